What follows belongs to an exercise in optimizing a design on an open flow for small area, a short achievable clock period and few clock cycles per item; a production flow would make more cautious choices. RTL that was checked went through simulation tests only; none was proved equivalent to the original. The runs stand in the order in which they began. Some may have run side by side, so a run need not build on the results above it, and the first need not be the original design. Some runs may be left out. An edit can pass the tests and still lose a function that they never use. No functional check of the RTL was part of runs 7 and 14. Power figures rest on the tool's default switching activity, not on a simulated workload.

===== design/flow/design.v =====
module mult_pipe_mac #(
  parameter int AW    = 18,
  parameter int BW    = 18,
  parameter int LAT   = 3,
  parameter int GUARD = 8
) (
  input  logic                   clk,
  input  logic                   rst,
  input  logic                   in_valid,
  output logic                   in_ready,
  input  logic [AW-1:0]          in_a,
  input  logic [BW-1:0]          in_b,
  input  logic                   in_signed,
  input  logic [1:0]             in_mode,
  output logic                   out_valid,
  input  logic                   out_ready,
  output logic [AW+BW+GUARD-1:0] out_data,
  output logic                   out_ovf
);
  logic        stall_s;
  logic        s1_valid_r;
  logic [17:0] s1_a_r;
  logic [17:0] s1_b_r;
  logic        s1_signed_r;
  logic [1:0]  s1_mode_r;
  logic        s2_valid_r;
  logic        s2_signed_r;
  logic [1:0]  s2_mode_r;
  logic [44:0] cs0_r;
  logic [44:0] cs1_r;
  logic        out_valid_r;
  logic [43:0] out_data_r;
  logic        out_ovf_r;
  logic [43:0] acc_r;
  logic        x18_s, y18_s;
  logic [44:0] accx_s;
  logic [44:0] sum_s;
  logic pp_0_0;
  logic pp_0_1;
  logic pp_0_10;
  logic pp_0_11;
  logic pp_0_12;
  logic pp_0_13;
  logic pp_0_14;
  logic pp_0_15;
  logic pp_0_16;
  logic pp_0_17;
  logic pp_0_18;
  logic pp_0_2;
  logic pp_0_3;
  logic pp_0_4;
  logic pp_0_5;
  logic pp_0_6;
  logic pp_0_7;
  logic pp_0_8;
  logic pp_0_9;
  logic pp_10_0;
  logic pp_10_1;
  logic pp_10_10;
  logic pp_10_11;
  logic pp_10_12;
  logic pp_10_13;
  logic pp_10_14;
  logic pp_10_15;
  logic pp_10_16;
  logic pp_10_17;
  logic pp_10_18;
  logic pp_10_2;
  logic pp_10_3;
  logic pp_10_4;
  logic pp_10_5;
  logic pp_10_6;
  logic pp_10_7;
  logic pp_10_8;
  logic pp_10_9;
  logic pp_11_0;
  logic pp_11_1;
  logic pp_11_10;
  logic pp_11_11;
  logic pp_11_12;
  logic pp_11_13;
  logic pp_11_14;
  logic pp_11_15;
  logic pp_11_16;
  logic pp_11_17;
  logic pp_11_18;
  logic pp_11_2;
  logic pp_11_3;
  logic pp_11_4;
  logic pp_11_5;
  logic pp_11_6;
  logic pp_11_7;
  logic pp_11_8;
  logic pp_11_9;
  logic pp_12_0;
  logic pp_12_1;
  logic pp_12_10;
  logic pp_12_11;
  logic pp_12_12;
  logic pp_12_13;
  logic pp_12_14;
  logic pp_12_15;
  logic pp_12_16;
  logic pp_12_17;
  logic pp_12_18;
  logic pp_12_2;
  logic pp_12_3;
  logic pp_12_4;
  logic pp_12_5;
  logic pp_12_6;
  logic pp_12_7;
  logic pp_12_8;
  logic pp_12_9;
  logic pp_13_0;
  logic pp_13_1;
  logic pp_13_10;
  logic pp_13_11;
  logic pp_13_12;
  logic pp_13_13;
  logic pp_13_14;
  logic pp_13_15;
  logic pp_13_16;
  logic pp_13_17;
  logic pp_13_18;
  logic pp_13_2;
  logic pp_13_3;
  logic pp_13_4;
  logic pp_13_5;
  logic pp_13_6;
  logic pp_13_7;
  logic pp_13_8;
  logic pp_13_9;
  logic pp_14_0;
  logic pp_14_1;
  logic pp_14_10;
  logic pp_14_11;
  logic pp_14_12;
  logic pp_14_13;
  logic pp_14_14;
  logic pp_14_15;
  logic pp_14_16;
  logic pp_14_17;
  logic pp_14_18;
  logic pp_14_2;
  logic pp_14_3;
  logic pp_14_4;
  logic pp_14_5;
  logic pp_14_6;
  logic pp_14_7;
  logic pp_14_8;
  logic pp_14_9;
  logic pp_15_0;
  logic pp_15_1;
  logic pp_15_10;
  logic pp_15_11;
  logic pp_15_12;
  logic pp_15_13;
  logic pp_15_14;
  logic pp_15_15;
  logic pp_15_16;
  logic pp_15_17;
  logic pp_15_18;
  logic pp_15_2;
  logic pp_15_3;
  logic pp_15_4;
  logic pp_15_5;
  logic pp_15_6;
  logic pp_15_7;
  logic pp_15_8;
  logic pp_15_9;
  logic pp_16_0;
  logic pp_16_1;
  logic pp_16_10;
  logic pp_16_11;
  logic pp_16_12;
  logic pp_16_13;
  logic pp_16_14;
  logic pp_16_15;
  logic pp_16_16;
  logic pp_16_17;
  logic pp_16_18;
  logic pp_16_2;
  logic pp_16_3;
  logic pp_16_4;
  logic pp_16_5;
  logic pp_16_6;
  logic pp_16_7;
  logic pp_16_8;
  logic pp_16_9;
  logic pp_17_0;
  logic pp_17_1;
  logic pp_17_10;
  logic pp_17_11;
  logic pp_17_12;
  logic pp_17_13;
  logic pp_17_14;
  logic pp_17_15;
  logic pp_17_16;
  logic pp_17_17;
  logic pp_17_18;
  logic pp_17_2;
  logic pp_17_3;
  logic pp_17_4;
  logic pp_17_5;
  logic pp_17_6;
  logic pp_17_7;
  logic pp_17_8;
  logic pp_17_9;
  logic pp_18_0;
  logic pp_18_1;
  logic pp_18_10;
  logic pp_18_11;
  logic pp_18_12;
  logic pp_18_13;
  logic pp_18_14;
  logic pp_18_15;
  logic pp_18_16;
  logic pp_18_17;
  logic pp_18_18;
  logic pp_18_2;
  logic pp_18_3;
  logic pp_18_4;
  logic pp_18_5;
  logic pp_18_6;
  logic pp_18_7;
  logic pp_18_8;
  logic pp_18_9;
  logic pp_1_0;
  logic pp_1_1;
  logic pp_1_10;
  logic pp_1_11;
  logic pp_1_12;
  logic pp_1_13;
  logic pp_1_14;
  logic pp_1_15;
  logic pp_1_16;
  logic pp_1_17;
  logic pp_1_18;
  logic pp_1_2;
  logic pp_1_3;
  logic pp_1_4;
  logic pp_1_5;
  logic pp_1_6;
  logic pp_1_7;
  logic pp_1_8;
  logic pp_1_9;
  logic pp_2_0;
  logic pp_2_1;
  logic pp_2_10;
  logic pp_2_11;
  logic pp_2_12;
  logic pp_2_13;
  logic pp_2_14;
  logic pp_2_15;
  logic pp_2_16;
  logic pp_2_17;
  logic pp_2_18;
  logic pp_2_2;
  logic pp_2_3;
  logic pp_2_4;
  logic pp_2_5;
  logic pp_2_6;
  logic pp_2_7;
  logic pp_2_8;
  logic pp_2_9;
  logic pp_3_0;
  logic pp_3_1;
  logic pp_3_10;
  logic pp_3_11;
  logic pp_3_12;
  logic pp_3_13;
  logic pp_3_14;
  logic pp_3_15;
  logic pp_3_16;
  logic pp_3_17;
  logic pp_3_18;
  logic pp_3_2;
  logic pp_3_3;
  logic pp_3_4;
  logic pp_3_5;
  logic pp_3_6;
  logic pp_3_7;
  logic pp_3_8;
  logic pp_3_9;
  logic pp_4_0;
  logic pp_4_1;
  logic pp_4_10;
  logic pp_4_11;
  logic pp_4_12;
  logic pp_4_13;
  logic pp_4_14;
  logic pp_4_15;
  logic pp_4_16;
  logic pp_4_17;
  logic pp_4_18;
  logic pp_4_2;
  logic pp_4_3;
  logic pp_4_4;
  logic pp_4_5;
  logic pp_4_6;
  logic pp_4_7;
  logic pp_4_8;
  logic pp_4_9;
  logic pp_5_0;
  logic pp_5_1;
  logic pp_5_10;
  logic pp_5_11;
  logic pp_5_12;
  logic pp_5_13;
  logic pp_5_14;
  logic pp_5_15;
  logic pp_5_16;
  logic pp_5_17;
  logic pp_5_18;
  logic pp_5_2;
  logic pp_5_3;
  logic pp_5_4;
  logic pp_5_5;
  logic pp_5_6;
  logic pp_5_7;
  logic pp_5_8;
  logic pp_5_9;
  logic pp_6_0;
  logic pp_6_1;
  logic pp_6_10;
  logic pp_6_11;
  logic pp_6_12;
  logic pp_6_13;
  logic pp_6_14;
  logic pp_6_15;
  logic pp_6_16;
  logic pp_6_17;
  logic pp_6_18;
  logic pp_6_2;
  logic pp_6_3;
  logic pp_6_4;
  logic pp_6_5;
  logic pp_6_6;
  logic pp_6_7;
  logic pp_6_8;
  logic pp_6_9;
  logic pp_7_0;
  logic pp_7_1;
  logic pp_7_10;
  logic pp_7_11;
  logic pp_7_12;
  logic pp_7_13;
  logic pp_7_14;
  logic pp_7_15;
  logic pp_7_16;
  logic pp_7_17;
  logic pp_7_18;
  logic pp_7_2;
  logic pp_7_3;
  logic pp_7_4;
  logic pp_7_5;
  logic pp_7_6;
  logic pp_7_7;
  logic pp_7_8;
  logic pp_7_9;
  logic pp_8_0;
  logic pp_8_1;
  logic pp_8_10;
  logic pp_8_11;
  logic pp_8_12;
  logic pp_8_13;
  logic pp_8_14;
  logic pp_8_15;
  logic pp_8_16;
  logic pp_8_17;
  logic pp_8_18;
  logic pp_8_2;
  logic pp_8_3;
  logic pp_8_4;
  logic pp_8_5;
  logic pp_8_6;
  logic pp_8_7;
  logic pp_8_8;
  logic pp_8_9;
  logic pp_9_0;
  logic pp_9_1;
  logic pp_9_10;
  logic pp_9_11;
  logic pp_9_12;
  logic pp_9_13;
  logic pp_9_14;
  logic pp_9_15;
  logic pp_9_16;
  logic pp_9_17;
  logic pp_9_18;
  logic pp_9_2;
  logic pp_9_3;
  logic pp_9_4;
  logic pp_9_5;
  logic pp_9_6;
  logic pp_9_7;
  logic pp_9_8;
  logic pp_9_9;
  logic ta_fc0;
  logic ta_fc1;
  logic ta_fc10;
  logic ta_fc100;
  logic ta_fc101;
  logic ta_fc102;
  logic ta_fc103;
  logic ta_fc104;
  logic ta_fc105;
  logic ta_fc106;
  logic ta_fc107;
  logic ta_fc108;
  logic ta_fc109;
  logic ta_fc11;
  logic ta_fc110;
  logic ta_fc111;
  logic ta_fc112;
  logic ta_fc113;
  logic ta_fc114;
  logic ta_fc115;
  logic ta_fc116;
  logic ta_fc117;
  logic ta_fc118;
  logic ta_fc119;
  logic ta_fc12;
  logic ta_fc120;
  logic ta_fc121;
  logic ta_fc122;
  logic ta_fc123;
  logic ta_fc124;
  logic ta_fc125;
  logic ta_fc126;
  logic ta_fc127;
  logic ta_fc128;
  logic ta_fc129;
  logic ta_fc13;
  logic ta_fc130;
  logic ta_fc131;
  logic ta_fc132;
  logic ta_fc133;
  logic ta_fc134;
  logic ta_fc135;
  logic ta_fc136;
  logic ta_fc137;
  logic ta_fc138;
  logic ta_fc139;
  logic ta_fc14;
  logic ta_fc140;
  logic ta_fc141;
  logic ta_fc142;
  logic ta_fc143;
  logic ta_fc144;
  logic ta_fc145;
  logic ta_fc146;
  logic ta_fc147;
  logic ta_fc148;
  logic ta_fc149;
  logic ta_fc15;
  logic ta_fc150;
  logic ta_fc151;
  logic ta_fc152;
  logic ta_fc153;
  logic ta_fc154;
  logic ta_fc155;
  logic ta_fc156;
  logic ta_fc157;
  logic ta_fc158;
  logic ta_fc159;
  logic ta_fc16;
  logic ta_fc160;
  logic ta_fc161;
  logic ta_fc162;
  logic ta_fc163;
  logic ta_fc164;
  logic ta_fc165;
  logic ta_fc166;
  logic ta_fc167;
  logic ta_fc168;
  logic ta_fc169;
  logic ta_fc17;
  logic ta_fc170;
  logic ta_fc171;
  logic ta_fc172;
  logic ta_fc173;
  logic ta_fc174;
  logic ta_fc175;
  logic ta_fc176;
  logic ta_fc177;
  logic ta_fc178;
  logic ta_fc179;
  logic ta_fc18;
  logic ta_fc180;
  logic ta_fc181;
  logic ta_fc182;
  logic ta_fc183;
  logic ta_fc184;
  logic ta_fc185;
  logic ta_fc186;
  logic ta_fc187;
  logic ta_fc188;
  logic ta_fc189;
  logic ta_fc19;
  logic ta_fc190;
  logic ta_fc191;
  logic ta_fc192;
  logic ta_fc193;
  logic ta_fc194;
  logic ta_fc195;
  logic ta_fc196;
  logic ta_fc197;
  logic ta_fc198;
  logic ta_fc199;
  logic ta_fc2;
  logic ta_fc20;
  logic ta_fc200;
  logic ta_fc201;
  logic ta_fc202;
  logic ta_fc203;
  logic ta_fc204;
  logic ta_fc205;
  logic ta_fc206;
  logic ta_fc207;
  logic ta_fc208;
  logic ta_fc209;
  logic ta_fc21;
  logic ta_fc210;
  logic ta_fc211;
  logic ta_fc212;
  logic ta_fc213;
  logic ta_fc214;
  logic ta_fc215;
  logic ta_fc216;
  logic ta_fc217;
  logic ta_fc218;
  logic ta_fc219;
  logic ta_fc22;
  logic ta_fc220;
  logic ta_fc221;
  logic ta_fc222;
  logic ta_fc223;
  logic ta_fc224;
  logic ta_fc225;
  logic ta_fc226;
  logic ta_fc227;
  logic ta_fc228;
  logic ta_fc229;
  logic ta_fc23;
  logic ta_fc230;
  logic ta_fc231;
  logic ta_fc232;
  logic ta_fc233;
  logic ta_fc234;
  logic ta_fc235;
  logic ta_fc236;
  logic ta_fc237;
  logic ta_fc238;
  logic ta_fc239;
  logic ta_fc24;
  logic ta_fc240;
  logic ta_fc241;
  logic ta_fc242;
  logic ta_fc243;
  logic ta_fc244;
  logic ta_fc245;
  logic ta_fc246;
  logic ta_fc247;
  logic ta_fc248;
  logic ta_fc249;
  logic ta_fc25;
  logic ta_fc250;
  logic ta_fc251;
  logic ta_fc252;
  logic ta_fc253;
  logic ta_fc254;
  logic ta_fc255;
  logic ta_fc256;
  logic ta_fc257;
  logic ta_fc258;
  logic ta_fc259;
  logic ta_fc26;
  logic ta_fc260;
  logic ta_fc261;
  logic ta_fc262;
  logic ta_fc263;
  logic ta_fc264;
  logic ta_fc265;
  logic ta_fc266;
  logic ta_fc267;
  logic ta_fc268;
  logic ta_fc269;
  logic ta_fc27;
  logic ta_fc270;
  logic ta_fc271;
  logic ta_fc272;
  logic ta_fc273;
  logic ta_fc274;
  logic ta_fc275;
  logic ta_fc276;
  logic ta_fc277;
  logic ta_fc278;
  logic ta_fc279;
  logic ta_fc28;
  logic ta_fc280;
  logic ta_fc281;
  logic ta_fc282;
  logic ta_fc283;
  logic ta_fc284;
  logic ta_fc285;
  logic ta_fc286;
  logic ta_fc287;
  logic ta_fc288;
  logic ta_fc29;
  logic ta_fc3;
  logic ta_fc30;
  logic ta_fc31;
  logic ta_fc32;
  logic ta_fc33;
  logic ta_fc34;
  logic ta_fc35;
  logic ta_fc36;
  logic ta_fc37;
  logic ta_fc38;
  logic ta_fc39;
  logic ta_fc4;
  logic ta_fc40;
  logic ta_fc41;
  logic ta_fc42;
  logic ta_fc43;
  logic ta_fc44;
  logic ta_fc45;
  logic ta_fc46;
  logic ta_fc47;
  logic ta_fc48;
  logic ta_fc49;
  logic ta_fc5;
  logic ta_fc50;
  logic ta_fc51;
  logic ta_fc52;
  logic ta_fc53;
  logic ta_fc54;
  logic ta_fc55;
  logic ta_fc56;
  logic ta_fc57;
  logic ta_fc58;
  logic ta_fc59;
  logic ta_fc6;
  logic ta_fc60;
  logic ta_fc61;
  logic ta_fc62;
  logic ta_fc63;
  logic ta_fc64;
  logic ta_fc65;
  logic ta_fc66;
  logic ta_fc67;
  logic ta_fc68;
  logic ta_fc69;
  logic ta_fc7;
  logic ta_fc70;
  logic ta_fc71;
  logic ta_fc72;
  logic ta_fc73;
  logic ta_fc74;
  logic ta_fc75;
  logic ta_fc76;
  logic ta_fc77;
  logic ta_fc78;
  logic ta_fc79;
  logic ta_fc8;
  logic ta_fc80;
  logic ta_fc81;
  logic ta_fc82;
  logic ta_fc83;
  logic ta_fc84;
  logic ta_fc85;
  logic ta_fc86;
  logic ta_fc87;
  logic ta_fc88;
  logic ta_fc89;
  logic ta_fc9;
  logic ta_fc90;
  logic ta_fc91;
  logic ta_fc92;
  logic ta_fc93;
  logic ta_fc94;
  logic ta_fc95;
  logic ta_fc96;
  logic ta_fc97;
  logic ta_fc98;
  logic ta_fc99;
  logic ta_fs0;
  logic ta_fs1;
  logic ta_fs10;
  logic ta_fs100;
  logic ta_fs101;
  logic ta_fs102;
  logic ta_fs103;
  logic ta_fs104;
  logic ta_fs105;
  logic ta_fs106;
  logic ta_fs107;
  logic ta_fs108;
  logic ta_fs109;
  logic ta_fs11;
  logic ta_fs110;
  logic ta_fs111;
  logic ta_fs112;
  logic ta_fs113;
  logic ta_fs114;
  logic ta_fs115;
  logic ta_fs116;
  logic ta_fs117;
  logic ta_fs118;
  logic ta_fs119;
  logic ta_fs12;
  logic ta_fs120;
  logic ta_fs121;
  logic ta_fs122;
  logic ta_fs123;
  logic ta_fs124;
  logic ta_fs125;
  logic ta_fs126;
  logic ta_fs127;
  logic ta_fs128;
  logic ta_fs129;
  logic ta_fs13;
  logic ta_fs130;
  logic ta_fs131;
  logic ta_fs132;
  logic ta_fs133;
  logic ta_fs134;
  logic ta_fs135;
  logic ta_fs136;
  logic ta_fs137;
  logic ta_fs138;
  logic ta_fs139;
  logic ta_fs14;
  logic ta_fs140;
  logic ta_fs141;
  logic ta_fs142;
  logic ta_fs143;
  logic ta_fs144;
  logic ta_fs145;
  logic ta_fs146;
  logic ta_fs147;
  logic ta_fs148;
  logic ta_fs149;
  logic ta_fs15;
  logic ta_fs150;
  logic ta_fs151;
  logic ta_fs152;
  logic ta_fs153;
  logic ta_fs154;
  logic ta_fs155;
  logic ta_fs156;
  logic ta_fs157;
  logic ta_fs158;
  logic ta_fs159;
  logic ta_fs16;
  logic ta_fs160;
  logic ta_fs161;
  logic ta_fs162;
  logic ta_fs163;
  logic ta_fs164;
  logic ta_fs165;
  logic ta_fs166;
  logic ta_fs167;
  logic ta_fs168;
  logic ta_fs169;
  logic ta_fs17;
  logic ta_fs170;
  logic ta_fs171;
  logic ta_fs172;
  logic ta_fs173;
  logic ta_fs174;
  logic ta_fs175;
  logic ta_fs176;
  logic ta_fs177;
  logic ta_fs178;
  logic ta_fs179;
  logic ta_fs18;
  logic ta_fs180;
  logic ta_fs181;
  logic ta_fs182;
  logic ta_fs183;
  logic ta_fs184;
  logic ta_fs185;
  logic ta_fs186;
  logic ta_fs187;
  logic ta_fs188;
  logic ta_fs189;
  logic ta_fs19;
  logic ta_fs190;
  logic ta_fs191;
  logic ta_fs192;
  logic ta_fs193;
  logic ta_fs194;
  logic ta_fs195;
  logic ta_fs196;
  logic ta_fs197;
  logic ta_fs198;
  logic ta_fs199;
  logic ta_fs2;
  logic ta_fs20;
  logic ta_fs200;
  logic ta_fs201;
  logic ta_fs202;
  logic ta_fs203;
  logic ta_fs204;
  logic ta_fs205;
  logic ta_fs206;
  logic ta_fs207;
  logic ta_fs208;
  logic ta_fs209;
  logic ta_fs21;
  logic ta_fs210;
  logic ta_fs211;
  logic ta_fs212;
  logic ta_fs213;
  logic ta_fs214;
  logic ta_fs215;
  logic ta_fs216;
  logic ta_fs217;
  logic ta_fs218;
  logic ta_fs219;
  logic ta_fs22;
  logic ta_fs220;
  logic ta_fs221;
  logic ta_fs222;
  logic ta_fs223;
  logic ta_fs224;
  logic ta_fs225;
  logic ta_fs226;
  logic ta_fs227;
  logic ta_fs228;
  logic ta_fs229;
  logic ta_fs23;
  logic ta_fs230;
  logic ta_fs231;
  logic ta_fs232;
  logic ta_fs233;
  logic ta_fs234;
  logic ta_fs235;
  logic ta_fs236;
  logic ta_fs237;
  logic ta_fs238;
  logic ta_fs239;
  logic ta_fs24;
  logic ta_fs240;
  logic ta_fs241;
  logic ta_fs242;
  logic ta_fs243;
  logic ta_fs244;
  logic ta_fs245;
  logic ta_fs246;
  logic ta_fs247;
  logic ta_fs248;
  logic ta_fs249;
  logic ta_fs25;
  logic ta_fs250;
  logic ta_fs251;
  logic ta_fs252;
  logic ta_fs253;
  logic ta_fs254;
  logic ta_fs255;
  logic ta_fs256;
  logic ta_fs257;
  logic ta_fs258;
  logic ta_fs259;
  logic ta_fs26;
  logic ta_fs260;
  logic ta_fs261;
  logic ta_fs262;
  logic ta_fs263;
  logic ta_fs264;
  logic ta_fs265;
  logic ta_fs266;
  logic ta_fs267;
  logic ta_fs268;
  logic ta_fs269;
  logic ta_fs27;
  logic ta_fs270;
  logic ta_fs271;
  logic ta_fs272;
  logic ta_fs273;
  logic ta_fs274;
  logic ta_fs275;
  logic ta_fs276;
  logic ta_fs277;
  logic ta_fs278;
  logic ta_fs279;
  logic ta_fs28;
  logic ta_fs280;
  logic ta_fs281;
  logic ta_fs282;
  logic ta_fs283;
  logic ta_fs284;
  logic ta_fs285;
  logic ta_fs286;
  logic ta_fs287;
  logic ta_fs288;
  logic ta_fs29;
  logic ta_fs3;
  logic ta_fs30;
  logic ta_fs31;
  logic ta_fs32;
  logic ta_fs33;
  logic ta_fs34;
  logic ta_fs35;
  logic ta_fs36;
  logic ta_fs37;
  logic ta_fs38;
  logic ta_fs39;
  logic ta_fs4;
  logic ta_fs40;
  logic ta_fs41;
  logic ta_fs42;
  logic ta_fs43;
  logic ta_fs44;
  logic ta_fs45;
  logic ta_fs46;
  logic ta_fs47;
  logic ta_fs48;
  logic ta_fs49;
  logic ta_fs5;
  logic ta_fs50;
  logic ta_fs51;
  logic ta_fs52;
  logic ta_fs53;
  logic ta_fs54;
  logic ta_fs55;
  logic ta_fs56;
  logic ta_fs57;
  logic ta_fs58;
  logic ta_fs59;
  logic ta_fs6;
  logic ta_fs60;
  logic ta_fs61;
  logic ta_fs62;
  logic ta_fs63;
  logic ta_fs64;
  logic ta_fs65;
  logic ta_fs66;
  logic ta_fs67;
  logic ta_fs68;
  logic ta_fs69;
  logic ta_fs7;
  logic ta_fs70;
  logic ta_fs71;
  logic ta_fs72;
  logic ta_fs73;
  logic ta_fs74;
  logic ta_fs75;
  logic ta_fs76;
  logic ta_fs77;
  logic ta_fs78;
  logic ta_fs79;
  logic ta_fs8;
  logic ta_fs80;
  logic ta_fs81;
  logic ta_fs82;
  logic ta_fs83;
  logic ta_fs84;
  logic ta_fs85;
  logic ta_fs86;
  logic ta_fs87;
  logic ta_fs88;
  logic ta_fs89;
  logic ta_fs9;
  logic ta_fs90;
  logic ta_fs91;
  logic ta_fs92;
  logic ta_fs93;
  logic ta_fs94;
  logic ta_fs95;
  logic ta_fs96;
  logic ta_fs97;
  logic ta_fs98;
  logic ta_fs99;
  logic ta_hc0;
  logic ta_hc1;
  logic ta_hc10;
  logic ta_hc11;
  logic ta_hc12;
  logic ta_hc13;
  logic ta_hc14;
  logic ta_hc15;
  logic ta_hc16;
  logic ta_hc2;
  logic ta_hc3;
  logic ta_hc4;
  logic ta_hc5;
  logic ta_hc6;
  logic ta_hc7;
  logic ta_hc8;
  logic ta_hc9;
  logic ta_hs0;
  logic ta_hs1;
  logic ta_hs10;
  logic ta_hs11;
  logic ta_hs12;
  logic ta_hs13;
  logic ta_hs14;
  logic ta_hs15;
  logic ta_hs16;
  logic ta_hs2;
  logic ta_hs3;
  logic ta_hs4;
  logic ta_hs5;
  logic ta_hs6;
  logic ta_hs7;
  logic ta_hs8;
  logic ta_hs9;
  logic tb_fc0;
  logic tb_fc1;
  logic tb_fc10;
  logic tb_fc11;
  logic tb_fc12;
  logic tb_fc13;
  logic tb_fc14;
  logic tb_fc15;
  logic tb_fc16;
  logic tb_fc17;
  logic tb_fc18;
  logic tb_fc19;
  logic tb_fc2;
  logic tb_fc20;
  logic tb_fc21;
  logic tb_fc22;
  logic tb_fc23;
  logic tb_fc24;
  logic tb_fc25;
  logic tb_fc26;
  logic tb_fc27;
  logic tb_fc28;
  logic tb_fc29;
  logic tb_fc3;
  logic tb_fc30;
  logic tb_fc31;
  logic tb_fc32;
  logic tb_fc33;
  logic tb_fc34;
  logic tb_fc4;
  logic tb_fc5;
  logic tb_fc6;
  logic tb_fc7;
  logic tb_fc8;
  logic tb_fc9;
  logic tb_fs0;
  logic tb_fs1;
  logic tb_fs10;
  logic tb_fs11;
  logic tb_fs12;
  logic tb_fs13;
  logic tb_fs14;
  logic tb_fs15;
  logic tb_fs16;
  logic tb_fs17;
  logic tb_fs18;
  logic tb_fs19;
  logic tb_fs2;
  logic tb_fs20;
  logic tb_fs21;
  logic tb_fs22;
  logic tb_fs23;
  logic tb_fs24;
  logic tb_fs25;
  logic tb_fs26;
  logic tb_fs27;
  logic tb_fs28;
  logic tb_fs29;
  logic tb_fs3;
  logic tb_fs30;
  logic tb_fs31;
  logic tb_fs32;
  logic tb_fs33;
  logic tb_fs34;
  logic tb_fs4;
  logic tb_fs5;
  logic tb_fs6;
  logic tb_fs7;
  logic tb_fs8;
  logic tb_fs9;
  logic tb_hc0;
  logic tb_hc1;
  logic tb_hc2;
  logic tb_hc3;
  logic tb_hc4;
  logic tb_hc5;
  logic tb_hc6;
  logic tb_hc7;
  logic tb_hc8;
  logic tb_hs0;
  logic tb_hs1;
  logic tb_hs2;
  logic tb_hs3;
  logic tb_hs4;
  logic tb_hs5;
  logic tb_hs6;
  logic tb_hs7;
  logic tb_hs8;
  assign stall_s  = out_valid_r && !out_ready;
  assign in_ready = rst || !stall_s;
  always_ff @(posedge clk) begin
    if (rst)           s1_valid_r <= 1'b0;
    else if (!stall_s) s1_valid_r <= in_valid;
    if (!stall_s) begin
      s1_a_r      <= in_a;
      s1_b_r      <= in_b;
      s1_signed_r <= in_signed;
      s1_mode_r   <= in_mode;
    end
  end
  assign x18_s = s1_signed_r & s1_a_r[17];
  assign y18_s = s1_signed_r & s1_b_r[17];
  assign pp_0_0 = s1_a_r[0] & s1_b_r[0];
  assign pp_0_1 = s1_a_r[0] & s1_b_r[1];
  assign pp_0_2 = s1_a_r[0] & s1_b_r[2];
  assign pp_0_3 = s1_a_r[0] & s1_b_r[3];
  assign pp_0_4 = s1_a_r[0] & s1_b_r[4];
  assign pp_0_5 = s1_a_r[0] & s1_b_r[5];
  assign pp_0_6 = s1_a_r[0] & s1_b_r[6];
  assign pp_0_7 = s1_a_r[0] & s1_b_r[7];
  assign pp_0_8 = s1_a_r[0] & s1_b_r[8];
  assign pp_0_9 = s1_a_r[0] & s1_b_r[9];
  assign pp_0_10 = s1_a_r[0] & s1_b_r[10];
  assign pp_0_11 = s1_a_r[0] & s1_b_r[11];
  assign pp_0_12 = s1_a_r[0] & s1_b_r[12];
  assign pp_0_13 = s1_a_r[0] & s1_b_r[13];
  assign pp_0_14 = s1_a_r[0] & s1_b_r[14];
  assign pp_0_15 = s1_a_r[0] & s1_b_r[15];
  assign pp_0_16 = s1_a_r[0] & s1_b_r[16];
  assign pp_0_17 = s1_a_r[0] & s1_b_r[17];
  assign pp_0_18 = ~(s1_a_r[0] & y18_s);
  assign pp_1_0 = s1_a_r[1] & s1_b_r[0];
  assign pp_1_1 = s1_a_r[1] & s1_b_r[1];
  assign pp_1_2 = s1_a_r[1] & s1_b_r[2];
  assign pp_1_3 = s1_a_r[1] & s1_b_r[3];
  assign pp_1_4 = s1_a_r[1] & s1_b_r[4];
  assign pp_1_5 = s1_a_r[1] & s1_b_r[5];
  assign pp_1_6 = s1_a_r[1] & s1_b_r[6];
  assign pp_1_7 = s1_a_r[1] & s1_b_r[7];
  assign pp_1_8 = s1_a_r[1] & s1_b_r[8];
  assign pp_1_9 = s1_a_r[1] & s1_b_r[9];
  assign pp_1_10 = s1_a_r[1] & s1_b_r[10];
  assign pp_1_11 = s1_a_r[1] & s1_b_r[11];
  assign pp_1_12 = s1_a_r[1] & s1_b_r[12];
  assign pp_1_13 = s1_a_r[1] & s1_b_r[13];
  assign pp_1_14 = s1_a_r[1] & s1_b_r[14];
  assign pp_1_15 = s1_a_r[1] & s1_b_r[15];
  assign pp_1_16 = s1_a_r[1] & s1_b_r[16];
  assign pp_1_17 = s1_a_r[1] & s1_b_r[17];
  assign pp_1_18 = ~(s1_a_r[1] & y18_s);
  assign pp_2_0 = s1_a_r[2] & s1_b_r[0];
  assign pp_2_1 = s1_a_r[2] & s1_b_r[1];
  assign pp_2_2 = s1_a_r[2] & s1_b_r[2];
  assign pp_2_3 = s1_a_r[2] & s1_b_r[3];
  assign pp_2_4 = s1_a_r[2] & s1_b_r[4];
  assign pp_2_5 = s1_a_r[2] & s1_b_r[5];
  assign pp_2_6 = s1_a_r[2] & s1_b_r[6];
  assign pp_2_7 = s1_a_r[2] & s1_b_r[7];
  assign pp_2_8 = s1_a_r[2] & s1_b_r[8];
  assign pp_2_9 = s1_a_r[2] & s1_b_r[9];
  assign pp_2_10 = s1_a_r[2] & s1_b_r[10];
  assign pp_2_11 = s1_a_r[2] & s1_b_r[11];
  assign pp_2_12 = s1_a_r[2] & s1_b_r[12];
  assign pp_2_13 = s1_a_r[2] & s1_b_r[13];
  assign pp_2_14 = s1_a_r[2] & s1_b_r[14];
  assign pp_2_15 = s1_a_r[2] & s1_b_r[15];
  assign pp_2_16 = s1_a_r[2] & s1_b_r[16];
  assign pp_2_17 = s1_a_r[2] & s1_b_r[17];
  assign pp_2_18 = ~(s1_a_r[2] & y18_s);
  assign pp_3_0 = s1_a_r[3] & s1_b_r[0];
  assign pp_3_1 = s1_a_r[3] & s1_b_r[1];
  assign pp_3_2 = s1_a_r[3] & s1_b_r[2];
  assign pp_3_3 = s1_a_r[3] & s1_b_r[3];
  assign pp_3_4 = s1_a_r[3] & s1_b_r[4];
  assign pp_3_5 = s1_a_r[3] & s1_b_r[5];
  assign pp_3_6 = s1_a_r[3] & s1_b_r[6];
  assign pp_3_7 = s1_a_r[3] & s1_b_r[7];
  assign pp_3_8 = s1_a_r[3] & s1_b_r[8];
  assign pp_3_9 = s1_a_r[3] & s1_b_r[9];
  assign pp_3_10 = s1_a_r[3] & s1_b_r[10];
  assign pp_3_11 = s1_a_r[3] & s1_b_r[11];
  assign pp_3_12 = s1_a_r[3] & s1_b_r[12];
  assign pp_3_13 = s1_a_r[3] & s1_b_r[13];
  assign pp_3_14 = s1_a_r[3] & s1_b_r[14];
  assign pp_3_15 = s1_a_r[3] & s1_b_r[15];
  assign pp_3_16 = s1_a_r[3] & s1_b_r[16];
  assign pp_3_17 = s1_a_r[3] & s1_b_r[17];
  assign pp_3_18 = ~(s1_a_r[3] & y18_s);
  assign pp_4_0 = s1_a_r[4] & s1_b_r[0];
  assign pp_4_1 = s1_a_r[4] & s1_b_r[1];
  assign pp_4_2 = s1_a_r[4] & s1_b_r[2];
  assign pp_4_3 = s1_a_r[4] & s1_b_r[3];
  assign pp_4_4 = s1_a_r[4] & s1_b_r[4];
  assign pp_4_5 = s1_a_r[4] & s1_b_r[5];
  assign pp_4_6 = s1_a_r[4] & s1_b_r[6];
  assign pp_4_7 = s1_a_r[4] & s1_b_r[7];
  assign pp_4_8 = s1_a_r[4] & s1_b_r[8];
  assign pp_4_9 = s1_a_r[4] & s1_b_r[9];
  assign pp_4_10 = s1_a_r[4] & s1_b_r[10];
  assign pp_4_11 = s1_a_r[4] & s1_b_r[11];
  assign pp_4_12 = s1_a_r[4] & s1_b_r[12];
  assign pp_4_13 = s1_a_r[4] & s1_b_r[13];
  assign pp_4_14 = s1_a_r[4] & s1_b_r[14];
  assign pp_4_15 = s1_a_r[4] & s1_b_r[15];
  assign pp_4_16 = s1_a_r[4] & s1_b_r[16];
  assign pp_4_17 = s1_a_r[4] & s1_b_r[17];
  assign pp_4_18 = ~(s1_a_r[4] & y18_s);
  assign pp_5_0 = s1_a_r[5] & s1_b_r[0];
  assign pp_5_1 = s1_a_r[5] & s1_b_r[1];
  assign pp_5_2 = s1_a_r[5] & s1_b_r[2];
  assign pp_5_3 = s1_a_r[5] & s1_b_r[3];
  assign pp_5_4 = s1_a_r[5] & s1_b_r[4];
  assign pp_5_5 = s1_a_r[5] & s1_b_r[5];
  assign pp_5_6 = s1_a_r[5] & s1_b_r[6];
  assign pp_5_7 = s1_a_r[5] & s1_b_r[7];
  assign pp_5_8 = s1_a_r[5] & s1_b_r[8];
  assign pp_5_9 = s1_a_r[5] & s1_b_r[9];
  assign pp_5_10 = s1_a_r[5] & s1_b_r[10];
  assign pp_5_11 = s1_a_r[5] & s1_b_r[11];
  assign pp_5_12 = s1_a_r[5] & s1_b_r[12];
  assign pp_5_13 = s1_a_r[5] & s1_b_r[13];
  assign pp_5_14 = s1_a_r[5] & s1_b_r[14];
  assign pp_5_15 = s1_a_r[5] & s1_b_r[15];
  assign pp_5_16 = s1_a_r[5] & s1_b_r[16];
  assign pp_5_17 = s1_a_r[5] & s1_b_r[17];
  assign pp_5_18 = ~(s1_a_r[5] & y18_s);
  assign pp_6_0 = s1_a_r[6] & s1_b_r[0];
  assign pp_6_1 = s1_a_r[6] & s1_b_r[1];
  assign pp_6_2 = s1_a_r[6] & s1_b_r[2];
  assign pp_6_3 = s1_a_r[6] & s1_b_r[3];
  assign pp_6_4 = s1_a_r[6] & s1_b_r[4];
  assign pp_6_5 = s1_a_r[6] & s1_b_r[5];
  assign pp_6_6 = s1_a_r[6] & s1_b_r[6];
  assign pp_6_7 = s1_a_r[6] & s1_b_r[7];
  assign pp_6_8 = s1_a_r[6] & s1_b_r[8];
  assign pp_6_9 = s1_a_r[6] & s1_b_r[9];
  assign pp_6_10 = s1_a_r[6] & s1_b_r[10];
  assign pp_6_11 = s1_a_r[6] & s1_b_r[11];
  assign pp_6_12 = s1_a_r[6] & s1_b_r[12];
  assign pp_6_13 = s1_a_r[6] & s1_b_r[13];
  assign pp_6_14 = s1_a_r[6] & s1_b_r[14];
  assign pp_6_15 = s1_a_r[6] & s1_b_r[15];
  assign pp_6_16 = s1_a_r[6] & s1_b_r[16];
  assign pp_6_17 = s1_a_r[6] & s1_b_r[17];
  assign pp_6_18 = ~(s1_a_r[6] & y18_s);
  assign pp_7_0 = s1_a_r[7] & s1_b_r[0];
  assign pp_7_1 = s1_a_r[7] & s1_b_r[1];
  assign pp_7_2 = s1_a_r[7] & s1_b_r[2];
  assign pp_7_3 = s1_a_r[7] & s1_b_r[3];
  assign pp_7_4 = s1_a_r[7] & s1_b_r[4];
  assign pp_7_5 = s1_a_r[7] & s1_b_r[5];
  assign pp_7_6 = s1_a_r[7] & s1_b_r[6];
  assign pp_7_7 = s1_a_r[7] & s1_b_r[7];
  assign pp_7_8 = s1_a_r[7] & s1_b_r[8];
  assign pp_7_9 = s1_a_r[7] & s1_b_r[9];
  assign pp_7_10 = s1_a_r[7] & s1_b_r[10];
  assign pp_7_11 = s1_a_r[7] & s1_b_r[11];
  assign pp_7_12 = s1_a_r[7] & s1_b_r[12];
  assign pp_7_13 = s1_a_r[7] & s1_b_r[13];
  assign pp_7_14 = s1_a_r[7] & s1_b_r[14];
  assign pp_7_15 = s1_a_r[7] & s1_b_r[15];
  assign pp_7_16 = s1_a_r[7] & s1_b_r[16];
  assign pp_7_17 = s1_a_r[7] & s1_b_r[17];
  assign pp_7_18 = ~(s1_a_r[7] & y18_s);
  assign pp_8_0 = s1_a_r[8] & s1_b_r[0];
  assign pp_8_1 = s1_a_r[8] & s1_b_r[1];
  assign pp_8_2 = s1_a_r[8] & s1_b_r[2];
  assign pp_8_3 = s1_a_r[8] & s1_b_r[3];
  assign pp_8_4 = s1_a_r[8] & s1_b_r[4];
  assign pp_8_5 = s1_a_r[8] & s1_b_r[5];
  assign pp_8_6 = s1_a_r[8] & s1_b_r[6];
  assign pp_8_7 = s1_a_r[8] & s1_b_r[7];
  assign pp_8_8 = s1_a_r[8] & s1_b_r[8];
  assign pp_8_9 = s1_a_r[8] & s1_b_r[9];
  assign pp_8_10 = s1_a_r[8] & s1_b_r[10];
  assign pp_8_11 = s1_a_r[8] & s1_b_r[11];
  assign pp_8_12 = s1_a_r[8] & s1_b_r[12];
  assign pp_8_13 = s1_a_r[8] & s1_b_r[13];
  assign pp_8_14 = s1_a_r[8] & s1_b_r[14];
  assign pp_8_15 = s1_a_r[8] & s1_b_r[15];
  assign pp_8_16 = s1_a_r[8] & s1_b_r[16];
  assign pp_8_17 = s1_a_r[8] & s1_b_r[17];
  assign pp_8_18 = ~(s1_a_r[8] & y18_s);
  assign pp_9_0 = s1_a_r[9] & s1_b_r[0];
  assign pp_9_1 = s1_a_r[9] & s1_b_r[1];
  assign pp_9_2 = s1_a_r[9] & s1_b_r[2];
  assign pp_9_3 = s1_a_r[9] & s1_b_r[3];
  assign pp_9_4 = s1_a_r[9] & s1_b_r[4];
  assign pp_9_5 = s1_a_r[9] & s1_b_r[5];
  assign pp_9_6 = s1_a_r[9] & s1_b_r[6];
  assign pp_9_7 = s1_a_r[9] & s1_b_r[7];
  assign pp_9_8 = s1_a_r[9] & s1_b_r[8];
  assign pp_9_9 = s1_a_r[9] & s1_b_r[9];
  assign pp_9_10 = s1_a_r[9] & s1_b_r[10];
  assign pp_9_11 = s1_a_r[9] & s1_b_r[11];
  assign pp_9_12 = s1_a_r[9] & s1_b_r[12];
  assign pp_9_13 = s1_a_r[9] & s1_b_r[13];
  assign pp_9_14 = s1_a_r[9] & s1_b_r[14];
  assign pp_9_15 = s1_a_r[9] & s1_b_r[15];
  assign pp_9_16 = s1_a_r[9] & s1_b_r[16];
  assign pp_9_17 = s1_a_r[9] & s1_b_r[17];
  assign pp_9_18 = ~(s1_a_r[9] & y18_s);
  assign pp_10_0 = s1_a_r[10] & s1_b_r[0];
  assign pp_10_1 = s1_a_r[10] & s1_b_r[1];
  assign pp_10_2 = s1_a_r[10] & s1_b_r[2];
  assign pp_10_3 = s1_a_r[10] & s1_b_r[3];
  assign pp_10_4 = s1_a_r[10] & s1_b_r[4];
  assign pp_10_5 = s1_a_r[10] & s1_b_r[5];
  assign pp_10_6 = s1_a_r[10] & s1_b_r[6];
  assign pp_10_7 = s1_a_r[10] & s1_b_r[7];
  assign pp_10_8 = s1_a_r[10] & s1_b_r[8];
  assign pp_10_9 = s1_a_r[10] & s1_b_r[9];
  assign pp_10_10 = s1_a_r[10] & s1_b_r[10];
  assign pp_10_11 = s1_a_r[10] & s1_b_r[11];
  assign pp_10_12 = s1_a_r[10] & s1_b_r[12];
  assign pp_10_13 = s1_a_r[10] & s1_b_r[13];
  assign pp_10_14 = s1_a_r[10] & s1_b_r[14];
  assign pp_10_15 = s1_a_r[10] & s1_b_r[15];
  assign pp_10_16 = s1_a_r[10] & s1_b_r[16];
  assign pp_10_17 = s1_a_r[10] & s1_b_r[17];
  assign pp_10_18 = ~(s1_a_r[10] & y18_s);
  assign pp_11_0 = s1_a_r[11] & s1_b_r[0];
  assign pp_11_1 = s1_a_r[11] & s1_b_r[1];
  assign pp_11_2 = s1_a_r[11] & s1_b_r[2];
  assign pp_11_3 = s1_a_r[11] & s1_b_r[3];
  assign pp_11_4 = s1_a_r[11] & s1_b_r[4];
  assign pp_11_5 = s1_a_r[11] & s1_b_r[5];
  assign pp_11_6 = s1_a_r[11] & s1_b_r[6];
  assign pp_11_7 = s1_a_r[11] & s1_b_r[7];
  assign pp_11_8 = s1_a_r[11] & s1_b_r[8];
  assign pp_11_9 = s1_a_r[11] & s1_b_r[9];
  assign pp_11_10 = s1_a_r[11] & s1_b_r[10];
  assign pp_11_11 = s1_a_r[11] & s1_b_r[11];
  assign pp_11_12 = s1_a_r[11] & s1_b_r[12];
  assign pp_11_13 = s1_a_r[11] & s1_b_r[13];
  assign pp_11_14 = s1_a_r[11] & s1_b_r[14];
  assign pp_11_15 = s1_a_r[11] & s1_b_r[15];
  assign pp_11_16 = s1_a_r[11] & s1_b_r[16];
  assign pp_11_17 = s1_a_r[11] & s1_b_r[17];
  assign pp_11_18 = ~(s1_a_r[11] & y18_s);
  assign pp_12_0 = s1_a_r[12] & s1_b_r[0];
  assign pp_12_1 = s1_a_r[12] & s1_b_r[1];
  assign pp_12_2 = s1_a_r[12] & s1_b_r[2];
  assign pp_12_3 = s1_a_r[12] & s1_b_r[3];
  assign pp_12_4 = s1_a_r[12] & s1_b_r[4];
  assign pp_12_5 = s1_a_r[12] & s1_b_r[5];
  assign pp_12_6 = s1_a_r[12] & s1_b_r[6];
  assign pp_12_7 = s1_a_r[12] & s1_b_r[7];
  assign pp_12_8 = s1_a_r[12] & s1_b_r[8];
  assign pp_12_9 = s1_a_r[12] & s1_b_r[9];
  assign pp_12_10 = s1_a_r[12] & s1_b_r[10];
  assign pp_12_11 = s1_a_r[12] & s1_b_r[11];
  assign pp_12_12 = s1_a_r[12] & s1_b_r[12];
  assign pp_12_13 = s1_a_r[12] & s1_b_r[13];
  assign pp_12_14 = s1_a_r[12] & s1_b_r[14];
  assign pp_12_15 = s1_a_r[12] & s1_b_r[15];
  assign pp_12_16 = s1_a_r[12] & s1_b_r[16];
  assign pp_12_17 = s1_a_r[12] & s1_b_r[17];
  assign pp_12_18 = ~(s1_a_r[12] & y18_s);
  assign pp_13_0 = s1_a_r[13] & s1_b_r[0];
  assign pp_13_1 = s1_a_r[13] & s1_b_r[1];
  assign pp_13_2 = s1_a_r[13] & s1_b_r[2];
  assign pp_13_3 = s1_a_r[13] & s1_b_r[3];
  assign pp_13_4 = s1_a_r[13] & s1_b_r[4];
  assign pp_13_5 = s1_a_r[13] & s1_b_r[5];
  assign pp_13_6 = s1_a_r[13] & s1_b_r[6];
  assign pp_13_7 = s1_a_r[13] & s1_b_r[7];
  assign pp_13_8 = s1_a_r[13] & s1_b_r[8];
  assign pp_13_9 = s1_a_r[13] & s1_b_r[9];
  assign pp_13_10 = s1_a_r[13] & s1_b_r[10];
  assign pp_13_11 = s1_a_r[13] & s1_b_r[11];
  assign pp_13_12 = s1_a_r[13] & s1_b_r[12];
  assign pp_13_13 = s1_a_r[13] & s1_b_r[13];
  assign pp_13_14 = s1_a_r[13] & s1_b_r[14];
  assign pp_13_15 = s1_a_r[13] & s1_b_r[15];
  assign pp_13_16 = s1_a_r[13] & s1_b_r[16];
  assign pp_13_17 = s1_a_r[13] & s1_b_r[17];
  assign pp_13_18 = ~(s1_a_r[13] & y18_s);
  assign pp_14_0 = s1_a_r[14] & s1_b_r[0];
  assign pp_14_1 = s1_a_r[14] & s1_b_r[1];
  assign pp_14_2 = s1_a_r[14] & s1_b_r[2];
  assign pp_14_3 = s1_a_r[14] & s1_b_r[3];
  assign pp_14_4 = s1_a_r[14] & s1_b_r[4];
  assign pp_14_5 = s1_a_r[14] & s1_b_r[5];
  assign pp_14_6 = s1_a_r[14] & s1_b_r[6];
  assign pp_14_7 = s1_a_r[14] & s1_b_r[7];
  assign pp_14_8 = s1_a_r[14] & s1_b_r[8];
  assign pp_14_9 = s1_a_r[14] & s1_b_r[9];
  assign pp_14_10 = s1_a_r[14] & s1_b_r[10];
  assign pp_14_11 = s1_a_r[14] & s1_b_r[11];
  assign pp_14_12 = s1_a_r[14] & s1_b_r[12];
  assign pp_14_13 = s1_a_r[14] & s1_b_r[13];
  assign pp_14_14 = s1_a_r[14] & s1_b_r[14];
  assign pp_14_15 = s1_a_r[14] & s1_b_r[15];
  assign pp_14_16 = s1_a_r[14] & s1_b_r[16];
  assign pp_14_17 = s1_a_r[14] & s1_b_r[17];
  assign pp_14_18 = ~(s1_a_r[14] & y18_s);
  assign pp_15_0 = s1_a_r[15] & s1_b_r[0];
  assign pp_15_1 = s1_a_r[15] & s1_b_r[1];
  assign pp_15_2 = s1_a_r[15] & s1_b_r[2];
  assign pp_15_3 = s1_a_r[15] & s1_b_r[3];
  assign pp_15_4 = s1_a_r[15] & s1_b_r[4];
  assign pp_15_5 = s1_a_r[15] & s1_b_r[5];
  assign pp_15_6 = s1_a_r[15] & s1_b_r[6];
  assign pp_15_7 = s1_a_r[15] & s1_b_r[7];
  assign pp_15_8 = s1_a_r[15] & s1_b_r[8];
  assign pp_15_9 = s1_a_r[15] & s1_b_r[9];
  assign pp_15_10 = s1_a_r[15] & s1_b_r[10];
  assign pp_15_11 = s1_a_r[15] & s1_b_r[11];
  assign pp_15_12 = s1_a_r[15] & s1_b_r[12];
  assign pp_15_13 = s1_a_r[15] & s1_b_r[13];
  assign pp_15_14 = s1_a_r[15] & s1_b_r[14];
  assign pp_15_15 = s1_a_r[15] & s1_b_r[15];
  assign pp_15_16 = s1_a_r[15] & s1_b_r[16];
  assign pp_15_17 = s1_a_r[15] & s1_b_r[17];
  assign pp_15_18 = ~(s1_a_r[15] & y18_s);
  assign pp_16_0 = s1_a_r[16] & s1_b_r[0];
  assign pp_16_1 = s1_a_r[16] & s1_b_r[1];
  assign pp_16_2 = s1_a_r[16] & s1_b_r[2];
  assign pp_16_3 = s1_a_r[16] & s1_b_r[3];
  assign pp_16_4 = s1_a_r[16] & s1_b_r[4];
  assign pp_16_5 = s1_a_r[16] & s1_b_r[5];
  assign pp_16_6 = s1_a_r[16] & s1_b_r[6];
  assign pp_16_7 = s1_a_r[16] & s1_b_r[7];
  assign pp_16_8 = s1_a_r[16] & s1_b_r[8];
  assign pp_16_9 = s1_a_r[16] & s1_b_r[9];
  assign pp_16_10 = s1_a_r[16] & s1_b_r[10];
  assign pp_16_11 = s1_a_r[16] & s1_b_r[11];
  assign pp_16_12 = s1_a_r[16] & s1_b_r[12];
  assign pp_16_13 = s1_a_r[16] & s1_b_r[13];
  assign pp_16_14 = s1_a_r[16] & s1_b_r[14];
  assign pp_16_15 = s1_a_r[16] & s1_b_r[15];
  assign pp_16_16 = s1_a_r[16] & s1_b_r[16];
  assign pp_16_17 = s1_a_r[16] & s1_b_r[17];
  assign pp_16_18 = ~(s1_a_r[16] & y18_s);
  assign pp_17_0 = s1_a_r[17] & s1_b_r[0];
  assign pp_17_1 = s1_a_r[17] & s1_b_r[1];
  assign pp_17_2 = s1_a_r[17] & s1_b_r[2];
  assign pp_17_3 = s1_a_r[17] & s1_b_r[3];
  assign pp_17_4 = s1_a_r[17] & s1_b_r[4];
  assign pp_17_5 = s1_a_r[17] & s1_b_r[5];
  assign pp_17_6 = s1_a_r[17] & s1_b_r[6];
  assign pp_17_7 = s1_a_r[17] & s1_b_r[7];
  assign pp_17_8 = s1_a_r[17] & s1_b_r[8];
  assign pp_17_9 = s1_a_r[17] & s1_b_r[9];
  assign pp_17_10 = s1_a_r[17] & s1_b_r[10];
  assign pp_17_11 = s1_a_r[17] & s1_b_r[11];
  assign pp_17_12 = s1_a_r[17] & s1_b_r[12];
  assign pp_17_13 = s1_a_r[17] & s1_b_r[13];
  assign pp_17_14 = s1_a_r[17] & s1_b_r[14];
  assign pp_17_15 = s1_a_r[17] & s1_b_r[15];
  assign pp_17_16 = s1_a_r[17] & s1_b_r[16];
  assign pp_17_17 = s1_a_r[17] & s1_b_r[17];
  assign pp_17_18 = ~(s1_a_r[17] & y18_s);
  assign pp_18_0 = ~(x18_s & s1_b_r[0]);
  assign pp_18_1 = ~(x18_s & s1_b_r[1]);
  assign pp_18_2 = ~(x18_s & s1_b_r[2]);
  assign pp_18_3 = ~(x18_s & s1_b_r[3]);
  assign pp_18_4 = ~(x18_s & s1_b_r[4]);
  assign pp_18_5 = ~(x18_s & s1_b_r[5]);
  assign pp_18_6 = ~(x18_s & s1_b_r[6]);
  assign pp_18_7 = ~(x18_s & s1_b_r[7]);
  assign pp_18_8 = ~(x18_s & s1_b_r[8]);
  assign pp_18_9 = ~(x18_s & s1_b_r[9]);
  assign pp_18_10 = ~(x18_s & s1_b_r[10]);
  assign pp_18_11 = ~(x18_s & s1_b_r[11]);
  assign pp_18_12 = ~(x18_s & s1_b_r[12]);
  assign pp_18_13 = ~(x18_s & s1_b_r[13]);
  assign pp_18_14 = ~(x18_s & s1_b_r[14]);
  assign pp_18_15 = ~(x18_s & s1_b_r[15]);
  assign pp_18_16 = ~(x18_s & s1_b_r[16]);
  assign pp_18_17 = ~(x18_s & s1_b_r[17]);
  assign pp_18_18 = x18_s & y18_s;
  assign ta_hs0 = pp_0_2 ^ pp_1_1;
  assign ta_hc0 = pp_0_2 & pp_1_1;
  assign ta_fs0 = pp_0_3 ^ pp_1_2 ^ pp_2_1;
  assign ta_fc0 = (pp_0_3 & pp_1_2) | (pp_2_1 & (pp_0_3 ^ pp_1_2));
  assign ta_hs1 = pp_3_0 ^ ta_hc0;
  assign ta_hc1 = pp_3_0 & ta_hc0;
  assign ta_fs1 = pp_0_4 ^ pp_1_3 ^ pp_2_2;
  assign ta_fc1 = (pp_0_4 & pp_1_3) | (pp_2_2 & (pp_0_4 ^ pp_1_3));
  assign ta_fs2 = pp_3_1 ^ pp_4_0 ^ ta_fc0;
  assign ta_fc2 = (pp_3_1 & pp_4_0) | (ta_fc0 & (pp_3_1 ^ pp_4_0));
  assign ta_hs2 = ta_hc1 ^ ta_fs1;
  assign ta_hc2 = ta_hc1 & ta_fs1;
  assign ta_fs3 = pp_0_5 ^ pp_1_4 ^ pp_2_3;
  assign ta_fc3 = (pp_0_5 & pp_1_4) | (pp_2_3 & (pp_0_5 ^ pp_1_4));
  assign ta_fs4 = pp_3_2 ^ pp_4_1 ^ pp_5_0;
  assign ta_fc4 = (pp_3_2 & pp_4_1) | (pp_5_0 & (pp_3_2 ^ pp_4_1));
  assign ta_fs5 = ta_fc1 ^ ta_fs3 ^ ta_fs4;
  assign ta_fc5 = (ta_fc1 & ta_fs3) | (ta_fs4 & (ta_fc1 ^ ta_fs3));
  assign ta_hs3 = ta_hc2 ^ ta_fc2;
  assign ta_hc3 = ta_hc2 & ta_fc2;
  assign ta_fs6 = pp_0_6 ^ pp_1_5 ^ pp_2_4;
  assign ta_fc6 = (pp_0_6 & pp_1_5) | (pp_2_4 & (pp_0_6 ^ pp_1_5));
  assign ta_fs7 = pp_3_3 ^ pp_4_2 ^ pp_5_1;
  assign ta_fc7 = (pp_3_3 & pp_4_2) | (pp_5_1 & (pp_3_3 ^ pp_4_2));
  assign ta_fs8 = pp_6_0 ^ ta_fc3 ^ ta_fc4;
  assign ta_fc8 = (pp_6_0 & ta_fc3) | (ta_fc4 & (pp_6_0 ^ ta_fc3));
  assign ta_fs9 = ta_fs6 ^ ta_fs7 ^ ta_fc5;
  assign ta_fc9 = (ta_fs6 & ta_fs7) | (ta_fc5 & (ta_fs6 ^ ta_fs7));
  assign ta_hs4 = ta_fs8 ^ ta_hc3;
  assign ta_hc4 = ta_fs8 & ta_hc3;
  assign ta_fs10 = pp_0_7 ^ pp_1_6 ^ pp_2_5;
  assign ta_fc10 = (pp_0_7 & pp_1_6) | (pp_2_5 & (pp_0_7 ^ pp_1_6));
  assign ta_fs11 = pp_3_4 ^ pp_4_3 ^ pp_5_2;
  assign ta_fc11 = (pp_3_4 & pp_4_3) | (pp_5_2 & (pp_3_4 ^ pp_4_3));
  assign ta_fs12 = pp_6_1 ^ pp_7_0 ^ ta_fc6;
  assign ta_fc12 = (pp_6_1 & pp_7_0) | (ta_fc6 & (pp_6_1 ^ pp_7_0));
  assign ta_fs13 = ta_fc7 ^ ta_fs10 ^ ta_fs11;
  assign ta_fc13 = (ta_fc7 & ta_fs10) | (ta_fs11 & (ta_fc7 ^ ta_fs10));
  assign ta_fs14 = ta_fc8 ^ ta_fs12 ^ ta_fs13;
  assign ta_fc14 = (ta_fc8 & ta_fs12) | (ta_fs13 & (ta_fc8 ^ ta_fs12));
  assign ta_hs5 = ta_fc9 ^ ta_hc4;
  assign ta_hc5 = ta_fc9 & ta_hc4;
  assign ta_fs15 = pp_0_8 ^ pp_1_7 ^ pp_2_6;
  assign ta_fc15 = (pp_0_8 & pp_1_7) | (pp_2_6 & (pp_0_8 ^ pp_1_7));
  assign ta_fs16 = pp_3_5 ^ pp_4_4 ^ pp_5_3;
  assign ta_fc16 = (pp_3_5 & pp_4_4) | (pp_5_3 & (pp_3_5 ^ pp_4_4));
  assign ta_fs17 = pp_6_2 ^ pp_7_1 ^ pp_8_0;
  assign ta_fc17 = (pp_6_2 & pp_7_1) | (pp_8_0 & (pp_6_2 ^ pp_7_1));
  assign ta_fs18 = ta_fc10 ^ ta_fc11 ^ ta_fs15;
  assign ta_fc18 = (ta_fc10 & ta_fc11) | (ta_fs15 & (ta_fc10 ^ ta_fc11));
  assign ta_fs19 = ta_fs16 ^ ta_fs17 ^ ta_fc12;
  assign ta_fc19 = (ta_fs16 & ta_fs17) | (ta_fc12 & (ta_fs16 ^ ta_fs17));
  assign ta_fs20 = ta_fc13 ^ ta_fs18 ^ ta_fs19;
  assign ta_fc20 = (ta_fc13 & ta_fs18) | (ta_fs19 & (ta_fc13 ^ ta_fs18));
  assign ta_hs6 = ta_fc14 ^ ta_hc5;
  assign ta_hc6 = ta_fc14 & ta_hc5;
  assign ta_fs21 = pp_0_9 ^ pp_1_8 ^ pp_2_7;
  assign ta_fc21 = (pp_0_9 & pp_1_8) | (pp_2_7 & (pp_0_9 ^ pp_1_8));
  assign ta_fs22 = pp_3_6 ^ pp_4_5 ^ pp_5_4;
  assign ta_fc22 = (pp_3_6 & pp_4_5) | (pp_5_4 & (pp_3_6 ^ pp_4_5));
  assign ta_fs23 = pp_6_3 ^ pp_7_2 ^ pp_8_1;
  assign ta_fc23 = (pp_6_3 & pp_7_2) | (pp_8_1 & (pp_6_3 ^ pp_7_2));
  assign ta_fs24 = pp_9_0 ^ ta_fc15 ^ ta_fc16;
  assign ta_fc24 = (pp_9_0 & ta_fc15) | (ta_fc16 & (pp_9_0 ^ ta_fc15));
  assign ta_fs25 = ta_fc17 ^ ta_fs21 ^ ta_fs22;
  assign ta_fc25 = (ta_fc17 & ta_fs21) | (ta_fs22 & (ta_fc17 ^ ta_fs21));
  assign ta_fs26 = ta_fs23 ^ ta_fc18 ^ ta_fs24;
  assign ta_fc26 = (ta_fs23 & ta_fc18) | (ta_fs24 & (ta_fs23 ^ ta_fc18));
  assign ta_fs27 = ta_fs25 ^ ta_fc19 ^ ta_fs26;
  assign ta_fc27 = (ta_fs25 & ta_fc19) | (ta_fs26 & (ta_fs25 ^ ta_fc19));
  assign ta_hs7 = ta_fc20 ^ ta_hc6;
  assign ta_hc7 = ta_fc20 & ta_hc6;
  assign ta_fs28 = pp_0_10 ^ pp_1_9 ^ pp_2_8;
  assign ta_fc28 = (pp_0_10 & pp_1_9) | (pp_2_8 & (pp_0_10 ^ pp_1_9));
  assign ta_fs29 = pp_3_7 ^ pp_4_6 ^ pp_5_5;
  assign ta_fc29 = (pp_3_7 & pp_4_6) | (pp_5_5 & (pp_3_7 ^ pp_4_6));
  assign ta_fs30 = pp_6_4 ^ pp_7_3 ^ pp_8_2;
  assign ta_fc30 = (pp_6_4 & pp_7_3) | (pp_8_2 & (pp_6_4 ^ pp_7_3));
  assign ta_fs31 = pp_9_1 ^ pp_10_0 ^ ta_fc21;
  assign ta_fc31 = (pp_9_1 & pp_10_0) | (ta_fc21 & (pp_9_1 ^ pp_10_0));
  assign ta_fs32 = ta_fc22 ^ ta_fc23 ^ ta_fs28;
  assign ta_fc32 = (ta_fc22 & ta_fc23) | (ta_fs28 & (ta_fc22 ^ ta_fc23));
  assign ta_fs33 = ta_fs29 ^ ta_fs30 ^ ta_fc24;
  assign ta_fc33 = (ta_fs29 & ta_fs30) | (ta_fc24 & (ta_fs29 ^ ta_fs30));
  assign ta_fs34 = ta_fc25 ^ ta_fs31 ^ ta_fs32;
  assign ta_fc34 = (ta_fc25 & ta_fs31) | (ta_fs32 & (ta_fc25 ^ ta_fs31));
  assign ta_fs35 = ta_fc26 ^ ta_fs33 ^ ta_fs34;
  assign ta_fc35 = (ta_fc26 & ta_fs33) | (ta_fs34 & (ta_fc26 ^ ta_fs33));
  assign ta_hs8 = ta_fc27 ^ ta_fs35;
  assign ta_hc8 = ta_fc27 & ta_fs35;
  assign ta_fs36 = pp_0_11 ^ pp_1_10 ^ pp_2_9;
  assign ta_fc36 = (pp_0_11 & pp_1_10) | (pp_2_9 & (pp_0_11 ^ pp_1_10));
  assign ta_fs37 = pp_3_8 ^ pp_4_7 ^ pp_5_6;
  assign ta_fc37 = (pp_3_8 & pp_4_7) | (pp_5_6 & (pp_3_8 ^ pp_4_7));
  assign ta_fs38 = pp_6_5 ^ pp_7_4 ^ pp_8_3;
  assign ta_fc38 = (pp_6_5 & pp_7_4) | (pp_8_3 & (pp_6_5 ^ pp_7_4));
  assign ta_fs39 = pp_9_2 ^ pp_10_1 ^ pp_11_0;
  assign ta_fc39 = (pp_9_2 & pp_10_1) | (pp_11_0 & (pp_9_2 ^ pp_10_1));
  assign ta_fs40 = ta_fc28 ^ ta_fc29 ^ ta_fc30;
  assign ta_fc40 = (ta_fc28 & ta_fc29) | (ta_fc30 & (ta_fc28 ^ ta_fc29));
  assign ta_fs41 = ta_fs36 ^ ta_fs37 ^ ta_fs38;
  assign ta_fc41 = (ta_fs36 & ta_fs37) | (ta_fs38 & (ta_fs36 ^ ta_fs37));
  assign ta_fs42 = ta_fs39 ^ ta_fc31 ^ ta_fc32;
  assign ta_fc42 = (ta_fs39 & ta_fc31) | (ta_fc32 & (ta_fs39 ^ ta_fc31));
  assign ta_fs43 = ta_fs40 ^ ta_fs41 ^ ta_fc33;
  assign ta_fc43 = (ta_fs40 & ta_fs41) | (ta_fc33 & (ta_fs40 ^ ta_fs41));
  assign ta_fs44 = ta_fc34 ^ ta_fs42 ^ ta_fs43;
  assign ta_fc44 = (ta_fc34 & ta_fs42) | (ta_fs43 & (ta_fc34 ^ ta_fs42));
  assign ta_hs9 = ta_fc35 ^ ta_fs44;
  assign ta_hc9 = ta_fc35 & ta_fs44;
  assign ta_fs45 = pp_0_12 ^ pp_1_11 ^ pp_2_10;
  assign ta_fc45 = (pp_0_12 & pp_1_11) | (pp_2_10 & (pp_0_12 ^ pp_1_11));
  assign ta_fs46 = pp_3_9 ^ pp_4_8 ^ pp_5_7;
  assign ta_fc46 = (pp_3_9 & pp_4_8) | (pp_5_7 & (pp_3_9 ^ pp_4_8));
  assign ta_fs47 = pp_6_6 ^ pp_7_5 ^ pp_8_4;
  assign ta_fc47 = (pp_6_6 & pp_7_5) | (pp_8_4 & (pp_6_6 ^ pp_7_5));
  assign ta_fs48 = pp_9_3 ^ pp_10_2 ^ pp_11_1;
  assign ta_fc48 = (pp_9_3 & pp_10_2) | (pp_11_1 & (pp_9_3 ^ pp_10_2));
  assign ta_fs49 = pp_12_0 ^ ta_fc36 ^ ta_fc37;
  assign ta_fc49 = (pp_12_0 & ta_fc36) | (ta_fc37 & (pp_12_0 ^ ta_fc36));
  assign ta_fs50 = ta_fc38 ^ ta_fc39 ^ ta_fs45;
  assign ta_fc50 = (ta_fc38 & ta_fc39) | (ta_fs45 & (ta_fc38 ^ ta_fc39));
  assign ta_fs51 = ta_fs46 ^ ta_fs47 ^ ta_fs48;
  assign ta_fc51 = (ta_fs46 & ta_fs47) | (ta_fs48 & (ta_fs46 ^ ta_fs47));
  assign ta_fs52 = ta_fc40 ^ ta_fc41 ^ ta_fs49;
  assign ta_fc52 = (ta_fc40 & ta_fc41) | (ta_fs49 & (ta_fc40 ^ ta_fc41));
  assign ta_fs53 = ta_fs50 ^ ta_fs51 ^ ta_fc42;
  assign ta_fc53 = (ta_fs50 & ta_fs51) | (ta_fc42 & (ta_fs50 ^ ta_fs51));
  assign ta_fs54 = ta_fs52 ^ ta_fc43 ^ ta_fs53;
  assign ta_fc54 = (ta_fs52 & ta_fc43) | (ta_fs53 & (ta_fs52 ^ ta_fc43));
  assign ta_hs10 = ta_fc44 ^ ta_fs54;
  assign ta_hc10 = ta_fc44 & ta_fs54;
  assign ta_fs55 = pp_0_13 ^ pp_1_12 ^ pp_2_11;
  assign ta_fc55 = (pp_0_13 & pp_1_12) | (pp_2_11 & (pp_0_13 ^ pp_1_12));
  assign ta_fs56 = pp_3_10 ^ pp_4_9 ^ pp_5_8;
  assign ta_fc56 = (pp_3_10 & pp_4_9) | (pp_5_8 & (pp_3_10 ^ pp_4_9));
  assign ta_fs57 = pp_6_7 ^ pp_7_6 ^ pp_8_5;
  assign ta_fc57 = (pp_6_7 & pp_7_6) | (pp_8_5 & (pp_6_7 ^ pp_7_6));
  assign ta_fs58 = pp_9_4 ^ pp_10_3 ^ pp_11_2;
  assign ta_fc58 = (pp_9_4 & pp_10_3) | (pp_11_2 & (pp_9_4 ^ pp_10_3));
  assign ta_fs59 = pp_12_1 ^ pp_13_0 ^ ta_fc45;
  assign ta_fc59 = (pp_12_1 & pp_13_0) | (ta_fc45 & (pp_12_1 ^ pp_13_0));
  assign ta_fs60 = ta_fc46 ^ ta_fc47 ^ ta_fc48;
  assign ta_fc60 = (ta_fc46 & ta_fc47) | (ta_fc48 & (ta_fc46 ^ ta_fc47));
  assign ta_fs61 = ta_fs55 ^ ta_fs56 ^ ta_fs57;
  assign ta_fc61 = (ta_fs55 & ta_fs56) | (ta_fs57 & (ta_fs55 ^ ta_fs56));
  assign ta_fs62 = ta_fs58 ^ ta_fc49 ^ ta_fc50;
  assign ta_fc62 = (ta_fs58 & ta_fc49) | (ta_fc50 & (ta_fs58 ^ ta_fc49));
  assign ta_fs63 = ta_fc51 ^ ta_fs59 ^ ta_fs60;
  assign ta_fc63 = (ta_fc51 & ta_fs59) | (ta_fs60 & (ta_fc51 ^ ta_fs59));
  assign ta_fs64 = ta_fs61 ^ ta_fc52 ^ ta_fs62;
  assign ta_fc64 = (ta_fs61 & ta_fc52) | (ta_fs62 & (ta_fs61 ^ ta_fc52));
  assign ta_fs65 = ta_fs63 ^ ta_fc53 ^ ta_fs64;
  assign ta_fc65 = (ta_fs63 & ta_fc53) | (ta_fs64 & (ta_fs63 ^ ta_fc53));
  assign ta_hs11 = ta_fc54 ^ ta_fs65;
  assign ta_hc11 = ta_fc54 & ta_fs65;
  assign ta_fs66 = pp_0_14 ^ pp_1_13 ^ pp_2_12;
  assign ta_fc66 = (pp_0_14 & pp_1_13) | (pp_2_12 & (pp_0_14 ^ pp_1_13));
  assign ta_fs67 = pp_3_11 ^ pp_4_10 ^ pp_5_9;
  assign ta_fc67 = (pp_3_11 & pp_4_10) | (pp_5_9 & (pp_3_11 ^ pp_4_10));
  assign ta_fs68 = pp_6_8 ^ pp_7_7 ^ pp_8_6;
  assign ta_fc68 = (pp_6_8 & pp_7_7) | (pp_8_6 & (pp_6_8 ^ pp_7_7));
  assign ta_fs69 = pp_9_5 ^ pp_10_4 ^ pp_11_3;
  assign ta_fc69 = (pp_9_5 & pp_10_4) | (pp_11_3 & (pp_9_5 ^ pp_10_4));
  assign ta_fs70 = pp_12_2 ^ pp_13_1 ^ pp_14_0;
  assign ta_fc70 = (pp_12_2 & pp_13_1) | (pp_14_0 & (pp_12_2 ^ pp_13_1));
  assign ta_fs71 = ta_fc55 ^ ta_fc56 ^ ta_fc57;
  assign ta_fc71 = (ta_fc55 & ta_fc56) | (ta_fc57 & (ta_fc55 ^ ta_fc56));
  assign ta_fs72 = ta_fc58 ^ ta_fs66 ^ ta_fs67;
  assign ta_fc72 = (ta_fc58 & ta_fs66) | (ta_fs67 & (ta_fc58 ^ ta_fs66));
  assign ta_fs73 = ta_fs68 ^ ta_fs69 ^ ta_fs70;
  assign ta_fc73 = (ta_fs68 & ta_fs69) | (ta_fs70 & (ta_fs68 ^ ta_fs69));
  assign ta_fs74 = ta_fc59 ^ ta_fc60 ^ ta_fc61;
  assign ta_fc74 = (ta_fc59 & ta_fc60) | (ta_fc61 & (ta_fc59 ^ ta_fc60));
  assign ta_fs75 = ta_fs71 ^ ta_fs72 ^ ta_fs73;
  assign ta_fc75 = (ta_fs71 & ta_fs72) | (ta_fs73 & (ta_fs71 ^ ta_fs72));
  assign ta_fs76 = ta_fc62 ^ ta_fc63 ^ ta_fs74;
  assign ta_fc76 = (ta_fc62 & ta_fc63) | (ta_fs74 & (ta_fc62 ^ ta_fc63));
  assign ta_fs77 = ta_fs75 ^ ta_fc64 ^ ta_fs76;
  assign ta_fc77 = (ta_fs75 & ta_fc64) | (ta_fs76 & (ta_fs75 ^ ta_fc64));
  assign ta_hs12 = ta_fc65 ^ ta_fs77;
  assign ta_hc12 = ta_fc65 & ta_fs77;
  assign ta_fs78 = pp_0_15 ^ pp_1_14 ^ pp_2_13;
  assign ta_fc78 = (pp_0_15 & pp_1_14) | (pp_2_13 & (pp_0_15 ^ pp_1_14));
  assign ta_fs79 = pp_3_12 ^ pp_4_11 ^ pp_5_10;
  assign ta_fc79 = (pp_3_12 & pp_4_11) | (pp_5_10 & (pp_3_12 ^ pp_4_11));
  assign ta_fs80 = pp_6_9 ^ pp_7_8 ^ pp_8_7;
  assign ta_fc80 = (pp_6_9 & pp_7_8) | (pp_8_7 & (pp_6_9 ^ pp_7_8));
  assign ta_fs81 = pp_9_6 ^ pp_10_5 ^ pp_11_4;
  assign ta_fc81 = (pp_9_6 & pp_10_5) | (pp_11_4 & (pp_9_6 ^ pp_10_5));
  assign ta_fs82 = pp_12_3 ^ pp_13_2 ^ pp_14_1;
  assign ta_fc82 = (pp_12_3 & pp_13_2) | (pp_14_1 & (pp_12_3 ^ pp_13_2));
  assign ta_fs83 = pp_15_0 ^ ta_fc66 ^ ta_fc67;
  assign ta_fc83 = (pp_15_0 & ta_fc66) | (ta_fc67 & (pp_15_0 ^ ta_fc66));
  assign ta_fs84 = ta_fc68 ^ ta_fc69 ^ ta_fc70;
  assign ta_fc84 = (ta_fc68 & ta_fc69) | (ta_fc70 & (ta_fc68 ^ ta_fc69));
  assign ta_fs85 = ta_fs78 ^ ta_fs79 ^ ta_fs80;
  assign ta_fc85 = (ta_fs78 & ta_fs79) | (ta_fs80 & (ta_fs78 ^ ta_fs79));
  assign ta_fs86 = ta_fs81 ^ ta_fs82 ^ ta_fc71;
  assign ta_fc86 = (ta_fs81 & ta_fs82) | (ta_fc71 & (ta_fs81 ^ ta_fs82));
  assign ta_fs87 = ta_fc72 ^ ta_fc73 ^ ta_fs83;
  assign ta_fc87 = (ta_fc72 & ta_fc73) | (ta_fs83 & (ta_fc72 ^ ta_fc73));
  assign ta_fs88 = ta_fs84 ^ ta_fs85 ^ ta_fc74;
  assign ta_fc88 = (ta_fs84 & ta_fs85) | (ta_fc74 & (ta_fs84 ^ ta_fs85));
  assign ta_fs89 = ta_fs86 ^ ta_fc75 ^ ta_fs87;
  assign ta_fc89 = (ta_fs86 & ta_fc75) | (ta_fs87 & (ta_fs86 ^ ta_fc75));
  assign ta_fs90 = ta_fc76 ^ ta_fs88 ^ ta_fs89;
  assign ta_fc90 = (ta_fc76 & ta_fs88) | (ta_fs89 & (ta_fc76 ^ ta_fs88));
  assign ta_hs13 = ta_fc77 ^ ta_fs90;
  assign ta_hc13 = ta_fc77 & ta_fs90;
  assign ta_fs91 = pp_0_16 ^ pp_1_15 ^ pp_2_14;
  assign ta_fc91 = (pp_0_16 & pp_1_15) | (pp_2_14 & (pp_0_16 ^ pp_1_15));
  assign ta_fs92 = pp_3_13 ^ pp_4_12 ^ pp_5_11;
  assign ta_fc92 = (pp_3_13 & pp_4_12) | (pp_5_11 & (pp_3_13 ^ pp_4_12));
  assign ta_fs93 = pp_6_10 ^ pp_7_9 ^ pp_8_8;
  assign ta_fc93 = (pp_6_10 & pp_7_9) | (pp_8_8 & (pp_6_10 ^ pp_7_9));
  assign ta_fs94 = pp_9_7 ^ pp_10_6 ^ pp_11_5;
  assign ta_fc94 = (pp_9_7 & pp_10_6) | (pp_11_5 & (pp_9_7 ^ pp_10_6));
  assign ta_fs95 = pp_12_4 ^ pp_13_3 ^ pp_14_2;
  assign ta_fc95 = (pp_12_4 & pp_13_3) | (pp_14_2 & (pp_12_4 ^ pp_13_3));
  assign ta_fs96 = pp_15_1 ^ pp_16_0 ^ ta_fc78;
  assign ta_fc96 = (pp_15_1 & pp_16_0) | (ta_fc78 & (pp_15_1 ^ pp_16_0));
  assign ta_fs97 = ta_fc79 ^ ta_fc80 ^ ta_fc81;
  assign ta_fc97 = (ta_fc79 & ta_fc80) | (ta_fc81 & (ta_fc79 ^ ta_fc80));
  assign ta_fs98 = ta_fc82 ^ ta_fs91 ^ ta_fs92;
  assign ta_fc98 = (ta_fc82 & ta_fs91) | (ta_fs92 & (ta_fc82 ^ ta_fs91));
  assign ta_fs99 = ta_fs93 ^ ta_fs94 ^ ta_fs95;
  assign ta_fc99 = (ta_fs93 & ta_fs94) | (ta_fs95 & (ta_fs93 ^ ta_fs94));
  assign ta_fs100 = ta_fc83 ^ ta_fc84 ^ ta_fc85;
  assign ta_fc100 = (ta_fc83 & ta_fc84) | (ta_fc85 & (ta_fc83 ^ ta_fc84));
  assign ta_fs101 = ta_fs96 ^ ta_fs97 ^ ta_fs98;
  assign ta_fc101 = (ta_fs96 & ta_fs97) | (ta_fs98 & (ta_fs96 ^ ta_fs97));
  assign ta_fs102 = ta_fs99 ^ ta_fc86 ^ ta_fc87;
  assign ta_fc102 = (ta_fs99 & ta_fc86) | (ta_fc87 & (ta_fs99 ^ ta_fc86));
  assign ta_fs103 = ta_fs100 ^ ta_fs101 ^ ta_fc88;
  assign ta_fc103 = (ta_fs100 & ta_fs101) | (ta_fc88 & (ta_fs100 ^ ta_fs101));
  assign ta_fs104 = ta_fc89 ^ ta_fs102 ^ ta_fs103;
  assign ta_fc104 = (ta_fc89 & ta_fs102) | (ta_fs103 & (ta_fc89 ^ ta_fs102));
  assign ta_hs14 = ta_fc90 ^ ta_hc13;
  assign ta_hc14 = ta_fc90 & ta_hc13;
  assign ta_fs105 = pp_0_17 ^ pp_1_16 ^ pp_2_15;
  assign ta_fc105 = (pp_0_17 & pp_1_16) | (pp_2_15 & (pp_0_17 ^ pp_1_16));
  assign ta_fs106 = pp_3_14 ^ pp_4_13 ^ pp_5_12;
  assign ta_fc106 = (pp_3_14 & pp_4_13) | (pp_5_12 & (pp_3_14 ^ pp_4_13));
  assign ta_fs107 = pp_6_11 ^ pp_7_10 ^ pp_8_9;
  assign ta_fc107 = (pp_6_11 & pp_7_10) | (pp_8_9 & (pp_6_11 ^ pp_7_10));
  assign ta_fs108 = pp_9_8 ^ pp_10_7 ^ pp_11_6;
  assign ta_fc108 = (pp_9_8 & pp_10_7) | (pp_11_6 & (pp_9_8 ^ pp_10_7));
  assign ta_fs109 = pp_12_5 ^ pp_13_4 ^ pp_14_3;
  assign ta_fc109 = (pp_12_5 & pp_13_4) | (pp_14_3 & (pp_12_5 ^ pp_13_4));
  assign ta_fs110 = pp_15_2 ^ pp_16_1 ^ pp_17_0;
  assign ta_fc110 = (pp_15_2 & pp_16_1) | (pp_17_0 & (pp_15_2 ^ pp_16_1));
  assign ta_fs111 = ta_fc91 ^ ta_fc92 ^ ta_fc93;
  assign ta_fc111 = (ta_fc91 & ta_fc92) | (ta_fc93 & (ta_fc91 ^ ta_fc92));
  assign ta_fs112 = ta_fc94 ^ ta_fc95 ^ ta_fs105;
  assign ta_fc112 = (ta_fc94 & ta_fc95) | (ta_fs105 & (ta_fc94 ^ ta_fc95));
  assign ta_fs113 = ta_fs106 ^ ta_fs107 ^ ta_fs108;
  assign ta_fc113 = (ta_fs106 & ta_fs107) | (ta_fs108 & (ta_fs106 ^ ta_fs107));
  assign ta_fs114 = ta_fs109 ^ ta_fs110 ^ ta_fc96;
  assign ta_fc114 = (ta_fs109 & ta_fs110) | (ta_fc96 & (ta_fs109 ^ ta_fs110));
  assign ta_fs115 = ta_fc97 ^ ta_fc98 ^ ta_fc99;
  assign ta_fc115 = (ta_fc97 & ta_fc98) | (ta_fc99 & (ta_fc97 ^ ta_fc98));
  assign ta_fs116 = ta_fs111 ^ ta_fs112 ^ ta_fs113;
  assign ta_fc116 = (ta_fs111 & ta_fs112) | (ta_fs113 & (ta_fs111 ^ ta_fs112));
  assign ta_fs117 = ta_fc100 ^ ta_fs114 ^ ta_fc101;
  assign ta_fc117 = (ta_fc100 & ta_fs114) | (ta_fc101 & (ta_fc100 ^ ta_fs114));
  assign ta_fs118 = ta_fs115 ^ ta_fs116 ^ ta_fc102;
  assign ta_fc118 = (ta_fs115 & ta_fs116) | (ta_fc102 & (ta_fs115 ^ ta_fs116));
  assign ta_fs119 = ta_fs117 ^ ta_fc103 ^ ta_fs118;
  assign ta_fc119 = (ta_fs117 & ta_fc103) | (ta_fs118 & (ta_fs117 ^ ta_fc103));
  assign ta_hs15 = ta_fc104 ^ ta_fs119;
  assign ta_hc15 = ta_fc104 & ta_fs119;
  assign ta_fs120 = pp_0_18 ^ pp_1_17 ^ pp_2_16;
  assign ta_fc120 = (pp_0_18 & pp_1_17) | (pp_2_16 & (pp_0_18 ^ pp_1_17));
  assign ta_fs121 = pp_3_15 ^ pp_4_14 ^ pp_5_13;
  assign ta_fc121 = (pp_3_15 & pp_4_14) | (pp_5_13 & (pp_3_15 ^ pp_4_14));
  assign ta_fs122 = pp_6_12 ^ pp_7_11 ^ pp_8_10;
  assign ta_fc122 = (pp_6_12 & pp_7_11) | (pp_8_10 & (pp_6_12 ^ pp_7_11));
  assign ta_fs123 = pp_9_9 ^ pp_10_8 ^ pp_11_7;
  assign ta_fc123 = (pp_9_9 & pp_10_8) | (pp_11_7 & (pp_9_9 ^ pp_10_8));
  assign ta_fs124 = pp_12_6 ^ pp_13_5 ^ pp_14_4;
  assign ta_fc124 = (pp_12_6 & pp_13_5) | (pp_14_4 & (pp_12_6 ^ pp_13_5));
  assign ta_fs125 = pp_15_3 ^ pp_16_2 ^ pp_17_1;
  assign ta_fc125 = (pp_15_3 & pp_16_2) | (pp_17_1 & (pp_15_3 ^ pp_16_2));
  assign ta_fs126 = pp_18_0 ^ ta_fc105 ^ ta_fc106;
  assign ta_fc126 = (pp_18_0 & ta_fc105) | (ta_fc106 & (pp_18_0 ^ ta_fc105));
  assign ta_fs127 = ta_fc107 ^ ta_fc108 ^ ta_fc109;
  assign ta_fc127 = (ta_fc107 & ta_fc108) | (ta_fc109 & (ta_fc107 ^ ta_fc108));
  assign ta_fs128 = ta_fc110 ^ ta_fs120 ^ ta_fs121;
  assign ta_fc128 = (ta_fc110 & ta_fs120) | (ta_fs121 & (ta_fc110 ^ ta_fs120));
  assign ta_fs129 = ta_fs122 ^ ta_fs123 ^ ta_fs124;
  assign ta_fc129 = (ta_fs122 & ta_fs123) | (ta_fs124 & (ta_fs122 ^ ta_fs123));
  assign ta_fs130 = ta_fs125 ^ ta_fc111 ^ ta_fc112;
  assign ta_fc130 = (ta_fs125 & ta_fc111) | (ta_fc112 & (ta_fs125 ^ ta_fc111));
  assign ta_fs131 = ta_fc113 ^ ta_fs126 ^ ta_fs127;
  assign ta_fc131 = (ta_fc113 & ta_fs126) | (ta_fs127 & (ta_fc113 ^ ta_fs126));
  assign ta_fs132 = ta_fs128 ^ ta_fs129 ^ ta_fc114;
  assign ta_fc132 = (ta_fs128 & ta_fs129) | (ta_fc114 & (ta_fs128 ^ ta_fs129));
  assign ta_fs133 = ta_fc115 ^ ta_fc116 ^ ta_fs130;
  assign ta_fc133 = (ta_fc115 & ta_fc116) | (ta_fs130 & (ta_fc115 ^ ta_fc116));
  assign ta_fs134 = ta_fs131 ^ ta_fs132 ^ ta_fc117;
  assign ta_fc134 = (ta_fs131 & ta_fs132) | (ta_fc117 & (ta_fs131 ^ ta_fs132));
  assign ta_fs135 = ta_fs133 ^ ta_fc118 ^ ta_fs134;
  assign ta_fc135 = (ta_fs133 & ta_fc118) | (ta_fs134 & (ta_fs133 ^ ta_fc118));
  assign ta_hs16 = ta_fc119 ^ ta_fs135;
  assign ta_hc16 = ta_fc119 & ta_fs135;
  assign ta_fs136 = 1'b1 ^ pp_1_18 ^ pp_2_17;
  assign ta_fc136 = (1'b1 & pp_1_18) | (pp_2_17 & (1'b1 ^ pp_1_18));
  assign ta_fs137 = pp_3_16 ^ pp_4_15 ^ pp_5_14;
  assign ta_fc137 = (pp_3_16 & pp_4_15) | (pp_5_14 & (pp_3_16 ^ pp_4_15));
  assign ta_fs138 = pp_6_13 ^ pp_7_12 ^ pp_8_11;
  assign ta_fc138 = (pp_6_13 & pp_7_12) | (pp_8_11 & (pp_6_13 ^ pp_7_12));
  assign ta_fs139 = pp_9_10 ^ pp_10_9 ^ pp_11_8;
  assign ta_fc139 = (pp_9_10 & pp_10_9) | (pp_11_8 & (pp_9_10 ^ pp_10_9));
  assign ta_fs140 = pp_12_7 ^ pp_13_6 ^ pp_14_5;
  assign ta_fc140 = (pp_12_7 & pp_13_6) | (pp_14_5 & (pp_12_7 ^ pp_13_6));
  assign ta_fs141 = pp_15_4 ^ pp_16_3 ^ pp_17_2;
  assign ta_fc141 = (pp_15_4 & pp_16_3) | (pp_17_2 & (pp_15_4 ^ pp_16_3));
  assign ta_fs142 = pp_18_1 ^ ta_fc120 ^ ta_fc121;
  assign ta_fc142 = (pp_18_1 & ta_fc120) | (ta_fc121 & (pp_18_1 ^ ta_fc120));
  assign ta_fs143 = ta_fc122 ^ ta_fc123 ^ ta_fc124;
  assign ta_fc143 = (ta_fc122 & ta_fc123) | (ta_fc124 & (ta_fc122 ^ ta_fc123));
  assign ta_fs144 = ta_fc125 ^ ta_fs136 ^ ta_fs137;
  assign ta_fc144 = (ta_fc125 & ta_fs136) | (ta_fs137 & (ta_fc125 ^ ta_fs136));
  assign ta_fs145 = ta_fs138 ^ ta_fs139 ^ ta_fs140;
  assign ta_fc145 = (ta_fs138 & ta_fs139) | (ta_fs140 & (ta_fs138 ^ ta_fs139));
  assign ta_fs146 = ta_fs141 ^ ta_fc126 ^ ta_fc127;
  assign ta_fc146 = (ta_fs141 & ta_fc126) | (ta_fc127 & (ta_fs141 ^ ta_fc126));
  assign ta_fs147 = ta_fc128 ^ ta_fc129 ^ ta_fs142;
  assign ta_fc147 = (ta_fc128 & ta_fc129) | (ta_fs142 & (ta_fc128 ^ ta_fc129));
  assign ta_fs148 = ta_fs143 ^ ta_fs144 ^ ta_fs145;
  assign ta_fc148 = (ta_fs143 & ta_fs144) | (ta_fs145 & (ta_fs143 ^ ta_fs144));
  assign ta_fs149 = ta_fc130 ^ ta_fc131 ^ ta_fs146;
  assign ta_fc149 = (ta_fc130 & ta_fc131) | (ta_fs146 & (ta_fc130 ^ ta_fc131));
  assign ta_fs150 = ta_fs147 ^ ta_fs148 ^ ta_fc132;
  assign ta_fc150 = (ta_fs147 & ta_fs148) | (ta_fc132 & (ta_fs147 ^ ta_fs148));
  assign ta_fs151 = ta_fc133 ^ ta_fs149 ^ ta_fs150;
  assign ta_fc151 = (ta_fc133 & ta_fs149) | (ta_fs150 & (ta_fc133 ^ ta_fs149));
  assign ta_fs152 = ta_fc134 ^ ta_fs151 ^ ta_fc135;
  assign ta_fc152 = (ta_fc134 & ta_fs151) | (ta_fc135 & (ta_fc134 ^ ta_fs151));
  assign ta_fs153 = pp_2_18 ^ pp_3_17 ^ pp_4_16;
  assign ta_fc153 = (pp_2_18 & pp_3_17) | (pp_4_16 & (pp_2_18 ^ pp_3_17));
  assign ta_fs154 = pp_5_15 ^ pp_6_14 ^ pp_7_13;
  assign ta_fc154 = (pp_5_15 & pp_6_14) | (pp_7_13 & (pp_5_15 ^ pp_6_14));
  assign ta_fs155 = pp_8_12 ^ pp_9_11 ^ pp_10_10;
  assign ta_fc155 = (pp_8_12 & pp_9_11) | (pp_10_10 & (pp_8_12 ^ pp_9_11));
  assign ta_fs156 = pp_11_9 ^ pp_12_8 ^ pp_13_7;
  assign ta_fc156 = (pp_11_9 & pp_12_8) | (pp_13_7 & (pp_11_9 ^ pp_12_8));
  assign ta_fs157 = pp_14_6 ^ pp_15_5 ^ pp_16_4;
  assign ta_fc157 = (pp_14_6 & pp_15_5) | (pp_16_4 & (pp_14_6 ^ pp_15_5));
  assign ta_fs158 = pp_17_3 ^ pp_18_2 ^ ta_fc136;
  assign ta_fc158 = (pp_17_3 & pp_18_2) | (ta_fc136 & (pp_17_3 ^ pp_18_2));
  assign ta_fs159 = ta_fc137 ^ ta_fc138 ^ ta_fc139;
  assign ta_fc159 = (ta_fc137 & ta_fc138) | (ta_fc139 & (ta_fc137 ^ ta_fc138));
  assign ta_fs160 = ta_fc140 ^ ta_fc141 ^ ta_fs153;
  assign ta_fc160 = (ta_fc140 & ta_fc141) | (ta_fs153 & (ta_fc140 ^ ta_fc141));
  assign ta_fs161 = ta_fs154 ^ ta_fs155 ^ ta_fs156;
  assign ta_fc161 = (ta_fs154 & ta_fs155) | (ta_fs156 & (ta_fs154 ^ ta_fs155));
  assign ta_fs162 = ta_fs157 ^ ta_fc142 ^ ta_fc143;
  assign ta_fc162 = (ta_fs157 & ta_fc142) | (ta_fc143 & (ta_fs157 ^ ta_fc142));
  assign ta_fs163 = ta_fc144 ^ ta_fc145 ^ ta_fs158;
  assign ta_fc163 = (ta_fc144 & ta_fc145) | (ta_fs158 & (ta_fc144 ^ ta_fc145));
  assign ta_fs164 = ta_fs159 ^ ta_fs160 ^ ta_fs161;
  assign ta_fc164 = (ta_fs159 & ta_fs160) | (ta_fs161 & (ta_fs159 ^ ta_fs160));
  assign ta_fs165 = ta_fc146 ^ ta_fc147 ^ ta_fs162;
  assign ta_fc165 = (ta_fc146 & ta_fc147) | (ta_fs162 & (ta_fc146 ^ ta_fc147));
  assign ta_fs166 = ta_fc148 ^ ta_fs163 ^ ta_fs164;
  assign ta_fc166 = (ta_fc148 & ta_fs163) | (ta_fs164 & (ta_fc148 ^ ta_fs163));
  assign ta_fs167 = ta_fc149 ^ ta_fs165 ^ ta_fc150;
  assign ta_fc167 = (ta_fc149 & ta_fs165) | (ta_fc150 & (ta_fc149 ^ ta_fs165));
  assign ta_fs168 = ta_fs166 ^ ta_fc151 ^ ta_fs167;
  assign ta_fc168 = (ta_fs166 & ta_fc151) | (ta_fs167 & (ta_fs166 ^ ta_fc151));
  assign ta_fs169 = pp_3_18 ^ pp_4_17 ^ pp_5_16;
  assign ta_fc169 = (pp_3_18 & pp_4_17) | (pp_5_16 & (pp_3_18 ^ pp_4_17));
  assign ta_fs170 = pp_6_15 ^ pp_7_14 ^ pp_8_13;
  assign ta_fc170 = (pp_6_15 & pp_7_14) | (pp_8_13 & (pp_6_15 ^ pp_7_14));
  assign ta_fs171 = pp_9_12 ^ pp_10_11 ^ pp_11_10;
  assign ta_fc171 = (pp_9_12 & pp_10_11) | (pp_11_10 & (pp_9_12 ^ pp_10_11));
  assign ta_fs172 = pp_12_9 ^ pp_13_8 ^ pp_14_7;
  assign ta_fc172 = (pp_12_9 & pp_13_8) | (pp_14_7 & (pp_12_9 ^ pp_13_8));
  assign ta_fs173 = pp_15_6 ^ pp_16_5 ^ pp_17_4;
  assign ta_fc173 = (pp_15_6 & pp_16_5) | (pp_17_4 & (pp_15_6 ^ pp_16_5));
  assign ta_fs174 = pp_18_3 ^ ta_fc153 ^ ta_fc154;
  assign ta_fc174 = (pp_18_3 & ta_fc153) | (ta_fc154 & (pp_18_3 ^ ta_fc153));
  assign ta_fs175 = ta_fc155 ^ ta_fc156 ^ ta_fc157;
  assign ta_fc175 = (ta_fc155 & ta_fc156) | (ta_fc157 & (ta_fc155 ^ ta_fc156));
  assign ta_fs176 = ta_fs169 ^ ta_fs170 ^ ta_fs171;
  assign ta_fc176 = (ta_fs169 & ta_fs170) | (ta_fs171 & (ta_fs169 ^ ta_fs170));
  assign ta_fs177 = ta_fs172 ^ ta_fs173 ^ ta_fc158;
  assign ta_fc177 = (ta_fs172 & ta_fs173) | (ta_fc158 & (ta_fs172 ^ ta_fs173));
  assign ta_fs178 = ta_fc159 ^ ta_fc160 ^ ta_fc161;
  assign ta_fc178 = (ta_fc159 & ta_fc160) | (ta_fc161 & (ta_fc159 ^ ta_fc160));
  assign ta_fs179 = ta_fs174 ^ ta_fs175 ^ ta_fs176;
  assign ta_fc179 = (ta_fs174 & ta_fs175) | (ta_fs176 & (ta_fs174 ^ ta_fs175));
  assign ta_fs180 = ta_fc162 ^ ta_fc163 ^ ta_fs177;
  assign ta_fc180 = (ta_fc162 & ta_fc163) | (ta_fs177 & (ta_fc162 ^ ta_fc163));
  assign ta_fs181 = ta_fc164 ^ ta_fs178 ^ ta_fs179;
  assign ta_fc181 = (ta_fc164 & ta_fs178) | (ta_fs179 & (ta_fc164 ^ ta_fs178));
  assign ta_fs182 = ta_fc165 ^ ta_fs180 ^ ta_fc166;
  assign ta_fc182 = (ta_fc165 & ta_fs180) | (ta_fc166 & (ta_fc165 ^ ta_fs180));
  assign ta_fs183 = ta_fs181 ^ ta_fc167 ^ ta_fs182;
  assign ta_fc183 = (ta_fs181 & ta_fc167) | (ta_fs182 & (ta_fs181 ^ ta_fc167));
  assign ta_fs184 = pp_4_18 ^ pp_5_17 ^ pp_6_16;
  assign ta_fc184 = (pp_4_18 & pp_5_17) | (pp_6_16 & (pp_4_18 ^ pp_5_17));
  assign ta_fs185 = pp_7_15 ^ pp_8_14 ^ pp_9_13;
  assign ta_fc185 = (pp_7_15 & pp_8_14) | (pp_9_13 & (pp_7_15 ^ pp_8_14));
  assign ta_fs186 = pp_10_12 ^ pp_11_11 ^ pp_12_10;
  assign ta_fc186 = (pp_10_12 & pp_11_11) | (pp_12_10 & (pp_10_12 ^ pp_11_11));
  assign ta_fs187 = pp_13_9 ^ pp_14_8 ^ pp_15_7;
  assign ta_fc187 = (pp_13_9 & pp_14_8) | (pp_15_7 & (pp_13_9 ^ pp_14_8));
  assign ta_fs188 = pp_16_6 ^ pp_17_5 ^ pp_18_4;
  assign ta_fc188 = (pp_16_6 & pp_17_5) | (pp_18_4 & (pp_16_6 ^ pp_17_5));
  assign ta_fs189 = ta_fc169 ^ ta_fc170 ^ ta_fc171;
  assign ta_fc189 = (ta_fc169 & ta_fc170) | (ta_fc171 & (ta_fc169 ^ ta_fc170));
  assign ta_fs190 = ta_fc172 ^ ta_fc173 ^ ta_fs184;
  assign ta_fc190 = (ta_fc172 & ta_fc173) | (ta_fs184 & (ta_fc172 ^ ta_fc173));
  assign ta_fs191 = ta_fs185 ^ ta_fs186 ^ ta_fs187;
  assign ta_fc191 = (ta_fs185 & ta_fs186) | (ta_fs187 & (ta_fs185 ^ ta_fs186));
  assign ta_fs192 = ta_fs188 ^ ta_fc174 ^ ta_fc175;
  assign ta_fc192 = (ta_fs188 & ta_fc174) | (ta_fc175 & (ta_fs188 ^ ta_fc174));
  assign ta_fs193 = ta_fc176 ^ ta_fs189 ^ ta_fs190;
  assign ta_fc193 = (ta_fc176 & ta_fs189) | (ta_fs190 & (ta_fc176 ^ ta_fs189));
  assign ta_fs194 = ta_fs191 ^ ta_fc177 ^ ta_fc178;
  assign ta_fc194 = (ta_fs191 & ta_fc177) | (ta_fc178 & (ta_fs191 ^ ta_fc177));
  assign ta_fs195 = ta_fs192 ^ ta_fc179 ^ ta_fs193;
  assign ta_fc195 = (ta_fs192 & ta_fc179) | (ta_fs193 & (ta_fs192 ^ ta_fc179));
  assign ta_fs196 = ta_fc180 ^ ta_fs194 ^ ta_fc181;
  assign ta_fc196 = (ta_fc180 & ta_fs194) | (ta_fc181 & (ta_fc180 ^ ta_fs194));
  assign ta_fs197 = ta_fs195 ^ ta_fc182 ^ ta_fs196;
  assign ta_fc197 = (ta_fs195 & ta_fc182) | (ta_fs196 & (ta_fs195 ^ ta_fc182));
  assign ta_fs198 = pp_5_18 ^ pp_6_17 ^ pp_7_16;
  assign ta_fc198 = (pp_5_18 & pp_6_17) | (pp_7_16 & (pp_5_18 ^ pp_6_17));
  assign ta_fs199 = pp_8_15 ^ pp_9_14 ^ pp_10_13;
  assign ta_fc199 = (pp_8_15 & pp_9_14) | (pp_10_13 & (pp_8_15 ^ pp_9_14));
  assign ta_fs200 = pp_11_12 ^ pp_12_11 ^ pp_13_10;
  assign ta_fc200 = (pp_11_12 & pp_12_11) | (pp_13_10 & (pp_11_12 ^ pp_12_11));
  assign ta_fs201 = pp_14_9 ^ pp_15_8 ^ pp_16_7;
  assign ta_fc201 = (pp_14_9 & pp_15_8) | (pp_16_7 & (pp_14_9 ^ pp_15_8));
  assign ta_fs202 = pp_17_6 ^ pp_18_5 ^ ta_fc184;
  assign ta_fc202 = (pp_17_6 & pp_18_5) | (ta_fc184 & (pp_17_6 ^ pp_18_5));
  assign ta_fs203 = ta_fc185 ^ ta_fc186 ^ ta_fc187;
  assign ta_fc203 = (ta_fc185 & ta_fc186) | (ta_fc187 & (ta_fc185 ^ ta_fc186));
  assign ta_fs204 = ta_fc188 ^ ta_fs198 ^ ta_fs199;
  assign ta_fc204 = (ta_fc188 & ta_fs198) | (ta_fs199 & (ta_fc188 ^ ta_fs198));
  assign ta_fs205 = ta_fs200 ^ ta_fs201 ^ ta_fc189;
  assign ta_fc205 = (ta_fs200 & ta_fs201) | (ta_fc189 & (ta_fs200 ^ ta_fs201));
  assign ta_fs206 = ta_fc190 ^ ta_fc191 ^ ta_fs202;
  assign ta_fc206 = (ta_fc190 & ta_fc191) | (ta_fs202 & (ta_fc190 ^ ta_fc191));
  assign ta_fs207 = ta_fs203 ^ ta_fs204 ^ ta_fc192;
  assign ta_fc207 = (ta_fs203 & ta_fs204) | (ta_fc192 & (ta_fs203 ^ ta_fs204));
  assign ta_fs208 = ta_fs205 ^ ta_fc193 ^ ta_fs206;
  assign ta_fc208 = (ta_fs205 & ta_fc193) | (ta_fs206 & (ta_fs205 ^ ta_fc193));
  assign ta_fs209 = ta_fc194 ^ ta_fs207 ^ ta_fc195;
  assign ta_fc209 = (ta_fc194 & ta_fs207) | (ta_fc195 & (ta_fc194 ^ ta_fs207));
  assign ta_fs210 = ta_fs208 ^ ta_fc196 ^ ta_fs209;
  assign ta_fc210 = (ta_fs208 & ta_fc196) | (ta_fs209 & (ta_fs208 ^ ta_fc196));
  assign ta_fs211 = pp_6_18 ^ pp_7_17 ^ pp_8_16;
  assign ta_fc211 = (pp_6_18 & pp_7_17) | (pp_8_16 & (pp_6_18 ^ pp_7_17));
  assign ta_fs212 = pp_9_15 ^ pp_10_14 ^ pp_11_13;
  assign ta_fc212 = (pp_9_15 & pp_10_14) | (pp_11_13 & (pp_9_15 ^ pp_10_14));
  assign ta_fs213 = pp_12_12 ^ pp_13_11 ^ pp_14_10;
  assign ta_fc213 = (pp_12_12 & pp_13_11) | (pp_14_10 & (pp_12_12 ^ pp_13_11));
  assign ta_fs214 = pp_15_9 ^ pp_16_8 ^ pp_17_7;
  assign ta_fc214 = (pp_15_9 & pp_16_8) | (pp_17_7 & (pp_15_9 ^ pp_16_8));
  assign ta_fs215 = pp_18_6 ^ ta_fc198 ^ ta_fc199;
  assign ta_fc215 = (pp_18_6 & ta_fc198) | (ta_fc199 & (pp_18_6 ^ ta_fc198));
  assign ta_fs216 = ta_fc200 ^ ta_fc201 ^ ta_fs211;
  assign ta_fc216 = (ta_fc200 & ta_fc201) | (ta_fs211 & (ta_fc200 ^ ta_fc201));
  assign ta_fs217 = ta_fs212 ^ ta_fs213 ^ ta_fs214;
  assign ta_fc217 = (ta_fs212 & ta_fs213) | (ta_fs214 & (ta_fs212 ^ ta_fs213));
  assign ta_fs218 = ta_fc202 ^ ta_fc203 ^ ta_fc204;
  assign ta_fc218 = (ta_fc202 & ta_fc203) | (ta_fc204 & (ta_fc202 ^ ta_fc203));
  assign ta_fs219 = ta_fs215 ^ ta_fs216 ^ ta_fs217;
  assign ta_fc219 = (ta_fs215 & ta_fs216) | (ta_fs217 & (ta_fs215 ^ ta_fs216));
  assign ta_fs220 = ta_fc205 ^ ta_fc206 ^ ta_fs218;
  assign ta_fc220 = (ta_fc205 & ta_fc206) | (ta_fs218 & (ta_fc205 ^ ta_fc206));
  assign ta_fs221 = ta_fs219 ^ ta_fc207 ^ ta_fc208;
  assign ta_fc221 = (ta_fs219 & ta_fc207) | (ta_fc208 & (ta_fs219 ^ ta_fc207));
  assign ta_fs222 = ta_fs220 ^ ta_fc209 ^ ta_fs221;
  assign ta_fc222 = (ta_fs220 & ta_fc209) | (ta_fs221 & (ta_fs220 ^ ta_fc209));
  assign ta_fs223 = pp_7_18 ^ pp_8_17 ^ pp_9_16;
  assign ta_fc223 = (pp_7_18 & pp_8_17) | (pp_9_16 & (pp_7_18 ^ pp_8_17));
  assign ta_fs224 = pp_10_15 ^ pp_11_14 ^ pp_12_13;
  assign ta_fc224 = (pp_10_15 & pp_11_14) | (pp_12_13 & (pp_10_15 ^ pp_11_14));
  assign ta_fs225 = pp_13_12 ^ pp_14_11 ^ pp_15_10;
  assign ta_fc225 = (pp_13_12 & pp_14_11) | (pp_15_10 & (pp_13_12 ^ pp_14_11));
  assign ta_fs226 = pp_16_9 ^ pp_17_8 ^ pp_18_7;
  assign ta_fc226 = (pp_16_9 & pp_17_8) | (pp_18_7 & (pp_16_9 ^ pp_17_8));
  assign ta_fs227 = ta_fc211 ^ ta_fc212 ^ ta_fc213;
  assign ta_fc227 = (ta_fc211 & ta_fc212) | (ta_fc213 & (ta_fc211 ^ ta_fc212));
  assign ta_fs228 = ta_fc214 ^ ta_fs223 ^ ta_fs224;
  assign ta_fc228 = (ta_fc214 & ta_fs223) | (ta_fs224 & (ta_fc214 ^ ta_fs223));
  assign ta_fs229 = ta_fs225 ^ ta_fs226 ^ ta_fc215;
  assign ta_fc229 = (ta_fs225 & ta_fs226) | (ta_fc215 & (ta_fs225 ^ ta_fs226));
  assign ta_fs230 = ta_fc216 ^ ta_fc217 ^ ta_fs227;
  assign ta_fc230 = (ta_fc216 & ta_fc217) | (ta_fs227 & (ta_fc216 ^ ta_fc217));
  assign ta_fs231 = ta_fs228 ^ ta_fc218 ^ ta_fs229;
  assign ta_fc231 = (ta_fs228 & ta_fc218) | (ta_fs229 & (ta_fs228 ^ ta_fc218));
  assign ta_fs232 = ta_fc219 ^ ta_fs230 ^ ta_fc220;
  assign ta_fc232 = (ta_fc219 & ta_fs230) | (ta_fc220 & (ta_fc219 ^ ta_fs230));
  assign ta_fs233 = ta_fs231 ^ ta_fc221 ^ ta_fs232;
  assign ta_fc233 = (ta_fs231 & ta_fc221) | (ta_fs232 & (ta_fs231 ^ ta_fc221));
  assign ta_fs234 = pp_8_18 ^ pp_9_17 ^ pp_10_16;
  assign ta_fc234 = (pp_8_18 & pp_9_17) | (pp_10_16 & (pp_8_18 ^ pp_9_17));
  assign ta_fs235 = pp_11_15 ^ pp_12_14 ^ pp_13_13;
  assign ta_fc235 = (pp_11_15 & pp_12_14) | (pp_13_13 & (pp_11_15 ^ pp_12_14));
  assign ta_fs236 = pp_14_12 ^ pp_15_11 ^ pp_16_10;
  assign ta_fc236 = (pp_14_12 & pp_15_11) | (pp_16_10 & (pp_14_12 ^ pp_15_11));
  assign ta_fs237 = pp_17_9 ^ pp_18_8 ^ ta_fc223;
  assign ta_fc237 = (pp_17_9 & pp_18_8) | (ta_fc223 & (pp_17_9 ^ pp_18_8));
  assign ta_fs238 = ta_fc224 ^ ta_fc225 ^ ta_fc226;
  assign ta_fc238 = (ta_fc224 & ta_fc225) | (ta_fc226 & (ta_fc224 ^ ta_fc225));
  assign ta_fs239 = ta_fs234 ^ ta_fs235 ^ ta_fs236;
  assign ta_fc239 = (ta_fs234 & ta_fs235) | (ta_fs236 & (ta_fs234 ^ ta_fs235));
  assign ta_fs240 = ta_fc227 ^ ta_fc228 ^ ta_fs237;
  assign ta_fc240 = (ta_fc227 & ta_fc228) | (ta_fs237 & (ta_fc227 ^ ta_fc228));
  assign ta_fs241 = ta_fs238 ^ ta_fs239 ^ ta_fc229;
  assign ta_fc241 = (ta_fs238 & ta_fs239) | (ta_fc229 & (ta_fs238 ^ ta_fs239));
  assign ta_fs242 = ta_fc230 ^ ta_fs240 ^ ta_fc231;
  assign ta_fc242 = (ta_fc230 & ta_fs240) | (ta_fc231 & (ta_fc230 ^ ta_fs240));
  assign ta_fs243 = ta_fs241 ^ ta_fc232 ^ ta_fs242;
  assign ta_fc243 = (ta_fs241 & ta_fc232) | (ta_fs242 & (ta_fs241 ^ ta_fc232));
  assign ta_fs244 = pp_9_18 ^ pp_10_17 ^ pp_11_16;
  assign ta_fc244 = (pp_9_18 & pp_10_17) | (pp_11_16 & (pp_9_18 ^ pp_10_17));
  assign ta_fs245 = pp_12_15 ^ pp_13_14 ^ pp_14_13;
  assign ta_fc245 = (pp_12_15 & pp_13_14) | (pp_14_13 & (pp_12_15 ^ pp_13_14));
  assign ta_fs246 = pp_15_12 ^ pp_16_11 ^ pp_17_10;
  assign ta_fc246 = (pp_15_12 & pp_16_11) | (pp_17_10 & (pp_15_12 ^ pp_16_11));
  assign ta_fs247 = pp_18_9 ^ ta_fc234 ^ ta_fc235;
  assign ta_fc247 = (pp_18_9 & ta_fc234) | (ta_fc235 & (pp_18_9 ^ ta_fc234));
  assign ta_fs248 = ta_fc236 ^ ta_fs244 ^ ta_fs245;
  assign ta_fc248 = (ta_fc236 & ta_fs244) | (ta_fs245 & (ta_fc236 ^ ta_fs244));
  assign ta_fs249 = ta_fs246 ^ ta_fc237 ^ ta_fc238;
  assign ta_fc249 = (ta_fs246 & ta_fc237) | (ta_fc238 & (ta_fs246 ^ ta_fc237));
  assign ta_fs250 = ta_fc239 ^ ta_fs247 ^ ta_fs248;
  assign ta_fc250 = (ta_fc239 & ta_fs247) | (ta_fs248 & (ta_fc239 ^ ta_fs247));
  assign ta_fs251 = ta_fc240 ^ ta_fs249 ^ ta_fs250;
  assign ta_fc251 = (ta_fc240 & ta_fs249) | (ta_fs250 & (ta_fc240 ^ ta_fs249));
  assign ta_fs252 = ta_fc241 ^ ta_fs251 ^ ta_fc242;
  assign ta_fc252 = (ta_fc241 & ta_fs251) | (ta_fc242 & (ta_fc241 ^ ta_fs251));
  assign ta_fs253 = pp_10_18 ^ pp_11_17 ^ pp_12_16;
  assign ta_fc253 = (pp_10_18 & pp_11_17) | (pp_12_16 & (pp_10_18 ^ pp_11_17));
  assign ta_fs254 = pp_13_15 ^ pp_14_14 ^ pp_15_13;
  assign ta_fc254 = (pp_13_15 & pp_14_14) | (pp_15_13 & (pp_13_15 ^ pp_14_14));
  assign ta_fs255 = pp_16_12 ^ pp_17_11 ^ pp_18_10;
  assign ta_fc255 = (pp_16_12 & pp_17_11) | (pp_18_10 & (pp_16_12 ^ pp_17_11));
  assign ta_fs256 = ta_fc244 ^ ta_fc245 ^ ta_fc246;
  assign ta_fc256 = (ta_fc244 & ta_fc245) | (ta_fc246 & (ta_fc244 ^ ta_fc245));
  assign ta_fs257 = ta_fs253 ^ ta_fs254 ^ ta_fs255;
  assign ta_fc257 = (ta_fs253 & ta_fs254) | (ta_fs255 & (ta_fs253 ^ ta_fs254));
  assign ta_fs258 = ta_fc247 ^ ta_fc248 ^ ta_fs256;
  assign ta_fc258 = (ta_fc247 & ta_fc248) | (ta_fs256 & (ta_fc247 ^ ta_fc248));
  assign ta_fs259 = ta_fs257 ^ ta_fc249 ^ ta_fc250;
  assign ta_fc259 = (ta_fs257 & ta_fc249) | (ta_fc250 & (ta_fs257 ^ ta_fc249));
  assign ta_fs260 = ta_fs258 ^ ta_fc251 ^ ta_fs259;
  assign ta_fc260 = (ta_fs258 & ta_fc251) | (ta_fs259 & (ta_fs258 ^ ta_fc251));
  assign ta_fs261 = pp_11_18 ^ pp_12_17 ^ pp_13_16;
  assign ta_fc261 = (pp_11_18 & pp_12_17) | (pp_13_16 & (pp_11_18 ^ pp_12_17));
  assign ta_fs262 = pp_14_15 ^ pp_15_14 ^ pp_16_13;
  assign ta_fc262 = (pp_14_15 & pp_15_14) | (pp_16_13 & (pp_14_15 ^ pp_15_14));
  assign ta_fs263 = pp_17_12 ^ pp_18_11 ^ ta_fc253;
  assign ta_fc263 = (pp_17_12 & pp_18_11) | (ta_fc253 & (pp_17_12 ^ pp_18_11));
  assign ta_fs264 = ta_fc254 ^ ta_fc255 ^ ta_fs261;
  assign ta_fc264 = (ta_fc254 & ta_fc255) | (ta_fs261 & (ta_fc254 ^ ta_fc255));
  assign ta_fs265 = ta_fs262 ^ ta_fc256 ^ ta_fc257;
  assign ta_fc265 = (ta_fs262 & ta_fc256) | (ta_fc257 & (ta_fs262 ^ ta_fc256));
  assign ta_fs266 = ta_fs263 ^ ta_fs264 ^ ta_fc258;
  assign ta_fc266 = (ta_fs263 & ta_fs264) | (ta_fc258 & (ta_fs263 ^ ta_fs264));
  assign ta_fs267 = ta_fs265 ^ ta_fc259 ^ ta_fs266;
  assign ta_fc267 = (ta_fs265 & ta_fc259) | (ta_fs266 & (ta_fs265 ^ ta_fc259));
  assign ta_fs268 = pp_12_18 ^ pp_13_17 ^ pp_14_16;
  assign ta_fc268 = (pp_12_18 & pp_13_17) | (pp_14_16 & (pp_12_18 ^ pp_13_17));
  assign ta_fs269 = pp_15_15 ^ pp_16_14 ^ pp_17_13;
  assign ta_fc269 = (pp_15_15 & pp_16_14) | (pp_17_13 & (pp_15_15 ^ pp_16_14));
  assign ta_fs270 = pp_18_12 ^ ta_fc261 ^ ta_fc262;
  assign ta_fc270 = (pp_18_12 & ta_fc261) | (ta_fc262 & (pp_18_12 ^ ta_fc261));
  assign ta_fs271 = ta_fs268 ^ ta_fs269 ^ ta_fc263;
  assign ta_fc271 = (ta_fs268 & ta_fs269) | (ta_fc263 & (ta_fs268 ^ ta_fs269));
  assign ta_fs272 = ta_fc264 ^ ta_fs270 ^ ta_fc265;
  assign ta_fc272 = (ta_fc264 & ta_fs270) | (ta_fc265 & (ta_fc264 ^ ta_fs270));
  assign ta_fs273 = ta_fs271 ^ ta_fc266 ^ ta_fs272;
  assign ta_fc273 = (ta_fs271 & ta_fc266) | (ta_fs272 & (ta_fs271 ^ ta_fc266));
  assign ta_fs274 = pp_13_18 ^ pp_14_17 ^ pp_15_16;
  assign ta_fc274 = (pp_13_18 & pp_14_17) | (pp_15_16 & (pp_13_18 ^ pp_14_17));
  assign ta_fs275 = pp_16_15 ^ pp_17_14 ^ pp_18_13;
  assign ta_fc275 = (pp_16_15 & pp_17_14) | (pp_18_13 & (pp_16_15 ^ pp_17_14));
  assign ta_fs276 = ta_fc268 ^ ta_fc269 ^ ta_fs274;
  assign ta_fc276 = (ta_fc268 & ta_fc269) | (ta_fs274 & (ta_fc268 ^ ta_fc269));
  assign ta_fs277 = ta_fs275 ^ ta_fc270 ^ ta_fs276;
  assign ta_fc277 = (ta_fs275 & ta_fc270) | (ta_fs276 & (ta_fs275 ^ ta_fc270));
  assign ta_fs278 = ta_fc271 ^ ta_fs277 ^ ta_fc272;
  assign ta_fc278 = (ta_fc271 & ta_fs277) | (ta_fc272 & (ta_fc271 ^ ta_fs277));
  assign ta_fs279 = pp_14_18 ^ pp_15_17 ^ pp_16_16;
  assign ta_fc279 = (pp_14_18 & pp_15_17) | (pp_16_16 & (pp_14_18 ^ pp_15_17));
  assign ta_fs280 = pp_17_15 ^ pp_18_14 ^ ta_fc274;
  assign ta_fc280 = (pp_17_15 & pp_18_14) | (ta_fc274 & (pp_17_15 ^ pp_18_14));
  assign ta_fs281 = ta_fc275 ^ ta_fs279 ^ ta_fc276;
  assign ta_fc281 = (ta_fc275 & ta_fs279) | (ta_fc276 & (ta_fc275 ^ ta_fs279));
  assign ta_fs282 = ta_fs280 ^ ta_fc277 ^ ta_fs281;
  assign ta_fc282 = (ta_fs280 & ta_fc277) | (ta_fs281 & (ta_fs280 ^ ta_fc277));
  assign ta_fs283 = pp_15_18 ^ pp_16_17 ^ pp_17_16;
  assign ta_fc283 = (pp_15_18 & pp_16_17) | (pp_17_16 & (pp_15_18 ^ pp_16_17));
  assign ta_fs284 = pp_18_15 ^ ta_fc279 ^ ta_fs283;
  assign ta_fc284 = (pp_18_15 & ta_fc279) | (ta_fs283 & (pp_18_15 ^ ta_fc279));
  assign ta_fs285 = ta_fc280 ^ ta_fs284 ^ ta_fc281;
  assign ta_fc285 = (ta_fc280 & ta_fs284) | (ta_fc281 & (ta_fc280 ^ ta_fs284));
  assign ta_fs286 = pp_16_18 ^ pp_17_17 ^ pp_18_16;
  assign ta_fc286 = (pp_16_18 & pp_17_17) | (pp_18_16 & (pp_16_18 ^ pp_17_17));
  assign ta_fs287 = ta_fc283 ^ ta_fs286 ^ ta_fc284;
  assign ta_fc287 = (ta_fc283 & ta_fs286) | (ta_fc284 & (ta_fc283 ^ ta_fs286));
  assign ta_fs288 = pp_17_18 ^ pp_18_17 ^ ta_fc286;
  assign ta_fc288 = (pp_17_18 & pp_18_17) | (ta_fc286 & (pp_17_18 ^ pp_18_17));
  always_ff @(posedge clk) begin
    if (rst)           s2_valid_r <= 1'b0;
    else if (!stall_s) s2_valid_r <= s1_valid_r;
    if (!stall_s) begin
      s2_signed_r <= s1_signed_r;
      s2_mode_r   <= s1_mode_r;
      cs0_r[0] <= pp_0_0;
      cs0_r[1] <= pp_0_1;
      cs1_r[1] <= pp_1_0;
      cs0_r[2] <= pp_2_0;
      cs1_r[2] <= ta_hs0;
      cs0_r[3] <= ta_fs0;
      cs1_r[3] <= ta_hs1;
      cs0_r[4] <= ta_fs2;
      cs1_r[4] <= ta_hs2;
      cs0_r[5] <= ta_fs5;
      cs1_r[5] <= ta_hs3;
      cs0_r[6] <= ta_fs9;
      cs1_r[6] <= ta_hs4;
      cs0_r[7] <= ta_fs14;
      cs1_r[7] <= ta_hs5;
      cs0_r[8] <= ta_fs20;
      cs1_r[8] <= ta_hs6;
      cs0_r[9] <= ta_fs27;
      cs1_r[9] <= ta_hs7;
      cs0_r[10] <= ta_hc7;
      cs1_r[10] <= ta_hs8;
      cs0_r[11] <= ta_hc8;
      cs1_r[11] <= ta_hs9;
      cs0_r[12] <= ta_hc9;
      cs1_r[12] <= ta_hs10;
      cs0_r[13] <= ta_hc10;
      cs1_r[13] <= ta_hs11;
      cs0_r[14] <= ta_hc11;
      cs1_r[14] <= ta_hs12;
      cs0_r[15] <= ta_hc12;
      cs1_r[15] <= ta_hs13;
      cs0_r[16] <= ta_fs104;
      cs1_r[16] <= ta_hs14;
      cs0_r[17] <= ta_hc14;
      cs1_r[17] <= ta_hs15;
      cs0_r[18] <= ta_hc15;
      cs1_r[18] <= ta_hs16;
      cs0_r[19] <= ta_fs152;
      cs1_r[19] <= ta_hc16;
      cs0_r[20] <= ta_fc152;
      cs1_r[20] <= ta_fs168;
      cs0_r[21] <= ta_fc168;
      cs1_r[21] <= ta_fs183;
      cs0_r[22] <= ta_fc183;
      cs1_r[22] <= ta_fs197;
      cs0_r[23] <= ta_fc197;
      cs1_r[23] <= ta_fs210;
      cs0_r[24] <= ta_fc210;
      cs1_r[24] <= ta_fs222;
      cs0_r[25] <= ta_fc222;
      cs1_r[25] <= ta_fs233;
      cs0_r[26] <= ta_fc233;
      cs1_r[26] <= ta_fs243;
      cs0_r[27] <= ta_fc243;
      cs1_r[27] <= ta_fs252;
      cs0_r[28] <= ta_fc252;
      cs1_r[28] <= ta_fs260;
      cs0_r[29] <= ta_fc260;
      cs1_r[29] <= ta_fs267;
      cs0_r[30] <= ta_fc267;
      cs1_r[30] <= ta_fs273;
      cs0_r[31] <= ta_fc273;
      cs1_r[31] <= ta_fs278;
      cs0_r[32] <= ta_fc278;
      cs1_r[32] <= ta_fs282;
      cs0_r[33] <= ta_fc282;
      cs1_r[33] <= ta_fs285;
      cs0_r[34] <= ta_fc285;
      cs1_r[34] <= ta_fs287;
      cs0_r[35] <= ta_fc287;
      cs1_r[35] <= ta_fs288;
      cs0_r[36] <= pp_18_18;
      cs1_r[36] <= ta_fc288;
    end
  end
  assign accx_s = (s2_mode_r == 2'b01) ? {s2_signed_r & acc_r[43], acc_r} : '0;
  assign tb_hs0 = accx_s[1] ^ cs0_r[1];
  assign tb_hc0 = accx_s[1] & cs0_r[1];
  assign tb_fs0 = accx_s[2] ^ cs0_r[2] ^ cs1_r[2];
  assign tb_fc0 = (accx_s[2] & cs0_r[2]) | (cs1_r[2] & (accx_s[2] ^ cs0_r[2]));
  assign tb_fs1 = accx_s[3] ^ cs0_r[3] ^ cs1_r[3];
  assign tb_fc1 = (accx_s[3] & cs0_r[3]) | (cs1_r[3] & (accx_s[3] ^ cs0_r[3]));
  assign tb_fs2 = accx_s[4] ^ cs0_r[4] ^ cs1_r[4];
  assign tb_fc2 = (accx_s[4] & cs0_r[4]) | (cs1_r[4] & (accx_s[4] ^ cs0_r[4]));
  assign tb_fs3 = accx_s[5] ^ cs0_r[5] ^ cs1_r[5];
  assign tb_fc3 = (accx_s[5] & cs0_r[5]) | (cs1_r[5] & (accx_s[5] ^ cs0_r[5]));
  assign tb_fs4 = accx_s[6] ^ cs0_r[6] ^ cs1_r[6];
  assign tb_fc4 = (accx_s[6] & cs0_r[6]) | (cs1_r[6] & (accx_s[6] ^ cs0_r[6]));
  assign tb_fs5 = accx_s[7] ^ cs0_r[7] ^ cs1_r[7];
  assign tb_fc5 = (accx_s[7] & cs0_r[7]) | (cs1_r[7] & (accx_s[7] ^ cs0_r[7]));
  assign tb_fs6 = accx_s[8] ^ cs0_r[8] ^ cs1_r[8];
  assign tb_fc6 = (accx_s[8] & cs0_r[8]) | (cs1_r[8] & (accx_s[8] ^ cs0_r[8]));
  assign tb_fs7 = accx_s[9] ^ cs0_r[9] ^ cs1_r[9];
  assign tb_fc7 = (accx_s[9] & cs0_r[9]) | (cs1_r[9] & (accx_s[9] ^ cs0_r[9]));
  assign tb_fs8 = accx_s[10] ^ cs0_r[10] ^ cs1_r[10];
  assign tb_fc8 = (accx_s[10] & cs0_r[10]) | (cs1_r[10] & (accx_s[10] ^ cs0_r[10]));
  assign tb_fs9 = accx_s[11] ^ cs0_r[11] ^ cs1_r[11];
  assign tb_fc9 = (accx_s[11] & cs0_r[11]) | (cs1_r[11] & (accx_s[11] ^ cs0_r[11]));
  assign tb_fs10 = accx_s[12] ^ cs0_r[12] ^ cs1_r[12];
  assign tb_fc10 = (accx_s[12] & cs0_r[12]) | (cs1_r[12] & (accx_s[12] ^ cs0_r[12]));
  assign tb_fs11 = accx_s[13] ^ cs0_r[13] ^ cs1_r[13];
  assign tb_fc11 = (accx_s[13] & cs0_r[13]) | (cs1_r[13] & (accx_s[13] ^ cs0_r[13]));
  assign tb_fs12 = accx_s[14] ^ cs0_r[14] ^ cs1_r[14];
  assign tb_fc12 = (accx_s[14] & cs0_r[14]) | (cs1_r[14] & (accx_s[14] ^ cs0_r[14]));
  assign tb_fs13 = accx_s[15] ^ cs0_r[15] ^ cs1_r[15];
  assign tb_fc13 = (accx_s[15] & cs0_r[15]) | (cs1_r[15] & (accx_s[15] ^ cs0_r[15]));
  assign tb_fs14 = accx_s[16] ^ cs0_r[16] ^ cs1_r[16];
  assign tb_fc14 = (accx_s[16] & cs0_r[16]) | (cs1_r[16] & (accx_s[16] ^ cs0_r[16]));
  assign tb_fs15 = accx_s[17] ^ cs0_r[17] ^ cs1_r[17];
  assign tb_fc15 = (accx_s[17] & cs0_r[17]) | (cs1_r[17] & (accx_s[17] ^ cs0_r[17]));
  assign tb_fs16 = accx_s[18] ^ cs0_r[18] ^ cs1_r[18];
  assign tb_fc16 = (accx_s[18] & cs0_r[18]) | (cs1_r[18] & (accx_s[18] ^ cs0_r[18]));
  assign tb_fs17 = accx_s[19] ^ cs0_r[19] ^ cs1_r[19];
  assign tb_fc17 = (accx_s[19] & cs0_r[19]) | (cs1_r[19] & (accx_s[19] ^ cs0_r[19]));
  assign tb_fs18 = accx_s[20] ^ cs0_r[20] ^ cs1_r[20];
  assign tb_fc18 = (accx_s[20] & cs0_r[20]) | (cs1_r[20] & (accx_s[20] ^ cs0_r[20]));
  assign tb_fs19 = accx_s[21] ^ cs0_r[21] ^ cs1_r[21];
  assign tb_fc19 = (accx_s[21] & cs0_r[21]) | (cs1_r[21] & (accx_s[21] ^ cs0_r[21]));
  assign tb_fs20 = accx_s[22] ^ cs0_r[22] ^ cs1_r[22];
  assign tb_fc20 = (accx_s[22] & cs0_r[22]) | (cs1_r[22] & (accx_s[22] ^ cs0_r[22]));
  assign tb_fs21 = accx_s[23] ^ cs0_r[23] ^ cs1_r[23];
  assign tb_fc21 = (accx_s[23] & cs0_r[23]) | (cs1_r[23] & (accx_s[23] ^ cs0_r[23]));
  assign tb_fs22 = accx_s[24] ^ cs0_r[24] ^ cs1_r[24];
  assign tb_fc22 = (accx_s[24] & cs0_r[24]) | (cs1_r[24] & (accx_s[24] ^ cs0_r[24]));
  assign tb_fs23 = accx_s[25] ^ cs0_r[25] ^ cs1_r[25];
  assign tb_fc23 = (accx_s[25] & cs0_r[25]) | (cs1_r[25] & (accx_s[25] ^ cs0_r[25]));
  assign tb_fs24 = accx_s[26] ^ cs0_r[26] ^ cs1_r[26];
  assign tb_fc24 = (accx_s[26] & cs0_r[26]) | (cs1_r[26] & (accx_s[26] ^ cs0_r[26]));
  assign tb_fs25 = accx_s[27] ^ cs0_r[27] ^ cs1_r[27];
  assign tb_fc25 = (accx_s[27] & cs0_r[27]) | (cs1_r[27] & (accx_s[27] ^ cs0_r[27]));
  assign tb_fs26 = accx_s[28] ^ cs0_r[28] ^ cs1_r[28];
  assign tb_fc26 = (accx_s[28] & cs0_r[28]) | (cs1_r[28] & (accx_s[28] ^ cs0_r[28]));
  assign tb_fs27 = accx_s[29] ^ cs0_r[29] ^ cs1_r[29];
  assign tb_fc27 = (accx_s[29] & cs0_r[29]) | (cs1_r[29] & (accx_s[29] ^ cs0_r[29]));
  assign tb_fs28 = accx_s[30] ^ cs0_r[30] ^ cs1_r[30];
  assign tb_fc28 = (accx_s[30] & cs0_r[30]) | (cs1_r[30] & (accx_s[30] ^ cs0_r[30]));
  assign tb_fs29 = accx_s[31] ^ cs0_r[31] ^ cs1_r[31];
  assign tb_fc29 = (accx_s[31] & cs0_r[31]) | (cs1_r[31] & (accx_s[31] ^ cs0_r[31]));
  assign tb_fs30 = accx_s[32] ^ cs0_r[32] ^ cs1_r[32];
  assign tb_fc30 = (accx_s[32] & cs0_r[32]) | (cs1_r[32] & (accx_s[32] ^ cs0_r[32]));
  assign tb_fs31 = accx_s[33] ^ cs0_r[33] ^ cs1_r[33];
  assign tb_fc31 = (accx_s[33] & cs0_r[33]) | (cs1_r[33] & (accx_s[33] ^ cs0_r[33]));
  assign tb_fs32 = accx_s[34] ^ cs0_r[34] ^ cs1_r[34];
  assign tb_fc32 = (accx_s[34] & cs0_r[34]) | (cs1_r[34] & (accx_s[34] ^ cs0_r[34]));
  assign tb_fs33 = accx_s[35] ^ cs0_r[35] ^ cs1_r[35];
  assign tb_fc33 = (accx_s[35] & cs0_r[35]) | (cs1_r[35] & (accx_s[35] ^ cs0_r[35]));
  assign tb_fs34 = accx_s[36] ^ cs0_r[36] ^ cs1_r[36];
  assign tb_fc34 = (accx_s[36] & cs0_r[36]) | (cs1_r[36] & (accx_s[36] ^ cs0_r[36]));
  assign tb_hs1 = 1'b1 ^ accx_s[37];
  assign tb_hc1 = 1'b1 & accx_s[37];
  assign tb_hs2 = 1'b1 ^ accx_s[38];
  assign tb_hc2 = 1'b1 & accx_s[38];
  assign tb_hs3 = 1'b1 ^ accx_s[39];
  assign tb_hc3 = 1'b1 & accx_s[39];
  assign tb_hs4 = 1'b1 ^ accx_s[40];
  assign tb_hc4 = 1'b1 & accx_s[40];
  assign tb_hs5 = 1'b1 ^ accx_s[41];
  assign tb_hc5 = 1'b1 & accx_s[41];
  assign tb_hs6 = 1'b1 ^ accx_s[42];
  assign tb_hc6 = 1'b1 & accx_s[42];
  assign tb_hs7 = 1'b1 ^ accx_s[43];
  assign tb_hc7 = 1'b1 & accx_s[43];
  assign tb_hs8 = 1'b1 ^ accx_s[44];
  assign tb_hc8 = 1'b1 & accx_s[44];
  assign sum_s = {tb_hc7, tb_hc6, tb_hc5, tb_hc4, tb_hc3, tb_hc2, tb_hc1, tb_fc34, tb_fc33, tb_fc32, tb_fc31, tb_fc30, tb_fc29, tb_fc28, tb_fc27, tb_fc26, tb_fc25, tb_fc24, tb_fc23, tb_fc22, tb_fc21, tb_fc20, tb_fc19, tb_fc18, tb_fc17, tb_fc16, tb_fc15, tb_fc14, tb_fc13, tb_fc12, tb_fc11, tb_fc10, tb_fc9, tb_fc8, tb_fc7, tb_fc6, tb_fc5, tb_fc4, tb_fc3, tb_fc2, tb_fc1, tb_fc0, tb_fs0, cs1_r[1], accx_s[0]}
                + {tb_hs8, tb_hs7, tb_hs6, tb_hs5, tb_hs4, tb_hs3, tb_hs2, tb_hs1, tb_fs34, tb_fs33, tb_fs32, tb_fs31, tb_fs30, tb_fs29, tb_fs28, tb_fs27, tb_fs26, tb_fs25, tb_fs24, tb_fs23, tb_fs22, tb_fs21, tb_fs20, tb_fs19, tb_fs18, tb_fs17, tb_fs16, tb_fs15, tb_fs14, tb_fs13, tb_fs12, tb_fs11, tb_fs10, tb_fs9, tb_fs8, tb_fs7, tb_fs6, tb_fs5, tb_fs4, tb_fs3, tb_fs2, tb_fs1, tb_hc0, tb_hs0, cs0_r[0]};
  always_ff @(posedge clk) begin
    if (rst)           out_valid_r <= 1'b0;
    else if (!stall_s) out_valid_r <= s2_valid_r;
    if (!stall_s && s2_valid_r) begin
      out_data_r <= sum_s[43:0];
      out_ovf_r  <= (s2_mode_r == 2'b01) && (s2_signed_r ? (sum_s[44] ^ sum_s[43]) : sum_s[44]);
    end
    if (rst)
      acc_r <= '0;
    else if (!stall_s && s2_valid_r && (s2_mode_r == 2'b01 || s2_mode_r == 2'b10))
      acc_r <= sum_s[43:0];
  end
  assign out_valid = out_valid_r;
  assign out_data  = out_data_r;
  assign out_ovf   = out_ovf_r;
endmodule

===== design/flow/constraint.sdc =====
create_clock -name core_clock -period 8.0 [get_ports {clk}]
set_input_delay 1.6000 -clock core_clock [delete_from_list [all_inputs] [get_ports {clk}]]
set_output_delay 1.6000 -clock core_clock [all_outputs]
set_load 0.01 [all_outputs]

===== design/flow/config.mk =====
export PLATFORM = sky130hd
export DESIGN_NAME = mult_pipe_mac
export DESIGN_NICKNAME = mult_pipe_mac
export VERILOG_FILES = /design/flow/design.v
export SDC_FILE = /design/flow/constraint.sdc
export NUM_CORES = 4
export LEC_CHECK = 0
export CAP_MARGIN = 20
export CORE_MARGIN = 2
export CORE_UTILIZATION = 40
export SLEW_MARGIN = 20

===== design/flow/run.sh =====
#!/bin/bash
# synth_recipe.tcl (not shown) runs the flow's synth.tcl, then flattens the netlist and writes it again
# the make line also repeats each setting of config.mk as NAME=value (left out here)
make -C /OpenROAD-flow-scripts/flow DESIGN_CONFIG=/design/flow/config.mk WORK_HOME=/design/flow/orfs CLKGATE_MAP_FILE= SYNTH_SCRIPT=/design/flow/synth_recipe.tcl finish

==> summary.md, run 1 <==
| Metric | Value |
|---|---|
| Number of global-route vias before repair | `13937` |
| PwrDens | `349 nW/um2` |
| FFs w/ async S/R, synth | `0` |
| Hold_buf cts | `0` |
| Max-cap viol count | `0` |
| Max-slew violations | `0` |
| Sequential share of power | `0.260` |
| Synth warnings | `1` |
| Tmin final | `5.45 ns` |
| Root Buffer | `clkbuf_16` |
| P_int | `4180 uW` |
| Synth-to-Final Area Change | `11.3%` |
| Setup-failing EPs final | `0` |
| Yosys top cell area share | `0.340` |
| Top cells by count, synth | `324 x fa_1, 291 x nand2_1, 231 x inv_1` |
| Gr usage total | `0.195` |
| Row cnt | `80` |
| Clock skew | `0.0405 ns` |
| DRT antenna net count | `0` |
| Maximum VDD drop | `0.000167 V` |
| GP Congestion | `0.887` |
| Worst setup EP type | `primary output` |
| Critical-path maximum fanout | `42` |
| DR vias | `12833` |
| Synth area leaders | `fa_1 34%, edfxtp_1 25%, nand2_1 5.7%` |
| IO Port Bufs | `89` |
| Worst Max-Slew Pin Slew | `1.05 ns` |
| Leak | `0.00896 uW` |
| Sink Count | `207` |
| Crit path DAT | `3.85 ns` |
| First-pass GRT wire length | `76400 um` |
| Largest net degree at the start of global routing | `63` |
| Placed wire-length estimate | `33300 um` |
| F_max | `0.184 GHz` |
| Die Width | `223 um` |
| Final hold violation count | `0` |
| Worst setup SP type | `primary input` |
| Num CTS Buffers | `23` |
| Initial DRC count | `933` |
| Status | `timing/DRC/antenna clean` |
| H-tree lvl count | `1` |
| Routed WL per cell | `19.1 um` |
| Critical path class | `primary input to primary output` |
| P_sw | `3240 uW` |
| Postcts setup bufs | `0` |
| Layout cell share with drive strength beyond 1 | `0.0453` |
| Setup TNS | `0 ns` |
| #FFs+latches synth | `207` |
| Routed wire length | `46800 um` |
| Yosys top cell by area | `fa_1` |
| Number of flops mapped to enable cells by yosys | `160` |
| Hold crit path type | `register to register` |
| Post-synth top flop | `edfxtp_1` |
| Worst-path clk slew | `0.06 ns` |
| Die Height | `223 um` |
| Synth Cell Area | `19100 um2` |
| Mean Syn Cell Area | `10.7 um2` |
| Cell with the most instances after synthesis | `fa_1` |
| Post-Route Utilization | `0.448` |
| Worst Path Required | `6.40 ns` |
| Pre-antenna DRT Iters | `6` |
| Final Cycle Share | `0.681` |
| Worst rel slew slack | `0.297` |
| Clock share of power | `0.146` |
| Io pins | `90` |
| DRC | `0` |
| Die ar. | `49500 um2` |
| Fin nets | `2245` |
| RSZ-0062 raised after global routing | `no` |
| Worst-Skew Late Latency | `0.55 ns` |
| CTS tree | `built` |
| Logic pwr share | `0.593` |
| Switching share of power | `0.437` |
| Synth unique cells | `68` |
| Max clock buf depth | `3` |
| Post-synthesis cell count | `1792` |
| Seq/Total Area, Yosys | `0.301` |
| Core Area | `47400 um2` |
| Initial Util | `0.403` |
| Post_cts resized | `0` |
| Via/cell ratio | `5.25` |
| GRT Residual Overflow | `0` |
| Initial antenna violation count | `0` |
| Antenna diode count | `0` |
[metrics by stage]
stage	hold WS [ns]	cells	power (uW)	instance area, um2	worst slack (ns)
CTS	0.431	2446	7470	21300	2.53
global placement	0.415	2404	6240	20500	2.57
floorplan	0.400	1792	5040	19100	0.365
detailed placement	0.411	2404	6350	20500	2.52
finish	0.433	2446	7420	21300	2.55
global route	0.433	2446	8160	21300	2.41
[power groups by stage]
stage	Clock [uW]	Sequential [uW]	Combinational, uW
final	1080	1930	4400
after global routing	1160	1960	5040
after CTS	1120	1940	4420
after detailed placement	0	1960	4390
after global placement	0	1960	4280
after floorplan	0	1890	3150
[worst paths after layout]
kind / from / to / slack [ns] / depth (start not counted)
worst max-delay path: rst / in_ready / 2.55 / 5
worst min-delay path: s1_mode_r[1] / s2_mode_r[1] / 0.43 / 0
worst max register to register: s1_b_r[7] / cs1_r[17] / 3.35 / 9
worst min register to register: s1_mode_r[1] / s2_mode_r[1] / 0.43 / 0
[per-layer routing]
| metal | track usage | vias to the layer above | part of all wire |
|---|---|---|---|
| met5 | 0 | - | 0 |
| met4 | 0.0658 | 0 | 0.034 |
| met3 | 0.0264 | 118 | 0.063 |
| met2 | 0.310 | 465 | 0.45 |
| met1 | 0.275 | 6468 | 0.45 |
| li1 | - | 5782 | - |
[kinds of logic (layout without fill, tap and decap cells)]
kind of cell	Yosys count	count (layout)	share of synthesized area
buffers and inverters	336	375	0.0662
xor gates and xnor gates	39	39	0.0179
DFF	207	207	0.301
adders and majority gates	388	388	0.381
and+or+nand+nor	620	620	0.160
AOI/OAI and AO/OA	199	199	0.0722
muxes	3	3	0.00157
[layout by cell type (no fill, tap or decap), types with 3 or more instances in the layout]
| cell | netlist | layout |
|---|---|---|
| xor2_1 | 13 | 13 |
| inv_6 | 0 | 3 |
| nand2b_1 | 7 | 5 |
| nor2_1 | 25 | 25 |
| fa_1 | 324 | 324 |
| xnor2_1 | 26 | 26 |
| and3_1 | 47 | 47 |
| a31oi_1 | 13 | 13 |
| or3_1 | 8 | 8 |
| buf_4 | 0 | 13 |
| a21o_1 | 26 | 26 |
| a211oi_1 | 3 | 3 |
| a211o_1 | 3 | 3 |
| nor3_1 | 14 | 14 |
| o21bai_1 | 7 | 7 |
| clkdlybuf4s50_1 | 0 | 89 |
| ha_1 | 64 | 63 |
| clkinvlp_4 | 0 | 3 |
| clkinv_2 | 0 | 5 |
| a221oi_1 | 3 | 3 |
| dfxtp_1 | 47 | 47 |
| inv_1 | 231 | 231 |
| or4_1 | 4 | 4 |
| nand2_1 | 291 | 291 |
| o21ai_0 | 19 | 19 |
| mux2i_1 | 3 | 3 |
| nand3_1 | 32 | 32 |
| a21oi_2 | 3 | 3 |
| o21a_1 | 4 | 4 |
| a21oi_1 | 68 | 68 |
| clkbuf_16 | 0 | 24 |
| a31o_2 | 7 | 7 |
| o211ai_1 | 10 | 10 |
| and2_1 | 166 | 165 |
| nand4_1 | 10 | 10 |
| edfxtp_1 | 160 | 160 |
[layout make-up]
cell class / instances / area, um2
Sequential cell: 207 / 5750
Multi-Input combinational cell: 1249 / 12100
Fill cell: 4511 / 26200
Clock buffer: 27 / 632
Timing Repair Buffer: 102 / 988
Clock inverter: 15 / 151
Inverter: 231 / 867
Tap cell: 615 / 769
[critical path: stages]
cell             delay [ns]
clkdlybuf4s50_1        0.46
buf_4                  0.40
inv_1                  0.57
nand2b_1               0.24
clkdlybuf4s50_1        0.56
[registers in the layout, summed over array words and instances (netlist names)]
register,cells
out_ovf_r,1
s1_mode_r,2
s1_b_r,18
out_data_r,44
s2_valid_r,1
s1_valid_r,1
s2_mode_r,2
cs0_r,37
s1_signed_r,1
cs1_r,36
out_valid_r,1
s2_signed_r,1
s1_a_r,18
acc_r,44
Testbench counts, summed over its fixed seeds: cycles 32,024, items 32,000.
==> inputs of run 2 (changes only) <==
==> design/flow/design.v (replaced) <==
module mult_pipe_mac #(
  parameter int AW    = 18,
  parameter int BW    = 18,
  parameter int LAT   = 3,
  parameter int GUARD = 8
) (
  input  logic                   clk,
  input  logic                   rst,
  input  logic                   in_valid,
  output logic                   in_ready,
  input  logic [AW-1:0]          in_a,
  input  logic [BW-1:0]          in_b,
  input  logic                   in_signed,
  input  logic [1:0]             in_mode,
  output logic                   out_valid,
  input  logic                   out_ready,
  output logic [AW+BW+GUARD-1:0] out_data,
  output logic                   out_ovf
);
  logic        stall_s;
  logic        s1_valid_r;
  logic [17:0] s1_a_r;
  logic [17:0] s1_b_r;
  logic        s1_signed_r;
  logic [1:0]  s1_mode_r;
  logic        s2_valid_r;
  logic        s2_signed_r;
  logic [1:0]  s2_mode_r;
  logic [44:0] cs0_r;
  logic [44:0] cs1_r;
  logic        out_valid_r;
  logic [43:0] out_data_r;
  logic        out_ovf_r;
  logic [43:0] acc_r;
  logic        x18_s, y18_s;
  logic        s1_x18_r, s1_y18_r;
  logic [9:0]  s1_bo_r, s1_bt_r, s1_bn_r;   
  logic        in_bx_s;
  logic [44:0] accx_s;
  logic [44:0] sum_s;
  logic pp_0_0;
  logic pp_0_1;
  logic pp_0_2;
  logic pp_0_3;
  logic pp_0_4;
  logic pp_0_5;
  logic pp_0_6;
  logic pp_0_7;
  logic pp_0_8;
  logic pp_0_9;
  logic pp_0_10;
  logic pp_0_11;
  logic pp_0_12;
  logic pp_0_13;
  logic pp_0_14;
  logic pp_0_15;
  logic pp_0_16;
  logic pp_0_17;
  logic pp_0_18;
  logic pp_0_19;
  logic pp_0_20;
  logic pp_1_0;
  logic pp_1_1;
  logic pp_1_2;
  logic pp_1_3;
  logic pp_1_4;
  logic pp_1_5;
  logic pp_1_6;
  logic pp_1_7;
  logic pp_1_8;
  logic pp_1_9;
  logic pp_1_10;
  logic pp_1_11;
  logic pp_1_12;
  logic pp_1_13;
  logic pp_1_14;
  logic pp_1_15;
  logic pp_1_16;
  logic pp_1_17;
  logic pp_1_18;
  logic pp_1_19;
  logic pp_1_20;
  logic pp_2_0;
  logic pp_2_1;
  logic pp_2_2;
  logic pp_2_3;
  logic pp_2_4;
  logic pp_2_5;
  logic pp_2_6;
  logic pp_2_7;
  logic pp_2_8;
  logic pp_2_9;
  logic pp_2_10;
  logic pp_2_11;
  logic pp_2_12;
  logic pp_2_13;
  logic pp_2_14;
  logic pp_2_15;
  logic pp_2_16;
  logic pp_2_17;
  logic pp_2_18;
  logic pp_2_19;
  logic pp_2_20;
  logic pp_3_0;
  logic pp_3_1;
  logic pp_3_2;
  logic pp_3_3;
  logic pp_3_4;
  logic pp_3_5;
  logic pp_3_6;
  logic pp_3_7;
  logic pp_3_8;
  logic pp_3_9;
  logic pp_3_10;
  logic pp_3_11;
  logic pp_3_12;
  logic pp_3_13;
  logic pp_3_14;
  logic pp_3_15;
  logic pp_3_16;
  logic pp_3_17;
  logic pp_3_18;
  logic pp_3_19;
  logic pp_3_20;
  logic pp_4_0;
  logic pp_4_1;
  logic pp_4_2;
  logic pp_4_3;
  logic pp_4_4;
  logic pp_4_5;
  logic pp_4_6;
  logic pp_4_7;
  logic pp_4_8;
  logic pp_4_9;
  logic pp_4_10;
  logic pp_4_11;
  logic pp_4_12;
  logic pp_4_13;
  logic pp_4_14;
  logic pp_4_15;
  logic pp_4_16;
  logic pp_4_17;
  logic pp_4_18;
  logic pp_4_19;
  logic pp_4_20;
  logic pp_5_0;
  logic pp_5_1;
  logic pp_5_2;
  logic pp_5_3;
  logic pp_5_4;
  logic pp_5_5;
  logic pp_5_6;
  logic pp_5_7;
  logic pp_5_8;
  logic pp_5_9;
  logic pp_5_10;
  logic pp_5_11;
  logic pp_5_12;
  logic pp_5_13;
  logic pp_5_14;
  logic pp_5_15;
  logic pp_5_16;
  logic pp_5_17;
  logic pp_5_18;
  logic pp_5_19;
  logic pp_5_20;
  logic pp_6_0;
  logic pp_6_1;
  logic pp_6_2;
  logic pp_6_3;
  logic pp_6_4;
  logic pp_6_5;
  logic pp_6_6;
  logic pp_6_7;
  logic pp_6_8;
  logic pp_6_9;
  logic pp_6_10;
  logic pp_6_11;
  logic pp_6_12;
  logic pp_6_13;
  logic pp_6_14;
  logic pp_6_15;
  logic pp_6_16;
  logic pp_6_17;
  logic pp_6_18;
  logic pp_6_19;
  logic pp_6_20;
  logic pp_7_0;
  logic pp_7_1;
  logic pp_7_2;
  logic pp_7_3;
  logic pp_7_4;
  logic pp_7_5;
  logic pp_7_6;
  logic pp_7_7;
  logic pp_7_8;
  logic pp_7_9;
  logic pp_7_10;
  logic pp_7_11;
  logic pp_7_12;
  logic pp_7_13;
  logic pp_7_14;
  logic pp_7_15;
  logic pp_7_16;
  logic pp_7_17;
  logic pp_7_18;
  logic pp_7_19;
  logic pp_7_20;
  logic pp_8_0;
  logic pp_8_1;
  logic pp_8_2;
  logic pp_8_3;
  logic pp_8_4;
  logic pp_8_5;
  logic pp_8_6;
  logic pp_8_7;
  logic pp_8_8;
  logic pp_8_9;
  logic pp_8_10;
  logic pp_8_11;
  logic pp_8_12;
  logic pp_8_13;
  logic pp_8_14;
  logic pp_8_15;
  logic pp_8_16;
  logic pp_8_17;
  logic pp_8_18;
  logic pp_8_19;
  logic pp_8_20;
  logic pp_9_0;
  logic pp_9_1;
  logic pp_9_2;
  logic pp_9_3;
  logic pp_9_4;
  logic pp_9_5;
  logic pp_9_6;
  logic pp_9_7;
  logic pp_9_8;
  logic pp_9_9;
  logic pp_9_10;
  logic pp_9_11;
  logic pp_9_12;
  logic pp_9_13;
  logic pp_9_14;
  logic pp_9_15;
  logic pp_9_16;
  logic pp_9_17;
  logic pp_9_18;
  logic pp_9_19;
  logic pp_9_20;
  logic ta_hs0;
  logic ta_hc0;
  logic ta_hs1;
  logic ta_hc1;
  logic ta_fs0;
  logic ta_fc0;
  logic ta_hs2;
  logic ta_hc2;
  logic ta_fs1;
  logic ta_fc1;
  logic ta_hs3;
  logic ta_hc3;
  logic ta_fs2;
  logic ta_fc2;
  logic ta_fs3;
  logic ta_fc3;
  logic ta_hs4;
  logic ta_hc4;
  logic ta_fs4;
  logic ta_fc4;
  logic ta_fs5;
  logic ta_fc5;
  logic ta_hs5;
  logic ta_hc5;
  logic ta_fs6;
  logic ta_fc6;
  logic ta_fs7;
  logic ta_fc7;
  logic ta_fs8;
  logic ta_fc8;
  logic ta_hs6;
  logic ta_hc6;
  logic ta_fs9;
  logic ta_fc9;
  logic ta_fs10;
  logic ta_fc10;
  logic ta_fs11;
  logic ta_fc11;
  logic ta_hs7;
  logic ta_hc7;
  logic ta_fs12;
  logic ta_fc12;
  logic ta_fs13;
  logic ta_fc13;
  logic ta_fs14;
  logic ta_fc14;
  logic ta_fs15;
  logic ta_fc15;
  logic ta_hs8;
  logic ta_hc8;
  logic ta_fs16;
  logic ta_fc16;
  logic ta_fs17;
  logic ta_fc17;
  logic ta_fs18;
  logic ta_fc18;
  logic ta_fs19;
  logic ta_fc19;
  logic ta_hs9;
  logic ta_hc9;
  logic ta_fs20;
  logic ta_fc20;
  logic ta_fs21;
  logic ta_fc21;
  logic ta_fs22;
  logic ta_fc22;
  logic ta_fs23;
  logic ta_fc23;
  logic ta_fs24;
  logic ta_fc24;
  logic ta_hs10;
  logic ta_hc10;
  logic ta_fs25;
  logic ta_fc25;
  logic ta_fs26;
  logic ta_fc26;
  logic ta_fs27;
  logic ta_fc27;
  logic ta_fs28;
  logic ta_fc28;
  logic ta_fs29;
  logic ta_fc29;
  logic ta_hs11;
  logic ta_hc11;
  logic ta_fs30;
  logic ta_fc30;
  logic ta_fs31;
  logic ta_fc31;
  logic ta_fs32;
  logic ta_fc32;
  logic ta_fs33;
  logic ta_fc33;
  logic ta_fs34;
  logic ta_fc34;
  logic ta_fs35;
  logic ta_fc35;
  logic ta_hs12;
  logic ta_hc12;
  logic ta_fs36;
  logic ta_fc36;
  logic ta_fs37;
  logic ta_fc37;
  logic ta_fs38;
  logic ta_fc38;
  logic ta_fs39;
  logic ta_fc39;
  logic ta_fs40;
  logic ta_fc40;
  logic ta_fs41;
  logic ta_fc41;
  logic ta_hs13;
  logic ta_hc13;
  logic ta_fs42;
  logic ta_fc42;
  logic ta_fs43;
  logic ta_fc43;
  logic ta_fs44;
  logic ta_fc44;
  logic ta_fs45;
  logic ta_fc45;
  logic ta_fs46;
  logic ta_fc46;
  logic ta_fs47;
  logic ta_fc47;
  logic ta_fs48;
  logic ta_fc48;
  logic ta_hs14;
  logic ta_hc14;
  logic ta_fs49;
  logic ta_fc49;
  logic ta_fs50;
  logic ta_fc50;
  logic ta_fs51;
  logic ta_fc51;
  logic ta_fs52;
  logic ta_fc52;
  logic ta_fs53;
  logic ta_fc53;
  logic ta_fs54;
  logic ta_fc54;
  logic ta_fs55;
  logic ta_fc55;
  logic ta_hs15;
  logic ta_hc15;
  logic ta_fs56;
  logic ta_fc56;
  logic ta_fs57;
  logic ta_fc57;
  logic ta_fs58;
  logic ta_fc58;
  logic ta_fs59;
  logic ta_fc59;
  logic ta_fs60;
  logic ta_fc60;
  logic ta_fs61;
  logic ta_fc61;
  logic ta_fs62;
  logic ta_fc62;
  logic ta_fs63;
  logic ta_fc63;
  logic ta_hs16;
  logic ta_hc16;
  logic ta_fs64;
  logic ta_fc64;
  logic ta_fs65;
  logic ta_fc65;
  logic ta_fs66;
  logic ta_fc66;
  logic ta_fs67;
  logic ta_fc67;
  logic ta_fs68;
  logic ta_fc68;
  logic ta_fs69;
  logic ta_fc69;
  logic ta_fs70;
  logic ta_fc70;
  logic ta_fs71;
  logic ta_fc71;
  logic ta_hs17;
  logic ta_hc17;
  logic ta_ks0;
  logic ta_kc0;
  logic ta_fs72;
  logic ta_fc72;
  logic ta_fs73;
  logic ta_fc73;
  logic ta_fs74;
  logic ta_fc74;
  logic ta_fs75;
  logic ta_fc75;
  logic ta_fs76;
  logic ta_fc76;
  logic ta_fs77;
  logic ta_fc77;
  logic ta_fs78;
  logic ta_fc78;
  logic ta_fs79;
  logic ta_fc79;
  logic ta_ks1;
  logic ta_kc1;
  logic ta_fs80;
  logic ta_fc80;
  logic ta_fs81;
  logic ta_fc81;
  logic ta_fs82;
  logic ta_fc82;
  logic ta_fs83;
  logic ta_fc83;
  logic ta_fs84;
  logic ta_fc84;
  logic ta_fs85;
  logic ta_fc85;
  logic ta_fs86;
  logic ta_fc86;
  logic ta_hs18;
  logic ta_hc18;
  logic ta_fs87;
  logic ta_fc87;
  logic ta_fs88;
  logic ta_fc88;
  logic ta_fs89;
  logic ta_fc89;
  logic ta_fs90;
  logic ta_fc90;
  logic ta_fs91;
  logic ta_fc91;
  logic ta_fs92;
  logic ta_fc92;
  logic ta_fs93;
  logic ta_fc93;
  logic ta_fs94;
  logic ta_fc94;
  logic ta_ks2;
  logic ta_kc2;
  logic ta_fs95;
  logic ta_fc95;
  logic ta_fs96;
  logic ta_fc96;
  logic ta_fs97;
  logic ta_fc97;
  logic ta_fs98;
  logic ta_fc98;
  logic ta_fs99;
  logic ta_fc99;
  logic ta_fs100;
  logic ta_fc100;
  logic ta_hs19;
  logic ta_hc19;
  logic ta_fs101;
  logic ta_fc101;
  logic ta_fs102;
  logic ta_fc102;
  logic ta_fs103;
  logic ta_fc103;
  logic ta_fs104;
  logic ta_fc104;
  logic ta_fs105;
  logic ta_fc105;
  logic ta_fs106;
  logic ta_fc106;
  logic ta_fs107;
  logic ta_fc107;
  logic ta_ks3;
  logic ta_kc3;
  logic ta_fs108;
  logic ta_fc108;
  logic ta_fs109;
  logic ta_fc109;
  logic ta_fs110;
  logic ta_fc110;
  logic ta_fs111;
  logic ta_fc111;
  logic ta_fs112;
  logic ta_fc112;
  logic ta_hs20;
  logic ta_hc20;
  logic ta_fs113;
  logic ta_fc113;
  logic ta_fs114;
  logic ta_fc114;
  logic ta_fs115;
  logic ta_fc115;
  logic ta_fs116;
  logic ta_fc116;
  logic ta_fs117;
  logic ta_fc117;
  logic ta_fs118;
  logic ta_fc118;
  logic ta_ks4;
  logic ta_kc4;
  logic ta_fs119;
  logic ta_fc119;
  logic ta_fs120;
  logic ta_fc120;
  logic ta_fs121;
  logic ta_fc121;
  logic ta_fs122;
  logic ta_fc122;
  logic ta_hs21;
  logic ta_hc21;
  logic ta_fs123;
  logic ta_fc123;
  logic ta_fs124;
  logic ta_fc124;
  logic ta_fs125;
  logic ta_fc125;
  logic ta_fs126;
  logic ta_fc126;
  logic ta_fs127;
  logic ta_fc127;
  logic ta_ks5;
  logic ta_kc5;
  logic ta_fs128;
  logic ta_fc128;
  logic ta_fs129;
  logic ta_fc129;
  logic ta_fs130;
  logic ta_fc130;
  logic ta_hs22;
  logic ta_hc22;
  logic ta_fs131;
  logic ta_fc131;
  logic ta_fs132;
  logic ta_fc132;
  logic ta_fs133;
  logic ta_fc133;
  logic ta_fs134;
  logic ta_fc134;
  logic ta_ks6;
  logic ta_kc6;
  logic ta_fs135;
  logic ta_fc135;
  logic ta_fs136;
  logic ta_fc136;
  logic ta_hs23;
  logic ta_hc23;
  logic ta_fs137;
  logic ta_fc137;
  logic ta_fs138;
  logic ta_fc138;
  logic ta_fs139;
  logic ta_fc139;
  logic ta_ks7;
  logic ta_kc7;
  logic ta_fs140;
  logic ta_fc140;
  logic ta_hs24;
  logic ta_hc24;
  logic ta_fs141;
  logic ta_fc141;
  logic ta_fs142;
  logic ta_fc142;
  logic ta_ks8;
  logic ta_kc8;
  logic ta_hs25;
  logic ta_hc25;
  logic ta_fs143;
  logic ta_fc143;
  logic ta_ks9;
  logic ta_kc9;
  logic tb_hs0;
  logic tb_hc0;
  logic tb_hs1;
  logic tb_hc1;
  logic tb_fs0;
  logic tb_fc0;
  logic tb_fs1;
  logic tb_fc1;
  logic tb_fs2;
  logic tb_fc2;
  logic tb_fs3;
  logic tb_fc3;
  logic tb_fs4;
  logic tb_fc4;
  logic tb_fs5;
  logic tb_fc5;
  logic tb_fs6;
  logic tb_fc6;
  logic tb_fs7;
  logic tb_fc7;
  logic tb_fs8;
  logic tb_fc8;
  logic tb_fs9;
  logic tb_fc9;
  logic tb_fs10;
  logic tb_fc10;
  logic tb_fs11;
  logic tb_fc11;
  logic tb_fs12;
  logic tb_fc12;
  logic tb_fs13;
  logic tb_fc13;
  logic tb_fs14;
  logic tb_fc14;
  logic tb_fs15;
  logic tb_fc15;
  logic tb_fs16;
  logic tb_fc16;
  logic tb_fs17;
  logic tb_fc17;
  logic tb_fs18;
  logic tb_fc18;
  logic tb_fs19;
  logic tb_fc19;
  logic tb_fs20;
  logic tb_fc20;
  logic tb_fs21;
  logic tb_fc21;
  logic tb_fs22;
  logic tb_fc22;
  logic tb_fs23;
  logic tb_fc23;
  logic tb_fs24;
  logic tb_fc24;
  logic tb_fs25;
  logic tb_fc25;
  logic tb_fs26;
  logic tb_fc26;
  logic tb_fs27;
  logic tb_fc27;
  logic tb_fs28;
  logic tb_fc28;
  logic tb_fs29;
  logic tb_fc29;
  logic tb_fs30;
  logic tb_fc30;
  logic tb_fs31;
  logic tb_fc31;
  logic tb_fs32;
  logic tb_fc32;
  logic tb_fs33;
  logic tb_fc33;
  logic tb_fs34;
  logic tb_fc34;
  logic tb_hs2;
  logic tb_hc2;
  logic tb_fs35;
  logic tb_fc35;
  logic tb_ks0;
  logic tb_kc0;
  logic tb_ks1;
  logic tb_kc1;
  logic tb_ks2;
  logic tb_kc2;
  logic tb_ks3;
  logic tb_kc3;
  logic tb_ks4;
  logic tb_kc4;
  logic tb_ks5;
  logic tb_kc5;
  assign stall_s  = out_valid_r && !out_ready;
  assign in_ready = !stall_s;
  always_ff @(posedge clk) begin
    if (rst)           s1_valid_r <= 1'b0;
    else if (!stall_s) s1_valid_r <= in_valid;
    if (!stall_s) begin
      s1_a_r      <= in_a;
      s1_b_r      <= in_b;
      s1_signed_r <= in_signed;
      s1_mode_r   <= in_mode;
      s1_x18_r    <= in_signed & in_a[17];
      s1_y18_r    <= in_signed & in_b[17];
      s1_bo_r[0] <= in_b[0] ^ 1'b0;
      s1_bt_r[0] <= (in_b[1] & ~in_b[0] & ~1'b0) | (~in_b[1] & in_b[0] & 1'b0);
      s1_bn_r[0] <= in_b[1];
      s1_bo_r[1] <= in_b[2] ^ in_b[1];
      s1_bt_r[1] <= (in_b[3] & ~in_b[2] & ~in_b[1]) | (~in_b[3] & in_b[2] & in_b[1]);
      s1_bn_r[1] <= in_b[3];
      s1_bo_r[2] <= in_b[4] ^ in_b[3];
      s1_bt_r[2] <= (in_b[5] & ~in_b[4] & ~in_b[3]) | (~in_b[5] & in_b[4] & in_b[3]);
      s1_bn_r[2] <= in_b[5];
      s1_bo_r[3] <= in_b[6] ^ in_b[5];
      s1_bt_r[3] <= (in_b[7] & ~in_b[6] & ~in_b[5]) | (~in_b[7] & in_b[6] & in_b[5]);
      s1_bn_r[3] <= in_b[7];
      s1_bo_r[4] <= in_b[8] ^ in_b[7];
      s1_bt_r[4] <= (in_b[9] & ~in_b[8] & ~in_b[7]) | (~in_b[9] & in_b[8] & in_b[7]);
      s1_bn_r[4] <= in_b[9];
      s1_bo_r[5] <= in_b[10] ^ in_b[9];
      s1_bt_r[5] <= (in_b[11] & ~in_b[10] & ~in_b[9]) | (~in_b[11] & in_b[10] & in_b[9]);
      s1_bn_r[5] <= in_b[11];
      s1_bo_r[6] <= in_b[12] ^ in_b[11];
      s1_bt_r[6] <= (in_b[13] & ~in_b[12] & ~in_b[11]) | (~in_b[13] & in_b[12] & in_b[11]);
      s1_bn_r[6] <= in_b[13];
      s1_bo_r[7] <= in_b[14] ^ in_b[13];
      s1_bt_r[7] <= (in_b[15] & ~in_b[14] & ~in_b[13]) | (~in_b[15] & in_b[14] & in_b[13]);
      s1_bn_r[7] <= in_b[15];
      s1_bo_r[8] <= in_b[16] ^ in_b[15];
      s1_bt_r[8] <= (in_b[17] & ~in_b[16] & ~in_b[15]) | (~in_b[17] & in_b[16] & in_b[15]);
      s1_bn_r[8] <= in_b[17];
      s1_bo_r[9] <= in_bx_s ^ in_b[17];
      s1_bt_r[9] <= (in_bx_s & ~in_bx_s & ~in_b[17]) | (~in_bx_s & in_bx_s & in_b[17]);
      s1_bn_r[9] <= in_bx_s;
    end
  end
  assign in_bx_s = in_signed & in_b[17];
  assign x18_s = s1_x18_r;
  assign y18_s = s1_y18_r;
  assign pp_0_0 = ((s1_bo_r[0] & s1_a_r[0]) ^ s1_bn_r[0]);
  mpm_bs u_pp_0_1 (.one(s1_bo_r[0]), .two(s1_bt_r[0]), .neg(s1_bn_r[0]), .x(s1_a_r[1]), .xm(s1_a_r[0]), .p(pp_0_1));
  mpm_bs u_pp_0_2 (.one(s1_bo_r[0]), .two(s1_bt_r[0]), .neg(s1_bn_r[0]), .x(s1_a_r[2]), .xm(s1_a_r[1]), .p(pp_0_2));
  mpm_bs u_pp_0_3 (.one(s1_bo_r[0]), .two(s1_bt_r[0]), .neg(s1_bn_r[0]), .x(s1_a_r[3]), .xm(s1_a_r[2]), .p(pp_0_3));
  mpm_bs u_pp_0_4 (.one(s1_bo_r[0]), .two(s1_bt_r[0]), .neg(s1_bn_r[0]), .x(s1_a_r[4]), .xm(s1_a_r[3]), .p(pp_0_4));
  mpm_bs u_pp_0_5 (.one(s1_bo_r[0]), .two(s1_bt_r[0]), .neg(s1_bn_r[0]), .x(s1_a_r[5]), .xm(s1_a_r[4]), .p(pp_0_5));
  mpm_bs u_pp_0_6 (.one(s1_bo_r[0]), .two(s1_bt_r[0]), .neg(s1_bn_r[0]), .x(s1_a_r[6]), .xm(s1_a_r[5]), .p(pp_0_6));
  mpm_bs u_pp_0_7 (.one(s1_bo_r[0]), .two(s1_bt_r[0]), .neg(s1_bn_r[0]), .x(s1_a_r[7]), .xm(s1_a_r[6]), .p(pp_0_7));
  mpm_bs u_pp_0_8 (.one(s1_bo_r[0]), .two(s1_bt_r[0]), .neg(s1_bn_r[0]), .x(s1_a_r[8]), .xm(s1_a_r[7]), .p(pp_0_8));
  mpm_bs u_pp_0_9 (.one(s1_bo_r[0]), .two(s1_bt_r[0]), .neg(s1_bn_r[0]), .x(s1_a_r[9]), .xm(s1_a_r[8]), .p(pp_0_9));
  mpm_bs u_pp_0_10 (.one(s1_bo_r[0]), .two(s1_bt_r[0]), .neg(s1_bn_r[0]), .x(s1_a_r[10]), .xm(s1_a_r[9]), .p(pp_0_10));
  mpm_bs u_pp_0_11 (.one(s1_bo_r[0]), .two(s1_bt_r[0]), .neg(s1_bn_r[0]), .x(s1_a_r[11]), .xm(s1_a_r[10]), .p(pp_0_11));
  mpm_bs u_pp_0_12 (.one(s1_bo_r[0]), .two(s1_bt_r[0]), .neg(s1_bn_r[0]), .x(s1_a_r[12]), .xm(s1_a_r[11]), .p(pp_0_12));
  mpm_bs u_pp_0_13 (.one(s1_bo_r[0]), .two(s1_bt_r[0]), .neg(s1_bn_r[0]), .x(s1_a_r[13]), .xm(s1_a_r[12]), .p(pp_0_13));
  mpm_bs u_pp_0_14 (.one(s1_bo_r[0]), .two(s1_bt_r[0]), .neg(s1_bn_r[0]), .x(s1_a_r[14]), .xm(s1_a_r[13]), .p(pp_0_14));
  mpm_bs u_pp_0_15 (.one(s1_bo_r[0]), .two(s1_bt_r[0]), .neg(s1_bn_r[0]), .x(s1_a_r[15]), .xm(s1_a_r[14]), .p(pp_0_15));
  mpm_bs u_pp_0_16 (.one(s1_bo_r[0]), .two(s1_bt_r[0]), .neg(s1_bn_r[0]), .x(s1_a_r[16]), .xm(s1_a_r[15]), .p(pp_0_16));
  mpm_bs u_pp_0_17 (.one(s1_bo_r[0]), .two(s1_bt_r[0]), .neg(s1_bn_r[0]), .x(s1_a_r[17]), .xm(s1_a_r[16]), .p(pp_0_17));
  mpm_bs u_pp_0_18 (.one(s1_bo_r[0]), .two(s1_bt_r[0]), .neg(s1_bn_r[0]), .x(x18_s), .xm(s1_a_r[17]), .p(pp_0_18));
  mpm_bs u_pp_0_19 (.one(s1_bo_r[0]), .two(s1_bt_r[0]), .neg(s1_bn_r[0]), .x(x18_s), .xm(x18_s), .p(pp_0_19));
  mpm_bsn u_pp_0_20 (.one(s1_bo_r[0]), .two(s1_bt_r[0]), .neg(s1_bn_r[0]), .x(x18_s), .xm(x18_s), .p(pp_0_20));
  assign pp_1_0 = ((s1_bo_r[1] & s1_a_r[0]) ^ s1_bn_r[1]);
  mpm_bs u_pp_1_1 (.one(s1_bo_r[1]), .two(s1_bt_r[1]), .neg(s1_bn_r[1]), .x(s1_a_r[1]), .xm(s1_a_r[0]), .p(pp_1_1));
  mpm_bs u_pp_1_2 (.one(s1_bo_r[1]), .two(s1_bt_r[1]), .neg(s1_bn_r[1]), .x(s1_a_r[2]), .xm(s1_a_r[1]), .p(pp_1_2));
  mpm_bs u_pp_1_3 (.one(s1_bo_r[1]), .two(s1_bt_r[1]), .neg(s1_bn_r[1]), .x(s1_a_r[3]), .xm(s1_a_r[2]), .p(pp_1_3));
  mpm_bs u_pp_1_4 (.one(s1_bo_r[1]), .two(s1_bt_r[1]), .neg(s1_bn_r[1]), .x(s1_a_r[4]), .xm(s1_a_r[3]), .p(pp_1_4));
  mpm_bs u_pp_1_5 (.one(s1_bo_r[1]), .two(s1_bt_r[1]), .neg(s1_bn_r[1]), .x(s1_a_r[5]), .xm(s1_a_r[4]), .p(pp_1_5));
  mpm_bs u_pp_1_6 (.one(s1_bo_r[1]), .two(s1_bt_r[1]), .neg(s1_bn_r[1]), .x(s1_a_r[6]), .xm(s1_a_r[5]), .p(pp_1_6));
  mpm_bs u_pp_1_7 (.one(s1_bo_r[1]), .two(s1_bt_r[1]), .neg(s1_bn_r[1]), .x(s1_a_r[7]), .xm(s1_a_r[6]), .p(pp_1_7));
  mpm_bs u_pp_1_8 (.one(s1_bo_r[1]), .two(s1_bt_r[1]), .neg(s1_bn_r[1]), .x(s1_a_r[8]), .xm(s1_a_r[7]), .p(pp_1_8));
  mpm_bs u_pp_1_9 (.one(s1_bo_r[1]), .two(s1_bt_r[1]), .neg(s1_bn_r[1]), .x(s1_a_r[9]), .xm(s1_a_r[8]), .p(pp_1_9));
  mpm_bs u_pp_1_10 (.one(s1_bo_r[1]), .two(s1_bt_r[1]), .neg(s1_bn_r[1]), .x(s1_a_r[10]), .xm(s1_a_r[9]), .p(pp_1_10));
  mpm_bs u_pp_1_11 (.one(s1_bo_r[1]), .two(s1_bt_r[1]), .neg(s1_bn_r[1]), .x(s1_a_r[11]), .xm(s1_a_r[10]), .p(pp_1_11));
  mpm_bs u_pp_1_12 (.one(s1_bo_r[1]), .two(s1_bt_r[1]), .neg(s1_bn_r[1]), .x(s1_a_r[12]), .xm(s1_a_r[11]), .p(pp_1_12));
  mpm_bs u_pp_1_13 (.one(s1_bo_r[1]), .two(s1_bt_r[1]), .neg(s1_bn_r[1]), .x(s1_a_r[13]), .xm(s1_a_r[12]), .p(pp_1_13));
  mpm_bs u_pp_1_14 (.one(s1_bo_r[1]), .two(s1_bt_r[1]), .neg(s1_bn_r[1]), .x(s1_a_r[14]), .xm(s1_a_r[13]), .p(pp_1_14));
  mpm_bs u_pp_1_15 (.one(s1_bo_r[1]), .two(s1_bt_r[1]), .neg(s1_bn_r[1]), .x(s1_a_r[15]), .xm(s1_a_r[14]), .p(pp_1_15));
  mpm_bs u_pp_1_16 (.one(s1_bo_r[1]), .two(s1_bt_r[1]), .neg(s1_bn_r[1]), .x(s1_a_r[16]), .xm(s1_a_r[15]), .p(pp_1_16));
  mpm_bs u_pp_1_17 (.one(s1_bo_r[1]), .two(s1_bt_r[1]), .neg(s1_bn_r[1]), .x(s1_a_r[17]), .xm(s1_a_r[16]), .p(pp_1_17));
  mpm_bs u_pp_1_18 (.one(s1_bo_r[1]), .two(s1_bt_r[1]), .neg(s1_bn_r[1]), .x(x18_s), .xm(s1_a_r[17]), .p(pp_1_18));
  mpm_bs u_pp_1_19 (.one(s1_bo_r[1]), .two(s1_bt_r[1]), .neg(s1_bn_r[1]), .x(x18_s), .xm(x18_s), .p(pp_1_19));
  mpm_bsn u_pp_1_20 (.one(s1_bo_r[1]), .two(s1_bt_r[1]), .neg(s1_bn_r[1]), .x(x18_s), .xm(x18_s), .p(pp_1_20));
  assign pp_2_0 = ((s1_bo_r[2] & s1_a_r[0]) ^ s1_bn_r[2]);
  mpm_bs u_pp_2_1 (.one(s1_bo_r[2]), .two(s1_bt_r[2]), .neg(s1_bn_r[2]), .x(s1_a_r[1]), .xm(s1_a_r[0]), .p(pp_2_1));
  mpm_bs u_pp_2_2 (.one(s1_bo_r[2]), .two(s1_bt_r[2]), .neg(s1_bn_r[2]), .x(s1_a_r[2]), .xm(s1_a_r[1]), .p(pp_2_2));
  mpm_bs u_pp_2_3 (.one(s1_bo_r[2]), .two(s1_bt_r[2]), .neg(s1_bn_r[2]), .x(s1_a_r[3]), .xm(s1_a_r[2]), .p(pp_2_3));
  mpm_bs u_pp_2_4 (.one(s1_bo_r[2]), .two(s1_bt_r[2]), .neg(s1_bn_r[2]), .x(s1_a_r[4]), .xm(s1_a_r[3]), .p(pp_2_4));
  mpm_bs u_pp_2_5 (.one(s1_bo_r[2]), .two(s1_bt_r[2]), .neg(s1_bn_r[2]), .x(s1_a_r[5]), .xm(s1_a_r[4]), .p(pp_2_5));
  mpm_bs u_pp_2_6 (.one(s1_bo_r[2]), .two(s1_bt_r[2]), .neg(s1_bn_r[2]), .x(s1_a_r[6]), .xm(s1_a_r[5]), .p(pp_2_6));
  mpm_bs u_pp_2_7 (.one(s1_bo_r[2]), .two(s1_bt_r[2]), .neg(s1_bn_r[2]), .x(s1_a_r[7]), .xm(s1_a_r[6]), .p(pp_2_7));
  mpm_bs u_pp_2_8 (.one(s1_bo_r[2]), .two(s1_bt_r[2]), .neg(s1_bn_r[2]), .x(s1_a_r[8]), .xm(s1_a_r[7]), .p(pp_2_8));
  mpm_bs u_pp_2_9 (.one(s1_bo_r[2]), .two(s1_bt_r[2]), .neg(s1_bn_r[2]), .x(s1_a_r[9]), .xm(s1_a_r[8]), .p(pp_2_9));
  mpm_bs u_pp_2_10 (.one(s1_bo_r[2]), .two(s1_bt_r[2]), .neg(s1_bn_r[2]), .x(s1_a_r[10]), .xm(s1_a_r[9]), .p(pp_2_10));
  mpm_bs u_pp_2_11 (.one(s1_bo_r[2]), .two(s1_bt_r[2]), .neg(s1_bn_r[2]), .x(s1_a_r[11]), .xm(s1_a_r[10]), .p(pp_2_11));
  mpm_bs u_pp_2_12 (.one(s1_bo_r[2]), .two(s1_bt_r[2]), .neg(s1_bn_r[2]), .x(s1_a_r[12]), .xm(s1_a_r[11]), .p(pp_2_12));
  mpm_bs u_pp_2_13 (.one(s1_bo_r[2]), .two(s1_bt_r[2]), .neg(s1_bn_r[2]), .x(s1_a_r[13]), .xm(s1_a_r[12]), .p(pp_2_13));
  mpm_bs u_pp_2_14 (.one(s1_bo_r[2]), .two(s1_bt_r[2]), .neg(s1_bn_r[2]), .x(s1_a_r[14]), .xm(s1_a_r[13]), .p(pp_2_14));
  mpm_bs u_pp_2_15 (.one(s1_bo_r[2]), .two(s1_bt_r[2]), .neg(s1_bn_r[2]), .x(s1_a_r[15]), .xm(s1_a_r[14]), .p(pp_2_15));
  mpm_bs u_pp_2_16 (.one(s1_bo_r[2]), .two(s1_bt_r[2]), .neg(s1_bn_r[2]), .x(s1_a_r[16]), .xm(s1_a_r[15]), .p(pp_2_16));
  mpm_bs u_pp_2_17 (.one(s1_bo_r[2]), .two(s1_bt_r[2]), .neg(s1_bn_r[2]), .x(s1_a_r[17]), .xm(s1_a_r[16]), .p(pp_2_17));
  mpm_bs u_pp_2_18 (.one(s1_bo_r[2]), .two(s1_bt_r[2]), .neg(s1_bn_r[2]), .x(x18_s), .xm(s1_a_r[17]), .p(pp_2_18));
  mpm_bs u_pp_2_19 (.one(s1_bo_r[2]), .two(s1_bt_r[2]), .neg(s1_bn_r[2]), .x(x18_s), .xm(x18_s), .p(pp_2_19));
  mpm_bsn u_pp_2_20 (.one(s1_bo_r[2]), .two(s1_bt_r[2]), .neg(s1_bn_r[2]), .x(x18_s), .xm(x18_s), .p(pp_2_20));
  assign pp_3_0 = ((s1_bo_r[3] & s1_a_r[0]) ^ s1_bn_r[3]);
  mpm_bs u_pp_3_1 (.one(s1_bo_r[3]), .two(s1_bt_r[3]), .neg(s1_bn_r[3]), .x(s1_a_r[1]), .xm(s1_a_r[0]), .p(pp_3_1));
  mpm_bs u_pp_3_2 (.one(s1_bo_r[3]), .two(s1_bt_r[3]), .neg(s1_bn_r[3]), .x(s1_a_r[2]), .xm(s1_a_r[1]), .p(pp_3_2));
  mpm_bs u_pp_3_3 (.one(s1_bo_r[3]), .two(s1_bt_r[3]), .neg(s1_bn_r[3]), .x(s1_a_r[3]), .xm(s1_a_r[2]), .p(pp_3_3));
  mpm_bs u_pp_3_4 (.one(s1_bo_r[3]), .two(s1_bt_r[3]), .neg(s1_bn_r[3]), .x(s1_a_r[4]), .xm(s1_a_r[3]), .p(pp_3_4));
  mpm_bs u_pp_3_5 (.one(s1_bo_r[3]), .two(s1_bt_r[3]), .neg(s1_bn_r[3]), .x(s1_a_r[5]), .xm(s1_a_r[4]), .p(pp_3_5));
  mpm_bs u_pp_3_6 (.one(s1_bo_r[3]), .two(s1_bt_r[3]), .neg(s1_bn_r[3]), .x(s1_a_r[6]), .xm(s1_a_r[5]), .p(pp_3_6));
  mpm_bs u_pp_3_7 (.one(s1_bo_r[3]), .two(s1_bt_r[3]), .neg(s1_bn_r[3]), .x(s1_a_r[7]), .xm(s1_a_r[6]), .p(pp_3_7));
  mpm_bs u_pp_3_8 (.one(s1_bo_r[3]), .two(s1_bt_r[3]), .neg(s1_bn_r[3]), .x(s1_a_r[8]), .xm(s1_a_r[7]), .p(pp_3_8));
  mpm_bs u_pp_3_9 (.one(s1_bo_r[3]), .two(s1_bt_r[3]), .neg(s1_bn_r[3]), .x(s1_a_r[9]), .xm(s1_a_r[8]), .p(pp_3_9));
  mpm_bs u_pp_3_10 (.one(s1_bo_r[3]), .two(s1_bt_r[3]), .neg(s1_bn_r[3]), .x(s1_a_r[10]), .xm(s1_a_r[9]), .p(pp_3_10));
  mpm_bs u_pp_3_11 (.one(s1_bo_r[3]), .two(s1_bt_r[3]), .neg(s1_bn_r[3]), .x(s1_a_r[11]), .xm(s1_a_r[10]), .p(pp_3_11));
  mpm_bs u_pp_3_12 (.one(s1_bo_r[3]), .two(s1_bt_r[3]), .neg(s1_bn_r[3]), .x(s1_a_r[12]), .xm(s1_a_r[11]), .p(pp_3_12));
  mpm_bs u_pp_3_13 (.one(s1_bo_r[3]), .two(s1_bt_r[3]), .neg(s1_bn_r[3]), .x(s1_a_r[13]), .xm(s1_a_r[12]), .p(pp_3_13));
  mpm_bs u_pp_3_14 (.one(s1_bo_r[3]), .two(s1_bt_r[3]), .neg(s1_bn_r[3]), .x(s1_a_r[14]), .xm(s1_a_r[13]), .p(pp_3_14));
  mpm_bs u_pp_3_15 (.one(s1_bo_r[3]), .two(s1_bt_r[3]), .neg(s1_bn_r[3]), .x(s1_a_r[15]), .xm(s1_a_r[14]), .p(pp_3_15));
  mpm_bs u_pp_3_16 (.one(s1_bo_r[3]), .two(s1_bt_r[3]), .neg(s1_bn_r[3]), .x(s1_a_r[16]), .xm(s1_a_r[15]), .p(pp_3_16));
  mpm_bs u_pp_3_17 (.one(s1_bo_r[3]), .two(s1_bt_r[3]), .neg(s1_bn_r[3]), .x(s1_a_r[17]), .xm(s1_a_r[16]), .p(pp_3_17));
  mpm_bs u_pp_3_18 (.one(s1_bo_r[3]), .two(s1_bt_r[3]), .neg(s1_bn_r[3]), .x(x18_s), .xm(s1_a_r[17]), .p(pp_3_18));
  mpm_bs u_pp_3_19 (.one(s1_bo_r[3]), .two(s1_bt_r[3]), .neg(s1_bn_r[3]), .x(x18_s), .xm(x18_s), .p(pp_3_19));
  mpm_bsn u_pp_3_20 (.one(s1_bo_r[3]), .two(s1_bt_r[3]), .neg(s1_bn_r[3]), .x(x18_s), .xm(x18_s), .p(pp_3_20));
  assign pp_4_0 = ((s1_bo_r[4] & s1_a_r[0]) ^ s1_bn_r[4]);
  mpm_bs u_pp_4_1 (.one(s1_bo_r[4]), .two(s1_bt_r[4]), .neg(s1_bn_r[4]), .x(s1_a_r[1]), .xm(s1_a_r[0]), .p(pp_4_1));
  mpm_bs u_pp_4_2 (.one(s1_bo_r[4]), .two(s1_bt_r[4]), .neg(s1_bn_r[4]), .x(s1_a_r[2]), .xm(s1_a_r[1]), .p(pp_4_2));
  mpm_bs u_pp_4_3 (.one(s1_bo_r[4]), .two(s1_bt_r[4]), .neg(s1_bn_r[4]), .x(s1_a_r[3]), .xm(s1_a_r[2]), .p(pp_4_3));
  mpm_bs u_pp_4_4 (.one(s1_bo_r[4]), .two(s1_bt_r[4]), .neg(s1_bn_r[4]), .x(s1_a_r[4]), .xm(s1_a_r[3]), .p(pp_4_4));
  mpm_bs u_pp_4_5 (.one(s1_bo_r[4]), .two(s1_bt_r[4]), .neg(s1_bn_r[4]), .x(s1_a_r[5]), .xm(s1_a_r[4]), .p(pp_4_5));
  mpm_bs u_pp_4_6 (.one(s1_bo_r[4]), .two(s1_bt_r[4]), .neg(s1_bn_r[4]), .x(s1_a_r[6]), .xm(s1_a_r[5]), .p(pp_4_6));
  mpm_bs u_pp_4_7 (.one(s1_bo_r[4]), .two(s1_bt_r[4]), .neg(s1_bn_r[4]), .x(s1_a_r[7]), .xm(s1_a_r[6]), .p(pp_4_7));
  mpm_bs u_pp_4_8 (.one(s1_bo_r[4]), .two(s1_bt_r[4]), .neg(s1_bn_r[4]), .x(s1_a_r[8]), .xm(s1_a_r[7]), .p(pp_4_8));
  mpm_bs u_pp_4_9 (.one(s1_bo_r[4]), .two(s1_bt_r[4]), .neg(s1_bn_r[4]), .x(s1_a_r[9]), .xm(s1_a_r[8]), .p(pp_4_9));
  mpm_bs u_pp_4_10 (.one(s1_bo_r[4]), .two(s1_bt_r[4]), .neg(s1_bn_r[4]), .x(s1_a_r[10]), .xm(s1_a_r[9]), .p(pp_4_10));
  mpm_bs u_pp_4_11 (.one(s1_bo_r[4]), .two(s1_bt_r[4]), .neg(s1_bn_r[4]), .x(s1_a_r[11]), .xm(s1_a_r[10]), .p(pp_4_11));
  mpm_bs u_pp_4_12 (.one(s1_bo_r[4]), .two(s1_bt_r[4]), .neg(s1_bn_r[4]), .x(s1_a_r[12]), .xm(s1_a_r[11]), .p(pp_4_12));
  mpm_bs u_pp_4_13 (.one(s1_bo_r[4]), .two(s1_bt_r[4]), .neg(s1_bn_r[4]), .x(s1_a_r[13]), .xm(s1_a_r[12]), .p(pp_4_13));
  mpm_bs u_pp_4_14 (.one(s1_bo_r[4]), .two(s1_bt_r[4]), .neg(s1_bn_r[4]), .x(s1_a_r[14]), .xm(s1_a_r[13]), .p(pp_4_14));
  mpm_bs u_pp_4_15 (.one(s1_bo_r[4]), .two(s1_bt_r[4]), .neg(s1_bn_r[4]), .x(s1_a_r[15]), .xm(s1_a_r[14]), .p(pp_4_15));
  mpm_bs u_pp_4_16 (.one(s1_bo_r[4]), .two(s1_bt_r[4]), .neg(s1_bn_r[4]), .x(s1_a_r[16]), .xm(s1_a_r[15]), .p(pp_4_16));
  mpm_bs u_pp_4_17 (.one(s1_bo_r[4]), .two(s1_bt_r[4]), .neg(s1_bn_r[4]), .x(s1_a_r[17]), .xm(s1_a_r[16]), .p(pp_4_17));
  mpm_bs u_pp_4_18 (.one(s1_bo_r[4]), .two(s1_bt_r[4]), .neg(s1_bn_r[4]), .x(x18_s), .xm(s1_a_r[17]), .p(pp_4_18));
  mpm_bs u_pp_4_19 (.one(s1_bo_r[4]), .two(s1_bt_r[4]), .neg(s1_bn_r[4]), .x(x18_s), .xm(x18_s), .p(pp_4_19));
  mpm_bsn u_pp_4_20 (.one(s1_bo_r[4]), .two(s1_bt_r[4]), .neg(s1_bn_r[4]), .x(x18_s), .xm(x18_s), .p(pp_4_20));
  assign pp_5_0 = ((s1_bo_r[5] & s1_a_r[0]) ^ s1_bn_r[5]);
  mpm_bs u_pp_5_1 (.one(s1_bo_r[5]), .two(s1_bt_r[5]), .neg(s1_bn_r[5]), .x(s1_a_r[1]), .xm(s1_a_r[0]), .p(pp_5_1));
  mpm_bs u_pp_5_2 (.one(s1_bo_r[5]), .two(s1_bt_r[5]), .neg(s1_bn_r[5]), .x(s1_a_r[2]), .xm(s1_a_r[1]), .p(pp_5_2));
  mpm_bs u_pp_5_3 (.one(s1_bo_r[5]), .two(s1_bt_r[5]), .neg(s1_bn_r[5]), .x(s1_a_r[3]), .xm(s1_a_r[2]), .p(pp_5_3));
  mpm_bs u_pp_5_4 (.one(s1_bo_r[5]), .two(s1_bt_r[5]), .neg(s1_bn_r[5]), .x(s1_a_r[4]), .xm(s1_a_r[3]), .p(pp_5_4));
  mpm_bs u_pp_5_5 (.one(s1_bo_r[5]), .two(s1_bt_r[5]), .neg(s1_bn_r[5]), .x(s1_a_r[5]), .xm(s1_a_r[4]), .p(pp_5_5));
  mpm_bs u_pp_5_6 (.one(s1_bo_r[5]), .two(s1_bt_r[5]), .neg(s1_bn_r[5]), .x(s1_a_r[6]), .xm(s1_a_r[5]), .p(pp_5_6));
  mpm_bs u_pp_5_7 (.one(s1_bo_r[5]), .two(s1_bt_r[5]), .neg(s1_bn_r[5]), .x(s1_a_r[7]), .xm(s1_a_r[6]), .p(pp_5_7));
  mpm_bs u_pp_5_8 (.one(s1_bo_r[5]), .two(s1_bt_r[5]), .neg(s1_bn_r[5]), .x(s1_a_r[8]), .xm(s1_a_r[7]), .p(pp_5_8));
  mpm_bs u_pp_5_9 (.one(s1_bo_r[5]), .two(s1_bt_r[5]), .neg(s1_bn_r[5]), .x(s1_a_r[9]), .xm(s1_a_r[8]), .p(pp_5_9));
  mpm_bs u_pp_5_10 (.one(s1_bo_r[5]), .two(s1_bt_r[5]), .neg(s1_bn_r[5]), .x(s1_a_r[10]), .xm(s1_a_r[9]), .p(pp_5_10));
  mpm_bs u_pp_5_11 (.one(s1_bo_r[5]), .two(s1_bt_r[5]), .neg(s1_bn_r[5]), .x(s1_a_r[11]), .xm(s1_a_r[10]), .p(pp_5_11));
  mpm_bs u_pp_5_12 (.one(s1_bo_r[5]), .two(s1_bt_r[5]), .neg(s1_bn_r[5]), .x(s1_a_r[12]), .xm(s1_a_r[11]), .p(pp_5_12));
  mpm_bs u_pp_5_13 (.one(s1_bo_r[5]), .two(s1_bt_r[5]), .neg(s1_bn_r[5]), .x(s1_a_r[13]), .xm(s1_a_r[12]), .p(pp_5_13));
  mpm_bs u_pp_5_14 (.one(s1_bo_r[5]), .two(s1_bt_r[5]), .neg(s1_bn_r[5]), .x(s1_a_r[14]), .xm(s1_a_r[13]), .p(pp_5_14));
  mpm_bs u_pp_5_15 (.one(s1_bo_r[5]), .two(s1_bt_r[5]), .neg(s1_bn_r[5]), .x(s1_a_r[15]), .xm(s1_a_r[14]), .p(pp_5_15));
  mpm_bs u_pp_5_16 (.one(s1_bo_r[5]), .two(s1_bt_r[5]), .neg(s1_bn_r[5]), .x(s1_a_r[16]), .xm(s1_a_r[15]), .p(pp_5_16));
  mpm_bs u_pp_5_17 (.one(s1_bo_r[5]), .two(s1_bt_r[5]), .neg(s1_bn_r[5]), .x(s1_a_r[17]), .xm(s1_a_r[16]), .p(pp_5_17));
  mpm_bs u_pp_5_18 (.one(s1_bo_r[5]), .two(s1_bt_r[5]), .neg(s1_bn_r[5]), .x(x18_s), .xm(s1_a_r[17]), .p(pp_5_18));
  mpm_bs u_pp_5_19 (.one(s1_bo_r[5]), .two(s1_bt_r[5]), .neg(s1_bn_r[5]), .x(x18_s), .xm(x18_s), .p(pp_5_19));
  mpm_bsn u_pp_5_20 (.one(s1_bo_r[5]), .two(s1_bt_r[5]), .neg(s1_bn_r[5]), .x(x18_s), .xm(x18_s), .p(pp_5_20));
  assign pp_6_0 = ((s1_bo_r[6] & s1_a_r[0]) ^ s1_bn_r[6]);
  mpm_bs u_pp_6_1 (.one(s1_bo_r[6]), .two(s1_bt_r[6]), .neg(s1_bn_r[6]), .x(s1_a_r[1]), .xm(s1_a_r[0]), .p(pp_6_1));
  mpm_bs u_pp_6_2 (.one(s1_bo_r[6]), .two(s1_bt_r[6]), .neg(s1_bn_r[6]), .x(s1_a_r[2]), .xm(s1_a_r[1]), .p(pp_6_2));
  mpm_bs u_pp_6_3 (.one(s1_bo_r[6]), .two(s1_bt_r[6]), .neg(s1_bn_r[6]), .x(s1_a_r[3]), .xm(s1_a_r[2]), .p(pp_6_3));
  mpm_bs u_pp_6_4 (.one(s1_bo_r[6]), .two(s1_bt_r[6]), .neg(s1_bn_r[6]), .x(s1_a_r[4]), .xm(s1_a_r[3]), .p(pp_6_4));
  mpm_bs u_pp_6_5 (.one(s1_bo_r[6]), .two(s1_bt_r[6]), .neg(s1_bn_r[6]), .x(s1_a_r[5]), .xm(s1_a_r[4]), .p(pp_6_5));
  mpm_bs u_pp_6_6 (.one(s1_bo_r[6]), .two(s1_bt_r[6]), .neg(s1_bn_r[6]), .x(s1_a_r[6]), .xm(s1_a_r[5]), .p(pp_6_6));
  mpm_bs u_pp_6_7 (.one(s1_bo_r[6]), .two(s1_bt_r[6]), .neg(s1_bn_r[6]), .x(s1_a_r[7]), .xm(s1_a_r[6]), .p(pp_6_7));
  mpm_bs u_pp_6_8 (.one(s1_bo_r[6]), .two(s1_bt_r[6]), .neg(s1_bn_r[6]), .x(s1_a_r[8]), .xm(s1_a_r[7]), .p(pp_6_8));
  mpm_bs u_pp_6_9 (.one(s1_bo_r[6]), .two(s1_bt_r[6]), .neg(s1_bn_r[6]), .x(s1_a_r[9]), .xm(s1_a_r[8]), .p(pp_6_9));
  mpm_bs u_pp_6_10 (.one(s1_bo_r[6]), .two(s1_bt_r[6]), .neg(s1_bn_r[6]), .x(s1_a_r[10]), .xm(s1_a_r[9]), .p(pp_6_10));
  mpm_bs u_pp_6_11 (.one(s1_bo_r[6]), .two(s1_bt_r[6]), .neg(s1_bn_r[6]), .x(s1_a_r[11]), .xm(s1_a_r[10]), .p(pp_6_11));
  mpm_bs u_pp_6_12 (.one(s1_bo_r[6]), .two(s1_bt_r[6]), .neg(s1_bn_r[6]), .x(s1_a_r[12]), .xm(s1_a_r[11]), .p(pp_6_12));
  mpm_bs u_pp_6_13 (.one(s1_bo_r[6]), .two(s1_bt_r[6]), .neg(s1_bn_r[6]), .x(s1_a_r[13]), .xm(s1_a_r[12]), .p(pp_6_13));
  mpm_bs u_pp_6_14 (.one(s1_bo_r[6]), .two(s1_bt_r[6]), .neg(s1_bn_r[6]), .x(s1_a_r[14]), .xm(s1_a_r[13]), .p(pp_6_14));
  mpm_bs u_pp_6_15 (.one(s1_bo_r[6]), .two(s1_bt_r[6]), .neg(s1_bn_r[6]), .x(s1_a_r[15]), .xm(s1_a_r[14]), .p(pp_6_15));
  mpm_bs u_pp_6_16 (.one(s1_bo_r[6]), .two(s1_bt_r[6]), .neg(s1_bn_r[6]), .x(s1_a_r[16]), .xm(s1_a_r[15]), .p(pp_6_16));
  mpm_bs u_pp_6_17 (.one(s1_bo_r[6]), .two(s1_bt_r[6]), .neg(s1_bn_r[6]), .x(s1_a_r[17]), .xm(s1_a_r[16]), .p(pp_6_17));
  mpm_bs u_pp_6_18 (.one(s1_bo_r[6]), .two(s1_bt_r[6]), .neg(s1_bn_r[6]), .x(x18_s), .xm(s1_a_r[17]), .p(pp_6_18));
  mpm_bs u_pp_6_19 (.one(s1_bo_r[6]), .two(s1_bt_r[6]), .neg(s1_bn_r[6]), .x(x18_s), .xm(x18_s), .p(pp_6_19));
  mpm_bsn u_pp_6_20 (.one(s1_bo_r[6]), .two(s1_bt_r[6]), .neg(s1_bn_r[6]), .x(x18_s), .xm(x18_s), .p(pp_6_20));
  assign pp_7_0 = ((s1_bo_r[7] & s1_a_r[0]) ^ s1_bn_r[7]);
  mpm_bs u_pp_7_1 (.one(s1_bo_r[7]), .two(s1_bt_r[7]), .neg(s1_bn_r[7]), .x(s1_a_r[1]), .xm(s1_a_r[0]), .p(pp_7_1));
  mpm_bs u_pp_7_2 (.one(s1_bo_r[7]), .two(s1_bt_r[7]), .neg(s1_bn_r[7]), .x(s1_a_r[2]), .xm(s1_a_r[1]), .p(pp_7_2));
  mpm_bs u_pp_7_3 (.one(s1_bo_r[7]), .two(s1_bt_r[7]), .neg(s1_bn_r[7]), .x(s1_a_r[3]), .xm(s1_a_r[2]), .p(pp_7_3));
  mpm_bs u_pp_7_4 (.one(s1_bo_r[7]), .two(s1_bt_r[7]), .neg(s1_bn_r[7]), .x(s1_a_r[4]), .xm(s1_a_r[3]), .p(pp_7_4));
  mpm_bs u_pp_7_5 (.one(s1_bo_r[7]), .two(s1_bt_r[7]), .neg(s1_bn_r[7]), .x(s1_a_r[5]), .xm(s1_a_r[4]), .p(pp_7_5));
  mpm_bs u_pp_7_6 (.one(s1_bo_r[7]), .two(s1_bt_r[7]), .neg(s1_bn_r[7]), .x(s1_a_r[6]), .xm(s1_a_r[5]), .p(pp_7_6));
  mpm_bs u_pp_7_7 (.one(s1_bo_r[7]), .two(s1_bt_r[7]), .neg(s1_bn_r[7]), .x(s1_a_r[7]), .xm(s1_a_r[6]), .p(pp_7_7));
  mpm_bs u_pp_7_8 (.one(s1_bo_r[7]), .two(s1_bt_r[7]), .neg(s1_bn_r[7]), .x(s1_a_r[8]), .xm(s1_a_r[7]), .p(pp_7_8));
  mpm_bs u_pp_7_9 (.one(s1_bo_r[7]), .two(s1_bt_r[7]), .neg(s1_bn_r[7]), .x(s1_a_r[9]), .xm(s1_a_r[8]), .p(pp_7_9));
  mpm_bs u_pp_7_10 (.one(s1_bo_r[7]), .two(s1_bt_r[7]), .neg(s1_bn_r[7]), .x(s1_a_r[10]), .xm(s1_a_r[9]), .p(pp_7_10));
  mpm_bs u_pp_7_11 (.one(s1_bo_r[7]), .two(s1_bt_r[7]), .neg(s1_bn_r[7]), .x(s1_a_r[11]), .xm(s1_a_r[10]), .p(pp_7_11));
  mpm_bs u_pp_7_12 (.one(s1_bo_r[7]), .two(s1_bt_r[7]), .neg(s1_bn_r[7]), .x(s1_a_r[12]), .xm(s1_a_r[11]), .p(pp_7_12));
  mpm_bs u_pp_7_13 (.one(s1_bo_r[7]), .two(s1_bt_r[7]), .neg(s1_bn_r[7]), .x(s1_a_r[13]), .xm(s1_a_r[12]), .p(pp_7_13));
  mpm_bs u_pp_7_14 (.one(s1_bo_r[7]), .two(s1_bt_r[7]), .neg(s1_bn_r[7]), .x(s1_a_r[14]), .xm(s1_a_r[13]), .p(pp_7_14));
  mpm_bs u_pp_7_15 (.one(s1_bo_r[7]), .two(s1_bt_r[7]), .neg(s1_bn_r[7]), .x(s1_a_r[15]), .xm(s1_a_r[14]), .p(pp_7_15));
  mpm_bs u_pp_7_16 (.one(s1_bo_r[7]), .two(s1_bt_r[7]), .neg(s1_bn_r[7]), .x(s1_a_r[16]), .xm(s1_a_r[15]), .p(pp_7_16));
  mpm_bs u_pp_7_17 (.one(s1_bo_r[7]), .two(s1_bt_r[7]), .neg(s1_bn_r[7]), .x(s1_a_r[17]), .xm(s1_a_r[16]), .p(pp_7_17));
  mpm_bs u_pp_7_18 (.one(s1_bo_r[7]), .two(s1_bt_r[7]), .neg(s1_bn_r[7]), .x(x18_s), .xm(s1_a_r[17]), .p(pp_7_18));
  mpm_bs u_pp_7_19 (.one(s1_bo_r[7]), .two(s1_bt_r[7]), .neg(s1_bn_r[7]), .x(x18_s), .xm(x18_s), .p(pp_7_19));
  mpm_bsn u_pp_7_20 (.one(s1_bo_r[7]), .two(s1_bt_r[7]), .neg(s1_bn_r[7]), .x(x18_s), .xm(x18_s), .p(pp_7_20));
  assign pp_8_0 = ((s1_bo_r[8] & s1_a_r[0]) ^ s1_bn_r[8]);
  mpm_bs u_pp_8_1 (.one(s1_bo_r[8]), .two(s1_bt_r[8]), .neg(s1_bn_r[8]), .x(s1_a_r[1]), .xm(s1_a_r[0]), .p(pp_8_1));
  mpm_bs u_pp_8_2 (.one(s1_bo_r[8]), .two(s1_bt_r[8]), .neg(s1_bn_r[8]), .x(s1_a_r[2]), .xm(s1_a_r[1]), .p(pp_8_2));
  mpm_bs u_pp_8_3 (.one(s1_bo_r[8]), .two(s1_bt_r[8]), .neg(s1_bn_r[8]), .x(s1_a_r[3]), .xm(s1_a_r[2]), .p(pp_8_3));
  mpm_bs u_pp_8_4 (.one(s1_bo_r[8]), .two(s1_bt_r[8]), .neg(s1_bn_r[8]), .x(s1_a_r[4]), .xm(s1_a_r[3]), .p(pp_8_4));
  mpm_bs u_pp_8_5 (.one(s1_bo_r[8]), .two(s1_bt_r[8]), .neg(s1_bn_r[8]), .x(s1_a_r[5]), .xm(s1_a_r[4]), .p(pp_8_5));
  mpm_bs u_pp_8_6 (.one(s1_bo_r[8]), .two(s1_bt_r[8]), .neg(s1_bn_r[8]), .x(s1_a_r[6]), .xm(s1_a_r[5]), .p(pp_8_6));
  mpm_bs u_pp_8_7 (.one(s1_bo_r[8]), .two(s1_bt_r[8]), .neg(s1_bn_r[8]), .x(s1_a_r[7]), .xm(s1_a_r[6]), .p(pp_8_7));
  mpm_bs u_pp_8_8 (.one(s1_bo_r[8]), .two(s1_bt_r[8]), .neg(s1_bn_r[8]), .x(s1_a_r[8]), .xm(s1_a_r[7]), .p(pp_8_8));
  mpm_bs u_pp_8_9 (.one(s1_bo_r[8]), .two(s1_bt_r[8]), .neg(s1_bn_r[8]), .x(s1_a_r[9]), .xm(s1_a_r[8]), .p(pp_8_9));
  mpm_bs u_pp_8_10 (.one(s1_bo_r[8]), .two(s1_bt_r[8]), .neg(s1_bn_r[8]), .x(s1_a_r[10]), .xm(s1_a_r[9]), .p(pp_8_10));
  mpm_bs u_pp_8_11 (.one(s1_bo_r[8]), .two(s1_bt_r[8]), .neg(s1_bn_r[8]), .x(s1_a_r[11]), .xm(s1_a_r[10]), .p(pp_8_11));
  mpm_bs u_pp_8_12 (.one(s1_bo_r[8]), .two(s1_bt_r[8]), .neg(s1_bn_r[8]), .x(s1_a_r[12]), .xm(s1_a_r[11]), .p(pp_8_12));
  mpm_bs u_pp_8_13 (.one(s1_bo_r[8]), .two(s1_bt_r[8]), .neg(s1_bn_r[8]), .x(s1_a_r[13]), .xm(s1_a_r[12]), .p(pp_8_13));
  mpm_bs u_pp_8_14 (.one(s1_bo_r[8]), .two(s1_bt_r[8]), .neg(s1_bn_r[8]), .x(s1_a_r[14]), .xm(s1_a_r[13]), .p(pp_8_14));
  mpm_bs u_pp_8_15 (.one(s1_bo_r[8]), .two(s1_bt_r[8]), .neg(s1_bn_r[8]), .x(s1_a_r[15]), .xm(s1_a_r[14]), .p(pp_8_15));
  mpm_bs u_pp_8_16 (.one(s1_bo_r[8]), .two(s1_bt_r[8]), .neg(s1_bn_r[8]), .x(s1_a_r[16]), .xm(s1_a_r[15]), .p(pp_8_16));
  mpm_bs u_pp_8_17 (.one(s1_bo_r[8]), .two(s1_bt_r[8]), .neg(s1_bn_r[8]), .x(s1_a_r[17]), .xm(s1_a_r[16]), .p(pp_8_17));
  mpm_bs u_pp_8_18 (.one(s1_bo_r[8]), .two(s1_bt_r[8]), .neg(s1_bn_r[8]), .x(x18_s), .xm(s1_a_r[17]), .p(pp_8_18));
  mpm_bs u_pp_8_19 (.one(s1_bo_r[8]), .two(s1_bt_r[8]), .neg(s1_bn_r[8]), .x(x18_s), .xm(x18_s), .p(pp_8_19));
  mpm_bsn u_pp_8_20 (.one(s1_bo_r[8]), .two(s1_bt_r[8]), .neg(s1_bn_r[8]), .x(x18_s), .xm(x18_s), .p(pp_8_20));
  assign pp_9_0 = ((s1_bo_r[9] & s1_a_r[0]) ^ s1_bn_r[9]);
  mpm_bs u_pp_9_1 (.one(s1_bo_r[9]), .two(s1_bt_r[9]), .neg(s1_bn_r[9]), .x(s1_a_r[1]), .xm(s1_a_r[0]), .p(pp_9_1));
  mpm_bs u_pp_9_2 (.one(s1_bo_r[9]), .two(s1_bt_r[9]), .neg(s1_bn_r[9]), .x(s1_a_r[2]), .xm(s1_a_r[1]), .p(pp_9_2));
  mpm_bs u_pp_9_3 (.one(s1_bo_r[9]), .two(s1_bt_r[9]), .neg(s1_bn_r[9]), .x(s1_a_r[3]), .xm(s1_a_r[2]), .p(pp_9_3));
  mpm_bs u_pp_9_4 (.one(s1_bo_r[9]), .two(s1_bt_r[9]), .neg(s1_bn_r[9]), .x(s1_a_r[4]), .xm(s1_a_r[3]), .p(pp_9_4));
  mpm_bs u_pp_9_5 (.one(s1_bo_r[9]), .two(s1_bt_r[9]), .neg(s1_bn_r[9]), .x(s1_a_r[5]), .xm(s1_a_r[4]), .p(pp_9_5));
  mpm_bs u_pp_9_6 (.one(s1_bo_r[9]), .two(s1_bt_r[9]), .neg(s1_bn_r[9]), .x(s1_a_r[6]), .xm(s1_a_r[5]), .p(pp_9_6));
  mpm_bs u_pp_9_7 (.one(s1_bo_r[9]), .two(s1_bt_r[9]), .neg(s1_bn_r[9]), .x(s1_a_r[7]), .xm(s1_a_r[6]), .p(pp_9_7));
  mpm_bs u_pp_9_8 (.one(s1_bo_r[9]), .two(s1_bt_r[9]), .neg(s1_bn_r[9]), .x(s1_a_r[8]), .xm(s1_a_r[7]), .p(pp_9_8));
  mpm_bs u_pp_9_9 (.one(s1_bo_r[9]), .two(s1_bt_r[9]), .neg(s1_bn_r[9]), .x(s1_a_r[9]), .xm(s1_a_r[8]), .p(pp_9_9));
  mpm_bs u_pp_9_10 (.one(s1_bo_r[9]), .two(s1_bt_r[9]), .neg(s1_bn_r[9]), .x(s1_a_r[10]), .xm(s1_a_r[9]), .p(pp_9_10));
  mpm_bs u_pp_9_11 (.one(s1_bo_r[9]), .two(s1_bt_r[9]), .neg(s1_bn_r[9]), .x(s1_a_r[11]), .xm(s1_a_r[10]), .p(pp_9_11));
  mpm_bs u_pp_9_12 (.one(s1_bo_r[9]), .two(s1_bt_r[9]), .neg(s1_bn_r[9]), .x(s1_a_r[12]), .xm(s1_a_r[11]), .p(pp_9_12));
  mpm_bs u_pp_9_13 (.one(s1_bo_r[9]), .two(s1_bt_r[9]), .neg(s1_bn_r[9]), .x(s1_a_r[13]), .xm(s1_a_r[12]), .p(pp_9_13));
  mpm_bs u_pp_9_14 (.one(s1_bo_r[9]), .two(s1_bt_r[9]), .neg(s1_bn_r[9]), .x(s1_a_r[14]), .xm(s1_a_r[13]), .p(pp_9_14));
  mpm_bs u_pp_9_15 (.one(s1_bo_r[9]), .two(s1_bt_r[9]), .neg(s1_bn_r[9]), .x(s1_a_r[15]), .xm(s1_a_r[14]), .p(pp_9_15));
  mpm_bs u_pp_9_16 (.one(s1_bo_r[9]), .two(s1_bt_r[9]), .neg(s1_bn_r[9]), .x(s1_a_r[16]), .xm(s1_a_r[15]), .p(pp_9_16));
  mpm_bs u_pp_9_17 (.one(s1_bo_r[9]), .two(s1_bt_r[9]), .neg(s1_bn_r[9]), .x(s1_a_r[17]), .xm(s1_a_r[16]), .p(pp_9_17));
  mpm_bs u_pp_9_18 (.one(s1_bo_r[9]), .two(s1_bt_r[9]), .neg(s1_bn_r[9]), .x(x18_s), .xm(s1_a_r[17]), .p(pp_9_18));
  mpm_bs u_pp_9_19 (.one(s1_bo_r[9]), .two(s1_bt_r[9]), .neg(s1_bn_r[9]), .x(x18_s), .xm(x18_s), .p(pp_9_19));
  mpm_bsn u_pp_9_20 (.one(s1_bo_r[9]), .two(s1_bt_r[9]), .neg(s1_bn_r[9]), .x(x18_s), .xm(x18_s), .p(pp_9_20));
  mpm_ha u_ta_ha0 (.a(pp_0_2), .b(pp_1_0), .s(ta_hs0), .co(ta_hc0));
  mpm_ha u_ta_ha1 (.a(pp_0_3), .b(pp_1_1), .s(ta_hs1), .co(ta_hc1));
  mpm_fa u_ta_fa0 (.a(pp_0_4), .b(pp_1_2), .c(pp_2_0), .s(ta_fs0), .co(ta_fc0));
  mpm_ha u_ta_ha2 (.a(s1_bn_r[2]), .b(ta_hc1), .s(ta_hs2), .co(ta_hc2));
  mpm_fa u_ta_fa1 (.a(pp_0_5), .b(pp_1_3), .c(pp_2_1), .s(ta_fs1), .co(ta_fc1));
  mpm_ha u_ta_ha3 (.a(ta_fc0), .b(ta_hc2), .s(ta_hs3), .co(ta_hc3));
  mpm_fa u_ta_fa2 (.a(pp_0_6), .b(pp_1_4), .c(pp_2_2), .s(ta_fs2), .co(ta_fc2));
  mpm_fa u_ta_fa3 (.a(pp_3_0), .b(s1_bn_r[3]), .c(ta_fc1), .s(ta_fs3), .co(ta_fc3));
  mpm_ha u_ta_ha4 (.a(ta_fs2), .b(ta_hc3), .s(ta_hs4), .co(ta_hc4));
  mpm_fa u_ta_fa4 (.a(pp_0_7), .b(pp_1_5), .c(pp_2_3), .s(ta_fs4), .co(ta_fc4));
  mpm_fa u_ta_fa5 (.a(pp_3_1), .b(ta_fc2), .c(ta_fs4), .s(ta_fs5), .co(ta_fc5));
  mpm_ha u_ta_ha5 (.a(ta_fc3), .b(ta_hc4), .s(ta_hs5), .co(ta_hc5));
  mpm_fa u_ta_fa6 (.a(pp_0_8), .b(pp_1_6), .c(pp_2_4), .s(ta_fs6), .co(ta_fc6));
  mpm_fa u_ta_fa7 (.a(pp_3_2), .b(pp_4_0), .c(s1_bn_r[4]), .s(ta_fs7), .co(ta_fc7));
  mpm_fa u_ta_fa8 (.a(ta_fc4), .b(ta_fs6), .c(ta_fs7), .s(ta_fs8), .co(ta_fc8));
  mpm_ha u_ta_ha6 (.a(ta_fc5), .b(ta_fs8), .s(ta_hs6), .co(ta_hc6));
  mpm_fa u_ta_fa9 (.a(pp_0_9), .b(pp_1_7), .c(pp_2_5), .s(ta_fs9), .co(ta_fc9));
  mpm_fa u_ta_fa10 (.a(pp_3_3), .b(pp_4_1), .c(ta_fc6), .s(ta_fs10), .co(ta_fc10));
  mpm_fa u_ta_fa11 (.a(ta_fc7), .b(ta_fs9), .c(ta_fc8), .s(ta_fs11), .co(ta_fc11));
  mpm_ha u_ta_ha7 (.a(ta_fs10), .b(ta_hc6), .s(ta_hs7), .co(ta_hc7));
  mpm_fa u_ta_fa12 (.a(pp_0_10), .b(pp_1_8), .c(pp_2_6), .s(ta_fs12), .co(ta_fc12));
  mpm_fa u_ta_fa13 (.a(pp_3_4), .b(pp_4_2), .c(pp_5_0), .s(ta_fs13), .co(ta_fc13));
  mpm_fa u_ta_fa14 (.a(s1_bn_r[5]), .b(ta_fc9), .c(ta_fs12), .s(ta_fs14), .co(ta_fc14));
  mpm_fa u_ta_fa15 (.a(ta_fs13), .b(ta_fc10), .c(ta_fs14), .s(ta_fs15), .co(ta_fc15));
  mpm_ha u_ta_ha8 (.a(ta_fc11), .b(ta_hc7), .s(ta_hs8), .co(ta_hc8));
  mpm_fa u_ta_fa16 (.a(pp_0_11), .b(pp_1_9), .c(pp_2_7), .s(ta_fs16), .co(ta_fc16));
  mpm_fa u_ta_fa17 (.a(pp_3_5), .b(pp_4_3), .c(pp_5_1), .s(ta_fs17), .co(ta_fc17));
  mpm_fa u_ta_fa18 (.a(ta_fc12), .b(ta_fc13), .c(ta_fs16), .s(ta_fs18), .co(ta_fc18));
  mpm_fa u_ta_fa19 (.a(ta_fs17), .b(ta_fc14), .c(ta_fs18), .s(ta_fs19), .co(ta_fc19));
  mpm_ha u_ta_ha9 (.a(ta_fc15), .b(ta_fs19), .s(ta_hs9), .co(ta_hc9));
  mpm_fa u_ta_fa20 (.a(pp_0_12), .b(pp_1_10), .c(pp_2_8), .s(ta_fs20), .co(ta_fc20));
  mpm_fa u_ta_fa21 (.a(pp_3_6), .b(pp_4_4), .c(pp_5_2), .s(ta_fs21), .co(ta_fc21));
  mpm_fa u_ta_fa22 (.a(pp_6_0), .b(s1_bn_r[6]), .c(ta_fc16), .s(ta_fs22), .co(ta_fc22));
  mpm_fa u_ta_fa23 (.a(ta_fc17), .b(ta_fs20), .c(ta_fs21), .s(ta_fs23), .co(ta_fc23));
  mpm_fa u_ta_fa24 (.a(ta_fc18), .b(ta_fs22), .c(ta_fs23), .s(ta_fs24), .co(ta_fc24));
  mpm_ha u_ta_ha10 (.a(ta_fc19), .b(ta_fs24), .s(ta_hs10), .co(ta_hc10));
  mpm_fa u_ta_fa25 (.a(pp_0_13), .b(pp_1_11), .c(pp_2_9), .s(ta_fs25), .co(ta_fc25));
  mpm_fa u_ta_fa26 (.a(pp_3_7), .b(pp_4_5), .c(pp_5_3), .s(ta_fs26), .co(ta_fc26));
  mpm_fa u_ta_fa27 (.a(pp_6_1), .b(ta_fc20), .c(ta_fc21), .s(ta_fs27), .co(ta_fc27));
  mpm_fa u_ta_fa28 (.a(ta_fs25), .b(ta_fs26), .c(ta_fc22), .s(ta_fs28), .co(ta_fc28));
  mpm_fa u_ta_fa29 (.a(ta_fc23), .b(ta_fs27), .c(ta_fs28), .s(ta_fs29), .co(ta_fc29));
  mpm_ha u_ta_ha11 (.a(ta_fc24), .b(ta_hc10), .s(ta_hs11), .co(ta_hc11));
  mpm_fa u_ta_fa30 (.a(pp_0_14), .b(pp_1_12), .c(pp_2_10), .s(ta_fs30), .co(ta_fc30));
  mpm_fa u_ta_fa31 (.a(pp_3_8), .b(pp_4_6), .c(pp_5_4), .s(ta_fs31), .co(ta_fc31));
  mpm_fa u_ta_fa32 (.a(pp_6_2), .b(pp_7_0), .c(s1_bn_r[7]), .s(ta_fs32), .co(ta_fc32));
  mpm_fa u_ta_fa33 (.a(ta_fc25), .b(ta_fc26), .c(ta_fs30), .s(ta_fs33), .co(ta_fc33));
  mpm_fa u_ta_fa34 (.a(ta_fs31), .b(ta_fs32), .c(ta_fc27), .s(ta_fs34), .co(ta_fc34));
  mpm_fa u_ta_fa35 (.a(ta_fs33), .b(ta_fc28), .c(ta_fs34), .s(ta_fs35), .co(ta_fc35));
  mpm_ha u_ta_ha12 (.a(ta_fc29), .b(ta_fs35), .s(ta_hs12), .co(ta_hc12));
  mpm_fa u_ta_fa36 (.a(pp_0_15), .b(pp_1_13), .c(pp_2_11), .s(ta_fs36), .co(ta_fc36));
  mpm_fa u_ta_fa37 (.a(pp_3_9), .b(pp_4_7), .c(pp_5_5), .s(ta_fs37), .co(ta_fc37));
  mpm_fa u_ta_fa38 (.a(pp_6_3), .b(pp_7_1), .c(ta_fc30), .s(ta_fs38), .co(ta_fc38));
  mpm_fa u_ta_fa39 (.a(ta_fc31), .b(ta_fc32), .c(ta_fs36), .s(ta_fs39), .co(ta_fc39));
  mpm_fa u_ta_fa40 (.a(ta_fs37), .b(ta_fc33), .c(ta_fs38), .s(ta_fs40), .co(ta_fc40));
  mpm_fa u_ta_fa41 (.a(ta_fs39), .b(ta_fc34), .c(ta_fs40), .s(ta_fs41), .co(ta_fc41));
  mpm_ha u_ta_ha13 (.a(ta_fc35), .b(ta_fs41), .s(ta_hs13), .co(ta_hc13));
  mpm_fa u_ta_fa42 (.a(pp_0_16), .b(pp_1_14), .c(pp_2_12), .s(ta_fs42), .co(ta_fc42));
  mpm_fa u_ta_fa43 (.a(pp_3_10), .b(pp_4_8), .c(pp_5_6), .s(ta_fs43), .co(ta_fc43));
  mpm_fa u_ta_fa44 (.a(pp_6_4), .b(pp_7_2), .c(pp_8_0), .s(ta_fs44), .co(ta_fc44));
  mpm_fa u_ta_fa45 (.a(s1_bn_r[8]), .b(ta_fc36), .c(ta_fc37), .s(ta_fs45), .co(ta_fc45));
  mpm_fa u_ta_fa46 (.a(ta_fs42), .b(ta_fs43), .c(ta_fs44), .s(ta_fs46), .co(ta_fc46));
  mpm_fa u_ta_fa47 (.a(ta_fc38), .b(ta_fc39), .c(ta_fs45), .s(ta_fs47), .co(ta_fc47));
  mpm_fa u_ta_fa48 (.a(ta_fs46), .b(ta_fc40), .c(ta_fs47), .s(ta_fs48), .co(ta_fc48));
  mpm_ha u_ta_ha14 (.a(ta_fc41), .b(ta_fs48), .s(ta_hs14), .co(ta_hc14));
  mpm_fa u_ta_fa49 (.a(pp_0_17), .b(pp_1_15), .c(pp_2_13), .s(ta_fs49), .co(ta_fc49));
  mpm_fa u_ta_fa50 (.a(pp_3_11), .b(pp_4_9), .c(pp_5_7), .s(ta_fs50), .co(ta_fc50));
  mpm_fa u_ta_fa51 (.a(pp_6_5), .b(pp_7_3), .c(pp_8_1), .s(ta_fs51), .co(ta_fc51));
  mpm_fa u_ta_fa52 (.a(ta_fc42), .b(ta_fc43), .c(ta_fc44), .s(ta_fs52), .co(ta_fc52));
  mpm_fa u_ta_fa53 (.a(ta_fs49), .b(ta_fs50), .c(ta_fs51), .s(ta_fs53), .co(ta_fc53));
  mpm_fa u_ta_fa54 (.a(ta_fc45), .b(ta_fc46), .c(ta_fs52), .s(ta_fs54), .co(ta_fc54));
  mpm_fa u_ta_fa55 (.a(ta_fs53), .b(ta_fc47), .c(ta_fs54), .s(ta_fs55), .co(ta_fc55));
  mpm_ha u_ta_ha15 (.a(ta_fc48), .b(ta_fs55), .s(ta_hs15), .co(ta_hc15));
  mpm_fa u_ta_fa56 (.a(pp_0_18), .b(pp_1_16), .c(pp_2_14), .s(ta_fs56), .co(ta_fc56));
  mpm_fa u_ta_fa57 (.a(pp_3_12), .b(pp_4_10), .c(pp_5_8), .s(ta_fs57), .co(ta_fc57));
  mpm_fa u_ta_fa58 (.a(pp_6_6), .b(pp_7_4), .c(pp_8_2), .s(ta_fs58), .co(ta_fc58));
  mpm_fa u_ta_fa59 (.a(pp_9_0), .b(s1_bn_r[9]), .c(ta_fc49), .s(ta_fs59), .co(ta_fc59));
  mpm_fa u_ta_fa60 (.a(ta_fc50), .b(ta_fc51), .c(ta_fs56), .s(ta_fs60), .co(ta_fc60));
  mpm_fa u_ta_fa61 (.a(ta_fs57), .b(ta_fs58), .c(ta_fc52), .s(ta_fs61), .co(ta_fc61));
  mpm_fa u_ta_fa62 (.a(ta_fc53), .b(ta_fs59), .c(ta_fs60), .s(ta_fs62), .co(ta_fc62));
  mpm_fa u_ta_fa63 (.a(ta_fc54), .b(ta_fs61), .c(ta_fs62), .s(ta_fs63), .co(ta_fc63));
  mpm_ha u_ta_ha16 (.a(ta_fc55), .b(ta_fs63), .s(ta_hs16), .co(ta_hc16));
  mpm_fa u_ta_fa64 (.a(pp_0_19), .b(pp_1_17), .c(pp_2_15), .s(ta_fs64), .co(ta_fc64));
  mpm_fa u_ta_fa65 (.a(pp_3_13), .b(pp_4_11), .c(pp_5_9), .s(ta_fs65), .co(ta_fc65));
  mpm_fa u_ta_fa66 (.a(pp_6_7), .b(pp_7_5), .c(pp_8_3), .s(ta_fs66), .co(ta_fc66));
  mpm_fa u_ta_fa67 (.a(pp_9_1), .b(ta_fc56), .c(ta_fc57), .s(ta_fs67), .co(ta_fc67));
  mpm_fa u_ta_fa68 (.a(ta_fc58), .b(ta_fs64), .c(ta_fs65), .s(ta_fs68), .co(ta_fc68));
  mpm_fa u_ta_fa69 (.a(ta_fs66), .b(ta_fc59), .c(ta_fc60), .s(ta_fs69), .co(ta_fc69));
  mpm_fa u_ta_fa70 (.a(ta_fs67), .b(ta_fs68), .c(ta_fc61), .s(ta_fs70), .co(ta_fc70));
  mpm_fa u_ta_fa71 (.a(ta_fc62), .b(ta_fs69), .c(ta_fs70), .s(ta_fs71), .co(ta_fc71));
  mpm_ha u_ta_ha17 (.a(ta_fc63), .b(ta_fs71), .s(ta_hs17), .co(ta_hc17));
  assign ta_ks0 = ~(pp_0_20 ^ pp_1_18);
  assign ta_kc0 = pp_0_20 | pp_1_18;
  mpm_fa u_ta_fa72 (.a(pp_2_16), .b(pp_3_14), .c(pp_4_12), .s(ta_fs72), .co(ta_fc72));
  mpm_fa u_ta_fa73 (.a(pp_5_10), .b(pp_6_8), .c(pp_7_6), .s(ta_fs73), .co(ta_fc73));
  mpm_fa u_ta_fa74 (.a(pp_8_4), .b(pp_9_2), .c(ta_ks0), .s(ta_fs74), .co(ta_fc74));
  mpm_fa u_ta_fa75 (.a(ta_fc64), .b(ta_fc65), .c(ta_fc66), .s(ta_fs75), .co(ta_fc75));
  mpm_fa u_ta_fa76 (.a(ta_fs72), .b(ta_fs73), .c(ta_fs74), .s(ta_fs76), .co(ta_fc76));
  mpm_fa u_ta_fa77 (.a(ta_fc67), .b(ta_fc68), .c(ta_fs75), .s(ta_fs77), .co(ta_fc77));
  mpm_fa u_ta_fa78 (.a(ta_fs76), .b(ta_fc69), .c(ta_fs77), .s(ta_fs78), .co(ta_fc78));
  mpm_fa u_ta_fa79 (.a(ta_fc70), .b(ta_fs78), .c(ta_fc71), .s(ta_fs79), .co(ta_fc79));
  assign ta_ks1 = ~(pp_1_19 ^ pp_2_17);
  assign ta_kc1 = pp_1_19 | pp_2_17;
  mpm_fa u_ta_fa80 (.a(pp_3_15), .b(pp_4_13), .c(pp_5_11), .s(ta_fs80), .co(ta_fc80));
  mpm_fa u_ta_fa81 (.a(pp_6_9), .b(pp_7_7), .c(pp_8_5), .s(ta_fs81), .co(ta_fc81));
  mpm_fa u_ta_fa82 (.a(pp_9_3), .b(ta_kc0), .c(ta_ks1), .s(ta_fs82), .co(ta_fc82));
  mpm_fa u_ta_fa83 (.a(ta_fc72), .b(ta_fc73), .c(ta_fs80), .s(ta_fs83), .co(ta_fc83));
  mpm_fa u_ta_fa84 (.a(ta_fs81), .b(ta_fc74), .c(ta_fs82), .s(ta_fs84), .co(ta_fc84));
  mpm_fa u_ta_fa85 (.a(ta_fc75), .b(ta_fs83), .c(ta_fc76), .s(ta_fs85), .co(ta_fc85));
  mpm_fa u_ta_fa86 (.a(ta_fs84), .b(ta_fc77), .c(ta_fs85), .s(ta_fs86), .co(ta_fc86));
  mpm_ha u_ta_ha18 (.a(ta_fc78), .b(ta_fs86), .s(ta_hs18), .co(ta_hc18));
  mpm_fa u_ta_fa87 (.a(pp_1_20), .b(pp_2_18), .c(pp_3_16), .s(ta_fs87), .co(ta_fc87));
  mpm_fa u_ta_fa88 (.a(pp_4_14), .b(pp_5_12), .c(pp_6_10), .s(ta_fs88), .co(ta_fc88));
  mpm_fa u_ta_fa89 (.a(pp_7_8), .b(pp_8_6), .c(pp_9_4), .s(ta_fs89), .co(ta_fc89));
  mpm_fa u_ta_fa90 (.a(ta_kc1), .b(ta_fc80), .c(ta_fc81), .s(ta_fs90), .co(ta_fc90));
  mpm_fa u_ta_fa91 (.a(ta_fs87), .b(ta_fs88), .c(ta_fs89), .s(ta_fs91), .co(ta_fc91));
  mpm_fa u_ta_fa92 (.a(ta_fc82), .b(ta_fc83), .c(ta_fs90), .s(ta_fs92), .co(ta_fc92));
  mpm_fa u_ta_fa93 (.a(ta_fs91), .b(ta_fc84), .c(ta_fs92), .s(ta_fs93), .co(ta_fc93));
  mpm_fa u_ta_fa94 (.a(ta_fc85), .b(ta_fs93), .c(ta_fc86), .s(ta_fs94), .co(ta_fc94));
  assign ta_ks2 = ~(pp_2_19 ^ pp_3_17);
  assign ta_kc2 = pp_2_19 | pp_3_17;
  mpm_fa u_ta_fa95 (.a(pp_4_15), .b(pp_5_13), .c(pp_6_11), .s(ta_fs95), .co(ta_fc95));
  mpm_fa u_ta_fa96 (.a(pp_7_9), .b(pp_8_7), .c(pp_9_5), .s(ta_fs96), .co(ta_fc96));
  mpm_fa u_ta_fa97 (.a(ta_ks2), .b(ta_fc87), .c(ta_fc88), .s(ta_fs97), .co(ta_fc97));
  mpm_fa u_ta_fa98 (.a(ta_fc89), .b(ta_fs95), .c(ta_fs96), .s(ta_fs98), .co(ta_fc98));
  mpm_fa u_ta_fa99 (.a(ta_fc90), .b(ta_fc91), .c(ta_fs97), .s(ta_fs99), .co(ta_fc99));
  mpm_fa u_ta_fa100 (.a(ta_fs98), .b(ta_fc92), .c(ta_fs99), .s(ta_fs100), .co(ta_fc100));
  mpm_ha u_ta_ha19 (.a(ta_fc93), .b(ta_fs100), .s(ta_hs19), .co(ta_hc19));
  mpm_fa u_ta_fa101 (.a(pp_2_20), .b(pp_3_18), .c(pp_4_16), .s(ta_fs101), .co(ta_fc101));
  mpm_fa u_ta_fa102 (.a(pp_5_14), .b(pp_6_12), .c(pp_7_10), .s(ta_fs102), .co(ta_fc102));
  mpm_fa u_ta_fa103 (.a(pp_8_8), .b(pp_9_6), .c(ta_kc2), .s(ta_fs103), .co(ta_fc103));
  mpm_fa u_ta_fa104 (.a(ta_fc95), .b(ta_fc96), .c(ta_fs101), .s(ta_fs104), .co(ta_fc104));
  mpm_fa u_ta_fa105 (.a(ta_fs102), .b(ta_fs103), .c(ta_fc97), .s(ta_fs105), .co(ta_fc105));
  mpm_fa u_ta_fa106 (.a(ta_fc98), .b(ta_fs104), .c(ta_fc99), .s(ta_fs106), .co(ta_fc106));
  mpm_fa u_ta_fa107 (.a(ta_fs105), .b(ta_fc100), .c(ta_fs106), .s(ta_fs107), .co(ta_fc107));
  assign ta_ks3 = ~(pp_3_19 ^ pp_4_17);
  assign ta_kc3 = pp_3_19 | pp_4_17;
  mpm_fa u_ta_fa108 (.a(pp_5_15), .b(pp_6_13), .c(pp_7_11), .s(ta_fs108), .co(ta_fc108));
  mpm_fa u_ta_fa109 (.a(pp_8_9), .b(pp_9_7), .c(ta_ks3), .s(ta_fs109), .co(ta_fc109));
  mpm_fa u_ta_fa110 (.a(ta_fc101), .b(ta_fc102), .c(ta_fs108), .s(ta_fs110), .co(ta_fc110));
  mpm_fa u_ta_fa111 (.a(ta_fc103), .b(ta_fs109), .c(ta_fc104), .s(ta_fs111), .co(ta_fc111));
  mpm_fa u_ta_fa112 (.a(ta_fs110), .b(ta_fc105), .c(ta_fs111), .s(ta_fs112), .co(ta_fc112));
  mpm_ha u_ta_ha20 (.a(ta_fc106), .b(ta_fs112), .s(ta_hs20), .co(ta_hc20));
  mpm_fa u_ta_fa113 (.a(pp_3_20), .b(pp_4_18), .c(pp_5_16), .s(ta_fs113), .co(ta_fc113));
  mpm_fa u_ta_fa114 (.a(pp_6_14), .b(pp_7_12), .c(pp_8_10), .s(ta_fs114), .co(ta_fc114));
  mpm_fa u_ta_fa115 (.a(pp_9_8), .b(ta_kc3), .c(ta_fc108), .s(ta_fs115), .co(ta_fc115));
  mpm_fa u_ta_fa116 (.a(ta_fs113), .b(ta_fs114), .c(ta_fc109), .s(ta_fs116), .co(ta_fc116));
  mpm_fa u_ta_fa117 (.a(ta_fc110), .b(ta_fs115), .c(ta_fs116), .s(ta_fs117), .co(ta_fc117));
  mpm_fa u_ta_fa118 (.a(ta_fc111), .b(ta_fs117), .c(ta_fc112), .s(ta_fs118), .co(ta_fc118));
  assign ta_ks4 = ~(pp_4_19 ^ pp_5_17);
  assign ta_kc4 = pp_4_19 | pp_5_17;
  mpm_fa u_ta_fa119 (.a(pp_6_15), .b(pp_7_13), .c(pp_8_11), .s(ta_fs119), .co(ta_fc119));
  mpm_fa u_ta_fa120 (.a(pp_9_9), .b(ta_ks4), .c(ta_fc113), .s(ta_fs120), .co(ta_fc120));
  mpm_fa u_ta_fa121 (.a(ta_fc114), .b(ta_fs119), .c(ta_fc115), .s(ta_fs121), .co(ta_fc121));
  mpm_fa u_ta_fa122 (.a(ta_fs120), .b(ta_fc116), .c(ta_fs121), .s(ta_fs122), .co(ta_fc122));
  mpm_ha u_ta_ha21 (.a(ta_fc117), .b(ta_fs122), .s(ta_hs21), .co(ta_hc21));
  mpm_fa u_ta_fa123 (.a(pp_4_20), .b(pp_5_18), .c(pp_6_16), .s(ta_fs123), .co(ta_fc123));
  mpm_fa u_ta_fa124 (.a(pp_7_14), .b(pp_8_12), .c(pp_9_10), .s(ta_fs124), .co(ta_fc124));
  mpm_fa u_ta_fa125 (.a(ta_kc4), .b(ta_fc119), .c(ta_fs123), .s(ta_fs125), .co(ta_fc125));
  mpm_fa u_ta_fa126 (.a(ta_fs124), .b(ta_fc120), .c(ta_fs125), .s(ta_fs126), .co(ta_fc126));
  mpm_fa u_ta_fa127 (.a(ta_fc121), .b(ta_fs126), .c(ta_fc122), .s(ta_fs127), .co(ta_fc127));
  assign ta_ks5 = ~(pp_5_19 ^ pp_6_17);
  assign ta_kc5 = pp_5_19 | pp_6_17;
  mpm_fa u_ta_fa128 (.a(pp_7_15), .b(pp_8_13), .c(pp_9_11), .s(ta_fs128), .co(ta_fc128));
  mpm_fa u_ta_fa129 (.a(ta_ks5), .b(ta_fc123), .c(ta_fc124), .s(ta_fs129), .co(ta_fc129));
  mpm_fa u_ta_fa130 (.a(ta_fs128), .b(ta_fc125), .c(ta_fs129), .s(ta_fs130), .co(ta_fc130));
  mpm_ha u_ta_ha22 (.a(ta_fc126), .b(ta_fs130), .s(ta_hs22), .co(ta_hc22));
  mpm_fa u_ta_fa131 (.a(pp_5_20), .b(pp_6_18), .c(pp_7_16), .s(ta_fs131), .co(ta_fc131));
  mpm_fa u_ta_fa132 (.a(pp_8_14), .b(pp_9_12), .c(ta_kc5), .s(ta_fs132), .co(ta_fc132));
  mpm_fa u_ta_fa133 (.a(ta_fc128), .b(ta_fs131), .c(ta_fs132), .s(ta_fs133), .co(ta_fc133));
  mpm_fa u_ta_fa134 (.a(ta_fc129), .b(ta_fs133), .c(ta_fc130), .s(ta_fs134), .co(ta_fc134));
  assign ta_ks6 = ~(pp_6_19 ^ pp_7_17);
  assign ta_kc6 = pp_6_19 | pp_7_17;
  mpm_fa u_ta_fa135 (.a(pp_8_15), .b(pp_9_13), .c(ta_ks6), .s(ta_fs135), .co(ta_fc135));
  mpm_fa u_ta_fa136 (.a(ta_fc131), .b(ta_fc132), .c(ta_fs135), .s(ta_fs136), .co(ta_fc136));
  mpm_ha u_ta_ha23 (.a(ta_fc133), .b(ta_fs136), .s(ta_hs23), .co(ta_hc23));
  mpm_fa u_ta_fa137 (.a(pp_6_20), .b(pp_7_18), .c(pp_8_16), .s(ta_fs137), .co(ta_fc137));
  mpm_fa u_ta_fa138 (.a(pp_9_14), .b(ta_kc6), .c(ta_fs137), .s(ta_fs138), .co(ta_fc138));
  mpm_fa u_ta_fa139 (.a(ta_fc135), .b(ta_fs138), .c(ta_fc136), .s(ta_fs139), .co(ta_fc139));
  assign ta_ks7 = ~(pp_7_19 ^ pp_8_17);
  assign ta_kc7 = pp_7_19 | pp_8_17;
  mpm_fa u_ta_fa140 (.a(pp_9_15), .b(ta_ks7), .c(ta_fc137), .s(ta_fs140), .co(ta_fc140));
  mpm_ha u_ta_ha24 (.a(ta_fc138), .b(ta_fs140), .s(ta_hs24), .co(ta_hc24));
  mpm_fa u_ta_fa141 (.a(pp_7_20), .b(pp_8_18), .c(pp_9_16), .s(ta_fs141), .co(ta_fc141));
  mpm_fa u_ta_fa142 (.a(ta_kc7), .b(ta_fs141), .c(ta_fc140), .s(ta_fs142), .co(ta_fc142));
  assign ta_ks8 = ~(pp_8_19 ^ pp_9_17);
  assign ta_kc8 = pp_8_19 | pp_9_17;
  mpm_ha u_ta_ha25 (.a(ta_ks8), .b(ta_fc141), .s(ta_hs25), .co(ta_hc25));
  mpm_fa u_ta_fa143 (.a(pp_8_20), .b(pp_9_18), .c(ta_kc8), .s(ta_fs143), .co(ta_fc143));
  assign ta_ks9 = ~(pp_9_19 ^ ta_fc143);
  assign ta_kc9 = pp_9_19 | ta_fc143;
  always_ff @(posedge clk) begin
    if (rst)           s2_valid_r <= 1'b0;
    else if (!stall_s) s2_valid_r <= s1_valid_r;
    if (!stall_s) begin
      s2_signed_r <= s1_signed_r;
      s2_mode_r   <= s1_mode_r;
      cs0_r[0] <= pp_0_0;
      cs1_r[0] <= s1_bn_r[0];
      cs0_r[1] <= pp_0_1;
      cs0_r[2] <= s1_bn_r[1];
      cs1_r[2] <= ta_hs0;
      cs0_r[3] <= ta_hc0;
      cs1_r[3] <= ta_hs1;
      cs0_r[4] <= ta_fs0;
      cs1_r[4] <= ta_hs2;
      cs0_r[5] <= ta_fs1;
      cs1_r[5] <= ta_hs3;
      cs0_r[6] <= ta_fs3;
      cs1_r[6] <= ta_hs4;
      cs0_r[7] <= ta_fs5;
      cs1_r[7] <= ta_hs5;
      cs0_r[8] <= ta_hc5;
      cs1_r[8] <= ta_hs6;
      cs0_r[9] <= ta_fs11;
      cs1_r[9] <= ta_hs7;
      cs0_r[10] <= ta_fs15;
      cs1_r[10] <= ta_hs8;
      cs0_r[11] <= ta_hc8;
      cs1_r[11] <= ta_hs9;
      cs0_r[12] <= ta_hc9;
      cs1_r[12] <= ta_hs10;
      cs0_r[13] <= ta_fs29;
      cs1_r[13] <= ta_hs11;
      cs0_r[14] <= ta_hc11;
      cs1_r[14] <= ta_hs12;
      cs0_r[15] <= ta_hc12;
      cs1_r[15] <= ta_hs13;
      cs0_r[16] <= ta_hc13;
      cs1_r[16] <= ta_hs14;
      cs0_r[17] <= ta_hc14;
      cs1_r[17] <= ta_hs15;
      cs0_r[18] <= ta_hc15;
      cs1_r[18] <= ta_hs16;
      cs0_r[19] <= ta_hc16;
      cs1_r[19] <= ta_hs17;
      cs0_r[20] <= ta_fs79;
      cs1_r[20] <= ta_hc17;
      cs0_r[21] <= ta_fc79;
      cs1_r[21] <= ta_hs18;
      cs0_r[22] <= ta_fs94;
      cs1_r[22] <= ta_hc18;
      cs0_r[23] <= ta_fc94;
      cs1_r[23] <= ta_hs19;
      cs0_r[24] <= ta_fs107;
      cs1_r[24] <= ta_hc19;
      cs0_r[25] <= ta_fc107;
      cs1_r[25] <= ta_hs20;
      cs0_r[26] <= ta_fs118;
      cs1_r[26] <= ta_hc20;
      cs0_r[27] <= ta_fc118;
      cs1_r[27] <= ta_hs21;
      cs0_r[28] <= ta_fs127;
      cs1_r[28] <= ta_hc21;
      cs0_r[29] <= ta_fc127;
      cs1_r[29] <= ta_hs22;
      cs0_r[30] <= ta_fs134;
      cs1_r[30] <= ta_hc22;
      cs0_r[31] <= ta_fc134;
      cs1_r[31] <= ta_hs23;
      cs0_r[32] <= ta_fs139;
      cs1_r[32] <= ta_hc23;
      cs0_r[33] <= ta_fc139;
      cs1_r[33] <= ta_hs24;
      cs0_r[34] <= ta_fs142;
      cs1_r[34] <= ta_hc24;
      cs0_r[35] <= ta_fc142;
      cs1_r[35] <= ta_hs25;
      cs0_r[36] <= ta_fs143;
      cs1_r[36] <= ta_hc25;
      cs0_r[37] <= ta_ks9;
      cs0_r[38] <= pp_9_20;
      cs1_r[38] <= ta_kc9;
    end
  end
  assign accx_s = (s2_mode_r == 2'b01) ? {s2_signed_r & acc_r[43], acc_r} : '0;
  mpm_ha u_tb_ha0 (.a(accx_s[0]), .b(cs0_r[0]), .s(tb_hs0), .co(tb_hc0));
  mpm_ha u_tb_ha1 (.a(accx_s[1]), .b(cs0_r[1]), .s(tb_hs1), .co(tb_hc1));
  mpm_fa u_tb_fa0 (.a(accx_s[2]), .b(cs0_r[2]), .c(cs1_r[2]), .s(tb_fs0), .co(tb_fc0));
  mpm_fa u_tb_fa1 (.a(accx_s[3]), .b(cs0_r[3]), .c(cs1_r[3]), .s(tb_fs1), .co(tb_fc1));
  mpm_fa u_tb_fa2 (.a(accx_s[4]), .b(cs0_r[4]), .c(cs1_r[4]), .s(tb_fs2), .co(tb_fc2));
  mpm_fa u_tb_fa3 (.a(accx_s[5]), .b(cs0_r[5]), .c(cs1_r[5]), .s(tb_fs3), .co(tb_fc3));
  mpm_fa u_tb_fa4 (.a(accx_s[6]), .b(cs0_r[6]), .c(cs1_r[6]), .s(tb_fs4), .co(tb_fc4));
  mpm_fa u_tb_fa5 (.a(accx_s[7]), .b(cs0_r[7]), .c(cs1_r[7]), .s(tb_fs5), .co(tb_fc5));
  mpm_fa u_tb_fa6 (.a(accx_s[8]), .b(cs0_r[8]), .c(cs1_r[8]), .s(tb_fs6), .co(tb_fc6));
  mpm_fa u_tb_fa7 (.a(accx_s[9]), .b(cs0_r[9]), .c(cs1_r[9]), .s(tb_fs7), .co(tb_fc7));
  mpm_fa u_tb_fa8 (.a(accx_s[10]), .b(cs0_r[10]), .c(cs1_r[10]), .s(tb_fs8), .co(tb_fc8));
  mpm_fa u_tb_fa9 (.a(accx_s[11]), .b(cs0_r[11]), .c(cs1_r[11]), .s(tb_fs9), .co(tb_fc9));
  mpm_fa u_tb_fa10 (.a(accx_s[12]), .b(cs0_r[12]), .c(cs1_r[12]), .s(tb_fs10), .co(tb_fc10));
  mpm_fa u_tb_fa11 (.a(accx_s[13]), .b(cs0_r[13]), .c(cs1_r[13]), .s(tb_fs11), .co(tb_fc11));
  mpm_fa u_tb_fa12 (.a(accx_s[14]), .b(cs0_r[14]), .c(cs1_r[14]), .s(tb_fs12), .co(tb_fc12));
  mpm_fa u_tb_fa13 (.a(accx_s[15]), .b(cs0_r[15]), .c(cs1_r[15]), .s(tb_fs13), .co(tb_fc13));
  mpm_fa u_tb_fa14 (.a(accx_s[16]), .b(cs0_r[16]), .c(cs1_r[16]), .s(tb_fs14), .co(tb_fc14));
  mpm_fa u_tb_fa15 (.a(accx_s[17]), .b(cs0_r[17]), .c(cs1_r[17]), .s(tb_fs15), .co(tb_fc15));
  mpm_fa u_tb_fa16 (.a(accx_s[18]), .b(cs0_r[18]), .c(cs1_r[18]), .s(tb_fs16), .co(tb_fc16));
  mpm_fa u_tb_fa17 (.a(accx_s[19]), .b(cs0_r[19]), .c(cs1_r[19]), .s(tb_fs17), .co(tb_fc17));
  mpm_fa u_tb_fa18 (.a(accx_s[20]), .b(cs0_r[20]), .c(cs1_r[20]), .s(tb_fs18), .co(tb_fc18));
  mpm_fa u_tb_fa19 (.a(accx_s[21]), .b(cs0_r[21]), .c(cs1_r[21]), .s(tb_fs19), .co(tb_fc19));
  mpm_fa u_tb_fa20 (.a(accx_s[22]), .b(cs0_r[22]), .c(cs1_r[22]), .s(tb_fs20), .co(tb_fc20));
  mpm_fa u_tb_fa21 (.a(accx_s[23]), .b(cs0_r[23]), .c(cs1_r[23]), .s(tb_fs21), .co(tb_fc21));
  mpm_fa u_tb_fa22 (.a(accx_s[24]), .b(cs0_r[24]), .c(cs1_r[24]), .s(tb_fs22), .co(tb_fc22));
  mpm_fa u_tb_fa23 (.a(accx_s[25]), .b(cs0_r[25]), .c(cs1_r[25]), .s(tb_fs23), .co(tb_fc23));
  mpm_fa u_tb_fa24 (.a(accx_s[26]), .b(cs0_r[26]), .c(cs1_r[26]), .s(tb_fs24), .co(tb_fc24));
  mpm_fa u_tb_fa25 (.a(accx_s[27]), .b(cs0_r[27]), .c(cs1_r[27]), .s(tb_fs25), .co(tb_fc25));
  mpm_fa u_tb_fa26 (.a(accx_s[28]), .b(cs0_r[28]), .c(cs1_r[28]), .s(tb_fs26), .co(tb_fc26));
  mpm_fa u_tb_fa27 (.a(accx_s[29]), .b(cs0_r[29]), .c(cs1_r[29]), .s(tb_fs27), .co(tb_fc27));
  mpm_fa u_tb_fa28 (.a(accx_s[30]), .b(cs0_r[30]), .c(cs1_r[30]), .s(tb_fs28), .co(tb_fc28));
  mpm_fa u_tb_fa29 (.a(accx_s[31]), .b(cs0_r[31]), .c(cs1_r[31]), .s(tb_fs29), .co(tb_fc29));
  mpm_fa u_tb_fa30 (.a(accx_s[32]), .b(cs0_r[32]), .c(cs1_r[32]), .s(tb_fs30), .co(tb_fc30));
  mpm_fa u_tb_fa31 (.a(accx_s[33]), .b(cs0_r[33]), .c(cs1_r[33]), .s(tb_fs31), .co(tb_fc31));
  mpm_fa u_tb_fa32 (.a(accx_s[34]), .b(cs0_r[34]), .c(cs1_r[34]), .s(tb_fs32), .co(tb_fc32));
  mpm_fa u_tb_fa33 (.a(accx_s[35]), .b(cs0_r[35]), .c(cs1_r[35]), .s(tb_fs33), .co(tb_fc33));
  mpm_fa u_tb_fa34 (.a(accx_s[36]), .b(cs0_r[36]), .c(cs1_r[36]), .s(tb_fs34), .co(tb_fc34));
  mpm_ha u_tb_ha2 (.a(accx_s[37]), .b(cs0_r[37]), .s(tb_hs2), .co(tb_hc2));
  mpm_fa u_tb_fa35 (.a(accx_s[38]), .b(cs0_r[38]), .c(cs1_r[38]), .s(tb_fs35), .co(tb_fc35));
  assign tb_ks0 = ~(accx_s[39] ^ tb_fc35);
  assign tb_kc0 = accx_s[39] | tb_fc35;
  assign tb_ks1 = ~(accx_s[40] ^ tb_kc0);
  assign tb_kc1 = accx_s[40] | tb_kc0;
  assign tb_ks2 = ~(accx_s[41] ^ tb_kc1);
  assign tb_kc2 = accx_s[41] | tb_kc1;
  assign tb_ks3 = ~(accx_s[42] ^ tb_kc2);
  assign tb_kc3 = accx_s[42] | tb_kc2;
  assign tb_ks4 = ~(accx_s[43] ^ tb_kc3);
  assign tb_kc4 = accx_s[43] | tb_kc3;
  assign tb_ks5 = ~(accx_s[44] ^ tb_kc4);
  assign tb_kc5 = accx_s[44] | tb_kc4;
  assign sum_s = {tb_ks5, tb_ks4, tb_ks3, tb_ks2, tb_ks1, tb_ks0, tb_fs35, tb_fc34, tb_fc33, tb_fc32, tb_fc31, tb_fc30, tb_fc29, tb_fc28, tb_fc27, tb_fc26, tb_fc25, tb_fc24, tb_fc23, tb_fc22, tb_fc21, tb_fc20, tb_fc19, tb_fc18, tb_fc17, tb_fc16, tb_fc15, tb_fc14, tb_fc13, tb_fc12, tb_fc11, tb_fc10, tb_fc9, tb_fc8, tb_fc7, tb_fc6, tb_fc5, tb_fc4, tb_fc3, tb_fc2, tb_fc1, tb_fc0, tb_fs0, tb_hc0, cs1_r[0]}
                + {1'b0, 1'b0, 1'b0, 1'b0, 1'b0, 1'b0, tb_hc2, tb_hs2, tb_fs34, tb_fs33, tb_fs32, tb_fs31, tb_fs30, tb_fs29, tb_fs28, tb_fs27, tb_fs26, tb_fs25, tb_fs24, tb_fs23, tb_fs22, tb_fs21, tb_fs20, tb_fs19, tb_fs18, tb_fs17, tb_fs16, tb_fs15, tb_fs14, tb_fs13, tb_fs12, tb_fs11, tb_fs10, tb_fs9, tb_fs8, tb_fs7, tb_fs6, tb_fs5, tb_fs4, tb_fs3, tb_fs2, tb_fs1, tb_hc1, tb_hs1, tb_hs0};
  always_ff @(posedge clk) begin
    if (rst)           out_valid_r <= 1'b0;
    else if (!stall_s) out_valid_r <= s2_valid_r;
    if (!stall_s && s2_valid_r) begin
      out_data_r <= sum_s[43:0];
      out_ovf_r  <= (s2_mode_r == 2'b01) && (s2_signed_r ? (sum_s[44] ^ sum_s[43]) : sum_s[44]);
    end
    if (rst)
      acc_r <= '0;
    else if (!stall_s && s2_valid_r && (s2_mode_r == 2'b01 || s2_mode_r == 2'b10))
      acc_r <= sum_s[43:0];
  end
  assign out_valid = out_valid_r;
  assign out_data  = out_data_r;
  assign out_ovf   = out_ovf_r;
endmodule
module mpm_fa (input logic a, input logic b, input logic c, output logic s, output logic co);
  assign {co, s} = a + b + c;
endmodule
module mpm_ha (input logic a, input logic b, output logic s, output logic co);
  assign {co, s} = a + b;
endmodule
module mpm_bs (input logic one, input logic two, input logic neg, input logic x, input logic xm,
               output logic p);
  assign p = ((one & x) | (two & xm)) ^ neg;
endmodule
module mpm_bsn (input logic one, input logic two, input logic neg, input logic x, input logic xm,
                output logic p);
  assign p = ~(((one & x) | (two & xm)) ^ neg);
endmodule
--- a/design/flow/config.mk
+++ b/design/flow/config.mk
@@ -9,3 +9,5 @@
 export CORE_MARGIN = 2
 export CORE_UTILIZATION = 40
+export SETUP_SLACK_MARGIN = 3.5
 export SLEW_MARGIN = 20
+export SYNTH_HIERARCHICAL = 1
==> summary.md, run 2 <==
| Metric | Value |
|---|---|
| Initial Util | `0.405 (+0.00280)` |
| Crit path DAT | `2.73 ns (-1.12 ns)` |
| Post-synthesis cell count | `1501 (-16%)` |
| RR Startpoint | `s2_mode_r[1]` |
| Worst rel slew slack | `0.338 (+0.0410)` |
| Synth-to-Final Area Change | `15.9%` |
| Crit path from | `out_ready` |
| Via/cell ratio | `5.37 (+2.4%)` |
| Root Buffer | `clkbuf_16` |
| Worst Path Required | `6.40 ns (about the same)` |
| Switching share of power | `0.419 (-0.0175)` |
| H-tree lvl count | `1 (unchanged)` |
| Most frequent cells in the layout | `224 x xnor2_1, 200 x a22oi_2, 175 x edfxtp_1` |
| Die Height | `219 um (-1.7%)` |
| Worst hold path depth | `0 (unchanged)` |
| Synth area leaders | `edfxtp_1 29%, fa_1 20%, a22oi_2 14%` |
| Die ar. | `47800 um2 (-3.4%)` |
| Seq/Total Area, Yosys | `0.336 (+0.0353)` |
| Critical-path maximum fanout | `13 (-69%)` |
| CTS tree | `built` |
| Hold Path Sink | `s2_mode_r[1]` |
| Synth unique cells | `53 (-22%)` |
| IO Port Bufs | `89 (unchanged)` |
| Layout cell share with drive strength beyond 1 | `0.196 (+0.151)` |
| #FFs+latches synth | `222 (+7.2%)` |
| Gr usage total | `0.199 (+0.00432)` |
| FFs w/ async S/R, synth | `0 (unchanged)` |
| Number of flops mapped to enable cells by yosys | `175 (+9.4%)` |
| F_max | `0.231 GHz (+26%)` |
| DRT antenna net count | `0 (unchanged)` |
| Initial DRC count | `789 (-15%)` |
| Mean Syn Cell Area | `12.3 um2 (+15%)` |
| Routed WL per cell | `20.5 um (+7.2%)` |
| Final Cycle Share | `0.542 (-0.139)` |
| Leak | `0.00756 uW (-16%)` |
| Worst Max-Slew Pin Slew | `0.993 ns (-0.0593 ns)` |
| P_int | `4750 uW (+14%)` |
| Row cnt | `78 (-2.5%)` |
| Antenna diode count | `0 (unchanged)` |
| Worst-Skew Late Latency | `0.53 ns (-0.02 ns)` |
| First-pass GRT wire length | `73900 um (-3.2%)` |
| GRT Residual Overflow | `0 (unchanged)` |
| Post-Route Utilization | `0.470 (+0.0218)` |
| Max clock buf depth | `3 (unchanged)` |
| Io pins | `90 (unchanged)` |
| Num CTS Buffers | `24 (+4.3%)` |
| Max-slew violations | `0 (unchanged)` |
| Synth warnings | `7 (+6)` |
| Sequential share of power | `0.254 (-0.006)` |
| Fin nets | `1968 (-12%)` |
| DR vias | `12237 (-4.6%)` |
| P_sw | `3430 uW (+5.8%)` |
| Setup-failing EPs final | `0 (unchanged)` |
| Clock share of power | `0.135 (-0.011)` |
| Cell with the most instances after synthesis | `xnor2_1` |
| Routed wire length | `46700 um (-0.17%)` |
| RSZ-0062 raised after global routing | `no` |
| Top Registers | `acc_r x44, out_data_r x44, cs0_r x39` |
| Yosys top cell by area | `edfxtp_1` |
| Pre-antenna DRT Iters | `5 (-1)` |
| Yosys top cell area share | `0.285 (-0.0545)` |
| Worst setup SP type | `primary input` |
| Placed wire-length estimate | `31500 um (-5.5%)` |
| Initial antenna violation count | `0 (unchanged)` |
| Worst setup EP type | `primary output` |
| Max-cap viol count | `0 (unchanged)` |
| Most common cell after layout, fill and taps aside | `xnor2_1` |
| Top cells by count, synth | `225 x xnor2_1, 200 x a22oi_2, 181 x fa_1` |
| Die Width | `219 um (-1.7%)` |
| R2R depth | `15 (+6)` |
| Status | `timing/DRC/antenna clean` |
| FF-to-FF End | `out_data_r[30]` |
| Largest net degree at the start of global routing | `72 (+14%)` |
| Min-delay src | `s1_mode_r[1]` |
| Final hold violation count | `0 (unchanged)` |
| Logic pwr share | `0.611 (+0.018)` |
| Clock skew | `0.00721 ns (-0.0333 ns)` |
| Post-synth top flop | `edfxtp_1` |
| R2R setup slack | `3.75 ns (+0.40 ns)` |
| Critical path class | `primary input to primary output` |
| Worst-path clk slew | `0.06 ns (about the same)` |
| Hold slack | `0.425 ns (-0.00759 ns)` |
| Hold crit path type | `register to register` |
| Maximum VDD drop | `0.000218 V (+30%)` |
| PwrDens | `383 nW/um2 (+9.7%)` |
| GP Congestion | `0.889 (+0.28%)` |
| Setup TNS | `0 ns (unchanged)` |
| DRC | `0 (unchanged)` |
| Sink Count | `222 (+7.2%)` |
| Core Area | `45500 um2 (-4.1%)` |
| Number of global-route vias before repair | `12888 (-7.5%)` |
| Synth Cell Area | `18400 um2 (-3.5%)` |
| Tmin final | `4.33 ns (-1.11 ns)` |
| Hold_buf cts | `0 (unchanged)` |
-- run 2: cell types whose count changed after synthesis, sizes merged, moves of 20 or more --
| cell | before | now |
|---|---|---|
| xnor2 | 26 | 225 |
| inv | 231 | 61 |
| nand2 | 291 | 122 |
| fa | 324 | 181 |
| a22oi | 0 | 200 |
| ha | 64 | 84 |
| and2 | 168 | 45 |
| and3 | 47 | 5 |
| a21oi | 71 | 91 |
| clkbuf | 101 | 27 |
-- run 2: cells by family after synthesis --
family,count (synthesis),share of synthesized area
compound gates,383,0.195
simple gates,279,0.0735
fa+ha+maj,265,0.254
xor+xnor,257,0.122
flops,222,0.336
buf+inv,92,0.0189
mux,2,0.00109
other cells,1,0.000203
-- run 2: power by group through the flow --
stage,Sequential [uW],Combinational [uW],Clock (uW)
2_1_floorplan,2210,3260,0
3_3_place_gp,2110,4790,0
3_5_place_dp,2110,4860,0
4_1_cts,2080,4900,1140
5_1_grt,2110,5670,1180
6_report,2080,5000,1100
-- run 2: Yosys stat by module (local to each module, per instance) --
module,cells inside,cell area [um2],times used,flip-flops and latches
mpm_bs,2,21.3,190,0
mpm_bsn,2,21.3,10,0
mpm_fa,1,20.0,180,0
mpm_ha,1,12.5,29,0
mult_pipe_mac,892,10200,1,222
-- run 2: area by class of cell --
cell class	count	area (um2)
Fill cell	4125	24100
Clock inverter	11	111
Timing Repair Buffer	145	1340
Sequential cell	222	6200
Clock buffer	33	676
Inverter	61	229
Multi-Input combinational cell	1206	12100
Tap cell	600	751
-- run 2: worst max path at each step --
stage	end	slack [ns]
2_1_floorplan	cs0_r[20]	3.29
6_report	in_ready	3.67
3_5_place_dp	in_ready	3.32
4_1_cts	out_ovf_r	3.53
3_3_place_gp	in_ready	3.33
5_1_grt	out_data_r[30]	3.48
-- run 2: what timing repair did --
action	in CTS	in global routing
gates cloned	0	1
gates resized for setup	2	18
setup buffers	0	1
endpoints found under the hold margin	0	0
endpoints found under the setup margin	4	10
pin swaps	0	3
-- run 2: metal layers --
layer	wire [um]	vias up	track usage
li1	-	5712	-
met1	21700	6102	0.281
met2	21300	344	0.318
met3	2580	79	0.0287
met4	1130	0	0.0581
met5	0	-	0
-- run 2: worst max-delay path: stages --
cell and delay (ns):
clkdlybuf4s50_1 0.46, nand2b_4 0.27, dlygate4sd2_1 0.40
-- run 2: per-stage QoR --
| stage | area, um2 | worst slack (ns) | power, uW | cells |
|---|---|---|---|---|
| floorplan | 18500 | 3.29 | 5480 | 1520 |
| global placement | 20500 | 3.33 | 6890 | 2232 |
| detailed placement | 20500 | 3.32 | 6970 | 2232 |
| CTS | 21300 | 3.53 | 8130 | 2276 |
| global route | 21400 | 3.48 | 8950 | 2278 |
| finish | 21400 | 3.67 | 8180 | 2278 |
Testbench counts for the RTL of run 2, summed over its fixed seeds: cycles 32,024, items 32,000.
==> inputs of run 3 (changes only) <==
--- a/design/flow/config.mk
+++ b/design/flow/config.mk
@@ -9,5 +9,5 @@
 export CORE_MARGIN = 2
 export CORE_UTILIZATION = 40
-export SETUP_SLACK_MARGIN = 3.5
+export SETUP_SLACK_MARGIN = 4.8
 export SLEW_MARGIN = 20
 export SYNTH_HIERARCHICAL = 1
==> summary.md, run 3 <==
| Metric | Value |
|---|---|
| Status | `timing/DRC/antenna clean` |
| Placed insts | `2231 (-0.045%)` |
| Hold slack | `0.431 ns (+0.00535 ns)` |
| Yosys top cell by area | `edfxtp_1` |
| Io pins | `90 (unchanged)` |
| Design area | `24600 um2 (+15%)` |
| Worst-Skew Late Latency | `0.54 ns (about the same)` |
| Post-synthesis cell count | `1501 (unchanged)` |
| Hold crit path type | `register to register` |
| Placed wire-length estimate | `32300 um (+2.5%)` |
| Critical path class | `register to register` |
| First-pass GRT wire length | `80000 um (+8.1%)` |
| Setup TNS | `0 ns (unchanged)` |
| Setup-failing EPs final | `0 (unchanged)` |
| Tmin final | `3.99 ns (-0.348 ns)` |
| F_max | `0.251 GHz (+8.7%)` |
| DRT antenna net count | `0 (unchanged)` |
| Critical-path maximum fanout | `23 (+10)` |
| Most common cell after layout, fill and taps aside | `a22oi_2` |
| Finished Layout Cells | `2405 (+5.6%)` |
| Max-slew violations | `0 (unchanged)` |
| Leak | `0.00872 uW (+15%)` |
| RSZ-0062 raised after global routing | `yes` |
| PwrDens | `417 nW/um2 (+8.9%)` |
| Initial Util | `0.405 (unchanged)` |
| Post-Route Utilization | `0.541 (+0.0715)` |
| Routed WL per cell | `21.8 um (+6.5%)` |
| #FFs+latches synth | `222 (unchanged)` |
| Via/cell ratio | `5.41 (+0.66%)` |
| Final Cycle Share | `0.498 (-0.0434)` |
| Max clock buf depth | `3 (unchanged)` |
| GP Congestion | `0.856 (-3.8%)` |
| Worst hold path depth | `0 (unchanged)` |
| Die Width | `219 um (unchanged)` |
| Slowest CP cell | `fa_1` |
| Final hold violation count | `0 (unchanged)` |
| Worst rel slew slack | `0.306 (-0.0315)` |
| Initial DRC count | `766 (-2.9%)` |
| Die Height | `219 um (unchanged)` |
| Max-cap viol count | `0 (unchanged)` |
| FFs w/ async S/R, synth | `0 (unchanged)` |
| Top cells by count, synth | `225 x xnor2_1, 200 x a22oi_2, 181 x fa_1` |
| Synth-to-Final Area Change | `33.6%` |
| Clock skew | `0.0203 ns (+0.0131 ns)` |
| Worst Path Required | `8.38 ns (+1.98 ns)` |
| Worst Max-Slew Pin Slew | `1.04 ns (+0.0472 ns)` |
| Num CTS Buffers | `25 (+4.2%)` |
| Die ar. | `47800 um2 (unchanged)` |
| R2R depth | `16 (+1)` |
| IO Port Bufs | `89 (unchanged)` |
| R2R setup slack | `4.01 ns (+0.26 ns)` |
| GRT Residual Overflow | `0 (unchanged)` |
| Core Area | `45500 um2 (unchanged)` |
| Antenna diode count | `0 (unchanged)` |
| Sink Count | `222 (unchanged)` |
| Most frequent cells in the layout | `200 x a22oi_2, 193 x xnor2_1, 175 x edfxtp_1` |
| Top Registers | `acc_r x44, out_data_r x44, cs0_r x39` |
| Worst path cell trace | `ha_4 -> buf_12 -> buf_16 -> and2_1 -> fa_1 -> ha_4 -> a21o_1 -> a21o_1 -> a21oi_2 -> o211ai_1 -> a21oi_4 -> o21ai_4 -> a21o_2 -> and3_2 -> or3b_1 -> mux2i_1` |
| Seq/Total Area, Yosys | `0.336 (unchanged)` |
| Worst setup EP type | `register` |
| Delay-heaviest family, CP | `compound AO/OA/AOI/OAI gates` |
| Maximum VDD drop | `0.000205 V (-5.5%)` |
| Gr usage total | `0.217 (+0.0180)` |
| Pre-antenna DRT Iters | `7 (+2)` |
| Largest net degree at the start of global routing | `75 (+4.2%)` |
| Post-synth top flop | `edfxtp_1` |
| Stages on worst setup path | `16 (+13)` |
| Number of flops mapped to enable cells by yosys | `175 (unchanged)` |
| Synth Cell Area | `18400 um2 (unchanged)` |
| Mean Syn Cell Area | `12.3 um2 (unchanged)` |
| Number of global-route vias before repair | `13661 (+6.0%)` |
| Fin nets | `2095 (+6.5%)` |
| Worst-path clk slew | `0.07 ns (about the same)` |
| Routed wire length | `52500 um (+12%)` |
| Hold_buf cts | `0 (unchanged)` |
| DRC | `0 (unchanged)` |
| Row cnt | `78 (unchanged)` |
| H-tree lvl count | `1 (unchanged)` |
| Worst setup SP type | `register` |
| Root Buffer | `clkbuf_16` |
| DR vias | `13004 (+6.3%)` |
| Yosys top cell area share | `0.285 (unchanged)` |
| Synth area leaders | `edfxtp_1 29%, fa_1 20%, a22oi_2 14%` |
| Cell with the most instances after synthesis | `xnor2_1` |
| Synth unique cells | `53 (unchanged)` |
| Cell Area, Placed | `20800 um2 (+1.7%)` |
| Synth warnings | `7 (unchanged)` |
| Crit path buf inv count | `2 (unchanged)` |
| Initial antenna violation count | `1 (+1)` |
| Crit path DAT | `4.37 ns (+1.64 ns)` |
| CP peak stage delay | `0.61 ns (+0.15 ns)` |
| Layout cell share with drive strength beyond 1 | `0.384 (+0.188)` |
| CTS tree | `built` |
run 3: cell counts after synthesis:
No cell type changed its count.
run 3: layout make-up:
type	count	area (um2)
clock inverters	11	120
well taps	600	751
repair buffers	271	3080
multi-input cells	1206	13500
flip-flops and latches	222	6200
inverters	61	235
fillers	3806	20900
clock buffers	34	711
run 3: final timing paths:
path	startpoint	to
setup / recovery	s2_mode_r[0]	out_ovf_r
hold / removal	s1_signed_r	s2_signed_r
setup reg to reg	s2_mode_r[0]	out_ovf_r
hold reg to reg	s1_signed_r	s2_signed_r
run 3: what timing repair did:
action | CTS | global route
cloned | 11 | 2
pin swaps | 114 | 92
endpoints found under the setup margin | 234 | 189
gates resized for setup | 235 | 138
setup buffers | 64 | 52
run 3: kinds of logic (layout without fill, tap and decap cells):
logic type	Yosys count	after routing	share of synthesized area
AOI/OAI and AO/OA	383	383	0.195
DFF	222	222	0.336
muxes	2	2	0.00109
adders and majority gates	265	265	0.254
other	1	20	0.000203
and+or+nand+nor	279	279	0.0735
xor gates and xnor gates	257	257	0.122
buffers and inverters	92	377	0.0189
run 3: metal layers:
| metal | share of wire | wire length, um | GRT usage | vias to the layer above |
|---|---|---|---|---|
| met5 | 0 | 0 | 0 | - |
| met4 | 0.025 | 1310 | 0.0664 | 0 |
| met3 | 0.055 | 2910 | 0.0317 | 85 |
| met2 | 0.47 | 24900 | 0.352 | 363 |
| met1 | 0.45 | 23400 | 0.300 | 6587 |
| li1 | - | - | - | 5969 |
run 3: worst register-to-register path, delay by kind of cell, from the launching register on:
kind | cells | cell delay (ns)
buffers and inverters | 2 | 0.29
adders and majority gates | 3 | 1.10
DFF | 1 | 0.41
AOI/OAI and AO/OA | 7 | 1.20
muxes | 1 | 0.14
and+or+nand+nor | 3 | 0.71
run 3: Yosys stat by module (local to each module, per instance):
| module | flops+latches | area (um2) |
|---|---|---|
| mpm_bs | 0 | 21.3 |
| mpm_bsn | 0 | 21.3 |
| mpm_fa | 0 | 20.0 |
| mpm_ha | 0 | 12.5 |
| mult_pipe_mac | 222 | 10200 |
run 3: per-stage QoR:
step	total power, uW	setup slack, ns
floorplan	5800	3.29
global placement	7170	3.34
detailed placement	7280	3.32
CTS	9350	4.00
global route	11100	3.81
finish	10300	4.01
run 3: report_power, final:
group          total, uW  switching (uW)  leakage (uW)  internal, uW
sequential          2110             160       0.00219          1940
clock               1150             466      0.000410           689
combinational       7000            3620       0.00613          3380
==> inputs of run 4 (changes only) <==
--- a/design/flow/config.mk
+++ b/design/flow/config.mk
@@ -9,5 +9,5 @@
 export CORE_MARGIN = 2
 export CORE_UTILIZATION = 40
-export SETUP_SLACK_MARGIN = 4.8
+export SETUP_SLACK_MARGIN = 4.4
 export SLEW_MARGIN = 20
 export SYNTH_HIERARCHICAL = 1
==> summary.md, run 4 <==
| Metric | Value |
|---|---|
| Antenna diode count | `0 (unchanged)` |
| Worst-path clk slew | `0.06 ns (about the same)` |
| DRT antenna net count | `0 (unchanged)` |
| Most frequent cells in the layout | `212 x xnor2_1, 200 x a22oi_2, 175 x edfxtp_1` |
| Final Cycle Share | `0.497 (-0.00149)` |
| Most common cell after layout, fill and taps aside | `xnor2_1` |
| Status | `timing/DRC/antenna clean` |
| H-tree lvl count | `1 (unchanged)` |
| Pre-antenna DRT Iters | `5 (-2)` |
| Setup TNS | `0 ns (unchanged)` |
| Clock skew | `0.0145 ns (-0.00575 ns)` |
| #FFs+latches synth | `222 (unchanged)` |
| Initial antenna violation count | `0 (-1)` |
| Multi-input gate area | `13200 um2 (-2.7%)` |
| Root Buffer | `clkbuf_16` |
| FFs w/ async S/R, synth | `0 (unchanged)` |
| IO Port Bufs | `89 (unchanged)` |
| Initial DRC count | `844 (+10%)` |
| Number of global-route vias before repair | `13348 (-2.3%)` |
| Top Registers | `acc_r x44, out_data_r x44, cs0_r x39` |
| Layout cell share with drive strength beyond 1 | `0.350 (-0.0348)` |
| Fin nets | `2064 (-1.5%)` |
| Maximum VDD drop | `0.000191 V (-7.1%)` |
| Leak | `0.00847 uW (-2.9%)` |
| Crit path DAT | `4.28 ns (-0.09 ns)` |
| Top cells by count, synth | `225 x xnor2_1, 200 x a22oi_2, 181 x fa_1` |
| PwrDens | `408 nW/um2 (-2.1%)` |
| Number of flops mapped to enable cells by yosys | `175 (unchanged)` |
| Placed wire-length estimate | `31900 um (-1.1%)` |
| Max-slew violations | `0 (unchanged)` |
| Synth-to-Final Area Change | `30.0%` |
| DRC | `0 (unchanged)` |
| Worst setup EP type | `register` |
| CTS tree | `built` |
| Finished Layout Cells | `2376 (-1.2%)` |
| Cell with the most instances after synthesis | `xnor2_1` |
| Hold_buf cts | `0 (unchanged)` |
| Worst Max-Slew Pin Slew | `1.12 ns (+0.0777 ns)` |
| Synth warnings | `7 (unchanged)` |
| Yosys top cell by area | `edfxtp_1` |
| Worst setup SP type | `register` |
| Row cnt | `78 (unchanged)` |
| Final hold violation count | `0 (unchanged)` |
| Via/cell ratio | `5.42 (+0.20%)` |
| Synth Cell Area | `18400 um2 (unchanged)` |
| GRT Residual Overflow | `0 (unchanged)` |
| DR vias | `12873 (-1.0%)` |
| Yosys top cell area share | `0.285 (unchanged)` |
| Seq. cell area | `6200 um2 (unchanged)` |
| Placed insts | `2230 (-0.045%)` |
| Worst-Skew Late Latency | `0.55 ns (about the same)` |
| F_max | `0.252 GHz (+0.30%)` |
| First-pass GRT wire length | `79000 um (-1.2%)` |
| Seq/Total Area, Yosys | `0.336 (unchanged)` |
| Hold crit path type | `register to register` |
| Routed WL per cell | `21.8 um (-0.11%)` |
| Post-synthesis cell count | `1501 (unchanged)` |
| Setup-failing EPs final | `0 (unchanged)` |
| Num CTS Buffers | `26 (+4.0%)` |
| Die ar. | `47800 um2 (unchanged)` |
| Post-synth top flop | `edfxtp_1` |
| Routed wire length | `51800 um (-1.3%)` |
| Max clock buf depth | `3 (unchanged)` |
| Critical path class | `register to register` |
| Gr usage total | `0.215 (-0.00219)` |
| Max-cap viol count | `0 (unchanged)` |
| Sink Count | `222 (unchanged)` |
| Critical-path maximum fanout | `7 (-70%)` |
| Tmin final | `3.98 ns (-0.0119 ns)` |
| Core Area | `45500 um2 (unchanged)` |
| FILL cells | `3896 (+2.4%)` |
| Synth unique cells | `53 (unchanged)` |
| Die Height | `219 um (unchanged)` |
| Largest net degree at the start of global routing | `79 (+5.3%)` |
| Die Width | `219 um (unchanged)` |
| Worst Path Required | `8.30 ns (-0.08 ns)` |
| Worst rel slew slack | `0.255 (-0.0518)` |
| Initial Util | `0.405 (unchanged)` |
| RSZ-0062 raised after global routing | `yes` |
| Synth area leaders | `edfxtp_1 29%, fa_1 20%, a22oi_2 14%` |
| Mean Syn Cell Area | `12.3 um2 (unchanged)` |
| Io pins | `90 (unchanged)` |
| GP Congestion | `0.855 (about the same)` |
[run 4: changes by cell type in the layout (fill, tap and decap cells not counted), sizes merged, moves of 2 or more]
| cell | previous run | this run |
|---|---|---|
| nand2b | 10 | 12 |
| clkinv | 5 | 7 |
| bufbuf | 3 | 6 |
| buf | 180 | 141 |
| clkbuf | 36 | 38 |
[run 4: modules after synthesis (local to each module, per instance)]
module	cell area, um2	flops+latches	copies in the design	cells inside
mpm_bs	21.3	0	190	2
mpm_bsn	21.3	0	10	2
mpm_fa	20.0	0	180	1
mpm_ha	12.5	0	29	1
mult_pipe_mac	10200	222	1	892
[run 4: timing repair]
action                     in CTS  in global routing
setup endpoints to repair     137                 72
resized for setup             175                130
setup buffers                  50                 33
gates cloned                   11                  4
pin swaps                      65                 80
[run 4: layer usage]
layer  track usage  up-vias  share of wire
li1              -     5906              -
met1         0.303     6546           0.45
met2         0.349      338           0.47
met3        0.0266       83          0.050
met4        0.0574        0          0.028
met5             0        -              0
[run 4: cell type report]
cell class,instances,area share
multi-input combinational,1208,0.550
sequential,222,0.259
timing repair buffer,237,0.113
clock buffer,34,0.0314
tap,600,0.0313
inverter,61,0.00982
clock inverter,14,0.00559
[run 4: final timing paths]
kind	slack (ns)	to	depth (start not counted)	start
setup reg to reg	4.02	out_data_r[40]	14	s2_mode_r[0]
setup / recovery	4.02	out_data_r[40]	14	s2_mode_r[0]
hold reg to reg	0.42	s2_mode_r[1]	0	s1_mode_r[1]
hold / removal	0.42	s2_mode_r[1]	0	s1_mode_r[1]
[run 4: worst max-delay path, cell delays in order, from the launching register on]
cell and delay (ns):
edfxtp_1 0.42, ha_4 0.25, buf_12 0.16, and2_4 0.14, fa_1 0.51, ha_4 0.32
nand2_2 0.06, or3_4 0.37, a2111o_1 0.39, a31oi_4 0.23, a21oi_4 0.10, o21ai_2 0.18
a21oi_2 0.10, or3_4 0.38, and2_1 0.14
[run 4: kinds of logic after synthesis]
kind of cell               count (synthesis)  synth area share
other                                      1          0.000203
and+or+nand+nor                          279            0.0735
adders and majority gates                265             0.254
muxes                                      2           0.00109
DFF                                      222             0.336
AOI/OAI and AO/OA                        383             0.195
buffers and inverters                     92            0.0189
xor gates and xnor gates                 257             0.122
[run 4: report_power, final]
part	total (uW)	internal, uW	switching (uW)
clock network	1210	703	503
registers	2100	1940	161
logic	6470	3080	3390
total	9780	5730	4050
[run 4: through the flow]
| stage | utilization | hold slack, ns | worst slack [ns] | power, uW | area, um2 |
|---|---|---|---|---|---|
| 2_1_floorplan | - | 0.400 | 3.29 | 5730 | 18900 |
| 3_3_place_gp | 0.455 | 0.404 | 2.88 | 7070 | 20700 |
| 3_5_place_dp | 0.455 | 0.411 | 2.88 | 7180 | 20700 |
| 4_1_cts | 0.507 | 0.420 | 3.98 | 9090 | 23100 |
| 5_1_grt | 0.527 | 0.439 | 3.89 | 10500 | 24000 |
| 6_report | 0.527 | 0.420 | 4.02 | 9780 | 24000 |
==> inputs of run 5 (changes only) <==
--- a/design/flow/config.mk
+++ b/design/flow/config.mk
@@ -9,5 +9,5 @@
 export CORE_MARGIN = 2
 export CORE_UTILIZATION = 40
-export SETUP_SLACK_MARGIN = 4.4
+export SETUP_SLACK_MARGIN = 4.0
 export SLEW_MARGIN = 20
 export SYNTH_HIERARCHICAL = 1
==> summary.md, run 5 <==
| Metric | Value |
|---|---|
| Max-cap viol count | `0 (unchanged)` |
| Critical path class | `register to register` |
| Design area | `22300 um2 (-6.8%)` |
| Initial antenna violation count | `0 (unchanged)` |
| Core Area | `45500 um2 (unchanged)` |
| Io pins | `90 (unchanged)` |
| Yosys top cell by area | `edfxtp_1` |
| FF-to-FF End | `out_ovf_r` |
| Initial DRC count | `815 (-3.4%)` |
| Synth warnings | `7 (unchanged)` |
| Crit path DAT | `4.37 ns (+0.09 ns)` |
| Worst hold path depth | `0 (unchanged)` |
| Worst path cell trace | `ha_4 -> buf_12 -> and2_4 -> fa_1 -> ha_4 -> nand2_1 -> or3_1 -> a2111o_1 -> a31oi_4 -> a21oi_4 -> o21ai_4 -> a21o_2 -> a21oi_2 -> or3b_1 -> mux2i_1` |
| Antenna diode count | `0 (unchanged)` |
| Via/cell ratio | `5.42 (about the same)` |
| PwrDens | `398 nW/um2 (-2.5%)` |
| Maximum VDD drop | `0.000178 V (-6.6%)` |
| CP peak stage delay | `0.53 ns (+0.02 ns)` |
| Synth unique cells | `53 (unchanged)` |
| Setup-failing EPs final | `0 (unchanged)` |
| Routed wire length | `49000 um (-5.5%)` |
| Final hold violation count | `0 (unchanged)` |
| Yosys top cell area share | `0.285 (unchanged)` |
| Crit path buf inv count | `1 (unchanged)` |
| Placed wire-length estimate | `31700 um (-0.72%)` |
| Number of global-route vias before repair | `13301 (-0.35%)` |
| Cell Area, Placed | `20500 um2 (-0.93%)` |
| Tmin final | `3.98 ns (+0.00130 ns)` |
| Largest family of logic cells by synthesized area | `adder cells` |
| Slowest CP cell | `fa_1` |
| Layout cell share with drive strength beyond 1 | `0.267 (-0.0828)` |
| Most common cell after layout, fill and taps aside | `xnor2_1` |
| Final Cycle Share | `0.497 (about the same)` |
| RSZ-0062 raised after global routing | `yes` |
| Multi-input gate area | `12700 um2 (-4.0%)` |
| Max-slew violations | `0 (unchanged)` |
| Post-synthesis cell count | `1501 (unchanged)` |
| Final WS setup | `4.02 ns (-0.00130 ns)` |
| Worst Max-Slew Pin Slew | `1.05 ns (-0.0632 ns)` |
| Hold Path Sink | `s2_signed_r` |
| Worst setup SP type | `register` |
| Mean Syn Cell Area | `12.3 um2 (unchanged)` |
| Cell with the most instances after synthesis | `xnor2_1` |
| Post-synthesis compound-gate area fraction | `0.195 (unchanged)` |
| GRT Residual Overflow | `0 (unchanged)` |
| RR Startpoint | `s2_mode_r[0]` |
| R2R depth | `15 (+1)` |
| Max clock buf depth | `3 (unchanged)` |
| Fin nets | `2007 (-2.8%)` |
| Gr usage total | `0.208 (-0.00694)` |
| Worst setup EP type | `register` |
| Routed WL per cell | `21.2 um (-3.0%)` |
| DR vias | `12543 (-2.6%)` |
| Post-synth top flop | `edfxtp_1` |
| Row cnt | `78 (unchanged)` |
| Worst-path clk slew | `0.06 ns (about the same)` |
| FFs w/ async S/R, synth | `0 (unchanged)` |
| XOR/XNOR Fraction of Synth Area | `0.122 (unchanged)` |
| Most used cell, CP | `ha_4` |
| Seq/Total Area, Yosys | `0.336 (unchanged)` |
| Synth area leaders | `edfxtp_1 29%, fa_1 20%, a22oi_2 14%` |
| H-tree lvl count | `1 (unchanged)` |
| DRT antenna net count | `0 (unchanged)` |
| Sink Count | `222 (unchanged)` |
| Mux cell area share after synthesis | `0.00109 (unchanged)` |
| Leak | `0.00779 uW (-8.0%)` |
| Hold_buf cts | `0 (unchanged)` |
| Hold crit path type | `register to register` |
| Status | `timing/DRC/antenna clean` |
| GP Congestion | `0.870 (+1.8%)` |
| Num CTS Buffers | `24 (-7.7%)` |
| Number of flops mapped to enable cells by yosys | `175 (unchanged)` |
| Seq. cell area | `6200 um2 (unchanged)` |
| Synth-to-Final Area Change | `21.1%` |
| DRC | `0 (unchanged)` |
| Die ar. | `47800 um2 (unchanged)` |
| Worst-Skew Late Latency | `0.54 ns (about the same)` |
| Top cells by count, synth | `225 x xnor2_1, 200 x a22oi_2, 181 x fa_1` |
| Top Registers | `acc_r x44, out_data_r x44, cs0_r x39` |
| Simple-gate portion of the synthesized area | `0.0735 (unchanged)` |
| IO Port Bufs | `89 (unchanged)` |
| Post-place setup slack | `2.76 ns (-0.116 ns)` |
| Critical-path maximum fanout | `6 (-1)` |
| F_max | `0.251 GHz (about the same)` |
| CTS tree | `built` |
| #FFs+latches synth | `222 (unchanged)` |
| Min-delay src | `s1_signed_r` |
| Delay-heaviest family, CP | `compound AO/OA/AOI/OAI gates` |
| First-pass GRT wire length | `77100 um (-2.5%)` |
| Synth Cell Area | `18400 um2 (unchanged)` |
| Post-synthesis adder-cell area fraction | `0.254 (unchanged)` |
| R2R setup slack | `4.02 ns (about the same)` |
| Pre-antenna DRT Iters | `5 (unchanged)` |
| Worst rel slew slack | `0.297 (+0.0422)` |
| Setup TNS | `0 ns (unchanged)` |
| Die Height | `219 um (unchanged)` |
| Worst Path Required | `8.40 ns (+0.10 ns)` |
| Die Width | `219 um (unchanged)` |
| Most frequent cells in the layout | `223 x xnor2_1, 200 x a22oi_2, 175 x edfxtp_1` |
| Initial Util | `0.405 (unchanged)` |
| Largest net degree at the start of global routing | `78 (-1.3%)` |
| FILL cells | `4044 (+3.8%)` |
| Root Buffer | `clkbuf_16` |
| Clock skew | `0.0108 ns (-0.00377 ns)` |
[run 5: repair_timing]
| action | in CTS | in global routing |
|---|---|---|
| setup endpoints to repair | 45 | 29 |
| cloned | 6 | 0 |
| resized for setup | 93 | 51 |
| pin swaps | 28 | 28 |
| setup buffers | 25 | 11 |
[run 5: worst max-delay path by stage]
stage | from | endpoint | slack (ns) | cells after the start
6_report | s2_mode_r[0] | out_ovf_r | 4.02 | 15
2_1_floorplan | s1_x18_r | cs0_r[20] | 3.29 | 7
3_3_place_gp | out_ready | in_ready | 2.77 | 3
4_1_cts | s2_mode_r[1] | out_ovf_r | 3.96 | 16
5_1_grt | s2_mode_r[1] | acc_r[30] | 3.87 | 17
3_5_place_dp | out_ready | in_ready | 2.76 | 3
[run 5: modules after synthesis (local to each module, per instance)]
| module | flops+latches | times used | cells inside | cell area [um2] |
|---|---|---|---|---|
| mult_pipe_mac | 222 | 1 | 892 | 10200 |
| mpm_bsn | 0 | 10 | 2 | 21.3 |
| mpm_bs | 0 | 190 | 2 | 21.3 |
| mpm_ha | 0 | 29 | 1 | 12.5 |
| mpm_fa | 0 | 180 | 1 | 20.0 |
[run 5: worst reg2reg max path, stage by stage, from the launching register on]
cell and delay (ns):
edfxtp_1 0.42, ha_4 0.26, buf_12 0.16, and2_4 0.15
fa_1 0.53, ha_4 0.33, nand2_1 0.07, or3_1 0.32
a2111o_1 0.38, a31oi_4 0.28, a21oi_4 0.10, o21ai_4 0.16
a21o_2 0.16, a21oi_2 0.05, or3b_1 0.35, mux2i_1 0.13
[run 5: power breakdown]
| part | internal (uW) | switching, uW |
|---|---|---|
| sequential | 1940 | 147 |
| clock | 666 | 452 |
| combinational | 2600 | 3080 |
[run 5: routing by layer]
metal  routed length [um]  vias up  GRT usage
met5                    0        -          0
met4                 1260        0     0.0601
met3                 2570       93     0.0276
met2                22300      339      0.336
met1                22900     6329      0.292
li1                     -     5782          -
[run 5: final cells by class]
class | instances | share of cell area
clock buffers | 35 | 0.0311
clock inverters | 8 | 0.00426
inverters | 61 | 0.0103
multi-input cells | 1208 | 0.567
flip-flops and latches | 222 | 0.278
well taps | 600 | 0.0336
repair buffers | 182 | 0.0764
[run 5: cell families (layout without fill, tap and decap cells)]
group,count (synthesis),count (layout)
xor+xnor,257,257
compound gates,383,383
simple gates,279,281
buf+inv,92,286
other cells,1,20
flops,222,222
mux,2,2
fa+ha+maj,265,265
[run 5: stage by stage]
step	total power, uW	cells	hold WS [ns]	utilization
finish	8880	2316	0.420	0.491
global route	9620	2316	0.425	0.491
CTS	8590	2305	0.422	0.485
detailed placement	7000	2231	0.408	0.451
global placement	6910	2231	0.405	0.451
floorplan	5520	1520	0.400	-
==> inputs of run 6 (changes only) <==
--- a/design/flow/design.v
+++ b/design/flow/design.v
@@ -23,5 +23,5 @@
   logic [17:0] s1_b_r;
   logic        s1_signed_r;
-  logic [1:0]  s1_mode_r;
+  logic [1:0]  s1_mode_r;     
   logic        s2_valid_r;
   logic        s2_signed_r;
@@ -699,4 +699,7 @@
   logic tb_ks5;
   logic tb_kc5;
+  function automatic logic [1:0] mode_dec(input logic [1:0] m);
+    mode_dec = {m == 2'b01 || m == 2'b10, m == 2'b01};
+  endfunction
   assign stall_s  = out_valid_r && !out_ready;
   assign in_ready = !stall_s;
@@ -708,5 +711,5 @@
       s1_b_r      <= in_b;
       s1_signed_r <= in_signed;
-      s1_mode_r   <= in_mode;
+      s1_mode_r   <= mode_dec(in_mode);
       s1_x18_r    <= in_signed & in_a[17];
       s1_y18_r    <= in_signed & in_b[17];
@@ -1230,5 +1233,5 @@
     end
   end
-  assign accx_s = (s2_mode_r == 2'b01) ? {s2_signed_r & acc_r[43], acc_r} : '0;
+  assign accx_s = s2_mode_r[0] ? {s2_signed_r & acc_r[43], acc_r} : '0;
   mpm_ha u_tb_ha0 (.a(accx_s[0]), .b(cs0_r[0]), .s(tb_hs0), .co(tb_hc0));
   mpm_ha u_tb_ha1 (.a(accx_s[1]), .b(cs0_r[1]), .s(tb_hs1), .co(tb_hc1));
@@ -1289,9 +1292,9 @@
     if (!stall_s && s2_valid_r) begin
       out_data_r <= sum_s[43:0];
-      out_ovf_r  <= (s2_mode_r == 2'b01) && (s2_signed_r ? (sum_s[44] ^ sum_s[43]) : sum_s[44]);
+      out_ovf_r  <= s2_mode_r[0] && (s2_signed_r ? (sum_s[44] ^ sum_s[43]) : sum_s[44]);
     end
     if (rst)
       acc_r <= '0;
-    else if (!stall_s && s2_valid_r && (s2_mode_r == 2'b01 || s2_mode_r == 2'b10))
+    else if (!stall_s && s2_valid_r && s2_mode_r[1])
       acc_r <= sum_s[43:0];
   end
--- a/design/flow/config.mk
+++ b/design/flow/config.mk
@@ -9,5 +9,5 @@
 export CORE_MARGIN = 2
 export CORE_UTILIZATION = 40
-export SETUP_SLACK_MARGIN = 4.0
+export SETUP_SLACK_MARGIN = 4.5
 export SLEW_MARGIN = 20
 export SYNTH_HIERARCHICAL = 1
==> summary.md, run 6 <==
| Metric | Value |
|---|---|
| Die Height | `219 um (+0.18%)` |
| H-tree lvl count | `1 (unchanged)` |
| Slowest CP cell | `fa_1` |
| First-pass GRT wire length | `80300 um (+4.2%)` |
| Final WS setup | `4.14 ns (+0.113 ns)` |
| CP peak stage delay | `0.49 ns (-0.04 ns)` |
| Worst-path clk slew | `0.06 ns (about the same)` |
| Crit path from | `s2_mode_r[0]` |
| DRC | `0 (unchanged)` |
| Synth Cell Area | `18500 um2 (+0.37%)` |
| Hold crit path type | `register to register` |
| Finished Layout Cells | `2370 (+2.3%)` |
| Placed wire-length estimate | `31600 um (-0.44%)` |
| DRT antenna net count | `0 (unchanged)` |
| RSZ-0062 raised after global routing | `yes` |
| #FFs+latches synth | `222 (unchanged)` |
| Die ar. | `48000 um2 (+0.37%)` |
| Max-cap viol count | `0 (unchanged)` |
| Final hold violation count | `0 (unchanged)` |
| Sink Count | `222 (unchanged)` |
| Fin nets | `2058 (+2.5%)` |
| Die Width | `219 um (+0.18%)` |
| Post-synthesis cell count | `1499 (-0.13%)` |
| FFs w/ async S/R, synth | `0 (unchanged)` |
| Critical-path maximum fanout | `12 (+6)` |
| Setup-failing EPs final | `0 (unchanged)` |
| Io pins | `90 (unchanged)` |
| Most frequent cells in the layout | `206 x xnor2_1, 200 x a22oi_2, 175 x edfxtp_1` |
| RR Startpoint | `s2_mode_r[0]` |
| Routed wire length | `52600 um (+7.3%)` |
| Synth area leaders | `edfxtp_1 28%, fa_1 20%, a22oi_2 14%` |
| Layout cell share with drive strength beyond 1 | `0.338 (+0.0713)` |
| Max-slew violations | `0 (unchanged)` |
| Yosys top cell by area | `edfxtp_1` |
| Pre-antenna DRT Iters | `5 (unchanged)` |
| CTS tree | `built` |
| Worst Path Required | `8.29 ns (-0.11 ns)` |
| Initial DRC count | `965 (+18%)` |
| Stages on worst setup path | `14 (-1)` |
| Top Registers | `acc_r x44, out_data_r x44, cs0_r x39` |
| Post-synth top flop | `edfxtp_1` |
| Crit path DAT | `4.15 ns (-0.22 ns)` |
| R2R setup slack | `4.14 ns (+0.11 ns)` |
| Synth warnings | `7 (unchanged)` |
| Most used cell, CP | `o21ai_2` |
| Most common cell after layout, fill and taps aside | `xnor2_1` |
| Top cells by count, synth | `225 x xnor2_1, 200 x a22oi_2, 181 x fa_1` |
| Gr usage total | `0.219 (+0.0112)` |
| DR vias | `13097 (+4.4%)` |
| Num CTS Buffers | `24 (unchanged)` |
| Yosys top cell area share | `0.284 (-0.00106)` |
| Status | `timing/DRC/antenna clean` |
| PwrDens | `407 nW/um2 (+2.4%)` |
| Post-place setup slack | `2.73 ns (-0.0361 ns)` |
| Number of flops mapped to enable cells by yosys | `175 (unchanged)` |
| Worst rel slew slack | `0.392 (+0.0957)` |
| Root Buffer | `clkbuf_16` |
| Initial antenna violation count | `1 (+1)` |
| Via/cell ratio | `5.53 (+2.0%)` |
| Final Cycle Share | `0.483 (-0.0141)` |
| Synth-to-Final Area Change | `29.7%` |
| Core Area | `45500 um2 (unchanged)` |
| Largest net degree at the start of global routing | `72 (-7.7%)` |
| Routed WL per cell | `22.2 um (+4.9%)` |
| Placed insts | `2225 (-0.27%)` |
| R2R depth | `14 (-1)` |
| Synth unique cells | `62 (+17%)` |
| Clock skew | `0.0127 ns (+0.00197 ns)` |
| Row cnt | `78 (unchanged)` |
| FF-to-FF End | `out_ovf_r` |
| GRT Residual Overflow | `0 (unchanged)` |
| Maximum VDD drop | `0.000209 V (+17%)` |
| Post-Route Utilization | `0.528 (+0.0369)` |
| Cell with the most instances after synthesis | `xnor2_1` |
| Hold_buf cts | `0 (unchanged)` |
| Worst Setup EP | `out_ovf_r` |
| Worst setup SP type | `register` |
| Mean Syn Cell Area | `12.3 um2 (+0.51%)` |
| GP Congestion | `0.879 (+0.97%)` |
| Worst setup EP type | `register` |
| Delay-heaviest family, CP | `compound AO/OA/AOI/OAI gates` |
| F_max | `0.259 GHz (+2.9%)` |
| Critical path class | `register to register` |
| Number of global-route vias before repair | `13491 (+1.4%)` |
| Worst-Skew Late Latency | `0.53 ns (about the same)` |
| Worst path cell trace | `buf_12 -> and2_4 -> fa_1 -> ha_4 -> nand4_1 -> or2_1 -> a31oi_4 -> o211a_1 -> o21ai_2 -> a2111oi_4 -> o21ai_2 -> xnor2_2 -> a21oi_1 -> and3b_1` |
| Setup TNS | `0 ns (unchanged)` |
| IO Port Bufs | `89 (unchanged)` |
| Max clock buf depth | `3 (unchanged)` |
| Tmin final | `3.86 ns (-0.113 ns)` |
| Worst Max-Slew Pin Slew | `0.911 ns (-0.144 ns)` |
| Crit path buf inv count | `1 (unchanged)` |
| Leak | `0.00853 uW (+9.5%)` |
| Initial Util | `0.407 (+0.00151)` |
| Seq/Total Area, Yosys | `0.335 (-0.00125)` |
## run 6: worst min path at each step
stage,from,endpoint,depth (start not counted)
finish,s1_mode_r[1],s2_mode_r[1],0
CTS,s1_mode_r[1],s2_mode_r[1],0
global placement,s1_signed_r,s2_signed_r,0
detailed placement,s1_mode_r[1],s2_mode_r[1],0
global route,s1_signed_r,s2_signed_r,0
floorplan,s1_mode_r[0],s2_mode_r[0],0
## run 6: area by class of cell
class / instances / area, um2
fillers: 3822 / 21500
clock inverters: 9 / 42.5
inverters: 55 / 206
clock buffers: 35 / 724
multi-input cells: 1210 / 13300
repair buffers: 237 / 2780
well taps: 600 / 751
diodes: 2 / 5.00
flip-flops and latches: 222 / 6200
## run 6: kinds of logic after synthesis
| kind of cell | count (synthesis) | share of synthesized area |
|---|---|---|
| buffers and inverters | 89 | 0.0181 |
| AO/OA/AOI/OAI | 389 | 0.198 |
| other | 1 | 0.000203 |
| flip-flops | 222 | 0.335 |
| multiplexers | 1 | 0.000541 |
| AND/OR/NAND/NOR | 270 | 0.0713 |
| adder cells (fa/ha/maj) | 265 | 0.253 |
| XOR/XNOR | 262 | 0.124 |
## run 6: per-module statistics from Yosys (local to each module, per instance)
module / cell area (um2) / cells inside
mpm_bsn: 21.3 / 2
mpm_bs: 21.3 / 2
mpm_fa: 20.0 / 1
mpm_ha: 12.5 / 1
mult_pipe_mac: 10300 / 890
## run 6: stage by stage
step / cell area, um2 / total power (uW) / hold slack (ns)
6_report: 24000 / 9780 / 0.426
5_1_grt: 24000 / 10500 / 0.444
4_1_cts: 23300 / 9140 / 0.428
3_5_place_dp: 20700 / 7280 / 0.413
3_3_place_gp: 20700 / 7160 / 0.405
2_1_floorplan: 18800 / 5730 / 0.400
## run 6: layer usage
metal,vias to the layer above,share of wire,GRT usage
met5,-,0,0
li1,5918,-,-
met2,460,0.46,0.354
met1,6612,0.45,0.309
met4,0,0.034,0.0707
met3,107,0.053,0.0227
## run 6: where the power goes
group / switching (uW) / internal (uW)
combinational: 3440 / 3180
clock: 441 / 626
sequential: 150 / 1950
total: 4030 / 5750
## run 6: repair_timing
item,4_1_cts,5_1_grt
cloned,18,2
pin swaps,44,65
resized for setup,207,93
setup buffers,50,29
setup endpoints to repair,162,77
endpoints found under the hold margin,0,0
Testbench counts for the RTL of run 6, summed over its fixed seeds: cycles 32,024, items 32,000.
==> inputs of run 7 (changes only) <==
--- a/design/flow/design.v
+++ b/design/flow/design.v
@@ -1049,6 +1049,5 @@
   mpm_fa u_ta_fa71 (.a(ta_fc62), .b(ta_fs69), .c(ta_fs70), .s(ta_fs71), .co(ta_fc71));
   mpm_ha u_ta_ha17 (.a(ta_fc63), .b(ta_fs71), .s(ta_hs17), .co(ta_hc17));
-  assign ta_ks0 = ~(pp_0_20 ^ pp_1_18);
-  assign ta_kc0 = pp_0_20 | pp_1_18;
+  mpm_fa u_ta_fk0 (.a(pp_0_20), .b(pp_1_18), .c(1'b1), .s(ta_ks0), .co(ta_kc0));
   mpm_fa u_ta_fa72 (.a(pp_2_16), .b(pp_3_14), .c(pp_4_12), .s(ta_fs72), .co(ta_fc72));
   mpm_fa u_ta_fa73 (.a(pp_5_10), .b(pp_6_8), .c(pp_7_6), .s(ta_fs73), .co(ta_fc73));
@@ -1059,6 +1058,5 @@
   mpm_fa u_ta_fa78 (.a(ta_fs76), .b(ta_fc69), .c(ta_fs77), .s(ta_fs78), .co(ta_fc78));
   mpm_fa u_ta_fa79 (.a(ta_fc70), .b(ta_fs78), .c(ta_fc71), .s(ta_fs79), .co(ta_fc79));
-  assign ta_ks1 = ~(pp_1_19 ^ pp_2_17);
-  assign ta_kc1 = pp_1_19 | pp_2_17;
+  mpm_fa u_ta_fk1 (.a(pp_1_19), .b(pp_2_17), .c(1'b1), .s(ta_ks1), .co(ta_kc1));
   mpm_fa u_ta_fa80 (.a(pp_3_15), .b(pp_4_13), .c(pp_5_11), .s(ta_fs80), .co(ta_fc80));
   mpm_fa u_ta_fa81 (.a(pp_6_9), .b(pp_7_7), .c(pp_8_5), .s(ta_fs81), .co(ta_fc81));
@@ -1077,6 +1075,5 @@
   mpm_fa u_ta_fa93 (.a(ta_fs91), .b(ta_fc84), .c(ta_fs92), .s(ta_fs93), .co(ta_fc93));
   mpm_fa u_ta_fa94 (.a(ta_fc85), .b(ta_fs93), .c(ta_fc86), .s(ta_fs94), .co(ta_fc94));
-  assign ta_ks2 = ~(pp_2_19 ^ pp_3_17);
-  assign ta_kc2 = pp_2_19 | pp_3_17;
+  mpm_fa u_ta_fk2 (.a(pp_2_19), .b(pp_3_17), .c(1'b1), .s(ta_ks2), .co(ta_kc2));
   mpm_fa u_ta_fa95 (.a(pp_4_15), .b(pp_5_13), .c(pp_6_11), .s(ta_fs95), .co(ta_fc95));
   mpm_fa u_ta_fa96 (.a(pp_7_9), .b(pp_8_7), .c(pp_9_5), .s(ta_fs96), .co(ta_fc96));
@@ -1093,6 +1090,5 @@
   mpm_fa u_ta_fa106 (.a(ta_fc98), .b(ta_fs104), .c(ta_fc99), .s(ta_fs106), .co(ta_fc106));
   mpm_fa u_ta_fa107 (.a(ta_fs105), .b(ta_fc100), .c(ta_fs106), .s(ta_fs107), .co(ta_fc107));
-  assign ta_ks3 = ~(pp_3_19 ^ pp_4_17);
-  assign ta_kc3 = pp_3_19 | pp_4_17;
+  mpm_fa u_ta_fk3 (.a(pp_3_19), .b(pp_4_17), .c(1'b1), .s(ta_ks3), .co(ta_kc3));
   mpm_fa u_ta_fa108 (.a(pp_5_15), .b(pp_6_13), .c(pp_7_11), .s(ta_fs108), .co(ta_fc108));
   mpm_fa u_ta_fa109 (.a(pp_8_9), .b(pp_9_7), .c(ta_ks3), .s(ta_fs109), .co(ta_fc109));
@@ -1107,6 +1103,5 @@
   mpm_fa u_ta_fa117 (.a(ta_fc110), .b(ta_fs115), .c(ta_fs116), .s(ta_fs117), .co(ta_fc117));
   mpm_fa u_ta_fa118 (.a(ta_fc111), .b(ta_fs117), .c(ta_fc112), .s(ta_fs118), .co(ta_fc118));
-  assign ta_ks4 = ~(pp_4_19 ^ pp_5_17);
-  assign ta_kc4 = pp_4_19 | pp_5_17;
+  mpm_fa u_ta_fk4 (.a(pp_4_19), .b(pp_5_17), .c(1'b1), .s(ta_ks4), .co(ta_kc4));
   mpm_fa u_ta_fa119 (.a(pp_6_15), .b(pp_7_13), .c(pp_8_11), .s(ta_fs119), .co(ta_fc119));
   mpm_fa u_ta_fa120 (.a(pp_9_9), .b(ta_ks4), .c(ta_fc113), .s(ta_fs120), .co(ta_fc120));
@@ -1119,6 +1114,5 @@
   mpm_fa u_ta_fa126 (.a(ta_fs124), .b(ta_fc120), .c(ta_fs125), .s(ta_fs126), .co(ta_fc126));
   mpm_fa u_ta_fa127 (.a(ta_fc121), .b(ta_fs126), .c(ta_fc122), .s(ta_fs127), .co(ta_fc127));
-  assign ta_ks5 = ~(pp_5_19 ^ pp_6_17);
-  assign ta_kc5 = pp_5_19 | pp_6_17;
+  mpm_fa u_ta_fk5 (.a(pp_5_19), .b(pp_6_17), .c(1'b1), .s(ta_ks5), .co(ta_kc5));
   mpm_fa u_ta_fa128 (.a(pp_7_15), .b(pp_8_13), .c(pp_9_11), .s(ta_fs128), .co(ta_fc128));
   mpm_fa u_ta_fa129 (.a(ta_ks5), .b(ta_fc123), .c(ta_fc124), .s(ta_fs129), .co(ta_fc129));
@@ -1129,6 +1123,5 @@
   mpm_fa u_ta_fa133 (.a(ta_fc128), .b(ta_fs131), .c(ta_fs132), .s(ta_fs133), .co(ta_fc133));
   mpm_fa u_ta_fa134 (.a(ta_fc129), .b(ta_fs133), .c(ta_fc130), .s(ta_fs134), .co(ta_fc134));
-  assign ta_ks6 = ~(pp_6_19 ^ pp_7_17);
-  assign ta_kc6 = pp_6_19 | pp_7_17;
+  mpm_fa u_ta_fk6 (.a(pp_6_19), .b(pp_7_17), .c(1'b1), .s(ta_ks6), .co(ta_kc6));
   mpm_fa u_ta_fa135 (.a(pp_8_15), .b(pp_9_13), .c(ta_ks6), .s(ta_fs135), .co(ta_fc135));
   mpm_fa u_ta_fa136 (.a(ta_fc131), .b(ta_fc132), .c(ta_fs135), .s(ta_fs136), .co(ta_fc136));
@@ -1137,16 +1130,13 @@
   mpm_fa u_ta_fa138 (.a(pp_9_14), .b(ta_kc6), .c(ta_fs137), .s(ta_fs138), .co(ta_fc138));
   mpm_fa u_ta_fa139 (.a(ta_fc135), .b(ta_fs138), .c(ta_fc136), .s(ta_fs139), .co(ta_fc139));
-  assign ta_ks7 = ~(pp_7_19 ^ pp_8_17);
-  assign ta_kc7 = pp_7_19 | pp_8_17;
+  mpm_fa u_ta_fk7 (.a(pp_7_19), .b(pp_8_17), .c(1'b1), .s(ta_ks7), .co(ta_kc7));
   mpm_fa u_ta_fa140 (.a(pp_9_15), .b(ta_ks7), .c(ta_fc137), .s(ta_fs140), .co(ta_fc140));
   mpm_ha u_ta_ha24 (.a(ta_fc138), .b(ta_fs140), .s(ta_hs24), .co(ta_hc24));
   mpm_fa u_ta_fa141 (.a(pp_7_20), .b(pp_8_18), .c(pp_9_16), .s(ta_fs141), .co(ta_fc141));
   mpm_fa u_ta_fa142 (.a(ta_kc7), .b(ta_fs141), .c(ta_fc140), .s(ta_fs142), .co(ta_fc142));
-  assign ta_ks8 = ~(pp_8_19 ^ pp_9_17);
-  assign ta_kc8 = pp_8_19 | pp_9_17;
+  mpm_fa u_ta_fk8 (.a(pp_8_19), .b(pp_9_17), .c(1'b1), .s(ta_ks8), .co(ta_kc8));
   mpm_ha u_ta_ha25 (.a(ta_ks8), .b(ta_fc141), .s(ta_hs25), .co(ta_hc25));
   mpm_fa u_ta_fa143 (.a(pp_8_20), .b(pp_9_18), .c(ta_kc8), .s(ta_fs143), .co(ta_fc143));
-  assign ta_ks9 = ~(pp_9_19 ^ ta_fc143);
-  assign ta_kc9 = pp_9_19 | ta_fc143;
+  mpm_fa u_ta_fk9 (.a(pp_9_19), .b(ta_fc143), .c(1'b1), .s(ta_ks9), .co(ta_kc9));
   always_ff @(posedge clk) begin
     if (rst)           s2_valid_r <= 1'b0;
@@ -1273,16 +1263,10 @@
   mpm_ha u_tb_ha2 (.a(accx_s[37]), .b(cs0_r[37]), .s(tb_hs2), .co(tb_hc2));
   mpm_fa u_tb_fa35 (.a(accx_s[38]), .b(cs0_r[38]), .c(cs1_r[38]), .s(tb_fs35), .co(tb_fc35));
-  assign tb_ks0 = ~(accx_s[39] ^ tb_fc35);
-  assign tb_kc0 = accx_s[39] | tb_fc35;
-  assign tb_ks1 = ~(accx_s[40] ^ tb_kc0);
-  assign tb_kc1 = accx_s[40] | tb_kc0;
-  assign tb_ks2 = ~(accx_s[41] ^ tb_kc1);
-  assign tb_kc2 = accx_s[41] | tb_kc1;
-  assign tb_ks3 = ~(accx_s[42] ^ tb_kc2);
-  assign tb_kc3 = accx_s[42] | tb_kc2;
-  assign tb_ks4 = ~(accx_s[43] ^ tb_kc3);
-  assign tb_kc4 = accx_s[43] | tb_kc3;
-  assign tb_ks5 = ~(accx_s[44] ^ tb_kc4);
-  assign tb_kc5 = accx_s[44] | tb_kc4;
+  mpm_fa u_tb_fk0 (.a(accx_s[39]), .b(tb_fc35), .c(1'b1), .s(tb_ks0), .co(tb_kc0));
+  mpm_fa u_tb_fk1 (.a(accx_s[40]), .b(tb_kc0), .c(1'b1), .s(tb_ks1), .co(tb_kc1));
+  mpm_fa u_tb_fk2 (.a(accx_s[41]), .b(tb_kc1), .c(1'b1), .s(tb_ks2), .co(tb_kc2));
+  mpm_fa u_tb_fk3 (.a(accx_s[42]), .b(tb_kc2), .c(1'b1), .s(tb_ks3), .co(tb_kc3));
+  mpm_fa u_tb_fk4 (.a(accx_s[43]), .b(tb_kc3), .c(1'b1), .s(tb_ks4), .co(tb_kc4));
+  mpm_fa u_tb_fk5 (.a(accx_s[44]), .b(tb_kc4), .c(1'b1), .s(tb_ks5), .co(tb_kc5));
   assign sum_s = {tb_ks5, tb_ks4, tb_ks3, tb_ks2, tb_ks1, tb_ks0, tb_fs35, tb_fc34, tb_fc33, tb_fc32, tb_fc31, tb_fc30, tb_fc29, tb_fc28, tb_fc27, tb_fc26, tb_fc25, tb_fc24, tb_fc23, tb_fc22, tb_fc21, tb_fc20, tb_fc19, tb_fc18, tb_fc17, tb_fc16, tb_fc15, tb_fc14, tb_fc13, tb_fc12, tb_fc11, tb_fc10, tb_fc9, tb_fc8, tb_fc7, tb_fc6, tb_fc5, tb_fc4, tb_fc3, tb_fc2, tb_fc1, tb_fc0, tb_fs0, tb_hc0, cs1_r[0]}
                 + {1'b0, 1'b0, 1'b0, 1'b0, 1'b0, 1'b0, tb_hc2, tb_hs2, tb_fs34, tb_fs33, tb_fs32, tb_fs31, tb_fs30, tb_fs29, tb_fs28, tb_fs27, tb_fs26, tb_fs25, tb_fs24, tb_fs23, tb_fs22, tb_fs21, tb_fs20, tb_fs19, tb_fs18, tb_fs17, tb_fs16, tb_fs15, tb_fs14, tb_fs13, tb_fs12, tb_fs11, tb_fs10, tb_fs9, tb_fs8, tb_fs7, tb_fs6, tb_fs5, tb_fs4, tb_fs3, tb_fs2, tb_fs1, tb_hc1, tb_hs1, tb_hs0};
==> summary.md, run 7 <==
| Metric | Value |
|---|---|
| RR Startpoint | `s2_mode_r[0]` |
| Worst setup EP type | `register` |
| Sink Count | `222 (unchanged)` |
| GRT Residual Overflow | `0 (unchanged)` |
| Synth Cell Area | `18700 um2 (+1.2%)` |
| Design area | `24700 um2 (+2.7%)` |
| RSZ-0062 raised after global routing | `yes` |
| Die Width | `220 um (+0.57%)` |
| Die ar. | `48500 um2 (+1.1%)` |
| Critical-path maximum fanout | `7 (-5)` |
| Initial Util | `0.404 (-0.00311)` |
| Max-slew violations | `0 (unchanged)` |
| Pre-antenna DRT Iters | `5 (unchanged)` |
| Number of global-route vias before repair | `13419 (-0.53%)` |
| Post-synth top flop | `edfxtp_1` |
| Synth area leaders | `edfxtp_1 28%, fa_1 21%, a22oi_2 13%` |
| Largest net degree at the start of global routing | `70 (-2.8%)` |
| R2R setup slack | `3.81 ns (-0.33 ns)` |
| Hold crit path type | `register to register` |
| Post-synthesis cell count | `1480 (-1.3%)` |
| Synth unique cells | `68 (+9.7%)` |
| CTS tree | `built` |
| Final Cycle Share | `0.524 (+0.0408)` |
| Via/cell ratio | `5.50 (-0.46%)` |
| Yosys top cell area share | `0.281 (-0.00325)` |
| Worst rel slew slack | `0.223 (-0.170)` |
| Worst-Skew Late Latency | `0.55 ns (+0.02 ns)` |
| Tmin final | `4.19 ns (+0.326 ns)` |
| Max clock buf depth | `3 (unchanged)` |
| Fin nets | `2089 (+1.5%)` |
| First-pass GRT wire length | `79600 um (-0.87%)` |
| Min-delay src | `s1_mode_r[1]` |
| Mean Syn Cell Area | `12.6 um2 (+2.5%)` |
| Most frequent cells in the layout | `201 x a22oi_2, 189 x xnor2_1, 175 x edfxtp_1` |
| Most used cell, CP | `buf_6` |
| Synth warnings | `7 (unchanged)` |
| Setup-failing EPs final | `0 (unchanged)` |
| PwrDens | `397 nW/um2 (-2.5%)` |
| Worst Max-Slew Pin Slew | `1.17 ns (+0.254 ns)` |
| Cell Area, Placed | `20900 um2 (+1.0%)` |
| Hold slack | `0.437 ns (+0.0110 ns)` |
| Worst setup SP type | `register` |
| Post-Route Utilization | `0.532 (+0.00413)` |
| Io pins | `90 (unchanged)` |
| Crit path from | `s2_mode_r[0]` |
| R2R depth | `18 (+4)` |
| Initial DRC count | `884 (-8.4%)` |
| Hold_buf cts | `0 (unchanged)` |
| Placed insts | `2230 (+0.22%)` |
| Top cells by count, synth | `218 x xnor2_1, 200 x a22oi_2, 197 x fa_1` |
| Maximum VDD drop | `0.000201 V (-3.5%)` |
| Antenna diode count | `0 (-2)` |
| Routed WL per cell | `21.8 um (-1.8%)` |
| Worst Path Required | `8.28 ns (about the same)` |
| Worst Setup EP | `out_data_r[36]` |
| Status | `timing/DRC/antenna clean` |
| Core Area | `46400 um2 (+1.9%)` |
| CP peak stage delay | `0.58 ns (+0.09 ns)` |
| DRC | `0 (unchanged)` |
| Clock skew | `0.0255 ns (+0.0128 ns)` |
| Slowest CP cell | `fa_1` |
| Row cnt | `79 (+1.3%)` |
| DR vias | `13240 (+1.1%)` |
| Die Height | `220 um (+0.57%)` |
| Num CTS Buffers | `26 (+8.3%)` |
| H-tree lvl count | `1 (unchanged)` |
| Setup TNS | `0 ns (unchanged)` |
| GP Congestion | `0.972 (+11%)` |
| IO Port Bufs | `89 (unchanged)` |
| Gr usage total | `0.213 (-0.00641)` |
| Finished Layout Cells | `2407 (+1.6%)` |
| Critical path class | `register to register` |
| FFs w/ async S/R, synth | `0 (unchanged)` |
| Most common cell after layout, fill and taps aside | `a22oi_2` |
| Placed wire-length estimate | `31400 um (-0.54%)` |
| DRT antenna net count | `0 (unchanged)` |
| FF-to-FF End | `out_data_r[36]` |
| Layout cell share with drive strength beyond 1 | `0.364 (+0.0262)` |
| Routed wire length | `52400 um (-0.25%)` |
| Seq/Total Area, Yosys | `0.331 (-0.00383)` |
| Final hold violation count | `0 (unchanged)` |
| Yosys top cell by area | `edfxtp_1` |
| Initial antenna violation count | `0 (-1)` |
| Crit path DAT | `4.47 ns (+0.32 ns)` |
| Synth-to-Final Area Change | `31.7%` |
| Leak | `0.00876 uW (+2.7%)` |
| Root Buffer | `clkbuf_16` |
| Worst-path clk slew | `0.06 ns (about the same)` |
| #FFs+latches synth | `222 (unchanged)` |
| Worst path cell trace | `buf_4 -> buf_6 -> buf_12 -> and2_1 -> fa_1 -> ha_4 -> a211oi_4 -> o21ai_2 -> a22oi_2 -> a2111oi_4 -> buf_4 -> o2111ai_4 -> buf_6 -> buf_6 -> buf_6 -> a21boi_2 -> or3_1 -> and2_1` |
| Number of flops mapped to enable cells by yosys | `175 (unchanged)` |
| Cell with the most instances after synthesis | `xnor2_1` |
| Top Registers | `acc_r x44, out_data_r x44, cs0_r x39` |
| F_max | `0.239 GHz (-7.8%)` |
| Max-cap viol count | `0 (unchanged)` |
## run 7: per-module statistics from Yosys (local to each module, per instance)
module         cells  copies in the design  cell area, um2  flops+latches
mult_pipe_mac    855                     1           10200            222
mpm_bs             2                   190            21.3              0
mpm_bsn            2                    10            21.3              0
mpm_fa             1                   196            20.0              0
mpm_ha             1                    29            12.5              0
## run 7: cells by family after synthesis
group,share of synthesized area
compound gates,0.204
mux,0.000535
simple gates,0.0760
fa+ha+maj,0.257
flops,0.331
buf+inv,0.0132
xor+xnor,0.118
other cells,0.000401
## run 7: worst min path at each step
stage,endpoint,slack (ns),depth (start not counted)
2_1_floorplan,s2_mode_r[0],0.40,0
3_3_place_gp,s2_mode_r[1],0.42,0
3_5_place_dp,s2_mode_r[1],0.42,0
4_1_cts,s2_mode_r[1],0.45,0
5_1_grt,s2_mode_r[1],0.45,0
6_report,s2_mode_r[1],0.44,0
## run 7: power by group
| part | internal (uW) | switching (uW) | total [uW] | leakage [uW] |
|---|---|---|---|---|
| combinational | 3090 | 3410 | 6500 | 0.00614 |
| sequential | 1940 | 145 | 2090 | 0.00220 |
| clock | 734 | 474 | 1210 | 0.000424 |
| total | 5760 | 4030 | 9790 | 0.00876 |
## run 7: worst max-delay path, delay by kind of cell, from the launching register on
kind / cells / cell delay, ns
buf+inv: 7 / 0.91
simple gates: 3 / 0.66
fa+ha+maj: 2 / 0.82
compound gates: 6 / 1.08
flops: 1 / 0.45
## run 7: metrics by stage
| step | total power [uW] | setup WS, ns |
|---|---|---|
| floorplan | 5790 | 3.15 |
| global placement | 7130 | 2.88 |
| detailed placement | 7220 | 2.87 |
| CTS | 9150 | 3.78 |
| global route | 10600 | 3.70 |
| finish | 9790 | 3.81 |
## run 7: metal layers
metal  up-vias  share of wire  track usage
li1       6002              -            -
met1      6656           0.44        0.300
met2       473           0.46        0.339
met3       109          0.066       0.0311
met4         0          0.033       0.0662
met5         -              0            0
## run 7: layout make-up
type	count	area [um2]
inverters	20	75.1
fillers	3886	21700
well taps	607	759
clock buffers	34	722
multi-input cells	1242	13600
flip-flops and latches	222	6200
repair buffers	268	3130
clock inverters	14	159
## run 7: repair_timing
item | in CTS | in global routing
setup endpoints to repair | 133 | 94
gates cloned | 19 | 2
pin swaps | 64 | 114
setup buffers | 65 | 43
gates resized for setup | 198 | 135
==> inputs of run 8 (changes only) <==
==> design/flow/design.v: back to that of run 6 <==
--- a/design/flow/config.mk
+++ b/design/flow/config.mk
@@ -9,5 +9,5 @@
 export CORE_MARGIN = 2
 export CORE_UTILIZATION = 40
-export SETUP_SLACK_MARGIN = 4.5
+export SETUP_SLACK_MARGIN = 4.1
 export SLEW_MARGIN = 20
 export SYNTH_HIERARCHICAL = 1
==> summary.md, run 8 <==
| Metric | Value |
|---|---|
| Yosys top cell by area | `edfxtp_1` |
| Max clock buf depth | `3 (unchanged)` |
| DRT antenna net count | `0 (unchanged)` |
| Mux cell area share after synthesis | `0.000541 (+0.00000618)` |
| First-pass GRT wire length | `77000 um (-3.2%)` |
| Clock skew | `0.0179 ns (-0.00767 ns)` |
| Slowest CP cell | `fa_1` |
| F_max | `0.256 GHz (+7.2%)` |
| Synth warnings | `7 (unchanged)` |
| Io pins | `90 (unchanged)` |
| Worst path cell trace | `buf_6 -> buf_12 -> and2_4 -> fa_1 -> ha_4 -> and4_4 -> a32o_2 -> a31oi_4 -> o41a_1 -> o31a_1 -> o31ai_4 -> a21boi_2 -> xnor2_2 -> buf_4` |
| PwrDens | `402 nW/um2 (+1.3%)` |
| Worst-Skew Late Latency | `0.52 ns (-0.03 ns)` |
| FFs w/ async S/R, synth | `0 (unchanged)` |
| Root Buffer | `clkbuf_16` |
| Crit path from | `s2_mode_r[0]` |
| Num CTS Buffers | `23 (-12%)` |
| Leak | `0.00787 uW (-10%)` |
| Die Width | `219 um (-0.56%)` |
| Crit path buf inv count | `3 (-4)` |
| Tmin final | `3.91 ns (-0.281 ns)` |
| Critical path class | `register to register` |
| Multi-input gate area | `12800 um2 (-6.0%)` |
| Largest net degree at the start of global routing | `78 (+11%)` |
| Most frequent cells in the layout | `223 x xnor2_1, 200 x a22oi_2, 175 x edfxtp_1` |
| #FFs+latches synth | `222 (unchanged)` |
| DR vias | `12567 (-5.1%)` |
| Most common cell after layout, fill and taps aside | `xnor2_1` |
| Switching share of power | `0.415 (+0.00362)` |
| Initial DRC count | `832 (-5.9%)` |
| Sequential share of power | `0.232 (+0.019)` |
| Yosys top cell area share | `0.284 (+0.00325)` |
| P_int | `5280 uW (-8.4%)` |
| Cell with the most instances after synthesis | `xnor2_1` |
| Min-delay src | `s1_mode_r[1]` |
| H-tree lvl count | `1 (unchanged)` |
| Top cells by count, synth | `225 x xnor2_1, 200 x a22oi_2, 181 x fa_1` |
| Status | `timing/DRC/antenna clean` |
| RSZ-0062 raised after global routing | `yes` |
| Synth area leaders | `edfxtp_1 28%, fa_1 20%, a22oi_2 14%` |
| Initial antenna violation count | `1 (+1)` |
| IO Port Bufs | `89 (unchanged)` |
| Post-synthesis adder-cell area fraction | `0.253 (-0.00420)` |
| CP peak stage delay | `0.52 ns (-0.06 ns)` |
| Hold crit path type | `register to register` |
| XOR/XNOR Fraction of Synth Area | `0.124 (+0.00603)` |
| Routed wire length | `49200 um (-6.1%)` |
| Maximum VDD drop | `0.000191 V (-5.1%)` |
| P_sw | `3740 uW (-7.1%)` |
| Stages on worst setup path | `14 (-4)` |
| Setup-failing EPs final | `0 (unchanged)` |
| Pre-antenna DRT Iters | `5 (unchanged)` |
| Delay-heaviest family, CP | `compound AO/OA/AOI/OAI gates` |
| Worst rel slew slack | `0.377 (+0.154)` |
| Critical-path maximum fanout | `6 (-1)` |
| Post-synthesis cell count | `1499 (+1.3%)` |
| Synth unique cells | `62 (-8.8%)` |
| Design area | `22400 um2 (-9.0%)` |
| RR Startpoint | `s2_mode_r[0]` |
| CTS tree | `built` |
| Setup TNS | `0 ns (unchanged)` |
| Post-synthesis compound-gate area fraction | `0.198 (-0.00562)` |
| Max-slew violations | `0 (unchanged)` |
| Max-cap viol count | `0 (unchanged)` |
| Layout cell share with drive strength beyond 1 | `0.260 (-0.105)` |
| Worst setup SP type | `register` |
| Logic pwr share | `0.644 (-0.019)` |
| Routed WL per cell | `21.4 um (-1.7%)` |
| Hold_buf cts | `0 (unchanged)` |
| Worst hold path depth | `0 (unchanged)` |
| Seq. cell area | `6200 um2 (unchanged)` |
| Largest family of logic cells by synthesized area | `adder cells` |
| Placed wire-length estimate | `31100 um (-0.88%)` |
| Gr usage total | `0.208 (-0.00476)` |
| GP Congestion | `0.873 (-10%)` |
| Antenna diode count | `0 (unchanged)` |
| GRT Residual Overflow | `0 (unchanged)` |
| Number of flops mapped to enable cells by yosys | `175 (unchanged)` |
| Core Area | `45500 um2 (-1.9%)` |
| Sink Count | `222 (unchanged)` |
| Worst-path clk slew | `0.07 ns (about the same)` |
| Die ar. | `48000 um2 (-1.1%)` |
| Crit path DAT | `4.19 ns (-0.28 ns)` |
| Synth-to-Final Area Change | `21.2%` |
| Top Registers | `acc_r x44, out_data_r x44, cs0_r x39` |
| Die Height | `219 um (-0.56%)` |
| Simple-gate portion of the synthesized area | `0.0713 (-0.00473)` |
| Synth Cell Area | `18500 um2 (-1.1%)` |
| R2R depth | `14 (-4)` |
| Clock share of power | `0.124 (about the same)` |
| Via/cell ratio | `5.47 (-0.58%)` |
| Seq/Total Area, Yosys | `0.335 (+0.00383)` |
| Mean Syn Cell Area | `12.3 um2 (-2.4%)` |
| FILL cells | `4033 (+3.8%)` |
| Post-Route Utilization | `0.493 (-0.0387)` |
| Final hold violation count | `0 (unchanged)` |
| Number of global-route vias before repair | `13032 (-2.9%)` |
| Cell Area, Placed | `20600 um2 (-1.7%)` |
| Initial Util | `0.407 (+0.00311)` |
| Fin nets | `1990 (-4.7%)` |
| Final Cycle Share | `0.489 (-0.0351)` |
| DRC | `0 (unchanged)` |
| Post-synth top flop | `edfxtp_1` |
| Worst setup EP type | `register` |
| Worst Max-Slew Pin Slew | `0.934 ns (-0.231 ns)` |
| Row cnt | `78 (-1.3%)` |
| Worst Path Required | `8.28 ns (about the same)` |
[run 8: kinds of logic after synthesis]
| kind of cell | after synthesis |
|---|---|
| flip-flops | 222 |
| XOR/XNOR | 262 |
| buffers and inverters | 89 |
| multiplexers | 1 |
| adder cells (fa/ha/maj) | 265 |
| AO/OA/AOI/OAI | 389 |
| AND/OR/NAND/NOR | 270 |
| other | 1 |
[run 8: layout make-up]
cell class / count / area share
repair buffers: 171 / 0.0756
clock inverters: 12 / 0.00775
multi-input cells: 1209 / 0.571
clock buffers: 29 / 0.0271
inverters: 55 / 0.00921
well taps: 600 / 0.0335
flip-flops and latches: 222 / 0.276
[run 8: timing repair]
item                                    4_1_cts  5_1_grt
resized for setup                            65       94
cloned                                        5        1
setup buffers                                10       15
pin swaps                                    17       55
endpoints found under the setup margin       34       34
[run 8: routing by layer]
layer / share of wire / up-vias / global-route usage
met2: 0.46 / 398 / 0.333
met1: 0.46 / 6319 / 0.293
met5: 0.00026 / - / 0
met3: 0.059 / 75 / 0.0322
li1: - / 5773 / -
met4: 0.023 / 2 / 0.0577
[run 8: worst paths after layout]
kind / to / slack [ns]
worst min register to register: s2_mode_r[1] / 0.44
worst min-delay path: s2_mode_r[1] / 0.44
worst max register to register: out_data_r[34] / 4.09
worst max-delay path: out_data_r[34] / 4.09
[run 8: per-module statistics from Yosys, one instance, submodules excluded]
module	cells	times used	cell area, um2
mpm_fa	1	180	20.0
mult_pipe_mac	890	1	10300
mpm_ha	1	29	12.5
mpm_bsn	2	10	21.3
mpm_bs	2	190	21.3
[run 8: per-stage QoR]
stage	instances	power, uW	hold WS, ns	worst slack, ns
detailed placement	2226	7090	0.422	2.90
global placement	2226	7000	0.410	2.91
CTS	2282	8520	0.437	4.06
finish	2298	9020	0.436	4.09
global route	2298	9800	0.457	3.97
floorplan	1518	5620	0.400	3.29
[run 8: power groups by stage]
stage	Sequential, uW	Clock (uW)	Combinational, uW
finish	2090	1120	5810
floorplan	2220	0	3400
detailed placement	2110	0	4980
global placement	2110	0	4900
CTS	2090	1150	5280
global route	2120	1190	6490
Testbench counts for the RTL of run 8, summed over its fixed seeds: cycles 32,024, items 32,000.
==> inputs of run 9 (changes only) <==
--- a/design/flow/config.mk
+++ b/design/flow/config.mk
@@ -8,6 +8,6 @@
 export CAP_MARGIN = 20
 export CORE_MARGIN = 2
-export CORE_UTILIZATION = 40
-export SETUP_SLACK_MARGIN = 4.1
+export CORE_UTILIZATION = 60
+export SETUP_SLACK_MARGIN = 4.3
 export SLEW_MARGIN = 20
 export SYNTH_HIERARCHICAL = 1
==> summary.md, run 9 <==
| Metric | Value |
|---|---|
| Multi-input gate area | `13000 um2 (+1.9%)` |
| Synth-to-Final Area Change | `25.4%` |
| Number of global-route vias before repair | `13079 (+0.36%)` |
| Status | `timing/DRC/antenna clean` |
| Final WS setup | `4.18 ns (+0.0881 ns)` |
| Critical path class | `register to register` |
| Gr usage total | `0.287 (+0.0788)` |
| Synth Cell Area | `18500 um2 (unchanged)` |
| Top Registers | `acc_r x44, out_data_r x44, cs0_r x39` |
| IO Port Bufs | `89 (unchanged)` |
| Num CTS Buffers | `24 (+4.3%)` |
| FFs w/ async S/R, synth | `0 (unchanged)` |
| H-tree lvl count | `1 (unchanged)` |
| Routed wire length | `48400 um (-1.7%)` |
| Hold slack | `0.418 ns (-0.0175 ns)` |
| Yosys top cell area share | `0.284 (unchanged)` |
| Die ar. | `32300 um2 (-33%)` |
| Worst-Skew Late Latency | `0.54 ns (+0.02 ns)` |
| Antenna diode count | `0 (unchanged)` |
| Worst setup SP type | `register` |
| Mean Syn Cell Area | `12.3 um2 (unchanged)` |
| Sink Count | `222 (unchanged)` |
| Final hold violation count | `0 (unchanged)` |
| Max clock buf depth | `3 (unchanged)` |
| Worst-path clk slew | `0.06 ns (about the same)` |
| Layout cell share with drive strength beyond 1 | `0.306 (+0.0461)` |
| Post-place setup slack | `3.57 ns (+0.668 ns)` |
| Fin nets | `2047 (+2.9%)` |
| Max-slew violations | `0 (unchanged)` |
| Via/cell ratio | `6.16 (+13%)` |
| Io pins | `90 (unchanged)` |
| Maximum VDD drop | `0.000282 V (+47%)` |
| Initial DRC count | `1236 (+49%)` |
| Placed wire-length estimate | `30100 um (-3.3%)` |
| Die Width | `180 um (-18%)` |
| Critical-path maximum fanout | `6 (unchanged)` |
| Post-Route Utilization | `0.761 (+0.267)` |
| Worst Path Required | `8.29 ns (about the same)` |
| PwrDens | `403 nW/um2 (+0.30%)` |
| First-pass GRT wire length | `73600 um (-4.4%)` |
| Seq. cell area | `6200 um2 (unchanged)` |
| Yosys top cell by area | `edfxtp_1` |
| RSZ-0062 raised after global routing | `yes` |
| Synth warnings | `7 (unchanged)` |
| Seq/Total Area, Yosys | `0.335 (unchanged)` |
| Hold crit path type | `register to register` |
| Root Buffer | `clkbuf_16` |
| Die Height | `180 um (-18%)` |
| Hold_buf cts | `0 (unchanged)` |
| DRT antenna net count | `0 (unchanged)` |
| Number of flops mapped to enable cells by yosys | `175 (unchanged)` |
| Initial Util | `0.607 (+0.200)` |
| Cell with the most instances after synthesis | `xnor2_1` |
| FILL cells | `2019 (-50%)` |
| Largest net degree at the start of global routing | `74 (-5.1%)` |
| GRT Residual Overflow | `0 (unchanged)` |
| Final Cycle Share | `0.478 (-0.0110)` |
| Tmin final | `3.82 ns (-0.0881 ns)` |
| Post-synthesis cell count | `1499 (unchanged)` |
| Row cnt | `64 (-18%)` |
| R2R setup slack | `4.18 ns (+0.09 ns)` |
| F_max | `0.262 GHz (+2.3%)` |
| Most frequent cells in the layout | `215 x xnor2_1, 200 x a22oi_2, 175 x edfxtp_1` |
| DRC | `0 (unchanged)` |
| Synth unique cells | `62 (unchanged)` |
| Max-cap viol count | `0 (unchanged)` |
| GP Congestion | `0.916 (+5.0%)` |
| Worst Max-Slew Pin Slew | `0.818 ns (-0.116 ns)` |
| Leak | `0.00833 uW (+5.8%)` |
| Worst setup EP type | `register` |
| CTS tree | `built` |
| DR vias | `13263 (+5.5%)` |
| Crit path DAT | `4.11 ns (-0.08 ns)` |
| Initial antenna violation count | `1 (unchanged)` |
| Routed WL per cell | `22.5 um (+4.9%)` |
| #FFs+latches synth | `222 (unchanged)` |
| Pre-antenna DRT Iters | `6 (+1)` |
| Worst rel slew slack | `0.454 (+0.0774)` |
| Synth area leaders | `edfxtp_1 28%, fa_1 20%, a22oi_2 14%` |
| Setup TNS | `0 ns (unchanged)` |
| Core Area | `30500 um2 (-33%)` |
| Post-synth top flop | `edfxtp_1` |
| Top cells by count, synth | `225 x xnor2_1, 200 x a22oi_2, 181 x fa_1` |
| Most common cell after layout, fill and taps aside | `xnor2_1` |
| Setup-failing EPs final | `0 (unchanged)` |
| Clock skew | `0.0151 ns (-0.00277 ns)` |
run 9: cell count changes in the layout (fill, tap and decap cells not counted), moves of 6 or more:
cell	change
buf_4	+25
buf_12	+13
buf_6	+11
clkbuf_16	+10
ha_1	-10
ha_4	+9
xnor2_1	-8
xnor2_2	+8
a21oi_1	-7
a21oi_2	+7
fa_1	-6
fa_2	+6
run 9: worst max-delay path, stage by stage, from the launching register on:
cell and delay [ns]:
edfxtp_1 0.42, buf_6 0.18, buf_16 0.15, and2_4 0.14, fa_1 0.48, ha_4 0.34
buf_6 0.10, nand4_1 0.18, a31oi_4 0.29, o211a_1 0.24, o21ai_4 0.10, a2111oi_4 0.35
o21ai_2 0.13, xnor2_2 0.16, a21oi_1 0.12, and3b_1 0.18
run 9: metal layers:
layer	wire, um	share of wire	global-route usage	up-vias
met5	0	0	0	-
met3	3950	0.082	0.0466	95
li1	-	-	-	5902
met4	1380	0.029	0.0813	0
met1	21500	0.44	0.435	6674
met2	21600	0.45	0.428	592
run 9: kinds of logic after synthesis:
logic type / after synthesis / synth area share
AOI/OAI and AO/OA: 389 / 0.198
xor gates and xnor gates: 262 / 0.124
adders and majority gates: 265 / 0.253
buffers and inverters: 89 / 0.0181
DFF: 222 / 0.335
muxes: 1 / 0.000541
other: 1 / 0.000203
and+or+nand+nor: 270 / 0.0713
run 9: worst paths after layout:
path	startpoint	to	depth (start not counted)
setup / recovery	s2_mode_r[0]	out_ovf_r	15
hold / removal	s1_signed_r	s2_signed_r	0
setup reg to reg	s2_mode_r[0]	out_ovf_r	15
hold reg to reg	s1_signed_r	s2_signed_r	0
run 9: timing repair:
item / 4_1_cts / 5_1_grt
resized for setup: 104 / 149
setup buffers: 33 / 40
gates cloned: 4 / 10
pin swaps: 44 / 56
endpoints found under the setup margin: 68 / 121
run 9: metrics by stage:
step / std cells / area (um2) / power, uW
3_5_place_dp: 2022 / 20300 / 7050
4_1_cts: 2102 / 21900 / 8590
2_1_floorplan: 1518 / 18700 / 5620
6_report: 2152 / 23200 / 9360
5_1_grt: 2152 / 23200 / 10100
3_3_place_gp: 2022 / 20300 / 6920
run 9: cell type report:
class                   instances  area share
well taps                     396      0.0214
inverters                      55     0.00890
clock inverters                11     0.00518
flip-flops and latches        222       0.267
repair buffers                229       0.108
multi-input cells            1207       0.562
clock buffers                  32      0.0276
run 9: power breakdown:
| group | total (uW) | internal [uW] | leakage [uW] | switching, uW |
|---|---|---|---|---|
| logic | 6180 | 2880 | 0.00577 | 3300 |
| registers | 2100 | 1950 | 0.00219 | 149 |
| clock network | 1090 | 627 | 0.000371 | 458 |
run 9: modules after synthesis (local to each module, per instance):
module,cells inside,flip-flops and latches
mpm_ha,1,0
mpm_bsn,2,0
mpm_fa,1,0
mult_pipe_mac,890,222
mpm_bs,2,0
==> inputs of run 10 (changes only) <==
==> design/flow/flow/run.sh (new file) <==
#!/bin/bash
set -euo pipefail
W=$PWD
RES=$W/orfs/results/$FLOW_PLATFORM/mult_pipe_mac/base
export BUFFER_PORTS_ARGS="-buffer_cell sky130_fd_sc_hd__buf_2"
bash standard.sh synth > synth.log 2>&1
sed -i 's/\bsky130_fd_sc_hd__a22oi_2\b/sky130_fd_sc_hd__a22oi_1/' "$RES/1_2_yosys.v"
touch "$RES/1_2_yosys.v"
grep -c 'sky130_fd_sc_hd__a22oi_1' "$RES/1_2_yosys.v" > downsize.log 2>&1 || true
bash standard.sh finish > layout.log 2>&1
==> design/flow/standard.sh (new file) <==
#!/bin/bash
# synth_recipe.tcl (not shown) runs the flow's synth.tcl, then flattens the netlist and writes it again
# the make line also repeats each setting of config.mk as NAME=value (left out here)
make -C /OpenROAD-flow-scripts/flow DESIGN_CONFIG=/design/flow/config.mk WORK_HOME=/design/flow/orfs CLKGATE_MAP_FILE= SYNTH_SCRIPT=/design/flow/synth_recipe.tcl "${@:-finish}"
--- a/design/flow/config.mk
+++ b/design/flow/config.mk
@@ -8,6 +8,6 @@
 export CAP_MARGIN = 20
 export CORE_MARGIN = 2
-export CORE_UTILIZATION = 60
-export SETUP_SLACK_MARGIN = 4.3
+export CORE_UTILIZATION = 40
+export SETUP_SLACK_MARGIN = 4.1
 export SLEW_MARGIN = 20
 export SYNTH_HIERARCHICAL = 1
removed: design/flow/run.sh
==> summary.md, run 10 <==
| Metric | Value |
|---|---|
| Number of global-route vias before repair | `13177 (+0.75%)` |
| Worst rel slew slack | `0.541 (+0.0865)` |
| Setup-failing EPs final | `0 (unchanged)` |
| Die ar. | `45500 um2 (+41%)` |
| Routed wire length | `50700 um (+4.8%)` |
| Maximum VDD drop | `0.000217 V (-23%)` |
| Status | `timing/DRC/antenna clean` |
| Initial antenna violation count | `1 (unchanged)` |
| Leak | `0.00822 uW (-1.3%)` |
| Clock skew | `0.0257 ns (+0.0106 ns)` |
| Max-cap viol count | `0 (unchanged)` |
| Die Height | `213 um (+19%)` |
| Hold crit path type | `register to register` |
| Final Cycle Share | `0.502 (+0.0247)` |
| Total power | `8870 uW (-5.3%)` |
| Most frequent cells in the layout | `223 x xnor2_1, 195 x a22oi_1, 175 x edfxtp_1` |
| Post-synthesis cell count | `1499 (unchanged)` |
| Critical path class | `register to register` |
| Pre-antenna DRT Iters | `6 (unchanged)` |
| Worst-Skew Late Latency | `0.55 ns (about the same)` |
| H-tree lvl count | `1 (unchanged)` |
| Layout cell share with drive strength beyond 1 | `0.200 (-0.106)` |
| Num CTS Buffers | `25 (+4.2%)` |
| Worst setup EP type | `register` |
| Synth Cell Area | `17500 um2 (-5.4%)` |
| Sink Count | `222 (unchanged)` |
| DRT antenna net count | `0 (unchanged)` |
| Antenna diode count | `0 (unchanged)` |
| Fin nets | `2050 (+0.15%)` |
| Final hold violation count | `0 (unchanged)` |
| Root Buffer | `clkbuf_16` |
| Initial DRC count | `1291 (+4.4%)` |
| Core Area | `43200 um2 (+42%)` |
| Placed wire-length estimate | `31000 um (+2.9%)` |
| PwrDens | `414 nW/um2 (+2.6%)` |
| Top Registers | `acc_r x44, out_data_r x44, cs0_r x39` |
| IO Port Bufs | `89 (unchanged)` |
| Most common cell after layout, fill and taps aside | `xnor2_1` |
| Hold_buf cts | `0 (unchanged)` |
| RSZ-0062 raised after global routing | `yes` |
| Die Width | `213 um (+19%)` |
| Worst Max-Slew Pin Slew | `0.689 ns (-0.130 ns)` |
| Initial Util | `0.405 (-0.201)` |
| R2R setup slack | `3.98 ns (-0.20 ns)` |
| Setup TNS | `0 ns (unchanged)` |
| Tmin final | `4.02 ns (+0.197 ns)` |
| RR Startpoint | `s2_mode_r[0]` |
| Mean Syn Cell Area | `11.7 um2 (-5.4%)` |
| First-pass GRT wire length | `76700 um (+4.2%)` |
| Io pins | `90 (unchanged)` |
| Critical-path maximum fanout | `6 (unchanged)` |
| DR vias | `13051 (-1.6%)` |
| Worst Setup EP | `out_data_r[34]` |
| Gr usage total | `0.220 (-0.0663)` |
| Post-Route Utilization | `0.496 (-0.264)` |
| F_max | `0.249 GHz (-4.9%)` |
| CTS tree | `built` |
| DRC | `0 (unchanged)` |
| Max-slew violations | `0 (unchanged)` |
| FF-to-FF End | `out_data_r[34]` |
| Cell Area, Placed | `18900 um2 (-7.2%)` |
| Crit path DAT | `4.32 ns (+0.21 ns)` |
| R2R depth | `15 (unchanged)` |
| Largest net degree at the start of global routing | `127 (+72%)` |
| GP Congestion | `0.877 (-4.3%)` |
| Synth warnings | `7 (unchanged)` |
| Crit path from | `s2_mode_r[0]` |
| GRT Residual Overflow | `0 (unchanged)` |
| Hold slack | `0.426 ns (+0.00749 ns)` |
| Design area | `21400 um2 (-7.7%)` |
| Routed WL per cell | `21.6 um (-3.8%)` |
| Worst setup SP type | `register` |
| Max clock buf depth | `3 (unchanged)` |
| Row cnt | `76 (+19%)` |
| FILL cells | `3877 (+92%)` |
| Worst-path clk slew | `0.06 ns (about the same)` |
| Min-delay src | `s1_signed_r` |
| Via/cell ratio | `5.56 (-9.7%)` |
| Synth-to-Final Area Change | `22.4%` |
| Worst Path Required | `8.30 ns (about the same)` |
run 10: power breakdown:
group | total [uW] | switching, uW | internal (uW)
registers | 2110 | 161 | 1950
logic | 5510 | 3080 | 2440
clock network | 1250 | 479 | 767
run 10: timing repair:
item	CTS	global route
gates cloned	2	2
pin swaps	14	29
setup endpoints to repair	39	37
setup buffers	54	61
resized for setup	43	45
run 10: layer usage:
layer / vias to the layer above / wire [um] / global-route usage
li1: 5903 / - / -
met1: 6447 / 21900 / 0.307
met2: 587 / 23000 / 0.345
met3: 112 / 4060 / 0.0332
met4: 2 / 1700 / 0.0891
met5: - / 9 / 0
run 10: critical path, stage by stage, from the launching register on:
cell,delay [ns]
edfxtp_1,0.38
buf_6,0.16
buf_12,0.14
and2_4,0.14
fa_1,0.52
ha_4,0.30
buf_6,0.09
and4_4,0.25
a32o_2,0.17
a31oi_4,0.06
o41a_1,0.46
o31a_1,0.38
o31ai_4,0.33
a21boi_2,0.11
xnor2_2,0.15
buf_4,0.14
run 10: cell type report:
class,instances,area [um2],share of cell area
Tap cell,585,732,0.0342
Clock inverter,13,206,0.00964
Clock buffer,33,686,0.0320
Multi-Input combinational cell,1207,11500,0.538
Inverter,55,206,0.00964
Timing Repair Buffer,231,1870,0.0873
Sequential cell,222,6200,0.289
run 10: metrics by stage:
step,std cells,setup WS [ns]
CTS,2283,4.10
floorplan,1518,3.86
global route,2346,3.86
detailed placement,2181,3.73
finish,2346,3.98
global placement,2181,3.82
run 10: how the worst min path moves through the flow:
| stage | end | cells past startpoint |
|---|---|---|
| 3_3_place_gp | s2_signed_r | 0 |
| 4_1_cts | s2_signed_r | 0 |
| 5_1_grt | s2_signed_r | 0 |
| 2_1_floorplan | s2_mode_r[0] | 0 |
| 3_5_place_dp | s2_signed_r | 0 |
| 6_report | s2_signed_r | 0 |
==> inputs of run 11 (changes only) <==
--- a/design/flow/config.mk
+++ b/design/flow/config.mk
@@ -8,5 +8,6 @@
 export CAP_MARGIN = 20
 export CORE_MARGIN = 2
-export CORE_UTILIZATION = 40
+export CORE_UTILIZATION = 60
+export PLACE_DENSITY = 0.85
 export SETUP_SLACK_MARGIN = 4.1
 export SLEW_MARGIN = 20
==> summary.md, run 11 <==
| Metric | Value |
|---|---|
| Final WS setup | `4.06 ns (+0.0761 ns)` |
| Max-cap viol count | `0 (unchanged)` |
| IO Port Bufs | `89 (unchanged)` |
| RSZ-0062 raised after global routing | `yes` |
| Final hold violation count | `0 (unchanged)` |
| Die Height | `175 um (-18%)` |
| Leak | `0.00798 uW (-2.9%)` |
| Die ar. | `30600 um2 (-33%)` |
| Cell Area, Placed | `18600 um2 (-1.6%)` |
| Crit path DAT | `4.21 ns (-0.11 ns)` |
| Maximum VDD drop | `0.000265 V (+22%)` |
| Mean Syn Cell Area | `11.7 um2 (unchanged)` |
| Multi-input gate area | `11500 um2 (about the same)` |
| Worst Path Required | `8.27 ns (-0.03 ns)` |
| Num CTS Buffers | `25 (unchanged)` |
| Worst-Skew Late Latency | `0.53 ns (-0.02 ns)` |
| Worst Max-Slew Pin Slew | `0.856 ns (+0.167 ns)` |
| Root Buffer | `clkbuf_16` |
| Row cnt | `62 (-18%)` |
| Largest net degree at the start of global routing | `74 (-42%)` |
| Clock skew | `0.0127 ns (-0.0131 ns)` |
| Synth warnings | `7 (unchanged)` |
| GRT Residual Overflow | `0 (unchanged)` |
| Final Cycle Share | `0.493 (-0.00951)` |
| Max clock buf depth | `3 (unchanged)` |
| Critical-path maximum fanout | `10 (+4)` |
| Via/cell ratio | `6.41 (+15%)` |
| First-pass GRT wire length | `72500 um (-5.5%)` |
| Hold crit path type | `register to register` |
| CTS tree | `built` |
| Worst setup EP type | `register` |
| Io pins | `90 (unchanged)` |
| Most frequent cells in the layout | `223 x xnor2_1, 196 x a22oi_1, 175 x edfxtp_1` |
| Layout cell share with drive strength beyond 1 | `0.189 (-0.0113)` |
| R2R depth | `10 (-5)` |
| Setup-failing EPs final | `0 (unchanged)` |
| Worst rel slew slack | `0.429 (-0.112)` |
| FF-to-FF End | `cs1_r[21]` |
| Routed wire length | `48600 um (-4.2%)` |
| Seq. cell area | `6200 um2 (unchanged)` |
| Die Width | `175 um (-18%)` |
| Crit path from | `s1_bo_r[0]` |
| Design area | `20700 um2 (-3.3%)` |
| Synth Cell Area | `17500 um2 (unchanged)` |
| Tmin final | `3.94 ns (-0.0761 ns)` |
| Initial Util | `0.610 (+0.204)` |
| GP Congestion | `0.947 (+7.9%)` |
| Min-delay src | `s1_mode_r[1]` |
| DR vias | `13605 (+4.2%)` |
| FILL cells | `1875 (-52%)` |
| Setup TNS | `0 ns (unchanged)` |
| Number of global-route vias before repair | `13195 (+0.14%)` |
| Initial antenna violation count | `1 (unchanged)` |
| Gr usage total | `0.302 (+0.0814)` |
| Core Area | `28700 um2 (-34%)` |
| Post-Route Utilization | `0.722 (+0.226)` |
| R2R setup slack | `4.06 ns (+0.08 ns)` |
| DRC | `0 (unchanged)` |
| Sink Count | `222 (unchanged)` |
| Antenna diode count | `0 (unchanged)` |
| Post-place setup slack | `3.87 ns (+0.137 ns)` |
| Worst-path clk slew | `0.06 ns (about the same)` |
| Hold_buf cts | `0 (unchanged)` |
| Status | `timing/DRC/antenna clean` |
| Finished Layout Cells | `2123 (-9.5%)` |
| Post-synthesis cell count | `1499 (unchanged)` |
| F_max | `0.254 GHz (+1.9%)` |
| Worst setup SP type | `register` |
| Synth-to-Final Area Change | `18.4%` |
| Critical path class | `register to register` |
| Placed wire-length estimate | `29000 um (-6.4%)` |
| Most common cell after layout, fill and taps aside | `xnor2_1` |
| Top Registers | `acc_r x44, out_data_r x44, cs0_r x39` |
| Pre-antenna DRT Iters | `11 (+5)` |
| PwrDens | `431 nW/um2 (+4.2%)` |
| Routed WL per cell | `22.9 um (+5.9%)` |
| RR Startpoint | `s1_bo_r[0]` |
| Worst hold path depth | `0 (unchanged)` |
| Initial DRC count | `1918 (+49%)` |
| Max-slew violations | `0 (unchanged)` |
| H-tree lvl count | `1 (unchanged)` |
| Placed insts | `1974 (-9.5%)` |
| Fin nets | `2029 (-1.0%)` |
| Hold Path Sink | `s2_mode_r[1]` |
| DRT antenna net count | `0 (unchanged)` |
==> run 11: changes by cell type in the layout (fill, tap and decap cells not counted), moves of 5 or more <==
| cell | delta |
|---|---|
| ha_4 | +6 |
| buf_12 | -12 |
| a21oi_1 | +5 |
| buf_6 | -6 |
==> run 11: layout make-up <==
| type | count | area share |
|---|---|---|
| multi-input cells | 1208 | 0.557 |
| flip-flops and latches | 222 | 0.299 |
| well taps | 384 | 0.0232 |
| inverters | 55 | 0.00996 |
| clock inverters | 15 | 0.00646 |
| repair buffers | 209 | 0.0717 |
| clock buffers | 30 | 0.0330 |
==> run 11: metrics by stage <==
step                      total power, uW  hold slack (ns)
final                                8940            0.418
after global routing                 9480            0.420
after CTS                            8310            0.419
after detailed placement             6940            0.406
after global placement               6640            0.404
after floorplan                      5480            0.400
==> run 11: power by group <==
group          leakage (uW)  switching [uW]  total [uW]  internal [uW]
clock network      0.000391             483        1130            648
registers           0.00219             181        2130           1950
logic               0.00540            3190        5680           2490
total               0.00798            3850        8940           5080
==> run 11: critical path: stages, from the launching register on <==
cell and delay (ns):
edfxtp_1 0.59, a22oi_2 0.28, xor2_1 0.19, inv_1 0.08, ha_1 0.29, inv_1 0.10
fa_1 0.45, fa_2 0.36, fa_1 0.48, fa_2 0.61, ha_1 0.25
==> run 11: worst max-delay path by stage <==
stage                     end
global route        out_ovf_r
CTS                 acc_r[38]
detailed placement  out_ovf_r
global placement    out_ovf_r
floorplan           cs0_r[24]
finish              cs1_r[21]
==> run 11: repair_timing <==
item | in CTS | in global routing
cloned | 2 | 1
endpoints found under the setup margin | 24 | 29
pin swaps | 2 | 16
gates resized for setup | 23 | 57
setup buffers | 37 | 64
==> run 11: per-layer routing <==
metal	up-vias	GRT usage	share of wire
met2	977	0.464	0.44
li1	5864	-	-
met3	260	0.0790	0.12
met5	-	0	0
met4	0	0.116	0.053
met1	6504	0.413	0.38
==> inputs of run 12 (changes only) <==
--- a/design/flow/config.mk
+++ b/design/flow/config.mk
@@ -8,6 +8,7 @@
 export CAP_MARGIN = 20
 export CORE_MARGIN = 2
-export CORE_UTILIZATION = 60
-export PLACE_DENSITY = 0.85
+export CORE_UTILIZATION = 50
+export CTS_BUF_LIST = sky130_fd_sc_hd__clkbuf_4 sky130_fd_sc_hd__clkbuf_8
+export PLACE_DENSITY = 0.75
 export SETUP_SLACK_MARGIN = 4.1
 export SLEW_MARGIN = 20
==> summary.md, run 12 <==
| Metric | Value |
|---|---|
| Critical-path maximum fanout | `8 (-2)` |
| P_int | `4810 uW (-5.3%)` |
| Switching share of power | `0.427 (-0.00457)` |
| Hold crit path type | `register to register` |
| Clock share of power | `0.131 (+0.004)` |
| Tmin final | `3.97 ns (+0.0257 ns)` |
| H-tree lvl count | `2 (+1)` |
| RSZ-0062 raised after global routing | `yes` |
| Setup-failing EPs final | `0 (unchanged)` |
| Setup TNS | `0 ns (unchanged)` |
| Post-place setup slack | `3.77 ns (-0.0996 ns)` |
| Final hold violation count | `0 (unchanged)` |
| Worst setup EP type | `register` |
| PwrDens | `410 nW/um2 (-5.0%)` |
| Crit path DAT | `4.27 ns (+0.06 ns)` |
| Max-cap viol count | `0 (unchanged)` |
| Synth-to-Final Area Change | `17.0%` |
| First-pass GRT wire length | `72000 um (-0.66%)` |
| FILL cells | `2836 (+51%)` |
| GP Congestion | `0.924 (-2.4%)` |
| Mean Syn Cell Area | `11.7 um2 (unchanged)` |
| Most common cell after layout, fill and taps aside | `xnor2_1` |
| Worst setup SP type | `register` |
| Most frequent cells in the layout | `223 x xnor2_1, 195 x a22oi_1, 175 x edfxtp_1` |
| Worst hold path depth | `0 (unchanged)` |
| Total power | `8400 uW (-6.1%)` |
| R2R depth | `8 (-2)` |
| Critical path class | `register to register` |
| Worst rel slew slack | `0.399 (-0.0300)` |
| RR Startpoint | `s1_a_r[10]` |
| Worst Path Required | `8.31 ns (+0.04 ns)` |
| DRC | `0 (unchanged)` |
| Worst-Skew Late Latency | `0.57 ns (+0.04 ns)` |
| Number of global-route vias before repair | `12977 (-1.7%)` |
| Clock skew | `0.0386 ns (+0.0259 ns)` |
| Via/cell ratio | `5.92 (-7.6%)` |
| DR vias | `13049 (-4.1%)` |
| Placed wire-length estimate | `28900 um (-0.22%)` |
| Placed insts | `2051 (+3.9%)` |
| Initial Util | `0.507 (-0.103)` |
| Pre-antenna DRT Iters | `12 (+1)` |
| Die Height | `191 um (+9.3%)` |
| Num CTS Buffers | `37 (+48%)` |
| Sequential share of power | `0.253 (+0.015)` |
| Sink Count | `222 (unchanged)` |
| Cell Area, Placed | `18700 um2 (+0.72%)` |
| Worst Max-Slew Pin Slew | `0.901 ns (+0.0450 ns)` |
| WL met2 | `20800 um (-3.4%)` |
| Uppermost routed layer | `met4` |
| CTS tree | `built` |
| Maximum VDD drop | `0.000203 V (-23%)` |
| F_max | `0.252 GHz (-0.65%)` |
| Routed metal-1 wire length | `19400 um (+4.2%)` |
| Row cnt | `68 (+9.7%)` |
| Final WS setup | `4.03 ns (-0.0257 ns)` |
| GRT Residual Overflow | `0 (unchanged)` |
| Hold Path Sink | `s2_mode_r[1]` |
| Status | `timing/DRC/antenna clean` |
| Worst-path clk slew | `0.06 ns (about the same)` |
| IO Port Bufs | `89 (unchanged)` |
| Initial DRC count | `1083 (-44%)` |
| Antenna diode count | `0 (unchanged)` |
| Die ar. | `36500 um2 (+20%)` |
| Max-slew violations | `0 (unchanged)` |
| Core Area | `34500 um2 (+20%)` |
| Largest net degree at the start of global routing | `74 (unchanged)` |
| Routed WL per cell | `21.3 um (-7.0%)` |
| Max clock buf depth | `3 (unchanged)` |
| Top Registers | `acc_r x44, out_data_r x44, cs0_r x39` |
| Routed wire length | `46900 um (-3.4%)` |
| Fin nets | `2030 (+0.049%)` |
| Finished Layout Cells | `2204 (+3.8%)` |
| Design area | `20500 um2 (-1.2%)` |
| Final Cycle Share | `0.496 (+0.00321)` |
| Root Buffer | `clkbuf_8` |
| Routed met3 length | `4470 um (-24%)` |
| Initial antenna violation count | `0 (-1)` |
| Min-delay src | `s1_mode_r[1]` |
| Layout cell share with drive strength beyond 1 | `0.178 (-0.0102)` |
| Hold_buf cts | `0 (unchanged)` |
| Synth warnings | `7 (unchanged)` |
| FF-to-FF End | `cs0_r[20]` |
| Io pins | `90 (unchanged)` |
| Leak | `0.00792 uW (-0.73%)` |
| Synth Cell Area | `17500 um2 (unchanged)` |
| Logic pwr share | `0.617 (-0.018)` |
| Gr usage total | `0.256 (-0.0455)` |
| R2R setup slack | `4.03 ns (-0.03 ns)` |
| Die Width | `191 um (+9.3%)` |
| DRT antenna net count | `0 (unchanged)` |
| P_sw | `3580 uW (-7.1%)` |
| Post-synthesis cell count | `1499 (unchanged)` |
-- run 12: changes by cell type in the layout (fill, tap and decap cells not counted), moves of 3 or more --
cell,delta
clkinv_1,+4
ha_2,-4
ha_1,+15
ha_4,-11
buf_4,-7
clkbuf_8,+36
clkbuf_16,-26
bufinv_16,+3
o21ai_0,+4
clkbuf_4,+5
-- run 12: repair_timing --
action                     CTS  global route
pin swaps                    3            11
setup buffers               31            54
setup endpoints to repair   31            32
gates resized for setup     17            24
gates cloned                 2             0
-- run 12: metrics by stage --
step | hold WS, ns | utilization
after floorplan | 0.400 | -
after global placement | 0.404 | 0.541
after detailed placement | 0.405 | 0.541
after CTS | 0.420 | 0.575
after global routing | 0.426 | 0.593
final | 0.419 | 0.593
-- run 12: how the worst max path moves through the flow --
stage,from,end,cells past startpoint
after global routing,s1_a_r[10],cs0_r[20],8
final,s1_a_r[10],cs0_r[20],8
after global placement,out_ready,in_ready,3
after CTS,s1_bt_r[8],cs0_r[20],7
after floorplan,s1_x18_r,cs0_r[24],7
after detailed placement,out_ready,in_ready,3
-- run 12: worst max-delay path: stages, from the launching register on --
cell,delay (ns)
edfxtp_1,0.57
a22oi_1,0.38
xnor2_1,0.20
fa_1,0.48
fa_1,0.42
fa_1,0.39
fa_1,0.49
fa_2,0.36
fa_2,0.41
-- run 12: power groups by stage --
stage          clock network, uW  logic [uW]  registers (uW)
2_1_floorplan                  0        3310            2170
3_3_place_gp                   0        4560            2190
5_1_grt                     1180        5740            2150
3_5_place_dp                   0        4700            2200
4_1_cts                     1130        4870            2140
6_report                    1100        5180            2120
-- run 12: cell type report --
cell class                      count  area (um2)  area share
Multi-Input combinational cell   1209       11400       0.555
Sequential cell                   222        6200       0.303
Timing Repair Buffer              197        1340      0.0656
Clock buffer                       46         596      0.0291
Tap cell                          455         569      0.0278
Clock inverter                     20         211      0.0103
Inverter                           55         206      0.0101
-- run 12: layer usage --
layer  vias to the layer above  global-route usage
met5                         -                   0
met4                         0               0.128
met3                       181              0.0531
met2                       728               0.386
met1                      6273               0.353
li1                       5867                   -
==> inputs of run 13 (changes only) <==
--- a/design/flow/config.mk
+++ b/design/flow/config.mk
@@ -9,5 +9,4 @@
 export CORE_MARGIN = 2
 export CORE_UTILIZATION = 50
-export CTS_BUF_LIST = sky130_fd_sc_hd__clkbuf_4 sky130_fd_sc_hd__clkbuf_8
 export PLACE_DENSITY = 0.75
 export SETUP_SLACK_MARGIN = 4.1
==> summary.md, run 13 <==
| Metric | Value |
|---|---|
| Status | `timing/DRC/antenna clean` |
| Cell Area, Placed | `18700 um2 (unchanged)` |
| Root Buffer | `clkbuf_16` |
| Crit path DAT | `4.17 ns (-0.10 ns)` |
| Finished Layout Cells | `2188 (-0.73%)` |
| Worst setup EP type | `register` |
| Die ar. | `36500 um2 (unchanged)` |
| Setup-failing EPs final | `0 (unchanged)` |
| First-pass GRT wire length | `72300 um (+0.50%)` |
| RSZ-0062 raised after global routing | `yes` |
| IO Port Bufs | `89 (unchanged)` |
| Synth-to-Final Area Change | `17.7%` |
| CTS tree | `built` |
| Post-Route Utilization | `0.596 (+0.00333)` |
| Gr usage total | `0.257 (+0.000361)` |
| FILL cells | `2840 (+0.14%)` |
| Critical-path maximum fanout | `11 (+3)` |
| Top Registers | `acc_r x44, out_data_r x44, cs0_r x39` |
| Worst Path Required | `8.27 ns (-0.04 ns)` |
| Worst-Skew Late Latency | `0.53 ns (-0.04 ns)` |
| Row cnt | `68 (unchanged)` |
| Max-cap viol count | `0 (unchanged)` |
| Io pins | `90 (unchanged)` |
| Post-synthesis cell count | `1499 (unchanged)` |
| Final Cycle Share | `0.487 (-0.00893)` |
| Max-slew violations | `0 (unchanged)` |
| Total power | `8500 uW (+1.3%)` |
| Maximum VDD drop | `0.000214 V (+5.0%)` |
| GRT Residual Overflow | `0 (unchanged)` |
| Tmin final | `3.90 ns (-0.0715 ns)` |
| PwrDens | `413 nW/um2 (+0.73%)` |
| Sink Count | `222 (unchanged)` |
| Die Height | `191 um (unchanged)` |
| Initial DRC count | `1165 (+7.6%)` |
| Critical path class | `register to register` |
| Layout cell share with drive strength beyond 1 | `0.170 (-0.00874)` |
| Routed wire length | `47100 um (+0.46%)` |
| Initial antenna violation count | `0 (unchanged)` |
| Antenna diode count | `0 (unchanged)` |
| F_max | `0.257 GHz (+1.8%)` |
| Worst Max-Slew Pin Slew | `0.852 ns (-0.0490 ns)` |
| Design area | `20600 um2 (+0.56%)` |
| Most common cell after layout, fill and taps aside | `xnor2_1` |
| Worst-path clk slew | `0.06 ns (about the same)` |
| Worst rel slew slack | `0.432 (+0.0327)` |
| Pre-antenna DRT Iters | `6 (-6)` |
| Core Area | `34500 um2 (unchanged)` |
| Initial Util | `0.507 (unchanged)` |
| DRC | `0 (unchanged)` |
| Mean Syn Cell Area | `11.7 um2 (unchanged)` |
| Worst setup SP type | `register` |
| Max clock buf depth | `3 (unchanged)` |
| Leak | `0.00798 uW (+0.73%)` |
| Hold_buf cts | `0 (unchanged)` |
| DR vias | `13044 (-0.038%)` |
| Hold crit path type | `register to register` |
| Most frequent cells in the layout | `222 x xnor2_1, 195 x a22oi_1, 175 x edfxtp_1` |
| Largest net degree at the start of global routing | `74 (unchanged)` |
| Placed insts | `2051 (unchanged)` |
| DRT antenna net count | `0 (unchanged)` |
| Via/cell ratio | `5.96 (+0.69%)` |
| Clock skew | `0.0178 ns (-0.0208 ns)` |
| Die Width | `191 um (unchanged)` |
| Fin nets | `2023 (-0.34%)` |
| H-tree lvl count | `1 (-1)` |
| Placed wire-length estimate | `28900 um (unchanged)` |
| Routed WL per cell | `21.5 um (+1.2%)` |
| Synth warnings | `7 (unchanged)` |
| Final hold violation count | `0 (unchanged)` |
| Num CTS Buffers | `24 (-35%)` |
| Synth Cell Area | `17500 um2 (unchanged)` |
| GP Congestion | `0.924 (unchanged)` |
| Setup TNS | `0 ns (unchanged)` |
| Number of global-route vias before repair | `13012 (+0.27%)` |
## run 13: repair_timing
action | in CTS | in global routing
setup endpoints to repair | 34 | 26
gates cloned | 2 | 1
gates resized for setup | 22 | 21
setup buffers | 44 | 46
pin swaps | 3 | 12
endpoints found under the hold margin | 0 | 0
## run 13: critical path, stage by stage (launching register included)
cell	delay, ns
edfxtp_1	0.74
a22oi_1	0.21
xnor2_1	0.18
fa_1	0.42
fa_1	0.43
fa_1	0.39
fa_1	0.55
fa_2	0.44
ha_1	0.29
## run 13: path summary, 6_finish.rpt
check | endpoint | from | cells past startpoint | slack (ns)
max | cs1_r[19] | s1_bt_r[5] | 8 | 4.10
min | s2_mode_r[1] | s1_mode_r[1] | 0 | 0.42
max reg2reg | cs1_r[19] | s1_bt_r[5] | 8 | 4.10
min reg2reg | s2_mode_r[1] | s1_mode_r[1] | 0 | 0.42
## run 13: metrics by stage
step	hold slack [ns]	setup slack (ns)
after floorplan	0.400	3.86
after global placement	0.404	3.79
after detailed placement	0.405	3.77
after CTS	0.419	4.10
after global routing	0.425	3.99
final	0.417	4.10
## run 13: area by class of cell
type,instances,area (um2),share of cell area
multi-input cells,1209,11400,0.551
flip-flops and latches,222,6200,0.301
repair buffers,203,1440,0.0701
clock buffers,31,658,0.0320
well taps,455,569,0.0276
inverters,55,206,0.0100
clock inverters,13,169,0.00820
## run 13: routing by layer
| layer | vias to the layer above | part of all wire | wire length [um] | GRT usage |
|---|---|---|---|---|
| met2 | 713 | 0.44 | 20700 | 0.393 |
| met4 | 0 | 0.048 | 2250 | 0.117 |
| li1 | 5850 | - | - | - |
| met5 | - | 0 | 0 | 0 |
| met1 | 6327 | 0.42 | 19700 | 0.353 |
| met3 | 154 | 0.096 | 4500 | 0.0516 |
## run 13: power by group
| part | internal [uW] | switching (uW) |
|---|---|---|
| Clock | 710 | 451 |
| Combinational | 2250 | 2970 |
| Sequential | 1950 | 172 |
==> inputs of run 14 (changes only) <==
--- a/design/flow/design.v
+++ b/design/flow/design.v
@@ -1049,6 +1049,5 @@
   mpm_fa u_ta_fa71 (.a(ta_fc62), .b(ta_fs69), .c(ta_fs70), .s(ta_fs71), .co(ta_fc71));
   mpm_ha u_ta_ha17 (.a(ta_fc63), .b(ta_fs71), .s(ta_hs17), .co(ta_hc17));
-  assign ta_ks0 = ~(pp_0_20 ^ pp_1_18);
-  assign ta_kc0 = pp_0_20 | pp_1_18;
+  mpm_fa u_ta_fk0 (.a(pp_0_20), .b(pp_1_18), .c(1'b1), .s(ta_ks0), .co(ta_kc0));
   mpm_fa u_ta_fa72 (.a(pp_2_16), .b(pp_3_14), .c(pp_4_12), .s(ta_fs72), .co(ta_fc72));
   mpm_fa u_ta_fa73 (.a(pp_5_10), .b(pp_6_8), .c(pp_7_6), .s(ta_fs73), .co(ta_fc73));
@@ -1059,6 +1058,5 @@
   mpm_fa u_ta_fa78 (.a(ta_fs76), .b(ta_fc69), .c(ta_fs77), .s(ta_fs78), .co(ta_fc78));
   mpm_fa u_ta_fa79 (.a(ta_fc70), .b(ta_fs78), .c(ta_fc71), .s(ta_fs79), .co(ta_fc79));
-  assign ta_ks1 = ~(pp_1_19 ^ pp_2_17);
-  assign ta_kc1 = pp_1_19 | pp_2_17;
+  mpm_fa u_ta_fk1 (.a(pp_1_19), .b(pp_2_17), .c(1'b1), .s(ta_ks1), .co(ta_kc1));
   mpm_fa u_ta_fa80 (.a(pp_3_15), .b(pp_4_13), .c(pp_5_11), .s(ta_fs80), .co(ta_fc80));
   mpm_fa u_ta_fa81 (.a(pp_6_9), .b(pp_7_7), .c(pp_8_5), .s(ta_fs81), .co(ta_fc81));
@@ -1077,6 +1075,5 @@
   mpm_fa u_ta_fa93 (.a(ta_fs91), .b(ta_fc84), .c(ta_fs92), .s(ta_fs93), .co(ta_fc93));
   mpm_fa u_ta_fa94 (.a(ta_fc85), .b(ta_fs93), .c(ta_fc86), .s(ta_fs94), .co(ta_fc94));
-  assign ta_ks2 = ~(pp_2_19 ^ pp_3_17);
-  assign ta_kc2 = pp_2_19 | pp_3_17;
+  mpm_fa u_ta_fk2 (.a(pp_2_19), .b(pp_3_17), .c(1'b1), .s(ta_ks2), .co(ta_kc2));
   mpm_fa u_ta_fa95 (.a(pp_4_15), .b(pp_5_13), .c(pp_6_11), .s(ta_fs95), .co(ta_fc95));
   mpm_fa u_ta_fa96 (.a(pp_7_9), .b(pp_8_7), .c(pp_9_5), .s(ta_fs96), .co(ta_fc96));
@@ -1093,6 +1090,5 @@
   mpm_fa u_ta_fa106 (.a(ta_fc98), .b(ta_fs104), .c(ta_fc99), .s(ta_fs106), .co(ta_fc106));
   mpm_fa u_ta_fa107 (.a(ta_fs105), .b(ta_fc100), .c(ta_fs106), .s(ta_fs107), .co(ta_fc107));
-  assign ta_ks3 = ~(pp_3_19 ^ pp_4_17);
-  assign ta_kc3 = pp_3_19 | pp_4_17;
+  mpm_fa u_ta_fk3 (.a(pp_3_19), .b(pp_4_17), .c(1'b1), .s(ta_ks3), .co(ta_kc3));
   mpm_fa u_ta_fa108 (.a(pp_5_15), .b(pp_6_13), .c(pp_7_11), .s(ta_fs108), .co(ta_fc108));
   mpm_fa u_ta_fa109 (.a(pp_8_9), .b(pp_9_7), .c(ta_ks3), .s(ta_fs109), .co(ta_fc109));
@@ -1107,6 +1103,5 @@
   mpm_fa u_ta_fa117 (.a(ta_fc110), .b(ta_fs115), .c(ta_fs116), .s(ta_fs117), .co(ta_fc117));
   mpm_fa u_ta_fa118 (.a(ta_fc111), .b(ta_fs117), .c(ta_fc112), .s(ta_fs118), .co(ta_fc118));
-  assign ta_ks4 = ~(pp_4_19 ^ pp_5_17);
-  assign ta_kc4 = pp_4_19 | pp_5_17;
+  mpm_fa u_ta_fk4 (.a(pp_4_19), .b(pp_5_17), .c(1'b1), .s(ta_ks4), .co(ta_kc4));
   mpm_fa u_ta_fa119 (.a(pp_6_15), .b(pp_7_13), .c(pp_8_11), .s(ta_fs119), .co(ta_fc119));
   mpm_fa u_ta_fa120 (.a(pp_9_9), .b(ta_ks4), .c(ta_fc113), .s(ta_fs120), .co(ta_fc120));
@@ -1119,6 +1114,5 @@
   mpm_fa u_ta_fa126 (.a(ta_fs124), .b(ta_fc120), .c(ta_fs125), .s(ta_fs126), .co(ta_fc126));
   mpm_fa u_ta_fa127 (.a(ta_fc121), .b(ta_fs126), .c(ta_fc122), .s(ta_fs127), .co(ta_fc127));
-  assign ta_ks5 = ~(pp_5_19 ^ pp_6_17);
-  assign ta_kc5 = pp_5_19 | pp_6_17;
+  mpm_fa u_ta_fk5 (.a(pp_5_19), .b(pp_6_17), .c(1'b1), .s(ta_ks5), .co(ta_kc5));
   mpm_fa u_ta_fa128 (.a(pp_7_15), .b(pp_8_13), .c(pp_9_11), .s(ta_fs128), .co(ta_fc128));
   mpm_fa u_ta_fa129 (.a(ta_ks5), .b(ta_fc123), .c(ta_fc124), .s(ta_fs129), .co(ta_fc129));
@@ -1129,6 +1123,5 @@
   mpm_fa u_ta_fa133 (.a(ta_fc128), .b(ta_fs131), .c(ta_fs132), .s(ta_fs133), .co(ta_fc133));
   mpm_fa u_ta_fa134 (.a(ta_fc129), .b(ta_fs133), .c(ta_fc130), .s(ta_fs134), .co(ta_fc134));
-  assign ta_ks6 = ~(pp_6_19 ^ pp_7_17);
-  assign ta_kc6 = pp_6_19 | pp_7_17;
+  mpm_fa u_ta_fk6 (.a(pp_6_19), .b(pp_7_17), .c(1'b1), .s(ta_ks6), .co(ta_kc6));
   mpm_fa u_ta_fa135 (.a(pp_8_15), .b(pp_9_13), .c(ta_ks6), .s(ta_fs135), .co(ta_fc135));
   mpm_fa u_ta_fa136 (.a(ta_fc131), .b(ta_fc132), .c(ta_fs135), .s(ta_fs136), .co(ta_fc136));
@@ -1137,16 +1130,13 @@
   mpm_fa u_ta_fa138 (.a(pp_9_14), .b(ta_kc6), .c(ta_fs137), .s(ta_fs138), .co(ta_fc138));
   mpm_fa u_ta_fa139 (.a(ta_fc135), .b(ta_fs138), .c(ta_fc136), .s(ta_fs139), .co(ta_fc139));
-  assign ta_ks7 = ~(pp_7_19 ^ pp_8_17);
-  assign ta_kc7 = pp_7_19 | pp_8_17;
+  mpm_fa u_ta_fk7 (.a(pp_7_19), .b(pp_8_17), .c(1'b1), .s(ta_ks7), .co(ta_kc7));
   mpm_fa u_ta_fa140 (.a(pp_9_15), .b(ta_ks7), .c(ta_fc137), .s(ta_fs140), .co(ta_fc140));
   mpm_ha u_ta_ha24 (.a(ta_fc138), .b(ta_fs140), .s(ta_hs24), .co(ta_hc24));
   mpm_fa u_ta_fa141 (.a(pp_7_20), .b(pp_8_18), .c(pp_9_16), .s(ta_fs141), .co(ta_fc141));
   mpm_fa u_ta_fa142 (.a(ta_kc7), .b(ta_fs141), .c(ta_fc140), .s(ta_fs142), .co(ta_fc142));
-  assign ta_ks8 = ~(pp_8_19 ^ pp_9_17);
-  assign ta_kc8 = pp_8_19 | pp_9_17;
+  mpm_fa u_ta_fk8 (.a(pp_8_19), .b(pp_9_17), .c(1'b1), .s(ta_ks8), .co(ta_kc8));
   mpm_ha u_ta_ha25 (.a(ta_ks8), .b(ta_fc141), .s(ta_hs25), .co(ta_hc25));
   mpm_fa u_ta_fa143 (.a(pp_8_20), .b(pp_9_18), .c(ta_kc8), .s(ta_fs143), .co(ta_fc143));
-  assign ta_ks9 = ~(pp_9_19 ^ ta_fc143);
-  assign ta_kc9 = pp_9_19 | ta_fc143;
+  mpm_fa u_ta_fk9 (.a(pp_9_19), .b(ta_fc143), .c(1'b1), .s(ta_ks9), .co(ta_kc9));
   always_ff @(posedge clk) begin
     if (rst)           s2_valid_r <= 1'b0;
@@ -1234,61 +1224,55 @@
   end
   assign accx_s = s2_mode_r[0] ? {s2_signed_r & acc_r[43], acc_r} : '0;
-  mpm_ha u_tb_ha0 (.a(accx_s[0]), .b(cs0_r[0]), .s(tb_hs0), .co(tb_hc0));
-  mpm_ha u_tb_ha1 (.a(accx_s[1]), .b(cs0_r[1]), .s(tb_hs1), .co(tb_hc1));
-  mpm_fa u_tb_fa0 (.a(accx_s[2]), .b(cs0_r[2]), .c(cs1_r[2]), .s(tb_fs0), .co(tb_fc0));
-  mpm_fa u_tb_fa1 (.a(accx_s[3]), .b(cs0_r[3]), .c(cs1_r[3]), .s(tb_fs1), .co(tb_fc1));
-  mpm_fa u_tb_fa2 (.a(accx_s[4]), .b(cs0_r[4]), .c(cs1_r[4]), .s(tb_fs2), .co(tb_fc2));
-  mpm_fa u_tb_fa3 (.a(accx_s[5]), .b(cs0_r[5]), .c(cs1_r[5]), .s(tb_fs3), .co(tb_fc3));
-  mpm_fa u_tb_fa4 (.a(accx_s[6]), .b(cs0_r[6]), .c(cs1_r[6]), .s(tb_fs4), .co(tb_fc4));
-  mpm_fa u_tb_fa5 (.a(accx_s[7]), .b(cs0_r[7]), .c(cs1_r[7]), .s(tb_fs5), .co(tb_fc5));
-  mpm_fa u_tb_fa6 (.a(accx_s[8]), .b(cs0_r[8]), .c(cs1_r[8]), .s(tb_fs6), .co(tb_fc6));
-  mpm_fa u_tb_fa7 (.a(accx_s[9]), .b(cs0_r[9]), .c(cs1_r[9]), .s(tb_fs7), .co(tb_fc7));
-  mpm_fa u_tb_fa8 (.a(accx_s[10]), .b(cs0_r[10]), .c(cs1_r[10]), .s(tb_fs8), .co(tb_fc8));
-  mpm_fa u_tb_fa9 (.a(accx_s[11]), .b(cs0_r[11]), .c(cs1_r[11]), .s(tb_fs9), .co(tb_fc9));
-  mpm_fa u_tb_fa10 (.a(accx_s[12]), .b(cs0_r[12]), .c(cs1_r[12]), .s(tb_fs10), .co(tb_fc10));
-  mpm_fa u_tb_fa11 (.a(accx_s[13]), .b(cs0_r[13]), .c(cs1_r[13]), .s(tb_fs11), .co(tb_fc11));
-  mpm_fa u_tb_fa12 (.a(accx_s[14]), .b(cs0_r[14]), .c(cs1_r[14]), .s(tb_fs12), .co(tb_fc12));
-  mpm_fa u_tb_fa13 (.a(accx_s[15]), .b(cs0_r[15]), .c(cs1_r[15]), .s(tb_fs13), .co(tb_fc13));
-  mpm_fa u_tb_fa14 (.a(accx_s[16]), .b(cs0_r[16]), .c(cs1_r[16]), .s(tb_fs14), .co(tb_fc14));
-  mpm_fa u_tb_fa15 (.a(accx_s[17]), .b(cs0_r[17]), .c(cs1_r[17]), .s(tb_fs15), .co(tb_fc15));
-  mpm_fa u_tb_fa16 (.a(accx_s[18]), .b(cs0_r[18]), .c(cs1_r[18]), .s(tb_fs16), .co(tb_fc16));
-  mpm_fa u_tb_fa17 (.a(accx_s[19]), .b(cs0_r[19]), .c(cs1_r[19]), .s(tb_fs17), .co(tb_fc17));
-  mpm_fa u_tb_fa18 (.a(accx_s[20]), .b(cs0_r[20]), .c(cs1_r[20]), .s(tb_fs18), .co(tb_fc18));
-  mpm_fa u_tb_fa19 (.a(accx_s[21]), .b(cs0_r[21]), .c(cs1_r[21]), .s(tb_fs19), .co(tb_fc19));
-  mpm_fa u_tb_fa20 (.a(accx_s[22]), .b(cs0_r[22]), .c(cs1_r[22]), .s(tb_fs20), .co(tb_fc20));
-  mpm_fa u_tb_fa21 (.a(accx_s[23]), .b(cs0_r[23]), .c(cs1_r[23]), .s(tb_fs21), .co(tb_fc21));
-  mpm_fa u_tb_fa22 (.a(accx_s[24]), .b(cs0_r[24]), .c(cs1_r[24]), .s(tb_fs22), .co(tb_fc22));
-  mpm_fa u_tb_fa23 (.a(accx_s[25]), .b(cs0_r[25]), .c(cs1_r[25]), .s(tb_fs23), .co(tb_fc23));
-  mpm_fa u_tb_fa24 (.a(accx_s[26]), .b(cs0_r[26]), .c(cs1_r[26]), .s(tb_fs24), .co(tb_fc24));
-  mpm_fa u_tb_fa25 (.a(accx_s[27]), .b(cs0_r[27]), .c(cs1_r[27]), .s(tb_fs25), .co(tb_fc25));
-  mpm_fa u_tb_fa26 (.a(accx_s[28]), .b(cs0_r[28]), .c(cs1_r[28]), .s(tb_fs26), .co(tb_fc26));
-  mpm_fa u_tb_fa27 (.a(accx_s[29]), .b(cs0_r[29]), .c(cs1_r[29]), .s(tb_fs27), .co(tb_fc27));
-  mpm_fa u_tb_fa28 (.a(accx_s[30]), .b(cs0_r[30]), .c(cs1_r[30]), .s(tb_fs28), .co(tb_fc28));
-  mpm_fa u_tb_fa29 (.a(accx_s[31]), .b(cs0_r[31]), .c(cs1_r[31]), .s(tb_fs29), .co(tb_fc29));
-  mpm_fa u_tb_fa30 (.a(accx_s[32]), .b(cs0_r[32]), .c(cs1_r[32]), .s(tb_fs30), .co(tb_fc30));
-  mpm_fa u_tb_fa31 (.a(accx_s[33]), .b(cs0_r[33]), .c(cs1_r[33]), .s(tb_fs31), .co(tb_fc31));
-  mpm_fa u_tb_fa32 (.a(accx_s[34]), .b(cs0_r[34]), .c(cs1_r[34]), .s(tb_fs32), .co(tb_fc32));
-  mpm_fa u_tb_fa33 (.a(accx_s[35]), .b(cs0_r[35]), .c(cs1_r[35]), .s(tb_fs33), .co(tb_fc33));
-  mpm_fa u_tb_fa34 (.a(accx_s[36]), .b(cs0_r[36]), .c(cs1_r[36]), .s(tb_fs34), .co(tb_fc34));
-  mpm_ha u_tb_ha2 (.a(accx_s[37]), .b(cs0_r[37]), .s(tb_hs2), .co(tb_hc2));
-  mpm_fa u_tb_fa35 (.a(accx_s[38]), .b(cs0_r[38]), .c(cs1_r[38]), .s(tb_fs35), .co(tb_fc35));
-  assign tb_ks0 = ~(accx_s[39] ^ tb_fc35);
-  assign tb_kc0 = accx_s[39] | tb_fc35;
-  assign tb_ks1 = ~(accx_s[40] ^ tb_kc0);
-  assign tb_kc1 = accx_s[40] | tb_kc0;
-  assign tb_ks2 = ~(accx_s[41] ^ tb_kc1);
-  assign tb_kc2 = accx_s[41] | tb_kc1;
-  assign tb_ks3 = ~(accx_s[42] ^ tb_kc2);
-  assign tb_kc3 = accx_s[42] | tb_kc2;
-  assign tb_ks4 = ~(accx_s[43] ^ tb_kc3);
-  assign tb_kc4 = accx_s[43] | tb_kc3;
-  assign tb_ks5 = ~(accx_s[44] ^ tb_kc4);
-  assign tb_kc5 = accx_s[44] | tb_kc4;
-  assign sum_s = {tb_ks5, tb_ks4, tb_ks3, tb_ks2, tb_ks1, tb_ks0, tb_fs35, tb_fc34, tb_fc33, tb_fc32, tb_fc31, tb_fc30, tb_fc29, tb_fc28, tb_fc27, tb_fc26, tb_fc25, tb_fc24, tb_fc23, tb_fc22, tb_fc21, tb_fc20, tb_fc19, tb_fc18, tb_fc17, tb_fc16, tb_fc15, tb_fc14, tb_fc13, tb_fc12, tb_fc11, tb_fc10, tb_fc9, tb_fc8, tb_fc7, tb_fc6, tb_fc5, tb_fc4, tb_fc3, tb_fc2, tb_fc1, tb_fc0, tb_fs0, tb_hc0, cs1_r[0]}
+  mpm_ha u_tb_ha0 (.a(cs0_r[0]), .b(cs1_r[0]), .s(tb_hs0), .co(tb_hc0));
+  mpm_ha u_tb_ha1 (.a(cs0_r[1]), .b(tb_hc0), .s(tb_hs1), .co(tb_hc1));
+  mpm_fa u_tb_fa0 (.a(cs0_r[2]), .b(cs1_r[2]), .c(accx_s[2]), .s(tb_fs0), .co(tb_fc0));
+  mpm_fa u_tb_fa1 (.a(cs0_r[3]), .b(cs1_r[3]), .c(accx_s[3]), .s(tb_fs1), .co(tb_fc1));
+  mpm_fa u_tb_fa2 (.a(cs0_r[4]), .b(cs1_r[4]), .c(accx_s[4]), .s(tb_fs2), .co(tb_fc2));
+  mpm_fa u_tb_fa3 (.a(cs0_r[5]), .b(cs1_r[5]), .c(accx_s[5]), .s(tb_fs3), .co(tb_fc3));
+  mpm_fa u_tb_fa4 (.a(cs0_r[6]), .b(cs1_r[6]), .c(accx_s[6]), .s(tb_fs4), .co(tb_fc4));
+  mpm_fa u_tb_fa5 (.a(cs0_r[7]), .b(cs1_r[7]), .c(accx_s[7]), .s(tb_fs5), .co(tb_fc5));
+  mpm_fa u_tb_fa6 (.a(cs0_r[8]), .b(cs1_r[8]), .c(accx_s[8]), .s(tb_fs6), .co(tb_fc6));
+  mpm_fa u_tb_fa7 (.a(cs0_r[9]), .b(cs1_r[9]), .c(accx_s[9]), .s(tb_fs7), .co(tb_fc7));
+  mpm_fa u_tb_fa8 (.a(cs0_r[10]), .b(cs1_r[10]), .c(accx_s[10]), .s(tb_fs8), .co(tb_fc8));
+  mpm_fa u_tb_fa9 (.a(cs0_r[11]), .b(cs1_r[11]), .c(accx_s[11]), .s(tb_fs9), .co(tb_fc9));
+  mpm_fa u_tb_fa10 (.a(cs0_r[12]), .b(cs1_r[12]), .c(accx_s[12]), .s(tb_fs10), .co(tb_fc10));
+  mpm_fa u_tb_fa11 (.a(cs0_r[13]), .b(cs1_r[13]), .c(accx_s[13]), .s(tb_fs11), .co(tb_fc11));
+  mpm_fa u_tb_fa12 (.a(cs0_r[14]), .b(cs1_r[14]), .c(accx_s[14]), .s(tb_fs12), .co(tb_fc12));
+  mpm_fa u_tb_fa13 (.a(cs0_r[15]), .b(cs1_r[15]), .c(accx_s[15]), .s(tb_fs13), .co(tb_fc13));
+  mpm_fa u_tb_fa14 (.a(cs0_r[16]), .b(cs1_r[16]), .c(accx_s[16]), .s(tb_fs14), .co(tb_fc14));
+  mpm_fa u_tb_fa15 (.a(cs0_r[17]), .b(cs1_r[17]), .c(accx_s[17]), .s(tb_fs15), .co(tb_fc15));
+  mpm_fa u_tb_fa16 (.a(cs0_r[18]), .b(cs1_r[18]), .c(accx_s[18]), .s(tb_fs16), .co(tb_fc16));
+  mpm_fa u_tb_fa17 (.a(cs0_r[19]), .b(cs1_r[19]), .c(accx_s[19]), .s(tb_fs17), .co(tb_fc17));
+  mpm_fa u_tb_fa18 (.a(cs0_r[20]), .b(cs1_r[20]), .c(accx_s[20]), .s(tb_fs18), .co(tb_fc18));
+  mpm_fa u_tb_fa19 (.a(cs0_r[21]), .b(cs1_r[21]), .c(accx_s[21]), .s(tb_fs19), .co(tb_fc19));
+  mpm_fa u_tb_fa20 (.a(cs0_r[22]), .b(cs1_r[22]), .c(accx_s[22]), .s(tb_fs20), .co(tb_fc20));
+  mpm_fa u_tb_fa21 (.a(cs0_r[23]), .b(cs1_r[23]), .c(accx_s[23]), .s(tb_fs21), .co(tb_fc21));
+  mpm_fa u_tb_fa22 (.a(cs0_r[24]), .b(cs1_r[24]), .c(accx_s[24]), .s(tb_fs22), .co(tb_fc22));
+  mpm_fa u_tb_fa23 (.a(cs0_r[25]), .b(cs1_r[25]), .c(accx_s[25]), .s(tb_fs23), .co(tb_fc23));
+  mpm_fa u_tb_fa24 (.a(cs0_r[26]), .b(cs1_r[26]), .c(accx_s[26]), .s(tb_fs24), .co(tb_fc24));
+  mpm_fa u_tb_fa25 (.a(cs0_r[27]), .b(cs1_r[27]), .c(accx_s[27]), .s(tb_fs25), .co(tb_fc25));
+  mpm_fa u_tb_fa26 (.a(cs0_r[28]), .b(cs1_r[28]), .c(accx_s[28]), .s(tb_fs26), .co(tb_fc26));
+  mpm_fa u_tb_fa27 (.a(cs0_r[29]), .b(cs1_r[29]), .c(accx_s[29]), .s(tb_fs27), .co(tb_fc27));
+  mpm_fa u_tb_fa28 (.a(cs0_r[30]), .b(cs1_r[30]), .c(accx_s[30]), .s(tb_fs28), .co(tb_fc28));
+  mpm_fa u_tb_fa29 (.a(cs0_r[31]), .b(cs1_r[31]), .c(accx_s[31]), .s(tb_fs29), .co(tb_fc29));
+  mpm_fa u_tb_fa30 (.a(cs0_r[32]), .b(cs1_r[32]), .c(accx_s[32]), .s(tb_fs30), .co(tb_fc30));
+  mpm_fa u_tb_fa31 (.a(cs0_r[33]), .b(cs1_r[33]), .c(accx_s[33]), .s(tb_fs31), .co(tb_fc31));
+  mpm_fa u_tb_fa32 (.a(cs0_r[34]), .b(cs1_r[34]), .c(accx_s[34]), .s(tb_fs32), .co(tb_fc32));
+  mpm_fa u_tb_fa33 (.a(cs0_r[35]), .b(cs1_r[35]), .c(accx_s[35]), .s(tb_fs33), .co(tb_fc33));
+  mpm_fa u_tb_fa34 (.a(cs0_r[36]), .b(cs1_r[36]), .c(accx_s[36]), .s(tb_fs34), .co(tb_fc34));
+  mpm_ha u_tb_ha2 (.a(cs0_r[37]), .b(accx_s[37]), .s(tb_hs2), .co(tb_hc2));
+  mpm_fa u_tb_fa35 (.a(cs0_r[38]), .b(cs1_r[38]), .c(accx_s[38]), .s(tb_fs35), .co(tb_fc35));
+  mpm_fa u_tb_fk0 (.a(accx_s[39]), .b(tb_fc35), .c(1'b1), .s(tb_ks0), .co(tb_kc0));
+  mpm_fa u_tb_fk1 (.a(accx_s[40]), .b(tb_kc0), .c(1'b1), .s(tb_ks1), .co(tb_kc1));
+  mpm_fa u_tb_fk2 (.a(accx_s[41]), .b(tb_kc1), .c(1'b1), .s(tb_ks2), .co(tb_kc2));
+  mpm_fa u_tb_fk3 (.a(accx_s[42]), .b(tb_kc2), .c(1'b1), .s(tb_ks3), .co(tb_kc3));
+  mpm_fa u_tb_fk4 (.a(accx_s[43]), .b(tb_kc3), .c(1'b1), .s(tb_ks4), .co(tb_kc4));
+  mpm_fa u_tb_fk5 (.a(accx_s[44]), .b(tb_kc4), .c(1'b1), .s(tb_ks5), .co(tb_kc5));
+  assign sum_s = {tb_ks5, tb_ks4, tb_ks3, tb_ks2, tb_ks1, tb_ks0, tb_fs35, tb_fc34, tb_fc33, tb_fc32, tb_fc31, tb_fc30, tb_fc29, tb_fc28, tb_fc27, tb_fc26, tb_fc25, tb_fc24, tb_fc23, tb_fc22, tb_fc21, tb_fc20, tb_fc19, tb_fc18, tb_fc17, tb_fc16, tb_fc15, tb_fc14, tb_fc13, tb_fc12, tb_fc11, tb_fc10, tb_fc9, tb_fc8, tb_fc7, tb_fc6, tb_fc5, tb_fc4, tb_fc3, tb_fc2, tb_fc1, tb_fc0, tb_fs0, accx_s[1], accx_s[0]}
                 + {1'b0, 1'b0, 1'b0, 1'b0, 1'b0, 1'b0, tb_hc2, tb_hs2, tb_fs34, tb_fs33, tb_fs32, tb_fs31, tb_fs30, tb_fs29, tb_fs28, tb_fs27, tb_fs26, tb_fs25, tb_fs24, tb_fs23, tb_fs22, tb_fs21, tb_fs20, tb_fs19, tb_fs18, tb_fs17, tb_fs16, tb_fs15, tb_fs14, tb_fs13, tb_fs12, tb_fs11, tb_fs10, tb_fs9, tb_fs8, tb_fs7, tb_fs6, tb_fs5, tb_fs4, tb_fs3, tb_fs2, tb_fs1, tb_hc1, tb_hs1, tb_hs0};
   always_ff @(posedge clk) begin
     if (rst)           out_valid_r <= 1'b0;
     else if (!stall_s) out_valid_r <= s2_valid_r;
-    if (!stall_s && s2_valid_r) begin
+    if (!stall_s) begin
       out_data_r <= sum_s[43:0];
       out_ovf_r  <= s2_mode_r[0] && (s2_signed_r ? (sum_s[44] ^ sum_s[43]) : sum_s[44]);
==> summary.md, run 14 <==
| Metric | Value |
|---|---|
| Status | `timing/DRC/antenna clean` |
| Routed wire length | `47400 um (+0.53%)` |
| Worst Path Required | `8.26 ns (about the same)` |
| Largest net degree at the start of global routing | `89 (+20%)` |
| Core Area | `34500 um2 (-0.25%)` |
| Antenna diode count | `0 (unchanged)` |
| Setup TNS | `0 ns (unchanged)` |
| Post-place setup slack | `3.35 ns (-0.421 ns)` |
| Io pins | `90 (unchanged)` |
| Root Buffer | `clkbuf_16` |
| Critical-path maximum fanout | `3 (-8)` |
| Final Cycle Share | `0.513 (+0.0260)` |
| Fin nets | `2030 (+0.35%)` |
| Final hold violation count | `0 (unchanged)` |
| Delay-heaviest family, CP | `adder cells` |
| Max-slew violations | `0 (unchanged)` |
| Hold crit path type | `register to register` |
| Mean Syn Cell Area | `12.1 um2 (+3.9%)` |
| Finished Layout Cells | `2194 (+0.27%)` |
| DR vias | `13083 (+0.30%)` |
| Num CTS Buffers | `24 (unchanged)` |
| Hold_buf cts | `0 (unchanged)` |
| Max-cap viol count | `0 (unchanged)` |
| Worst setup EP type | `register` |
| Crit path buf inv count | `2 (+2)` |
| Design area | `21300 um2 (+3.6%)` |
| Most frequent cells in the layout | `222 x xnor2_1, 198 x a22oi_1, 180 x fa_1` |
| Initial antenna violation count | `0 (unchanged)` |
| Tmin final | `4.10 ns (+0.208 ns)` |
| CP peak stage delay | `0.45 ns (-0.29 ns)` |
| Worst Max-Slew Pin Slew | `1.02 ns (+0.167 ns)` |
| DRT antenna net count | `0 (unchanged)` |
| Row cnt | `68 (unchanged)` |
| Synth Cell Area | `17500 um2 (-0.15%)` |
| Routed WL per cell | `21.6 um (+0.26%)` |
| PwrDens | `424 nW/um2 (+2.6%)` |
| CTS tree | `built` |
| F_max | `0.244 GHz (-5.1%)` |
| Pre-antenna DRT Iters | `6 (unchanged)` |
| Synth warnings | `7 (unchanged)` |
| Slowest CP cell | `edfxtp_1` |
| Most common cell after layout, fill and taps aside | `xnor2_1` |
| Max clock buf depth | `3 (unchanged)` |
| Initial DRC count | `1312 (+13%)` |
| Top Registers | `acc_r x44, out_data_r x44, cs0_r x39` |
| Critical path class | `register to register` |
| Worst rel slew slack | `0.320 (-0.112)` |
| Worst path cell trace | `buf_12 -> and2_4 -> fa_2 -> fa_2 -> fa_2 -> fa_2 -> fa_2 -> fa_2 -> inv_2 -> nand2_2 -> or3_4 -> mux2i_2 -> o21ai_1 -> mux2i_1` |
| Synth-to-Final Area Change | `22.1%` |
| Maximum VDD drop | `0.000247 V (+15%)` |
| Placed wire-length estimate | `28500 um (-1.3%)` |
| Worst-path clk slew | `0.06 ns (about the same)` |
| Leak | `0.00826 uW (+3.5%)` |
| Die ar. | `36500 um2 (-0.15%)` |
| Cell Area, Placed | `18700 um2 (-0.10%)` |
| Post-synthesis cell count | `1440 (-3.9%)` |
| Sink Count | `222 (unchanged)` |
| First-pass GRT wire length | `71600 um (-0.96%)` |
| Most used cell, CP | `fa_2` |
| GRT Residual Overflow | `0 (unchanged)` |
| Clock skew | `0.0202 ns (+0.00241 ns)` |
| Die Height | `191 um (about the same)` |
| Gr usage total | `0.252 (-0.00433)` |
| Crit path DAT | `4.37 ns (+0.20 ns)` |
| RSZ-0062 raised after global routing | `yes` |
| GP Congestion | `0.936 (+1.3%)` |
| Placed insts | `2006 (-2.2%)` |
| Final WS setup | `3.90 ns (-0.208 ns)` |
| Setup-failing EPs final | `0 (unchanged)` |
| Worst setup SP type | `register` |
| Initial Util | `0.507 (about the same)` |
| H-tree lvl count | `1 (unchanged)` |
| Via/cell ratio | `5.96 (about the same)` |
| Die Width | `191 um (about the same)` |
| Number of global-route vias before repair | `12829 (-1.4%)` |
| Worst-Skew Late Latency | `0.53 ns (about the same)` |
| IO Port Bufs | `89 (unchanged)` |
| Post-Route Utilization | `0.619 (+0.0232)` |
| Layout cell share with drive strength beyond 1 | `0.232 (+0.0621)` |
| DRC | `0 (unchanged)` |
run 14: worst paths after layout:
kind         cells past startpoint          end  slack (ns)    startpoint
max                             14    out_ovf_r        3.90  s2_mode_r[0]
min                              0  s2_signed_r        0.42   s1_signed_r
max reg2reg                     14    out_ovf_r        3.90  s2_mode_r[0]
min reg2reg                      0  s2_signed_r        0.42   s1_signed_r
run 14: cell type report:
| cell class | count | area [um2] |
|---|---|---|
| Fill cell | 2589 | 13100 |
| Clock buffer | 29 | 661 |
| Clock inverter | 15 | 263 |
| Sequential cell | 222 | 6200 |
| Tap cell | 455 | 569 |
| Timing Repair Buffer | 252 | 1850 |
| Multi-Input combinational cell | 1204 | 11700 |
| Inverter | 17 | 63.8 |
run 14: what timing repair did:
item	in CTS	in global routing
resized for setup	43	80
cloned	4	0
endpoints found under the setup margin	20	38
pin swaps	18	45
setup buffers	69	71
run 14: stage by stage:
step	hold slack, ns	total power (uW)
finish	0.424	9040
global route	0.437	9740
CTS	0.420	8410
detailed placement	0.405	6850
global placement	0.404	6650
floorplan	0.400	5550
run 14: worst reg2reg max path, cell delays in order, from the launching register on:
cell and delay, ns:
edfxtp_1 0.45, buf_12 0.16, and2_4 0.13, fa_2 0.34, fa_2 0.35, fa_2 0.35
fa_2 0.36, fa_2 0.37, fa_2 0.44, inv_2 0.10, nand2_2 0.06, or3_4 0.33
mux2i_2 0.19, o21ai_1 0.12, mux2i_1 0.14
run 14: layer usage:
metal,global-route usage,wire [um]
met2,0.411,22100
met1,0.343,19000
met3,0.0470,4490
met5,0,0
met4,0.0811,1720
run 14: where the power goes:
group / switching (uW) / internal [uW] / total, uW
clock: 458 / 815 / 1270
combinational: 3040 / 2550 / 5590
sequential: 173 / 2000 / 2180
total: 3670 / 5370 / 9040
==> inputs of run 15 (changes only) <==
==> design/flow/design.v: back to that of run 6 <==
--- a/design/flow/config.mk
+++ b/design/flow/config.mk
@@ -10,5 +10,5 @@
 export CORE_UTILIZATION = 50
 export PLACE_DENSITY = 0.75
-export SETUP_SLACK_MARGIN = 4.1
+export SETUP_SLACK_MARGIN = 3.8
 export SLEW_MARGIN = 20
 export SYNTH_HIERARCHICAL = 1
==> summary.md, run 15 <==
| Metric | Value |
|---|---|
| Row cnt | `68 (unchanged)` |
| Worst setup SP type | `register` |
| Via/cell ratio | `6.01 (+0.71%)` |
| RSZ-0062 raised after global routing | `yes` |
| Maximum VDD drop | `0.000210 V (-15%)` |
| Max-slew violations | `0 (unchanged)` |
| Top Registers | `acc_r x44, out_data_r x44, cs0_r x39` |
| Initial antenna violation count | `0 (unchanged)` |
| Leak | `0.00758 uW (-8.2%)` |
| IO Port Bufs | `89 (unchanged)` |
| Post-synthesis cell count | `1499 (+4.1%)` |
| CTS tree | `built` |
| Die Height | `191 um (about the same)` |
| Routed WL per cell | `21.5 um (-0.41%)` |
| DR vias | `12737 (-2.6%)` |
| RR Startpoint | `s1_a_r[3]` |
| Crit path DAT | `4.41 ns (+0.04 ns)` |
| Most frequent cells in the layout | `225 x xnor2_1, 200 x a22oi_1, 181 x fa_1` |
| H-tree lvl count | `1 (unchanged)` |
| Critical path class | `register to register` |
| R2R depth | `8 (-6)` |
| DRC | `0 (unchanged)` |
| Num CTS Buffers | `24 (unchanged)` |
| Crit path buf inv count | `0 (-2)` |
| Max-cap viol count | `0 (unchanged)` |
| Total power | `8200 uW (-9.3%)` |
| GRT Residual Overflow | `0 (unchanged)` |
| Most used cell, CP | `fa_1` |
| Max clock buf depth | `3 (unchanged)` |
| Number of global-route vias before repair | `12412 (-3.3%)` |
| Final Cycle Share | `0.518 (+0.00448)` |
| Die Width | `191 um (about the same)` |
| Delay-heaviest family, CP | `adder cells` |
| Synth warnings | `7 (unchanged)` |
| Io pins | `90 (unchanged)` |
| DRT antenna net count | `0 (unchanged)` |
| PwrDens | `416 nW/um2 (-1.8%)` |
| Final hold violation count | `0 (unchanged)` |
| Hold slack | `0.431 ns (+0.00715 ns)` |
| Worst Path Required | `8.27 ns (about the same)` |
| Tmin final | `4.14 ns (+0.0359 ns)` |
| Gr usage total | `0.239 (-0.0133)` |
| Initial DRC count | `1309 (-0.23%)` |
| Worst rel slew slack | `0.381 (+0.0606)` |
| Most common cell after layout, fill and taps aside | `xnor2_1` |
| Routed wire length | `45600 um (-3.7%)` |
| Min-delay src | `s1_mode_r[0]` |
| CP peak stage delay | `0.90 ns (+0.45 ns)` |
| GP Congestion | `0.904 (-3.4%)` |
| Hold Path Sink | `s2_mode_r[0]` |
| Root Buffer | `clkbuf_16` |
| Mean Syn Cell Area | `11.7 um2 (-3.8%)` |
| First-pass GRT wire length | `68200 um (-4.8%)` |
| Core Area | `34500 um2 (+0.25%)` |
| Die ar. | `36500 um2 (+0.15%)` |
| Sink Count | `222 (unchanged)` |
| Worst-path clk slew | `0.06 ns (about the same)` |
| Synth Cell Area | `17500 um2 (+0.15%)` |
| F_max | `0.242 GHz (-0.87%)` |
| Pre-antenna DRT Iters | `7 (+1)` |
| Critical-path maximum fanout | `20 (+17)` |
| Worst setup EP type | `register` |
| Worst hold path depth | `0 (unchanged)` |
| Initial Util | `0.507 (about the same)` |
| Antenna diode count | `0 (unchanged)` |
| Fin nets | `1956 (-3.6%)` |
| Hold crit path type | `register to register` |
| Setup TNS | `0 ns (unchanged)` |
| Hold_buf cts | `0 (unchanged)` |
| Status | `timing/DRC/antenna clean` |
| Worst-Skew Late Latency | `0.54 ns (about the same)` |
| Worst Max-Slew Pin Slew | `0.928 ns (-0.0909 ns)` |
| Slowest CP cell | `edfxtp_1` |
| Synth-to-Final Area Change | `12.6%` |
| Clock skew | `0.0322 ns (+0.0119 ns)` |
| Placed wire-length estimate | `29800 um (+4.4%)` |
| Layout cell share with drive strength beyond 1 | `0.117 (-0.115)` |
| Setup-failing EPs final | `0 (unchanged)` |
| Largest net degree at the start of global routing | `74 (-17%)` |
| R2R setup slack | `3.86 ns (-0.04 ns)` |
| FF-to-FF End | `cs0_r[20]` |
| Worst path cell trace | `a22oi_1 -> xnor2_1 -> fa_1 -> fa_1 -> fa_1 -> fa_1 -> fa_1 -> fa_1` |
==> run 15: changes by cell type in the layout (fill, tap and decap cells not counted), moves of 9 or more <==
cell / before / now
fa_2: 17 / 0
ha_4: 14 / 0
conb_1: 36 / 20
buf_4: 144 / 45
inv_1: 16 / 55
a21oi_1: 69 / 86
nand2b_1: 19 / 9
nand4_1: 7 / 16
ha_2: 9 / 0
nand2_1: 106 / 126
ha_1: 46 / 84
==> run 15: metal layers <==
metal	track usage	vias to the layer above	wire, um
li1	-	5713	-
met1	0.346	6147	18800
met2	0.372	742	20400
met3	0.0420	135	4730
met4	0.0642	0	1750
met5	0	-	0
==> run 15: how the worst max path moves through the flow <==
stage	to	slack, ns	from	depth (start not counted)
2_1_floorplan	cs0_r[22]	3.84	s1_x18_r	10
3_3_place_gp	in_ready	3.78	out_ready	3
3_5_place_dp	acc_r[35]	3.73	out_ready	8
4_1_cts	cs0_r[20]	3.81	s1_bo_r[4]	8
5_1_grt	out_ovf_r	3.71	s2_mode_r[0]	14
6_report	cs0_r[20]	3.86	s1_a_r[3]	8
==> run 15: cell type report <==
| type | instances | area (um2) |
|---|---|---|
| clock inverters | 14 | 156 |
| inverters | 55 | 206 |
| fillers | 2886 | 14800 |
| multi-input cells | 1208 | 11100 |
| repair buffers | 137 | 822 |
| clock buffers | 30 | 654 |
| flip-flops and latches | 222 | 6200 |
| well taps | 455 | 569 |
==> run 15: repair_timing <==
action                     CTS  global route
resized for setup            2             8
pin swaps                    0             1
setup buffers                0            24
cloned                       1             0
setup endpoints to repair    3            16
==> run 15: metrics by stage <==
stage	setup slack (ns)	cells	utilization	area [um2]
global placement	3.78	2052	0.540	18700
global route	3.71	2121	0.571	19700
floorplan	3.84	1518	-	17600
detailed placement	3.73	2052	0.540	18700
CTS	3.81	2097	0.564	19500
finish	3.86	2121	0.571	19700
==> run 15: power by group <==
part	total [uW]	leakage, uW	internal (uW)	switching [uW]
sequential	2150	0.00219	1950	209
clock	1140	0.000397	680	462
combinational	4900	0.00499	2060	2840
total	8200	0.00758	4690	3510
Testbench counts for the RTL of run 15, summed over its fixed seeds: cycles 32,024, items 32,000.
==> inputs of run 16 (changes only) <==
--- a/design/flow/config.mk
+++ b/design/flow/config.mk
@@ -9,6 +9,7 @@
 export CORE_MARGIN = 2
 export CORE_UTILIZATION = 50
+export GPL_ROUTABILITY_DRIVEN = 0
 export PLACE_DENSITY = 0.75
-export SETUP_SLACK_MARGIN = 3.8
+export SETUP_SLACK_MARGIN = 4.1
 export SLEW_MARGIN = 20
 export SYNTH_HIERARCHICAL = 1
==> summary.md, run 16 <==
| Metric | Value |
|---|---|
| Routed wire length | `46500 um (+2.0%)` |
| RSZ-0062 raised after global routing | `yes` |
| Die Height | `191 um (unchanged)` |
| H-tree lvl count | `1 (unchanged)` |
| R2R setup slack | `4.13 ns (+0.27 ns)` |
| Tmin final | `3.87 ns (-0.273 ns)` |
| Pre-antenna DRT Iters | `7 (unchanged)` |
| Most frequent cells in the layout | `223 x xnor2_1, 196 x a22oi_1, 175 x edfxtp_1` |
| Io pins | `90 (unchanged)` |
| Finished Layout Cells | `2185 (+3.0%)` |
| Die Width | `191 um (unchanged)` |
| Placed insts | `2053 (+0.049%)` |
| Crit path DAT | `4.13 ns (-0.28 ns)` |
| Top Registers | `acc_r x44, out_data_r x44, cs0_r x39` |
| Min-delay src | `s1_mode_r[1]` |
| Die ar. | `36500 um2 (unchanged)` |
| Initial antenna violation count | `1 (+1)` |
| Placed wire-length estimate | `28900 um (-3.1%)` |
| Row cnt | `68 (unchanged)` |
| Initial Util | `0.507 (unchanged)` |
| Hold crit path type | `register to register` |
| Synth warnings | `7 (unchanged)` |
| Worst setup EP type | `register` |
| PwrDens | `407 nW/um2 (-2.2%)` |
| Critical path class | `register to register` |
| Number of global-route vias before repair | `12995 (+4.7%)` |
| Num CTS Buffers | `23 (-4.2%)` |
| Status | `timing/DRC/antenna clean` |
| Max-cap viol count | `0 (unchanged)` |
| Core Area | `34500 um2 (unchanged)` |
| Initial DRC count | `1412 (+7.9%)` |
| First-pass GRT wire length | `71900 um (+5.5%)` |
| Leak | `0.00794 uW (+4.8%)` |
| Crit path from | `s2_mode_r[0]` |
| F_max | `0.259 GHz (+7.1%)` |
| Setup-failing EPs final | `0 (unchanged)` |
| Worst path cell trace | `buf_12 -> and2_1 -> fa_1 -> ha_1 -> nand4_1 -> or2_0 -> a31oi_2 -> o211a_1 -> o21ai_2 -> a2111oi_4 -> o21ai_2 -> xnor2_2 -> a21oi_1 -> and3b_1` |
| Final hold violation count | `0 (unchanged)` |
| Worst Max-Slew Pin Slew | `0.958 ns (+0.0296 ns)` |
| DR vias | `13168 (+3.4%)` |
| Worst setup SP type | `register` |
| Final WS setup | `4.13 ns (+0.273 ns)` |
| Gr usage total | `0.253 (+0.0139)` |
| Layout cell share with drive strength beyond 1 | `0.170 (+0.0530)` |
| Synth-to-Final Area Change | `17.3%` |
| DRT antenna net count | `0 (unchanged)` |
| Sink Count | `222 (unchanged)` |
| Worst rel slew slack | `0.361 (-0.0197)` |
| Synth Cell Area | `17500 um2 (unchanged)` |
| Worst-Skew Late Latency | `0.53 ns (about the same)` |
| Fin nets | `2021 (+3.3%)` |
| Maximum VDD drop | `0.000212 V (+0.91%)` |
| IO Port Bufs | `89 (unchanged)` |
| Worst-path clk slew | `0.06 ns (about the same)` |
| Setup TNS | `0 ns (unchanged)` |
| Most used cell, CP | `o21ai_2` |
| Hold_buf cts | `0 (unchanged)` |
| Critical-path maximum fanout | `45 (+130%)` |
| Clock skew | `0.0209 ns (-0.0113 ns)` |
| Slowest CP cell | `fa_1` |
| CTS tree | `built` |
| Max clock buf depth | `3 (unchanged)` |
| RR Startpoint | `s2_mode_r[0]` |
| Root Buffer | `clkbuf_16` |
| Post-synthesis cell count | `1499 (unchanged)` |
| Final Cycle Share | `0.483 (-0.0341)` |
| Largest net degree at the start of global routing | `71 (-4.1%)` |
| Max-slew violations | `0 (unchanged)` |
| Via/cell ratio | `6.03 (+0.36%)` |
| DRC | `0 (unchanged)` |
| Post-place setup slack | `3.72 ns (-0.00481 ns)` |
| Mean Syn Cell Area | `11.7 um2 (unchanged)` |
| Worst Path Required | `8.26 ns (about the same)` |
| CP peak stage delay | `0.48 ns (-0.42 ns)` |
| GRT Residual Overflow | `0 (unchanged)` |
| Routed WL per cell | `21.3 um (-0.96%)` |
| Most common cell after layout, fill and taps aside | `xnor2_1` |
==> run 16: critical path, delay by kind of cell, from the launching register on <==
family,cells,cell delay (ns)
flip-flops,1,0.41
AO/OA/AOI/OAI,6,1.20
buffers and inverters,1,0.19
XOR/XNOR,1,0.16
adder cells (fa/ha/maj),2,0.85
AND/OR/NAND/NOR,4,0.79
==> run 16: path summary, 6_finish.rpt <==
| path | endpoint | cells past startpoint |
|---|---|---|
| max | out_ovf_r | 14 |
| min | s2_mode_r[1] | 0 |
| max reg2reg | out_ovf_r | 14 |
| min reg2reg | s2_mode_r[1] | 0 |
==> run 16: timing repair <==
item | in CTS | in global routing
setup endpoints to repair | 29 | 28
gates resized for setup | 18 | 18
setup buffers | 31 | 57
cloned | 2 | 0
pin swaps | 5 | 7
==> run 16: through the flow <==
stage	util	hold WS [ns]	power (uW)	area, um2
detailed placement	0.542	0.407	6880	18700
global route	0.594	0.437	9020	20500
finish	0.594	0.419	8350	20500
CTS	0.575	0.418	8130	19800
floorplan	-	0.400	5480	17600
global placement	0.542	0.406	6660	18700
==> run 16: layout make-up <==
cell class	count	area, um2
sequential	222	6200
timing repair buffer	202	1460
antenna	1	2.50
tap	455	569
fill	2789	14000
inverter	55	206
clock inverter	15	180
multi-input combinational	1209	11300
clock buffer	26	597
==> run 16: layer usage <==
metal  global-route usage  up-vias  share of wire
met5                    0        -              0
met4                0.119        0          0.045
met3               0.0413      149           0.10
met2                0.393      786           0.45
met1                0.348     6386           0.41
li1                     -     5847              -
==> run 16: report_power, final <==
part	leakage [uW]	switching (uW)	internal, uW
clock network	0.000369	449	640
logic	0.00538	2940	2220
registers	0.00219	151	1940
total	0.00794	3550	4810
==> inputs of run 17 (changes only) <==
--- a/design/flow/config.mk
+++ b/design/flow/config.mk
@@ -8,7 +8,7 @@
 export CAP_MARGIN = 20
 export CORE_MARGIN = 2
-export CORE_UTILIZATION = 50
+export CORE_UTILIZATION = 45
 export GPL_ROUTABILITY_DRIVEN = 0
-export PLACE_DENSITY = 0.75
+export PLACE_DENSITY = 0.7
 export SETUP_SLACK_MARGIN = 4.1
 export SLEW_MARGIN = 20
==> summary.md, run 17 <==
| Metric | Value |
|---|---|
| Sink Count | `222 (unchanged)` |
| Worst-path clk slew | `0.06 ns (about the same)` |
| Initial Util | `0.454 (-0.0528)` |
| R2R depth | `14 (unchanged)` |
| Gr usage total | `0.231 (-0.0221)` |
| Worst Path Required | `8.27 ns (about the same)` |
| Worst-Skew Late Latency | `0.52 ns (about the same)` |
| Num CTS Buffers | `23 (unchanged)` |
| Critical path class | `register to register` |
| Worst rel slew slack | `0.410 (+0.0491)` |
| Pre-antenna DRT Iters | `6 (-1)` |
| H-tree lvl count | `1 (unchanged)` |
| Routed wire length | `48000 um (+3.2%)` |
| Routed WL per cell | `21.3 um (+0.25%)` |
| IO Port Bufs | `89 (unchanged)` |
| Tmin final | `3.96 ns (+0.0966 ns)` |
| Mean Syn Cell Area | `11.7 um2 (unchanged)` |
| CP peak stage delay | `0.52 ns (+0.04 ns)` |
| DRT antenna net count | `0 (unchanged)` |
| Critical-path maximum fanout | `45 (unchanged)` |
| Slowest CP cell | `fa_1` |
| Number of global-route vias before repair | `13084 (+0.68%)` |
| DR vias | `13110 (-0.44%)` |
| Hold Path Sink | `s2_mode_r[0]` |
| Final hold violation count | `0 (unchanged)` |
| Setup TNS | `0 ns (unchanged)` |
| Most common cell after layout, fill and taps aside | `xnor2_1` |
| Total power | `8370 uW (+0.20%)` |
| Worst Max-Slew Pin Slew | `0.884 ns (-0.0737 ns)` |
| Maximum VDD drop | `0.000206 V (-2.9%)` |
| Post-synthesis cell count | `1499 (unchanged)` |
| Synth-to-Final Area Change | `18.0%` |
| Root Buffer | `clkbuf_16` |
| Row cnt | `72 (+5.9%)` |
| F_max | `0.252 GHz (-2.4%)` |
| Io pins | `90 (unchanged)` |
| Synth warnings | `7 (unchanged)` |
| Final Cycle Share | `0.496 (+0.0121)` |
| PwrDens | `405 nW/um2 (-0.42%)` |
| Status | `timing/DRC/antenna clean` |
| Initial DRC count | `1552 (+9.9%)` |
| Largest net degree at the start of global routing | `70 (-1.4%)` |
| Top Registers | `acc_r x44, out_data_r x44, cs0_r x39` |
| RR Startpoint | `s2_mode_r[0]` |
| Die Width | `201 um (+5.3%)` |
| Hold crit path type | `register to register` |
| Worst setup EP type | `register` |
| Die ar. | `40500 um2 (+11%)` |
| Most used cell, CP | `o21ai_2` |
| Fin nets | `2022 (+0.049%)` |
| Max clock buf depth | `3 (unchanged)` |
| FF-to-FF End | `out_ovf_r` |
| Most frequent cells in the layout | `224 x xnor2_1, 196 x a22oi_1, 175 x edfxtp_1` |
| Max-slew violations | `0 (unchanged)` |
| GRT Residual Overflow | `0 (unchanged)` |
| Worst path cell trace | `buf_12 -> and2_1 -> fa_1 -> ha_4 -> nand4_1 -> or2_0 -> a31oi_2 -> o211a_1 -> o21ai_2 -> a2111oi_4 -> o21ai_2 -> xnor2_1 -> a21oi_1 -> and3b_1` |
| RSZ-0062 raised after global routing | `yes` |
| Via/cell ratio | `5.83 (-3.3%)` |
| Clock skew | `0.0189 ns (-0.00204 ns)` |
| Synth Cell Area | `17500 um2 (unchanged)` |
| First-pass GRT wire length | `73500 um (+2.2%)` |
| Core Area | `38600 um2 (+12%)` |
| CTS tree | `built` |
| Placed wire-length estimate | `29700 um (+3.0%)` |
| Max-cap viol count | `0 (unchanged)` |
| Hold_buf cts | `0 (unchanged)` |
| Leak | `0.00795 uW (+0.17%)` |
| Die Height | `201 um (+5.3%)` |
| Setup-failing EPs final | `0 (unchanged)` |
| Worst hold path depth | `0 (unchanged)` |
| Crit path buf inv count | `1 (unchanged)` |
| R2R setup slack | `4.04 ns (-0.10 ns)` |
| Layout cell share with drive strength beyond 1 | `0.166 (-0.00414)` |
| DRC | `0 (unchanged)` |
| Delay-heaviest family, CP | `compound AO/OA/AOI/OAI gates` |
| Initial antenna violation count | `3 (+2)` |
| Crit path DAT | `4.23 ns (+0.10 ns)` |
| Min-delay src | `s1_mode_r[0]` |
| Worst setup SP type | `register` |
## run 17: changes by cell type in the layout (fill, tap and decap cells not counted), moves of 4 or more
cell        previous run  this run
buf_4                 98        94
clkbuf_1               2         8
clkinvlp_4             4         0
buf_12                13        20
clkinv_4               4         0
## run 17: cell type report
type	count	area, um2
fillers	3321	17900
clock inverters	7	41.3
repair buffers	203	1550
diodes	1	2.50
clock buffers	34	681
well taps	518	648
flip-flops and latches	222	6200
multi-input cells	1209	11300
inverters	55	206
## run 17: how the worst max path moves through the flow
stage	start	endpoint	slack [ns]	cells after the start
2_1_floorplan	s1_x18_r	cs0_r[24]	3.86	7
3_3_place_gp	out_ready	in_ready	3.73	3
3_5_place_dp	out_ready	in_ready	3.71	3
4_1_cts	s2_mode_r[0]	acc_r[38]	4.08	14
5_1_grt	s2_mode_r[0]	out_ovf_r	3.86	14
6_report	s2_mode_r[0]	out_ovf_r	4.04	14
## run 17: metrics by stage
step	cell area, um2	worst slack (ns)	util	instances	hold WS (ns)
finish	20700	4.04	0.536	2249	0.421
global route	20700	3.86	0.536	2248	0.435
CTS	20000	4.08	0.517	2193	0.423
detailed placement	18700	3.71	0.486	2111	0.408
global placement	18700	3.73	0.486	2111	0.402
floorplan	17600	3.86	-	1518	0.400
## run 17: repair_timing
action                     4_1_cts  5_1_grt
pin swaps                        3       15
setup endpoints to repair       33       30
resized for setup               20       18
setup buffers                   39       55
gates cloned                     2        0
hold endpoints to repair         0        0
## run 17: power by group
part | leakage [uW] | internal (uW) | switching, uW | total, uW
clock | 0.000359 | 592 | 436 | 1030
sequential | 0.00219 | 1940 | 154 | 2100
combinational | 0.00540 | 2270 | 2970 | 5240
## run 17: per-layer routing
metal  track usage  wire, um  up-vias
met4         0.103      1970        2
li1              -         -     5843
met3        0.0520      5030      162
met1         0.314     19700     6368
met2         0.354     21300      735
met5             0        13        -
## run 17: worst reg2reg max path: stages, from the launching register on
cell and delay [ns]:
edfxtp_1 0.41, buf_12 0.19, and2_1 0.21, fa_1 0.52, ha_4 0.32, nand4_1 0.15, or2_0 0.27, a31oi_2 0.25
o211a_1 0.24, o21ai_2 0.12, a2111oi_4 0.43, o21ai_2 0.11, xnor2_1 0.16, a21oi_1 0.15, and3b_1 0.18

## what the ideal ports hide
In the flow no input, the clock included, has a driving cell. The finished layouts below were timed again as built, in two steps.
Step 1, drivers: a clkbuf_16 drives clk and a buf_2 each remaining input, both assumed.
Step 2 also shifts input and output timing later by t, the mid clock arrival at the registers, as if the neighbouring blocks saw the same clock.
a / b / c = no drivers / after step 1 / after step 2; a / b = the first two.
run | t, ns | setup slack, ns | worst hold slack (ns) | worst register clock-pin slew, ns
run 1 | 0.580 | 2.550 / 2.527 / 2.527 | 0.433 / 0.433 / 0.433 | 0.06 / 0.06
run 2 | 0.579 | 3.665 / 3.638 / 3.638 | 0.425 / 0.425 / 0.425 | 0.06 / 0.06
run 3 | 0.587 | 4.013 / 4.013 / 4.013 | 0.431 / 0.431 / 0.431 | 0.07 / 0.07
run 4 | 0.601 | 4.025 / 4.025 / 4.025 | 0.420 / 0.420 / 0.420 | 0.07 / 0.07
run 5 | 0.593 | 4.023 / 4.011 / 3.993 | 0.420 / 0.420 / 0.420 | 0.06 / 0.06
run 6 | 0.579 | 4.136 / 4.136 / 4.136 | 0.426 / 0.426 / 0.426 | 0.06 / 0.06
run 7 | 0.591 | 3.810 / 3.810 / 3.810 | 0.437 / 0.437 / 0.437 | 0.07 / 0.07
run 8 | 0.568 | 4.090 / 4.090 / 3.979 | 0.436 / 0.436 / 0.436 | 0.07 / 0.07
run 9 | 0.589 | 4.178 / 4.178 / 4.090 | 0.418 / 0.418 / 0.418 | 0.07 / 0.07
run 10 | 0.592 | 3.981 / 3.981 / 3.981 | 0.426 / 0.426 / 0.426 | 0.07 / 0.07
run 11 | 0.579 | 4.057 / 4.057 / 4.057 | 0.418 / 0.418 / 0.418 | 0.07 / 0.07
run 12 | 0.600 | 4.032 / 4.032 / 3.924 | 0.419 / 0.419 / 0.419 | 0.07 / 0.07
run 13 | 0.569 | 4.103 / 4.103 / 3.892 | 0.417 / 0.417 / 0.417 | 0.06 / 0.06
run 14 | 0.570 | 3.895 / 3.895 / 3.895 | 0.424 / 0.424 / 0.424 | 0.06 / 0.06
run 15 | 0.567 | 3.859 / 3.859 / 3.859 | 0.431 / 0.431 / 0.431 | 0.07 / 0.07
run 16 | 0.563 | 4.133 / 4.133 / 3.984 | 0.419 / 0.419 / 0.419 | 0.06 / 0.06
run 17 | 0.569 | 4.036 / 4.036 / 4.007 | 0.421 / 0.421 / 0.421 | 0.06 / 0.06
After both steps setup and hold are still met in every run listed. For run 13, which loses most, drivers alone change the setup slack by 0.000 ns; drivers and shift together by -0.211 ns.
